Context: an optimization exercise on an open-source flow, tuned for small area and a short achievable clock period. The choices shown serve that exercise and are no tape-out recipe. At most, simulation tests tie the RTL to the original design; equivalence was not proved. Runs are listed by start time; runs that overlapped did not see each other's results, and the first one shown may already differ from the original design. The series may have gaps, and a smaller design here may also do less where the tests do not look. The RTL of runs 3, 8, 13, 17, 21, 33, 37 and 38 was laid out without a check of its function. Power and IR drop assume default switching activity.

==> flow/design.v <==
package dq_pkg;
  localparam int FUNC_W = 3;
  localparam logic [FUNC_W-1:0] FUNC_PUSH_FRONT = 3'd0;
  localparam logic [FUNC_W-1:0] FUNC_PUSH_BACK  = 3'd1;
  localparam logic [FUNC_W-1:0] FUNC_POP_FRONT  = 3'd2;
  localparam logic [FUNC_W-1:0] FUNC_POP_BACK   = 3'd3;
  localparam logic [FUNC_W-1:0] FUNC_PEEK_FRONT = 3'd4;
  localparam logic [FUNC_W-1:0] FUNC_PEEK_BACK  = 3'd5;
  localparam logic [FUNC_W-1:0] FUNC_CLEAR      = 3'd6;
  typedef struct packed {
    logic push_front;
    logic push_back;
    logic pop_front;
    logic pop_back;
    logic clear;
  } dq_ctl_t;
endpackage
module dq_cell #(
  parameter int DATA_WIDTH = 32
) (
  input  logic                  clk,
  input  logic                  rst,
  input  dq_pkg::dq_ctl_t       ctl,
  input  logic [DATA_WIDTH-1:0] push_word,
  input  logic [DATA_WIDTH-1:0] left_data,
  input  logic                  left_valid,
  input  logic [DATA_WIDTH-1:0] right_data,
  input  logic                  right_valid,
  output logic [DATA_WIDTH-1:0] data,
  output logic                  valid,
  output logic [DATA_WIDTH-1:0] back_word
);
  logic is_back;
  assign is_back   = valid && !right_valid;
  assign back_word = is_back ? data : '0;
  always_ff @(posedge clk) begin
    if (ctl.push_front) begin
      data <= left_data;
    end else if (ctl.pop_front) begin
      data <= right_data;
    end else if (ctl.push_back && left_valid && !valid) begin
      data <= push_word;
    end
  end
  always_ff @(posedge clk) begin
    if (rst) begin
      valid <= 1'b0;
    end else if (ctl.clear) begin
      valid <= 1'b0;
    end else if (ctl.push_front) begin
      valid <= left_valid;
    end else if (ctl.pop_front) begin
      valid <= right_valid;
    end else if (ctl.push_back && left_valid) begin
      valid <= 1'b1;
    end else if (ctl.pop_back && is_back) begin
      valid <= 1'b0;
    end
  end
endmodule
module double_ended_queue #(
  parameter int DEPTH      = 16,
  parameter int DATA_WIDTH = 32
) (
  input  logic clk,
  input  logic rst,
  input  logic s_tvalid,
  output logic s_tready,
  input  logic [((DATA_WIDTH+7)/8)*8-1:0] s_tdata,
  input  logic [dq_pkg::FUNC_W-1:0] s_tuser,
  output logic m_tvalid,
  input  logic m_tready,
  output logic [((DATA_WIDTH+3+$clog2(DEPTH+1)+7)/8)*8-1:0] m_tdata
);
  localparam int CNT_W     = $clog2(DEPTH + 1);
  localparam int RES_W     = DATA_WIDTH + 3 + CNT_W;
  localparam int M_TDATA_W = ((RES_W + 7) / 8) * 8;
  logic [DATA_WIDTH-1:0] data_in;
  logic [dq_pkg::FUNC_W-1:0]     func;
  logic                  accept;
  logic [CNT_W-1:0] count;
  logic [CNT_W-1:0] count_next;
  logic             empty;
  logic             full;
  dq_pkg::dq_ctl_t               ctl;
  logic                  ok_next;
  logic [DATA_WIDTH-1:0] peek_next;
  logic [DATA_WIDTH-1:0] cell_data  [DEPTH];
  logic [DATA_WIDTH-1:0] cell_back  [DEPTH];
  logic [DEPTH-1:0]      cell_valid;
  logic [DATA_WIDTH-1:0] back_word;
  logic [RES_W-1:0] result;
  assign data_in  = s_tdata[DATA_WIDTH-1:0];
  assign func     = s_tuser;
  assign s_tready = !m_tvalid || m_tready;
  assign accept   = s_tvalid && s_tready;
  assign empty = (count == '0);
  assign full  = (count == CNT_W'(DEPTH));
  always_comb begin
    back_word = '0;
    for (int i = 0; i < DEPTH; i++) begin
      back_word = back_word | cell_back[i];
    end
  end
  always_comb begin
    ctl        = '0;
    ok_next    = 1'b0;
    peek_next  = '0;
    count_next = count;
    case (func)
      dq_pkg::FUNC_PUSH_FRONT: begin
        if (!full) begin
          ctl.push_front = accept;
          ok_next        = 1'b1;
          count_next     = count + 1'b1;
        end
      end
      dq_pkg::FUNC_PUSH_BACK: begin
        if (!full) begin
          ctl.push_back = accept;
          ok_next       = 1'b1;
          count_next    = count + 1'b1;
        end
      end
      dq_pkg::FUNC_POP_FRONT: begin
        if (!empty) begin
          ctl.pop_front = accept;
          ok_next       = 1'b1;
          count_next    = count - 1'b1;
        end
      end
      dq_pkg::FUNC_POP_BACK: begin
        if (!empty) begin
          ctl.pop_back = accept;
          ok_next      = 1'b1;
          count_next   = count - 1'b1;
        end
      end
      dq_pkg::FUNC_PEEK_FRONT: begin
        if (!empty) begin
          ok_next   = 1'b1;
          peek_next = cell_data[0];
        end
      end
      dq_pkg::FUNC_PEEK_BACK: begin
        if (!empty) begin
          ok_next   = 1'b1;
          peek_next = back_word;
        end
      end
      dq_pkg::FUNC_CLEAR: begin
        ctl.clear  = accept;
        ok_next    = !empty;
        count_next = '0;
      end
      default: begin
        ok_next = 1'b0;
      end
    endcase
  end
  for (genvar i = 0; i < DEPTH; i++) begin : g_cell
    logic [DATA_WIDTH-1:0] left_data;
    logic                  left_valid;
    logic [DATA_WIDTH-1:0] right_data;
    logic                  right_valid;
    if (i == 0) begin : g_first
      assign left_data  = data_in;
      assign left_valid = 1'b1;
    end else begin : g_inner_left
      assign left_data  = cell_data[i-1];
      assign left_valid = cell_valid[i-1];
    end
    if (i == DEPTH - 1) begin : g_last
      assign right_data  = '0;
      assign right_valid = 1'b0;
    end else begin : g_inner_right
      assign right_data  = cell_data[i+1];
      assign right_valid = cell_valid[i+1];
    end
    dq_cell #(
      .DATA_WIDTH(DATA_WIDTH)
    ) u_cell (
      .clk        (clk),
      .rst        (rst),
      .ctl        (ctl),
      .push_word  (data_in),
      .left_data  (left_data),
      .left_valid (left_valid),
      .right_data (right_data),
      .right_valid(right_valid),
      .data       (cell_data[i]),
      .valid      (cell_valid[i]),
      .back_word  (cell_back[i])
    );
  end
  always_ff @(posedge clk) begin
    if (rst) begin
      count    <= '0;
      m_tvalid <= 1'b0;
    end else begin
      if (accept) begin
        count <= count_next;
      end
      if (accept) begin
        m_tvalid <= 1'b1;
      end else if (m_tready) begin
        m_tvalid <= 1'b0;
      end
    end
  end
  always_ff @(posedge clk) begin
    if (accept) begin
      result <= {count_next,
                 (count_next == CNT_W'(DEPTH)),
                 (count_next == '0),
                 peek_next,
                 ok_next};
    end
  end
  assign m_tdata = M_TDATA_W'(result);
endmodule
==> flow/run.sh <==
#!/bin/bash
# synth_recipe.tcl (not shown) runs the flow's synth.tcl, then flattens the netlist and writes it again
# the make line also repeats each setting of config.mk as NAME=value (left out here)
make -C /OpenROAD-flow-scripts/flow DESIGN_CONFIG=/design/flow/config.mk WORK_HOME=/design/flow/orfs CLKGATE_MAP_FILE= SYNTH_SCRIPT=/design/flow/synth_recipe.tcl finish
==> flow/config.mk <==
export PLATFORM = sky130hd
export DESIGN_NAME = double_ended_queue
export DESIGN_NICKNAME = double_ended_queue
export VERILOG_FILES = /design/flow/design.v
export SDC_FILE = /design/flow/constraint.sdc
export NUM_CORES = 4
export LEC_CHECK = 0
export CAP_MARGIN = 20
export CORE_MARGIN = 2
export CORE_UTILIZATION = 30
export SLEW_MARGIN = 20
==> flow/constraint.sdc <==
create_clock -name core_clock -period 4.5 [get_ports {clk}]
set_input_delay 0.9000 -clock core_clock [delete_from_list [all_inputs] [get_ports {clk}]]
set_output_delay 0.9000 -clock core_clock [all_outputs]
set_load 0.01 [all_outputs]
==> results of run 1 <==
[through the flow]
step	instance area, sq um	worst slack, ns	power, uW
after floorplan	27800	-0.342	6990
after global placement	29900	0.708	7330
after detailed placement	30000	0.686	7370
final	32000	1.27	12500
after global routing	32000	1.14	12800
after CTS	32000	1.35	12500
[final cells by class]
type                       count  area, sq um
clock buffer                  65         1520
clock inverter                45          489
fill                        8800        59800
inverter                       8         31.3
multi-input combinational   1191         9630
sequential                   574        17000
tap                         1243         1560
timing repair buffer         172         1730
[placed cells by master, fill, tap and decap left out, drive strengths merged, types with 3 or more instances in the layout]
cell / count
a31oi: 7
a211oi: 11
o21ai: 42
buf: 92
nor4: 3
nor2: 27
nand3: 10
a22o: 81
a221o: 456
bufinv: 10
inv: 8
nor2b: 17
a21o: 33
nor3: 13
a221oi: 64
nand4: 50
clkinv: 32
a22oi: 138
a21oi: 14
nand2b: 5
o211ai: 6
dfxtp: 22
edfxtp: 552
and3: 33
nand2: 153
clkinvlp: 3
clkbuf: 65
clkdlybuf4s50: 80
[worst max-delay path, stage by stage]
cell and delay, ns:
clkdlybuf4s50_1 0.75, nand2b_1 0.26, nor3_4 0.32, nand2_4 0.24
buf_4 0.33, and3_1 0.42, a221o_1 0.35
[logic make-up (layout without fill, tap and decap cells)]
group                    Yosys count  count (layout)
buffers and inverters            277             290
XOR/XNOR                           2               2
AND/OR/NAND/NOR                  320             320
adder cells (fa/ha/maj)            2               2
flip-flops                       574             574
AO/OA/AOI/OAI                    867             867
[Yosys cell counts, types with 2 or more instances]
cell	count
nor4_1	3
and3_1	33
ha_1	2
buf_2	89
buf_1	13
nor2_1	27
buf_4	6
o21ai_0	42
clkbuf_2	3
nor3_1	12
a21o_1	33
o211ai_1	6
buf_6	37
nand3b_1	2
nand2b_1	5
edfxtp_1	552
o221ai_1	2
a22o_1	81
a221oi_1	64
a22oi_1	138
nand4_1	49
a31oi_1	7
nand3_1	10
a221o_1	456
a21oi_1	13
dfxtp_1	22
clkbuf_1	121
inv_1	8
o22ai_1	2
nor2b_1	17
nand2_1	152
a211oi_1	11
[registers in the layout, indices dropped and copies added, names as in the netlist]
| name | flops |
|---|---|
| g_cell.u_cell.data | 512 |
| count | 5 |
| m_tvalid | 1 |
| result | 40 |
| g_cell.u_cell.valid | 16 |
[final timing paths]
check	cells after the start	endpoint
max reg2reg	8	g_cell[11].u_cell.data[30]
min	2	g_cell[0].u_cell.valid
max	7	g_cell[11].u_cell.data[30]
min reg2reg	2	g_cell[0].u_cell.valid
[per-layer routing]
layer,track usage,share of wire,vias up
met4,0.0744,0.039,2
met5,0,0.00014,-
met3,0.0376,0.12,245
li1,-,-,8759
met1,0.266,0.40,10900
met2,0.292,0.45,1650
[power by group through the flow]
| stage | Clock, uW | Combinational (uW) | Sequential, uW |
|---|---|---|---|
| floorplan | 0 | 748 | 6240 |
| global placement | 0 | 1080 | 6260 |
| detailed placement | 0 | 1110 | 6260 |
| CTS | 5260 | 1120 | 6150 |
| global route | 5460 | 1200 | 6160 |
| finish | 5220 | 1130 | 6150 |
==> results.txt, run 1 <==
* Combinational power share at 0.091
* Core ar. at 91800 sq um
* Crit path kind: in2reg
* Placed Cells at 3188
* Synth Register Bits at 574
* Post-synthesis xor/xnor area fraction at 0.000630
* CP Capture Type: flop
* Sequential share of power at 0.492
* RSZ-0062 raised after global routing: no
* Seq/Total Area, Yosys at 0.612
* Die Y-Extent at 308 microns
* Reg-to-reg critical path startpoint: count[1]
* First-pass GRT wire length at 137000 microns
* Synth cell types at 56
* Skew-Pair Late Insertion Delay at 0.65 ns
* Vias in the first global route at 20100
* Drt pass-1 iters at 6
* Critical Path RT at 4.87 ns
* Final Hold Viols at 0
* Setup TNS Final at 0 ns
* Status: complete, no violations
* Post-CTS Setup Inserts at 0
* Fin util at 0.348
* Arrival @ worst endpoint at 3.60 ns
* Share of cells above drive strength 1 at 0.113
* HP Class: reg2reg
* Flop-to-flop setup slack at 1.46 ns
* Antenna Cells at 0
* CTS resizes at 0
* Clock group share of total power at 0.417
* Top cell type's share of synthesized area at 0.596
* Post-route insts no fill at 3298
* CTS tree: done
* Compound-Gate Fraction of Synth Area at 0.277
* Max_slew headroom at 0.261
* EDFF count, synth at 552
* Sink Count at 574
* Synthesized area at 27800 sq um
* Largest net degree at the start of global routing at 132
* Die width at 308 microns
* GP Congestion at 0.833
* Multiplexer share of the synthesized area at 0
* Adder-Cell Fraction of Synth Area at 0.000900
* Standard-cell rows at 111
* NumNets Final at 2047
* Final Setup Violations at 0
* Simple-Gate Fraction of Synth Area at 0.0569
* Vias at 21600
* Hold slack at 0.558 ns
* Final max-slew violation count at 0
* Startpoint Class: primary input
* Hold Path Origin: g_cell[0].u_cell.valid
* Post-DP HPWL at 52600 microns
* Cell taking the most area after synthesis: edfxtp_1
* Max H-tree Level at 2
* Post-synth ARST share at 0
* CP max FO at 26
* Avg Cell Area, Syn at 13.6 sq um
* Final period util at 0.718
* # hold bufs at CTS at 0
* NetSw at 2970 uW
* Starting Density at 0.303
* Vias per cell at 6.54
* Max Cap Violations at 0
* DRC viols at 0
* Max frequency at 310 MHz
* Switching Share at 0.238
* Cells after Synth at 2042
* # IOs at 81
* Yosys Warn Count at 4
* CTS max path bufs at 3
* Internal power at 9520 uW
* Area grow syn2layout at 15.1%
* Fin Clk Skew at 0.0354 ns
* PortBufs at 80
* Ys flop type: edfxtp_1
* Fin crit period at 3.23 ns
* Gr usage total at 0.191
* CTS clk-pin slew, worst paths at 0.06 ns
* Post-route ant nets at 0
* Largest family of logic cells by synthesized area: compound AO/OA/AOI/OAI gates
* Initial antenna violation count at 2
* Leak at 0.0105 uW
* Avg WL per Cell at 28.8 microns
* Peak supply drop at 269 uV
* Final WL at 94800 microns
* Die Area at 95100 sq um
* Worst Setup SP: s_tuser[1]
* Worst slew pin tran at 1.11 ns
* Total power per unit cell area at 391 nW/um^2
* Synthesized net count at 2083
* Total gr overflow at 0
* Synth top area cells: edfxtp_1 (60%), a221o_1 (16%), a22oi_1 (3.7%)
* Root Buffer: clkbuf_16
* CTS buffer count at 59
* First-iteration detailed-routing DRC count at 3454
==> run 2: changes to the inputs <==
==> flow/design.v (replaced) <==
package dq_pkg;
  localparam int FUNC_W = 3;
  localparam logic [FUNC_W-1:0] FUNC_PUSH_FRONT = 3'd0;
  localparam logic [FUNC_W-1:0] FUNC_PUSH_BACK  = 3'd1;
  localparam logic [FUNC_W-1:0] FUNC_POP_FRONT  = 3'd2;
  localparam logic [FUNC_W-1:0] FUNC_POP_BACK   = 3'd3;
  localparam logic [FUNC_W-1:0] FUNC_PEEK_FRONT = 3'd4;
  localparam logic [FUNC_W-1:0] FUNC_PEEK_BACK  = 3'd5;
  localparam logic [FUNC_W-1:0] FUNC_CLEAR      = 3'd6;
endpackage
module dq_cell #(
  parameter int DATA_WIDTH = 32
) (
  input  logic                  clk,
  input  logic                  we,
  input  logic [DATA_WIDTH-1:0] push_word,
  output logic [DATA_WIDTH-1:0] data
);
  always_ff @(posedge clk) begin
    if (we) begin
      data <= push_word;
    end
  end
endmodule
module double_ended_queue #(
  parameter int DEPTH      = 16,
  parameter int DATA_WIDTH = 32
) (
  input  logic clk,
  input  logic rst,
  input  logic s_tvalid,
  output logic s_tready,
  input  logic [((DATA_WIDTH+7)/8)*8-1:0] s_tdata,
  input  logic [dq_pkg::FUNC_W-1:0] s_tuser,
  output logic m_tvalid,
  input  logic m_tready,
  output logic [((DATA_WIDTH+3+$clog2(DEPTH+1)+7)/8)*8-1:0] m_tdata
);
  localparam int CNT_W     = $clog2(DEPTH + 1);
  localparam int PTR_W     = $clog2(DEPTH);
  localparam int RES_W     = DATA_WIDTH + 3 + CNT_W;
  localparam int M_TDATA_W = ((RES_W + 7) / 8) * 8;
  logic [dq_pkg::FUNC_W-1:0] func;
  logic                      accept;
  logic [CNT_W-1:0] count;
  logic [PTR_W-1:0] head;
  logic [PTR_W-1:0] tail;
  logic             empty;
  logic             full;
  logic             ok_q;
  logic             peek_front_q;
  logic             peek_back_q;
  logic [DEPTH-1:0] head_oh;
  logic [DEPTH-1:0] tail_oh;
  logic [DEPTH-1:0] we;
  logic [DEPTH-1:0] rsel;
  logic [DATA_WIDTH-1:0] mem [DEPTH];
  logic [DATA_WIDTH-1:0] peek_word;
  assign func     = s_tuser;
  assign s_tready = !m_tvalid || m_tready;
  assign accept   = s_tvalid && s_tready;
  assign empty = (count == '0);
  assign full  = (count == CNT_W'(DEPTH));
  always_comb begin
    for (int i = 0; i < DEPTH; i++) begin
      head_oh[i] = (head == PTR_W'(i));
      tail_oh[i] = (tail == PTR_W'(i));
    end
  end
  for (genvar i = 0; i < DEPTH; i++) begin : g_word
    assign we[i]   = !full && (head_oh[(i + 1) % DEPTH] || tail_oh[i]);
    assign rsel[i] = (peek_front_q && head_oh[i]) ||
                     (peek_back_q && tail_oh[(i + 1) % DEPTH]);
    dq_cell #(
      .DATA_WIDTH(DATA_WIDTH)
    ) u_cell (
      .clk      (clk),
      .we       (we[i]),
      .push_word(s_tdata[DATA_WIDTH-1:0]),
      .data     (mem[i])
    );
  end
  always_comb begin
    peek_word = '0;
    for (int i = 0; i < DEPTH; i++) begin
      peek_word = peek_word | (mem[i] & {DATA_WIDTH{rsel[i]}});
    end
  end
  always_ff @(posedge clk) begin
    if (rst) begin
      count    <= '0;
      tail     <= head;
      m_tvalid <= 1'b0;
    end else begin
      if (accept) begin
        case (func)
          dq_pkg::FUNC_PUSH_FRONT: begin
            if (!full) begin
              head  <= head - 1'b1;
              count <= count + 1'b1;
            end
          end
          dq_pkg::FUNC_PUSH_BACK: begin
            if (!full) begin
              tail  <= tail + 1'b1;
              count <= count + 1'b1;
            end
          end
          dq_pkg::FUNC_POP_FRONT: begin
            if (!empty) begin
              head  <= head + 1'b1;
              count <= count - 1'b1;
            end
          end
          dq_pkg::FUNC_POP_BACK: begin
            if (!empty) begin
              tail  <= tail - 1'b1;
              count <= count - 1'b1;
            end
          end
          dq_pkg::FUNC_CLEAR: begin
            tail  <= head;
            count <= '0;
          end
          default: ;
        endcase
      end
      if (accept) begin
        m_tvalid <= 1'b1;
      end else if (m_tready) begin
        m_tvalid <= 1'b0;
      end
    end
  end
  always_ff @(posedge clk) begin
    if (s_tready) begin
      case (func)
        dq_pkg::FUNC_PUSH_FRONT,
        dq_pkg::FUNC_PUSH_BACK:  ok_q <= !full;
        dq_pkg::FUNC_POP_FRONT,
        dq_pkg::FUNC_POP_BACK,
        dq_pkg::FUNC_PEEK_FRONT,
        dq_pkg::FUNC_PEEK_BACK,
        dq_pkg::FUNC_CLEAR:      ok_q <= !empty;
        default:                 ok_q <= 1'b0;
      endcase
      peek_front_q <= (func == dq_pkg::FUNC_PEEK_FRONT) && !empty;
      peek_back_q  <= (func == dq_pkg::FUNC_PEEK_BACK) && !empty;
    end
  end
  assign m_tdata = M_TDATA_W'({count, full, empty, peek_word, ok_q});
endmodule
==> results.txt, run 2 <==
* Final Setup Violations at 0 (unchanged)
* Synth top area cells: edfxtp_1 (80%), a22oi_1 (5.5%), a222oi_1 (3.8%) (was edfxtp_1 (60%), a221o_1 (16%), a22oi_1 (3.7%))
* Peak supply drop at 293 uV (was 269 uV)
* CP Capture Type: primary output (was flop)
* CTS tree: done (unchanged)
* Die width at 260 microns (was 308 microns)
* NumNets Final at 1263 (was 2047)
* Fin Clk Skew at 0.00842 ns (was 0.0354 ns)
* Avg WL per Cell at 25.9 microns (was 28.8 microns)
* CTS max path bufs at 3 (unchanged)
* Total power per unit cell area at 444 nW/um^2 (was 391 nW/um^2)
* Arrival @ worst endpoint at 3.50 ns (was 3.60 ns)
* Fin crit period at 4.40 ns (was 3.23 ns)
* Die Area at 67700 sq um (was 95100 sq um)
* Standard-cell rows at 93 (was 111)
* Sink Count at 529 (was 574)
* Clock group share of total power at 0.400 (was 0.417)
* Seq/Total Area, Yosys at 0.804 (was 0.612)
* Synthesized net count at 1122 (was 2083)
* Synth top cells by count: edfxtp_1 (523), a22oi_1 (145), a222oi_1 (74) (was edfxtp_1 (552), a221o_1 (456), nand2_1 (152))
* CP max FO at 16 (was 26)
* Flop-to-flop setup slack at 1.61 ns (was 1.46 ns)
* Gr usage total at 0.160 (was 0.191)
* Combinational power share at 0.064 (was 0.091)
* First-iteration detailed-routing DRC count at 1415 (was 3454)
* Synthesized area at 19700 sq um (was 27800 sq um)
* Ys flop type: edfxtp_1 (unchanged)
* Leak at 0.00736 uW (was 0.0105 uW)
* Hold Crit Depth at 2 (unchanged)
* Switching Share at 0.216 (was 0.238)
* Vias in the first global route at 11400 (was 20100)
* Post-DP HPWL at 29500 microns (was 52600 microns)
* HP Class: reg2reg (unchanged)
* Most frequent cells in the layout: edfxtp_1 (523), a22oi_1 (145), clkdlybuf4s50_1 (80) (was edfxtp_1 (552), a221o_1 (456), nand2_1 (150))
* Total gr overflow at 0 (unchanged)
* Yosys Warn Count at 3 (was 4)
* DRC viols at 0 (unchanged)
* Max Cap Violations at 0 (unchanged)
* Share of cells above drive strength 1 at 0.150 (was 0.113)
* Fin util at 0.371 (was 0.348)
* Top cell type's share of synthesized area at 0.798 (was 0.596)
* Commonest non-fill, non-tap cell in the layout: edfxtp_1 (unchanged)
* Reg-to-Reg End: g_word[10].u_cell.data[21] (was g_cell[11].u_cell.data[30])
* PortBufs at 80 (unchanged)
* GP Congestion at 0.795 (was 0.833)
* Post-synth ARST share at 0 (unchanged)
* Max frequency at 227 MHz (was 310 MHz)
* First-pass GRT wire length at 78900 microns (was 137000 microns)
* CTS buffer count at 53 (was 59)
* Startpoint Class: flop (was primary input)
* Vias per cell at 5.41 (was 6.54)
* Total power at 10700 uW (was 12500 uW)
* Status: complete, no violations (unchanged)
* Synth Register Bits at 529 (was 574)
* Final period util at 0.977 (was 0.718)
* Final max-slew violation count at 0 (unchanged)
* Most frequent cell after synthesis: edfxtp_1 (unchanged)
* Cells after Synth at 1069 (was 2042)
* Root Buffer: clkbuf_16 (unchanged)
* EDFF count, synth at 523 (was 552)
* Reg-to-reg critical path startpoint: head[2] (was count[1])
* Cell taking the most area after synthesis: edfxtp_1 (unchanged)
* # IOs at 81 (unchanged)
* Post-route ant nets at 0 (unchanged)
* Largest registers: g_word.u_cell.data x512, count x5 (was g_cell.u_cell.data x512, result x40, g_cell.u_cell.valid x16)
* Final worst setup slack at 0.103 ns (was 1.27 ns)
* Starting Density at 0.304 (was 0.303)
* Final WL at 54400 microns (was 94800 microns)
* Avg Cell Area, Syn at 18.4 sq um (was 13.6 sq um)
* Synth cell types at 47 (was 56)
* Final Hold Viols at 0 (unchanged)
* Skew-Pair Late Insertion Delay at 0.60 ns (was 0.65 ns)
* Vias at 11400 (was 21600)
* Die Y-Extent at 260 microns (was 308 microns)
* Sequential share of power at 0.536 (was 0.492)
* Critical Path RT at 3.60 ns (was 4.87 ns)
* CTS clk-pin slew, worst paths at 0.06 ns (about the same)
* Worst slew pin tran at 1.02 ns (was 1.11 ns)
* NetSw at 2300 uW (was 2970 uW)
* Crit path kind: reg2out (was in2reg)
* Core ar. at 64700 sq um (was 91800 sq um)
* Hold Path Origin: count[2] (was g_cell[0].u_cell.valid)
* Internal power at 8360 uW (was 9520 uW)
* Largest net degree at the start of global routing at 33 (was 132)
* Max_slew headroom at 0.311 (was 0.261)
* WHS Endpoint: count[2] (was g_cell[0].u_cell.valid)
* Max FFs per register at 512 (unchanged)
* FF-to-FF path depth at 5 (was 8)
* Max H-tree Level at 2 (unchanged)
* Initial antenna violation count at 4 (was 2)
* Drt pass-1 iters at 6 (unchanged)
* Largest Register: g_word.u_cell.data (was g_cell.u_cell.data)
* Dpl ws at 0.418 ns (was 0.686 ns)
* Area grow syn2layout at 21.9% (was 15.1%)
* Hold slack at 0.522 ns (was 0.558 ns)
==> run 2: cell count changes in the layout (fill, tap and decap cells not counted), moves of 64 or more <==
cell      previous run  this run
a222oi_1             0        74
a221o_1            456         0
nand2_1            150        21
a221oi_1            64         0
a22o_1              81         1
==> run 2: how the worst max path moves through the flow <==
stage,start,to,slack [ns],cells past startpoint
6_report,tail[1],m_tdata[28],0.10,9
5_1_grt,tail[0],m_tdata[9],-0.05,9
4_1_cts,tail[0],m_tdata[24],0.007,9
3_5_place_dp,head[0],m_tdata[22],0.42,9
3_3_place_gp,head[1],m_tdata[9],0.46,9
2_1_floorplan,tail[3],g_word[14].u_cell.data[0],1.44,4
==> run 2: per-stage QoR <==
step	TNS, ns	std cells	cell area (sq um)
3_5_place_dp	0	1992	22100
3_3_place_gp	0	1992	22100
5_1_grt	-0.0612	2102	24000
4_1_cts	0	2090	23800
6_report	0	2103	24000
2_1_floorplan	0	1069	19700
==> run 2: what timing repair did <==
| action | in CTS | in global routing |
|---|---|---|
| endpoints found under the setup margin | 32 | 27 |
| resized for setup | 3 | 6 |
| setup buffers | 7 | 11 |
| hold buffers | 0 | 0 |
| pin swaps | 5 | 4 |
==> run 2: logic make-up after synthesis <==
| group | Yosys count | synth area share |
|---|---|---|
| DFF | 529 | 0.804 |
| AOI/OAI and AO/OA | 285 | 0.120 |
| and+or+nand+nor | 150 | 0.0447 |
| buffers and inverters | 83 | 0.0184 |
| adders and majority gates | 14 | 0.00928 |
| xor gates and xnor gates | 7 | 0.00311 |
| muxes | 1 | 0.000509 |
==> run 2: layout make-up <==
type                    instances  area (sq um)
diodes                          2          5.00
clock buffers                  65          1390
clock inverters                26           279
fillers                      5956         40700
inverters                      17          63.8
multi-input cells             457          3840
flip-flops and latches        529         15800
well taps                     855          1070
repair buffers                152          1520
==> run 2: worst max-delay path, stage by stage (launching register included) <==
cell and delay (ns):
edfxtp_1 0.49, inv_1 0.17, ha_1 0.36, nand2b_2 0.18
o22ai_4 0.21, buf_4 0.35, a22oi_1 0.16, and4_1 0.21
nand4_1 0.16, clkdlybuf4s50_1 0.59
==> run 2: power groups by stage <==
stage	Sequential [uW]	Clock, uW	Combinational, uW
floorplan	5800	0	273
global placement	5800	0	658
detailed placement	5810	0	668
CTS	5710	4350	674
global route	5730	4550	724
finish	5710	4270	679
==> run 2: metal layers <==
metal	up-vias	share of wire	track usage
met5	-	0.00040	0
met4	4	0.021	0.0443
met3	80	0.085	0.0320
met2	526	0.48	0.260
met1	5904	0.41	0.217
li1	4872	-	-
==> run 3: changes to the inputs <==
--- a/flow/design.v
+++ b/flow/design.v
@@ -48,8 +48,9 @@
   logic             empty;
   logic             full;
   logic             ok_q;
-  logic             peek_front_q;
-  logic             peek_back_q;
+  logic [DATA_WIDTH-1:0] peek_q;
+  logic             peek_front;
+  logic             peek_back;
   logic [DEPTH-1:0] head_oh;
   logic [DEPTH-1:0] tail_oh;
   logic [DEPTH-1:0] we;
@@ -60,6 +61,8 @@
   assign s_tready = !m_tvalid || m_tready;
   assign accept   = s_tvalid && s_tready;
   assign empty = (count == '0);
+  assign peek_front = (func == dq_pkg::FUNC_PEEK_FRONT) && !empty;
+  assign peek_back  = (func == dq_pkg::FUNC_PEEK_BACK) && !empty;
   assign full  = (count == CNT_W'(DEPTH));
   always_comb begin
     for (int i = 0; i < DEPTH; i++) begin
@@ -69,8 +72,8 @@
   end
   for (genvar i = 0; i < DEPTH; i++) begin : g_word
     assign we[i]   = !full && (head_oh[(i + 1) % DEPTH] || tail_oh[i]);
-    assign rsel[i] = (peek_front_q && head_oh[i]) ||
-                     (peek_back_q && tail_oh[(i + 1) % DEPTH]);
+    assign rsel[i] = (peek_front && head_oh[i]) ||
+                     (peek_back && tail_oh[(i + 1) % DEPTH]);
     dq_cell #(
       .DATA_WIDTH(DATA_WIDTH)
     ) u_cell (
@@ -144,9 +147,8 @@
         dq_pkg::FUNC_CLEAR:      ok_q <= !empty;
         default:                 ok_q <= 1'b0;
       endcase
-      peek_front_q <= (func == dq_pkg::FUNC_PEEK_FRONT) && !empty;
-      peek_back_q  <= (func == dq_pkg::FUNC_PEEK_BACK) && !empty;
+      peek_q <= peek_word;
     end
   end
-  assign m_tdata = M_TDATA_W'({count, full, empty, peek_word, ok_q});
+  assign m_tdata = M_TDATA_W'({count, full, empty, peek_q, ok_q});
 endmodule
--- a/flow/config.mk
+++ b/flow/config.mk
@@ -8,4 +8,5 @@
 export CAP_MARGIN = 20
 export CORE_MARGIN = 2
 export CORE_UTILIZATION = 30
+export SETUP_SLACK_MARGIN = 2.0
 export SLEW_MARGIN = 20
==> results.txt, run 3 <==
* Avg Cell Area, Syn at 18.0 sq um (was 18.4 sq um)
* Die width at 268 microns (was 260 microns)
* GRT busiest layer: met2 (unchanged)
* EDFF count, synth at 553 (was 523)
* CP Capture Type: primary output (unchanged)
* Vias per cell at 5.25 (was 5.41)
* Largest registers: g_word.u_cell.data x512, peek_q x32, count x5 (was g_word.u_cell.data x512, count x5)
* Synth top cells by count: edfxtp_1 (553), a22oi_1 (138), a221oi_1 (64) (was edfxtp_1 (523), a22oi_1 (145), a222oi_1 (74))
* Placed Cells at 2142 (was 1992)
* HP Class: reg2reg (unchanged)
* CTS clk-pin slew, worst paths at 0.06 ns (about the same)
* Vias in the first global route at 12000 (was 11400)
* Vias at 12100 (was 11400)
* Met2 Use GR at 0.259 (was 0.260)
* Die Y-Extent at 268 microns (was 260 microns)
* Post-route insts no fill at 2298 (was 2103)
* DRC viols at 0 (unchanged)
* Area grow syn2layout at 25.2% (was 21.9%)
* Crit path kind: reg2out (unchanged)
* Largest net degree at the start of global routing at 34 (was 33)
* Standard-cell rows at 96 (was 93)
* Avg WL per Cell at 24.9 microns (was 25.9 microns)
* Cells after Synth at 1159 (was 1069)
* Peak supply drop at 292 uV (was 293 uV)
* Die Area at 71800 sq um (was 67700 sq um)
* Yosys Warn Count at 3 (unchanged)
* NumNets Final at 1376 (was 1263)
* Drt pass-1 iters at 5 (was 6)
* CTS buffer count at 56 (was 53)
* Final WL at 57300 microns (was 54400 microns)
* CTS max path bufs at 3 (unchanged)
* RSZ-0062 raised after global routing: yes
* Max frequency at 355 MHz (was 227 MHz)
* Total power per unit cell area at 424 nW/um^2 (was 444 nW/um^2)
* Max H-tree Level at 2 (unchanged)
* Final Hold Viols at 0 (unchanged)
* Status: complete, no violations (unchanged)
* Synth cell types at 53 (was 47)
* Met3 usage at 0.0312 (was 0.0320)
* Post-DP HPWL at 29500 microns (about the same)
* Final max-slew violation count at 0 (unchanged)
* Root Buffer: clkbuf_16 (unchanged)
* Max FFs per register at 512 (unchanged)
* Fin crit period at 2.82 ns (was 4.40 ns)
* Top cell type's share of synthesized area at 0.795 (was 0.798)
* Synthesized area at 20900 sq um (was 19700 sq um)
* Largest Register: g_word.u_cell.data (unchanged)
* Fill count at 6281 (was 5956)
* Share of cells above drive strength 1 at 0.216 (was 0.150)
* CP max FO at 2 (was 16)
* Post-synth ARST share at 0 (unchanged)
* Seq/Total Area, Yosys at 0.801 (was 0.804)
* Startpoint Class: flop (unchanged)
* Most frequent cells in the layout: edfxtp_1 (553), a22oi_1 (138), clkbuf_16 (60), clkdlybuf4s50_1 (60), buf_4 (59) (was edfxtp_1 (523), a22oi_1 (145), clkdlybuf4s50_1 (80))
* Core ar. at 68700 sq um (was 64700 sq um)
* Max Cap Violations at 0 (unchanged)
* Cell Area, Placed at 23200 sq um (was 22100 sq um)
* Footprint of the multi-input gates at 4630 sq um (was 3840 sq um)
* Final period util at 0.626 (was 0.977)
* Most frequent cell after synthesis: edfxtp_1 (unchanged)
* Worst slew pin tran at 0.745 ns (was 1.02 ns)
* CTS tree: done (unchanged)
* Sink Count at 559 (was 529)
* Commonest non-fill, non-tap cell in the layout: edfxtp_1 (unchanged)
* First-pass GRT wire length at 83000 microns (was 78900 microns)
* Leak at 0.00827 uW (was 0.00736 uW)
* Max_slew headroom at 0.503 (was 0.311)
* First-iteration detailed-routing DRC count at 1542 (was 1415)
* Skew-Pair Late Insertion Delay at 0.63 ns (was 0.60 ns)
* Initial antenna violation count at 5 (was 4)
* FF+latch area at 16700 sq um (was 15800 sq um)
* Final Setup Violations at 0 (unchanged)
* Cell taking the most area after synthesis: edfxtp_1 (unchanged)
* Post-route ant nets at 0 (unchanged)
* Setup TNS Final at 0 ns (unchanged)
* Fin Clk Skew at 0.0255 ns (was 0.00842 ns)
* Synthesized net count at 1212 (was 1122)
* Total gr overflow at 0 (unchanged)
* Synth top area cells: edfxtp_1 (79%), a22oi_1 (5.0%), a221oi_1 (2.7%) (was edfxtp_1 (80%), a22oi_1 (5.5%), a222oi_1 (3.8%))
* Starting Density at 0.304 (about the same)
* GP Congestion at 0.792 (was 0.795)
* Synth Register Bits at 559 (was 529)
* Gr usage total at 0.158 (was 0.160)
* PortBufs at 80 (unchanged)
* Fin area at 26100 sq um (was 24000 sq um)
* Arrival @ worst endpoint at 1.92 ns (was 3.50 ns)
* Ys flop type: edfxtp_1 (unchanged)
* # IOs at 81 (unchanged)
* GR Layer Usage met1 at 0.214 (was 0.217)
* Critical Path RT at 3.60 ns (about the same)
[run 3: final timing paths]
path | startpoint | end | slack, ns | cells past startpoint
hold reg to reg | g_word[15].u_cell.data[19] | peek_q[19] | 0.54 | 2
setup reg to reg | count[1] | peek_q[15] | 1.74 | 11
setup / recovery | count[1] | m_tdata[34] | 1.68 | 4
hold / removal | g_word[15].u_cell.data[19] | peek_q[19] | 0.54 | 2
[run 3: worst max-delay path, stage by stage (launching register included)]
cell and delay [ns]:
dfxtp_4 0.34, or4_4 0.58, buf_6 0.15, nor2_4 0.11, buf_6 0.12
[run 3: cells by family after synthesis]
family | share of synthesized area
AND/OR/NAND/NOR | 0.0442
XOR/XNOR | 0.00335
flip-flops | 0.801
AO/OA/AOI/OAI | 0.125
multiplexers | 0.000479
buffers and inverters | 0.0175
adder cells (fa/ha/maj) | 0.00875
[run 3: metrics by stage]
stage	util	power [uW]	setup slack (ns)	hold slack, ns
after detailed placement	0.337	6690	0.705	0.547
final	0.381	11100	1.68	0.544
after floorplan	-	6360	1.60	0.535
after CTS	0.378	11200	1.62	0.549
after global routing	0.381	11400	1.65	0.580
after global placement	0.337	6680	0.755	0.540
[run 3: report_power, final]
part | internal, uW | switching (uW) | total [uW]
Clock | 2460 | 1940 | 4400
Sequential | 5970 | 77.7 | 6050
Combinational | 207 | 415 | 623
Total | 8640 | 2440 | 11100
[run 3: cell type report]
| type | count | share of cell area |
|---|---|---|
| timing repair buffer | 174 | 0.0700 |
| clock inverter | 34 | 0.0107 |
| multi-input combinational | 518 | 0.177 |
| sequential | 559 | 0.640 |
| inverter | 14 | 0.00201 |
| clock buffer | 67 | 0.0552 |
| antenna | 1 | 0.0000957 |
| tap | 931 | 0.0446 |
[run 3: per-layer routing]
metal / share of wire / routed length, microns
met1: 0.42 / 24000
met2: 0.48 / 27500
met3: 0.078 / 4480
met4: 0.023 / 1320
met5: 0.00070 / 40
[run 3: what timing repair did]
action,4_1_cts,5_1_grt
resized for setup,146,29
pin swaps,63,31
endpoints found under the setup margin,372,120
setup buffers,41,3
hold buffers,0,0
gates cloned,10,0
==> run 4: changes to the inputs <==
--- a/flow/design.v
+++ b/flow/design.v
@@ -48,9 +48,8 @@
   logic             empty;
   logic             full;
   logic             ok_q;
-  logic [DATA_WIDTH-1:0] peek_q;
-  logic             peek_front;
-  logic             peek_back;
+  logic             peek_front_q;
+  logic             peek_back_q;
   logic [DEPTH-1:0] head_oh;
   logic [DEPTH-1:0] tail_oh;
   logic [DEPTH-1:0] we;
@@ -61,8 +60,6 @@
   assign s_tready = !m_tvalid || m_tready;
   assign accept   = s_tvalid && s_tready;
   assign empty = (count == '0);
-  assign peek_front = (func == dq_pkg::FUNC_PEEK_FRONT) && !empty;
-  assign peek_back  = (func == dq_pkg::FUNC_PEEK_BACK) && !empty;
   assign full  = (count == CNT_W'(DEPTH));
   always_comb begin
     for (int i = 0; i < DEPTH; i++) begin
@@ -72,8 +69,8 @@
   end
   for (genvar i = 0; i < DEPTH; i++) begin : g_word
     assign we[i]   = !full && (head_oh[(i + 1) % DEPTH] || tail_oh[i]);
-    assign rsel[i] = (peek_front && head_oh[i]) ||
-                     (peek_back && tail_oh[(i + 1) % DEPTH]);
+    assign rsel[i] = (peek_front_q && head_oh[i]) ||
+                     (peek_back_q && tail_oh[(i + 1) % DEPTH]);
     dq_cell #(
       .DATA_WIDTH(DATA_WIDTH)
     ) u_cell (
@@ -147,8 +144,9 @@
         dq_pkg::FUNC_CLEAR:      ok_q <= !empty;
         default:                 ok_q <= 1'b0;
       endcase
-      peek_q <= peek_word;
+      peek_front_q <= (func == dq_pkg::FUNC_PEEK_FRONT) && !empty;
+      peek_back_q  <= (func == dq_pkg::FUNC_PEEK_BACK) && !empty;
     end
   end
-  assign m_tdata = M_TDATA_W'({count, full, empty, peek_q, ok_q});
+  assign m_tdata = M_TDATA_W'({count, full, empty, peek_word, ok_q});
 endmodule
==> results.txt, run 4 <==
* GP Congestion at 0.792 (about the same)
* Cell taking the most area after synthesis: edfxtp_1 (unchanged)
* Status: complete, no violations (unchanged)
* Post-route insts no fill at 2207 (was 2298)
* # hold bufs at CTS at 0 (unchanged)
* Worst slew pin tran at 0.997 ns (was 0.745 ns)
* Die width at 260 microns (was 268 microns)
* Ys flop type: edfxtp_1 (unchanged)
* Yosys Warn Count at 3 (unchanged)
* Final max-slew violation count at 0 (unchanged)
* Max FFs per register at 512 (unchanged)
* Initial antenna violation count at 0 (was 5)
* Max frequency at 262 MHz (was 355 MHz)
* Avg Cell Area, Syn at 18.4 sq um (was 18.0 sq um)
* Post-DP HPWL at 29100 microns (was 29500 microns)
* Final worst setup slack at 0.688 ns (was 1.68 ns)
* Synth top cells by count: edfxtp_1 (523), a22oi_1 (145), a222oi_1 (74) (was edfxtp_1 (553), a22oi_1 (138), a221oi_1 (64))
* Die Y-Extent at 260 microns (was 268 microns)
* Standard-cell rows at 93 (was 96)
* Starting Density at 0.304 (about the same)
* Largest registers: g_word.u_cell.data x512, count x5 (was g_word.u_cell.data x512, peek_q x32, count x5)
* Synthesized net count at 1122 (was 1212)
* EDFF count, synth at 523 (was 553)
* Largest net degree at the start of global routing at 33 (was 34)
* Vias per cell at 5.43 (was 5.25)
* Sink Count at 529 (was 559)
* Switching Share at 0.221 (was 0.220)
* Skew-Pair Late Insertion Delay at 0.60 ns (was 0.63 ns)
* Synth top area cells: edfxtp_1 (80%), a22oi_1 (5.5%), a222oi_1 (3.8%) (was edfxtp_1 (79%), a22oi_1 (5.0%), a221oi_1 (2.7%))
* Final WL at 58300 microns (was 57300 microns)
* Arrival @ worst endpoint at 2.91 ns (was 1.92 ns)
* CP Capture Type: primary output (unchanged)
* Most frequent cells in the layout: edfxtp_1 (523), a22oi_1 (138), buf_4 (105) (was edfxtp_1 (553), a22oi_1 (138), clkbuf_16 (60), clkdlybuf4s50_1 (60), buf_4 (59))
* Root Buffer: clkbuf_16 (unchanged)
* Critical Path RT at 3.60 ns (about the same)
* First-pass GRT wire length at 83200 microns (was 83000 microns)
* Sequential share of power at 0.535 (was 0.546)
* Synthesized area at 19700 sq um (was 20900 sq um)
* Placed Cells at 1992 (was 2142)
* Total gr overflow at 0 (unchanged)
* Die Area at 67700 sq um (was 71800 sq um)
* Max H-tree Level at 2 (unchanged)
* Largest Register: g_word.u_cell.data (unchanged)
* Avg WL per Cell at 26.4 microns (was 24.9 microns)
* Slowest stage delay, CP at 0.50 ns (was 0.58 ns)
* CP Cell Sequence: buf_6 > ha_4 > nand2b_4 > o32ai_4 > buf_12 > a222oi_1 > and4_1 > nand4_1 > buf_2 (was or4_4 > buf_6 > nor2_4 > buf_6)
* Final Setup Violations at 0 (unchanged)
* Setup TNS Final at 0 ns (unchanged)
* CTS tree: done (unchanged)
* CTS clk-pin slew, worst paths at 0.06 ns (about the same)
* Most frequent cell after synthesis: edfxtp_1 (unchanged)
* HP Class: reg2reg (unchanged)
* Startpoint Class: flop (unchanged)
* Max Cap Violations at 0 (unchanged)
* Fin area at 25400 sq um (was 26100 sq um)
* Fin Clk Skew at 0.0140 ns (was 0.0255 ns)
* CP max FO at 6 (was 2)
* Commonest non-fill, non-tap cell in the layout: edfxtp_1 (unchanged)
* Area grow syn2layout at 29.3% (was 25.2%)
* Fin crit period at 3.81 ns (was 2.82 ns)
* Crit path kind: reg2out (unchanged)
* PortBufs at 80 (unchanged)
* Leak at 0.00821 uW (was 0.00827 uW)
* Top cell type's share of synthesized area at 0.798 (was 0.795)
* Critical-path top delay cell: edfxtp_1 (was or4_4)
* Dpl ws at 0.519 ns (was 0.705 ns)
* Post-route ant nets at 0 (unchanged)
* Synth Register Bits at 529 (was 559)
* Drt pass-1 iters at 6 (was 5)
* Seq/Total Area, Yosys at 0.804 (was 0.801)
* Combinational power share at 0.071 (was 0.056)
* Max_slew headroom at 0.329 (was 0.503)
* Peak supply drop at 280 uV (was 292 uV)
* Final period util at 0.847 (was 0.626)
* Clock group share of total power at 0.394 (was 0.398)
* Final Hold Viols at 0 (unchanged)
* RSZ-0062 raised after global routing: yes (unchanged)
* CTS max path bufs at 3 (unchanged)
* Cells after Synth at 1069 (was 1159)
* Vias at 12000 (was 12100)
* Antenna Cells at 0 (was 1)
* Post-synth ARST share at 0 (unchanged)
* NumNets Final at 1366 (was 1376)
* Internal power at 8310 uW (was 8640 uW)
* First-iteration detailed-routing DRC count at 1597 (was 1542)
* Cell Area, Placed at 22200 sq um (was 23200 sq um)
* # IOs at 81 (unchanged)
* Vias in the first global route at 11600 (was 12000)
* Total power per unit cell area at 419 nW/um^2 (was 424 nW/um^2)
* Core ar. at 64700 sq um (was 68700 sq um)
* Synth cell types at 47 (was 53)
* Share of cells above drive strength 1 at 0.274 (was 0.216)
* CTS buffer count at 51 (was 56)
* DRC viols at 0 (unchanged)
* NetSw at 2350 uW (was 2440 uW)
* Gr usage total at 0.170 (was 0.158)
-- run 4: changes by cell type after synthesis, moves of 8 or more --
| cell | change |
|---|---|
| a221oi_1 | -64 |
| a222oi_1 | +74 |
| a22o_1 | -30 |
| a32o_1 | -32 |
| and3_1 | -31 |
| and4_1 | +28 |
| edfxtp_1 | -30 |
| nand2_1 | +11 |
| nor2_1 | -11 |
| o22ai_1 | +9 |
| o32ai_2 | +8 |
-- run 4: critical path, delay by kind of cell, from the launching register on --
kind | cells | cell delay (ns)
flip-flops | 1 | 0.50
AND/OR/NAND/NOR | 3 | 0.56
AO/OA/AOI/OAI | 2 | 0.48
adder cells (fa/ha/maj) | 1 | 0.18
buffers and inverters | 3 | 0.58
-- run 4: logic make-up (layout without fill, tap and decap cells) --
logic type      after synthesis  count (layout)  synth area share
flops                       529             529             0.804
simple gates                150             150            0.0447
buf+inv                      83             366            0.0184
xor+xnor                      7               7           0.00311
mux                           1               1          0.000509
fa+ha+maj                    14              14           0.00928
compound gates              285             285             0.120
-- run 4: area by class of cell --
class	count	area [sq um]
timing repair buffer	257	2720
multi-input combinational	457	4120
sequential	529	15800
inverter	17	68.8
clock inverter	28	309
tap	855	1070
clock buffer	64	1330
fill	5847	39300
-- run 4: routing by layer --
layer | wire length (microns) | GRT usage | part of all wire | vias to the layer above
met5 | 0 | 0 | 0 | -
met4 | 1070 | 0.0375 | 0.018 | 0
met3 | 5340 | 0.0333 | 0.092 | 71
met2 | 28300 | 0.280 | 0.48 | 635
met1 | 23600 | 0.233 | 0.41 | 6189
li1 | - | - | - | 5091
-- run 4: through the flow --
stage	power, uW	hold slack, ns	utilization
floorplan	6080	0.514	-
global placement	6460	0.488	0.342
detailed placement	6480	0.498	0.342
CTS	10700	0.505	0.388
global route	11000	0.543	0.393
finish	10700	0.493	0.393
-- run 4: final timing paths --
| check | start | to | slack, ns | cells after the start |
|---|---|---|---|---|
| worst max-delay path | tail[0] | m_tdata[2] | 0.69 | 9 |
| worst min-delay path | count[2] | count[2] | 0.49 | 2 |
| worst max register to register | count[3] | g_word[6].u_cell.data[20] | 2.20 | 7 |
| worst min register to register | count[2] | count[2] | 0.49 | 2 |
-- run 4: power groups by stage --
stage | combinational [uW] | sequential (uW) | clock, uW
6_report | 762 | 5710 | 4200
5_1_grt | 808 | 5720 | 4450
4_1_cts | 740 | 5700 | 4250
3_5_place_dp | 668 | 5810 | 0
3_3_place_gp | 653 | 5810 | 0
2_1_floorplan | 284 | 5800 | 0
-- run 4: what timing repair did --
item | in CTS | in global routing
setup buffers | 93 | 21
gates cloned | 7 | 2
endpoints found under the setup margin | 120 | 47
resized for setup | 251 | 36
pin swaps | 101 | 46
==> run 5: changes to the inputs <==
--- a/flow/design.v
+++ b/flow/design.v
@@ -46,10 +46,12 @@
   logic [PTR_W-1:0] head;
   logic [PTR_W-1:0] tail;
   logic             empty;
+  logic [CNT_W-1:0] count_next;
   logic             full;
   logic             ok_q;
-  logic             peek_front_q;
-  logic             peek_back_q;
+  logic [DATA_WIDTH-1:0] peek_q;
+  logic             peek_front;
+  logic             peek_back;
   logic [DEPTH-1:0] head_oh;
   logic [DEPTH-1:0] tail_oh;
   logic [DEPTH-1:0] we;
@@ -59,8 +61,9 @@
   assign func     = s_tuser;
   assign s_tready = !m_tvalid || m_tready;
   assign accept   = s_tvalid && s_tready;
-  assign empty = (count == '0);
-  assign full  = (count == CNT_W'(DEPTH));
+  assign full  = count[CNT_W-1];
+  assign peek_front = (func == dq_pkg::FUNC_PEEK_FRONT) && !empty;
+  assign peek_back  = (func == dq_pkg::FUNC_PEEK_BACK) && !empty;
   always_comb begin
     for (int i = 0; i < DEPTH; i++) begin
       head_oh[i] = (head == PTR_W'(i));
@@ -69,8 +72,8 @@
   end
   for (genvar i = 0; i < DEPTH; i++) begin : g_word
     assign we[i]   = !full && (head_oh[(i + 1) % DEPTH] || tail_oh[i]);
-    assign rsel[i] = (peek_front_q && head_oh[i]) ||
-                     (peek_back_q && tail_oh[(i + 1) % DEPTH]);
+    assign rsel[i] = (peek_front && head_oh[i]) ||
+                     (peek_back && tail_oh[(i + 1) % DEPTH]);
     dq_cell #(
       .DATA_WIDTH(DATA_WIDTH)
     ) u_cell (
@@ -86,42 +89,33 @@
       peek_word = peek_word | (mem[i] & {DATA_WIDTH{rsel[i]}});
     end
   end
+  always_comb begin
+    count_next = count;
+    case (func)
+      dq_pkg::FUNC_PUSH_FRONT,
+      dq_pkg::FUNC_PUSH_BACK:  if (!full) count_next = count + 1'b1;
+      dq_pkg::FUNC_POP_FRONT,
+      dq_pkg::FUNC_POP_BACK:   if (!empty) count_next = count - 1'b1;
+      dq_pkg::FUNC_CLEAR:      count_next = '0;
+      default: ;
+    endcase
+  end
   always_ff @(posedge clk) begin
     if (rst) begin
       count    <= '0;
+      empty    <= 1'b1;
       tail     <= head;
       m_tvalid <= 1'b0;
     end else begin
       if (accept) begin
+        count <= count_next;
+        empty <= (count_next == '0);
         case (func)
-          dq_pkg::FUNC_PUSH_FRONT: begin
-            if (!full) begin
-              head  <= head - 1'b1;
-              count <= count + 1'b1;
-            end
-          end
-          dq_pkg::FUNC_PUSH_BACK: begin
-            if (!full) begin
-              tail  <= tail + 1'b1;
-              count <= count + 1'b1;
-            end
-          end
-          dq_pkg::FUNC_POP_FRONT: begin
-            if (!empty) begin
-              head  <= head + 1'b1;
-              count <= count - 1'b1;
-            end
-          end
-          dq_pkg::FUNC_POP_BACK: begin
-            if (!empty) begin
-              tail  <= tail - 1'b1;
-              count <= count - 1'b1;
-            end
-          end
-          dq_pkg::FUNC_CLEAR: begin
-            tail  <= head;
-            count <= '0;
-          end
+          dq_pkg::FUNC_PUSH_FRONT: if (!full) head <= head - 1'b1;
+          dq_pkg::FUNC_PUSH_BACK:  if (!full) tail <= tail + 1'b1;
+          dq_pkg::FUNC_POP_FRONT:  if (!empty) head <= head + 1'b1;
+          dq_pkg::FUNC_POP_BACK:   if (!empty) tail <= tail - 1'b1;
+          dq_pkg::FUNC_CLEAR:      tail <= head;
           default: ;
         endcase
       end
@@ -144,9 +138,8 @@
         dq_pkg::FUNC_CLEAR:      ok_q <= !empty;
         default:                 ok_q <= 1'b0;
       endcase
-      peek_front_q <= (func == dq_pkg::FUNC_PEEK_FRONT) && !empty;
-      peek_back_q  <= (func == dq_pkg::FUNC_PEEK_BACK) && !empty;
+      peek_q <= peek_word;
     end
   end
-  assign m_tdata = M_TDATA_W'({count, full, empty, peek_word, ok_q});
+  assign m_tdata = M_TDATA_W'({count, full, empty, peek_q, ok_q});
 endmodule
==> flow/flow/run.sh (new file) <==
#!/bin/bash
cp standard.sh standard_sh.txt
export BUFFER_PORTS_ARGS="-buffer_cell sky130_fd_sc_hd__buf_2"
bash standard.sh > standard.log 2>&1
==> flow/standard.sh (new file) <==
#!/bin/bash
# synth_recipe.tcl (not shown) runs the flow's synth.tcl, then flattens the netlist and writes it again
# the make line also repeats each setting of config.mk as NAME=value (left out here)
make -C /OpenROAD-flow-scripts/flow DESIGN_CONFIG=/design/flow/config.mk WORK_HOME=/design/flow/orfs CLKGATE_MAP_FILE= SYNTH_SCRIPT=/design/flow/synth_recipe.tcl "${@:-finish}"
removed: flow/run.sh
==> results.txt, run 5 <==
* Worst Setup SP: head[0] (was tail[0])
* CP Capture Type: flop (was primary output)
* Post-DP HPWL at 30600 microns (was 29100 microns)
* Avg WL per Cell at 24.3 microns (was 26.4 microns)
* FF-to-FF path depth at 10 (was 7)
* Drt pass-1 iters at 5 (was 6)
* Cells after Synth at 1156 (was 1069)
* Reg-to-reg critical path startpoint: head[0] (was count[3])
* CTS tree: done (unchanged)
* Fin crit period at 2.45 ns (was 3.81 ns)
* Critical-path top delay cell: edfxtp_1 (unchanged)
* Vias per cell at 5.20 (was 5.43)
* Crit path kind: reg2reg (was reg2out)
* Top cell type's share of synthesized area at 0.788 (was 0.798)
* Flop-to-flop setup slack at 2.05 ns (was 2.20 ns)
* Ys flop type: edfxtp_1 (unchanged)
* Max H-tree Level at 2 (unchanged)
* Startpoint Class: flop (unchanged)
* Die Area at 72300 sq um (was 67700 sq um)
* Status: complete, no violations (unchanged)
* CTS buffer count at 53 (was 51)
* Synthesized net count at 1207 (was 1122)
* Max Cap Violations at 0 (unchanged)
* Final WL at 56200 microns (was 58300 microns)
* Fin Clk Skew at 0.0179 ns (was 0.0140 ns)
* Arrival @ worst endpoint at 2.78 ns (was 2.91 ns)
* # hold bufs at CTS at 0 (unchanged)
* Setup TNS Final at 0 ns (unchanged)
* # IOs at 81 (unchanged)
* First-iteration detailed-routing DRC count at 1189 (was 1597)
* RSZ-0062 raised after global routing: yes (unchanged)
* Post-route ant nets at 0 (unchanged)
* Fill count at 6425 (was 5847)
* Largest net degree at the start of global routing at 37 (was 33)
* Seq/Total Area, Yosys at 0.795 (was 0.804)
* CP Cell Sequence: buf_6 > ha_4 > or3b_4 > o22ai_4 > buf_4 > buf_12 > a22o_1 > a221oi_2 > and3_1 > nand4_1 (was buf_6 > ha_4 > nand2b_4 > o32ai_4 > buf_12 > a222oi_1 > and4_1 > nand4_1 > buf_2)
* Die Y-Extent at 269 microns (was 260 microns)
* CTS clk-pin slew, worst paths at 0.06 ns (about the same)
* GP Congestion at 0.751 (was 0.792)
* Critical Path RT at 4.83 ns (was 3.60 ns)
* Root Buffer: clkbuf_16 (unchanged)
* Reg-to-Reg End: peek_q[3] (was g_word[6].u_cell.data[20])
* Vias in the first global route at 12000 (was 11600)
* Initial antenna violation count at 4 (was 0)
* Largest registers: g_word.u_cell.data x512, peek_q x32, count x5 (was g_word.u_cell.data x512, count x5)
* CP max FO at 8 (was 6)
* Number of stages on the worst setup path at 10 (was 9)
* Final max-slew violation count at 0 (unchanged)
* Area grow syn2layout at 21.9% (was 29.3%)
* Synth cell types at 49 (was 47)
* HP Class: reg2reg (unchanged)
* Final Hold Viols at 0 (unchanged)
* Synth top cells by count: edfxtp_1 (553), a22oi_1 (111), a221oi_1 (73) (was edfxtp_1 (523), a22oi_1 (145), a222oi_1 (74))
* Placed Cells at 2144 (was 1992)
* Standard-cell rows at 97 (was 93)
* Cell taking the most area after synthesis: edfxtp_1 (unchanged)
* DRC viols at 0 (unchanged)
* Gr usage total at 0.154 (was 0.170)
* Max_slew headroom at 0.388 (was 0.329)
* Starting Density at 0.302 (was 0.304)
* Crit path to: peek_q[3] (was m_tdata[2])
* Sink Count at 560 (was 529)
* Peak supply drop at 289 uV (was 280 uV)
* Largest Register: g_word.u_cell.data (unchanged)
* Final period util at 0.544 (was 0.847)
* Share of cells above drive strength 1 at 0.251 (was 0.274)
* Vias at 12000 (about the same)
* Avg Cell Area, Syn at 18.2 sq um (was 18.4 sq um)
* Commonest non-fill, non-tap cell in the layout: edfxtp_1 (unchanged)
* CTS max path bufs at 3 (unchanged)
* Post-route insts no fill at 2317 (was 2207)
* Total gr overflow at 0 (unchanged)
* Final Setup Violations at 0 (unchanged)
* Core ar. at 69800 sq um (was 64700 sq um)
* EDFF count, synth at 553 (was 523)
* Buf/Inv on CP at 3 (unchanged)
* Synth Register Bits at 560 (was 529)
* Cell family with most CP delay: simple AND/OR/NAND/NOR gates (was buffers and inverters)
* Most frequent cells in the layout: edfxtp_1 (553), a22oi_1 (111), buf_4 (87) (was edfxtp_1 (523), a22oi_1 (138), buf_4 (105))
* Slowest stage delay, CP at 0.46 ns (was 0.50 ns)
* Die width at 269 microns (was 260 microns)
* Worst slew pin tran at 0.918 ns (was 0.997 ns)
* Total power per unit cell area at 433 nW/um^2 (was 419 nW/um^2)
* Yosys Warn Count at 3 (unchanged)
* Synth top area cells: edfxtp_1 (79%), a22oi_1 (4.0%), a221oi_1 (3.0%) (was edfxtp_1 (80%), a22oi_1 (5.5%), a222oi_1 (3.8%))
* First-pass GRT wire length at 81200 microns (was 83200 microns)
* NumNets Final at 1385 (was 1366)
* Leak at 0.00823 uW (was 0.00821 uW)
* Most frequent cell after synthesis: edfxtp_1 (unchanged)
* Post-synth ARST share at 0 (unchanged)
* Max frequency at 408 MHz (was 262 MHz)
* PortBufs at 80 (unchanged)
* Synthesized area at 21100 sq um (was 19700 sq um)
* Skew-Pair Late Insertion Delay at 0.62 ns (was 0.60 ns)
* Max FFs per register at 512 (unchanged)
-- run 5: changes by cell type after synthesis, sizes merged, moves of 24 or more --
| cell | change |
|---|---|
| a22oi | -34 |
| and4 | -26 |
| edfxtp | +30 |
| a222oi | -74 |
| buf | +24 |
| and3 | +26 |
| a221oi | +73 |
| a22o | +71 |
-- run 5: where the power goes --
group          leakage, uW  internal, uW  switching (uW)
combinational      0.00215           141             360
sequential         0.00521          5980            71.3
clock             0.000869          2640            1930
-- run 5: kinds of logic (layout without fill, tap and decap cells) --
logic type | Yosys count | count (layout) | synth area share
adder cells (fa/ha/maj) | 12 | 12 | 0.00713
AO/OA/AOI/OAI | 330 | 331 | 0.127
flip-flops | 560 | 560 | 0.795
other | 0 | 1 | 0
XOR/XNOR | 8 | 8 | 0.00333
multiplexers | 2 | 2 | 0.000951
buffers and inverters | 83 | 302 | 0.0231
AND/OR/NAND/NOR | 161 | 161 | 0.0437
-- run 5: timing repair --
item,CTS,global route
setup endpoints to repair,296,97
resized for setup,26,33
gates cloned,2,2
hold endpoints to repair,0,0
pin swaps,23,13
setup buffers,53,18
-- run 5: final cells by class --
| class | instances | area (sq um) | share of cell area |
|---|---|---|---|
| Clock buffer | 64 | 1370 | 0.0533 |
| Tap cell | 940 | 1180 | 0.0458 |
| Antenna cell | 1 | 2.50 | 0.0000975 |
| Inverter | 9 | 33.8 | 0.00132 |
| Multi-Input combinational cell | 514 | 4280 | 0.167 |
| Timing Repair Buffer | 196 | 1640 | 0.0641 |
| Clock inverter | 33 | 413 | 0.0161 |
| Sequential cell | 560 | 16800 | 0.653 |
-- run 5: worst min path at each step --
stage / startpoint / end / slack [ns] / depth (start not counted)
floorplan: g_word[1].u_cell.data[23] / peek_q[23] / 0.52 / 2
global placement: count[0] / count[0] / 0.53 / 2
global route: count[0] / count[0] / 0.57 / 2
CTS: s_tvalid / m_tvalid / 0.54 / 3
finish: count[0] / count[0] / 0.54 / 2
detailed placement: count[0] / count[0] / 0.54 / 2
-- run 5: worst register-to-register path, stage by stage, from the launching register on --
cell and delay, ns:
edfxtp_1 0.46, buf_6 0.16, ha_4 0.17, or3b_4 0.26, o22ai_4 0.08, buf_4 0.15, buf_12 0.14, a22o_1 0.25
a221oi_2 0.20, and3_1 0.22, nand4_1 0.09
-- run 5: stage by stage --
stage                     worst slack [ns]  total power (uW)  instance area, sq um  hold slack [ns]   util
after detailed placement             0.638              6620                 22900            0.535  0.328
after floorplan                       1.52              6360                 21300            0.524      -
after global routing                  1.99             11400                 25700            0.574  0.368
after global placement               0.691              6600                 22900            0.527  0.328
after CTS                             1.98             11200                 25300            0.542  0.363
final                                 2.05             11100                 25700            0.543  0.368
-- run 5: per-layer routing --
metal  vias to the layer above  wire length (microns)  GRT usage
li1                       5232                      -          -
met1                      6285                  23100      0.197
met2                       422                  27700      0.261
met3                       101                   3840     0.0311
met4                         8                   1500     0.0492
met5                         -                     46          0
==> run 6: changes to the inputs <==
==> flow/run.sh (new file) <==
#!/bin/bash
# synth_recipe.tcl (not shown) runs the flow's synth.tcl, then flattens the netlist and writes it again
# the make line also repeats each setting of config.mk as NAME=value (left out here)
make -C /OpenROAD-flow-scripts/flow DESIGN_CONFIG=/design/flow/config.mk WORK_HOME=/design/flow/orfs CLKGATE_MAP_FILE= SYNTH_SCRIPT=/design/flow/synth_recipe.tcl finish
removed: flow/flow/run.sh
removed: flow/standard.sh
==> results.txt, run 6 <==
* Dpl ws at 0.512 ns (was 0.638 ns)
* Max frequency at 404 MHz (was 408 MHz)
* Starting Density at 0.302 (unchanged)
* GP Congestion at 0.762 (was 0.751)
* Critical-path top delay cell: edfxtp_1 (unchanged)
* Leak at 0.00841 uW (was 0.00823 uW)
* Share of cells above drive strength 1 at 0.215 (was 0.251)
* Total gr overflow at 0 (unchanged)
* Largest registers: g_word.u_cell.data x512, peek_q x32, count x5 (unchanged)
* # IOs at 81 (unchanged)
* CTS max path bufs at 3 (unchanged)
* CP Capture Type: flop (unchanged)
* Cell taking the most area after synthesis: edfxtp_1 (unchanged)
* Final period util at 0.550 (was 0.544)
* Initial antenna violation count at 2 (was 4)
* Final Setup Violations at 0 (unchanged)
* Area grow syn2layout at 25.2% (was 21.9%)
* Synth top cells by count: edfxtp_1 (553), a22oi_1 (111), a221oi_1 (73) (unchanged)
* Max H-tree Level at 2 (unchanged)
* Gr usage total at 0.160 (was 0.154)
* PortBufs at 80 (unchanged)
* Antenna Cells at 0 (was 1)
* CTS buffer count at 53 (unchanged)
* Avg WL per Cell at 25.3 microns (was 24.3 microns)
* FF+latch area at 16800 sq um (about the same)
* Synthesized area at 21100 sq um (unchanged)
* Avg Cell Area, Syn at 18.2 sq um (unchanged)
* Yosys Warn Count at 3 (unchanged)
* Switching Share at 0.216 (was 0.212)
* Arrival @ worst endpoint at 2.82 ns (was 2.78 ns)
* Combinational power share at 0.051 (was 0.045)
* Synth top area cells: edfxtp_1 (79%), a22oi_1 (4.0%), a221oi_1 (3.0%) (unchanged)
* Synth cell types at 49 (unchanged)
* CP max FO at 8 (unchanged)
* CTS clk-pin slew, worst paths at 0.07 ns (was 0.06 ns)
* Most frequent cells in the layout: edfxtp_1 (553), a22oi_1 (111), buf_4 (87) (unchanged)
* Final worst setup slack at 2.02 ns (was 2.05 ns)
* Total power per unit cell area at 414 nW/um^2 (was 433 nW/um^2)
* EDFF count, synth at 553 (unchanged)
* Status: complete, no violations (unchanged)
* Fin crit period at 2.48 ns (was 2.45 ns)
* Vias at 12200 (was 12000)
* HP Class: reg2reg (unchanged)
* Most frequent cell after synthesis: edfxtp_1 (unchanged)
* Sink Count at 560 (unchanged)
* NetSw at 2360 uW (about the same)
* Top cell type's share of synthesized area at 0.788 (unchanged)
* Crit path kind: reg2reg (unchanged)
* Slowest stage delay, CP at 0.41 ns (was 0.46 ns)
* DRC viols at 0 (unchanged)
* Synthesized net count at 1207 (unchanged)
* Cells after Synth at 1156 (unchanged)
* Largest net degree at the start of global routing at 33 (was 37)
* Clock group share of total power at 0.395 (was 0.411)
* Seq/Total Area, Yosys at 0.795 (unchanged)
* Fin Clk Skew at 0.0177 ns (was 0.0179 ns)
* Max FFs per register at 512 (unchanged)
* Buf/Inv on CP at 5 (was 3)
* NumNets Final at 1403 (was 1385)
* First-pass GRT wire length at 84200 microns (was 81200 microns)
* Die Area at 72300 sq um (unchanged)
* Die width at 269 microns (unchanged)
* Max_slew headroom at 0.326 (was 0.388)
* Standard-cell rows at 97 (unchanged)
* Footprint of the multi-input gates at 4380 sq um (was 4280 sq um)
* Largest Register: g_word.u_cell.data (unchanged)
* Final WL at 59000 microns (was 56200 microns)
* Skew-Pair Late Insertion Delay at 0.61 ns (was 0.62 ns)
* Fin util at 0.378 (was 0.368)
* Setup TNS Final at 0 ns (unchanged)
* Sequential share of power at 0.554 (was 0.544)
* Core ar. at 69800 sq um (unchanged)
* Post-synth ARST share at 0 (unchanged)
* Final max-slew violation count at 0 (unchanged)
* RSZ-0062 raised after global routing: yes (unchanged)
* Peak supply drop at 245 uV (was 289 uV)
* Internal power at 8570 uW (was 8760 uW)
* Ys flop type: edfxtp_1 (unchanged)
* CP most frequent cell: buf_12
* Die Y-Extent at 269 microns (unchanged)
* Critical Path RT at 4.84 ns (was 4.83 ns)
* CTS tree: done (unchanged)
* Root Buffer: clkbuf_16 (unchanged)
* Worst slew pin tran at 1.01 ns (was 0.918 ns)
* CP Cell Sequence: buf_4 > buf_6 > ha_4 > or3b_4 > o22ai_4 > buf_12 > buf_12 > buf_16 > a221oi_1 > and3_1 > nand4_1 (was buf_6 > ha_4 > or3b_4 > o22ai_4 > buf_4 > buf_12 > a22o_1 > a221oi_2 > and3_1 > nand4_1)
* Fill count at 6330 (was 6425)
* Commonest non-fill, non-tap cell in the layout: edfxtp_1 (unchanged)
* Vias in the first global route at 12200 (was 12000)
* Post-route ant nets at 0 (unchanged)
* Synth Register Bits at 560 (unchanged)
* First-iteration detailed-routing DRC count at 1338 (was 1189)
* Max Cap Violations at 0 (unchanged)
* Drt pass-1 iters at 5 (unchanged)
* Cell family with most CP delay: buffers and inverters (was simple AND/OR/NAND/NOR gates)
* Post-DP HPWL at 29900 microns (was 30600 microns)
* Final Hold Viols at 0 (unchanged)
* Startpoint Class: flop (unchanged)
* Vias per cell at 5.23 (was 5.20)
==> run 6: cell counts after synthesis <==
Identical to the previous run, type by type.
==> run 6: layout make-up <==
class                      instances  share of cell area
inverter                           9             0.00128
clock inverter                    33              0.0117
sequential                       560               0.636
timing repair buffer             212              0.0888
multi-input combinational        516               0.166
clock buffer                      62              0.0516
tap                              940              0.0446
==> run 6: through the flow <==
step / total power (uW) / hold slack (ns) / cell area, sq um / cells
finish: 10900 / 0.496 / 26400 / 2332
global route: 11200 / 0.532 / 26400 / 2332
CTS: 11000 / 0.500 / 26000 / 2317
detailed placement: 6660 / 0.531 / 23300 / 2145
global placement: 6640 / 0.528 / 23300 / 2145
floorplan: 6360 / 0.524 / 21300 / 1156
==> run 6: cells by family after synthesis <==
logic type	count (synthesis)	share of synthesized area
flip-flops	560	0.795
AO/OA/AOI/OAI	330	0.127
AND/OR/NAND/NOR	161	0.0437
multiplexers	2	0.000951
adder cells (fa/ha/maj)	12	0.00713
XOR/XNOR	8	0.00333
buffers and inverters	83	0.0231
==> run 6: power groups by stage <==
stage / sequential [uW] / combinational (uW) / clock, uW
after floorplan: 6150 / 206 / 0
after global placement: 6170 / 475 / 0
after detailed placement: 6170 / 484 / 0
after CTS: 6050 / 541 / 4380
after global routing: 6060 / 596 / 4590
final: 6050 / 561 / 4320
==> run 6: final timing paths <==
check,startpoint,endpoint,slack (ns),cells past startpoint
setup reg to reg,tail[1],peek_q[1],2.02,11
hold / removal,count[0],count[0],0.50,2
setup / recovery,tail[1],peek_q[1],2.02,11
hold reg to reg,count[0],count[0],0.50,2
==> run 6: repair_timing <==
item / CTS / global route
pin swaps: 23 / 19
endpoints found under the setup margin: 328 / 110
resized for setup: 64 / 43
setup buffers: 67 / 12
endpoints found under the hold margin: 0 / 0
hold buffers: 0 / 0
gates cloned: 10 / 3
==> run 6: tightest hold or removal path, delay by kind of cell (launching register included) <==
| family | cells | cell delay [ns] |
|---|---|---|
| flops | 1 | 0.35 |
| simple gates | 1 | 0.06 |
| compound gates | 1 | 0.05 |
==> run 6: routing by layer <==
layer,vias up,routed length (microns),GRT usage
li1,5267,-,-
met5,-,13,0
met2,464,29100,0.272
met3,113,4040,0.0268
met1,6348,24100,0.208
met4,2,1770,0.0542
==> run 7: changes to the inputs <==
==> flow/flow/run.sh (new file) <==
#!/bin/bash
cp standard.sh standard_sh.txt
export BUFFER_PORTS_ARGS="-buffer_cell sky130_fd_sc_hd__buf_2"
bash standard.sh > standard.log 2>&1
==> flow/standard.sh (new file) <==
#!/bin/bash
# synth_recipe.tcl (not shown) runs the flow's synth.tcl, then flattens the netlist and writes it again
# the make line also repeats each setting of config.mk as NAME=value (left out here)
make -C /OpenROAD-flow-scripts/flow DESIGN_CONFIG=/design/flow/config.mk WORK_HOME=/design/flow/orfs CLKGATE_MAP_FILE= SYNTH_SCRIPT=/design/flow/synth_recipe.tcl "${@:-finish}"
--- a/flow/config.mk
+++ b/flow/config.mk
@@ -8,5 +8,5 @@
 export CAP_MARGIN = 20
 export CORE_MARGIN = 2
 export CORE_UTILIZATION = 30
-export SETUP_SLACK_MARGIN = 2.0
+export SETUP_SLACK_MARGIN = 2.3
 export SLEW_MARGIN = 20
removed: flow/run.sh
==> results.txt, run 7 <==
* Multiplexer share of the synthesized area at 0.000951 (unchanged)
* NumNets Final at 1446 (was 1403)
* Fin Clk Skew at 0.0245 ns (was 0.0177 ns)
* Post-route ant nets at 0 (unchanged)
* Total power per unit cell area at 405 nW/um^2 (was 414 nW/um^2)
* Standard-cell rows at 97 (unchanged)
* Synth Register Bits at 560 (unchanged)
* First-pass GRT wire length at 88300 microns (was 84200 microns)
* Synthesized area at 21100 sq um (unchanged)
* Leak at 0.00873 uW (was 0.00841 uW)
* Vias per cell at 5.27 (was 5.23)
* Reg-to-Reg End: peek_q[11] (was peek_q[1])
* CP max FO at 11 (was 8)
* Adder-Cell Fraction of Synth Area at 0.00713 (unchanged)
* Root Buffer: clkbuf_16 (unchanged)
* Synth cell types at 49 (unchanged)
* Share of cells above drive strength 1 at 0.317 (was 0.215)
* # IOs at 81 (unchanged)
* CTS buffer count at 52 (was 53)
* Startpoint Class: primary input (was flop)
* Top cell type's share of synthesized area at 0.788 (unchanged)
* PortBufs at 80 (unchanged)
* Area grow syn2layout at 27.4% (was 25.2%)
* Compound-Gate Fraction of Synth Area at 0.127 (unchanged)
* WHS Endpoint: peek_q[16] (was count[0])
* Final WL at 61400 microns (was 59000 microns)
* Most frequent cell after synthesis: edfxtp_1 (unchanged)
* FF+latch area at 16800 sq um (about the same)
* Worst slew pin tran at 1.05 ns (was 1.01 ns)
* Total gr overflow at 0 (unchanged)
* Most frequent cells in the layout: edfxtp_1 (553), a22oi_1 (108), buf_4 (90) (was edfxtp_1 (553), a22oi_1 (111), buf_4 (87))
* Vias at 12500 (was 12200)
* CTS max path bufs at 3 (unchanged)
* Cell taking the most area after synthesis: edfxtp_1 (unchanged)
* HP Class: reg2reg (unchanged)
* Die width at 269 microns (unchanged)
* Final period util at 0.535 (was 0.550)
* Critical Path RT at 4.96 ns (was 4.84 ns)
* Ys flop type: edfxtp_1 (unchanged)
* Die Y-Extent at 269 microns (unchanged)
* Max FFs per register at 512 (unchanged)
* Skew-Pair Late Insertion Delay at 0.61 ns (about the same)
* Footprint of the multi-input gates at 4560 sq um (was 4380 sq um)
* Hold Path Origin: g_word[2].u_cell.data[16] (was count[0])
* EDFF count, synth at 553 (unchanged)
* Initial antenna violation count at 4 (was 2)
* Final Hold Viols at 0 (unchanged)
* Fin crit period at 2.41 ns (was 2.48 ns)
* Max_slew headroom at 0.298 (was 0.326)
* Fin area at 26800 sq um (was 26400 sq um)
* Die Area at 72300 sq um (unchanged)
* FF-to-FF path depth at 11 (unchanged)
* Synth top area cells: edfxtp_1 (79%), a22oi_1 (4.0%), a221oi_1 (3.0%) (unchanged)
* Simple-Gate Fraction of Synth Area at 0.0437 (unchanged)
* First-iteration detailed-routing DRC count at 1368 (was 1338)
* Final Setup Violations at 0 (unchanged)
* Largest net degree at the start of global routing at 33 (unchanged)
* Max H-tree Level at 2 (unchanged)
* Status: complete, no violations (unchanged)
* Crit path kind: in2reg (was reg2reg)
* Avg WL per Cell at 25.8 microns (was 25.3 microns)
* CTS clk-pin slew, worst paths at 0.06 ns (was 0.07 ns)
* Core ar. at 69800 sq um (unchanged)
* Largest family of logic cells by synthesized area: compound AO/OA/AOI/OAI gates (unchanged)
* DRC viols at 0 (unchanged)
* CP Capture Type: flop (unchanged)
* Fill count at 6238 (was 6330)
* RSZ-0062 raised after global routing: yes (unchanged)
* Avg Cell Area, Syn at 18.2 sq um (unchanged)
* Yosys Warn Count at 3 (unchanged)
* Synth top cells by count: edfxtp_1 (553), a22oi_1 (111), a221oi_1 (73) (unchanged)
* Peak supply drop at 290 uV (was 245 uV)
* Final max-slew violation count at 0 (unchanged)
* Hold Crit Depth at 2 (unchanged)
* Max Cap Violations at 0 (unchanged)
* Synthesized net count at 1207 (unchanged)
* Flop-to-flop setup slack at 2.10 ns (was 2.02 ns)
* Hold slack at 0.559 ns (was 0.496 ns)
* Starting Density at 0.302 (unchanged)
* Post-synth ARST share at 0 (unchanged)
* Setup TNS Final at 0 ns (unchanged)
* Largest registers: g_word.u_cell.data x512, peek_q x32, count x5 (unchanged)
* Max frequency at 415 MHz (was 404 MHz)
* Gr usage total at 0.170 (was 0.160)
* Cells after Synth at 1156 (unchanged)
* Largest Register: g_word.u_cell.data (unchanged)
* Post-DP HPWL at 30700 microns (was 29900 microns)
* Seq/Total Area, Yosys at 0.795 (unchanged)
* Post-synthesis xor/xnor area fraction at 0.00333 (unchanged)
* Commonest non-fill, non-tap cell in the layout: edfxtp_1 (unchanged)
* Arrival @ worst endpoint at 2.87 ns (was 2.82 ns)
* Drt pass-1 iters at 6 (was 5)
* CTS tree: done (unchanged)
* Reg-to-reg critical path startpoint: head[0] (was tail[1])
* Cell Area, Placed at 22900 sq um (was 23300 sq um)
* GP Congestion at 0.786 (was 0.762)
* Sink Count at 560 (unchanged)
* Vias in the first global route at 12500 (was 12200)
run 7: repair_timing:
item | 4_1_cts | 5_1_grt
hold buffers | 0 | 0
endpoints found under the setup margin | 490 | 148
setup buffers | 108 | 15
gates resized for setup | 150 | 34
pin swaps | 85 | 57
cloned | 11 | 1
run 7: logic make-up after synthesis:
kind of cell             Yosys count
AO/OA/AOI/OAI                    330
XOR/XNOR                           8
adder cells (fa/ha/maj)           12
buffers and inverters             83
flip-flops                       560
multiplexers                       2
AND/OR/NAND/NOR                  161
run 7: critical path, cell delays in order:
cell and delay (ns):
buf_12 0.12, or4b_4 0.59, buf_12 0.18, o22ai_4 0.19, buf_12 0.15, buf_4 0.12
buf_12 0.13, a22o_1 0.15, a221oi_2 0.04, and3_1 0.19, nand4_1 0.08
run 7: worst max-delay path by stage:
| stage | from | end | slack, ns | cells past startpoint |
|---|---|---|---|---|
| detailed placement | s_tuser[2] | peek_q[9] | 0.87 | 8 |
| global route | head[0] | peek_q[10] | 1.99 | 11 |
| floorplan | s_tuser[2] | peek_q[28] | 1.92 | 10 |
| CTS | head[0] | peek_q[31] | 1.98 | 11 |
| finish | s_tuser[0] | peek_q[31] | 2.09 | 11 |
| global placement | s_tuser[2] | peek_q[2] | 0.91 | 7 |
run 7: cell type report:
class,instances,area share
sequential,560,0.625
multi-input combinational,515,0.170
timing repair buffer,257,0.0989
clock buffer,59,0.0503
tap,940,0.0438
clock inverter,37,0.0111
inverter,9,0.00126
antenna,1,0.0000933
run 7: metrics by stage:
step / total power [uW] / instances / util / setup WS (ns)
2_1_floorplan: 6360 / 1156 / - / 1.92
3_3_place_gp: 6600 / 2146 / 0.328 / 0.910
4_1_cts: 10900 / 2361 / 0.380 / 1.98
3_5_place_dp: 6620 / 2146 / 0.328 / 0.873
5_1_grt: 11200 / 2378 / 0.384 / 1.99
6_report: 10900 / 2378 / 0.384 / 2.09
run 7: per-layer routing:
layer  routed length, microns  vias up  track usage
met5                       25        -            0
met4                     2050        4       0.0596
met3                     4680      122       0.0332
met2                    30500      518        0.287
met1                    24100     6529        0.217
li1                         -     5358            -
run 7: power breakdown:
part           internal [uW]  switching [uW]  leakage (uW)
clock                   2340            1920      0.000804
sequential              5980            75.7       0.00521
combinational            175             383       0.00272
total                   8490            2380       0.00873
==> run 8: changes to the inputs <==
--- a/flow/design.v
+++ b/flow/design.v
@@ -37,43 +37,57 @@
   output logic [((DATA_WIDTH+3+$clog2(DEPTH+1)+7)/8)*8-1:0] m_tdata
 );
   localparam int CNT_W     = $clog2(DEPTH + 1);
-  localparam int PTR_W     = $clog2(DEPTH);
+  localparam int JW        = DEPTH / 2;
   localparam int RES_W     = DATA_WIDTH + 3 + CNT_W;
   localparam int M_TDATA_W = ((RES_W + 7) / 8) * 8;
   logic [dq_pkg::FUNC_W-1:0] func;
   logic                      accept;
   logic [CNT_W-1:0] count;
-  logic [PTR_W-1:0] head;
-  logic [PTR_W-1:0] tail;
+  logic [CNT_W-1:0] count_next;
   logic             empty;
-  logic [CNT_W-1:0] count_next;
   logic             full;
+  logic [JW-1:0]    front_j;
+  logic [JW-1:0]    back_j;
+  logic [JW-1:0]    front_j_inc;
+  logic [JW-1:0]    front_j_dec;
+  logic [JW-1:0]    back_j_inc;
+  logic [JW-1:0]    back_j_dec;
+  logic [DEPTH-1:0] front_oh;
+  logic [DEPTH-1:0] back_oh;
+  logic [DEPTH-1:0] we;
+  logic [DEPTH-1:0] rsel;
   logic             ok_q;
   logic [DATA_WIDTH-1:0] peek_q;
   logic             peek_front;
   logic             peek_back;
-  logic [DEPTH-1:0] head_oh;
-  logic [DEPTH-1:0] tail_oh;
-  logic [DEPTH-1:0] we;
-  logic [DEPTH-1:0] rsel;
   logic [DATA_WIDTH-1:0] mem [DEPTH];
   logic [DATA_WIDTH-1:0] peek_word;
   assign func     = s_tuser;
   assign s_tready = !m_tvalid || m_tready;
   assign accept   = s_tvalid && s_tready;
-  assign full  = count[CNT_W-1];
+  assign full = count[CNT_W-1];
   assign peek_front = (func == dq_pkg::FUNC_PEEK_FRONT) && !empty;
   assign peek_back  = (func == dq_pkg::FUNC_PEEK_BACK) && !empty;
   always_comb begin
-    for (int i = 0; i < DEPTH; i++) begin
-      head_oh[i] = (head == PTR_W'(i));
-      tail_oh[i] = (tail == PTR_W'(i));
+    front_oh[0]  = !front_j[0] && !front_j[JW-1];
+    front_oh[JW] = front_j[0] && front_j[JW-1];
+    back_oh[0]   = !back_j[0] && !back_j[JW-1];
+    back_oh[JW]  = back_j[0] && back_j[JW-1];
+    for (int s = 1; s < JW; s++) begin
+      front_oh[s]      = front_j[s-1] && !front_j[s];
+      front_oh[JW + s] = !front_j[s-1] && front_j[s];
+      back_oh[s]       = back_j[s-1] && !back_j[s];
+      back_oh[JW + s]  = !back_j[s-1] && back_j[s];
     end
   end
+  assign front_j_inc = {front_j[JW-2:0], !front_j[JW-1]};
+  assign front_j_dec = {!front_j[0], front_j[JW-1:1]};
+  assign back_j_inc  = {back_j[JW-2:0], !back_j[JW-1]};
+  assign back_j_dec  = {!back_j[0], back_j[JW-1:1]};
   for (genvar i = 0; i < DEPTH; i++) begin : g_word
-    assign we[i]   = !full && (head_oh[(i + 1) % DEPTH] || tail_oh[i]);
-    assign rsel[i] = (peek_front && head_oh[i]) ||
-                     (peek_back && tail_oh[(i + 1) % DEPTH]);
+    assign we[i]   = !full && (front_oh[(i + 1) % DEPTH] ||
+                               back_oh[(i + DEPTH - 1) % DEPTH]);
+    assign rsel[i] = (peek_front && front_oh[i]) || (peek_back && back_oh[i]);
     dq_cell #(
       .DATA_WIDTH(DATA_WIDTH)
     ) u_cell (
@@ -104,18 +118,19 @@
     if (rst) begin
       count    <= '0;
       empty    <= 1'b1;
-      tail     <= head;
+      front_j  <= '0;
+      back_j   <= {1'b1, {(JW-1){1'b0}}};
       m_tvalid <= 1'b0;
     end else begin
       if (accept) begin
         count <= count_next;
         empty <= (count_next == '0);
         case (func)
-          dq_pkg::FUNC_PUSH_FRONT: if (!full) head <= head - 1'b1;
-          dq_pkg::FUNC_PUSH_BACK:  if (!full) tail <= tail + 1'b1;
-          dq_pkg::FUNC_POP_FRONT:  if (!empty) head <= head + 1'b1;
-          dq_pkg::FUNC_POP_BACK:   if (!empty) tail <= tail - 1'b1;
-          dq_pkg::FUNC_CLEAR:      tail <= head;
+          dq_pkg::FUNC_PUSH_FRONT: if (!full) front_j <= front_j_dec;
+          dq_pkg::FUNC_PUSH_BACK:  if (!full) back_j <= back_j_inc;
+          dq_pkg::FUNC_POP_FRONT:  if (!empty) front_j <= front_j_inc;
+          dq_pkg::FUNC_POP_BACK:   if (!empty) back_j <= back_j_dec;
+          dq_pkg::FUNC_CLEAR:      back_j <= front_j_dec;
           default: ;
         endcase
       end
--- a/flow/config.mk
+++ b/flow/config.mk
@@ -8,5 +8,5 @@
 export CAP_MARGIN = 20
 export CORE_MARGIN = 2
 export CORE_UTILIZATION = 30
-export SETUP_SLACK_MARGIN = 2.3
+export SETUP_SLACK_MARGIN = 2.0
 export SLEW_MARGIN = 20
==> results.txt, run 8 <==
* Fin area at 26600 sq um (was 26800 sq um)
* CTS max path bufs at 3 (unchanged)
* HP Class: reg2reg (unchanged)
* Cell Area, Placed at 23800 sq um (was 22900 sq um)
* Final WL at 67200 microns (was 61400 microns)
* Share of cells above drive strength 1 at 0.233 (was 0.317)
* Startpoint Class: flop (was primary input)
* Largest registers: g_word.u_cell.data x512, peek_q x32 (was g_word.u_cell.data x512, peek_q x32, count x5)
* RSZ-0062 raised after global routing: yes (unchanged)
* Synth Register Bits at 568 (was 560)
* CP max FO at 11 (unchanged)
* Max FFs per register at 512 (unchanged)
* Post-synth ARST share at 0 (unchanged)
* Peak supply drop at 314 uV (was 290 uV)
* CTS clk-pin slew, worst paths at 0.06 ns (about the same)
* Critical Path RT at 4.96 ns (about the same)
* Crit path kind: reg2reg (was in2reg)
* Largest Register: g_word.u_cell.data (unchanged)
* Worst slew pin tran at 0.911 ns (was 1.05 ns)
* FF-to-FF path depth at 8 (was 11)
* Final Hold Viols at 0 (unchanged)
* CP Capture Type: flop (unchanged)
* Most frequent cells in the layout: edfxtp_1 (545), a22oi_1 (110), buf_4 (88) (was edfxtp_1 (553), a22oi_1 (108), buf_4 (90))
* Post-route ant nets at 0 (unchanged)
* Synth top cells by count: edfxtp_1 (545), a22oi_1 (110), nor2_1 (62) (was edfxtp_1 (553), a22oi_1 (111), a221oi_1 (73))
* Die width at 274 microns (was 269 microns)
* Top cell type's share of synthesized area at 0.747 (was 0.788)
* Vias per cell at 5.62 (was 5.27)
* # IOs at 81 (unchanged)
* Total gr overflow at 0 (unchanged)
* Status: complete, no violations (unchanged)
* Vias at 14000 (was 12500)
* Reg-to-reg critical path startpoint: empty (was head[0])
* Max_slew headroom at 0.391 (was 0.298)
* First-iteration detailed-routing DRC count at 2087 (was 1368)
* Starting Density at 0.302 (about the same)
* Worst Setup SP: empty (was s_tuser[0])
* EDFF count, synth at 545 (was 553)
* Yosys Warn Count at 3 (unchanged)
* Core ar. at 72600 sq um (was 69800 sq um)
* Synth top area cells: edfxtp_1 (75%), a22oi_1 (3.8%), a222oi_1 (2.6%) (was edfxtp_1 (79%), a22oi_1 (4.0%), a221oi_1 (3.0%))
* Fin Clk Skew at 0.0224 ns (was 0.0245 ns)
* Avg WL per Cell at 27.0 microns (was 25.8 microns)
* Die Area at 75200 sq um (was 72300 sq um)
* Cells after Synth at 1318 (was 1156)
* Ys flop type: edfxtp_1 (unchanged)
* PortBufs at 80 (unchanged)
* Final max-slew violation count at 0 (unchanged)
* Standard-cell rows at 99 (was 97)
* GP Congestion at 0.838 (was 0.786)
* CTS tree: done (unchanged)
* Skew-Pair Late Insertion Delay at 0.61 ns (about the same)
* Reg-to-Reg End: peek_q[29] (was peek_q[11])
* Largest net degree at the start of global routing at 33 (unchanged)
* Total power per unit cell area at 421 nW/um^2 (was 405 nW/um^2)
* Synthesized net count at 1361 (was 1207)
* Slowest stage delay, CP at 0.65 ns (was 0.59 ns)
* Seq/Total Area, Yosys at 0.768 (was 0.795)
* First-pass GRT wire length at 95100 microns (was 88300 microns)
* Area grow syn2layout at 21.3% (was 27.4%)
* NumNets Final at 1530 (was 1446)
* Post-DP HPWL at 37900 microns (was 30700 microns)
* DRC viols at 0 (unchanged)
* Most frequent cell after synthesis: edfxtp_1 (unchanged)
* Fill count at 6760 (was 6238)
* Leak at 0.00862 uW (was 0.00873 uW)
* Drt pass-1 iters at 6 (unchanged)
* CP Cell Sequence: buf_12 > or4b_4 > nor2_1 > buf_4 > a22oi_1 > nand3_1 > a211oi_2 > nand4_1 (was buf_12 > or4b_4 > buf_12 > o22ai_4 > buf_12 > buf_4 > buf_12 > a22o_1 > a221oi_2 > and3_1 > nand4_1)
* Critical-path top delay cell: or4b_4 (unchanged)
* Initial antenna violation count at 6 (was 4)
* CTS buffer count at 55 (was 52)
* Arrival @ worst endpoint at 2.99 ns (was 2.87 ns)
* Sink Count at 568 (was 560)
* Vias in the first global route at 13300 (was 12500)
* Synth cell types at 67 (was 49)
* Max frequency at 395 MHz (was 415 MHz)
* Synthesized area at 21900 sq um (was 21100 sq um)
* Footprint of the multi-input gates at 5000 sq um (was 4560 sq um)
* Max Cap Violations at 0 (unchanged)
* Root Buffer: clkbuf_16 (unchanged)
* Avg Cell Area, Syn at 16.6 sq um (was 18.2 sq um)
* Fin crit period at 2.53 ns (was 2.41 ns)
* Cell taking the most area after synthesis: edfxtp_1 (unchanged)
* Final Setup Violations at 0 (unchanged)
* Final period util at 0.563 (was 0.535)
* FF+latch area at 16800 sq um (about the same)
* Die Y-Extent at 274 microns (was 269 microns)
* Crit path to: peek_q[29] (was peek_q[31])
* Setup TNS Final at 0 ns (unchanged)
* Commonest non-fill, non-tap cell in the layout: edfxtp_1 (unchanged)
* Gr usage total at 0.174 (was 0.170)
* # hold bufs at CTS at 0 (unchanged)
* Flop-to-flop setup slack at 1.97 ns (was 2.10 ns)
* Max H-tree Level at 2 (unchanged)
-- run 8: cell types whose count changed in the layout (fill, tap and decap cells not counted), moves of 20 or more --
cell,previous run,this run
a221oi_2,46,7
a222oi_1,0,57
a22o_1,71,19
buf_12,41,21
buf_6,32,7
nand2b_1,4,28
nand3_1,9,30
nor2_1,15,55
-- run 8: area by class of cell --
cell class / count / area share
Sequential cell: 568 / 0.633
Multi-Input combinational cell: 647 / 0.188
Timing Repair Buffer: 199 / 0.0629
Clock buffer: 63 / 0.0545
Tap cell: 959 / 0.0451
Clock inverter: 38 / 0.0134
Inverter: 16 / 0.00226
Antenna cell: 1 / 0.0000941
-- run 8: worst min path at each step --
stage | from | depth (start not counted) | endpoint | slack [ns]
after floorplan | g_word[4].u_cell.data[3] | 2 | peek_q[3] | 0.49
after global placement | g_word[4].u_cell.data[4] | 1 | peek_q[4] | 0.52
after detailed placement | g_word[4].u_cell.data[3] | 2 | peek_q[3] | 0.51
after CTS | s_tvalid | 3 | m_tvalid | 0.51
after global routing | s_tvalid | 3 | m_tvalid | 0.54
final | g_word[4].u_cell.data[3] | 2 | peek_q[3] | 0.52
-- run 8: where the power goes --
| group | switching [uW] | internal (uW) |
|---|---|---|
| Sequential | 77.9 | 5990 |
| Clock | 1940 | 2700 |
| Combinational | 350 | 141 |
| Total | 2370 | 8820 |
-- run 8: repair_timing --
item                                    in CTS  in global routing
endpoints found under the setup margin     141                 67
pin swaps                                   16                 10
cloned                                       5                  1
setup buffers                               46                 19
hold endpoints to repair                     0                  0
gates resized for setup                     30                 15
-- run 8: metrics by stage --
step | std cells | setup WS [ns] | utilization | hold WS [ns] | power (uW)
final | 2491 | 1.97 | 0.366 | 0.524 | 11200
after global routing | 2491 | 1.97 | 0.366 | 0.535 | 11500
after CTS | 2467 | 1.96 | 0.362 | 0.513 | 11200
after detailed placement | 2315 | 0.824 | 0.328 | 0.511 | 6630
after global placement | 2315 | 0.942 | 0.328 | 0.518 | 6610
after floorplan | 1318 | 1.55 | - | 0.495 | 6370
-- run 8: metal layers --
metal	up-vias	wire, microns	global-route usage
met2	862	30400	0.268
met1	7157	27200	0.247
met3	134	7510	0.0373
li1	5846	-	-
met4	8	1990	0.0529
met5	-	38	0
-- run 8: cell families after synthesis --
logic type	share of synthesized area
multiplexers	0.00411
AND/OR/NAND/NOR	0.0618
AO/OA/AOI/OAI	0.138
XOR/XNOR	0.00200
flip-flops	0.768
buffers and inverters	0.0243
adder cells (fa/ha/maj)	0.00228
-- run 8: critical path, delay by kind of cell (launching register included) --
kind | cells | cell delay [ns]
AO/OA/AOI/OAI | 2 | 0.19
buffers and inverters | 2 | 0.47
flip-flops | 1 | 0.38
AND/OR/NAND/NOR | 4 | 1.34
==> run 9: changes to the inputs <==
==> flow/design.v: back to that of run 5 <==
--- a/flow/config.mk
+++ b/flow/config.mk
@@ -8,5 +8,8 @@
 export CAP_MARGIN = 20
 export CORE_MARGIN = 2
 export CORE_UTILIZATION = 30
+export CTS_BUF_LIST = sky130_fd_sc_hd__clkbuf_8
+export CTS_CLUSTER_DIAMETER = 50
+export CTS_CLUSTER_SIZE = 20
 export SETUP_SLACK_MARGIN = 2.0
 export SLEW_MARGIN = 20
==> results.txt, run 9 <==
* Status: complete, no violations (unchanged)
* Total gr overflow at 0 (unchanged)
* Vias at 11900 (was 14000)
* Fin crit period at 2.47 ns (was 2.53 ns)
* Sequential share of power at 0.649 (was 0.542)
* Hold Path Origin: s_tvalid (was g_word[4].u_cell.data[3])
* Cell family with most CP delay: simple AND/OR/NAND/NOR gates (unchanged)
* CTS max path bufs at 3 (unchanged)
* Final Setup Violations at 0 (unchanged)
* Drt pass-1 iters at 5 (was 6)
* NetSw at 2210 uW (was 2370 uW)
* Slowest stage delay, CP at 0.63 ns (was 0.65 ns)
* Crit path kind: in2reg (was reg2reg)
* CTS tree: done (unchanged)
* Top cell type's share of synthesized area at 0.788 (was 0.747)
* Cell taking the most area after synthesis: edfxtp_1 (unchanged)
* Fin area at 24700 sq um (was 26600 sq um)
* Setup TNS Final at 0 ns (unchanged)
* Skew-Pair Late Insertion Delay at 0.68 ns (was 0.61 ns)
* Avg Cell Area, Syn at 18.2 sq um (was 16.6 sq um)
* Met2 Use GR at 0.259 (was 0.268)
* Cell Area, Placed at 22900 sq um (was 23800 sq um)
* Avg WL per Cell at 24.6 microns (was 27.0 microns)
* NumNets Final at 1368 (was 1530)
* First-iteration detailed-routing DRC count at 1292 (was 2087)
* GRT busiest layer: met2 (unchanged)
* Peak supply drop at 214 uV (was 314 uV)
* Cells after Synth at 1156 (was 1318)
* Synth cell types at 49 (was 67)
* Largest registers: g_word.u_cell.data x512, peek_q x32, count x5 (was g_word.u_cell.data x512, peek_q x32)
* CTS clk-pin slew, worst paths at 0.10 ns (was 0.06 ns)
* Gr usage total at 0.152 (was 0.174)
* # IOs at 81 (unchanged)
* Post-route ant nets at 0 (unchanged)
* Buf/Inv on CP at 3 (was 2)
* Critical Path RT at 5.02 ns (was 4.96 ns)
* CP max FO at 32 (was 11)
* Commonest non-fill, non-tap cell in the layout: edfxtp_1 (unchanged)
* Most frequent cells in the layout: edfxtp_1 (553), a22oi_1 (111), buf_4 (80) (was edfxtp_1 (545), a22oi_1 (110), buf_4 (88))
* GP Congestion at 0.751 (was 0.838)
* Largest net degree at the start of global routing at 37 (was 33)
* Yosys Warn Count at 3 (unchanged)
* Vias in the first global route at 11900 (was 13300)
* Combinational power share at 0.054 (was 0.044)
* Final max-slew violation count at 0 (unchanged)
* DRC viols at 0 (unchanged)
* First-pass GRT wire length at 80300 microns (was 95100 microns)
* Startpoint Class: primary input (was flop)
* PortBufs at 80 (unchanged)
* Max_slew headroom at 0.305 (was 0.391)
* CTS buffer count at 43 (was 55)
* GR Layer Usage met1 at 0.197 (was 0.247)
* Starting Density at 0.302 (about the same)
* Standard-cell rows at 97 (was 99)
* # hold bufs at CTS at 0 (unchanged)
* Synth top area cells: edfxtp_1 (79%), a22oi_1 (4.0%), a221oi_1 (3.0%) (was edfxtp_1 (75%), a22oi_1 (3.8%), a222oi_1 (2.6%))
* Critical-path top delay cell: or4b_4 (unchanged)
* Met3 usage at 0.0295 (was 0.0373)
* Fin util at 0.354 (was 0.366)
* Arrival @ worst endpoint at 2.99 ns (about the same)
* Clock group share of total power at 0.297 (was 0.414)
* Synthesized area at 21100 sq um (was 21900 sq um)
* Root Buffer: clkbuf_8 (was clkbuf_16)
* EDFF count, synth at 553 (was 545)
* Fin Clk Skew at 0.0527 ns (was 0.0224 ns)
* Max frequency at 405 MHz (was 395 MHz)
* Most frequent cell after synthesis: edfxtp_1 (unchanged)
* Seq/Total Area, Yosys at 0.795 (was 0.768)
* Vias per cell at 5.22 (was 5.62)
* Area grow syn2layout at 17.2% (was 21.3%)
* Largest Register: g_word.u_cell.data (unchanged)
* Final Hold Viols at 0 (unchanged)
* Worst slew pin tran at 1.04 ns (was 0.911 ns)
* Max H-tree Level at 2 (unchanged)
* Core ar. at 69800 sq um (was 72600 sq um)
* Die width at 269 microns (was 274 microns)
* Sink Count at 560 (was 568)
* Max Cap Violations at 0 (unchanged)
* Post-DP HPWL at 30600 microns (was 37900 microns)
* Ys flop type: edfxtp_1 (unchanged)
* Share of cells above drive strength 1 at 0.243 (was 0.233)
* Die Y-Extent at 269 microns (was 274 microns)
* Post-synth ARST share at 0 (unchanged)
* Final period util at 0.549 (was 0.563)
* Final WL at 56200 microns (was 67200 microns)
* Total power per unit cell area at 377 nW/um^2 (was 421 nW/um^2)
* Synthesized net count at 1207 (was 1361)
* HP Class: in2reg (was reg2reg)
* Synth Register Bits at 560 (was 568)
* Die Area at 72300 sq um (was 75200 sq um)
* Reg-to-reg critical path startpoint: tail[0] (was empty)
* Initial antenna violation count at 5 (was 6)
* CP Capture Type: flop (unchanged)
* RSZ-0062 raised after global routing: yes (unchanged)
* Synth top cells by count: edfxtp_1 (553), a22oi_1 (111), a221oi_1 (73) (was edfxtp_1 (545), a22oi_1 (110), nor2_1 (62))
* Switching Share at 0.237 (was 0.212)
* Leak at 0.00777 uW (was 0.00862 uW)
* Internal power at 7100 uW (was 8820 uW)
* CP Cell Sequence: clkbuf_4 > or4b_4 > buf_12 > o22ai_4 > buf_6 > a22o_1 > a221oi_2 > and3_1 > nand4_1 (was buf_12 > or4b_4 > nor2_1 > buf_4 > a22oi_1 > nand3_1 > a211oi_2 > nand4_1)
* Worst Setup SP: s_tuser[1] (was empty)
* Max FFs per register at 512 (unchanged)
## run 9: changes by cell type in the layout (fill, tap and decap cells not counted), moves of 13 or more
cell,before,now
nand3_1,30,10
o21ai_0,25,9
clkinv_1,18,4
clkbuf_8,0,43
nor2_1,55,16
a22o_1,19,72
a222oi_1,57,0
clkbuf_16,58,1
a21oi_1,30,17
a221oi_1,38,57
nand2b_1,28,4
## run 9: worst paths after layout
check | to | slack, ns | depth (start not counted)
worst max-delay path | peek_q[1] | 2.03 | 9
worst min-delay path | m_tvalid | 0.53 | 3
worst max register to register | peek_q[13] | 2.04 | 10
worst min register to register | count[0] | 0.55 | 2
## run 9: worst min-delay path: stages
cell     delay (ns)
buf_2          0.13
inv_1          0.05
a21oi_1        0.05
## run 9: cells by family (layout without fill, tap and decap cells)
kind of cell | after synthesis | in the layout | synth area share
other cells | 0 | 3 | 0
fa+ha+maj | 12 | 12 | 0.00713
simple gates | 161 | 161 | 0.0437
mux | 2 | 2 | 0.000951
compound gates | 330 | 331 | 0.127
buf+inv | 83 | 270 | 0.0231
xor+xnor | 8 | 8 | 0.00333
flops | 560 | 560 | 0.795
## run 9: per-layer routing
metal / vias up / share of wire
li1: 5165 / -
met1: 6206 / 0.41
met2: 460 / 0.49
met3: 98 / 0.075
met4: 6 / 0.024
met5: - / 0.00069
## run 9: per-stage QoR
| step | hold slack (ns) | cells | setup slack (ns) | power (uW) |
|---|---|---|---|---|
| finish | 0.533 | 2287 | 2.03 | 9300 |
| global route | 0.522 | 2285 | 1.96 | 9590 |
| CTS | 0.490 | 2262 | 1.90 | 9360 |
| detailed placement | 0.535 | 2144 | 0.638 | 6620 |
| global placement | 0.527 | 2144 | 0.691 | 6600 |
| floorplan | 0.524 | 1156 | 1.52 | 6360 |
## run 9: power groups by stage
stage                     clock, uW  combinational, uW  sequential [uW]
after global routing           2990                541             6060
after CTS                      2830                486             6040
after global placement            0                435             6160
final                          2760                504             6040
after floorplan                   0                206             6150
after detailed placement          0                445             6170
## run 9: what timing repair did
action / CTS / global route
setup buffers: 44 / 20
pin swaps: 20 / 12
cloned: 2 / 2
gates resized for setup: 21 / 29
endpoints found under the setup margin: 284 / 73
endpoints found under the hold margin: 0 / 0
## run 9: final cells by class
class	instances	area (sq um)
Timing Repair Buffer	189	1600
Clock inverter	29	260
Sequential cell	560	16800
Fill cell	6514	45100
Antenna cell	3	7.51
Tap cell	940	1180
Multi-Input combinational cell	514	4270
Clock buffer	43	592
Inverter	9	33.8
==> run 10: changes to the inputs <==
--- a/flow/config.mk
+++ b/flow/config.mk
@@ -5,11 +5,12 @@
 export SDC_FILE = /design/flow/constraint.sdc
 export NUM_CORES = 4
 export LEC_CHECK = 0
+export ABC_CLOCK_PERIOD_IN_PS = 2500
 export CAP_MARGIN = 20
 export CORE_MARGIN = 2
 export CORE_UTILIZATION = 30
 export CTS_BUF_LIST = sky130_fd_sc_hd__clkbuf_8
-export CTS_CLUSTER_DIAMETER = 50
-export CTS_CLUSTER_SIZE = 20
+export CTS_CLUSTER_DIAMETER = 45
+export CTS_CLUSTER_SIZE = 16
 export SETUP_SLACK_MARGIN = 2.0
 export SLEW_MARGIN = 20
==> results.txt, run 10 <==
* Max frequency at 407 MHz (was 405 MHz)
* Most frequent cell after synthesis: edfxtp_1 (unchanged)
* Synthesized area at 21100 sq um (unchanged)
* WL met1 at 23200 microns (was 22800 microns)
* Avg Cell Area, Syn at 18.2 sq um (unchanged)
* CP max FO at 22 (was 32)
* Max FFs per register at 512 (unchanged)
* Final max-slew violation count at 0 (unchanged)
* DR WL met3 at 3910 microns (was 4200 microns)
* Total gr overflow at 0 (unchanged)
* Top cell type's share of synthesized area at 0.788 (unchanged)
* Synth Register Bits at 560 (unchanged)
* Max Cap Violations at 0 (unchanged)
* Post-DP HPWL at 30600 microns (unchanged)
* Startpoint Class: primary input (unchanged)
* Synthesized net count at 1207 (unchanged)
* NumNets Final at 1376 (was 1368)
* Critical Path RT at 5.04 ns (was 5.02 ns)
* Cells after Synth at 1156 (unchanged)
* Status: complete, no violations (unchanged)
* Gr usage total at 0.153 (was 0.152)
* Final Hold Viols at 0 (unchanged)
* Initial antenna violation count at 4 (was 5)
* Ys flop type: edfxtp_1 (unchanged)
* CTS clk-pin slew, worst paths at 0.10 ns (about the same)
* Share of cells above drive strength 1 at 0.250 (was 0.243)
* Core ar. at 69800 sq um (unchanged)
* Synth cell types at 49 (unchanged)
* Final Setup Violations at 0 (unchanged)
* CTS tree: done (unchanged)
* Vias at 11900 (about the same)
* Most frequent cells in the layout: edfxtp_1 (553), a22oi_1 (111), buf_4 (81) (was edfxtp_1 (553), a22oi_1 (111), buf_4 (80))
* Fill count at 6518 (was 6514)
* Seq/Total Area, Yosys at 0.795 (unchanged)
* Crit path kind: in2reg (unchanged)
* # IOs at 81 (unchanged)
* RSZ-0062 raised after global routing: yes (unchanged)
* First-pass GRT wire length at 81100 microns (was 80300 microns)
* Synth top area cells: edfxtp_1 (79%), a22oi_1 (4.0%), a221oi_1 (3.0%) (unchanged)
* Die Y-Extent at 269 microns (unchanged)
* First-iteration detailed-routing DRC count at 1298 (was 1292)
* Arrival @ worst endpoint at 2.99 ns (about the same)
* Fin Clk Skew at 0.0356 ns (was 0.0527 ns)
* Leak at 0.00789 uW (was 0.00777 uW)
* Commonest non-fill, non-tap cell in the layout: edfxtp_1 (unchanged)
* Vias in the first global route at 11900 (about the same)
* HP Class: in2reg (unchanged)
* Hold slack at 0.491 ns (was 0.533 ns)
* Starting Density at 0.302 (unchanged)
* Area grow syn2layout at 18.2% (was 17.2%)
* Final period util at 0.546 (was 0.549)
* Peak supply drop at 200 uV (was 214 uV)
* Final WL at 56000 microns (was 56200 microns)
* Root Buffer: clkbuf_8 (unchanged)
* Max H-tree Level at 2 (unchanged)
* Setup TNS Final at 0 ns (unchanged)
* CTS buffer count at 50 (was 43)
* Footprint of the multi-input gates at 4290 sq um (was 4270 sq um)
* Top layer in use: met5 (unchanged)
* Largest net degree at the start of global routing at 37 (unchanged)
* Worst slew pin tran at 0.848 ns (was 1.04 ns)
* Largest Register: g_word.u_cell.data (unchanged)
* Post-route ant nets at 0 (unchanged)
* PortBufs at 80 (unchanged)
* Synth top cells by count: edfxtp_1 (553), a22oi_1 (111), a221oi_1 (73) (unchanged)
* GP Congestion at 0.751 (unchanged)
* DRC viols at 0 (unchanged)
* Hold Crit Depth at 3 (unchanged)
* FF-to-FF path depth at 8 (was 10)
* Total power per unit cell area at 391 nW/um^2 (was 377 nW/um^2)
* CTS max path bufs at 3 (unchanged)
* Sink Count at 560 (unchanged)
* Die Area at 72300 sq um (unchanged)
* FF+latch area at 16800 sq um (unchanged)
* Fin crit period at 2.46 ns (was 2.47 ns)
* Vias per cell at 5.15 (was 5.22)
* Avg WL per Cell at 24.4 microns (was 24.6 microns)
* Skew-Pair Late Insertion Delay at 0.69 ns (was 0.68 ns)
* Metal2 WL at 27600 microns (was 27800 microns)
* EDFF count, synth at 553 (unchanged)
* Die width at 269 microns (unchanged)
* Largest registers: g_word.u_cell.data x512, peek_q x32, count x5 (unchanged)
* Drt pass-1 iters at 7 (was 5)
* Standard-cell rows at 97 (unchanged)
* Post-synth ARST share at 0 (unchanged)
* Max_slew headroom at 0.434 (was 0.305)
* CP Capture Type: flop (unchanged)
* Cell taking the most area after synthesis: edfxtp_1 (unchanged)
* Yosys Warn Count at 3 (unchanged)
-- run 10: per-layer routing --
layer	GRT usage	up-vias
li1	-	5186
met1	0.199	6159
met2	0.258	419
met3	0.0335	90
met4	0.0446	6
met5	0	-
-- run 10: final timing paths --
path	from	endpoint	slack [ns]
min reg2reg	count[0]	count[0]	0.55
min	s_tvalid	m_tvalid	0.49
max reg2reg	tail[0]	peek_q[26]	2.06
max	s_tuser[1]	peek_q[7]	2.04
-- run 10: worst max-delay path, cell delays in order --
cell and delay (ns):
clkbuf_4 0.22, or4b_4 0.70, o22ai_4 0.48, buf_4 0.29, a22oi_1 0.11, and3_1 0.18
nand4_1 0.08
-- run 10: metrics by stage --
| step | util | setup WS (ns) | instance area [sq um] | total power, uW | cells |
|---|---|---|---|---|---|
| detailed placement | 0.328 | 0.638 | 22900 | 6620 | 2144 |
| global placement | 0.328 | 0.691 | 22900 | 6600 | 2144 |
| CTS | 0.352 | 1.85 | 24600 | 9800 | 2280 |
| global route | 0.357 | 1.96 | 24900 | 10100 | 2299 |
| floorplan | - | 1.52 | 21300 | 6360 | 1156 |
| finish | 0.357 | 2.04 | 24900 | 9740 | 2301 |
-- run 10: logic make-up (layout without fill, tap and decap cells) --
family          after synthesis  count (layout)  share of synthesized area
simple gates                161             162                     0.0437
other cells                   0               2                          0
xor+xnor                      8               8                    0.00333
mux                           2               2                   0.000951
flops                       560             560                      0.795
compound gates              330             331                      0.127
buf+inv                      83             284                     0.0231
fa+ha+maj                    12              12                    0.00713
-- run 10: where the power goes --
part | switching (uW) | internal [uW] | total (uW)
clock network | 1810 | 1400 | 3200
registers | 68.3 | 5970 | 6040
logic | 365 | 140 | 505
-- run 10: final cells by class --
| type | instances | area share |
|---|---|---|
| clock buffers | 50 | 0.0276 |
| diodes | 2 | 0.000201 |
| clock inverters | 36 | 0.0154 |
| multi-input cells | 515 | 0.172 |
| flip-flops and latches | 560 | 0.673 |
| well taps | 940 | 0.0472 |
| repair buffers | 189 | 0.0632 |
| inverters | 9 | 0.00136 |
-- run 10: timing repair --
item	in CTS	in global routing
resized for setup	21	36
cloned	2	1
setup buffers	48	18
hold buffers	0	0
pin swaps	19	8
endpoints found under the setup margin	298	88
==> run 11: changes to the inputs <==
--- a/flow/config.mk
+++ b/flow/config.mk
@@ -5,7 +5,6 @@
 export SDC_FILE = /design/flow/constraint.sdc
 export NUM_CORES = 4
 export LEC_CHECK = 0
-export ABC_CLOCK_PERIOD_IN_PS = 2500
 export CAP_MARGIN = 20
 export CORE_MARGIN = 2
 export CORE_UTILIZATION = 30
==> results.txt, run 11 <==
* Status: complete, no violations (unchanged)
* CP Capture Type: flop (unchanged)
* Avg Cell Area, Syn at 18.2 sq um (unchanged)
* Sequential share of power at 0.620 (about the same)
* Root Buffer: clkbuf_8 (unchanged)
* Cell taking the most area after synthesis: edfxtp_1 (unchanged)
* Worst slew pin tran at 0.848 ns (unchanged)
* Gr usage total at 0.153 (unchanged)
* Commonest non-fill, non-tap cell in the layout: edfxtp_1 (unchanged)
* First-iteration detailed-routing DRC count at 1298 (unchanged)
* Avg WL per Cell at 24.4 microns (unchanged)
* Max H-tree Level at 2 (unchanged)
* Switching Share at 0.230 (unchanged)
* Final WL at 56000 microns (unchanged)
* Synthesized area at 21100 sq um (unchanged)
* Worst Setup SP: s_tuser[1] (unchanged)
* Max_slew headroom at 0.434 (unchanged)
* Fin area at 24900 sq um (unchanged)
* RSZ-0062 raised after global routing: yes (unchanged)
* Arrival @ worst endpoint at 2.99 ns (about the same)
* Cells after Synth at 1156 (unchanged)
* Metal2 WL at 27600 microns (unchanged)
* Crit path to: peek_q[7] (unchanged)
* Most frequent cell after synthesis: edfxtp_1 (unchanged)
* Combinational power share at 0.052 (about the same)
* DR WL met3 at 3910 microns (unchanged)
* Area grow syn2layout at 18.2% (unchanged)
* Final Hold Viols at 0 (unchanged)
* Max frequency at 407 MHz (unchanged)
* Final Setup Violations at 0 (unchanged)
* Synth top area cells: edfxtp_1 (79%), a22oi_1 (4.0%), a221oi_1 (3.0%) (unchanged)
* Fin Clk Skew at 0.0356 ns (unchanged)
* Initial antenna violation count at 4 (unchanged)
* Max Cap Violations at 0 (unchanged)
* Fill count at 6518 (unchanged)
* Standard-cell rows at 97 (unchanged)
* Internal power at 7500 uW (unchanged)
* Sink Count at 560 (unchanged)
* Seq/Total Area, Yosys at 0.795 (unchanged)
* Flop-to-flop setup slack at 2.06 ns (about the same)
* Clock group share of total power at 0.329 (about the same)
* Skew-Pair Late Insertion Delay at 0.69 ns (about the same)
* Post-DP HPWL at 30600 microns (unchanged)
* Dpl ws at 0.638 ns (unchanged)
* Largest Register: g_word.u_cell.data (unchanged)
* EDFF count, synth at 553 (unchanged)
* Startpoint Class: primary input (unchanged)
* Vias in the first global route at 11900 (unchanged)
* Core ar. at 69800 sq um (unchanged)
* Ys flop type: edfxtp_1 (unchanged)
* FF-to-FF path depth at 8 (unchanged)
* Top cell type's share of synthesized area at 0.788 (unchanged)
* Final period util at 0.546 (unchanged)
* WL met1 at 23200 microns (unchanged)
* # IOs at 81 (unchanged)
* Vias at 11900 (unchanged)
* Largest net degree at the start of global routing at 37 (unchanged)
* Critical Path RT at 5.04 ns (about the same)
* Post-route ant nets at 0 (unchanged)
* Drt pass-1 iters at 7 (unchanged)
* Die Area at 72300 sq um (unchanged)
* CTS max path bufs at 3 (unchanged)
* Cell Area, Placed at 22900 sq um (unchanged)
* Vias per cell at 5.15 (unchanged)
* Final worst setup slack at 2.04 ns (unchanged)
* First-pass GRT wire length at 81100 microns (unchanged)
* NumNets Final at 1376 (unchanged)
* Final max-slew violation count at 0 (unchanged)
* DRC viols at 0 (unchanged)
* Post-synth ARST share at 0 (unchanged)
* Top layer in use: met5 (unchanged)
* NetSw at 2240 uW (unchanged)
* Most frequent cells in the layout: edfxtp_1 (553), a22oi_1 (111), buf_4 (81) (unchanged)
* Reg-to-Reg End: peek_q[26] (unchanged)
* Die Y-Extent at 269 microns (unchanged)
* Largest registers: g_word.u_cell.data x512, peek_q x32, count x5 (unchanged)
* Starting Density at 0.302 (unchanged)
* CTS tree: done (unchanged)
* Die width at 269 microns (unchanged)
* PortBufs at 80 (unchanged)
* Synthesized net count at 1207 (unchanged)
* HP Class: in2reg (unchanged)
* Setup TNS Final at 0 ns (unchanged)
* CTS clk-pin slew, worst paths at 0.10 ns (about the same)
* CP max FO at 22 (unchanged)
* GP Congestion at 0.751 (unchanged)
* Total power per unit cell area at 391 nW/um^2 (unchanged)
* CTS buffer count at 50 (unchanged)
* Fin crit period at 2.46 ns (unchanged)
* Yosys Warn Count at 3 (unchanged)
* Share of cells above drive strength 1 at 0.250 (unchanged)
* Crit path kind: in2reg (unchanged)
* Leak at 0.00789 uW (unchanged)
* Max FFs per register at 512 (unchanged)
* Synth top cells by count: edfxtp_1 (553), a22oi_1 (111), a221oi_1 (73) (unchanged)
* Synth Register Bits at 560 (unchanged)
* Synth cell types at 49 (unchanged)
* Total gr overflow at 0 (unchanged)
* Peak supply drop at 200 uV (unchanged)
* Reg-to-reg critical path startpoint: tail[0] (unchanged)
## run 11: cell counts after synthesis
No cell type changed its count.
## run 11: per-layer routing
layer / vias up / global-route usage
met4: 6 / 0.0446
met3: 90 / 0.0335
met5: - / 0
li1: 5186 / -
met2: 419 / 0.258
met1: 6159 / 0.199
## run 11: layout make-up
cell class	count	area [sq um]	share of cell area
multi-input cells	515	4290	0.172
repair buffers	189	1570	0.0632
clock buffers	50	688	0.0276
clock inverters	36	383	0.0154
diodes	2	5.00	0.000201
flip-flops and latches	560	16800	0.673
well taps	940	1180	0.0472
inverters	9	33.8	0.00136
## run 11: through the flow
stage          cells   util  hold WS [ns]  total power, uW
6_report        2301  0.357         0.491             9740
5_1_grt         2299  0.357         0.484            10100
4_1_cts         2280  0.352         0.446             9800
3_5_place_dp    2144  0.328         0.535             6620
3_3_place_gp    2144  0.328         0.527             6600
2_1_floorplan   1156      -         0.524             6360
## run 11: worst min-delay path by stage
stage                              startpoint         end  slack (ns)  depth (start not counted)
floorplan           g_word[1].u_cell.data[23]  peek_q[23]        0.52                          2
global placement                     count[0]    count[0]        0.53                          2
detailed placement                   count[0]    count[0]        0.54                          2
CTS                                  s_tvalid    m_tvalid        0.45                          3
global route                         s_tvalid    m_tvalid        0.48                          3
finish                               s_tvalid    m_tvalid        0.49                          3
## run 11: logic make-up (layout without fill, tap and decap cells)
logic type,Yosys count,in the layout,synth area share
AO/OA/AOI/OAI,330,331,0.127
XOR/XNOR,8,8,0.00333
adder cells (fa/ha/maj),12,12,0.00713
buffers and inverters,83,284,0.0231
flip-flops,560,560,0.795
multiplexers,2,2,0.000951
other,0,2,0
AND/OR/NAND/NOR,161,162,0.0437
## run 11: power by group through the flow
stage | logic, uW | registers [uW] | clock network [uW]
3_5_place_dp | 445 | 6170 | 0
5_1_grt | 543 | 6060 | 3460
4_1_cts | 494 | 6040 | 3270
3_3_place_gp | 435 | 6160 | 0
2_1_floorplan | 206 | 6150 | 0
6_report | 505 | 6040 | 3200
## run 11: worst max-delay path: stages
cell and delay, ns:
clkbuf_4 0.22, or4b_4 0.70, o22ai_4 0.48, buf_4 0.29
a22oi_1 0.11, and3_1 0.18, nand4_1 0.08
## run 11: what timing repair did
item                       CTS  global route
setup endpoints to repair  298            88
resized for setup           21            36
pin swaps                   19             8
setup buffers               48            18
gates cloned                 2             1
hold buffers                 0             0
==> run 12: changes to the inputs <==
--- a/flow/config.mk
+++ b/flow/config.mk
@@ -5,6 +5,7 @@
 export SDC_FILE = /design/flow/constraint.sdc
 export NUM_CORES = 4
 export LEC_CHECK = 0
+export ABC_AREA = 1
 export CAP_MARGIN = 20
 export CORE_MARGIN = 2
 export CORE_UTILIZATION = 30
==> results.txt, run 12 <==
* Cell taking the most area after synthesis: edfxtp_1 (unchanged)
* Worst slew pin tran at 0.945 ns (was 0.848 ns)
* Synth cell types at 29 (was 49)
* Final WL at 57500 microns (was 56000 microns)
* Cell family with most CP delay: compound AO/OA/AOI/OAI gates (was simple AND/OR/NAND/NOR gates)
* Buf/Inv on CP at 3 (was 2)
* Footprint of the multi-input gates at 5270 sq um (was 4290 sq um)
* Peak supply drop at 179 uV (was 200 uV)
* Root Buffer: clkbuf_8 (unchanged)
* Hold slack at 0.475 ns (was 0.491 ns)
* PortBufs at 80 (unchanged)
* RSZ-0062 raised after global routing: yes (unchanged)
* Largest registers: g_word.u_cell.data x512, peek_q x32, count x5 (unchanged)
* Vias per cell at 4.26 (was 5.15)
* Share of cells above drive strength 1 at 0.0970 (was 0.250)
* Ys flop type: edfxtp_1 (unchanged)
* Die Y-Extent at 282 microns (was 269 microns)
* Gr usage total at 0.143 (was 0.153)
* DRC viols at 0 (unchanged)
* Starting Density at 0.302 (about the same)
* NumNets Final at 2291 (was 1376)
* Final period util at 0.564 (was 0.546)
* Most frequent cell after synthesis: nand2_1 (was edfxtp_1)
* Status: complete, no violations (unchanged)
* EDFF count, synth at 553 (unchanged)
* Total gr overflow at 0 (unchanged)
* Max_slew headroom at 0.370 (was 0.434)
* Post-DP HPWL at 32600 microns (was 30600 microns)
* Top cell type's share of synthesized area at 0.715 (was 0.788)
* HP Class: in2reg (unchanged)
* Yosys Warn Count at 3 (unchanged)
* Commonest non-fill, non-tap cell in the layout: nand2_1 (was edfxtp_1)
* Largest Register: g_word.u_cell.data (unchanged)
* Standard-cell rows at 102 (was 97)
* CTS buffer count at 49 (was 50)
* Slowest stage delay, CP at 0.73 ns (was 0.70 ns)
* # hold bufs at CTS at 0 (unchanged)
* Crit path kind: reg2reg (was in2reg)
* CTS max path bufs at 3 (unchanged)
* CP max FO at 22 (unchanged)
* Critical-path top delay cell: o21a_2 (was or4b_4)
* Synth top cells by count: nand2_1 (1013), edfxtp_1 (553), inv_1 (286) (was edfxtp_1 (553), a22oi_1 (111), a221oi_1 (73))
* CTS tree: done (unchanged)
* Post-synth ARST share at 0 (unchanged)
* Sink Count at 560 (unchanged)
* Synth top area cells: edfxtp_1 (71%), nand2_1 (16%), inv_1 (4.6%) (was edfxtp_1 (79%), a22oi_1 (4.0%), a221oi_1 (3.0%))
* Die Area at 79700 sq um (was 72300 sq um)
* Arrival @ worst endpoint at 2.89 ns (was 2.99 ns)
* Post-route ant nets at 0 (unchanged)
* First-iteration detailed-routing DRC count at 1249 (was 1298)
* FF+latch area at 16700 sq um (was 16800 sq um)
* Initial antenna violation count at 6 (was 4)
* Max FFs per register at 512 (unchanged)
* Core ar. at 77100 sq um (was 69800 sq um)
* Largest net degree at the start of global routing at 33 (was 37)
* Synthesized net count at 2193 (was 1207)
* Skew-Pair Late Insertion Delay at 0.66 ns (was 0.69 ns)
* Area grow syn2layout at 11.6% (was 18.2%)
* GP Congestion at 0.836 (was 0.751)
* CP Capture Type: flop (unchanged)
* Synthesized area at 23200 sq um (was 21100 sq um)
* CTS clk-pin slew, worst paths at 0.10 ns (about the same)
* Vias at 14100 (was 11900)
* First-pass GRT wire length at 84900 microns (was 81100 microns)
* CP most frequent cell: inv_1
* Final Hold Viols at 0 (unchanged)
* Fin crit period at 2.54 ns (was 2.46 ns)
* Avg WL per Cell at 17.4 microns (was 24.4 microns)
* Leak at 0.0104 uW (was 0.00789 uW)
* Final Setup Violations at 0 (unchanged)
* Max Cap Violations at 0 (unchanged)
* Synth Register Bits at 560 (unchanged)
* CP Cell Sequence: inv_1 > ha_1 > inv_1 > nor2_1 > o21a_2 > buf_4 (was clkbuf_4 > or4b_4 > o22ai_4 > buf_4 > a22oi_1 > and3_1 > nand4_1)
* Critical Path RT at 4.85 ns (was 5.04 ns)
* Die width at 282 microns (was 269 microns)
* Cells after Synth at 2142 (was 1156)
* Most frequent cells in the layout: nand2_1 (1005), edfxtp_1 (553), inv_1 (289) (was edfxtp_1 (553), a22oi_1 (111), buf_4 (81))
* Startpoint Class: flop (was primary input)
* Drt pass-1 iters at 6 (was 7)
* Max H-tree Level at 2 (unchanged)
* Fin Clk Skew at 0.0314 ns (was 0.0356 ns)
* Setup TNS Final at 0 ns (unchanged)
* Fill count at 7748 (was 6518)
* Final max-slew violation count at 0 (unchanged)
* Avg Cell Area, Syn at 10.9 sq um (was 18.2 sq um)
* Seq/Total Area, Yosys at 0.721 (was 0.795)
* Total power per unit cell area at 362 nW/um^2 (was 391 nW/um^2)
* Vias in the first global route at 13300 (was 11900)
* # IOs at 81 (unchanged)
* Max frequency at 394 MHz (was 407 MHz)
-- run 12: changes by cell type in the layout (fill, tap and decap cells not counted), moves of 58 or more --
cell | before | now
a221oi_1 | 58 | 0
a22o_1 | 72 | 0
a22oi_1 | 111 | 0
buf_4 | 81 | 22
inv_1 | 11 | 289
nand2_1 | 25 | 1005
nor2_1 | 15 | 115
-- run 12: area by class of cell --
class,count,share of cell area
Sequential cell,560,0.645
Multi-Input combinational cell,1234,0.203
Tap cell,1040,0.0501
Inverter,291,0.0422
Clock buffer,49,0.0260
Timing Repair Buffer,104,0.0236
Clock inverter,31,0.00955
Antenna cell,2,0.000193
-- run 12: power by group --
group / switching (uW) / internal (uW)
Clock: 1770 / 1130
Combinational: 364 / 98.9
Sequential: 66.3 / 5970
-- run 12: cells by family after synthesis --
kind of cell / Yosys count / share of synthesized area
simple gates: 1171 / 0.193
flops: 560 / 0.721
buf+inv: 349 / 0.0661
compound gates: 43 / 0.0114
fa+ha+maj: 12 / 0.00646
xor+xnor: 7 / 0.00264
-- run 12: metrics by stage --
step / util / instances / total power (uW) / worst slack, ns / cell area [sq um]
6_report: 0.337 / 3311 / 9400 / 1.96 / 25900
5_1_grt: 0.337 / 3311 / 9730 / 1.81 / 25900
4_1_cts: 0.334 / 3303 / 9470 / 1.93 / 25700
3_5_place_dp: 0.321 / 3223 / 6610 / 1.39 / 24700
3_3_place_gp: 0.320 / 3222 / 6600 / 1.42 / 24700
2_1_floorplan: - / 2142 / 6350 / 2.24 / 23300
-- run 12: repair_timing --
action                     4_1_cts  5_1_grt
pin swaps                        0        1
setup buffers                    0        5
setup endpoints to repair       87      212
gates cloned                     0        1
gates resized for setup         15       24
-- run 12: worst paths after layout --
kind             from                         end  slack [ns]  depth (start not counted)
max           tail[0]  g_word[10].u_cell.data[29]        1.96                          6
min reg2reg  m_tvalid                    m_tvalid        0.63                          2
min               rst                    m_tvalid        0.48                          2
max reg2reg   tail[0]  g_word[10].u_cell.data[29]        1.96                          6
-- run 12: routing by layer --
| metal | global-route usage | wire length [microns] |
|---|---|---|
| met1 | 0.189 | 25200 |
| met2 | 0.242 | 27100 |
| met3 | 0.0257 | 3620 |
| met4 | 0.0415 | 1540 |
| met5 | 0 | 37 |
==> run 13: changes to the inputs <==
--- a/flow/design.v
+++ b/flow/design.v
@@ -50,8 +50,7 @@
   logic             full;
   logic             ok_q;
   logic [DATA_WIDTH-1:0] peek_q;
-  logic             peek_front;
-  logic             peek_back;
+  logic             peek_ok;
   logic [DEPTH-1:0] head_oh;
   logic [DEPTH-1:0] tail_oh;
   logic [DEPTH-1:0] we;
@@ -62,8 +61,7 @@
   assign s_tready = !m_tvalid || m_tready;
   assign accept   = s_tvalid && s_tready;
   assign full  = count[CNT_W-1];
-  assign peek_front = (func == dq_pkg::FUNC_PEEK_FRONT) && !empty;
-  assign peek_back  = (func == dq_pkg::FUNC_PEEK_BACK) && !empty;
+  assign peek_ok = (func[dq_pkg::FUNC_W-1:1] == dq_pkg::FUNC_PEEK_FRONT[dq_pkg::FUNC_W-1:1]) && !empty;
   always_comb begin
     for (int i = 0; i < DEPTH; i++) begin
       head_oh[i] = (head == PTR_W'(i));
@@ -72,8 +70,7 @@
   end
   for (genvar i = 0; i < DEPTH; i++) begin : g_word
     assign we[i]   = !full && (head_oh[(i + 1) % DEPTH] || tail_oh[i]);
-    assign rsel[i] = (peek_front && head_oh[i]) ||
-                     (peek_back && tail_oh[(i + 1) % DEPTH]);
+    assign rsel[i] = peek_ok && (func[0] ? tail_oh[(i + 1) % DEPTH] : head_oh[i]);
     dq_cell #(
       .DATA_WIDTH(DATA_WIDTH)
     ) u_cell (
--- a/flow/config.mk
+++ b/flow/config.mk
@@ -5,7 +5,6 @@
 export SDC_FILE = /design/flow/constraint.sdc
 export NUM_CORES = 4
 export LEC_CHECK = 0
-export ABC_AREA = 1
 export CAP_MARGIN = 20
 export CORE_MARGIN = 2
 export CORE_UTILIZATION = 30
==> results.txt, run 13 <==
* Status: complete, no violations (unchanged)
* Max frequency at 401 MHz (was 394 MHz)
* Commonest non-fill, non-tap cell in the layout: edfxtp_1 (was nand2_1)
* Startpoint Class: flop (unchanged)
* Sink Count at 560 (unchanged)
* Die Y-Extent at 270 microns (was 282 microns)
* Root Buffer: clkbuf_8 (unchanged)
* Share of cells above drive strength 1 at 0.271 (was 0.0970)
* Final Hold Viols at 0 (unchanged)
* Synth top cells by count: edfxtp_1 (553), a22o_1 (116), a221oi_1 (99) (was nand2_1 (1013), edfxtp_1 (553), inv_1 (286))
* Fin crit period at 2.50 ns (was 2.54 ns)
* Vias per cell at 5.43 (was 4.26)
* # IOs at 81 (unchanged)
* Post-route ant nets at 0 (unchanged)
* HP Class: in2reg (unchanged)
* Total power at 9890 uW (was 9400 uW)
* Post-synth ARST share at 0 (unchanged)
* Final period util at 0.555 (was 0.564)
* Cells after Synth at 1149 (was 2142)
* Cell Area, Placed at 23100 sq um (was 24700 sq um)
* Critical Path RT at 4.88 ns (was 4.85 ns)
* Largest Register: g_word.u_cell.data (unchanged)
* Max FFs per register at 512 (unchanged)
* Post-DP HPWL at 32500 microns (was 32600 microns)
* CTS clk-pin slew, worst paths at 0.09 ns (was 0.10 ns)
* Cell taking the most area after synthesis: edfxtp_1 (unchanged)
* Die width at 270 microns (was 282 microns)
* CTS tree: done (unchanged)
* Total gr overflow at 0 (unchanged)
* Synthesized net count at 1203 (was 2193)
* CTS max path bufs at 3 (unchanged)
* Seq/Total Area, Yosys at 0.787 (was 0.721)
* Standard-cell rows at 97 (was 102)
* Synth Register Bits at 560 (unchanged)
* Final Setup Violations at 0 (unchanged)
* Max_slew headroom at 0.297 (was 0.370)
* Final WL at 63600 microns (was 57500 microns)
* Largest net degree at the start of global routing at 34 (was 33)
* CP Capture Type: flop (unchanged)
* Largest registers: g_word.u_cell.data x512, peek_q x32, count x5 (unchanged)
* Vias at 12600 (was 14100)
* NumNets Final at 1398 (was 2291)
* GP Congestion at 0.781 (was 0.836)
* Hold slack at 0.501 ns (was 0.475 ns)
* Arrival @ worst endpoint at 2.88 ns (was 2.89 ns)
* Starting Density at 0.303 (was 0.302)
* Ys flop type: edfxtp_1 (unchanged)
* EDFF count, synth at 553 (unchanged)
* Drt pass-1 iters at 5 (was 6)
* Total power per unit cell area at 391 nW/um^2 (was 362 nW/um^2)
* Final max-slew violation count at 0 (unchanged)
* Leak at 0.00824 uW (was 0.0104 uW)
* Synthesized area at 21300 sq um (was 23200 sq um)
* Crit path kind: reg2reg (unchanged)
* Fin area at 25300 sq um (was 25900 sq um)
* Peak supply drop at 224 uV (was 179 uV)
* Fin Clk Skew at 0.0375 ns (was 0.0314 ns)
* Setup TNS Final at 0 ns (unchanged)
* Synth cell types at 54 (was 29)
* PortBufs at 80 (unchanged)
* Yosys Warn Count at 3 (unchanged)
* First-iteration detailed-routing DRC count at 1469 (was 1249)
* Max Cap Violations at 0 (unchanged)
* DRC viols at 0 (unchanged)
* Synth top area cells: edfxtp_1 (78%), a22o_1 (4.8%), a221oi_1 (4.1%) (was edfxtp_1 (71%), nand2_1 (16%), inv_1 (4.6%))
* Worst slew pin tran at 1.04 ns (was 0.945 ns)
* CTS buffer count at 51 (was 49)
* Top cell type's share of synthesized area at 0.781 (was 0.715)
* Avg Cell Area, Syn at 18.5 sq um (was 10.9 sq um)
* Die Area at 73000 sq um (was 79700 sq um)
* Area grow syn2layout at 19.1% (was 11.6%)
* Vias in the first global route at 12400 (was 13300)
* Max H-tree Level at 2 (unchanged)
* RSZ-0062 raised after global routing: yes (unchanged)
* Skew-Pair Late Insertion Delay at 0.69 ns (was 0.66 ns)
* Most frequent cell after synthesis: edfxtp_1 (was nand2_1)
* Gr usage total at 0.171 (was 0.143)
* Initial antenna violation count at 5 (was 6)
* First-pass GRT wire length at 91000 microns (was 84900 microns)
* CP max FO at 9 (was 22)
* Avg WL per Cell at 27.4 microns (was 17.4 microns)
* Core ar. at 70100 sq um (was 77100 sq um)
* Most frequent cells in the layout: edfxtp_1 (553), a22o_1 (116), buf_4 (104) (was nand2_1 (1005), edfxtp_1 (553), inv_1 (289))
## run 13: cell types whose count changed after synthesis, sizes merged, moves of 9 or more
cell     delta
nand2    -1004
inv       -277
a221oi    +117
a22o      +116
nor2       -92
a22oi      +41
nand4      +27
a21oi      +20
nand4b     +18
clkbuf     +17
o21a       -16
nand3      -15
nand4bb    +12
o21ai       -9
## run 13: final timing paths
| check | start | slack [ns] | endpoint | cells after the start |
|---|---|---|---|---|
| max | tail[1] | 2.00 | peek_q[20] | 8 |
| min | s_tvalid | 0.50 | m_tvalid | 3 |
| max reg2reg | tail[1] | 2.00 | peek_q[20] | 8 |
| min reg2reg | g_word[15].u_cell.data[10] | 0.56 | peek_q[10] | 2 |
## run 13: cells by family after synthesis
kind of cell / after synthesis / share of synthesized area
buf+inv: 91 / 0.0226
mux: 3 / 0.00141
compound gates: 325 / 0.133
flops: 560 / 0.787
fa+ha+maj: 15 / 0.00882
simple gates: 148 / 0.0439
xor+xnor: 7 / 0.00288
## run 13: power breakdown
part           leakage, uW  internal (uW)  total, uW  switching [uW]
Clock             0.000572           1440       3280            1840
Combinational      0.00245            163        565             402
Sequential         0.00521           5970       6050            78.9
## run 13: metal layers
layer	part of all wire	track usage
met1	0.39	0.216
met2	0.49	0.288
met3	0.080	0.0319
met4	0.041	0.0750
met5	0.00025	0
## run 13: critical path, stage by stage (launching register included)
cell and delay, ns:
edfxtp_1 0.52, buf_4 0.19, ha_2 0.24, nand4b_1 0.17, a21oi_4 0.11, buf_4 0.20, a22o_1 0.25, a221oi_2 0.29
nand4_1 0.23
## run 13: layout make-up
cell class	instances	area, sq um
Clock inverter	32	388
Tap cell	940	1180
Inverter	13	48.8
Antenna cell	4	10.0
Clock buffer	52	716
Fill cell	6591	44800
Sequential cell	560	16800
Multi-Input combinational cell	504	4510
Timing Repair Buffer	214	1730
## run 13: timing repair
action	CTS	global route
setup buffers	75	9
resized for setup	30	16
setup endpoints to repair	441	64
cloned	8	0
pin swaps	27	2
endpoints found under the hold margin	0	0
hold buffers	0	0
## run 13: metrics by stage
stage,instances,utilization,setup slack (ns)
after floorplan,1149,-,1.57
after global placement,2138,0.329,0.675
after detailed placement,2139,0.329,0.667
after CTS,2306,0.359,1.99
after global routing,2316,0.361,1.93
final,2319,0.361,2.00
==> run 14: changes to the inputs <==
--- a/flow/design.v
+++ b/flow/design.v
@@ -50,7 +50,8 @@
   logic             full;
   logic             ok_q;
   logic [DATA_WIDTH-1:0] peek_q;
-  logic             peek_ok;
+  logic             peek_front;
+  logic             peek_back;
   logic [DEPTH-1:0] head_oh;
   logic [DEPTH-1:0] tail_oh;
   logic [DEPTH-1:0] we;
@@ -61,7 +62,8 @@
   assign s_tready = !m_tvalid || m_tready;
   assign accept   = s_tvalid && s_tready;
   assign full  = count[CNT_W-1];
-  assign peek_ok = (func[dq_pkg::FUNC_W-1:1] == dq_pkg::FUNC_PEEK_FRONT[dq_pkg::FUNC_W-1:1]) && !empty;
+  assign peek_front = (func == dq_pkg::FUNC_PEEK_FRONT) && !empty;
+  assign peek_back  = (func == dq_pkg::FUNC_PEEK_BACK) && !empty;
   always_comb begin
     for (int i = 0; i < DEPTH; i++) begin
       head_oh[i] = (head == PTR_W'(i));
@@ -70,7 +72,8 @@
   end
   for (genvar i = 0; i < DEPTH; i++) begin : g_word
     assign we[i]   = !full && (head_oh[(i + 1) % DEPTH] || tail_oh[i]);
-    assign rsel[i] = peek_ok && (func[0] ? tail_oh[(i + 1) % DEPTH] : head_oh[i]);
+    assign rsel[i] = (peek_front && head_oh[i]) ||
+                     (peek_back && tail_oh[(i + 1) % DEPTH]);
     dq_cell #(
       .DATA_WIDTH(DATA_WIDTH)
     ) u_cell (
--- a/flow/config.mk
+++ b/flow/config.mk
@@ -11,5 +11,6 @@
 export CTS_BUF_LIST = sky130_fd_sc_hd__clkbuf_8
 export CTS_CLUSTER_DIAMETER = 45
 export CTS_CLUSTER_SIZE = 16
-export SETUP_SLACK_MARGIN = 2.0
+export SETUP_SLACK_MARGIN = 2.3
 export SLEW_MARGIN = 20
+export TNS_END_PERCENT = 5
==> results.txt, run 14 <==
* Most frequent cell after synthesis: edfxtp_1 (unchanged)
* Total gr overflow at 0 (unchanged)
* Placed Cells at 2146 (was 2139)
* Largest net degree at the start of global routing at 33 (was 34)
* Post-route insts no fill at 2396 (was 2319)
* Cell taking the most area after synthesis: edfxtp_1 (unchanged)
* FF-to-FF path depth at 4 (was 8)
* Skew-Pair Late Insertion Delay at 0.73 ns (was 0.69 ns)
* Sink Count at 560 (unchanged)
* Area grow syn2layout at 25.3% (was 19.1%)
* Synth top cells by count: edfxtp_1 (553), a22oi_1 (111), a221oi_1 (73) (was edfxtp_1 (553), a22o_1 (116), a221oi_1 (99))
* DRC viols at 0 (unchanged)
* WHS Endpoint: m_tvalid (unchanged)
* Avg WL per Cell at 25.5 microns (was 27.4 microns)
* Avg Cell Area, Syn at 18.2 sq um (was 18.5 sq um)
* Final period util at 0.562 (was 0.555)
* Max_slew headroom at 0.289 (was 0.297)
* Root Buffer: clkbuf_8 (unchanged)
* Drt pass-1 iters at 6 (was 5)
* Seq/Total Area, Yosys at 0.795 (was 0.787)
* Vias in the first global route at 12800 (was 12400)
* Largest Register: g_word.u_cell.data (unchanged)
* Max frequency at 395 MHz (was 401 MHz)
* Top cell type's share of synthesized area at 0.788 (was 0.781)
* Die width at 269 microns (was 270 microns)
* Final WL at 61000 microns (was 63600 microns)
* First-iteration detailed-routing DRC count at 1205 (was 1469)
* Vias at 12600 (about the same)
* Synth cell types at 49 (was 54)
* Final max-slew violation count at 0 (unchanged)
* Setup TNS Final at 0 ns (unchanged)
* GP Congestion at 0.775 (was 0.781)
* First-pass GRT wire length at 88700 microns (was 91000 microns)
* # IOs at 81 (unchanged)
* Slowest stage delay, CP at 0.89 ns (was 0.52 ns)
* CTS tree: done (unchanged)
* CTS clk-pin slew, worst paths at 0.08 ns (was 0.09 ns)
* Core ar. at 69800 sq um (was 70100 sq um)
* Synthesized net count at 1207 (was 1203)
* PortBufs at 80 (unchanged)
* Reg-to-reg critical path startpoint: head[3] (was tail[1])
* Max FFs per register at 512 (unchanged)
* Post-DP HPWL at 31200 microns (was 32500 microns)
* Fin util at 0.378 (was 0.361)
* Final Setup Violations at 0 (unchanged)
* NumNets Final at 1461 (was 1398)
* Critical-path top delay cell: a21oi_4 (was edfxtp_1)
* Max Cap Violations at 0 (unchanged)
* Initial antenna violation count at 4 (was 5)
* Startpoint Class: flop (unchanged)
* Largest registers: g_word.u_cell.data x512, peek_q x32, count x5 (unchanged)
* Status: complete, no violations (unchanged)
* # hold bufs at CTS at 0 (unchanged)
* Leak at 0.00857 uW (was 0.00824 uW)
* Most frequent cells in the layout: edfxtp_1 (553), buf_4 (114), a22oi_1 (109) (was edfxtp_1 (553), a22o_1 (116), buf_4 (104))
* CP Capture Type: flop (unchanged)
* Gr usage total at 0.169 (was 0.171)
* Synth top area cells: edfxtp_1 (79%), a22oi_1 (4.0%), a221oi_1 (3.0%) (was edfxtp_1 (78%), a22o_1 (4.8%), a221oi_1 (4.1%))
* Worst slew pin tran at 1.06 ns (was 1.04 ns)
* Ys flop type: edfxtp_1 (unchanged)
* CP max FO at 18 (was 9)
* Final Hold Viols at 0 (unchanged)
* Synthesized area at 21100 sq um (was 21300 sq um)
* CP Cell Sequence: buf_4 > nand3b_1 > a21oi_4 > buf_12 (was buf_4 > ha_2 > nand4b_1 > a21oi_4 > buf_4 > a22o_1 > a221oi_2 > nand4_1)
* Hold Crit Depth at 3 (unchanged)
* HP Class: in2reg (unchanged)
* Peak supply drop at 260 uV (was 224 uV)
* Hold Path Origin: s_tvalid (unchanged)
* EDFF count, synth at 553 (unchanged)
* Die Area at 72300 sq um (was 73000 sq um)
* Flop-to-flop setup slack at 1.97 ns (was 2.00 ns)
* Critical Path RT at 4.89 ns (was 4.88 ns)
* Reg-to-Reg End: g_word[6].u_cell.data[4] (was peek_q[20])
* Die Y-Extent at 269 microns (was 270 microns)
* Crit path kind: reg2reg (unchanged)
* Starting Density at 0.302 (was 0.303)
* Share of cells above drive strength 1 at 0.317 (was 0.271)
* RSZ-0062 raised after global routing: yes (unchanged)
* Yosys Warn Count at 3 (unchanged)
* Total power per unit cell area at 385 nW/um^2 (was 391 nW/um^2)
* Hold slack at 0.500 ns (was 0.501 ns)
* Vias per cell at 5.27 (was 5.43)
* Max H-tree Level at 2 (unchanged)
* Standard-cell rows at 97 (unchanged)
* Synth Register Bits at 560 (unchanged)
* Fin Clk Skew at 0.0496 ns (was 0.0375 ns)
* Cells after Synth at 1156 (was 1149)
* Commonest non-fill, non-tap cell in the layout: edfxtp_1 (unchanged)
* CTS buffer count at 58 (was 51)
* CTS max path bufs at 3 (unchanged)
* Post-route ant nets at 0 (unchanged)
* Fin crit period at 2.53 ns (was 2.50 ns)
* Post-synth ARST share at 0 (unchanged)
* Arrival @ worst endpoint at 2.92 ns (was 2.88 ns)
run 14: power breakdown:
part | leakage (uW) | switching [uW] | internal (uW)
clock network | 0.000650 | 2010 | 1570
logic | 0.00270 | 383 | 163
registers | 0.00521 | 65.1 | 5970
run 14: through the flow:
step	total power [uW]	setup WS, ns	instance area [sq um]
finish	10200	1.97	26400
detailed placement	6630	0.521	22900
global route	10500	1.89	26400
global placement	6600	0.566	22900
CTS	10200	1.87	26300
floorplan	6360	1.92	21200
run 14: routing by layer:
layer | part of all wire | vias up | global-route usage
li1 | - | 5397 | -
met1 | 0.39 | 6584 | 0.213
met2 | 0.50 | 516 | 0.291
met3 | 0.067 | 137 | 0.0311
met4 | 0.035 | 2 | 0.0602
met5 | 0.00021 | - | 0
run 14: critical path: cells and delay by family, from the launching register on:
kind | cells | cell delay, ns
AO/OA/AOI/OAI | 1 | 0.89
flip-flops | 1 | 0.57
buffers and inverters | 2 | 0.50
AND/OR/NAND/NOR | 1 | 0.26
run 14: cells by family after synthesis:
logic type | count (synthesis) | synth area share
and+or+nand+nor | 161 | 0.0437
adders and majority gates | 12 | 0.00713
buffers and inverters | 83 | 0.0231
DFF | 560 | 0.795
muxes | 2 | 0.000951
AOI/OAI and AO/OA | 330 | 0.127
xor gates and xnor gates | 8 | 0.00333
run 14: cell type report:
cell class / instances / area, sq um
Clock inverter: 45 / 499
Antenna cell: 3 / 7.51
Timing Repair Buffer: 266 / 2630
Multi-Input combinational cell: 515 / 4490
Fill cell: 6303 / 43400
Inverter: 9 / 33.8
Clock buffer: 58 / 798
Tap cell: 940 / 1180
Sequential cell: 560 / 16800
run 14: worst max-delay path by stage:
stage | startpoint | to | slack (ns) | depth (start not counted)
2_1_floorplan | s_tuser[2] | peek_q[28] | 1.92 | 10
3_3_place_gp | s_tuser[2] | peek_q[0] | 0.57 | 7
3_5_place_dp | s_tuser[2] | peek_q[0] | 0.52 | 7
4_1_cts | count[4] | m_tdata[39] | 1.87 | 1
5_1_grt | tail[1] | g_word[8].u_cell.data[27] | 1.89 | 5
6_report | head[3] | g_word[6].u_cell.data[4] | 1.97 | 4
run 14: timing repair:
| item | 4_1_cts | 5_1_grt |
|---|---|---|
| gates cloned | 16 | 0 |
| resized for setup | 138 | 0 |
| setup buffers | 118 | 10 |
| pin swaps | 60 | 2 |
| endpoints found under the setup margin | 516 | 378 |
| hold endpoints to repair | 0 | 0 |
==> run 15: changes to the inputs <==
--- a/flow/config.mk
+++ b/flow/config.mk
@@ -7,10 +7,9 @@
 export LEC_CHECK = 0
 export CAP_MARGIN = 20
 export CORE_MARGIN = 2
-export CORE_UTILIZATION = 30
+export CORE_UTILIZATION = 45
 export CTS_BUF_LIST = sky130_fd_sc_hd__clkbuf_8
 export CTS_CLUSTER_DIAMETER = 45
 export CTS_CLUSTER_SIZE = 16
-export SETUP_SLACK_MARGIN = 2.3
+export SETUP_SLACK_MARGIN = 2.0
 export SLEW_MARGIN = 20
-export TNS_END_PERCENT = 5
==> results.txt, run 15 <==
* Status: complete, no violations (unchanged)
* # IOs at 81 (unchanged)
* Drt pass-1 iters at 5 (was 6)
* Commonest non-fill, non-tap cell in the layout: edfxtp_1 (unchanged)
* Ys flop type: edfxtp_1 (unchanged)
* CP max FO at 25 (was 18)
* Fin crit period at 2.49 ns (was 2.53 ns)
* Peak supply drop at 256 uV (was 260 uV)
* Post-route ant nets at 0 (unchanged)
* Total power per unit cell area at 405 nW/um^2 (was 385 nW/um^2)
* PortBufs at 80 (unchanged)
* Fill count at 3580 (was 6303)
* Area grow syn2layout at 17.6% (was 25.3%)
* Post-DP HPWL at 29600 microns (was 31200 microns)
* Total power at 10000 uW (was 10200 uW)
* Most frequent cells in the layout: edfxtp_1 (553), a22oi_1 (111), buf_2 (80) (was edfxtp_1 (553), buf_4 (114), a22oi_1 (109))
* Synth top cells by count: edfxtp_1 (553), a22oi_1 (111), a221oi_1 (73) (unchanged)
* Max H-tree Level at 2 (unchanged)
* Startpoint Class: primary input (was flop)
* Final max-slew violation count at 0 (unchanged)
* First-pass GRT wire length at 81600 microns (was 88700 microns)
* Die width at 220 microns (was 269 microns)
* Max frequency at 402 MHz (was 395 MHz)
* # hold bufs at CTS at 0 (unchanged)
* Yosys Warn Count at 3 (unchanged)
* Sink Count at 560 (unchanged)
* Largest net degree at the start of global routing at 33 (unchanged)
* Top cell type's share of synthesized area at 0.788 (unchanged)
* Seq/Total Area, Yosys at 0.795 (unchanged)
* Synth top area cells: edfxtp_1 (79%), a22oi_1 (4.0%), a221oi_1 (3.0%) (unchanged)
* Avg WL per Cell at 28.8 microns (was 25.5 microns)
* Skew-Pair Late Insertion Delay at 0.69 ns (was 0.73 ns)
* Most frequent cell after synthesis: edfxtp_1 (unchanged)
* Synthesized area at 21100 sq um (unchanged)
* Critical Path RT at 5.01 ns (was 4.89 ns)
* GP Congestion at 0.798 (was 0.775)
* Vias in the first global route at 11900 (was 12800)
* Final period util at 0.553 (was 0.562)
* DRC viols at 0 (unchanged)
* Final WL at 57300 microns (was 61000 microns)
* Largest Register: g_word.u_cell.data (unchanged)
* Core ar. at 46400 sq um (was 69800 sq um)
* Gr usage total at 0.237 (was 0.169)
* Critical-path top delay cell: or4b_4 (was a21oi_4)
* Total gr overflow at 0 (unchanged)
* Fin util at 0.534 (was 0.378)
* Vias at 12200 (was 12600)
* EDFF count, synth at 553 (unchanged)
* Flop-to-flop setup slack at 2.02 ns (was 1.97 ns)
* Largest registers: g_word.u_cell.data x512, peek_q x32, count x5 (unchanged)
* First-iteration detailed-routing DRC count at 1308 (was 1205)
* Root Buffer: clkbuf_8 (unchanged)
* Starting Density at 0.454 (was 0.302)
* CP Cell Sequence: buf_2 > buf_8 > or4b_4 > buf_4 > o22ai_4 > buf_12 > a22o_1 > a221oi_1 > and3_1 > nand4_1 (was buf_4 > nand3b_1 > a21oi_4 > buf_12)
* Setup TNS Final at 0 ns (unchanged)
* Final Hold Viols at 0 (unchanged)
* Synthesized net count at 1207 (unchanged)
* Cell taking the most area after synthesis: edfxtp_1 (unchanged)
* Max_slew headroom at 0.253 (was 0.289)
* Fin Clk Skew at 0.0436 ns (was 0.0496 ns)
* Share of cells above drive strength 1 at 0.256 (was 0.317)
* Final Setup Violations at 0 (unchanged)
* Crit path kind: in2reg (was reg2reg)
* Arrival @ worst endpoint at 3.00 ns (was 2.92 ns)
* Slowest stage delay, CP at 0.59 ns (was 0.89 ns)
* Avg Cell Area, Syn at 18.2 sq um (unchanged)
* CP Capture Type: flop (unchanged)
* Max Cap Violations at 0 (unchanged)
* Synth cell types at 49 (unchanged)
* Vias per cell at 6.14 (was 5.27)
* RSZ-0062 raised after global routing: yes (unchanged)
* CTS clk-pin slew, worst paths at 0.09 ns (was 0.08 ns)
* HP Class: in2reg (unchanged)
* Max FFs per register at 512 (unchanged)
* Initial antenna violation count at 4 (unchanged)
* Synth Register Bits at 560 (unchanged)
* CTS buffer count at 55 (was 58)
* Leak at 0.00804 uW (was 0.00857 uW)
* CTS tree: done (unchanged)
* CTS max path bufs at 3 (unchanged)
* Die Area at 48500 sq um (was 72300 sq um)
* NumNets Final at 1393 (was 1461)
* Cells after Synth at 1156 (unchanged)
* Post-synth ARST share at 0 (unchanged)
* Standard-cell rows at 79 (was 97)
* Die Y-Extent at 220 microns (was 269 microns)
* Worst slew pin tran at 1.12 ns (was 1.06 ns)
-- run 15: cell counts after synthesis --
Identical to the previous run, type by type.
-- run 15: area by class of cell --
type                            count  area (sq um)  share of cell area
Timing Repair Buffer              200          1740              0.0705
Antenna cell                        1          2.50            0.000101
Sequential cell                   560         16800               0.677
Tap cell                          607           759              0.0307
Clock buffer                       56           771              0.0311
Inverter                            9          33.8             0.00136
Clock inverter                     42           450              0.0182
Multi-Input combinational cell    516          4250               0.171
-- run 15: metal layers --
layer,vias up,global-route usage,part of all wire
met5,-,0,0.00070
li1,5239,-,-
met2,549,0.384,0.48
met1,6329,0.321,0.40
met3,110,0.0525,0.083
met4,6,0.0740,0.031
-- run 15: final timing paths --
path                                   from  cells after the start         end
setup / recovery                 s_tuser[2]                     10  peek_q[15]
hold / removal                     s_tvalid                      3    m_tvalid
setup reg to reg                    head[3]                      9   peek_q[6]
hold reg to reg   g_word[14].u_cell.data[9]                      2   peek_q[9]
-- run 15: logic make-up after synthesis --
kind of cell    after synthesis  share of synthesized area
flops                       560                      0.795
fa+ha+maj                    12                    0.00713
xor+xnor                      8                    0.00333
mux                           2                   0.000951
buf+inv                      83                     0.0231
simple gates                161                     0.0437
compound gates              330                      0.127
-- run 15: per-stage QoR --
stage / instance area (sq um) / std cells / hold slack, ns / setup WS (ns)
after floorplan: 21300 / 1156 / 0.524 / 1.52
after global placement: 22600 / 1822 / 0.542 / 0.871
after detailed placement: 22600 / 1822 / 0.543 / 0.868
after CTS: 24500 / 1974 / 0.465 / 1.87
after global routing: 24800 / 1991 / 0.496 / 1.94
final: 24800 / 1991 / 0.517 / 2.01
-- run 15: repair_timing --
action,4_1_cts,5_1_grt
setup endpoints to repair,309,235
setup buffers,50,16
pin swaps,20,5
resized for setup,18,28
cloned,4,0
-- run 15: critical path, delay by kind of cell --
| family | cells | cell delay [ns] |
|---|---|---|
| and+or+nand+nor | 3 | 0.91 |
| buffers and inverters | 4 | 0.72 |
| AOI/OAI and AO/OA | 3 | 0.45 |
-- run 15: power by group --
part           internal (uW)  leakage [uW]  switching (uW)
sequential              5970       0.00521            67.3
combinational            142       0.00219             370
clock                   1590      0.000643            1890
total                   7700       0.00804            2320
==> run 16: changes to the inputs <==
--- a/flow/config.mk
+++ b/flow/config.mk
@@ -7,9 +7,10 @@
 export LEC_CHECK = 0
 export CAP_MARGIN = 20
 export CORE_MARGIN = 2
-export CORE_UTILIZATION = 45
+export CORE_UTILIZATION = 50
 export CTS_BUF_LIST = sky130_fd_sc_hd__clkbuf_8
 export CTS_CLUSTER_DIAMETER = 45
 export CTS_CLUSTER_SIZE = 16
+export PLACE_DENSITY = 0.7
 export SETUP_SLACK_MARGIN = 2.0
 export SLEW_MARGIN = 20
==> results.txt, run 16 <==
* Internal power at 7440 uW (was 7700 uW)
* Initial antenna violation count at 2 (was 4)
* Max Cap Violations at 0 (unchanged)
* Total power per unit cell area at 395 nW/um^2 (was 405 nW/um^2)
* Cells after Synth at 1156 (unchanged)
* Worst slew pin tran at 0.956 ns (was 1.12 ns)
* Final max-slew violation count at 0 (unchanged)
* Die Y-Extent at 209 microns (was 220 microns)
* Startpoint Class: flop (was primary input)
* Largest family of logic cells by synthesized area: compound AO/OA/AOI/OAI gates (unchanged)
* CP Capture Type: flop (unchanged)
* Final period util at 0.552 (was 0.553)
* Vias at 12400 (was 12200)
* DRC viols at 0 (unchanged)
* CP max FO at 26 (was 25)
* Sequential share of power at 0.621 (was 0.602)
* Compound-Gate Fraction of Synth Area at 0.127 (unchanged)
* Critical Path RT at 5.01 ns (about the same)
* RSZ-0062 raised after global routing: yes (unchanged)
* Avg Cell Area, Syn at 18.2 sq um (unchanged)
* Footprint of the multi-input gates at 4320 sq um (was 4250 sq um)
* CTS tree: done (unchanged)
* Drt pass-1 iters at 5 (unchanged)
* Area grow syn2layout at 16.9% (was 17.6%)
* FF-to-FF path depth at 8 (was 9)
* Fin crit period at 2.48 ns (was 2.49 ns)
* Skew-Pair Late Insertion Delay at 0.67 ns (was 0.69 ns)
* Vias in the first global route at 11800 (was 11900)
* Top cell type's share of synthesized area at 0.788 (unchanged)
* Gr usage total at 0.253 (was 0.237)
* Switching Share at 0.235 (was 0.232)
* Arrival @ worst endpoint at 3.00 ns (about the same)
* Starting Density at 0.504 (was 0.454)
* # IOs at 81 (unchanged)
* Post-synthesis xor/xnor area fraction at 0.00333 (unchanged)
* Max_slew headroom at 0.362 (was 0.253)
* Peak supply drop at 208 uV (was 256 uV)
* NetSw at 2290 uW (was 2320 uW)
* NumNets Final at 1399 (was 1393)
* Cell taking the most area after synthesis: edfxtp_1 (unchanged)
* Final WL at 56000 microns (was 57300 microns)
* Sink Count at 560 (unchanged)
* Ys flop type: edfxtp_1 (unchanged)
* Post-DP HPWL at 28200 microns (was 29600 microns)
* Core ar. at 41800 sq um (was 46400 sq um)
* Status: complete, no violations (unchanged)
* Post-synth ARST share at 0 (unchanged)
* Cell Area, Placed at 22400 sq um (was 22600 sq um)
* Simple-Gate Fraction of Synth Area at 0.0437 (unchanged)
* Synth Register Bits at 560 (unchanged)
* Total gr overflow at 0 (unchanged)
* Multiplexer share of the synthesized area at 0.000951 (unchanged)
* Most frequent cells in the layout: edfxtp_1 (553), a22oi_1 (111), buf_4 (95) (was edfxtp_1 (553), a22oi_1 (111), buf_2 (80))
* CTS clk-pin slew, worst paths at 0.09 ns (about the same)
* CTS max path bufs at 3 (unchanged)
* Commonest non-fill, non-tap cell in the layout: edfxtp_1 (unchanged)
* Most frequent cell after synthesis: edfxtp_1 (unchanged)
* First-iteration detailed-routing DRC count at 1611 (was 1308)
* Largest Register: g_word.u_cell.data (unchanged)
* CTS buffer count at 53 (was 55)
* Die Area at 43800 sq um (was 48500 sq um)
* Synth top cells by count: edfxtp_1 (553), a22oi_1 (111), a221oi_1 (73) (unchanged)
* Adder-Cell Fraction of Synth Area at 0.00713 (unchanged)
* Synth cell types at 49 (unchanged)
* Yosys Warn Count at 3 (unchanged)
* First-pass GRT wire length at 79500 microns (was 81600 microns)
* Vias per cell at 6.46 (was 6.14)
* Crit path kind: reg2reg (was in2reg)
* Avg WL per Cell at 29.2 microns (was 28.8 microns)
* FF+latch area at 16800 sq um (unchanged)
* Max FFs per register at 512 (unchanged)
* Seq/Total Area, Yosys at 0.795 (unchanged)
* Synthesized area at 21100 sq um (unchanged)
* Hold Crit Depth at 3 (unchanged)
* Standard-cell rows at 75 (was 79)
* Final Hold Viols at 0 (unchanged)
* GP Congestion at 0.795 (was 0.798)
* Largest net degree at the start of global routing at 33 (unchanged)
* Fill count at 2998 (was 3580)
* Leak at 0.00800 uW (was 0.00804 uW)
* Synthesized net count at 1207 (unchanged)
* Fin area at 24600 sq um (was 24800 sq um)
* Post-route ant nets at 0 (unchanged)
* EDFF count, synth at 553 (unchanged)
* Share of cells above drive strength 1 at 0.264 (was 0.256)
* Combinational power share at 0.054 (was 0.051)
* Die width at 209 microns (was 220 microns)
* Max H-tree Level at 2 (unchanged)
* Clock group share of total power at 0.325 (was 0.347)
* Root Buffer: clkbuf_8 (unchanged)
* Max frequency at 403 MHz (was 402 MHz)
* Setup TNS Final at 0 ns (unchanged)
* Fin Clk Skew at 0.0253 ns (was 0.0436 ns)
* Final Setup Violations at 0 (unchanged)
* HP Class: in2reg (unchanged)
* Synth top area cells: edfxtp_1 (79%), a22oi_1 (4.0%), a221oi_1 (3.0%) (unchanged)
* Largest registers: g_word.u_cell.data x512, peek_q x32, count x5 (unchanged)
* PortBufs at 80 (unchanged)
-- run 16: cell counts after synthesis --
No cell type changed its count.
-- run 16: cells by family (layout without fill, tap and decap cells) --
kind of cell,count (synthesis),in the layout
DFF,560,560
AOI/OAI and AO/OA,330,332
and+or+nand+nor,161,163
buffers and inverters,83,304
adders and majority gates,12,12
xor gates and xnor gates,8,8
muxes,2,2
other,0,1
-- run 16: cell type report --
class | count | share of cell area
well taps | 539 | 0.0274
clock buffers | 54 | 0.0302
flip-flops and latches | 560 | 0.680
inverters | 9 | 0.00137
multi-input cells | 517 | 0.175
repair buffers | 207 | 0.0715
clock inverters | 34 | 0.0139
diodes | 1 | 0.000102
-- run 16: worst paths after layout --
path / start / end / slack (ns)
min reg2reg: count[0] / count[0] / 0.55
max reg2reg: tail[3] / peek_q[19] / 2.02
min: s_tvalid / m_tvalid / 0.52
max: tail[3] / peek_q[19] / 2.02
-- run 16: per-stage QoR --
step	utilization	cells	setup WS, ns	hold slack, ns	total power, uW
global placement	0.536	1739	0.601	0.527	6590
finish	0.590	1921	2.02	0.522	9730
global route	0.590	1921	1.93	0.526	10000
CTS	0.580	1890	1.86	0.486	9760
floorplan	-	1156	1.52	0.524	6360
detailed placement	0.536	1739	0.589	0.539	6610
-- run 16: power by group through the flow --
stage / sequential, uW / clock [uW] / combinational (uW)
after floorplan: 6150 / 0 / 206
after global placement: 6160 / 0 / 426
final: 6040 / 3160 / 527
after CTS: 6040 / 3220 / 498
after global routing: 6060 / 3380 / 558
after detailed placement: 6170 / 0 / 439
-- run 16: what timing repair did --
item	CTS	global route
gates resized for setup	24	29
pin swaps	22	10
hold buffers	0	0
cloned	5	1
setup buffers	58	29
endpoints found under the setup margin	353	77
-- run 16: per-layer routing --
metal | vias to the layer above | part of all wire | track usage
met4 | 2 | 0.038 | 0.0990
met1 | 6318 | 0.39 | 0.348
li1 | 5254 | - | -
met2 | 729 | 0.47 | 0.406
met3 | 116 | 0.099 | 0.0472
met5 | - | 0.00025 | 0
-- run 16: worst max-delay path, cell delays in order (launching register included) --
cell and delay [ns]:
edfxtp_1 0.53, buf_4 0.20, nor2_1 0.30, nand2_1 0.22, o22ai_4 0.41, buf_12 0.29, a22o_1 0.18, a221oi_1 0.04
nand4_1 0.14
==> run 17: changes to the inputs <==
--- a/flow/design.v
+++ b/flow/design.v
@@ -50,8 +50,8 @@
   logic             full;
   logic             ok_q;
   logic [DATA_WIDTH-1:0] peek_q;
-  logic             peek_front;
-  logic             peek_back;
+  logic             is_peek;
+  logic [DATA_WIDTH-1:0] end_word;
   logic [DEPTH-1:0] head_oh;
   logic [DEPTH-1:0] tail_oh;
   logic [DEPTH-1:0] we;
@@ -62,8 +62,7 @@
   assign s_tready = !m_tvalid || m_tready;
   assign accept   = s_tvalid && s_tready;
   assign full  = count[CNT_W-1];
-  assign peek_front = (func == dq_pkg::FUNC_PEEK_FRONT) && !empty;
-  assign peek_back  = (func == dq_pkg::FUNC_PEEK_BACK) && !empty;
+  assign is_peek = (func[dq_pkg::FUNC_W-1:1] == dq_pkg::FUNC_PEEK_FRONT[dq_pkg::FUNC_W-1:1]) && !empty;
   always_comb begin
     for (int i = 0; i < DEPTH; i++) begin
       head_oh[i] = (head == PTR_W'(i));
@@ -72,8 +71,7 @@
   end
   for (genvar i = 0; i < DEPTH; i++) begin : g_word
     assign we[i]   = !full && (head_oh[(i + 1) % DEPTH] || tail_oh[i]);
-    assign rsel[i] = (peek_front && head_oh[i]) ||
-                     (peek_back && tail_oh[(i + 1) % DEPTH]);
+    assign rsel[i] = func[0] ? tail_oh[(i + 1) % DEPTH] : head_oh[i];
     dq_cell #(
       .DATA_WIDTH(DATA_WIDTH)
     ) u_cell (
@@ -84,11 +82,12 @@
     );
   end
   always_comb begin
-    peek_word = '0;
+    end_word = '0;
     for (int i = 0; i < DEPTH; i++) begin
-      peek_word = peek_word | (mem[i] & {DATA_WIDTH{rsel[i]}});
+      end_word = end_word | (mem[i] & {DATA_WIDTH{rsel[i]}});
     end
   end
+  assign peek_word = end_word & {DATA_WIDTH{is_peek}};
   always_comb begin
     count_next = count;
     case (func)
--- a/flow/config.mk
+++ b/flow/config.mk
@@ -7,10 +7,9 @@
 export LEC_CHECK = 0
 export CAP_MARGIN = 20
 export CORE_MARGIN = 2
-export CORE_UTILIZATION = 50
+export CORE_UTILIZATION = 30
 export CTS_BUF_LIST = sky130_fd_sc_hd__clkbuf_8
 export CTS_CLUSTER_DIAMETER = 45
 export CTS_CLUSTER_SIZE = 16
-export PLACE_DENSITY = 0.7
 export SETUP_SLACK_MARGIN = 2.0
 export SLEW_MARGIN = 20
==> results.txt, run 17 <==
* Post-DP HPWL at 38800 microns (was 28200 microns)
* Most frequent cells in the layout: edfxtp_1 (553), o21ai_0 (139), buf_4 (103) (was edfxtp_1 (553), a22oi_1 (111), buf_4 (95))
* Fin crit period at 2.52 ns (was 2.48 ns)
* DRC viols at 0 (unchanged)
* Vias per cell at 5.48 (was 6.46)
* Largest registers: g_word.u_cell.data x512, peek_q x32, count x5 (unchanged)
* Critical-path top delay cell: edfxtp_1 (unchanged)
* Total power per unit cell area at 394 nW/um^2 (was 395 nW/um^2)
* Synth top cells by count: edfxtp_1 (553), o21ai_0 (139), a22o_1 (93) (was edfxtp_1 (553), a22oi_1 (111), a221oi_1 (73))
* EDFF count, synth at 553 (unchanged)
* CTS tree: done (unchanged)
* Area grow syn2layout at 19.4% (was 16.9%)
* First-pass GRT wire length at 94200 microns (was 79500 microns)
* CP Cell Sequence: buf_4 > ha_4 > nor4bb_2 > buf_4 > or2_4 > buf_12 > a22o_1 > a221oi_2 > a41oi_1 (was buf_4 > nor2_1 > nand2_1 > o22ai_4 > buf_12 > a22o_1 > a221oi_1 > nand4_1)
* Largest Register: g_word.u_cell.data (unchanged)
* Final max-slew violation count at 0 (unchanged)
* First-iteration detailed-routing DRC count at 1869 (was 1611)
* Fin area at 26100 sq um (was 24600 sq um)
* Max Cap Violations at 0 (unchanged)
* Synth Register Bits at 560 (unchanged)
* Share of cells above drive strength 1 at 0.291 (was 0.264)
* Gr usage total at 0.173 (was 0.253)
* Post-synth ARST share at 0 (unchanged)
* Die width at 274 microns (was 209 microns)
* Ys flop type: edfxtp_1 (unchanged)
* Vias in the first global route at 13100 (was 11800)
* Avg WL per Cell at 27.1 microns (was 29.2 microns)
* Starting Density at 0.304 (was 0.504)
* Slowest stage delay, CP at 0.47 ns (was 0.53 ns)
* Die Y-Extent at 274 microns (was 209 microns)
* CTS max path bufs at 3 (unchanged)
* CTS clk-pin slew, worst paths at 0.09 ns (about the same)
* Total gr overflow at 0 (unchanged)
* Cell taking the most area after synthesis: edfxtp_1 (unchanged)
* GP Congestion at 0.846 (was 0.795)
* CP max FO at 12 (was 26)
* Commonest non-fill, non-tap cell in the layout: edfxtp_1 (unchanged)
* Standard-cell rows at 98 (was 75)
* Sink Count at 560 (unchanged)
* Avg Cell Area, Syn at 17.1 sq um (was 18.2 sq um)
* NumNets Final at 1524 (was 1399)
* Compound-Gate Fraction of Synth Area at 0.139 (was 0.127)
* Worst slew pin tran at 1.04 ns (was 0.956 ns)
* Cell Area, Placed at 23700 sq um (was 22400 sq um)
* Top cell type's share of synthesized area at 0.761 (was 0.788)
* Max_slew headroom at 0.300 (was 0.362)
* Largest net degree at the start of global routing at 37 (was 33)
* Post-route ant nets at 0 (unchanged)
* Final Setup Violations at 0 (unchanged)
* CP most frequent cell: buf_4
* Peak supply drop at 189 uV (was 208 uV)
* Max FFs per register at 512 (unchanged)
* Synth top area cells: edfxtp_1 (76%), a22o_1 (3.7%), o21ai_0 (3.2%) (was edfxtp_1 (79%), a22oi_1 (4.0%), a221oi_1 (3.0%))
* CTS buffer count at 54 (was 53)
* # IOs at 81 (unchanged)
* Status: complete, no violations (unchanged)
* Multiplexer share of the synthesized area at 0.00195 (was 0.000951)
* HP Class: in2reg (unchanged)
* Seq/Total Area, Yosys at 0.767 (was 0.795)
* Yosys Warn Count at 3 (unchanged)
* Setup TNS Final at 0 ns (unchanged)
* RSZ-0062 raised after global routing: yes (unchanged)
* Cells after Synth at 1279 (was 1156)
* Max H-tree Level at 2 (unchanged)
* Core ar. at 71700 sq um (was 41800 sq um)
* Critical Path RT at 4.90 ns (was 5.01 ns)
* Most frequent cell after synthesis: edfxtp_1 (unchanged)
* CP Capture Type: flop (unchanged)
* Final period util at 0.560 (was 0.552)
* Synthesized area at 21800 sq um (was 21100 sq um)
* Startpoint Class: flop (unchanged)
* Synthesized net count at 1333 (was 1207)
* Arrival @ worst endpoint at 2.91 ns (was 3.00 ns)
* Initial antenna violation count at 1 (was 2)
* Max frequency at 397 MHz (was 403 MHz)
* Leak at 0.00846 uW (was 0.00800 uW)
* Adder-Cell Fraction of Synth Area at 0.00860 (was 0.00713)
* # hold bufs at CTS at 0 (unchanged)
* Vias at 13500 (was 12400)
* Post-synthesis xor/xnor area fraction at 0.00241 (was 0.00333)
* Simple-Gate Fraction of Synth Area at 0.0550 (was 0.0437)
* Final WL at 66600 microns (was 56000 microns)
* Root Buffer: clkbuf_8 (unchanged)
* Die Area at 74900 sq um (was 43800 sq um)
* Fin Clk Skew at 0.0483 ns (was 0.0253 ns)
* Synth cell types at 65 (was 49)
* Crit path kind: reg2reg (unchanged)
* Drt pass-1 iters at 5 (unchanged)
* PortBufs at 80 (unchanged)
* Largest family of logic cells by synthesized area: compound AO/OA/AOI/OAI gates (unchanged)
* Final Hold Viols at 0 (unchanged)
* Skew-Pair Late Insertion Delay at 0.70 ns (was 0.67 ns)
==> run 17: cell types whose count changed in the layout (fill, tap and decap cells not counted), moves of 12 or more <==
| cell | previous run | this run |
|---|---|---|
| a22oi_1 | 111 | 81 |
| a41oi_1 | 0 | 26 |
| nor3_2 | 1 | 21 |
| nor2_4 | 1 | 13 |
| a22o_1 | 72 | 92 |
| a21oi_4 | 16 | 3 |
| o21ai_0 | 9 | 139 |
| a221oi_1 | 58 | 4 |
| and3_1 | 28 | 2 |
| o22ai_4 | 13 | 0 |
| or2_4 | 0 | 12 |
==> run 17: logic make-up (layout without fill, tap and decap cells) <==
group / after synthesis / in the layout
other: 0 / 1
xor gates and xnor gates: 6 / 6
and+or+nand+nor: 185 / 188
muxes: 4 / 4
adders and majority gates: 15 / 15
AOI/OAI and AO/OA: 409 / 409
buffers and inverters: 100 / 329
DFF: 560 / 560
==> run 17: worst max-delay path, delay by kind of cell, from the launching register on <==
kind,cells,cell delay [ns]
AOI/OAI and AO/OA,3,0.60
buffers and inverters,3,0.52
DFF,1,0.47
and+or+nand+nor,2,0.46
adders and majority gates,1,0.19
==> run 17: metal layers <==
layer / up-vias / GRT usage / wire length (microns)
li1: 5689 / - / -
met1: 7045 / 0.229 / 26700
met5: - / 0 / 0
met4: 0 / 0.0607 / 1740
met2: 653 / 0.289 / 32800
met3: 98 / 0.0268 / 5410
==> run 17: area by class of cell <==
type / count / area [sq um]
fill: 6667 / 45700
sequential: 560 / 16800
multi-input combinational: 622 / 5100
timing repair buffer: 218 / 1750
tap: 950 / 1190
clock buffer: 55 / 757
clock inverter: 42 / 453
inverter: 14 / 52.6
antenna: 1 / 2.50
==> run 17: through the flow <==
step                      instances   util  total power, uW  setup slack, ns  hold slack [ns]
after floorplan                1279      -             6500             1.49            0.554
after global placement         2291  0.330             6830            0.801            0.562
final                          2462  0.363            10300             1.98            0.497
after CTS                      2435  0.358            10300             1.98            0.458
after global routing           2462  0.363            10600             1.92            0.509
after detailed placement       2291  0.330             6850            0.777            0.575
==> run 17: final timing paths <==
check	startpoint	to	slack (ns)	depth (start not counted)
setup / recovery	tail[0]	peek_q[3]	1.98	9
hold / removal	s_tvalid	m_tvalid	0.50	3
setup reg to reg	tail[0]	peek_q[3]	1.98	9
hold reg to reg	count[3]	count[3]	0.60	2
==> run 17: timing repair <==
item	in CTS	in global routing
endpoints found under the setup margin	279	114
resized for setup	90	28
gates cloned	2	1
pin swaps	13	10
setup buffers	45	25
==> run 17: where the power goes <==
group / internal (uW) / switching, uW
clock: 1520 / 1910
combinational: 266 / 540
sequential: 5960 / 76.9
==> run 18: changes to the inputs <==
--- a/flow/design.v
+++ b/flow/design.v
@@ -50,8 +50,8 @@
   logic             full;
   logic             ok_q;
   logic [DATA_WIDTH-1:0] peek_q;
-  logic             is_peek;
-  logic [DATA_WIDTH-1:0] end_word;
+  logic             peek_front;
+  logic             peek_back;
   logic [DEPTH-1:0] head_oh;
   logic [DEPTH-1:0] tail_oh;
   logic [DEPTH-1:0] we;
@@ -62,7 +62,8 @@
   assign s_tready = !m_tvalid || m_tready;
   assign accept   = s_tvalid && s_tready;
   assign full  = count[CNT_W-1];
-  assign is_peek = (func[dq_pkg::FUNC_W-1:1] == dq_pkg::FUNC_PEEK_FRONT[dq_pkg::FUNC_W-1:1]) && !empty;
+  assign peek_front = (func == dq_pkg::FUNC_PEEK_FRONT) && !empty;
+  assign peek_back  = (func == dq_pkg::FUNC_PEEK_BACK) && !empty;
   always_comb begin
     for (int i = 0; i < DEPTH; i++) begin
       head_oh[i] = (head == PTR_W'(i));
@@ -71,7 +72,8 @@
   end
   for (genvar i = 0; i < DEPTH; i++) begin : g_word
     assign we[i]   = !full && (head_oh[(i + 1) % DEPTH] || tail_oh[i]);
-    assign rsel[i] = func[0] ? tail_oh[(i + 1) % DEPTH] : head_oh[i];
+    assign rsel[i] = (peek_front && head_oh[i]) ||
+                     (peek_back && tail_oh[(i + 1) % DEPTH]);
     dq_cell #(
       .DATA_WIDTH(DATA_WIDTH)
     ) u_cell (
@@ -82,12 +84,11 @@
     );
   end
   always_comb begin
-    end_word = '0;
+    peek_word = '0;
     for (int i = 0; i < DEPTH; i++) begin
-      end_word = end_word | (mem[i] & {DATA_WIDTH{rsel[i]}});
+      peek_word = peek_word | (mem[i] & {DATA_WIDTH{rsel[i]}});
     end
   end
-  assign peek_word = end_word & {DATA_WIDTH{is_peek}};
   always_comb begin
     count_next = count;
     case (func)
--- a/flow/config.mk
+++ b/flow/config.mk
@@ -5,6 +5,7 @@
 export SDC_FILE = /design/flow/constraint.sdc
 export NUM_CORES = 4
 export LEC_CHECK = 0
+export ABC_CLOCK_PERIOD_IN_PS = 1200
 export CAP_MARGIN = 20
 export CORE_MARGIN = 2
 export CORE_UTILIZATION = 30
==> results.txt, run 18 <==
* Synthesized net count at 1207 (was 1333)
* Peak supply drop at 200 uV (was 189 uV)
* Synthesized area at 21100 sq um (was 21800 sq um)
* Commonest non-fill, non-tap cell in the layout: edfxtp_1 (unchanged)
* Fin util at 0.357 (was 0.363)
* Synth top cells by count: edfxtp_1 (553), a22oi_1 (111), a221oi_1 (73) (was edfxtp_1 (553), o21ai_0 (139), a22o_1 (93))
* CTS clk-pin slew, worst paths at 0.10 ns (was 0.09 ns)
* Synth cell types at 49 (was 65)
* Sink Count at 560 (unchanged)
* Seq/Total Area, Yosys at 0.795 (was 0.767)
* Startpoint Class: primary input (was flop)
* Largest family of logic cells by synthesized area: compound AO/OA/AOI/OAI gates (unchanged)
* Starting Density at 0.302 (was 0.304)
* Vias per cell at 5.15 (was 5.48)
* Skew-Pair Late Insertion Delay at 0.69 ns (was 0.70 ns)
* # IOs at 81 (unchanged)
* Cell taking the most area after synthesis: edfxtp_1 (unchanged)
* Critical Path RT at 5.04 ns (was 4.90 ns)
* Area grow syn2layout at 18.2% (was 19.4%)
* Vias at 11900 (was 13500)
* Cell family with most CP delay: simple AND/OR/NAND/NOR gates (was compound AO/OA/AOI/OAI gates)
* Largest Register: g_word.u_cell.data (unchanged)
* Most frequent cell after synthesis: edfxtp_1 (unchanged)
* Standard-cell rows at 97 (was 98)
* Max Cap Violations at 0 (unchanged)
* Avg Cell Area, Syn at 18.2 sq um (was 17.1 sq um)
* Post-synthesis xor/xnor area fraction at 0.00333 (was 0.00241)
* Slowest stage delay, CP at 0.70 ns (was 0.47 ns)
* Fin crit period at 2.46 ns (was 2.52 ns)
* DRC viols at 0 (unchanged)
* Worst Setup SP: s_tuser[1] (was tail[0])
* EDFF count, synth at 553 (unchanged)
* Critical-path top delay cell: or4b_4 (was edfxtp_1)
* Core ar. at 69800 sq um (was 71700 sq um)
* Fin area at 24900 sq um (was 26100 sq um)
* Leak at 0.00789 uW (was 0.00846 uW)
* Die Area at 72300 sq um (was 74900 sq um)
* Total power per unit cell area at 391 nW/um^2 (was 394 nW/um^2)
* Setup TNS Final at 0 ns (unchanged)
* CP Cell Sequence: clkbuf_4 > or4b_4 > o22ai_4 > buf_4 > a22oi_1 > and3_1 > nand4_1 (was buf_4 > ha_4 > nor4bb_2 > buf_4 > or2_4 > buf_12 > a22o_1 > a221oi_2 > a41oi_1)
* Largest registers: g_word.u_cell.data x512, peek_q x32, count x5 (unchanged)
* Root Buffer: clkbuf_8 (unchanged)
* Synth top area cells: edfxtp_1 (79%), a22oi_1 (4.0%), a221oi_1 (3.0%) (was edfxtp_1 (76%), a22o_1 (3.7%), o21ai_0 (3.2%))
* First-iteration detailed-routing DRC count at 1298 (was 1869)
* Final Setup Violations at 0 (unchanged)
* CTS max path bufs at 3 (unchanged)
* Multiplexer share of the synthesized area at 0.000951 (was 0.00195)
* Post-route insts no fill at 2301 (was 2462)
* Arrival @ worst endpoint at 2.99 ns (was 2.91 ns)
* Post-route ant nets at 0 (unchanged)
* PortBufs at 80 (unchanged)
* Drt pass-1 iters at 7 (was 5)
* Avg WL per Cell at 24.4 microns (was 27.1 microns)
* Adder-Cell Fraction of Synth Area at 0.00713 (was 0.00860)
* Total gr overflow at 0 (unchanged)
* Final period util at 0.546 (was 0.560)
* RSZ-0062 raised after global routing: yes (unchanged)
* Max frequency at 407 MHz (was 397 MHz)
* Die width at 269 microns (was 274 microns)
* First-pass GRT wire length at 81100 microns (was 94200 microns)
* Final max-slew violation count at 0 (unchanged)
* Compound-Gate Fraction of Synth Area at 0.127 (was 0.139)
* Buf/Inv on CP at 2 (was 3)
* Fin Clk Skew at 0.0356 ns (was 0.0483 ns)
* Hold Path Origin: s_tvalid (unchanged)
* Largest net degree at the start of global routing at 37 (unchanged)
* Max_slew headroom at 0.434 (was 0.300)
* Initial antenna violation count at 4 (was 1)
* GP Congestion at 0.751 (was 0.846)
* Crit path kind: in2reg (was reg2reg)
* Top cell type's share of synthesized area at 0.788 (was 0.761)
* CTS buffer count at 50 (was 54)
* Synth Register Bits at 560 (unchanged)
* Max FFs per register at 512 (unchanged)
* Max H-tree Level at 2 (unchanged)
* Cells after Synth at 1156 (was 1279)
* Worst slew pin tran at 0.848 ns (was 1.04 ns)
* Yosys Warn Count at 3 (unchanged)
* Final WL at 56000 microns (was 66600 microns)
* Vias in the first global route at 11900 (was 13100)
* Post-synth ARST share at 0 (unchanged)
* NumNets Final at 1376 (was 1524)
* Post-DP HPWL at 30600 microns (was 38800 microns)
* Reg-to-reg critical path startpoint: tail[0] (unchanged)
* Gr usage total at 0.153 (was 0.173)
* Most frequent cells in the layout: edfxtp_1 (553), a22oi_1 (111), buf_4 (81) (was edfxtp_1 (553), o21ai_0 (139), buf_4 (103))
* CP Capture Type: flop (unchanged)
* Simple-Gate Fraction of Synth Area at 0.0437 (was 0.0550)
* Die Y-Extent at 269 microns (was 274 microns)
* CTS tree: done (unchanged)
* Placed Cells at 2144 (was 2291)
* HP Class: in2reg (unchanged)
* Cell Area, Placed at 22900 sq um (was 23700 sq um)
* Ys flop type: edfxtp_1 (unchanged)
* Share of cells above drive strength 1 at 0.250 (was 0.291)
* Status: complete, no violations (unchanged)
* Final Hold Viols at 0 (unchanged)
* CP max FO at 22 (was 12)
## run 18: worst reg2reg max path, stage by stage, from the launching register on
cell and delay [ns]:
edfxtp_1 0.47, buf_4 0.18, ha_2 0.24, nand2_1 0.19, o22ai_4 0.15, buf_4 0.24
a22o_1 0.25, a221oi_1 0.23, nand4_1 0.19
## run 18: path summary, 6_finish.rpt
check | slack, ns | cells past startpoint | endpoint
max | 2.04 | 7 | peek_q[7]
min reg2reg | 0.55 | 2 | count[0]
max reg2reg | 2.06 | 8 | peek_q[26]
min | 0.49 | 3 | m_tvalid
## run 18: cell families (layout without fill, tap and decap cells)
kind of cell | count (synthesis) | in the layout
compound gates | 330 | 331
xor+xnor | 8 | 8
fa+ha+maj | 12 | 12
buf+inv | 83 | 284
flops | 560 | 560
mux | 2 | 2
other cells | 0 | 2
simple gates | 161 | 162
## run 18: stage by stage
stage	hold WS (ns)	power, uW	setup WS (ns)
after floorplan	0.524	6360	1.52
after global placement	0.527	6600	0.691
after detailed placement	0.535	6620	0.638
after CTS	0.446	9800	1.85
after global routing	0.484	10100	1.96
final	0.491	9740	2.04
## run 18: timing repair
action	in CTS	in global routing
endpoints found under the setup margin	298	88
setup buffers	48	18
cloned	2	1
resized for setup	21	36
hold buffers	0	0
pin swaps	19	8
## run 18: layout make-up
cell class              count  area, sq um
flip-flops and latches    560        16800
clock inverters            36          383
multi-input cells         515         4290
clock buffers              50          688
repair buffers            189         1570
well taps                 940         1180
inverters                   9         33.8
diodes                      2         5.00
fillers                  6518        44900
## run 18: per-layer routing
metal,up-vias,track usage,share of wire
met5,-,0,0.00059
li1,5186,-,-
met4,6,0.0446,0.023
met3,90,0.0335,0.070
met2,419,0.258,0.49
met1,6159,0.199,0.41
## run 18: power breakdown
| group | internal, uW | switching (uW) | total, uW |
|---|---|---|---|
| registers | 5970 | 68.3 | 6040 |
| clock network | 1400 | 1810 | 3200 |
| logic | 140 | 365 | 505 |
| total | 7500 | 2240 | 9740 |
==> run 19: changes to the inputs <==
--- a/flow/config.mk
+++ b/flow/config.mk
@@ -5,12 +5,11 @@
 export SDC_FILE = /design/flow/constraint.sdc
 export NUM_CORES = 4
 export LEC_CHECK = 0
-export ABC_CLOCK_PERIOD_IN_PS = 1200
 export CAP_MARGIN = 20
 export CORE_MARGIN = 2
 export CORE_UTILIZATION = 30
 export CTS_BUF_LIST = sky130_fd_sc_hd__clkbuf_8
 export CTS_CLUSTER_DIAMETER = 45
 export CTS_CLUSTER_SIZE = 16
-export SETUP_SLACK_MARGIN = 2.0
+export SETUP_SLACK_MARGIN = 2.15
 export SLEW_MARGIN = 20
==> results.txt, run 19 <==
* Status: complete, no violations (unchanged)
* Final max-slew violation count at 0 (unchanged)
* Final period util at 0.547 (was 0.546)
* Cells after Synth at 1156 (unchanged)
* Fin Clk Skew at 0.0450 ns (was 0.0356 ns)
* Share of cells above drive strength 1 at 0.321 (was 0.250)
* CTS max path bufs at 3 (unchanged)
* Avg Cell Area, Syn at 18.2 sq um (unchanged)
* Yosys Warn Count at 3 (unchanged)
* CP Cell Sequence: buf_6 > buf_6 > ha_4 > buf_4 > a32o_4 > buf_4 > a221oi_2 > and3_1 > nand4_1 (was clkbuf_4 > or4b_4 > o22ai_4 > buf_4 > a22oi_1 > and3_1 > nand4_1)
* Fin crit period at 2.46 ns (about the same)
* First-iteration detailed-routing DRC count at 1509 (was 1298)
* PortBufs at 80 (unchanged)
* Max FFs per register at 512 (unchanged)
* Top cell type's share of synthesized area at 0.788 (unchanged)
* Post-route insts no fill at 2353 (was 2301)
* Fill count at 6381 (was 6518)
* Leak at 0.00834 uW (was 0.00789 uW)
* Starting Density at 0.302 (unchanged)
* NumNets Final at 1435 (was 1376)
* Slowest stage delay, CP at 0.43 ns (was 0.70 ns)
* DRC viols at 0 (unchanged)
* Area grow syn2layout at 23.7% (was 18.2%)
* CTS tree: done (unchanged)
* RSZ-0062 raised after global routing: yes (unchanged)
* Die Y-Extent at 269 microns (unchanged)
* Cell family with most CP delay: compound AO/OA/AOI/OAI gates (was simple AND/OR/NAND/NOR gates)
* Commonest non-fill, non-tap cell in the layout: edfxtp_1 (unchanged)
* Final Hold Viols at 0 (unchanged)
* Initial antenna violation count at 3 (was 4)
* Most frequent cell after synthesis: edfxtp_1 (unchanged)
* GP Congestion at 0.771 (was 0.751)
* Drt pass-1 iters at 5 (was 7)
* Total power per unit cell area at 368 nW/um^2 (was 391 nW/um^2)
* Max frequency at 406 MHz (was 407 MHz)
* CP max FO at 6 (was 22)
* Critical-path top delay cell: edfxtp_1 (was or4b_4)
* Critical Path RT at 4.91 ns (was 5.04 ns)
* GRT busiest layer: met2 (unchanged)
* Root Buffer: clkbuf_8 (unchanged)
* Largest registers: g_word.u_cell.data x512, peek_q x32, count x5 (unchanged)
* Met3 usage at 0.0319 (was 0.0335)
* Skew-Pair Late Insertion Delay at 0.70 ns (was 0.69 ns)
* Placed Cells at 2144 (unchanged)
* Largest net degree at the start of global routing at 33 (was 37)
* # IOs at 81 (unchanged)
* Post-DP HPWL at 30200 microns (was 30600 microns)
* HP Class: in2reg (unchanged)
* Synthesized area at 21100 sq um (unchanged)
* Crit path kind: reg2reg (was in2reg)
* Standard-cell rows at 97 (unchanged)
* Total gr overflow at 0 (unchanged)
* Vias per cell at 5.33 (was 5.15)
* Largest Register: g_word.u_cell.data (unchanged)
* Most frequent cells in the layout: edfxtp_1 (553), buf_4 (104), a22oi_1 (98) (was edfxtp_1 (553), a22oi_1 (111), buf_4 (81))
* Vias in the first global route at 12300 (was 11900)
* Core ar. at 69800 sq um (unchanged)
* Worst slew pin tran at 0.798 ns (was 0.848 ns)
* Hold Crit Depth at 3 (unchanged)
* Synth top area cells: edfxtp_1 (79%), a22oi_1 (4.0%), a221oi_1 (3.0%) (unchanged)
* Synth cell types at 49 (unchanged)
* Final WL at 61300 microns (was 56000 microns)
* Vias at 12500 (was 11900)
* CTS clk-pin slew, worst paths at 0.10 ns (about the same)
* Die Area at 72300 sq um (unchanged)
* Max Cap Violations at 0 (unchanged)
* Synth top cells by count: edfxtp_1 (553), a22oi_1 (111), a221oi_1 (73) (unchanged)
* Seq/Total Area, Yosys at 0.795 (unchanged)
* Buf/Inv on CP at 4 (was 2)
* Sink Count at 560 (unchanged)
* Final Setup Violations at 0 (unchanged)
* FF-to-FF path depth at 9 (was 8)
* # hold bufs at CTS at 0 (unchanged)
* CTS buffer count at 50 (unchanged)
* Max H-tree Level at 2 (unchanged)
* Number of stages on the worst setup path at 9 (was 7)
* Max_slew headroom at 0.467 (was 0.434)
* Post-synth ARST share at 0 (unchanged)
* Synth Register Bits at 560 (unchanged)
* Synthesized net count at 1207 (unchanged)
* CP Capture Type: flop (unchanged)
* Cell taking the most area after synthesis: edfxtp_1 (unchanged)
* GR Layer Usage met1 at 0.214 (was 0.199)
* Startpoint Class: flop (was primary input)
* Post-route ant nets at 0 (unchanged)
* Die width at 269 microns (unchanged)
* Met2 Use GR at 0.277 (was 0.258)
* EDFF count, synth at 553 (unchanged)
* First-pass GRT wire length at 86200 microns (was 81100 microns)
* Setup TNS Final at 0 ns (unchanged)
* Peak supply drop at 185 uV (was 200 uV)
* Gr usage total at 0.165 (was 0.153)
* Ys flop type: edfxtp_1 (unchanged)
* Avg WL per Cell at 26.1 microns (was 24.4 microns)
* Arrival @ worst endpoint at 2.87 ns (was 2.99 ns)
## run 19: cell counts after synthesis
No cell type changed its count.
## run 19: through the flow
step | instance area, sq um | hold WS (ns) | util | worst slack (ns) | power, uW
finish | 26100 | 0.489 | 0.373 | 2.04 | 9580
global route | 26000 | 0.503 | 0.373 | 2.00 | 9880
CTS | 25400 | 0.471 | 0.363 | 2.02 | 9620
detailed placement | 22900 | 0.525 | 0.328 | 0.850 | 6620
global placement | 22900 | 0.517 | 0.328 | 0.888 | 6600
floorplan | 21300 | 0.524 | - | 1.49 | 6360
## run 19: area by class of cell
class                   count  area (sq um)  area share
clock buffers              50           688      0.0264
flip-flops and latches    560         16800       0.643
diodes                      2          5.00    0.000192
inverters                   9          38.8     0.00149
well taps                 940          1180      0.0451
multi-input cells         518          4730       0.181
repair buffers            245          2380      0.0913
clock inverters            29           283      0.0109
## run 19: cells by family after synthesis
group           Yosys count  synth area share
compound gates          330             0.127
fa+ha+maj                12           0.00713
flops                   560             0.795
buf+inv                  83            0.0231
xor+xnor                  8           0.00333
simple gates            161            0.0437
mux                       2          0.000951
## run 19: report_power, final
part           internal [uW]  switching, uW
logic                    153            382
clock network           1170           1830
registers               5970           74.6
total                   7290           2290
## run 19: routing by layer
layer / vias to the layer above / part of all wire
li1: 5327 / -
met1: 6544 / 0.40
met2: 544 / 0.49
met3: 125 / 0.075
met4: 2 / 0.034
met5: - / 0.00021
## run 19: final timing paths
check,startpoint,slack (ns),end
worst max-delay path,head[1],2.04,peek_q[22]
worst min-delay path,s_tvalid,0.49,m_tvalid
worst max register to register,head[1],2.04,peek_q[22]
worst min register to register,count[0],0.55,count[0]
## run 19: what timing repair did
action	4_1_cts	5_1_grt
gates cloned	14	6
pin swaps	51	56
resized for setup	91	69
setup buffers	83	25
endpoints found under the hold margin	0	0
setup endpoints to repair	338	93
## run 19: worst reg2reg max path: cells and delay by family (launching register included)
kind                       cells  cell delay, ns
buffers and inverters          4            0.63
adders and majority gates      1            0.18
AOI/OAI and AO/OA              2            0.64
and+or+nand+nor                2            0.31
DFF                            1            0.43
==> run 20: changes to the inputs <==
--- a/flow/config.mk
+++ b/flow/config.mk
@@ -11,5 +11,5 @@
 export CTS_BUF_LIST = sky130_fd_sc_hd__clkbuf_8
 export CTS_CLUSTER_DIAMETER = 45
 export CTS_CLUSTER_SIZE = 16
-export SETUP_SLACK_MARGIN = 2.15
+export SETUP_SLACK_MARGIN = 1.8
 export SLEW_MARGIN = 20
==> results.txt, run 20 <==
* Status: complete, no violations (unchanged)
* Final max-slew violation count at 0 (unchanged)
* Critical Path RT at 4.81 ns (was 4.91 ns)
* Peak supply drop at 185 uV (about the same)
* Flop-to-flop setup slack at 1.86 ns (was 2.04 ns)
* Max H-tree Level at 2 (unchanged)
* Root Buffer: clkbuf_8 (unchanged)
* Die Y-Extent at 269 microns (unchanged)
* Final Setup Violations at 0 (unchanged)
* DRC viols at 0 (unchanged)
* First-pass GRT wire length at 80300 microns (was 86200 microns)
* PortBufs at 80 (unchanged)
* Synthesized net count at 1207 (unchanged)
* Skew-Pair Late Insertion Delay at 0.67 ns (was 0.70 ns)
* CTS max path bufs at 3 (unchanged)
* Fin Clk Skew at 0.0286 ns (was 0.0450 ns)
* CP Capture Type: flop (unchanged)
* Final period util at 0.587 (was 0.547)
* Cell taking the most area after synthesis: edfxtp_1 (unchanged)
* Share of cells above drive strength 1 at 0.211 (was 0.321)
* Largest registers: g_word.u_cell.data x512, peek_q x32, count x5 (unchanged)
* Max FFs per register at 512 (unchanged)
* Leak at 0.00766 uW (was 0.00834 uW)
* Max_slew headroom at 0.305 (was 0.467)
* Arrival @ worst endpoint at 2.95 ns (was 2.87 ns)
* Avg Cell Area, Syn at 18.2 sq um (unchanged)
* Area grow syn2layout at 15.4% (was 23.7%)
* Commonest non-fill, non-tap cell in the layout: edfxtp_1 (unchanged)
* Placed Cells at 2151 (was 2144)
* Synthesized area at 21100 sq um (unchanged)
* Synth cell types at 49 (unchanged)
* HP Class: in2reg (unchanged)
* Standard-cell rows at 97 (unchanged)
* Seq/Total Area, Yosys at 0.795 (unchanged)
* Fin crit period at 2.64 ns (was 2.46 ns)
* Dpl ws at 0.772 ns (was 0.850 ns)
* Post-route ant nets at 0 (unchanged)
* Synth Register Bits at 560 (unchanged)
* Starting Density at 0.302 (unchanged)
* GP Congestion at 0.780 (was 0.771)
* Post-DP HPWL at 30500 microns (was 30200 microns)
* Avg WL per Cell at 24.9 microns (was 26.1 microns)
* Setup TNS Final at 0 ns (unchanged)
* Post-synth ARST share at 0 (unchanged)
* Sink Count at 560 (unchanged)
* Max frequency at 379 MHz (was 406 MHz)
* Final Hold Viols at 0 (unchanged)
* Vias at 12000 (was 12500)
* Core ar. at 69800 sq um (unchanged)
* Vias in the first global route at 11600 (was 12300)
* Crit path kind: reg2reg (unchanged)
* Drt pass-1 iters at 5 (unchanged)
* CP max FO at 20 (was 6)
* Total power per unit cell area at 388 nW/um^2 (was 368 nW/um^2)
* Final worst setup slack at 1.86 ns (was 2.04 ns)
* WHS Endpoint: m_tvalid (unchanged)
* Ys flop type: edfxtp_1 (unchanged)
* First-iteration detailed-routing DRC count at 1424 (was 1509)
* Hold Crit Depth at 3 (unchanged)
* CTS buffer count at 47 (was 50)
* Gr usage total at 0.153 (was 0.165)
* Reg-to-reg critical path startpoint: tail[0] (was head[1])
* Most frequent cell after synthesis: edfxtp_1 (unchanged)
* Hold Path Origin: s_tvalid (unchanged)
* Initial antenna violation count at 6 (was 3)
* Vias per cell at 5.28 (was 5.33)
* Startpoint Class: flop (unchanged)
* Die width at 269 microns (unchanged)
* NumNets Final at 1355 (was 1435)
* Cells after Synth at 1156 (unchanged)
* Max Cap Violations at 0 (unchanged)
* Synth top area cells: edfxtp_1 (79%), a22oi_1 (4.0%), a221oi_1 (3.0%) (unchanged)
* Top cell type's share of synthesized area at 0.788 (unchanged)
* CTS clk-pin slew, worst paths at 0.09 ns (was 0.10 ns)
* FF-to-FF path depth at 5 (was 9)
* CTS tree: done (unchanged)
* Synth top cells by count: edfxtp_1 (553), a22oi_1 (111), a221oi_1 (73) (unchanged)
* Yosys Warn Count at 3 (unchanged)
* Post-route insts no fill at 2271 (was 2353)
* EDFF count, synth at 553 (unchanged)
* Die Area at 72300 sq um (unchanged)
* Largest net degree at the start of global routing at 37 (was 33)
* Largest Register: g_word.u_cell.data (unchanged)
* Worst slew pin tran at 1.04 ns (was 0.798 ns)
* Most frequent cells in the layout: edfxtp_1 (553), a22oi_1 (111), buf_2 (80) (was edfxtp_1 (553), buf_4 (104), a22oi_1 (98))
* Total gr overflow at 0 (unchanged)
* Final WL at 56500 microns (was 61300 microns)
* # IOs at 81 (unchanged)
* RSZ-0062 raised after global routing: no (was yes)
* Reg-to-Reg End: g_word[14].u_cell.data[18] (was peek_q[22])
run 20: cell counts after synthesis:
Identical to the previous run, type by type.
run 20: power breakdown:
group          switching (uW)  leakage, uW  internal (uW)
combinational             357      0.00196            134
clock                    1720     0.000484           1170
sequential               74.4      0.00521           5970
run 20: routing by layer:
metal / vias to the layer above / GRT usage / routed length (microns)
met5: - / 0 / 30
met4: 6 / 0.0468 / 1240
met3: 90 / 0.0364 / 4340
met2: 489 / 0.253 / 27400
met1: 6279 / 0.200 / 23500
li1: 5134 / - / -
run 20: cell type report:
| class | count | area (sq um) |
|---|---|---|
| Fill cell | 6476 | 45500 |
| Clock buffer | 49 | 674 |
| Inverter | 9 | 33.8 |
| Clock inverter | 25 | 230 |
| Tap cell | 940 | 1180 |
| Timing Repair Buffer | 171 | 1310 |
| Antenna cell | 2 | 5.00 |
| Multi-Input combinational cell | 515 | 4130 |
| Sequential cell | 560 | 16800 |
run 20: critical path, stage by stage, from the launching register on:
cell	delay, ns
edfxtp_1	0.47
inv_1	0.14
ha_1	0.25
nand3_1	0.22
a21oi_4	0.67
buf_4	0.53
run 20: worst max path at each step:
stage / slack (ns) / start / depth (start not counted) / to
after floorplan: 1.83 / s_tuser[2] / 9 / peek_q[1]
after global placement: 0.82 / s_tuser[0] / 8 / peek_q[13]
after detailed placement: 0.77 / s_tuser[0] / 8 / peek_q[30]
after CTS: 1.70 / tail[2] / 7 / peek_q[30]
after global routing: 1.76 / tail[0] / 5 / g_word[14].u_cell.data[5]
final: 1.86 / tail[0] / 5 / g_word[14].u_cell.data[18]
run 20: metrics by stage:
| stage | power [uW] | instance area, sq um | util | hold slack [ns] |
|---|---|---|---|---|
| after detailed placement | 6620 | 22900 | 0.329 | 0.528 |
| after floorplan | 6350 | 21100 | - | 0.524 |
| final | 9420 | 24300 | 0.348 | 0.529 |
| after global routing | 9700 | 24300 | 0.348 | 0.536 |
| after global placement | 6600 | 22900 | 0.329 | 0.516 |
| after CTS | 9450 | 24000 | 0.344 | 0.495 |
run 20: timing repair:
action	in CTS	in global routing
setup buffers	9	33
pin swaps	5	7
gates resized for setup	3	5
hold buffers	0	0
gates cloned	1	1
endpoints found under the setup margin	80	164
run 20: kinds of logic (layout without fill, tap and decap cells):
family,count (synthesis),after routing,share of synthesized area
muxes,2,2,0.000951
other,0,2,0
xor gates and xnor gates,8,8,0.00333
buffers and inverters,83,254,0.0231
adders and majority gates,12,12,0.00713
DFF,560,560,0.795
and+or+nand+nor,161,161,0.0437
AOI/OAI and AO/OA,330,332,0.127
==> run 21: changes to the inputs <==
--- a/flow/design.v
+++ b/flow/design.v
@@ -19,6 +19,21 @@
   always_ff @(posedge clk) begin
     if (we) begin
       data <= push_word;
+    end
+  end
+endmodule
+module dq_read #(
+  parameter int DEPTH      = 16,
+  parameter int DATA_WIDTH = 32
+) (
+  input  logic [DEPTH*DATA_WIDTH-1:0] words,
+  input  logic [DEPTH-1:0]            sel,
+  output logic [DATA_WIDTH-1:0]       word
+);
+  always_comb begin
+    word = '0;
+    for (int i = 0; i < DEPTH; i++) begin
+      word = word | (words[i*DATA_WIDTH +: DATA_WIDTH] & {DATA_WIDTH{sel[i]}});
     end
   end
 endmodule
@@ -83,12 +98,18 @@
       .data     (mem[i])
     );
   end
-  always_comb begin
-    peek_word = '0;
-    for (int i = 0; i < DEPTH; i++) begin
-      peek_word = peek_word | (mem[i] & {DATA_WIDTH{rsel[i]}});
-    end
+  logic [DEPTH*DATA_WIDTH-1:0] mem_flat;
+  for (genvar i = 0; i < DEPTH; i++) begin : g_flat
+    assign mem_flat[i*DATA_WIDTH +: DATA_WIDTH] = mem[i];
   end
+  dq_read #(
+    .DEPTH     (DEPTH),
+    .DATA_WIDTH(DATA_WIDTH)
+  ) u_read (
+    .words(mem_flat),
+    .sel  (rsel),
+    .word (peek_word)
+  );
   always_comb begin
     count_next = count;
     case (func)
--- a/flow/config.mk
+++ b/flow/config.mk
@@ -11,5 +11,6 @@
 export CTS_BUF_LIST = sky130_fd_sc_hd__clkbuf_8
 export CTS_CLUSTER_DIAMETER = 45
 export CTS_CLUSTER_SIZE = 16
-export SETUP_SLACK_MARGIN = 1.8
+export SETUP_SLACK_MARGIN = 2.0
 export SLEW_MARGIN = 20
+export SYNTH_HIERARCHICAL = 1
==> results.txt, run 21 <==
* Status: complete, no violations (unchanged)
* Most frequent cells in the layout: edfxtp_1 (553), a22o_1 (127), a221oi_1 (112) (was edfxtp_1 (553), a22oi_1 (111), buf_2 (80))
* Synthesized net count at 1160 (was 1207)
* CTS buffer count at 51 (was 47)
* Drt pass-1 iters at 5 (unchanged)
* Leak at 0.00815 uW (was 0.00766 uW)
* RSZ-0062 raised after global routing: yes (was no)
* Commonest non-fill, non-tap cell in the layout: edfxtp_1 (unchanged)
* Reg-to-reg critical path startpoint: tail[3] (was tail[0])
* CP max FO at 9 (was 20)
* Max frequency at 404 MHz (was 379 MHz)
* Final WL at 56200 microns (was 56500 microns)
* Synth top cells by count: edfxtp_1 (553), a221oi_1 (128), a22o_1 (127) (was edfxtp_1 (553), a22oi_1 (111), a221oi_1 (73))
* Yosys Warn Count at 10 (was 3)
* Die width at 268 microns (was 269 microns)
* Initial antenna violation count at 2 (was 6)
* Synthesized area at 20900 sq um (was 21100 sq um)
* Largest net degree at the start of global routing at 33 (was 37)
* Synth top area cells: edfxtp_1 (79%), a221oi_1 (5.4%), a22o_1 (5.3%) (was edfxtp_1 (79%), a22oi_1 (4.0%), a221oi_1 (3.0%))
* Avg WL per Cell at 24.8 microns (was 24.9 microns)
* Synth Register Bits at 560 (unchanged)
* Antenna Cells at 0 (was 2)
* Final period util at 0.550 (was 0.587)
* Post-synth ARST share at 0 (unchanged)
* Fin Clk Skew at 0.0469 ns (was 0.0286 ns)
* Crit path kind: reg2reg (unchanged)
* Final max-slew violation count at 0 (unchanged)
* Internal power at 7420 uW (was 7270 uW)
* WHS Endpoint: m_tvalid (unchanged)
* Total gr overflow at 0 (unchanged)
* Post-route insts no fill at 2268 (was 2271)
* Post-route ant nets at 0 (unchanged)
* EDFF count, synth at 553 (unchanged)
* Vias at 12000 (about the same)
* Die Y-Extent at 268 microns (was 269 microns)
* Fill count at 6299 (was 6476)
* Placed Cells at 2093 (was 2151)
* Cell taking the most area after synthesis: edfxtp_1 (unchanged)
* First-pass GRT wire length at 80700 microns (was 80300 microns)
* Clock group share of total power at 0.321 (was 0.306)
* Final Setup Violations at 0 (unchanged)
* Ys flop type: edfxtp_1 (unchanged)
* Peak supply drop at 216 uV (was 185 uV)
* Worst slew pin tran at 0.992 ns (was 1.04 ns)
* CP Capture Type: flop (unchanged)
* Gr usage total at 0.155 (was 0.153)
* CTS max path bufs at 3 (unchanged)
* # hold bufs at CTS at 0 (unchanged)
* Standard-cell rows at 96 (was 97)
* Sink Count at 560 (unchanged)
* Top cell type's share of synthesized area at 0.793 (was 0.788)
* Max Cap Violations at 0 (unchanged)
* Total power per unit cell area at 387 nW/um^2 (was 388 nW/um^2)
* Max_slew headroom at 0.333 (was 0.305)
* Post-DP HPWL at 30300 microns (was 30500 microns)
* FF-to-FF path depth at 7 (was 5)
* Worst Setup SP: tail[3] (was tail[0])
* Area grow syn2layout at 19.3% (was 15.4%)
* Critical Path RT at 4.87 ns (was 4.81 ns)
* Synth cell types at 50 (was 49)
* First-iteration detailed-routing DRC count at 1541 (was 1424)
* Startpoint Class: flop (unchanged)
* Core ar. at 68800 sq um (was 69800 sq um)
* Largest registers: g_word.u_cell.data x512, peek_q x32, count x5 (unchanged)
* Starting Density at 0.304 (was 0.302)
* Hold Path Origin: s_tvalid (unchanged)
* # IOs at 81 (unchanged)
* Flop-to-flop setup slack at 2.02 ns (was 1.86 ns)
* NetSw at 2250 uW (was 2150 uW)
* NumNets Final at 1351 (was 1355)
* Max FFs per register at 512 (unchanged)
* HP Class: in2reg (unchanged)
* Reg-to-Reg End: peek_q[2] (was g_word[14].u_cell.data[18])
* Cells after Synth at 1110 (was 1156)
* Vias per cell at 5.27 (was 5.28)
* Skew-Pair Late Insertion Delay at 0.68 ns (was 0.67 ns)
* Total power at 9670 uW (was 9420 uW)
* Seq/Total Area, Yosys at 0.800 (was 0.795)
* Sequential share of power at 0.624 (was 0.641)
* GP Congestion at 0.786 (was 0.780)
* Final Hold Viols at 0 (unchanged)
* Most frequent cell after synthesis: edfxtp_1 (unchanged)
* Combinational power share at 0.055 (was 0.052)
* Arrival @ worst endpoint at 2.85 ns (was 2.95 ns)
* Setup TNS Final at 0 ns (unchanged)
* Vias in the first global route at 11900 (was 11600)
* Hold slack at 0.498 ns (was 0.529 ns)
* Avg Cell Area, Syn at 18.9 sq um (was 18.2 sq um)
* Switching Share at 0.232 (was 0.229)
* Share of cells above drive strength 1 at 0.274 (was 0.211)
* CTS tree: done (unchanged)
* CTS clk-pin slew, worst paths at 0.09 ns (about the same)
* PortBufs at 80 (unchanged)
* Largest Register: g_word.u_cell.data (unchanged)
* Root Buffer: clkbuf_8 (unchanged)
* DRC viols at 0 (unchanged)
* Hold Crit Depth at 3 (unchanged)
* Die Area at 71900 sq um (was 72300 sq um)
* Max H-tree Level at 2 (unchanged)
* Fin crit period at 2.48 ns (was 2.64 ns)
-- run 21: changes by cell type in the layout (fill, tap and decap cells not counted), moves of 12 or more --
| cell | delta |
|---|---|
| a221oi_2 | +18 |
| buf_4 | +21 |
| and3_1 | -28 |
| a221oi_1 | +39 |
| a22oi_1 | -96 |
| a21oi_4 | -15 |
| nor2_4 | +17 |
| nand2_1 | -13 |
| nand3b_1 | -12 |
| a22o_1 | +55 |
-- run 21: per-stage QoR --
step | setup slack (ns) | instance area [sq um] | util
floorplan | 1.92 | 21100 | -
global placement | 0.867 | 22700 | 0.331
detailed placement | 0.839 | 22700 | 0.331
CTS | 1.88 | 24700 | 0.359
global route | 1.91 | 25000 | 0.363
finish | 2.02 | 25000 | 0.363
-- run 21: critical path, cell delays in order, from the launching register on --
cell and delay (ns):
edfxtp_1 0.52, buf_4 0.18, nand2b_2 0.35, o22ai_4 0.18, buf_4 0.22, a22o_1 0.21
a221oi_1 0.31, nand4_1 0.19
-- run 21: worst max-delay path by stage --
stage                 endpoint  slack [ns]  depth (start not counted)
finish               peek_q[2]        2.02                          7
global route         peek_q[2]        1.91                          8
CTS                  peek_q[2]        1.88                          8
detailed placement   peek_q[9]        0.84                          9
global placement     peek_q[9]        0.87                          9
floorplan           peek_q[20]        1.92                          8
-- run 21: power by group through the flow --
stage | combinational (uW) | sequential (uW) | clock, uW
4_1_cts | 519 | 6040 | 3180
3_3_place_gp | 446 | 6150 | 0
5_1_grt | 564 | 6050 | 3360
3_5_place_dp | 459 | 6160 | 0
6_report | 527 | 6030 | 3110
2_1_floorplan | 211 | 6140 | 0
-- run 21: what timing repair did --
action / 4_1_cts / 5_1_grt
setup buffers: 61 / 17
pin swaps: 27 / 6
resized for setup: 39 / 20
cloned: 8 / 0
setup endpoints to repair: 195 / 90
-- run 21: layout make-up --
class / instances / area [sq um] / share of cell area
Sequential cell: 560 / 16700 / 0.671
Multi-Input combinational cell: 478 / 4340 / 0.174
Timing Repair Buffer: 198 / 1600 / 0.0642
Tap cell: 931 / 1160 / 0.0467
Clock buffer: 52 / 716 / 0.0287
Clock inverter: 37 / 339 / 0.0136
Inverter: 12 / 45.0 / 0.00180
-- run 21: cell families after synthesis --
logic type / after synthesis / share of synthesized area
AO/OA/AOI/OAI: 333 / 0.134
XOR/XNOR: 5 / 0.00209
adder cells (fa/ha/maj): 11 / 0.00658
buffers and inverters: 79 / 0.0248
flip-flops: 560 / 0.800
multiplexers: 4 / 0.00197
AND/OR/NAND/NOR: 118 / 0.0308
-- run 21: layer usage --
| metal | GRT usage | part of all wire | up-vias |
|---|---|---|---|
| met5 | 0 | 0.00028 | - |
| met4 | 0.0655 | 0.038 | 2 |
| met2 | 0.256 | 0.48 | 506 |
| li1 | - | - | 5152 |
| met1 | 0.200 | 0.41 | 6173 |
| met3 | 0.0279 | 0.075 | 117 |
==> run 22: changes to the inputs <==
==> flow/design.v (replaced) <==
package dq_pkg;
  localparam int FUNC_W = 3;
  localparam logic [FUNC_W-1:0] FUNC_PUSH_FRONT = 3'd0;
  localparam logic [FUNC_W-1:0] FUNC_PUSH_BACK  = 3'd1;
  localparam logic [FUNC_W-1:0] FUNC_POP_FRONT  = 3'd2;
  localparam logic [FUNC_W-1:0] FUNC_POP_BACK   = 3'd3;
  localparam logic [FUNC_W-1:0] FUNC_PEEK_FRONT = 3'd4;
  localparam logic [FUNC_W-1:0] FUNC_PEEK_BACK  = 3'd5;
  localparam logic [FUNC_W-1:0] FUNC_CLEAR      = 3'd6;
endpackage
module dq_cell #(
  parameter int DATA_WIDTH = 32
) (
  input  logic                  clk,
  input  logic                  we,
  input  logic [DATA_WIDTH-1:0] push_word,
  output logic [DATA_WIDTH-1:0] data
);
  always_ff @(posedge clk) begin
    if (we) begin
      data <= push_word;
    end
  end
endmodule
module double_ended_queue #(
  parameter int DEPTH      = 16,
  parameter int DATA_WIDTH = 32
) (
  input  logic clk,
  input  logic rst,
  input  logic s_tvalid,
  output logic s_tready,
  input  logic [((DATA_WIDTH+7)/8)*8-1:0] s_tdata,
  input  logic [dq_pkg::FUNC_W-1:0] s_tuser,
  output logic m_tvalid,
  input  logic m_tready,
  output logic [((DATA_WIDTH+3+$clog2(DEPTH+1)+7)/8)*8-1:0] m_tdata
);
  localparam int CNT_W     = $clog2(DEPTH + 1);
  localparam int RES_W     = DATA_WIDTH + 3 + CNT_W;
  localparam int M_TDATA_W = ((RES_W + 7) / 8) * 8;
  logic [dq_pkg::FUNC_W-1:0] func;
  logic                      accept;
  logic [CNT_W-1:0] count;
  logic [CNT_W-1:0] count_next;
  logic             empty;
  logic             full;
  logic [DEPTH-1:0] before_front;
  logic [DEPTH-1:0] after_back;
  logic [DEPTH-1:0] we;
  logic [DEPTH-1:0] rsel;
  logic             ok_q;
  logic [DATA_WIDTH-1:0] peek_q;
  logic             peek_front;
  logic             peek_back;
  logic [DATA_WIDTH-1:0] mem [DEPTH];
  logic [DATA_WIDTH-1:0] peek_word;
  assign func     = s_tuser;
  assign s_tready = !m_tvalid || m_tready;
  assign accept   = s_tvalid && s_tready;
  assign full = count[CNT_W-1];
  assign peek_front = (func == dq_pkg::FUNC_PEEK_FRONT) && !empty;
  assign peek_back  = (func == dq_pkg::FUNC_PEEK_BACK) && !empty;
  for (genvar i = 0; i < DEPTH; i++) begin : g_word
    assign we[i]   = !full && (before_front[i] || after_back[i]);
    assign rsel[i] = (peek_front && before_front[(i + DEPTH - 1) % DEPTH]) ||
                     (peek_back && after_back[(i + 1) % DEPTH]);
    dq_cell #(
      .DATA_WIDTH(DATA_WIDTH)
    ) u_cell (
      .clk      (clk),
      .we       (we[i]),
      .push_word(s_tdata[DATA_WIDTH-1:0]),
      .data     (mem[i])
    );
  end
  always_comb begin
    peek_word = '0;
    for (int i = 0; i < DEPTH; i++) begin
      peek_word = peek_word | (mem[i] & {DATA_WIDTH{rsel[i]}});
    end
  end
  always_comb begin
    count_next = count;
    case (func)
      dq_pkg::FUNC_PUSH_FRONT,
      dq_pkg::FUNC_PUSH_BACK:  if (!full) count_next = count + 1'b1;
      dq_pkg::FUNC_POP_FRONT,
      dq_pkg::FUNC_POP_BACK:   if (!empty) count_next = count - 1'b1;
      dq_pkg::FUNC_CLEAR:      count_next = '0;
      default: ;
    endcase
  end
  function automatic logic [DEPTH-1:0] ring_up(input logic [DEPTH-1:0] r);
    ring_up = {r[DEPTH-2:0], r[DEPTH-1]};
  endfunction
  function automatic logic [DEPTH-1:0] ring_down(input logic [DEPTH-1:0] r);
    ring_down = {r[0], r[DEPTH-1:1]};
  endfunction
  always_ff @(posedge clk) begin
    if (rst) begin
      count        <= '0;
      empty        <= 1'b1;
      before_front <= DEPTH'(1) << (DEPTH - 1);
      after_back   <= DEPTH'(1);
      m_tvalid     <= 1'b0;
    end else begin
      if (accept) begin
        count <= count_next;
        empty <= (count_next == '0);
        case (func)
          dq_pkg::FUNC_PUSH_FRONT: if (!full) before_front <= ring_down(before_front);
          dq_pkg::FUNC_PUSH_BACK:  if (!full) after_back <= ring_up(after_back);
          dq_pkg::FUNC_POP_FRONT:  if (!empty) before_front <= ring_up(before_front);
          dq_pkg::FUNC_POP_BACK:   if (!empty) after_back <= ring_down(after_back);
          dq_pkg::FUNC_CLEAR:      after_back <= ring_up(before_front);
          default: ;
        endcase
      end
      if (accept) begin
        m_tvalid <= 1'b1;
      end else if (m_tready) begin
        m_tvalid <= 1'b0;
      end
    end
  end
  always_ff @(posedge clk) begin
    if (s_tready) begin
      case (func)
        dq_pkg::FUNC_PUSH_FRONT,
        dq_pkg::FUNC_PUSH_BACK:  ok_q <= !full;
        dq_pkg::FUNC_POP_FRONT,
        dq_pkg::FUNC_POP_BACK,
        dq_pkg::FUNC_PEEK_FRONT,
        dq_pkg::FUNC_PEEK_BACK,
        dq_pkg::FUNC_CLEAR:      ok_q <= !empty;
        default:                 ok_q <= 1'b0;
      endcase
      peek_q <= peek_word;
    end
  end
  assign m_tdata = M_TDATA_W'({count, full, empty, peek_q, ok_q});
endmodule
--- a/flow/config.mk
+++ b/flow/config.mk
@@ -13,4 +13,3 @@
 export CTS_CLUSTER_SIZE = 16
 export SETUP_SLACK_MARGIN = 2.0
 export SLEW_MARGIN = 20
-export SYNTH_HIERARCHICAL = 1
==> results.txt, run 22 <==
* Die width at 274 microns (was 268 microns)
* Largest registers: g_word.u_cell.data x512, peek_q x32 (was g_word.u_cell.data x512, peek_q x32, count x5)
* Leak at 0.00803 uW (was 0.00815 uW)
* Skew-Pair Late Insertion Delay at 0.69 ns (was 0.68 ns)
* Adder-Cell Fraction of Synth Area at 0.00114 (was 0.00658)
* Slowest stage delay, CP at 0.56 ns (was 0.52 ns)
* Max H-tree Level at 2 (unchanged)
* Drt pass-1 iters at 5 (unchanged)
* Vias at 13000 (was 12000)
* Post-route insts no fill at 2439 (was 2268)
* Largest Register: g_word.u_cell.data (unchanged)
* Simple-Gate Fraction of Synth Area at 0.0550 (was 0.0308)
* # IOs at 81 (unchanged)
* Vias per cell at 5.35 (was 5.27)
* Top cell type's share of synthesized area at 0.746 (was 0.793)
* Cells after Synth at 1290 (was 1110)
* DRC viols at 0 (unchanged)
* CTS clk-pin slew, worst paths at 0.09 ns (about the same)
* Most frequent cells in the layout: edfxtp_1 (545), a22oi_1 (202), buf_2 (79), buf_4 (79), clkbuf_8 (56) (was edfxtp_1 (553), a22o_1 (127), a221oi_1 (112))
* Worst slew pin tran at 1.10 ns (was 0.992 ns)
* Largest net degree at the start of global routing at 42 (was 33)
* Final period util at 0.549 (was 0.550)
* Root Buffer: clkbuf_8 (unchanged)
* Die Y-Extent at 274 microns (was 268 microns)
* Synthesized net count at 1331 (was 1160)
* Critical-path top delay cell: or4_1 (was edfxtp_1)
* Largest family of logic cells by synthesized area: compound AO/OA/AOI/OAI gates (unchanged)
* Synthesized area at 21900 sq um (was 20900 sq um)
* Crit path kind: in2reg (was reg2reg)
* PortBufs at 80 (unchanged)
* First-pass GRT wire length at 90200 microns (was 80700 microns)
* Starting Density at 0.302 (was 0.304)
* Standard-cell rows at 99 (was 96)
* Buf/Inv on CP at 3 (was 2)
* Ys flop type: edfxtp_1 (unchanged)
* Critical Path RT at 4.89 ns (was 4.87 ns)
* Final max-slew violation count at 0 (unchanged)
* Max Cap Violations at 0 (unchanged)
* Most frequent cell after synthesis: edfxtp_1 (unchanged)
* Sink Count at 584 (was 560)
* Synth top cells by count: edfxtp_1 (545), a22oi_1 (202), nor2_1 (72) (was edfxtp_1 (553), a221oi_1 (128), a22o_1 (127))
* Commonest non-fill, non-tap cell in the layout: edfxtp_1 (unchanged)
* Max frequency at 405 MHz (was 404 MHz)
* CP Cell Sequence: clkbuf_8 > mux2i_4 > buf_12 > nor2_4 > buf_12 > a22oi_1 > nand2_1 > or4_1 (was buf_4 > nand2b_2 > o22ai_4 > buf_4 > a22o_1 > a221oi_1 > nand4_1)
* Status: complete, no violations (unchanged)
* Total gr overflow at 0 (unchanged)
* Max FFs per register at 512 (unchanged)
* Setup TNS Final at 0 ns (unchanged)
* Vias in the first global route at 12700 (was 11900)
* Area grow syn2layout at 15.7% (was 19.3%)
* Seq/Total Area, Yosys at 0.782 (was 0.800)
* CP Capture Type: flop (unchanged)
* Multiplexer share of the synthesized area at 0.0151 (was 0.00197)
* Avg Cell Area, Syn at 17.0 sq um (was 18.9 sq um)
* Fin crit period at 2.47 ns (was 2.48 ns)
* Fin Clk Skew at 0.0313 ns (was 0.0469 ns)
* # hold bufs at CTS at 0 (unchanged)
* RSZ-0062 raised after global routing: no (was yes)
* Synth top area cells: edfxtp_1 (75%), a22oi_1 (6.9%), dfxtp_1 (3.6%) (was edfxtp_1 (79%), a221oi_1 (5.4%), a22o_1 (5.3%))
* Post-synthesis xor/xnor area fraction at 0.000399 (was 0.00209)
* Die Area at 75300 sq um (was 71900 sq um)
* CTS max path bufs at 3 (unchanged)
* Compound-Gate Fraction of Synth Area at 0.122 (was 0.134)
* First-iteration detailed-routing DRC count at 1598 (was 1541)
* Cell taking the most area after synthesis: edfxtp_1 (unchanged)
* CTS buffer count at 54 (was 51)
* Synth Register Bits at 584 (was 560)
* HP Class: in2reg (unchanged)
* Yosys Warn Count at 3 (was 10)
* Final Setup Violations at 0 (unchanged)
* Post-route ant nets at 0 (unchanged)
* Share of cells above drive strength 1 at 0.210 (was 0.274)
* Post-synth ARST share at 0 (unchanged)
* Final Hold Viols at 0 (unchanged)
* Final WL at 63400 microns (was 56200 microns)
* Initial antenna violation count at 5 (was 2)
* Peak supply drop at 186 uV (was 216 uV)
* Max_slew headroom at 0.260 (was 0.333)
* Gr usage total at 0.166 (was 0.155)
* Post-DP HPWL at 32700 microns (was 30300 microns)
* Startpoint Class: primary input (was flop)
* GP Congestion at 0.797 (was 0.786)
* EDFF count, synth at 545 (was 553)
* CP most frequent cell: buf_12 (was buf_4)
* Total power per unit cell area at 397 nW/um^2 (was 387 nW/um^2)
* NumNets Final at 1481 (was 1351)
* CTS tree: done (unchanged)
* CP max FO at 41 (was 9)
* Core ar. at 72700 sq um (was 68800 sq um)
* Avg WL per Cell at 26.0 microns (was 24.8 microns)
* Synth cell types at 55 (was 50)
* Placed Cells at 2295 (was 2093)
* Arrival @ worst endpoint at 2.86 ns (was 2.85 ns)
* Cell family with most CP delay: simple AND/OR/NAND/NOR gates (was compound AO/OA/AOI/OAI gates)
run 22: final cells by class:
cell class / count / area (sq um)
fillers: 6829 / 47300
flip-flops and latches: 584 / 17100
multi-input cells: 625 / 4610
repair buffers: 170 / 1220
well taps: 959 / 1200
clock buffers: 55 / 757
clock inverters: 40 / 437
inverters: 5 / 18.8
diodes: 1 / 2.50
run 22: per-stage QoR:
stage	cell area, sq um	hold slack [ns]	total power, uW	setup WS (ns)	utilization
after global routing	25400	0.487	10400	2.00	0.349
after CTS	25200	0.446	10100	1.95	0.347
after floorplan	21900	0.519	6470	1.85	-
after global placement	23500	0.546	6690	0.808	0.324
final	25400	0.494	10100	2.03	0.349
after detailed placement	23600	0.544	6720	0.767	0.324
run 22: where the power goes:
| group | leakage (uW) | internal (uW) | switching, uW | total, uW |
|---|---|---|---|---|
| Combinational | 0.00203 | 122 | 322 | 445 |
| Sequential | 0.00539 | 6100 | 64.5 | 6170 |
| Clock | 0.000613 | 1510 | 1950 | 3460 |
run 22: metal layers:
layer | wire (microns) | part of all wire | global-route usage
met5 | 54 | 0.00085 | 0
met4 | 1440 | 0.023 | 0.0446
met3 | 5180 | 0.082 | 0.0351
met2 | 31100 | 0.49 | 0.276
met1 | 25600 | 0.40 | 0.219
run 22: logic make-up (layout without fill, tap and decap cells):
logic type / after synthesis / in the layout
fa+ha+maj: 2 / 2
mux: 33 / 33
compound gates: 364 / 364
simple gates: 217 / 225
flops: 584 / 584
buf+inv: 89 / 270
other cells: 0 / 1
xor+xnor: 1 / 1
run 22: worst register-to-register path, cell delays in order (launching register included):
cell       delay [ns]
dfxtp_2          0.50
or3b_4           0.25
clkbuf_16        0.25
nor2_4           0.11
buf_4            0.23
a22oi_1          0.21
nand2_1          0.06
or4_1            0.53
run 22: what timing repair did:
action	CTS	global route
setup buffers	27	12
gates cloned	8	1
setup endpoints to repair	32	29
pin swaps	15	4
gates resized for setup	25	9
run 22: path summary, 6_finish.rpt:
path	from	endpoint	slack (ns)	depth (start not counted)
worst max register to register	empty	peek_q[11]	2.07	7
worst min register to register	g_word[9].u_cell.data[6]	peek_q[6]	0.56	2
worst max-delay path	s_tuser[0]	peek_q[11]	2.03	8
worst min-delay path	s_tvalid	m_tvalid	0.49	3
==> run 23: changes to the inputs <==
--- a/flow/config.mk
+++ b/flow/config.mk
@@ -11,5 +11,5 @@
 export CTS_BUF_LIST = sky130_fd_sc_hd__clkbuf_8
 export CTS_CLUSTER_DIAMETER = 45
 export CTS_CLUSTER_SIZE = 16
-export SETUP_SLACK_MARGIN = 2.0
+export SETUP_SLACK_MARGIN = 2.35
 export SLEW_MARGIN = 20
==> results.txt, run 23 <==
* First-pass GRT wire length at 92900 microns (was 90200 microns)
* Most frequent cells in the layout: edfxtp_1 (545), a22oi_1 (149), buf_4 (86) (was edfxtp_1 (545), a22oi_1 (202), buf_2 (79), buf_4 (79), clkbuf_8 (56))
* Max FFs per register at 512 (unchanged)
* CP max FO at 1 (was 41)
* Starting Density at 0.302 (unchanged)
* Final period util at 0.509 (was 0.549)
* CP Cell Sequence: buf_2 (was clkbuf_8 > mux2i_4 > buf_12 > nor2_4 > buf_12 > a22oi_1 > nand2_1 > or4_1)
* Synth cell types at 55 (unchanged)
* CTS buffer count at 58 (was 54)
* Peak supply drop at 235 uV (was 186 uV)
* Slowest stage delay, CP at 0.50 ns (was 0.56 ns)
* Fin Clk Skew at 0.0399 ns (was 0.0313 ns)
* Die width at 274 microns (unchanged)
* PortBufs at 80 (unchanged)
* Number of stages on the worst setup path at 1 (was 8)
* Worst slew pin tran at 0.920 ns (was 1.10 ns)
* Hold Crit Depth at 3 (unchanged)
* Dpl ws at 0.826 ns (was 0.767 ns)
* Total power per unit cell area at 368 nW/um^2 (was 397 nW/um^2)
* Vias in the first global route at 12800 (was 12700)
* Post-DP HPWL at 32400 microns (was 32700 microns)
* CTS tree: done (unchanged)
* Share of cells above drive strength 1 at 0.321 (was 0.210)
* Commonest non-fill, non-tap cell in the layout: edfxtp_1 (unchanged)
* NumNets Final at 1581 (was 1481)
* Crit path kind: reg2out (was in2reg)
* FF-to-FF path depth at 9 (was 7)
* Drt pass-1 iters at 6 (was 5)
* Skew-Pair Late Insertion Delay at 0.71 ns (was 0.69 ns)
* Cells after Synth at 1290 (unchanged)
* Area grow syn2layout at 26.0% (was 15.7%)
* DRC viols at 0 (unchanged)
* Max H-tree Level at 2 (unchanged)
* Max_slew headroom at 0.385 (was 0.260)
* HP Class: in2reg (unchanged)
* Fin util at 0.380 (was 0.349)
* Cell family with most CP delay: flip-flops (was simple AND/OR/NAND/NOR gates)
* Synthesized net count at 1331 (unchanged)
* Yosys Warn Count at 3 (unchanged)
* Most frequent cell after synthesis: edfxtp_1 (unchanged)
* Vias at 13600 (was 13000)
* Root Buffer: clkbuf_8 (unchanged)
* CTS clk-pin slew, worst paths at 0.10 ns (was 0.09 ns)
* Final worst setup slack at 2.21 ns (was 2.03 ns)
* Ys flop type: edfxtp_1 (unchanged)
* Total gr overflow at 0 (unchanged)
* Synthesized area at 21900 sq um (unchanged)
* Seq/Total Area, Yosys at 0.782 (unchanged)
* Vias per cell at 5.36 (was 5.35)
* Synth top cells by count: edfxtp_1 (545), a22oi_1 (202), nor2_1 (72) (unchanged)
* Post-route ant nets at 0 (unchanged)
* Final Hold Viols at 0 (unchanged)
* Largest registers: g_word.u_cell.data x512, peek_q x32 (unchanged)
* Final Setup Violations at 0 (unchanged)
* Buf/Inv on CP at 1 (was 3)
* Largest net degree at the start of global routing at 40 (was 42)
* Gr usage total at 0.170 (was 0.166)
* Critical Path RT at 3.60 ns (was 4.89 ns)
* # hold bufs at CTS at 0 (unchanged)
* Die Area at 75300 sq um (unchanged)
* CP Capture Type: primary output (was flop)
* Avg WL per Cell at 26.3 microns (was 26.0 microns)
* Final max-slew violation count at 0 (unchanged)
* Largest Register: g_word.u_cell.data (unchanged)
* Fin crit period at 2.29 ns (was 2.47 ns)
* Synth Register Bits at 584 (unchanged)
* Initial antenna violation count at 5 (unchanged)
* RSZ-0062 raised after global routing: yes (was no)
* First-iteration detailed-routing DRC count at 1719 (was 1598)
* Startpoint Class: flop (was primary input)
* Max frequency at 437 MHz (was 405 MHz)
* CTS max path bufs at 3 (unchanged)
* Cell taking the most area after synthesis: edfxtp_1 (unchanged)
* GP Congestion at 0.783 (was 0.797)
* Core ar. at 72700 sq um (unchanged)
* Status: complete, no violations (unchanged)
* Final WL at 66800 microns (was 63400 microns)
* # IOs at 81 (unchanged)
* Arrival @ worst endpoint at 1.39 ns (was 2.86 ns)
* Post-synth ARST share at 0 (unchanged)
* Standard-cell rows at 99 (unchanged)
* Critical-path top delay cell: edfxtp_1 (was or4_1)
* Setup TNS Final at 0 ns (unchanged)
* Sink Count at 584 (unchanged)
* EDFF count, synth at 545 (unchanged)
* Top cell type's share of synthesized area at 0.746 (unchanged)
* Synth top area cells: edfxtp_1 (75%), a22oi_1 (6.9%), dfxtp_1 (3.6%) (unchanged)
* Max Cap Violations at 0 (unchanged)
* Leak at 0.00890 uW (was 0.00803 uW)
* Die Y-Extent at 274 microns (unchanged)
* Avg Cell Area, Syn at 17.0 sq um (unchanged)
## run 23: routing by layer
layer  vias to the layer above  share of wire  GRT usage  wire, microns
met2                       649           0.47      0.277          31500
met5                         -        0.00037          0             25
met4                         4          0.028     0.0452           1860
met1                      7060           0.41      0.235          27500
li1                       5797              -          -              -
met3                       121          0.087     0.0312           5830
## run 23: where the power goes
group	switching (uW)	total (uW)	internal (uW)	leakage, uW
Clock	2050	3480	1440	0.000630
Combinational	353	523	170	0.00288
Sequential	61.6	6160	6100	0.00539
Total	2460	10200	7710	0.00890
## run 23: kinds of logic after synthesis
logic type | synth area share
DFF | 0.782
xor gates and xnor gates | 0.000399
and+or+nand+nor | 0.0550
AOI/OAI and AO/OA | 0.122
muxes | 0.0151
buffers and inverters | 0.0244
adders and majority gates | 0.00114
## run 23: final timing paths
check | startpoint | endpoint | slack [ns]
max reg2reg | empty | peek_q[26] | 2.27
max | peek_q[9] | m_tdata[10] | 2.21
min | s_tvalid | m_tvalid | 0.47
min reg2reg | g_word[1].u_cell.data[6] | peek_q[6] | 0.56
## run 23: repair_timing
action	CTS	global route
gates cloned	11	7
endpoints found under the hold margin	0	0
gates resized for setup	124	103
setup endpoints to repair	162	95
setup buffers	74	56
pin swaps	44	54
## run 23: layout make-up
cell class | count | area, sq um
antenna | 2 | 5.00
clock buffer | 58 | 798
clock inverter | 43 | 442
fill | 6554 | 45100
inverter | 5 | 18.8
multi-input combinational | 625 | 5100
sequential | 584 | 17200
tap | 959 | 1200
timing repair buffer | 266 | 2900
## run 23: stage by stage
stage,hold slack [ns],area (sq um),power [uW],instances
final,0.471,27600,10200,2542
after global routing,0.502,27600,10500,2541
after CTS,0.418,26400,10200,2477
after detailed placement,0.551,23700,6720,2291
after global placement,0.543,23700,6700,2291
after floorplan,0.519,22300,6480,1290
==> run 24: changes to the inputs <==
--- a/flow/config.mk
+++ b/flow/config.mk
@@ -11,5 +11,5 @@
 export CTS_BUF_LIST = sky130_fd_sc_hd__clkbuf_8
 export CTS_CLUSTER_DIAMETER = 45
 export CTS_CLUSTER_SIZE = 16
-export SETUP_SLACK_MARGIN = 2.35
+export SETUP_SLACK_MARGIN = 2.5
 export SLEW_MARGIN = 20
==> results.txt, run 24 <==
* # IOs at 81 (unchanged)
* Max Cap Violations at 0 (unchanged)
* EDFF count, synth at 545 (unchanged)
* Max frequency at 439 MHz (was 437 MHz)
* Max FFs per register at 512 (unchanged)
* Area grow syn2layout at 27.0% (was 26.0%)
* NumNets Final at 1591 (was 1581)
* # hold bufs at CTS at 0 (unchanged)
* Final WL at 68300 microns (was 66800 microns)
* Drt pass-1 iters at 6 (unchanged)
* Setup TNS Final at 0 ns (unchanged)
* Avg WL per Cell at 26.9 microns (was 26.3 microns)
* Final worst setup slack at 2.22 ns (was 2.21 ns)
* FF-to-FF path depth at 9 (unchanged)
* CP Cell Sequence: buf_2 (unchanged)
* Total power per unit cell area at 353 nW/um^2 (was 368 nW/um^2)
* Vias per cell at 5.37 (was 5.36)
* HP Class: in2reg (unchanged)
* CTS buffer count at 51 (was 58)
* GP Congestion at 0.772 (was 0.783)
* Synthesized area at 21900 sq um (unchanged)
* Seq/Total Area, Yosys at 0.782 (unchanged)
* First-iteration detailed-routing DRC count at 1480 (was 1719)
* Reg-to-reg critical path startpoint: empty (unchanged)
* Core ar. at 72700 sq um (unchanged)
* Share of cells above drive strength 1 at 0.334 (was 0.321)
* Die Y-Extent at 274 microns (unchanged)
* Flop-to-flop setup slack at 2.30 ns (was 2.27 ns)
* Cell family with most CP delay: flip-flops (unchanged)
* Max H-tree Level at 2 (unchanged)
* Gr usage total at 0.177 (was 0.170)
* Critical Path RT at 3.60 ns (about the same)
* Fin crit period at 2.28 ns (was 2.29 ns)
* CTS max path bufs at 3 (unchanged)
* Reg-to-Reg End: peek_q[23] (was peek_q[26])
* Total power at 9840 uW (was 10200 uW)
* FF+latch area at 17200 sq um (about the same)
* Initial antenna violation count at 3 (was 5)
* Synthesized net count at 1331 (unchanged)
* Buf/Inv on CP at 1 (unchanged)
* Hold Path Origin: s_tvalid (unchanged)
* Post-synth ARST share at 0 (unchanged)
* Dpl ws at 0.841 ns (was 0.826 ns)
* Most frequent cell after synthesis: edfxtp_1 (unchanged)
* Startpoint Class: flop (unchanged)
* Post-DP HPWL at 32400 microns (about the same)
* First-pass GRT wire length at 96100 microns (was 92900 microns)
* Arrival @ worst endpoint at 1.38 ns (was 1.39 ns)
* Status: complete, no violations (unchanged)
* Hold Crit Depth at 3 (unchanged)
* Vias in the first global route at 13300 (was 12800)
* Critical-path top delay cell: edfxtp_1 (unchanged)
* Fin util at 0.383 (was 0.380)
* CP Capture Type: primary output (unchanged)
* Crit path kind: reg2out (unchanged)
* Leak at 0.00897 uW (was 0.00890 uW)
* Standard-cell rows at 99 (unchanged)
* Cells after Synth at 1290 (unchanged)
* Largest Register: g_word.u_cell.data (unchanged)
* CTS clk-pin slew, worst paths at 0.10 ns (about the same)
* Fin Clk Skew at 0.0308 ns (was 0.0399 ns)
* Largest registers: g_word.u_cell.data x512, peek_q x32 (unchanged)
* RSZ-0062 raised after global routing: yes (unchanged)
* Synth Register Bits at 584 (unchanged)
* Final max-slew violation count at 0 (unchanged)
* Vias at 13600 (about the same)
* Synth top cells by count: edfxtp_1 (545), a22oi_1 (202), nor2_1 (72) (unchanged)
* Fill count at 6532 (was 6554)
* Slowest stage delay, CP at 0.50 ns (about the same)
* Final period util at 0.507 (was 0.509)
* Synth top area cells: edfxtp_1 (75%), a22oi_1 (6.9%), dfxtp_1 (3.6%) (unchanged)
* Cell taking the most area after synthesis: edfxtp_1 (unchanged)
* Synth cell types at 55 (unchanged)
* Root Buffer: clkbuf_8 (unchanged)
* Worst slew pin tran at 0.963 ns (was 0.920 ns)
* Ys flop type: edfxtp_1 (unchanged)
* DRC viols at 0 (unchanged)
* Starting Density at 0.302 (unchanged)
* Yosys Warn Count at 3 (unchanged)
* WHS Endpoint: m_tvalid (unchanged)
* Top cell type's share of synthesized area at 0.746 (unchanged)
* Most frequent cells in the layout: edfxtp_1 (545), a22oi_1 (133), buf_4 (85) (was edfxtp_1 (545), a22oi_1 (149), buf_4 (86))
* Post-route ant nets at 0 (unchanged)
* Sink Count at 584 (unchanged)
* CTS tree: done (unchanged)
* Die width at 274 microns (unchanged)
* CP max FO at 1 (unchanged)
* Footprint of the multi-input gates at 5200 sq um (was 5100 sq um)
* PortBufs at 80 (unchanged)
* Total gr overflow at 0 (unchanged)
* Die Area at 75300 sq um (unchanged)
* Avg Cell Area, Syn at 17.0 sq um (unchanged)
* Peak supply drop at 213 uV (was 235 uV)
* Max_slew headroom at 0.357 (was 0.385)
* Final Setup Violations at 0 (unchanged)
* Hold slack at 0.506 ns (was 0.471 ns)
* Final Hold Viols at 0 (unchanged)
* Largest net degree at the start of global routing at 40 (unchanged)
* Skew-Pair Late Insertion Delay at 0.69 ns (was 0.71 ns)
* Commonest non-fill, non-tap cell in the layout: edfxtp_1 (unchanged)
-- run 24: cell counts after synthesis --
Identical to the previous run, type by type.
-- run 24: through the flow --
step	cells	instance area, sq um
global route	2535	27900
CTS	2517	27300
floorplan	1290	22200
detailed placement	2288	23600
finish	2536	27900
global placement	2287	23600
-- run 24: logic make-up after synthesis --
logic type      after synthesis  share of synthesized area
flops                       584                      0.782
fa+ha+maj                     2                    0.00114
compound gates              364                      0.122
mux                          33                     0.0151
xor+xnor                      1                   0.000399
simple gates                217                     0.0550
buf+inv                      89                     0.0244
-- run 24: layer usage --
metal,global-route usage,wire (microns),part of all wire,up-vias
li1,-,-,-,5795
met1,0.229,27600,0.40,7138
met2,0.305,33700,0.49,578
met3,0.0305,5000,0.073,108
met4,0.0492,1970,0.029,4
met5,0,22,0.00032,-
-- run 24: worst max-delay path by stage --
| stage | slack, ns | depth (start not counted) | to | from |
|---|---|---|---|---|
| floorplan | 2.06 | 8 | peek_q[28] | s_tuser[2] |
| global placement | 0.83 | 8 | peek_q[27] | s_tuser[2] |
| detailed placement | 0.84 | 8 | peek_q[27] | s_tuser[2] |
| CTS | 2.18 | 1 | m_tdata[9] | peek_q[8] |
| global route | 2.18 | 1 | m_tdata[16] | peek_q[15] |
| finish | 2.22 | 1 | m_tdata[9] | peek_q[8] |
-- run 24: report_power, final --
| group | total (uW) | internal [uW] | leakage [uW] | switching [uW] |
|---|---|---|---|---|
| clock network | 3100 | 1250 | 0.000512 | 1860 |
| logic | 570 | 199 | 0.00307 | 372 |
| registers | 6170 | 6100 | 0.00539 | 67.8 |
| total | 9840 | 7550 | 0.00897 | 2300 |
-- run 24: area by class of cell --
cell class	count	share of cell area
Tap cell	959	0.0431
Clock inverter	26	0.00925
Sequential cell	584	0.616
Clock buffer	52	0.0257
Inverter	5	0.000674
Multi-Input combinational cell	624	0.187
Timing Repair Buffer	284	0.118
Antenna cell	2	0.000180
-- run 24: repair_timing --
| action | CTS | global route |
|---|---|---|
| cloned | 17 | 3 |
| pin swaps | 90 | 61 |
| setup buffers | 134 | 14 |
| setup endpoints to repair | 182 | 110 |
| gates resized for setup | 206 | 74 |
==> run 25: changes to the inputs <==
--- a/flow/config.mk
+++ b/flow/config.mk
@@ -11,5 +11,5 @@
 export CTS_BUF_LIST = sky130_fd_sc_hd__clkbuf_8
 export CTS_CLUSTER_DIAMETER = 45
 export CTS_CLUSTER_SIZE = 16
-export SETUP_SLACK_MARGIN = 2.5
+export SETUP_SLACK_MARGIN = 2.2
 export SLEW_MARGIN = 20
==> results.txt, run 25 <==
* Hold Path Origin: s_tvalid (unchanged)
* # IOs at 81 (unchanged)
* Root Buffer: clkbuf_8 (unchanged)
* Worst Setup SP: s_tuser[2] (was peek_q[8])
* Compound-Gate Fraction of Synth Area at 0.122 (unchanged)
* Slowest stage delay, CP at 0.55 ns (was 0.50 ns)
* Post-synth ARST share at 0 (unchanged)
* Max frequency at 430 MHz (was 439 MHz)
* First-pass GRT wire length at 93500 microns (was 96100 microns)
* Die width at 274 microns (unchanged)
* Critical-path top delay cell: or4_4 (was edfxtp_1)
* Standard-cell rows at 99 (unchanged)
* Vias at 13300 (was 13600)
* Share of cells above drive strength 1 at 0.249 (was 0.334)
* Final period util at 0.516 (was 0.507)
* Cell family with most CP delay: simple AND/OR/NAND/NOR gates (was flip-flops)
* Avg Cell Area, Syn at 17.0 sq um (unchanged)
* Synthesized area at 21900 sq um (unchanged)
* Arrival @ worst endpoint at 2.71 ns (was 1.38 ns)
* Synth top cells by count: edfxtp_1 (545), a22oi_1 (202), nor2_1 (72) (unchanged)
* Reg-to-reg critical path startpoint: empty (unchanged)
* Reg-to-Reg End: peek_q[20] (was peek_q[23])
* Seq/Total Area, Yosys at 0.782 (unchanged)
* Flop-to-flop setup slack at 2.20 ns (was 2.30 ns)
* First-iteration detailed-routing DRC count at 1426 (was 1480)
* Synth cell types at 55 (unchanged)
* Number of stages on the worst setup path at 10 (was 1)
* Max Cap Violations at 0 (unchanged)
* Max_slew headroom at 0.422 (was 0.357)
* CTS max path bufs at 3 (unchanged)
* Fin crit period at 2.32 ns (was 2.28 ns)
* Post-route ant nets at 0 (unchanged)
* Most frequent cells in the layout: edfxtp_1 (545), a22oi_1 (191), buf_4 (87) (was edfxtp_1 (545), a22oi_1 (133), buf_4 (85))
* Dpl ws at 0.827 ns (was 0.841 ns)
* Cell taking the most area after synthesis: edfxtp_1 (unchanged)
* Post-DP HPWL at 31900 microns (was 32400 microns)
* Synth Register Bits at 584 (unchanged)
* Final Hold Viols at 0 (unchanged)
* Hold Crit Depth at 3 (unchanged)
* Total gr overflow at 0 (unchanged)
* Commonest non-fill, non-tap cell in the layout: edfxtp_1 (unchanged)
* PortBufs at 80 (unchanged)
* Critical Path RT at 4.89 ns (was 3.60 ns)
* Synth top area cells: edfxtp_1 (75%), a22oi_1 (6.9%), dfxtp_1 (3.6%) (unchanged)
* Total power per unit cell area at 383 nW/um^2 (was 353 nW/um^2)
* Skew-Pair Late Insertion Delay at 0.68 ns (was 0.69 ns)
* DRC viols at 0 (unchanged)
* Vias per cell at 5.40 (was 5.37)
* Post-synthesis xor/xnor area fraction at 0.000399 (unchanged)
* Final worst setup slack at 2.18 ns (was 2.22 ns)
* Final WL at 65400 microns (was 68300 microns)
* Worst slew pin tran at 0.868 ns (was 0.963 ns)
* Final max-slew violation count at 0 (unchanged)
* Die Area at 75300 sq um (unchanged)
* Status: complete, no violations (unchanged)
* Vias in the first global route at 13000 (was 13300)
* Max FFs per register at 512 (unchanged)
* Yosys Warn Count at 3 (unchanged)
* Adder-Cell Fraction of Synth Area at 0.00114 (unchanged)
* Most frequent cell after synthesis: edfxtp_1 (unchanged)
* Largest family of logic cells by synthesized area: compound AO/OA/AOI/OAI gates (unchanged)
* HP Class: in2reg (unchanged)
* Fin Clk Skew at 0.0335 ns (was 0.0308 ns)
* CTS clk-pin slew, worst paths at 0.07 ns (was 0.10 ns)
* CP Capture Type: flop (was primary output)
* FF-to-FF path depth at 8 (was 9)
* Die Y-Extent at 274 microns (unchanged)
* Setup TNS Final at 0 ns (unchanged)
* WHS Endpoint: m_tvalid (unchanged)
* Cells after Synth at 1290 (unchanged)
* Drt pass-1 iters at 5 (was 6)
* Startpoint Class: primary input (was flop)
* Starting Density at 0.302 (unchanged)
* Fin util at 0.357 (was 0.383)
* Core ar. at 72700 sq um (unchanged)
* Crit path kind: in2reg (was reg2out)
* RSZ-0062 raised after global routing: yes (unchanged)
* Leak at 0.00821 uW (was 0.00897 uW)
* Largest registers: g_word.u_cell.data x512, peek_q x32 (unchanged)
* Largest Register: g_word.u_cell.data (unchanged)
* # hold bufs at CTS at 0 (unchanged)
* Gr usage total at 0.172 (was 0.177)
* Max H-tree Level at 2 (unchanged)
* Ys flop type: edfxtp_1 (unchanged)
* Largest net degree at the start of global routing at 40 (unchanged)
* CP max FO at 21 (was 1)
* CP most frequent cell: buf_12
* Simple-Gate Fraction of Synth Area at 0.0550 (unchanged)
* Multiplexer share of the synthesized area at 0.0151 (unchanged)
* Peak supply drop at 221 uV (was 213 uV)
* Area grow syn2layout at 18.5% (was 27.0%)
* Avg WL per Cell at 26.6 microns (was 26.9 microns)
* CTS buffer count at 53 (was 51)
* Final Setup Violations at 0 (unchanged)
* Buf/Inv on CP at 5 (was 1)
* Fill count at 6770 (was 6532)
* Initial antenna violation count at 4 (was 3)
* Sink Count at 584 (unchanged)
* CTS tree: done (unchanged)
* NumNets Final at 1509 (was 1591)
* GP Congestion at 0.776 (was 0.772)
* CP Cell Sequence: buf_6 > or3b_4 > buf_12 > buf_16 > nor2_4 > buf_12 > buf_12 > a22oi_1 > nand2_1 > or4_4 (was buf_2)
* Top cell type's share of synthesized area at 0.746 (unchanged)
* EDFF count, synth at 545 (unchanged)
* Synthesized net count at 1331 (unchanged)
-- run 25: cell counts after synthesis --
Identical to the previous run, type by type.
-- run 25: cell families after synthesis --
kind of cell,after synthesis
adder cells (fa/ha/maj),2
AO/OA/AOI/OAI,364
multiplexers,33
flip-flops,584
AND/OR/NAND/NOR,217
XOR/XNOR,1
buffers and inverters,89
-- run 25: worst min-delay path: stages --
cell and delay (ns):
buf_2 0.13, inv_1 0.05, a21oi_1 0.05
-- run 25: layer usage --
metal	GRT usage	part of all wire
met3	0.0301	0.080
met4	0.0555	0.030
met5	0	0.00031
met2	0.286	0.49
met1	0.228	0.40
-- run 25: how the worst max path moves through the flow --
stage	endpoint	slack (ns)
floorplan	g_word[3].u_cell.data[0]	1.85
global placement	peek_q[13]	0.82
detailed placement	peek_q[13]	0.83
CTS	peek_q[14]	2.17
global route	peek_q[28]	2.18
finish	peek_q[11]	2.18
-- run 25: layout make-up --
cell class	instances	area (sq um)	share of cell area
Antenna cell	1	2.50	0.0000963
Clock buffer	53	729	0.0281
Clock inverter	29	344	0.0132
Inverter	5	18.8	0.000722
Multi-Input combinational cell	628	4870	0.187
Sequential cell	584	17200	0.660
Tap cell	959	1200	0.0462
Timing Repair Buffer	196	1660	0.0640
-- run 25: repair_timing --
action	in CTS	in global routing
pin swaps	19	1
setup buffers	65	6
gates cloned	13	0
setup endpoints to repair	78	35
resized for setup	53	9
-- run 25: metrics by stage --
stage | power (uW) | cell area [sq um] | instances | hold WS [ns]
2_1_floorplan | 6480 | 22300 | 1290 | 0.519
3_3_place_gp | 6700 | 23700 | 2287 | 0.533
3_5_place_dp | 6710 | 23700 | 2287 | 0.545
4_1_cts | 10000 | 25800 | 2447 | 0.478
5_1_grt | 10200 | 26000 | 2455 | 0.505
6_report | 9950 | 26000 | 2455 | 0.519
-- run 25: power breakdown --
part	leakage [uW]	total [uW]	switching [uW]	internal, uW
combinational	0.00227	471	335	136
clock	0.000547	3310	1880	1440
sequential	0.00539	6160	63.0	6100
==> run 26: changes to the inputs <==
--- a/flow/config.mk
+++ b/flow/config.mk
@@ -5,11 +5,11 @@
 export SDC_FILE = /design/flow/constraint.sdc
 export NUM_CORES = 4
 export LEC_CHECK = 0
-export CAP_MARGIN = 20
+export CAP_MARGIN = 0
 export CORE_MARGIN = 2
 export CORE_UTILIZATION = 30
 export CTS_BUF_LIST = sky130_fd_sc_hd__clkbuf_8
 export CTS_CLUSTER_DIAMETER = 45
 export CTS_CLUSTER_SIZE = 16
 export SETUP_SLACK_MARGIN = 2.2
-export SLEW_MARGIN = 20
+export SLEW_MARGIN = 0
==> results.txt, run 26 <==
* DRC viols at 0 (unchanged)
* Final Hold Viols at 0 (unchanged)
* Vias at 13200 (was 13300)
* HP Class: in2reg (unchanged)
* Final period util at 0.516 (about the same)
* PortBufs at 80 (unchanged)
* Combinational power share at 0.047 (about the same)
* Peak supply drop at 221 uV (about the same)
* Final max-slew violation count at 0 (unchanged)
* CTS max path bufs at 3 (unchanged)
* Post-route ant nets at 0 (unchanged)
* Most frequent cell after synthesis: edfxtp_1 (unchanged)
* Max Cap Violations at 0 (unchanged)
* Skew-Pair Late Insertion Delay at 0.68 ns (about the same)
* Startpoint Class: primary input (unchanged)
* Seq/Total Area, Yosys at 0.782 (unchanged)
* Leak at 0.00820 uW (was 0.00821 uW)
* Synth cell types at 55 (unchanged)
* Largest net degree at the start of global routing at 40 (unchanged)
* Setup TNS Final at 0 ns (unchanged)
* Max FFs per register at 512 (unchanged)
* Largest Register: g_word.u_cell.data (unchanged)
* Max_slew headroom at 0.209 (was 0.422)
* Arrival @ worst endpoint at 2.71 ns (about the same)
* Cell Area, Placed at 23700 sq um (unchanged)
* Status: complete, no violations (unchanged)
* NetSw at 2270 uW (was 2280 uW)
* Synthesized net count at 1331 (unchanged)
* Vias per cell at 5.36 (was 5.40)
* Most frequent cells in the layout: edfxtp_1 (545), a22oi_1 (191), buf_4 (85) (was edfxtp_1 (545), a22oi_1 (191), buf_4 (87))
* Fill count at 6771 (was 6770)
* First-iteration detailed-routing DRC count at 1317 (was 1426)
* Largest registers: g_word.u_cell.data x512, peek_q x32 (unchanged)
* Final Setup Violations at 0 (unchanged)
* EDFF count, synth at 545 (unchanged)
* Fin area at 26000 sq um (about the same)
* Yosys Warn Count at 3 (unchanged)
* Die width at 274 microns (unchanged)
* Top cell type's share of synthesized area at 0.746 (unchanged)
* CP Capture Type: flop (unchanged)
* Switching Share at 0.229 (about the same)
* RSZ-0062 raised after global routing: yes (unchanged)
* Standard-cell rows at 99 (unchanged)
* Cells after Synth at 1290 (unchanged)
* Worst slew pin tran at 1.18 ns (was 0.868 ns)
* CP max FO at 21 (unchanged)
* Fin crit period at 2.32 ns (about the same)
* Crit path kind: in2reg (unchanged)
* NumNets Final at 1508 (was 1509)
* Area grow syn2layout at 18.4% (was 18.5%)
* Max H-tree Level at 2 (unchanged)
* Avg Cell Area, Syn at 17.0 sq um (unchanged)
* Synth top cells by count: edfxtp_1 (545), a22oi_1 (202), nor2_1 (72) (unchanged)
* Max frequency at 431 MHz (was 430 MHz)
* Drt pass-1 iters at 5 (unchanged)
* Total gr overflow at 0 (unchanged)
* Fin Clk Skew at 0.0318 ns (was 0.0335 ns)
* Synth Register Bits at 584 (unchanged)
* Cell taking the most area after synthesis: edfxtp_1 (unchanged)
* Critical Path RT at 4.89 ns (about the same)
* Starting Density at 0.302 (unchanged)
* Gr usage total at 0.172 (unchanged)
* Internal power at 7670 uW (about the same)
* Synthesized area at 21900 sq um (unchanged)
* Sink Count at 584 (unchanged)
* CTS tree: done (unchanged)
* CTS buffer count at 53 (unchanged)
* Synth top area cells: edfxtp_1 (75%), a22oi_1 (6.9%), dfxtp_1 (3.6%) (unchanged)
* Ys flop type: edfxtp_1 (unchanged)
* Final WL at 65400 microns (about the same)
* Sequential share of power at 0.620 (about the same)
* Post-DP HPWL at 31900 microns (unchanged)
* Commonest non-fill, non-tap cell in the layout: edfxtp_1 (unchanged)
* CTS clk-pin slew, worst paths at 0.07 ns (about the same)
* # IOs at 81 (unchanged)
* Vias in the first global route at 13000 (unchanged)
* First-pass GRT wire length at 93500 microns (unchanged)
* Die Y-Extent at 274 microns (unchanged)
* Share of cells above drive strength 1 at 0.249 (about the same)
* Total power per unit cell area at 383 nW/um^2 (about the same)
* Root Buffer: clkbuf_8 (unchanged)
* GP Congestion at 0.776 (unchanged)
* Initial antenna violation count at 4 (unchanged)
* Post-synth ARST share at 0 (unchanged)
* Core ar. at 72700 sq um (unchanged)
* Avg WL per Cell at 26.6 microns (about the same)
* Die Area at 75300 sq um (unchanged)
* Clock group share of total power at 0.333 (about the same)
-- run 26: cell counts after synthesis --
No cell type changed its count.
-- run 26: routing by layer --
layer | track usage | routed length, microns
met1 | 0.228 | 26500
met2 | 0.286 | 31600
met3 | 0.0301 | 5130
met4 | 0.0555 | 2080
met5 | 0 | 23
-- run 26: path summary, 6_finish.rpt --
path | start | endpoint | slack (ns) | cells past startpoint
hold / removal | s_tvalid | m_tvalid | 0.52 | 3
setup reg to reg | empty | peek_q[8] | 2.20 | 7
setup / recovery | s_tuser[2] | peek_q[11] | 2.18 | 10
hold reg to reg | count[0] | count[0] | 0.53 | 2
-- run 26: power by group through the flow --
stage	combinational (uW)	sequential (uW)	clock, uW
global placement	404	6300	0
finish	470	6160	3310
CTS	471	6170	3360
global route	502	6180	3560
floorplan	201	6280	0
detailed placement	413	6300	0
-- run 26: stage by stage --
stage / instances / power (uW) / setup slack [ns] / util / hold WS (ns)
finish: 2455 / 9950 / 2.18 / 0.357 / 0.520
global route: 2454 / 10200 / 2.18 / 0.357 / 0.505
CTS: 2447 / 10000 / 2.17 / 0.355 / 0.478
detailed placement: 2287 / 6710 / 0.827 / 0.325 / 0.545
global placement: 2287 / 6700 / 0.815 / 0.325 / 0.533
floorplan: 1290 / 6480 / 1.85 / - / 0.519
-- run 26: cells by family (layout without fill, tap and decap cells) --
| group | after synthesis | after routing | share of synthesized area |
|---|---|---|---|
| DFF | 584 | 584 | 0.782 |
| AOI/OAI and AO/OA | 364 | 364 | 0.122 |
| and+or+nand+nor | 217 | 228 | 0.0550 |
| buffers and inverters | 89 | 282 | 0.0244 |
| muxes | 33 | 33 | 0.0151 |
| adders and majority gates | 2 | 2 | 0.00114 |
| xor gates and xnor gates | 1 | 1 | 0.000399 |
| other | 0 | 2 | 0 |
-- run 26: area by class of cell --
class / count / area (sq um) / share of cell area
Timing Repair Buffer: 195 / 1640 / 0.0633
Clock inverter: 29 / 344 / 0.0133
Multi-Input combinational cell: 628 / 4870 / 0.187
Inverter: 5 / 18.8 / 0.000723
Sequential cell: 584 / 17200 / 0.661
Tap cell: 959 / 1200 / 0.0462
Clock buffer: 53 / 729 / 0.0281
Antenna cell: 2 / 5.00 / 0.000193
-- run 26: what timing repair did --
item | CTS | global route
gates resized for setup | 53 | 12
endpoints found under the setup margin | 78 | 46
gates cloned | 13 | 0
endpoints found under the hold margin | 0 | 0
setup buffers | 65 | 6
hold buffers | 0 | 0
pin swaps | 19 | 3
-- run 26: worst max-delay path: stages --
cell and delay [ns]:
buf_6 0.14, or3b_4 0.28, buf_12 0.13, buf_16 0.17, nor2_4 0.06, buf_12 0.14, buf_12 0.12, a22oi_1 0.13
nand2_1 0.08, or4_4 0.55
==> run 27: changes to the inputs <==
--- a/flow/config.mk
+++ b/flow/config.mk
@@ -8,8 +8,8 @@
 export CAP_MARGIN = 0
 export CORE_MARGIN = 2
 export CORE_UTILIZATION = 30
-export CTS_BUF_LIST = sky130_fd_sc_hd__clkbuf_8
-export CTS_CLUSTER_DIAMETER = 45
-export CTS_CLUSTER_SIZE = 16
+export CTS_BUF_LIST = sky130_fd_sc_hd__clkbuf_16
+export CTS_CLUSTER_DIAMETER = 70
+export CTS_CLUSTER_SIZE = 30
 export SETUP_SLACK_MARGIN = 2.2
 export SLEW_MARGIN = 0
==> results.txt, run 27 <==
* Leak at 0.00824 uW (was 0.00820 uW)
* GR Layer Usage met1 at 0.228 (about the same)
* CP Capture Type: flop (unchanged)
* Final worst setup slack at 2.18 ns (about the same)
* Synthesized net count at 1331 (unchanged)
* Synth Register Bits at 584 (unchanged)
* RSZ-0062 raised after global routing: yes (unchanged)
* Crit path kind: in2reg (unchanged)
* Final period util at 0.516 (about the same)
* Synth top cells by count: edfxtp_1 (545), a22oi_1 (202), nor2_1 (72) (unchanged)
* First-iteration detailed-routing DRC count at 1604 (was 1317)
* Setup TNS Final at 0 ns (unchanged)
* Largest Register: g_word.u_cell.data (unchanged)
* Avg WL per Cell at 27.1 microns (was 26.6 microns)
* Final WL at 65800 microns (was 65400 microns)
* Die Y-Extent at 274 microns (unchanged)
* Fill count at 6756 (was 6771)
* Max_slew headroom at 0.198 (was 0.209)
* Worst slew pin tran at 1.20 ns (was 1.18 ns)
* Vias in the first global route at 12900 (was 13000)
* Skew-Pair Late Insertion Delay at 0.62 ns (was 0.68 ns)
* PortBufs at 80 (unchanged)
* GRT busiest layer: met2 (unchanged)
* Dpl ws at 0.827 ns (unchanged)
* Die Area at 75300 sq um (unchanged)
* Avg Cell Area, Syn at 17.0 sq um (unchanged)
* Vias per cell at 5.45 (was 5.36)
* DRC viols at 0 (unchanged)
* Area grow syn2layout at 19.4% (was 18.4%)
* HP Class: reg2reg (was in2reg)
* EDFF count, synth at 545 (unchanged)
* Footprint of the multi-input gates at 4920 sq um (was 4870 sq um)
* Status: complete, no violations (unchanged)
* Vias at 13300 (was 13200)
* Post-DP HPWL at 31900 microns (unchanged)
* Sink Count at 584 (unchanged)
* Fin crit period at 2.32 ns (about the same)
* Met2 Use GR at 0.286 (about the same)
* Arrival @ worst endpoint at 2.64 ns (was 2.71 ns)
* Startpoint Class: primary input (unchanged)
* Synth cell types at 55 (unchanged)
* CP max FO at 17 (was 21)
* CTS buffer count at 29 (was 53)
* CTS tree: done (unchanged)
* Largest registers: g_word.u_cell.data x512, peek_q x32 (unchanged)
* Fin Clk Skew at 0.0331 ns (was 0.0318 ns)
* Starting Density at 0.302 (unchanged)
* Yosys Warn Count at 3 (unchanged)
* # IOs at 81 (unchanged)
* Synthesized area at 21900 sq um (unchanged)
* Post-route ant nets at 0 (unchanged)
* FF+latch area at 17200 sq um (about the same)
* Post-synth ARST share at 0 (unchanged)
* Max H-tree Level at 1 (was 2)
* Most frequent cell after synthesis: edfxtp_1 (unchanged)
* Total power per unit cell area at 376 nW/um^2 (was 383 nW/um^2)
* CTS clk-pin slew, worst paths at 0.10 ns (was 0.07 ns)
* Final Setup Violations at 0 (unchanged)
* Final max-slew violation count at 0 (unchanged)
* Root Buffer: clkbuf_16 (was clkbuf_8)
* Drt pass-1 iters at 5 (unchanged)
* Met3 usage at 0.0277 (was 0.0301)
* Critical Path RT at 4.82 ns (was 4.89 ns)
* Cell taking the most area after synthesis: edfxtp_1 (unchanged)
* Die width at 274 microns (unchanged)
* Seq/Total Area, Yosys at 0.782 (unchanged)
* Most frequent cells in the layout: edfxtp_1 (545), a22oi_1 (188), buf_4 (91) (was edfxtp_1 (545), a22oi_1 (191), buf_4 (85))
* Max frequency at 431 MHz (about the same)
* Ys flop type: edfxtp_1 (unchanged)
* Hold slack at 0.533 ns (was 0.520 ns)
* Total gr overflow at 0 (unchanged)
* Total power at 9840 uW (was 9950 uW)
* Synth top area cells: edfxtp_1 (75%), a22oi_1 (6.9%), dfxtp_1 (3.6%) (unchanged)
* Final Hold Viols at 0 (unchanged)
* NumNets Final at 1503 (was 1508)
* Max FFs per register at 512 (unchanged)
* Largest net degree at the start of global routing at 40 (unchanged)
* GP Congestion at 0.776 (unchanged)
* Cells after Synth at 1290 (unchanged)
* Initial antenna violation count at 5 (was 4)
* Max Cap Violations at 0 (unchanged)
* Core ar. at 72700 sq um (unchanged)
* Top cell type's share of synthesized area at 0.746 (unchanged)
* Share of cells above drive strength 1 at 0.246 (was 0.249)
* CTS max path bufs at 3 (unchanged)
* Commonest non-fill, non-tap cell in the layout: edfxtp_1 (unchanged)
* Standard-cell rows at 99 (unchanged)
* Peak supply drop at 352 uV (was 221 uV)
* Gr usage total at 0.170 (was 0.172)
* First-pass GRT wire length at 93300 microns (was 93500 microns)
==> run 27: power breakdown <==
part | switching, uW | leakage, uW | internal [uW]
Combinational | 347 | 0.00238 | 156
Sequential | 61.4 | 0.00539 | 6100
Clock | 1840 | 0.000467 | 1330
==> run 27: worst paths after layout <==
kind                            startpoint  slack [ns]  cells past startpoint          to
worst max-delay path            s_tuser[0]        2.18                      6  peek_q[11]
worst min-delay path              count[4]        0.53                      2    count[4]
worst max register to register       empty        2.27                     10  peek_q[20]
worst min register to register    count[4]        0.53                      2    count[4]
==> run 27: metal layers <==
layer	part of all wire	up-vias
li1	-	5618
met1	0.40	6887
met3	0.081	101
met5	0.00062	-
met2	0.49	643
met4	0.029	6
==> run 27: per-stage QoR <==
step,instance area [sq um],util,cells
3_5_place_dp,23700,0.325,2287
5_1_grt,26200,0.360,2432
4_1_cts,25900,0.356,2411
6_report,26200,0.360,2433
2_1_floorplan,22300,-,1290
3_3_place_gp,23700,0.325,2287
==> run 27: kinds of logic after synthesis <==
logic type | after synthesis | synth area share
buffers and inverters | 89 | 0.0244
AND/OR/NAND/NOR | 217 | 0.0550
adder cells (fa/ha/maj) | 2 | 0.00114
multiplexers | 33 | 0.0151
flip-flops | 584 | 0.782
AO/OA/AOI/OAI | 364 | 0.122
XOR/XNOR | 1 | 0.000399
==> run 27: what timing repair did <==
item | CTS | global route
pin swaps | 20 | 3
setup endpoints to repair | 79 | 43
setup buffers | 67 | 18
cloned | 15 | 3
gates resized for setup | 63 | 19
hold buffers | 0 | 0
==> run 27: area by class of cell <==
type	count	share of cell area
clock inverter	13	0.0103
tap	959	0.0458
clock buffer	29	0.0277
multi-input combinational	630	0.188
antenna	1	0.0000955
inverter	5	0.000716
sequential	584	0.655
timing repair buffer	212	0.0730
==> run 27: critical path, cell delays in order <==
cell and delay (ns):
buf_16 0.20, mux2i_4 0.47, nor2_2 0.21, a22oi_1 0.18, nand2_1 0.08, or4_4 0.55
==> run 28: changes to the inputs <==
--- a/flow/config.mk
+++ b/flow/config.mk
@@ -8,8 +8,8 @@
 export CAP_MARGIN = 0
 export CORE_MARGIN = 2
 export CORE_UTILIZATION = 30
-export CTS_BUF_LIST = sky130_fd_sc_hd__clkbuf_16
-export CTS_CLUSTER_DIAMETER = 70
-export CTS_CLUSTER_SIZE = 30
-export SETUP_SLACK_MARGIN = 2.2
+export CTS_BUF_LIST = sky130_fd_sc_hd__clkbuf_8
+export CTS_CLUSTER_DIAMETER = 45
+export CTS_CLUSTER_SIZE = 16
+export SETUP_SLACK_MARGIN = 2.27
 export SLEW_MARGIN = 0
==> results.txt, run 28 <==
* Status: complete, no violations (unchanged)
* Max_slew headroom at 0.197 (was 0.198)
* Ys flop type: edfxtp_1 (unchanged)
* Peak supply drop at 202 uV (was 352 uV)
* Switching Share at 0.237 (was 0.229)
* Total power per unit cell area at 378 nW/um^2 (was 376 nW/um^2)
* Compound-Gate Fraction of Synth Area at 0.122 (unchanged)
* Avg WL per Cell at 26.7 microns (was 27.1 microns)
* CP max FO at 1 (was 17)
* GP Congestion at 0.796 (was 0.776)
* Hold Path Origin: s_tvalid (was count[4])
* Commonest non-fill, non-tap cell in the layout: edfxtp_1 (unchanged)
* Total gr overflow at 0 (unchanged)
* Simple-Gate Fraction of Synth Area at 0.0550 (unchanged)
* Flop-to-flop setup slack at 2.25 ns (was 2.27 ns)
* CP Cell Sequence: buf_2 (was buf_16 > mux2i_4 > nor2_2 > a22oi_1 > nand2_1 > or4_4)
* Adder-Cell Fraction of Synth Area at 0.00114 (unchanged)
* Top layer in use: met5 (unchanged)
* Max FFs per register at 512 (unchanged)
* Leak at 0.00824 uW (about the same)
* Reg-to-reg critical path startpoint: empty (unchanged)
* Most frequent cell after synthesis: edfxtp_1 (unchanged)
* Arrival @ worst endpoint at 1.38 ns (was 2.64 ns)
* Reg-to-Reg End: peek_q[25] (was peek_q[20])
* WL met1 at 26500 microns (was 26400 microns)
* Clock group share of total power at 0.327 (was 0.322)
* Standard-cell rows at 99 (unchanged)
* Critical Path RT at 3.60 ns (was 4.82 ns)
* PortBufs at 80 (unchanged)
* CTS tree: done (unchanged)
* Synthesized area at 21900 sq um (unchanged)
* Post-route insts no fill at 2463 (was 2433)
* Vias per cell at 5.37 (was 5.45)
* CTS buffer count at 53 (was 29)
* Metal2 WL at 31700 microns (was 32100 microns)
* Post-synthesis xor/xnor area fraction at 0.000399 (unchanged)
* Post-DP HPWL at 31900 microns (about the same)
* Internal power at 7540 uW (was 7590 uW)
* Die Area at 75300 sq um (unchanged)
* Worst slew pin tran at 1.20 ns (about the same)
* Gr usage total at 0.171 (was 0.170)
* Vias in the first global route at 12700 (was 12900)
* Fill count at 6715 (was 6756)
* Hold Crit Depth at 3 (was 2)
* Avg Cell Area, Syn at 17.0 sq um (unchanged)
* CTS max path bufs at 3 (unchanged)
* Synth cell types at 55 (unchanged)
* Cell family with most CP delay: flip-flops (was simple AND/OR/NAND/NOR gates)
* WHS Endpoint: m_tvalid (was count[4])
* FF-to-FF path depth at 8 (was 10)
* Combinational power share at 0.049 (was 0.051)
* Area grow syn2layout at 19.2% (was 19.4%)
* Skew-Pair Late Insertion Delay at 0.71 ns (was 0.62 ns)
* Yosys Warn Count at 3 (unchanged)
* DR WL met3 at 6100 microns (was 5350 microns)
* Largest Register: g_word.u_cell.data (unchanged)
* Largest registers: g_word.u_cell.data x512, peek_q x32 (unchanged)
* Startpoint Class: flop (was primary input)
* Setup TNS Final at 0 ns (unchanged)
* Largest family of logic cells by synthesized area: compound AO/OA/AOI/OAI gates (unchanged)
* NetSw at 2350 uW (was 2250 uW)
* Post-route ant nets at 0 (unchanged)
* Fin Clk Skew at 0.0331 ns (about the same)
* Die width at 274 microns (unchanged)
* DRC viols at 0 (unchanged)
* Top cell type's share of synthesized area at 0.746 (unchanged)
* Share of cells above drive strength 1 at 0.255 (was 0.246)
* Worst Setup SP: peek_q[9] (was s_tuser[0])
* Post-synth ARST share at 0 (unchanged)
* Largest net degree at the start of global routing at 42 (was 40)
* Sequential share of power at 0.624 (was 0.626)
* EDFF count, synth at 545 (unchanged)
* Crit path kind: reg2out (was in2reg)
* Final WL at 65900 microns (was 65800 microns)
* Starting Density at 0.302 (unchanged)
* Vias at 13200 (was 13300)
* Slowest stage delay, CP at 0.49 ns (was 0.55 ns)
* Cells after Synth at 1290 (unchanged)
* # hold bufs at CTS at 0 (unchanged)
* Buf/Inv on CP at 1 (unchanged)
* First-iteration detailed-routing DRC count at 1660 (was 1604)
* HP Class: in2reg (was reg2reg)
* Final period util at 0.507 (was 0.516)
* CTS clk-pin slew, worst paths at 0.09 ns (was 0.10 ns)
* Synth Register Bits at 584 (unchanged)
* Number of stages on the worst setup path at 1 (was 6)
* Root Buffer: clkbuf_8 (was clkbuf_16)
* Sink Count at 584 (unchanged)
* Cell taking the most area after synthesis: edfxtp_1 (unchanged)
* Fin crit period at 2.28 ns (was 2.32 ns)
* RSZ-0062 raised after global routing: yes (unchanged)
* Seq/Total Area, Yosys at 0.782 (unchanged)
* Synth top cells by count: edfxtp_1 (545), a22oi_1 (202), nor2_1 (72) (unchanged)
* NumNets Final at 1510 (was 1503)
* Die Y-Extent at 274 microns (unchanged)
* Most frequent cells in the layout: edfxtp_1 (545), a22oi_1 (184), buf_2 (75) (was edfxtp_1 (545), a22oi_1 (188), buf_4 (91))
* CP Capture Type: primary output (was flop)
* Placed Cells at 2288 (was 2287)
* Final Hold Viols at 0 (unchanged)
* Synth top area cells: edfxtp_1 (75%), a22oi_1 (6.9%), dfxtp_1 (3.6%) (unchanged)
* Max Cap Violations at 0 (unchanged)
* Final max-slew violation count at 0 (unchanged)
* Max H-tree Level at 2 (was 1)
* First-pass GRT wire length at 92400 microns (was 93300 microns)
* Multiplexer share of the synthesized area at 0.0151 (unchanged)
* Critical-path top delay cell: edfxtp_1 (was or4_4)
* Initial antenna violation count at 7 (was 5)
* # IOs at 81 (unchanged)
* Drt pass-1 iters at 7 (was 5)
* Fin util at 0.360 (about the same)
* Final Setup Violations at 0 (unchanged)
* Max frequency at 438 MHz (was 431 MHz)
* Core ar. at 72700 sq um (unchanged)
* Synthesized net count at 1331 (unchanged)
-- run 28: tightest hold or removal path: cells and delay by family --
| kind | cells | cell delay, ns |
|---|---|---|
| compound gates | 1 | 0.05 |
| buf+inv | 2 | 0.18 |
-- run 28: power by group through the flow --
stage	sequential, uW	clock (uW)	combinational, uW
2_1_floorplan	6280	0	202
3_3_place_gp	6290	0	412
3_5_place_dp	6290	0	424
4_1_cts	6170	3300	470
5_1_grt	6180	3500	513
6_report	6170	3240	485
-- run 28: repair_timing --
| item | in CTS | in global routing |
|---|---|---|
| cloned | 14 | 3 |
| pin swaps | 21 | 13 |
| endpoints found under the setup margin | 124 | 50 |
| endpoints found under the hold margin | 0 | 0 |
| setup buffers | 48 | 20 |
| gates resized for setup | 57 | 31 |
-- run 28: through the flow --
step	setup slack, ns	hold slack (ns)	instance area [sq um]	total power, uW
after CTS	2.17	0.456	25700	9940
after floorplan	1.85	0.519	22300	6480
after global routing	2.18	0.484	26100	10200
final	2.22	0.498	26100	9890
after detailed placement	0.755	0.548	23700	6720
after global placement	0.802	0.534	23700	6700
-- run 28: how the worst max path moves through the flow --
| stage | to | slack, ns |
|---|---|---|
| floorplan | g_word[5].u_cell.data[0] | 1.85 |
| global placement | peek_q[29] | 0.80 |
| detailed placement | peek_q[2] | 0.76 |
| CTS | m_tdata[4] | 2.17 |
| global route | m_tdata[10] | 2.18 |
| finish | m_tdata[10] | 2.22 |
-- run 28: layout make-up --
cell class | count | area [sq um] | area share
flip-flops and latches | 584 | 17200 | 0.657
multi-input cells | 629 | 4880 | 0.187
repair buffers | 196 | 1820 | 0.0695
well taps | 959 | 1200 | 0.0459
clock buffers | 53 | 729 | 0.0279
clock inverters | 34 | 330 | 0.0126
inverters | 5 | 18.8 | 0.000718
diodes | 3 | 7.51 | 0.000287
-- run 28: routing by layer --
| metal | GRT usage | vias up |
|---|---|---|
| met3 | 0.0429 | 103 |
| met1 | 0.224 | 6803 |
| li1 | - | 5654 |
| met2 | 0.281 | 657 |
| met4 | 0.0473 | 8 |
| met5 | 0 | - |
-- run 28: logic make-up (layout without fill, tap and decap cells) --
group | after synthesis | after routing
AOI/OAI and AO/OA | 364 | 364
and+or+nand+nor | 217 | 229
DFF | 584 | 584
other | 0 | 3
adders and majority gates | 2 | 2
buffers and inverters | 89 | 288
muxes | 33 | 33
xor gates and xnor gates | 1 | 1
==> run 29: changes to the inputs <==
--- a/flow/design.v
+++ b/flow/design.v
@@ -51,20 +51,19 @@
   logic [DEPTH-1:0] rsel;
   logic             ok_q;
   logic [DATA_WIDTH-1:0] peek_q;
-  logic             peek_front;
-  logic             peek_back;
+  logic             is_peek;
+  logic [DATA_WIDTH-1:0] end_word;
   logic [DATA_WIDTH-1:0] mem [DEPTH];
   logic [DATA_WIDTH-1:0] peek_word;
   assign func     = s_tuser;
   assign s_tready = !m_tvalid || m_tready;
   assign accept   = s_tvalid && s_tready;
   assign full = count[CNT_W-1];
-  assign peek_front = (func == dq_pkg::FUNC_PEEK_FRONT) && !empty;
-  assign peek_back  = (func == dq_pkg::FUNC_PEEK_BACK) && !empty;
+  assign is_peek = (func[dq_pkg::FUNC_W-1:1] == dq_pkg::FUNC_PEEK_FRONT[dq_pkg::FUNC_W-1:1]) && !empty;
   for (genvar i = 0; i < DEPTH; i++) begin : g_word
     assign we[i]   = !full && (before_front[i] || after_back[i]);
-    assign rsel[i] = (peek_front && before_front[(i + DEPTH - 1) % DEPTH]) ||
-                     (peek_back && after_back[(i + 1) % DEPTH]);
+    assign rsel[i] = func[0] ? after_back[(i + 1) % DEPTH]
+                             : before_front[(i + DEPTH - 1) % DEPTH];
     dq_cell #(
       .DATA_WIDTH(DATA_WIDTH)
     ) u_cell (
@@ -75,11 +74,12 @@
     );
   end
   always_comb begin
-    peek_word = '0;
+    end_word = '0;
     for (int i = 0; i < DEPTH; i++) begin
-      peek_word = peek_word | (mem[i] & {DATA_WIDTH{rsel[i]}});
+      end_word = end_word | (mem[i] & {DATA_WIDTH{rsel[i]}});
     end
   end
+  assign peek_word = end_word & {DATA_WIDTH{is_peek}};
   always_comb begin
     count_next = count;
     case (func)
--- a/flow/config.mk
+++ b/flow/config.mk
@@ -11,5 +11,5 @@
 export CTS_BUF_LIST = sky130_fd_sc_hd__clkbuf_8
 export CTS_CLUSTER_DIAMETER = 45
 export CTS_CLUSTER_SIZE = 16
-export SETUP_SLACK_MARGIN = 2.27
+export SETUP_SLACK_MARGIN = 2.35
 export SLEW_MARGIN = 0
==> results.txt, run 29 <==
* Worst slew pin tran at 1.07 ns (was 1.20 ns)
* Sink Count at 584 (unchanged)
* Core ar. at 71900 sq um (was 72700 sq um)
* Ys flop type: edfxtp_1 (unchanged)
* CTS clk-pin slew, worst paths at 0.09 ns (about the same)
* Critical-path top delay cell: edfxtp_1 (unchanged)
* Final Setup Violations at 0 (unchanged)
* First-pass GRT wire length at 88700 microns (was 92400 microns)
* Die width at 274 microns (about the same)
* CTS tree: done (unchanged)
* Avg Cell Area, Syn at 17.7 sq um (was 17.0 sq um)
* Total gr overflow at 0 (unchanged)
* Switching Share at 0.254 (was 0.237)
* Max H-tree Level at 2 (unchanged)
* Skew-Pair Late Insertion Delay at 0.69 ns (was 0.71 ns)
* Most frequent cells in the layout: edfxtp_1 (545), a22oi_1 (88), a22o_1 (78) (was edfxtp_1 (545), a22oi_1 (184), buf_2 (75))
* Crit path to: m_tdata[2] (was m_tdata[10])
* Reg-to-reg critical path startpoint: after_back[9] (was empty)
* Largest Register: g_word.u_cell.data (unchanged)
* EDFF count, synth at 545 (unchanged)
* Initial antenna violation count at 8 (was 7)
* Internal power at 7900 uW (was 7540 uW)
* Combinational power share at 0.089 (was 0.049)
* Final max-slew violation count at 0 (unchanged)
* Worst Setup SP: peek_q[1] (was peek_q[9])
* Max Cap Violations at 0 (unchanged)
* Startpoint Class: flop (unchanged)
* Flop-to-flop setup slack at 2.18 ns (was 2.25 ns)
* Most frequent cell after synthesis: edfxtp_1 (unchanged)
* Arrival @ worst endpoint at 1.43 ns (was 1.38 ns)
* CTS buffer count at 52 (was 53)
* Max_slew headroom at 0.284 (was 0.197)
* Cell taking the most area after synthesis: edfxtp_1 (unchanged)
* Final WL at 67000 microns (was 65900 microns)
* Slowest stage delay, CP at 0.54 ns (was 0.49 ns)
* Synth top cells by count: edfxtp_1 (545), a22oi_1 (100), nor2_1 (84) (was edfxtp_1 (545), a22oi_1 (202), nor2_1 (72))
* PortBufs at 80 (unchanged)
* Commonest non-fill, non-tap cell in the layout: edfxtp_1 (unchanged)
* Placed Cells at 2210 (was 2288)
* DRC viols at 0 (unchanged)
* Vias in the first global route at 12600 (was 12700)
* GP Congestion at 0.756 (was 0.796)
* Final period util at 0.519 (was 0.507)
* Synth Register Bits at 584 (unchanged)
* Max FFs per register at 512 (unchanged)
* Yosys Warn Count at 3 (unchanged)
* CP Cell Sequence: buf_2 (unchanged)
* Top cell type's share of synthesized area at 0.749 (was 0.746)
* Starting Density at 0.304 (was 0.302)
* CTS max path bufs at 3 (unchanged)
* Number of stages on the worst setup path at 1 (unchanged)
* Drt pass-1 iters at 7 (unchanged)
* Die Area at 75000 sq um (was 75300 sq um)
* CP Capture Type: primary output (unchanged)
* Die Y-Extent at 274 microns (about the same)
* Total power at 10600 uW (was 9890 uW)
* Share of cells above drive strength 1 at 0.235 (was 0.255)
* RSZ-0062 raised after global routing: yes (unchanged)
* Crit path kind: reg2out (unchanged)
* NumNets Final at 1387 (was 1510)
* Total power per unit cell area at 418 nW/um^2 (was 378 nW/um^2)
* First-iteration detailed-routing DRC count at 1889 (was 1660)
* FF-to-FF path depth at 3 (was 8)
* Clock group share of total power at 0.313 (was 0.327)
* Cell family with most CP delay: flip-flops (unchanged)
* HP Class: in2reg (unchanged)
* CP max FO at 1 (unchanged)
* Peak supply drop at 241 uV (was 202 uV)
* Cells after Synth at 1236 (was 1290)
* Post-route ant nets at 0 (unchanged)
* Max frequency at 429 MHz (was 438 MHz)
* Gr usage total at 0.164 (was 0.171)
* Reg-to-Reg End: g_word[9].u_cell.data[22] (was peek_q[25])
* Fin Clk Skew at 0.0436 ns (was 0.0331 ns)
* Standard-cell rows at 98 (was 99)
* Vias at 13000 (was 13200)
* Setup TNS Final at 0 ns (unchanged)
* Sequential share of power at 0.598 (was 0.624)
* NetSw at 2690 uW (was 2350 uW)
* Vias per cell at 5.57 (was 5.37)
* Synth top area cells: edfxtp_1 (75%), dfxtp_1 (3.6%), a22oi_1 (3.4%) (was edfxtp_1 (75%), a22oi_1 (6.9%), dfxtp_1 (3.6%))
* Leak at 0.00800 uW (was 0.00824 uW)
* # hold bufs at CTS at 0 (unchanged)
* Final Hold Viols at 0 (unchanged)
* Largest registers: g_word.u_cell.data x512, peek_q x32 (unchanged)
* Area grow syn2layout at 15.9% (was 19.2%)
* Largest net degree at the start of global routing at 40 (was 42)
* Post-DP HPWL at 31000 microns (was 31900 microns)
* # IOs at 81 (unchanged)
* Post-synth ARST share at 0 (unchanged)
* Fin crit period at 2.33 ns (was 2.28 ns)
* Synthesized net count at 1277 (was 1331)
* Avg WL per Cell at 28.7 microns (was 26.7 microns)
* Critical Path RT at 3.60 ns (about the same)
* Buf/Inv on CP at 1 (unchanged)
* Synthesized area at 21900 sq um (about the same)
* Post-route insts no fill at 2337 (was 2463)
* Status: complete, no violations (unchanged)
* Seq/Total Area, Yosys at 0.784 (was 0.782)
* Synth cell types at 51 (was 55)
* Root Buffer: clkbuf_8 (unchanged)
-- run 29: cell count changes after synthesis, moves of 26 or more --
| cell | before | now |
|---|---|---|
| a22o_1 | 27 | 78 |
| a21oi_1 | 38 | 6 |
| nand2_1 | 46 | 8 |
| and4_1 | 27 | 0 |
| a221oi_1 | 28 | 79 |
| and3_1 | 0 | 26 |
| a22oi_1 | 202 | 100 |
-- run 29: cell families (layout without fill, tap and decap cells) --
logic type	Yosys count	in the layout	synth area share
other	0	3	0
AND/OR/NAND/NOR	164	172	0.0381
flip-flops	584	584	0.784
adder cells (fa/ha/maj)	2	2	0.00114
AO/OA/AOI/OAI	354	354	0.129
multiplexers	48	55	0.0250
buffers and inverters	84	217	0.0220
-- run 29: worst min path at each step --
stage                  endpoint  cells past startpoint  slack, ns        startpoint
2_1_floorplan  before_front[14]                      2       0.52  before_front[14]
3_3_place_gp           count[3]                      2       0.53          count[3]
3_5_place_dp           count[3]                      2       0.56          count[3]
4_1_cts                m_tvalid                      3       0.46          s_tvalid
5_1_grt                m_tvalid                      3       0.49          s_tvalid
6_report               m_tvalid                      3       0.49          s_tvalid
-- run 29: stage by stage --
stage               setup WS, ns   util  hold slack [ns]  area (sq um)
floorplan                   1.92      -            0.522         22400
detailed placement          1.08  0.329            0.555         23700
finish                      2.17  0.353            0.494         25300
global placement            1.16  0.329            0.532         23700
CTS                         2.17  0.347            0.460         25000
global route                2.17  0.353            0.494         25300
-- run 29: power groups by stage --
stage / sequential [uW] / combinational (uW) / clock, uW
6_report: 6340 / 939 / 3320
5_1_grt: 6360 / 988 / 3540
4_1_cts: 6330 / 880 / 3340
3_5_place_dp: 6470 / 833 / 0
3_3_place_gp: 6460 / 822 / 0
2_1_floorplan: 6440 / 483 / 0
-- run 29: area by class of cell --
| class | instances | area, sq um |
|---|---|---|
| well taps | 950 | 1190 |
| multi-input cells | 583 | 5060 |
| clock buffers | 52 | 716 |
| clock inverters | 40 | 378 |
| flip-flops and latches | 584 | 17200 |
| diodes | 3 | 7.51 |
| fillers | 6787 | 46500 |
| inverters | 5 | 18.8 |
| repair buffers | 120 | 796 |
-- run 29: routing by layer --
| layer | share of wire | track usage |
|---|---|---|
| met5 | 0.0014 | 0 |
| met2 | 0.45 | 0.257 |
| met4 | 0.022 | 0.0443 |
| met1 | 0.42 | 0.231 |
| met3 | 0.11 | 0.0348 |
-- run 29: what timing repair did --
action                     CTS  global route
pin swaps                    6             6
setup buffers                8             9
cloned                       4            11
resized for setup           25            18
setup endpoints to repair  248           113
==> run 30: changes to the inputs <==
--- a/flow/config.mk
+++ b/flow/config.mk
@@ -11,5 +11,5 @@
 export CTS_BUF_LIST = sky130_fd_sc_hd__clkbuf_8
 export CTS_CLUSTER_DIAMETER = 45
 export CTS_CLUSTER_SIZE = 16
-export SETUP_SLACK_MARGIN = 2.35
+export SETUP_SLACK_MARGIN = 2.27
 export SLEW_MARGIN = 0
==> results.txt, run 30 <==
* Setup TNS Final at 0 ns (unchanged)
* Cell family with most CP delay: buffers and inverters (was flip-flops)
* Total gr overflow at 0 (unchanged)
* Starting Density at 0.304 (unchanged)
* Root Buffer: clkbuf_8 (unchanged)
* Final period util at 0.499 (was 0.519)
* NumNets Final at 1363 (was 1387)
* Standard-cell rows at 98 (unchanged)
* Final Setup Violations at 0 (unchanged)
* CTS clk-pin slew, worst paths at 0.09 ns (about the same)
* Cell taking the most area after synthesis: edfxtp_1 (unchanged)
* GR Layer Usage met1 at 0.221 (was 0.231)
* Synthesized area at 21900 sq um (unchanged)
* Gr usage total at 0.160 (was 0.164)
* Die Y-Extent at 274 microns (unchanged)
* Post-synth ARST share at 0 (unchanged)
* Commonest non-fill, non-tap cell in the layout: edfxtp_1 (unchanged)
* Largest net degree at the start of global routing at 40 (unchanged)
* # hold bufs at CTS at 0 (unchanged)
* Die Area at 75000 sq um (unchanged)
* RSZ-0062 raised after global routing: yes (unchanged)
* Status: complete, no violations (unchanged)
* CTS tree: done (unchanged)
* Skew-Pair Late Insertion Delay at 0.71 ns (was 0.69 ns)
* Yosys Warn Count at 3 (unchanged)
* Share of cells above drive strength 1 at 0.217 (was 0.235)
* Met3 usage at 0.0335 (was 0.0348)
* Synth Register Bits at 584 (unchanged)
* Final Hold Viols at 0 (unchanged)
* CP Capture Type: primary output (unchanged)
* Total power per unit cell area at 425 nW/um^2 (was 418 nW/um^2)
* CTS max path bufs at 3 (unchanged)
* Hold Path Origin: s_tvalid (unchanged)
* GRT busiest layer: met2 (unchanged)
* Peak supply drop at 238 uV (was 241 uV)
* Critical Path RT at 3.60 ns (about the same)
* Ys flop type: edfxtp_1 (unchanged)
* Core ar. at 71900 sq um (unchanged)
* Synth top area cells: edfxtp_1 (75%), dfxtp_1 (3.6%), a22oi_1 (3.4%) (unchanged)
* Leak at 0.00787 uW (was 0.00800 uW)
* # IOs at 81 (unchanged)
* Buf/Inv on CP at 2 (was 1)
* Max Cap Violations at 0 (unchanged)
* Arrival @ worst endpoint at 1.35 ns (was 1.43 ns)
* Vias in the first global route at 12400 (was 12600)
* Worst Setup SP: m_tready (was peek_q[1])
* Vias per cell at 5.40 (was 5.57)
* Avg Cell Area, Syn at 17.7 sq um (unchanged)
* Reg-to-reg critical path startpoint: before_front[7] (was after_back[9])
* Avg WL per Cell at 26.8 microns (was 28.7 microns)
* Most frequent cells in the layout: edfxtp_1 (545), a22oi_1 (92), a22o_1 (78) (was edfxtp_1 (545), a22oi_1 (88), a22o_1 (78))
* CP Cell Sequence: buf_2 > nand2b_4 > buf_6 (was buf_2)
* Synthesized net count at 1277 (unchanged)
* Final max-slew violation count at 0 (unchanged)
* Post-DP HPWL at 30200 microns (was 31000 microns)
* Initial antenna violation count at 8 (unchanged)
* EDFF count, synth at 545 (unchanged)
* Cells after Synth at 1236 (unchanged)
* Synth cell types at 51 (unchanged)
* Total power at 10600 uW (about the same)
* Crit path kind: in2out (was reg2out)
* PortBufs at 80 (unchanged)
* Sink Count at 584 (unchanged)
* Seq/Total Area, Yosys at 0.784 (unchanged)
* Max H-tree Level at 2 (unchanged)
* Fill count at 6830 (was 6787)
* Fin Clk Skew at 0.0510 ns (was 0.0436 ns)
* DRC viols at 0 (unchanged)
* CP max FO at 2 (was 1)
* Top cell type's share of synthesized area at 0.749 (unchanged)
* Fin area at 25000 sq um (was 25300 sq um)
* Max frequency at 445 MHz (was 429 MHz)
* Cell Area, Placed at 23600 sq um (was 23700 sq um)
* Largest Register: g_word.u_cell.data (unchanged)
* Slowest stage delay, CP at 0.19 ns (was 0.54 ns)
* First-pass GRT wire length at 87200 microns (was 88700 microns)
* Area grow syn2layout at 14.2% (was 15.9%)
* Die width at 274 microns (unchanged)
* CTS buffer count at 53 (was 52)
* HP Class: in2reg (unchanged)
* Most frequent cell after synthesis: edfxtp_1 (unchanged)
* Worst slew pin tran at 1.31 ns (was 1.07 ns)
* Startpoint Class: primary input (was flop)
* Max FFs per register at 512 (unchanged)
* First-iteration detailed-routing DRC count at 1391 (was 1889)
* Post-route ant nets at 0 (unchanged)
* Met2 Use GR at 0.258 (was 0.257)
* Placed Cells at 2207 (was 2210)
* Vias at 12500 (was 13000)
* GP Congestion at 0.742 (was 0.756)
* Post-route insts no fill at 2314 (was 2337)
* Synth top cells by count: edfxtp_1 (545), a22oi_1 (100), nor2_1 (84) (unchanged)
* Final WL at 61900 microns (was 67000 microns)
* Largest registers: g_word.u_cell.data x512, peek_q x32 (unchanged)
* Drt pass-1 iters at 5 (was 7)
* Max_slew headroom at 0.127 (was 0.284)
* Critical-path top delay cell: nand2b_4 (was edfxtp_1)
* Fin crit period at 2.25 ns (was 2.33 ns)
## run 30: cell counts after synthesis
No cell type changed its count.
## run 30: cell type report
type	count	area, sq um	share of cell area
tap	950	1190	0.0476
antenna	3	7.51	0.000301
inverter	5	18.8	0.000752
timing repair buffer	106	666	0.0267
multi-input combinational	572	4770	0.191
clock buffer	53	729	0.0292
clock inverter	41	423	0.0169
sequential	584	17200	0.687
## run 30: final timing paths
kind	end	slack (ns)	depth (start not counted)
max	s_tready	2.25	3
min	m_tvalid	0.47	3
min reg2reg	count[3]	0.51	2
max reg2reg	g_word[7].u_cell.data[26]	2.31	3
## run 30: logic make-up after synthesis
kind of cell	after synthesis	synth area share
AOI/OAI and AO/OA	354	0.129
buffers and inverters	84	0.0220
adders and majority gates	2	0.00114
and+or+nand+nor	164	0.0381
DFF	584	0.784
muxes	48	0.0250
## run 30: timing repair
| item | 4_1_cts | 5_1_grt |
|---|---|---|
| setup buffers | 3 | 3 |
| pin swaps | 2 | 5 |
| setup endpoints to repair | 180 | 56 |
| resized for setup | 17 | 5 |
| cloned | 1 | 3 |
## run 30: per-stage QoR
stage	hold slack [ns]	util	worst slack, ns
6_report	0.470	0.347	2.25
2_1_floorplan	0.522	-	1.92
5_1_grt	0.465	0.347	2.20
3_5_place_dp	0.550	0.328	1.11
4_1_cts	0.434	0.346	2.18
3_3_place_gp	0.537	0.328	1.12
## run 30: worst min-delay path: cells and delay by family
family | cells | cell delay [ns]
AOI/OAI and AO/OA | 1 | 0.05
buffers and inverters | 2 | 0.18
## run 30: power breakdown
group	total, uW	leakage, uW	internal (uW)	switching, uW
clock network	3430	0.000583	1470	1960
logic	869	0.00186	264	604
registers	6330	0.00542	6230	98.5
## run 30: routing by layer
metal | vias to the layer above | wire (microns) | share of wire
li1 | 5316 | - | -
met1 | 6504 | 26000 | 0.42
met2 | 563 | 29300 | 0.47
met3 | 106 | 5290 | 0.085
met4 | 8 | 1320 | 0.021
met5 | - | 42 | 0.00068
==> run 31: changes to the inputs <==
--- a/flow/config.mk
+++ b/flow/config.mk
@@ -11,5 +11,5 @@
 export CTS_BUF_LIST = sky130_fd_sc_hd__clkbuf_8
 export CTS_CLUSTER_DIAMETER = 45
 export CTS_CLUSTER_SIZE = 16
-export SETUP_SLACK_MARGIN = 2.27
+export SETUP_SLACK_MARGIN = 2.2
 export SLEW_MARGIN = 0
==> results.txt, run 31 <==
* Status: complete, no violations (unchanged)
* Fin crit period at 2.26 ns (was 2.25 ns)
* Post-synth ARST share at 0 (unchanged)
* Worst slew pin tran at 1.21 ns (was 1.31 ns)
* Die Area at 75000 sq um (unchanged)
* Fin Clk Skew at 0.0328 ns (was 0.0510 ns)
* Core ar. at 71900 sq um (unchanged)
* Die width at 274 microns (unchanged)
* First-iteration detailed-routing DRC count at 1406 (was 1391)
* EDFF count, synth at 545 (unchanged)
* CTS tree: done (unchanged)
* Vias at 12700 (was 12500)
* Peak supply drop at 193 uV (was 238 uV)
* Largest Register: g_word.u_cell.data (unchanged)
* Share of cells above drive strength 1 at 0.186 (was 0.217)
* Reg-to-reg critical path startpoint: count[4] (was before_front[7])
* Sequential share of power at 0.597 (was 0.596)
* Ys flop type: edfxtp_1 (unchanged)
* Max FFs per register at 512 (unchanged)
* Max H-tree Level at 2 (unchanged)
* Leak at 0.00780 uW (was 0.00787 uW)
* Initial antenna violation count at 12 (was 8)
* Reg-to-Reg End: g_word[12].u_cell.data[22] (was g_word[7].u_cell.data[26])
* First-pass GRT wire length at 88500 microns (was 87200 microns)
* Gr usage total at 0.163 (was 0.160)
* Final Hold Viols at 0 (unchanged)
* Final max-slew violation count at 0 (unchanged)
* Starting Density at 0.304 (unchanged)
* Synth cell types at 51 (unchanged)
* Synthesized net count at 1277 (unchanged)
* Setup TNS Final at 0 ns (unchanged)
* Sink Count at 584 (unchanged)
* Seq/Total Area, Yosys at 0.784 (unchanged)
* CTS buffer count at 52 (was 53)
* Cell taking the most area after synthesis: edfxtp_1 (unchanged)
* Post-DP HPWL at 30400 microns (was 30200 microns)
* Synth top cells by count: edfxtp_1 (545), a22oi_1 (100), nor2_1 (84) (unchanged)
* # IOs at 81 (unchanged)
* Total power at 10600 uW (about the same)
* CP max FO at 32 (was 2)
* CP Capture Type: flop (was primary output)
* Arrival @ worst endpoint at 2.68 ns (was 1.35 ns)
* Internal power at 8000 uW (was 7960 uW)
* Max Cap Violations at 0 (unchanged)
* Final period util at 0.502 (was 0.499)
* FF-to-FF path depth at 4 (was 3)
* Root Buffer: clkbuf_8 (unchanged)
* Skew-Pair Late Insertion Delay at 0.69 ns (was 0.71 ns)
* Synth top area cells: edfxtp_1 (75%), dfxtp_1 (3.6%), a22oi_1 (3.4%) (unchanged)
* NumNets Final at 1365 (was 1363)
* Standard-cell rows at 98 (unchanged)
* DRC viols at 0 (unchanged)
* CTS clk-pin slew, worst paths at 0.10 ns (was 0.09 ns)
* Yosys Warn Count at 3 (unchanged)
* Hold Path Origin: s_tvalid (unchanged)
* Post-route ant nets at 0 (unchanged)
* Total gr overflow at 0 (unchanged)
* Crit path kind: in2reg (was in2out)
* Most frequent cell after synthesis: edfxtp_1 (unchanged)
* Commonest non-fill, non-tap cell in the layout: edfxtp_1 (unchanged)
* Vias per cell at 5.48 (was 5.40)
* PortBufs at 80 (unchanged)
* Clock group share of total power at 0.323 (was 0.322)
* Combinational power share at 0.079 (was 0.082)
* Critical Path RT at 4.92 ns (was 3.60 ns)
* Most frequent cells in the layout: edfxtp_1 (545), a22oi_1 (100), buf_2 (79) (was edfxtp_1 (545), a22oi_1 (92), a22o_1 (78))
* Avg Cell Area, Syn at 17.7 sq um (unchanged)
* Switching Share at 0.244 (was 0.250)
* Drt pass-1 iters at 5 (unchanged)
* RSZ-0062 raised after global routing: no (was yes)
* Startpoint Class: primary input (unchanged)
* GP Congestion at 0.765 (was 0.742)
* Die Y-Extent at 274 microns (unchanged)
* Total power per unit cell area at 429 nW/um^2 (was 425 nW/um^2)
* Avg WL per Cell at 26.9 microns (was 26.8 microns)
* Top cell type's share of synthesized area at 0.749 (unchanged)
* HP Class: in2reg (unchanged)
* Largest registers: g_word.u_cell.data x512, peek_q x32 (unchanged)
* Largest net degree at the start of global routing at 40 (unchanged)
* Vias in the first global route at 12600 (was 12400)
* Flop-to-flop setup slack at 2.26 ns (was 2.31 ns)
* Area grow syn2layout at 13.0% (was 14.2%)
* Hold Crit Depth at 3 (unchanged)
* Synth Register Bits at 584 (unchanged)
* Cells after Synth at 1236 (unchanged)
* Max_slew headroom at 0.193 (was 0.127)
* Final WL at 62100 microns (was 61900 microns)
* CTS max path bufs at 3 (unchanged)
* WHS Endpoint: m_tvalid (unchanged)
* Final Setup Violations at 0 (unchanged)
* Synthesized area at 21900 sq um (unchanged)
* NetSw at 2590 uW (was 2660 uW)
* Max frequency at 443 MHz (was 445 MHz)
run 31: logic make-up (layout without fill, tap and decap cells):
group	after synthesis	after routing	share of synthesized area
muxes	48	48	0.0250
AOI/OAI and AO/OA	354	354	0.129
adders and majority gates	2	2	0.00114
and+or+nand+nor	164	165	0.0381
DFF	584	584	0.784
buffers and inverters	84	205	0.0220
other	0	3	0
run 31: worst max path at each step:
stage,cells past startpoint,from,endpoint
6_report,5,s_tuser[1],peek_q[3]
2_1_floorplan,3,count[4],g_word[3].u_cell.data[0]
4_1_cts,6,s_tuser[0],peek_q[6]
5_1_grt,1,peek_q[10],m_tdata[11]
3_5_place_dp,6,s_tuser[0],peek_q[8]
3_3_place_gp,6,s_tuser[0],peek_q[23]
run 31: layout make-up:
type / count / area (sq um)
clock buffers: 54 / 743
inverters: 5 / 18.8
clock inverters: 34 / 400
multi-input cells: 569 / 4510
diodes: 3 / 7.51
fillers: 6850 / 47200
flip-flops and latches: 584 / 17200
repair buffers: 112 / 679
well taps: 950 / 1190
run 31: metal layers:
layer | track usage | share of wire | up-vias
li1 | - | - | 5314
met1 | 0.215 | 0.41 | 6682
met2 | 0.274 | 0.49 | 559
met3 | 0.0291 | 0.075 | 105
met4 | 0.0488 | 0.025 | 14
met5 | 0 | 0.0014 | -
run 31: power by group through the flow:
stage / Clock, uW / Sequential (uW) / Combinational [uW]
global route: 3660 / 6350 / 898
detailed placement: 0 / 6460 / 808
CTS: 3470 / 6320 / 839
floorplan: 0 / 6440 / 447
global placement: 0 / 6450 / 794
finish: 3420 / 6320 / 841
run 31: worst max-delay path, stage by stage:
cell and delay (ns):
buf_2 0.45, inv_1 0.31, nand3_2 0.47, buf_4 0.39, nor2_1 0.12
run 31: stage by stage:
stage,hold WS (ns),area [sq um],setup WS (ns),cells,util
floorplan,0.522,22000,1.92,1236,-
global placement,0.543,23300,1.11,2208,0.325
detailed placement,0.553,23300,1.08,2208,0.325
CTS,0.451,24600,2.21,2308,0.343
global route,0.493,24700,2.20,2310,0.344
finish,0.490,24700,2.24,2311,0.344
run 31: timing repair:
item,4_1_cts,5_1_grt
gates resized for setup,7,7
gates cloned,1,0
endpoints found under the setup margin,148,19
hold buffers,0,0
pin swaps,1,0
setup buffers,11,0
==> run 32: changes to the inputs <==
--- a/flow/config.mk
+++ b/flow/config.mk
@@ -11,5 +11,5 @@
 export CTS_BUF_LIST = sky130_fd_sc_hd__clkbuf_8
 export CTS_CLUSTER_DIAMETER = 45
 export CTS_CLUSTER_SIZE = 16
-export SETUP_SLACK_MARGIN = 2.2
+export SETUP_SLACK_MARGIN = 2.3
 export SLEW_MARGIN = 0
==> results.txt, run 32 <==
* Arrival @ worst endpoint at 2.65 ns (was 2.68 ns)
* Total power at 11100 uW (was 10600 uW)
* Critical-path top delay cell: nor2_4 (was nand3_2)
* Initial antenna violation count at 4 (was 12)
* Final Hold Viols at 0 (unchanged)
* CP Cell Sequence: nor2_1 > nor2_4 > buf_4 (was buf_2 > inv_1 > nand3_2 > buf_4 > nor2_1)
* Post-DP HPWL at 30300 microns (was 30400 microns)
* Setup TNS Final at 0 ns (unchanged)
* Max FFs per register at 512 (unchanged)
* HP Class: in2reg (unchanged)
* Cells after Synth at 1236 (unchanged)
* Worst slew pin tran at 1.06 ns (was 1.21 ns)
* CTS tree: done (unchanged)
* # hold bufs at CTS at 0 (unchanged)
* Final Setup Violations at 0 (unchanged)
* Largest Register: g_word.u_cell.data (unchanged)
* CP Capture Type: flop (unchanged)
* Max_slew headroom at 0.292 (was 0.193)
* Status: complete, no violations (unchanged)
* DRC viols at 0 (unchanged)
* NumNets Final at 1405 (was 1365)
* Synthesized net count at 1277 (unchanged)
* Largest registers: g_word.u_cell.data x512, peek_q x32 (unchanged)
* Max frequency at 432 MHz (was 443 MHz)
* Most frequent cells in the layout: edfxtp_1 (545), a22oi_1 (88), a22o_1 (78) (was edfxtp_1 (545), a22oi_1 (100), buf_2 (79))
* Avg Cell Area, Syn at 17.7 sq um (unchanged)
* Crit path kind: reg2reg (was in2reg)
* Post-synth ARST share at 0 (unchanged)
* GP Congestion at 0.751 (was 0.765)
* Synth top cells by count: edfxtp_1 (545), a22oi_1 (100), nor2_1 (84) (unchanged)
* Core ar. at 71900 sq um (unchanged)
* Drt pass-1 iters at 5 (unchanged)
* NetSw at 2800 uW (was 2590 uW)
* Top cell type's share of synthesized area at 0.749 (unchanged)
* Post-route ant nets at 0 (unchanged)
* Final max-slew violation count at 0 (unchanged)
* Post-route insts no fill at 2363 (was 2311)
* Sink Count at 584 (unchanged)
* Max H-tree Level at 2 (unchanged)
* Synth top area cells: edfxtp_1 (75%), dfxtp_1 (3.6%), a22oi_1 (3.4%) (unchanged)
* # IOs at 81 (unchanged)
* CTS clk-pin slew, worst paths at 0.09 ns (was 0.10 ns)
* Combinational power share at 0.084 (was 0.079)
* RSZ-0062 raised after global routing: yes (was no)
* First-iteration detailed-routing DRC count at 1739 (was 1406)
* Yosys Warn Count at 3 (unchanged)
* Ys flop type: edfxtp_1 (unchanged)
* Sequential share of power at 0.573 (was 0.597)
* First-pass GRT wire length at 87700 microns (was 88500 microns)
* Starting Density at 0.304 (unchanged)
* Synth cell types at 51 (unchanged)
* Most frequent cell after synthesis: edfxtp_1 (unchanged)
* Seq/Total Area, Yosys at 0.784 (unchanged)
* Final period util at 0.514 (was 0.502)
* Skew-Pair Late Insertion Delay at 0.71 ns (was 0.69 ns)
* Share of cells above drive strength 1 at 0.249 (was 0.186)
* Vias in the first global route at 12500 (was 12600)
* PortBufs at 80 (unchanged)
* Cell taking the most area after synthesis: edfxtp_1 (unchanged)
* Startpoint Class: flop (was primary input)
* Area grow syn2layout at 17.3% (was 13.0%)
* Slowest stage delay, CP at 0.66 ns (was 0.47 ns)
* Max Cap Violations at 0 (unchanged)
* Fin Clk Skew at 0.0575 ns (was 0.0328 ns)
* Total gr overflow at 0 (unchanged)
* Fin crit period at 2.31 ns (was 2.26 ns)
* Cell Area, Placed at 23600 sq um (was 23300 sq um)
* Buf/Inv on CP at 1 (was 3)
* Total power per unit cell area at 431 nW/um^2 (was 429 nW/um^2)
* Final worst setup slack at 2.19 ns (was 2.24 ns)
* Vias at 12900 (was 12700)
* Die Y-Extent at 274 microns (unchanged)
* EDFF count, synth at 545 (unchanged)
* Vias per cell at 5.46 (was 5.48)
* Leak at 0.00821 uW (was 0.00780 uW)
* Peak supply drop at 227 uV (was 193 uV)
* Standard-cell rows at 98 (unchanged)
* Cell family with most CP delay: simple AND/OR/NAND/NOR gates (was buffers and inverters)
* CP max FO at 17 (was 32)
* Gr usage total at 0.162 (was 0.163)
* Switching Share at 0.253 (was 0.244)
* Clock group share of total power at 0.343 (was 0.323)
* Dpl ws at 1.07 ns (was 1.08 ns)
* Fin area at 25600 sq um (was 24700 sq um)
* Largest net degree at the start of global routing at 40 (unchanged)
* Placed Cells at 2209 (was 2208)
* Synthesized area at 21900 sq um (unchanged)
* CTS buffer count at 58 (was 52)
* Root Buffer: clkbuf_8 (unchanged)
* Critical Path RT at 4.84 ns (was 4.92 ns)
* Die width at 274 microns (unchanged)
* Die Area at 75000 sq um (unchanged)
* Avg WL per Cell at 27.6 microns (was 26.9 microns)
* Commonest non-fill, non-tap cell in the layout: edfxtp_1 (unchanged)
* Final WL at 65200 microns (was 62100 microns)
* Synth Register Bits at 584 (unchanged)
* Internal power at 8250 uW (was 8000 uW)
* CTS max path bufs at 3 (unchanged)
==> run 32: cell counts after synthesis <==
No cell type changed its count.
==> run 32: cell type report <==
cell class,instances,area (sq um)
antenna,4,10.0
clock buffer,58,798
clock inverter,47,544
fill,6758,46200
inverter,5,18.8
multi-input combinational,578,4930
sequential,584,17200
tap,950,1190
timing repair buffer,137,991
==> run 32: layer usage <==
| layer | GRT usage | routed length (microns) |
|---|---|---|
| met5 | 0 | 37 |
| met1 | 0.228 | 27400 |
| met3 | 0.0387 | 6890 |
| met4 | 0.0379 | 1300 |
| met2 | 0.253 | 29600 |
==> run 32: what timing repair did <==
item,4_1_cts,5_1_grt
gates cloned,3,7
setup buffers,7,28
pin swaps,9,7
setup endpoints to repair,243,100
resized for setup,19,12
==> run 32: through the flow <==
stage | hold WS, ns | utilization
2_1_floorplan | 0.522 | -
3_3_place_gp | 0.535 | 0.329
3_5_place_dp | 0.553 | 0.329
4_1_cts | 0.441 | 0.351
5_1_grt | 0.487 | 0.357
6_report | 0.492 | 0.357
==> run 32: kinds of logic after synthesis <==
group	synth area share
buffers and inverters	0.0220
adder cells (fa/ha/maj)	0.00114
multiplexers	0.0250
AO/OA/AOI/OAI	0.129
AND/OR/NAND/NOR	0.0381
flip-flops	0.784
==> run 32: power groups by stage <==
stage / clock network (uW) / logic [uW] / registers, uW
2_1_floorplan: 0 / 483 / 6440
3_3_place_gp: 0 / 816 / 6460
3_5_place_dp: 0 / 832 / 6470
4_1_cts: 3850 / 876 / 6330
5_1_grt: 4040 / 989 / 6360
6_report: 3790 / 932 / 6340
==> run 32: final timing paths <==
path | startpoint | end | slack [ns] | depth (start not counted)
setup / recovery | before_front[8] | g_word[8].u_cell.data[30] | 2.19 | 3
hold / removal | s_tvalid | m_tvalid | 0.49 | 3
hold reg to reg | count[3] | count[3] | 0.52 | 2
setup reg to reg | before_front[8] | g_word[8].u_cell.data[30] | 2.19 | 3
==> run 32: worst min-delay path, delay by kind of cell <==
family	cells	cell delay (ns)
buffers and inverters	2	0.18
AO/OA/AOI/OAI	1	0.05
==> run 33: changes to the inputs <==
--- a/flow/design.v
+++ b/flow/design.v
@@ -19,6 +19,21 @@
   always_ff @(posedge clk) begin
     if (we) begin
       data <= push_word;
+    end
+  end
+endmodule
+module dq_read #(
+  parameter int DEPTH      = 16,
+  parameter int DATA_WIDTH = 32
+) (
+  input  logic [DEPTH*DATA_WIDTH-1:0] words,
+  input  logic [DEPTH-1:0]            sel,
+  output logic [DATA_WIDTH-1:0]       word
+);
+  always_comb begin
+    word = '0;
+    for (int i = 0; i < DEPTH; i++) begin
+      word = word | (words[i*DATA_WIDTH +: DATA_WIDTH] & {DATA_WIDTH{sel[i]}});
     end
   end
 endmodule
@@ -73,12 +88,18 @@
       .data     (mem[i])
     );
   end
-  always_comb begin
-    end_word = '0;
-    for (int i = 0; i < DEPTH; i++) begin
-      end_word = end_word | (mem[i] & {DATA_WIDTH{rsel[i]}});
-    end
+  logic [DEPTH*DATA_WIDTH-1:0] mem_flat;
+  for (genvar i = 0; i < DEPTH; i++) begin : g_flat
+    assign mem_flat[i*DATA_WIDTH +: DATA_WIDTH] = mem[i];
   end
+  dq_read #(
+    .DEPTH     (DEPTH),
+    .DATA_WIDTH(DATA_WIDTH)
+  ) u_read (
+    .words(mem_flat),
+    .sel  (rsel),
+    .word (end_word)
+  );
   assign peek_word = end_word & {DATA_WIDTH{is_peek}};
   always_comb begin
     count_next = count;
--- a/flow/config.mk
+++ b/flow/config.mk
@@ -11,5 +11,6 @@
 export CTS_BUF_LIST = sky130_fd_sc_hd__clkbuf_8
 export CTS_CLUSTER_DIAMETER = 45
 export CTS_CLUSTER_SIZE = 16
-export SETUP_SLACK_MARGIN = 2.3
+export SETUP_SLACK_MARGIN = 2.27
 export SLEW_MARGIN = 0
+export SYNTH_HIERARCHICAL = 1
==> results.txt, run 33 <==
* Area grow syn2layout at 18.9% (was 17.3%)
* Post-DP HPWL at 30700 microns (was 30300 microns)
* Most frequent cells in the layout: edfxtp_1 (545), a22o_1 (126), a221oi_2 (120) (was edfxtp_1 (545), a22oi_1 (88), a22o_1 (78))
* Most frequent cell after synthesis: edfxtp_1 (unchanged)
* Setup TNS Final at 0 ns (unchanged)
* Gr usage total at 0.156 (was 0.162)
* Final Hold Viols at 0 (unchanged)
* Largest net degree at the start of global routing at 40 (unchanged)
* # IOs at 81 (unchanged)
* Sink Count at 584 (unchanged)
* Fin crit period at 2.27 ns (was 2.31 ns)
* Largest registers: g_word.u_cell.data x512, peek_q x32 (unchanged)
* Final max-slew violation count at 0 (unchanged)
* Slowest stage delay, CP at 0.17 ns (was 0.66 ns)
* CP Capture Type: primary output (was flop)
* Post-route insts no fill at 2372 (was 2363)
* EDFF count, synth at 545 (unchanged)
* DRC viols at 0 (unchanged)
* Total power per unit cell area at 435 nW/um^2 (was 431 nW/um^2)
* Ys flop type: edfxtp_1 (unchanged)
* Standard-cell rows at 99 (was 98)
* Cell family with most CP delay: buffers and inverters (was simple AND/OR/NAND/NOR gates)
* Met2 Use GR at 0.256 (was 0.253)
* Max_slew headroom at 0.130 (was 0.292)
* Total power at 11400 uW (was 11100 uW)
* # hold bufs at CTS at 0 (unchanged)
* Synthesized net count at 1284 (was 1277)
* CTS tree: done (unchanged)
* Max frequency at 441 MHz (was 432 MHz)
* GR Layer Usage met1 at 0.204 (was 0.228)
* Vias per cell at 5.25 (was 5.46)
* Reg-to-reg critical path startpoint: before_front[13] (was before_front[8])
* Avg Cell Area, Syn at 17.8 sq um (was 17.7 sq um)
* Commonest non-fill, non-tap cell in the layout: edfxtp_1 (unchanged)
* Final WL at 59500 microns (was 65200 microns)
* Yosys Warn Count at 10 (was 3)
* Cell taking the most area after synthesis: edfxtp_1 (unchanged)
* HP Class: reg2reg (was in2reg)
* Skew-Pair Late Insertion Delay at 0.67 ns (was 0.71 ns)
* Leak at 0.00858 uW (was 0.00821 uW)
* Die Area at 75700 sq um (was 75000 sq um)
* Antenna Cells at 0 (was 4)
* Arrival @ worst endpoint at 1.37 ns (was 2.65 ns)
* Fill count at 6817 (was 6758)
* Initial antenna violation count at 2 (was 4)
* Crit path kind: in2out (was reg2reg)
* Die width at 275 microns (was 274 microns)
* First-pass GRT wire length at 86000 microns (was 87700 microns)
* Final period util at 0.504 (was 0.514)
* Synth top area cells: edfxtp_1 (74%), a221oi_1 (5.0%), a22o_1 (5.0%) (was edfxtp_1 (75%), dfxtp_1 (3.6%), a22oi_1 (3.4%))
* Max Cap Violations at 0 (unchanged)
* Max H-tree Level at 3 (was 2)
* Core ar. at 72800 sq um (was 71900 sq um)
* PortBufs at 80 (unchanged)
* Cells after Synth at 1243 (was 1236)
* Critical-path top delay cell: clkbuf_4 (was nor2_4)
* Share of cells above drive strength 1 at 0.311 (was 0.249)
* CP Cell Sequence: clkbuf_4 > nand2b_4 > buf_2 (was nor2_1 > nor2_4 > buf_4)
* Total gr overflow at 0 (unchanged)
* Placed Cells at 2227 (was 2209)
* Post-synth ARST share at 0 (unchanged)
* Worst Setup SP: m_tready (was before_front[8])
* Fin Clk Skew at 0.0283 ns (was 0.0575 ns)
* Largest Register: g_word.u_cell.data (unchanged)
* Seq/Total Area, Yosys at 0.777 (was 0.784)
* First-iteration detailed-routing DRC count at 1097 (was 1739)
* Synthesized area at 22100 sq um (was 21900 sq um)
* Final Setup Violations at 0 (unchanged)
* Max FFs per register at 512 (unchanged)
* Post-route ant nets at 0 (unchanged)
* Synth top cells by count: edfxtp_1 (545), a221oi_1 (127), a22o_1 (126) (was edfxtp_1 (545), a22oi_1 (100), nor2_1 (84))
* Peak supply drop at 182 uV (was 227 uV)
* Status: complete, no violations (unchanged)
* Buf/Inv on CP at 2 (was 1)
* CP max FO at 2 (was 17)
* Worst slew pin tran at 1.30 ns (was 1.06 ns)
* CTS max path bufs at 3 (unchanged)
* Hold Path Origin: after_back[14] (was s_tvalid)
* Synth Register Bits at 584 (unchanged)
* Avg WL per Cell at 25.1 microns (was 27.6 microns)
* CTS clk-pin slew, worst paths at 0.07 ns (was 0.09 ns)
* RSZ-0062 raised after global routing: yes (unchanged)
* Critical Path RT at 3.60 ns (was 4.84 ns)
* Vias in the first global route at 12500 (about the same)
* Vias at 12500 (was 12900)
* GRT busiest layer: met2 (unchanged)
* Drt pass-1 iters at 5 (unchanged)
* Met3 usage at 0.0358 (was 0.0387)
* CTS buffer count at 70 (was 58)
* Root Buffer: clkbuf_8 (unchanged)
* Synth cell types at 51 (unchanged)
* Starting Density at 0.303 (was 0.304)
* Die Y-Extent at 275 microns (was 274 microns)
* GP Congestion at 0.727 (was 0.751)
* Startpoint Class: primary input (was flop)
* NumNets Final at 1398 (was 1405)
* Fin util at 0.360 (was 0.357)
* Top cell type's share of synthesized area at 0.742 (was 0.749)
run 33: cell families (layout without fill, tap and decap cells):
group | Yosys count | after routing | synth area share
AOI/OAI and AO/OA | 346 | 346 | 0.133
xor gates and xnor gates | 2 | 2 | 0.000794
adders and majority gates | 2 | 2 | 0.00113
buffers and inverters | 88 | 254 | 0.0266
DFF | 584 | 584 | 0.777
muxes | 34 | 37 | 0.0164
and+or+nand+nor | 187 | 188 | 0.0450
run 33: path summary, 6_finish.rpt:
| kind | slack (ns) | cells past startpoint | to |
|---|---|---|---|
| max | 2.23 | 3 | s_tready |
| max reg2reg | 2.31 | 2 | g_word[13].u_cell.data[12] |
| min | 0.51 | 2 | after_back[14] |
| min reg2reg | 0.51 | 2 | after_back[14] |
run 33: final cells by class:
cell class	instances	area, sq um	area share
well taps	959	1200	0.0457
flip-flops and latches	584	17200	0.654
repair buffers	122	776	0.0296
inverters	4	15.0	0.000572
clock buffers	76	1050	0.0399
multi-input cells	575	5460	0.208
clock inverters	52	578	0.0220
run 33: metrics by stage:
stage,setup WS (ns),hold WS [ns],cell area [sq um]
after CTS,2.20,0.508,26000
after global placement,0.980,0.484,24200
after detailed placement,0.998,0.495,24200
after global routing,2.19,0.529,26200
after floorplan,1.82,0.467,22900
final,2.23,0.508,26200
run 33: what timing repair did:
action | CTS | global route
setup buffers | 1 | 12
gates cloned | 3 | 1
endpoints found under the hold margin | 0 | 0
setup endpoints to repair | 62 | 43
pin swaps | 0 | 1
gates resized for setup | 27 | 19
run 33: power breakdown:
group / switching (uW) / total (uW) / internal [uW]
clock network: 2140 / 4220 / 2080
logic: 568 / 849 / 282
registers: 109 / 6330 / 6220
total: 2820 / 11400 / 8590
run 33: worst register-to-register path: stages, from the launching register on:
cell     delay, ns
dfxtp_1       0.64
nor2_1        0.16
nor2_4        0.99
run 33: per-layer routing:
metal,routed length [microns],share of wire,vias up
met3,4200,0.071,105
met2,28600,0.48,453
met1,25000,0.42,6464
met5,13,0.00022,-
met4,1610,0.027,2
li1,-,-,5440
==> run 34: changes to the inputs <==
--- a/flow/design.v
+++ b/flow/design.v
@@ -19,21 +19,6 @@
   always_ff @(posedge clk) begin
     if (we) begin
       data <= push_word;
-    end
-  end
-endmodule
-module dq_read #(
-  parameter int DEPTH      = 16,
-  parameter int DATA_WIDTH = 32
-) (
-  input  logic [DEPTH*DATA_WIDTH-1:0] words,
-  input  logic [DEPTH-1:0]            sel,
-  output logic [DATA_WIDTH-1:0]       word
-);
-  always_comb begin
-    word = '0;
-    for (int i = 0; i < DEPTH; i++) begin
-      word = word | (words[i*DATA_WIDTH +: DATA_WIDTH] & {DATA_WIDTH{sel[i]}});
     end
   end
 endmodule
@@ -88,18 +73,12 @@
       .data     (mem[i])
     );
   end
-  logic [DEPTH*DATA_WIDTH-1:0] mem_flat;
-  for (genvar i = 0; i < DEPTH; i++) begin : g_flat
-    assign mem_flat[i*DATA_WIDTH +: DATA_WIDTH] = mem[i];
+  always_comb begin
+    end_word = '0;
+    for (int i = 0; i < DEPTH; i++) begin
+      end_word = end_word | (mem[i] & {DATA_WIDTH{rsel[i]}});
+    end
   end
-  dq_read #(
-    .DEPTH     (DEPTH),
-    .DATA_WIDTH(DATA_WIDTH)
-  ) u_read (
-    .words(mem_flat),
-    .sel  (rsel),
-    .word (end_word)
-  );
   assign peek_word = end_word & {DATA_WIDTH{is_peek}};
   always_comb begin
     count_next = count;
--- a/flow/config.mk
+++ b/flow/config.mk
@@ -9,8 +9,7 @@
 export CORE_MARGIN = 2
 export CORE_UTILIZATION = 30
 export CTS_BUF_LIST = sky130_fd_sc_hd__clkbuf_8
-export CTS_CLUSTER_DIAMETER = 45
-export CTS_CLUSTER_SIZE = 16
+export CTS_CLUSTER_DIAMETER = 50
+export CTS_CLUSTER_SIZE = 18
 export SETUP_SLACK_MARGIN = 2.27
 export SLEW_MARGIN = 0
-export SYNTH_HIERARCHICAL = 1
==> results.txt, run 34 <==
* Status: complete, no violations (unchanged)
* Crit path kind: in2reg (was in2out)
* Cells after Synth at 1236 (was 1243)
* Reg-to-Reg End: g_word[12].u_cell.data[10] (was g_word[13].u_cell.data[12])
* Fin util at 0.344 (was 0.360)
* Ys flop type: edfxtp_1 (unchanged)
* Starting Density at 0.304 (was 0.303)
* FF-to-FF path depth at 3 (was 2)
* Most frequent cell after synthesis: edfxtp_1 (unchanged)
* Worst slew pin tran at 1.22 ns (was 1.30 ns)
* Max_slew headroom at 0.187 (was 0.130)
* Standard-cell rows at 98 (was 99)
* Post-DP HPWL at 30200 microns (was 30700 microns)
* Final Setup Violations at 0 (unchanged)
* Placed Cells at 2207 (was 2227)
* Final Hold Viols at 0 (unchanged)
* Skew-Pair Late Insertion Delay at 0.67 ns (about the same)
* Drt pass-1 iters at 5 (unchanged)
* Final max-slew violation count at 0 (unchanged)
* Sink Count at 584 (unchanged)
* Most frequent cells in the layout: edfxtp_1 (545), a22oi_1 (92), a22o_1 (78) (was edfxtp_1 (545), a22o_1 (126), a221oi_2 (120))
* Synthesized net count at 1277 (was 1284)
* RSZ-0062 raised after global routing: yes (unchanged)
* Hold slack at 0.513 ns (was 0.508 ns)
* Largest registers: g_word.u_cell.data x512, peek_q x32 (unchanged)
* Seq/Total Area, Yosys at 0.784 (was 0.777)
* Avg Cell Area, Syn at 17.7 sq um (was 17.8 sq um)
* Fin crit period at 2.24 ns (was 2.27 ns)
* Synth top cells by count: edfxtp_1 (545), a22oi_1 (100), nor2_1 (84) (was edfxtp_1 (545), a221oi_1 (127), a22o_1 (126))
* Yosys Warn Count at 3 (was 10)
* Final period util at 0.497 (was 0.504)
* Post-route ant nets at 0 (unchanged)
* # hold bufs at CTS at 0 (unchanged)
* NumNets Final at 1361 (was 1398)
* EDFF count, synth at 545 (unchanged)
* Peak supply drop at 158 uV (was 182 uV)
* Area grow syn2layout at 13.2% (was 18.9%)
* First-pass GRT wire length at 87600 microns (was 86000 microns)
* Setup TNS Final at 0 ns (unchanged)
* HP Class: in2reg (was reg2reg)
* DRC viols at 0 (unchanged)
* GP Congestion at 0.742 (was 0.727)
* Arrival @ worst endpoint at 2.60 ns (was 1.37 ns)
* # IOs at 81 (unchanged)
* Max Cap Violations at 0 (unchanged)
* Cell taking the most area after synthesis: edfxtp_1 (unchanged)
* Synth cell types at 51 (unchanged)
* Max frequency at 447 MHz (was 441 MHz)
* WHS Endpoint: m_tvalid (was after_back[14])
* Synth top area cells: edfxtp_1 (75%), dfxtp_1 (3.6%), a22oi_1 (3.4%) (was edfxtp_1 (74%), a221oi_1 (5.0%), a22o_1 (5.0%))
* Vias at 12600 (was 12500)
* Avg WL per Cell at 26.9 microns (was 25.1 microns)
* Root Buffer: clkbuf_8 (unchanged)
* Synthesized area at 21900 sq um (was 22100 sq um)
* Core ar. at 71900 sq um (was 72800 sq um)
* Max FFs per register at 512 (unchanged)
* Leak at 0.00780 uW (was 0.00858 uW)
* Total power at 10200 uW (was 11400 uW)
* CTS max path bufs at 3 (unchanged)
* CP Capture Type: flop (was primary output)
* Initial antenna violation count at 7 (was 2)
* Critical Path RT at 4.87 ns (was 3.60 ns)
* Post-route insts no fill at 2297 (was 2372)
* Hold Path Origin: s_tvalid (was after_back[14])
* Largest net degree at the start of global routing at 40 (unchanged)
* CTS tree: done (unchanged)
* First-iteration detailed-routing DRC count at 1535 (was 1097)
* Largest Register: g_word.u_cell.data (unchanged)
* PortBufs at 80 (unchanged)
* Fin Clk Skew at 0.0498 ns (was 0.0283 ns)
* Gr usage total at 0.161 (was 0.156)
* CTS buffer count at 44 (was 70)
* Total power per unit cell area at 410 nW/um^2 (was 435 nW/um^2)
* Reg-to-reg critical path startpoint: before_front[12] (was before_front[13])
* Top cell type's share of synthesized area at 0.749 (was 0.742)
* Vias per cell at 5.49 (was 5.25)
* Die width at 274 microns (was 275 microns)
* Worst Setup SP: s_tuser[0] (was m_tready)
* Hold Crit Depth at 3 (was 2)
* Vias in the first global route at 12400 (was 12500)
* Synth Register Bits at 584 (unchanged)
* Commonest non-fill, non-tap cell in the layout: edfxtp_1 (unchanged)
* Final WL at 61900 microns (was 59500 microns)
* Post-synth ARST share at 0 (unchanged)
* Startpoint Class: primary input (unchanged)
* Flop-to-flop setup slack at 2.30 ns (was 2.31 ns)
* Share of cells above drive strength 1 at 0.210 (was 0.311)
* CTS clk-pin slew, worst paths at 0.10 ns (was 0.07 ns)
* Die Y-Extent at 274 microns (was 275 microns)
* Max H-tree Level at 2 (was 3)
* Total gr overflow at 0 (unchanged)
* Die Area at 75000 sq um (was 75700 sq um)
* CP max FO at 32 (was 2)
==> run 34: timing repair <==
item / CTS / global route
gates cloned: 3 / 1
setup buffers: 7 / 6
endpoints found under the hold margin: 0 / 0
pin swaps: 6 / 4
gates resized for setup: 15 / 5
endpoints found under the setup margin: 177 / 73
==> run 34: worst max-delay path: stages <==
cell	delay, ns
buf_6	0.26
mux2_4	0.60
a22o_1	0.32
a221oi_1	0.21
and3_1	0.19
a31oi_1	0.08
==> run 34: per-layer routing <==
metal,share of wire,global-route usage,vias to the layer above,wire (microns)
met2,0.48,0.262,567,29500
met1,0.42,0.224,6629,26000
li1,-,-,5306,-
met5,0.00078,0,-,48
met4,0.021,0.0420,8,1280
met3,0.081,0.0269,91,5010
==> run 34: cell type report <==
cell class / instances / area, sq um
antenna: 1 / 2.50
clock buffer: 46 / 633
clock inverter: 26 / 251
fill: 6835 / 47100
inverter: 5 / 18.8
multi-input combinational: 572 / 4750
sequential: 584 / 17200
tap: 950 / 1190
timing repair buffer: 113 / 748
==> run 34: report_power, final <==
group | total, uW | switching, uW | internal, uW
Sequential | 6330 | 97.7 | 6230
Clock | 2950 | 1780 | 1170
Combinational | 878 | 609 | 269
Total | 10200 | 2490 | 7670
==> run 34: metrics by stage <==
stage               instance area, sq um  setup slack [ns]
finish                             24800              2.26
global route                       24800              2.21
CTS                                24600              2.21
detailed placement                 23600              1.11
global placement                   23600              1.12
floorplan                          22300              1.92
==> run 34: how the worst max path moves through the flow <==
stage,endpoint,cells past startpoint
finish,peek_q[28],6
global route,peek_q[18],6
CTS,m_tdata[10],1
detailed placement,after_back[0],6
global placement,after_back[0],6
floorplan,g_word[2].u_cell.data[0],3
==> run 34: cell families (layout without fill, tap and decap cells) <==
logic type | Yosys count | count (layout) | share of synthesized area
and+or+nand+nor | 164 | 168 | 0.0381
other | 0 | 1 | 0
DFF | 584 | 584 | 0.784
buffers and inverters | 84 | 190 | 0.0220
AOI/OAI and AO/OA | 354 | 354 | 0.129
adders and majority gates | 2 | 2 | 0.00114
muxes | 48 | 48 | 0.0250
==> run 35: changes to the inputs <==
--- a/flow/config.mk
+++ b/flow/config.mk
@@ -9,7 +9,8 @@
 export CORE_MARGIN = 2
 export CORE_UTILIZATION = 30
 export CTS_BUF_LIST = sky130_fd_sc_hd__clkbuf_8
-export CTS_CLUSTER_DIAMETER = 50
-export CTS_CLUSTER_SIZE = 18
+export CTS_CLUSTER_DIAMETER = 45
+export CTS_CLUSTER_SIZE = 16
+export GPL_ROUTABILITY_DRIVEN = 0
 export SETUP_SLACK_MARGIN = 2.27
 export SLEW_MARGIN = 0
==> results.txt, run 35 <==
* Fin crit period at 2.25 ns (was 2.24 ns)
* First-iteration detailed-routing DRC count at 1391 (was 1535)
* Final Hold Viols at 0 (unchanged)
* Hold Crit Depth at 3 (unchanged)
* Reg-to-Reg End: g_word[7].u_cell.data[26] (was g_word[12].u_cell.data[10])
* Leak at 0.00787 uW (was 0.00780 uW)
* Total power per unit cell area at 425 nW/um^2 (was 410 nW/um^2)
* CTS tree: done (unchanged)
* Synthesized area at 21900 sq um (unchanged)
* Die Area at 75000 sq um (unchanged)
* Worst slew pin tran at 1.31 ns (was 1.22 ns)
* Fin Clk Skew at 0.0510 ns (was 0.0498 ns)
* Most frequent cells in the layout: edfxtp_1 (545), a22oi_1 (92), a22o_1 (78) (unchanged)
* Max Cap Violations at 0 (unchanged)
* Cell Area, Placed at 23600 sq um (unchanged)
* Max_slew headroom at 0.127 (was 0.187)
* CTS clk-pin slew, worst paths at 0.09 ns (was 0.10 ns)
* Largest net degree at the start of global routing at 40 (unchanged)
* Post-route ant nets at 0 (unchanged)
* Largest Register: g_word.u_cell.data (unchanged)
* RSZ-0062 raised after global routing: yes (unchanged)
* Flop-to-flop setup slack at 2.31 ns (was 2.30 ns)
* Arrival @ worst endpoint at 1.35 ns (was 2.60 ns)
* Commonest non-fill, non-tap cell in the layout: edfxtp_1 (unchanged)
* CP max FO at 2 (was 32)
* Top cell type's share of synthesized area at 0.749 (unchanged)
* Vias in the first global route at 12400 (about the same)
* Seq/Total Area, Yosys at 0.784 (unchanged)
* Standard-cell rows at 98 (unchanged)
* Die width at 274 microns (unchanged)
* Share of cells above drive strength 1 at 0.217 (was 0.210)
* NumNets Final at 1363 (was 1361)
* Status: complete, no violations (unchanged)
* Setup TNS Final at 0 ns (unchanged)
* Final max-slew violation count at 0 (unchanged)
* First-pass GRT wire length at 87200 microns (was 87600 microns)
* Die Y-Extent at 274 microns (unchanged)
* # IOs at 81 (unchanged)
* CP Capture Type: primary output (was flop)
* Vias at 12500 (was 12600)
* Critical Path RT at 3.60 ns (was 4.87 ns)
* CTS max path bufs at 3 (unchanged)
* Dpl ws at 1.11 ns (unchanged)
* CTS buffer count at 53 (was 44)
* Cell taking the most area after synthesis: edfxtp_1 (unchanged)
* Ys flop type: edfxtp_1 (unchanged)
* Area grow syn2layout at 14.2% (was 13.2%)
* PortBufs at 80 (unchanged)
* Synth cell types at 51 (unchanged)
* Max H-tree Level at 2 (unchanged)
* Peak supply drop at 238 uV (was 158 uV)
* Total gr overflow at 0 (unchanged)
* Skew-Pair Late Insertion Delay at 0.71 ns (was 0.67 ns)
* Starting Density at 0.304 (unchanged)
* Avg Cell Area, Syn at 17.7 sq um (unchanged)
* Sink Count at 584 (unchanged)
* WHS Endpoint: m_tvalid (unchanged)
* Core ar. at 71900 sq um (unchanged)
* Gr usage total at 0.160 (was 0.161)
* Largest registers: g_word.u_cell.data x512, peek_q x32 (unchanged)
* Yosys Warn Count at 3 (unchanged)
* Final period util at 0.499 (was 0.497)
* DRC viols at 0 (unchanged)
* Synthesized net count at 1277 (unchanged)
* Synth top cells by count: edfxtp_1 (545), a22oi_1 (100), nor2_1 (84) (unchanged)
* Vias per cell at 5.40 (was 5.49)
* Fin util at 0.347 (was 0.344)
* # hold bufs at CTS at 0 (unchanged)
* EDFF count, synth at 545 (unchanged)
* Initial antenna violation count at 8 (was 7)
* Max frequency at 445 MHz (was 447 MHz)
* Final worst setup slack at 2.25 ns (was 2.26 ns)
* Final Setup Violations at 0 (unchanged)
* Synth Register Bits at 584 (unchanged)
* Root Buffer: clkbuf_8 (unchanged)
* Post-DP HPWL at 30200 microns (unchanged)
* Most frequent cell after synthesis: edfxtp_1 (unchanged)
* Startpoint Class: primary input (unchanged)
* Drt pass-1 iters at 5 (unchanged)
* Hold Path Origin: s_tvalid (unchanged)
* Post-synth ARST share at 0 (unchanged)
* Avg WL per Cell at 26.8 microns (was 26.9 microns)
* FF-to-FF path depth at 3 (unchanged)
* Reg-to-reg critical path startpoint: before_front[7] (was before_front[12])
* Cells after Synth at 1236 (unchanged)
* Final WL at 61900 microns (about the same)
* HP Class: in2reg (unchanged)
* Fin area at 25000 sq um (was 24800 sq um)
* Crit path kind: in2out (was in2reg)
* Max FFs per register at 512 (unchanged)
* Synth top area cells: edfxtp_1 (75%), dfxtp_1 (3.6%), a22oi_1 (3.4%) (unchanged)
## run 35: cell counts after synthesis
Identical to the previous run, type by type.
## run 35: critical path: stages
cell and delay (ns):
buf_2 0.11, nand2b_4 0.19, buf_6 0.14
## run 35: worst max path at each step
stage                    start                  endpoint  slack (ns)  depth (start not counted)
finish                m_tready                  s_tready        2.25                          3
global route         peek_q[5]                m_tdata[6]        2.20                          1
CTS                  peek_q[5]                m_tdata[6]        2.18                          1
detailed placement  s_tuser[0]             after_back[0]        1.11                          6
global placement    s_tuser[0]             after_back[0]        1.12                          6
floorplan             count[4]  g_word[2].u_cell.data[0]        1.92                          3
## run 35: cell families after synthesis
kind of cell | Yosys count | share of synthesized area
AOI/OAI and AO/OA | 354 | 0.129
muxes | 48 | 0.0250
adders and majority gates | 2 | 0.00114
buffers and inverters | 84 | 0.0220
and+or+nand+nor | 164 | 0.0381
DFF | 584 | 0.784
## run 35: timing repair
action                                  4_1_cts  5_1_grt
pin swaps                                     2        5
endpoints found under the setup margin      180       56
setup buffers                                 3        3
gates resized for setup                      17        5
cloned                                        1        3
## run 35: area by class of cell
cell class / instances / area [sq um]
clock buffer: 53 / 729
inverter: 5 / 18.8
fill: 6830 / 46900
antenna: 3 / 7.51
multi-input combinational: 572 / 4770
tap: 950 / 1190
sequential: 584 / 17200
clock inverter: 41 / 423
timing repair buffer: 106 / 666
## run 35: report_power, final
group,switching [uW],internal [uW]
clock,1960,1470
combinational,604,264
sequential,98.5,6230
total,2660,7960
## run 35: layer usage
metal,share of wire,wire length [microns],global-route usage
met4,0.021,1320,0.0375
met2,0.47,29300,0.258
met5,0.00068,42,0
met3,0.085,5290,0.0335
met1,0.42,26000,0.221
## run 35: per-stage QoR
stage	total power [uW]	hold slack, ns	instances
after CTS	10700	0.434	2305
after detailed placement	7290	0.550	2207
final	10600	0.470	2314
after floorplan	6920	0.522	1236
after global placement	7270	0.537	2207
after global routing	11000	0.465	2312
==> run 36: changes to the inputs <==
--- a/flow/config.mk
+++ b/flow/config.mk
@@ -11,6 +11,6 @@
 export CTS_BUF_LIST = sky130_fd_sc_hd__clkbuf_8
 export CTS_CLUSTER_DIAMETER = 45
 export CTS_CLUSTER_SIZE = 16
-export GPL_ROUTABILITY_DRIVEN = 0
 export SETUP_SLACK_MARGIN = 2.27
 export SLEW_MARGIN = 0
+export TNS_END_PERCENT = 50
==> results.txt, run 36 <==
* Status: complete, no violations (unchanged)
* NetSw at 2560 uW (was 2660 uW)
* Hold Path Origin: s_tvalid (unchanged)
* Flop-to-flop setup slack at 2.13 ns (was 2.31 ns)
* Largest Register: g_word.u_cell.data (unchanged)
* Die Y-Extent at 274 microns (unchanged)
* Reg-to-Reg End: g_word[5].u_cell.data[21] (was g_word[7].u_cell.data[26])
* Avg Cell Area, Syn at 17.7 sq um (unchanged)
* Die Area at 75000 sq um (unchanged)
* EDFF count, synth at 545 (unchanged)
* Post-route ant nets at 0 (unchanged)
* Leak at 0.00783 uW (was 0.00787 uW)
* Hold Crit Depth at 3 (unchanged)
* Max Cap Violations at 0 (unchanged)
* Fill count at 6814 (was 6830)
* Synth top area cells: edfxtp_1 (75%), dfxtp_1 (3.6%), a22oi_1 (3.4%) (unchanged)
* Die width at 274 microns (unchanged)
* Internal power at 7830 uW (was 7960 uW)
* Top cell type's share of synthesized area at 0.749 (unchanged)
* Ys flop type: edfxtp_1 (unchanged)
* Critical-path top delay cell: nor2_4 (was nand2b_4)
* Commonest non-fill, non-tap cell in the layout: edfxtp_1 (unchanged)
* Max_slew headroom at 0.221 (was 0.127)
* Share of cells above drive strength 1 at 0.179 (was 0.217)
* # hold bufs at CTS at 0 (unchanged)
* Combinational power share at 0.082 (about the same)
* Max FFs per register at 512 (unchanged)
* Setup TNS Final at 0 ns (unchanged)
* Vias per cell at 5.48 (was 5.40)
* Synthesized area at 21900 sq um (unchanged)
* Area grow syn2layout at 13.2% (was 14.2%)
* Seq/Total Area, Yosys at 0.784 (unchanged)
* Final max-slew violation count at 0 (unchanged)
* CP Capture Type: flop (was primary output)
* Total power per unit cell area at 420 nW/um^2 (was 425 nW/um^2)
* Fin crit period at 2.37 ns (was 2.25 ns)
* Hold slack at 0.491 ns (was 0.470 ns)
* CP Cell Sequence: buf_4 > nor2_4 > buf_4 (was buf_2 > nand2b_4 > buf_6)
* DRC viols at 0 (unchanged)
* Post-synth ARST share at 0 (unchanged)
* Slowest stage delay, CP at 0.91 ns (was 0.19 ns)
* Arrival @ worst endpoint at 2.73 ns (was 1.35 ns)
* CTS clk-pin slew, worst paths at 0.09 ns (about the same)
* Final Hold Viols at 0 (unchanged)
* Clock group share of total power at 0.308 (was 0.322)
* Critical Path RT at 4.86 ns (was 3.60 ns)
* Crit path kind: reg2reg (was in2out)
* Final Setup Violations at 0 (unchanged)
* Standard-cell rows at 98 (unchanged)
* Gr usage total at 0.168 (was 0.160)
* Most frequent cell after synthesis: edfxtp_1 (unchanged)
* Synth cell types at 51 (unchanged)
* Initial antenna violation count at 9 (was 8)
* Final WL at 64100 microns (was 61900 microns)
* Largest registers: g_word.u_cell.data x512, peek_q x32 (unchanged)
* CTS buffer count at 50 (was 53)
* Starting Density at 0.304 (unchanged)
* Cells after Synth at 1236 (unchanged)
* HP Class: in2reg (unchanged)
* First-pass GRT wire length at 90800 microns (was 87200 microns)
* Startpoint Class: flop (was primary input)
* NumNets Final at 1369 (was 1363)
* Synthesized net count at 1277 (unchanged)
* Synth top cells by count: edfxtp_1 (545), a22oi_1 (100), nor2_1 (84) (unchanged)
* Vias at 12700 (was 12500)
* Switching Share at 0.246 (was 0.250)
* PortBufs at 80 (unchanged)
* Reg-to-reg critical path startpoint: count[4] (was before_front[7])
* CP most frequent cell: buf_4
* Yosys Warn Count at 3 (unchanged)
* Final period util at 0.527 (was 0.499)
* WHS Endpoint: m_tvalid (unchanged)
* Core ar. at 71900 sq um (unchanged)
* Max frequency at 422 MHz (was 445 MHz)
* Sequential share of power at 0.610 (was 0.596)
* Cell taking the most area after synthesis: edfxtp_1 (unchanged)
* Peak supply drop at 193 uV (was 238 uV)
* Root Buffer: clkbuf_8 (unchanged)
* # IOs at 81 (unchanged)
* Fin Clk Skew at 0.0592 ns (was 0.0510 ns)
* Worst slew pin tran at 1.17 ns (was 1.31 ns)
* RSZ-0062 raised after global routing: yes (unchanged)
* Max H-tree Level at 2 (unchanged)
* Skew-Pair Late Insertion Delay at 0.72 ns (was 0.71 ns)
* Post-DP HPWL at 30500 microns (was 30200 microns)
* First-iteration detailed-routing DRC count at 1369 (was 1391)
* CTS tree: done (unchanged)
* Total gr overflow at 0 (unchanged)
* Largest net degree at the start of global routing at 40 (unchanged)
* Vias in the first global route at 12500 (was 12400)
* FF-to-FF path depth at 3 (unchanged)
* CP max FO at 21 (was 2)
* GP Congestion at 0.751
* Most frequent cells in the layout: edfxtp_1 (545), a22oi_1 (100), a221oi_1 (79) (was edfxtp_1 (545), a22oi_1 (92), a22o_1 (78))
* CTS max path bufs at 3 (unchanged)
* Drt pass-1 iters at 5 (unchanged)
* Synth Register Bits at 584 (unchanged)
* Sink Count at 584 (unchanged)
* Avg WL per Cell at 27.7 microns (was 26.8 microns)
[run 36: through the flow]
step | instance area (sq um) | cells | worst slack [ns] | total power (uW) | utilization
finish | 24700 | 2310 | 2.13 | 10400 | 0.344
global route | 24700 | 2310 | 2.10 | 10700 | 0.344
CTS | 24600 | 2302 | 2.13 | 10400 | 0.343
detailed placement | 23300 | 2212 | 1.16 | 7260 | 0.324
global placement | 23300 | 2212 | 1.17 | 7240 | 0.324
floorplan | 21900 | 1236 | 1.92 | 6870 | -
[run 36: worst max-delay path by stage]
stage	start	endpoint	slack, ns	cells past startpoint
floorplan	count[4]	g_word[3].u_cell.data[0]	1.92	3
global placement	s_tuser[0]	peek_q[21]	1.17	6
detailed placement	s_tuser[0]	peek_q[9]	1.16	6
CTS	count[4]	g_word[5].u_cell.data[25]	2.13	3
global route	count[4]	g_word[5].u_cell.data[25]	2.10	3
finish	count[4]	g_word[5].u_cell.data[21]	2.13	3
[run 36: cell families after synthesis]
group,count (synthesis),synth area share
multiplexers,48,0.0250
AO/OA/AOI/OAI,354,0.129
AND/OR/NAND/NOR,164,0.0381
flip-flops,584,0.784
buffers and inverters,84,0.0220
adder cells (fa/ha/maj),2,0.00114
[run 36: metal layers]
metal	GRT usage	wire, microns
met5	0	56
met4	0.0671	2160
met3	0.0305	4850
met2	0.288	32300
met1	0.210	24700
[run 36: power groups by stage]
stage	Combinational, uW	Clock (uW)	Sequential (uW)
3_5_place_dp	814	0	6450
2_1_floorplan	438	0	6430
3_3_place_gp	804	0	6440
6_report	855	3200	6330
4_1_cts	848	3250	6330
5_1_grt	904	3430	6350
[run 36: cell type report]
type                    count  area, sq um  area share
flip-flops and latches    584        17200       0.693
well taps                 950         1190      0.0481
clock inverters            30          334      0.0135
diodes                      3         7.51    0.000303
multi-input cells         573         4570       0.185
inverters                   5         18.8    0.000759
repair buffers            114          763      0.0309
clock buffers              51          702      0.0284
[run 36: what timing repair did]
item                                    CTS  global route
pin swaps                                 5             7
setup buffers                             3             5
gates cloned                              6             0
resized for setup                        23             9
endpoints found under the setup margin  169           211
[run 36: critical path, delay by kind of cell, from the launching register on]
kind,cells,cell delay [ns]
and+or+nand+nor,1,0.91
buffers and inverters,2,0.73
DFF,1,0.40
==> run 37: changes to the inputs <==
--- a/flow/design.v
+++ b/flow/design.v
@@ -52,6 +52,11 @@
   logic             ok_q;
   logic [DATA_WIDTH-1:0] peek_q;
   logic             is_peek;
+  logic             is_peek_q;
+  logic             pick_back;
+  logic             pick_back_q;
+  logic             is_peek_sel;
+  logic             pick_back_sel;
   logic [DATA_WIDTH-1:0] end_word;
   logic [DATA_WIDTH-1:0] mem [DEPTH];
   logic [DATA_WIDTH-1:0] peek_word;
@@ -59,10 +64,13 @@
   assign s_tready = !m_tvalid || m_tready;
   assign accept   = s_tvalid && s_tready;
   assign full = count[CNT_W-1];
-  assign is_peek = (func[dq_pkg::FUNC_W-1:1] == dq_pkg::FUNC_PEEK_FRONT[dq_pkg::FUNC_W-1:1]) && !empty;
+  assign is_peek   = (func[dq_pkg::FUNC_W-1:1] == dq_pkg::FUNC_PEEK_FRONT[dq_pkg::FUNC_W-1:1]) && !empty;
+  assign pick_back = func[0];
+  assign is_peek_sel   = s_tready ? is_peek : is_peek_q;
+  assign pick_back_sel = s_tready ? pick_back : pick_back_q;
   for (genvar i = 0; i < DEPTH; i++) begin : g_word
     assign we[i]   = !full && (before_front[i] || after_back[i]);
-    assign rsel[i] = func[0] ? after_back[(i + 1) % DEPTH]
+    assign rsel[i] = pick_back_sel ? after_back[(i + 1) % DEPTH]
                              : before_front[(i + DEPTH - 1) % DEPTH];
     dq_cell #(
       .DATA_WIDTH(DATA_WIDTH)
@@ -79,7 +87,7 @@
       end_word = end_word | (mem[i] & {DATA_WIDTH{rsel[i]}});
     end
   end
-  assign peek_word = end_word & {DATA_WIDTH{is_peek}};
+  assign peek_word = end_word & {DATA_WIDTH{is_peek_sel}};
   always_comb begin
     count_next = count;
     case (func)
@@ -136,8 +144,12 @@
         dq_pkg::FUNC_CLEAR:      ok_q <= !empty;
         default:                 ok_q <= 1'b0;
       endcase
-      peek_q <= peek_word;
+      is_peek_q   <= is_peek;
+      pick_back_q <= pick_back;
     end
+  end
+  always_ff @(posedge clk) begin
+    peek_q <= peek_word;
   end
   assign m_tdata = M_TDATA_W'({count, full, empty, peek_q, ok_q});
 endmodule
--- a/flow/config.mk
+++ b/flow/config.mk
@@ -13,4 +13,3 @@
 export CTS_CLUSTER_SIZE = 16
 export SETUP_SLACK_MARGIN = 2.27
 export SLEW_MARGIN = 0
-export TNS_END_PERCENT = 50
==> results.txt, run 37 <==
* Status: complete, no violations (unchanged)
* Die width at 276 microns (was 274 microns)
* Core ar. at 73100 sq um (was 71900 sq um)
* Vias per cell at 5.39 (was 5.48)
* Standard-cell rows at 99 (was 98)
* Post-route ant nets at 0 (unchanged)
* Reg-to-reg critical path startpoint: m_tvalid (was count[4])
* NetSw at 2500 uW (was 2560 uW)
* Peak supply drop at 237 uV (was 193 uV)
* Worst Setup SP: m_tvalid (was count[4])
* WL met1 at 27100 microns (was 24700 microns)
* Simple-Gate Fraction of Synth Area at 0.0554 (was 0.0381)
* # IOs at 81 (unchanged)
* Drt pass-1 iters at 16 (was 5)
* Fin Clk Skew at 0.0456 ns (was 0.0592 ns)
* Setup TNS Final at 0 ns (unchanged)
* Synth top area cells: edfxtp_1 (70%), dfxtp_1 (6.6%), a22oi_1 (5.1%) (was edfxtp_1 (75%), dfxtp_1 (3.6%), a22oi_1 (3.4%))
* Area grow syn2layout at 19.6% (was 13.2%)
* Max frequency at 410 MHz (was 422 MHz)
* Crit path kind: reg2reg (unchanged)
* Fin crit period at 2.44 ns (was 2.37 ns)
* Synth top cells by count: edfxtp_1 (513), a22oi_1 (151), nor2_1 (101) (was edfxtp_1 (545), a22oi_1 (100), nor2_1 (84))
* Footprint of the multi-input gates at 5580 sq um (was 4570 sq um)
* CTS clk-pin slew, worst paths at 0.10 ns (was 0.09 ns)
* Final period util at 0.542 (was 0.527)
* Adder-Cell Fraction of Synth Area at 0.00113 (was 0.00114)
* Top layer in use: met5 (unchanged)
* GP Congestion at 0.785 (was 0.751)
* First-pass GRT wire length at 95200 microns (was 90800 microns)
* Vias in the first global route at 13500 (was 12500)
* CP Cell Sequence: nor2b_4 > buf_12 > buf_12 > mux2i_4 > buf_6 > mux2_8 > buf_12 > a22o_1 > a221oi_2 > a41oi_2 (was buf_4 > nor2_4 > buf_4)
* DRC viols at 0 (unchanged)
* Total gr overflow at 0 (unchanged)
* Sequential share of power at 0.596 (was 0.610)
* Buf/Inv on CP at 4 (was 2)
* Gr usage total at 0.174 (was 0.168)
* CTS max path bufs at 3 (unchanged)
* Cell family with most CP delay: multiplexers (was simple AND/OR/NAND/NOR gates)
* Skew-Pair Late Insertion Delay at 0.70 ns (was 0.72 ns)
* PortBufs at 80 (unchanged)
* Largest net degree at the start of global routing at 40 (unchanged)
* Initial antenna violation count at 5 (was 9)
* Seq/Total Area, Yosys at 0.761 (was 0.784)
* Multiplexer share of the synthesized area at 0.0181 (was 0.0250)
* Sink Count at 586 (was 584)
* Die Area at 76100 sq um (was 75000 sq um)
* Max_slew headroom at 0.298 (was 0.221)
* CP most frequent cell: buf_12 (was buf_4)
* Ys flop type: edfxtp_1 (unchanged)
* Startpoint Class: flop (unchanged)
* HP Class: in2reg (unchanged)
* Switching Share at 0.244 (was 0.246)
* Post-DP HPWL at 35700 microns (was 30500 microns)
* EDFF count, synth at 513 (was 545)
* Final max-slew violation count at 0 (unchanged)
* Most frequent cells in the layout: edfxtp_1 (513), a22oi_1 (124), nor2_1 (85) (was edfxtp_1 (545), a22oi_1 (100), a221oi_1 (79))
* Starting Density at 0.303 (was 0.304)
* Clock group share of total power at 0.342 (was 0.308)
* Hold Crit Depth at 3 (unchanged)
* Max H-tree Level at 2 (unchanged)
* Die Y-Extent at 276 microns (was 274 microns)
* Top cell type's share of synthesized area at 0.695 (was 0.749)
* Critical-path top delay cell: mux2_8 (was nor2_4)
* Final Hold Viols at 0 (unchanged)
* Combinational power share at 0.061 (was 0.082)
* Number of stages on the worst setup path at 10 (was 3)
* Final worst setup slack at 2.06 ns (was 2.13 ns)
* Fill count at 6798 (was 6814)
* Cells after Synth at 1393 (was 1236)
* RSZ-0062 raised after global routing: yes (unchanged)
* Max Cap Violations at 0 (unchanged)
* FF+latch area at 16900 sq um (was 17200 sq um)
* Commonest non-fill, non-tap cell in the layout: edfxtp_1 (unchanged)
* NumNets Final at 1604 (was 1369)
* Share of cells above drive strength 1 at 0.271 (was 0.179)
* Final Setup Violations at 0 (unchanged)
* Critical Path RT at 5.08 ns (was 4.86 ns)
* Leak at 0.00843 uW (was 0.00783 uW)
* Root Buffer: clkbuf_8 (unchanged)
* Synthesized area at 22200 sq um (was 21900 sq um)
* CP Capture Type: flop (unchanged)
* Arrival @ worst endpoint at 3.02 ns (was 2.73 ns)
* Post-synthesis xor/xnor area fraction at 0 (unchanged)
* Largest family of logic cells by synthesized area: compound AO/OA/AOI/OAI gates (unchanged)
* Cell taking the most area after synthesis: edfxtp_1 (unchanged)
* Compound-Gate Fraction of Synth Area at 0.140 (was 0.129)
* # hold bufs at CTS at 0 (unchanged)
* Largest Register: g_word.u_cell.data (unchanged)
* Internal power at 7770 uW (was 7830 uW)
* Worst slew pin tran at 1.05 ns (was 1.17 ns)
* Avg Cell Area, Syn at 15.9 sq um (was 17.7 sq um)
* Synthesized net count at 1434 (was 1277)
* Hold slack at 0.524 ns (was 0.491 ns)
* Post-synth ARST share at 0 (unchanged)
* CTS tree: done (unchanged)
* Metal2 WL at 32400 microns (was 32300 microns)
* DR WL met3 at 5560 microns (was 4850 microns)
* Synth cell types at 55 (was 51)
* Total power per unit cell area at 387 nW/um^2 (was 420 nW/um^2)
* Max FFs per register at 512 (unchanged)
* Largest registers: g_word.u_cell.data x512, peek_q x32 (unchanged)
* First-iteration detailed-routing DRC count at 1643 (was 1369)
* Avg WL per Cell at 26.1 microns (was 27.7 microns)
* CTS buffer count at 57 (was 50)
* Slowest stage delay, CP at 0.42 ns (was 0.91 ns)
* Synth Register Bits at 586 (was 584)
* Vias at 13900 (was 12700)
* Hold Path Origin: s_tvalid (unchanged)
* Yosys Warn Count at 3 (unchanged)
* Final WL at 67000 microns (was 64100 microns)
* Dpl ws at 1.00 ns (was 1.16 ns)
* Most frequent cell after synthesis: edfxtp_1 (unchanged)
* FF-to-FF path depth at 10 (was 3)
* CP max FO at 8 (was 21)
run 37: cell type report:
type	instances	area share
repair inverters	1	0.000236
multi-input cells	719	0.211
repair buffers	189	0.0575
diodes	3	0.000283
clock buffers	62	0.0322
well taps	959	0.0453
inverters	9	0.00160
clock inverters	42	0.0152
flip-flops and latches	586	0.637
run 37: path summary, 6_finish.rpt:
| path | to | slack (ns) |
|---|---|---|
| setup / recovery | peek_q[13] | 2.06 |
| hold / removal | m_tvalid | 0.52 |
| setup reg to reg | peek_q[13] | 2.06 |
| hold reg to reg | count[1] | 0.53 |
run 37: logic make-up (layout without fill, tap and decap cells):
logic type      count (synthesis)  count (layout)
compound gates                425             425
mux                            38              44
flops                         586             586
fa+ha+maj                       2               2
simple gates                  245             248
other cells                     0               3
buf+inv                        97             303
run 37: per-layer routing:
metal	vias to the layer above	GRT usage
met5	-	0
met4	8	0.0552
met3	105	0.0291
met2	629	0.291
met1	7167	0.230
li1	5943	-
run 37: timing repair:
item                       4_1_cts  5_1_grt
pin swaps                       25       23
setup endpoints to repair      126      135
gates cloned                    11        1
setup buffers                   39       10
gates resized for setup        103       32
run 37: power by group through the flow:
stage / registers, uW / clock network, uW / logic [uW]
final: 6120 / 3520 / 628
after global placement: 6240 / 0 / 522
after detailed placement: 6250 / 0 / 534
after global routing: 6140 / 3780 / 668
after CTS: 6120 / 3580 / 606
after floorplan: 6230 / 0 / 298
run 37: worst reg2reg max path, stage by stage, from the launching register on:
cell,delay [ns]
dfxtp_2,0.33
nor2b_4,0.15
buf_12,0.13
buf_12,0.12
mux2i_4,0.29
buf_6,0.14
mux2_8,0.42
buf_12,0.17
a22o_1,0.21
a221oi_2,0.21
a41oi_2,0.16
run 37: through the flow:
step	area [sq um]	total power [uW]	instances	utilization
after global placement	24000	6760	2402	0.329
final	26500	10300	2570	0.363
after CTS	26200	10300	2556	0.359
after global routing	26500	10600	2568	0.363
after detailed placement	24000	6780	2402	0.329
after floorplan	22500	6530	1393	-
==> run 38: changes to the inputs <==
--- a/flow/config.mk
+++ b/flow/config.mk
@@ -11,5 +11,5 @@
 export CTS_BUF_LIST = sky130_fd_sc_hd__clkbuf_8
 export CTS_CLUSTER_DIAMETER = 45
 export CTS_CLUSTER_SIZE = 16
-export SETUP_SLACK_MARGIN = 2.27
+export SETUP_SLACK_MARGIN = 2.15
 export SLEW_MARGIN = 0
==> results.txt, run 38 <==
* Most frequent cell after synthesis: edfxtp_1 (unchanged)
* Die width at 276 microns (unchanged)
* Switching Share at 0.241 (was 0.244)
* Arrival @ worst endpoint at 1.47 ns (was 3.02 ns)
* Adder-Cell Fraction of Synth Area at 0.00113 (unchanged)
* Cells after Synth at 1393 (unchanged)
* Commonest non-fill, non-tap cell in the layout: edfxtp_1 (unchanged)
* Synthesized area at 22200 sq um (unchanged)
* Startpoint Class: flop (unchanged)
* Avg WL per Cell at 25.3 microns (was 26.1 microns)
* Slowest stage delay, CP at 0.33 ns (was 0.42 ns)
* Root Buffer: clkbuf_8 (unchanged)
* Core ar. at 73100 sq um (unchanged)
* CP Capture Type: primary output (was flop)
* Vias at 13400 (was 13900)
* CP Cell Sequence: nor2b_4 > buf_12 > inv_8 > buf_6 (was nor2b_4 > buf_12 > buf_12 > mux2i_4 > buf_6 > mux2_8 > buf_12 > a22o_1 > a221oi_2 > a41oi_2)
* Compound-Gate Fraction of Synth Area at 0.140 (unchanged)
* First-pass GRT wire length at 91400 microns (was 95200 microns)
* DR WL met3 at 4760 microns (was 5560 microns)
* Max_slew headroom at 0.359 (was 0.298)
* Final max-slew violation count at 0 (unchanged)
* Synth top cells by count: edfxtp_1 (513), a22oi_1 (151), nor2_1 (101) (unchanged)
* Final WL at 63800 microns (was 67000 microns)
* Peak supply drop at 293 uV (was 237 uV)
* Worst slew pin tran at 0.959 ns (was 1.05 ns)
* Synth Register Bits at 586 (unchanged)
* # IOs at 81 (unchanged)
* Synthesized net count at 1434 (unchanged)
* Final period util at 0.527 (was 0.542)
* Area grow syn2layout at 15.9% (was 19.6%)
* Yosys Warn Count at 3 (unchanged)
* Max frequency at 421 MHz (was 410 MHz)
* Vias in the first global route at 13300 (was 13500)
* Vias per cell at 5.31 (was 5.39)
* Hold slack at 0.446 ns (was 0.524 ns)
* PortBufs at 80 (unchanged)
* Internal power at 7820 uW (was 7770 uW)
* Max H-tree Level at 2 (unchanged)
* Initial antenna violation count at 7 (was 5)
* Largest net degree at the start of global routing at 40 (unchanged)
* Total gr overflow at 0 (unchanged)
* Setup TNS Final at 0 ns (unchanged)
* # hold bufs at CTS at 0 (unchanged)
* CTS clk-pin slew, worst paths at 0.09 ns (was 0.10 ns)
* Cell taking the most area after synthesis: edfxtp_1 (unchanged)
* Metal2 WL at 31000 microns (was 32400 microns)
* Combinational power share at 0.056 (was 0.061)
* Most frequent cells in the layout: edfxtp_1 (513), a22oi_1 (137), nor2_1 (85) (was edfxtp_1 (513), a22oi_1 (124), nor2_1 (85))
* HP Class: in2reg (unchanged)
* Post-synth ARST share at 0 (unchanged)
* Top layer in use: met5 (unchanged)
* Post-route ant nets at 0 (unchanged)
* Drt pass-1 iters at 23 (was 16)
* EDFF count, synth at 513 (unchanged)
* Seq/Total Area, Yosys at 0.761 (unchanged)
* Top cell type's share of synthesized area at 0.695 (unchanged)
* Synth top area cells: edfxtp_1 (70%), dfxtp_1 (6.6%), a22oi_1 (5.1%) (unchanged)
* NumNets Final at 1553 (was 1604)
* Status: complete, no violations (unchanged)
* Multiplexer share of the synthesized area at 0.0181 (unchanged)
* DRC viols at 0 (unchanged)
* Avg Cell Area, Syn at 15.9 sq um (unchanged)
* Leak at 0.00809 uW (was 0.00843 uW)
* Max Cap Violations at 0 (unchanged)
* Max FFs per register at 512 (unchanged)
* RSZ-0062 raised after global routing: yes (unchanged)
* Final worst setup slack at 2.13 ns (was 2.06 ns)
* CTS tree: done (unchanged)
* WL met1 at 26500 microns (was 27100 microns)
* Largest Register: g_word.u_cell.data (unchanged)
* Critical Path RT at 3.60 ns (was 5.08 ns)
* CTS buffer count at 56 (was 57)
* Dpl ws at 0.889 ns (was 1.00 ns)
* Simple-Gate Fraction of Synth Area at 0.0554 (unchanged)
* Post-synthesis xor/xnor area fraction at 0 (unchanged)
* First-iteration detailed-routing DRC count at 1339 (was 1643)
* Clock group share of total power at 0.350 (was 0.342)
* Fin Clk Skew at 0.0497 ns (was 0.0456 ns)
* Final Hold Viols at 0 (unchanged)
* Ys flop type: edfxtp_1 (unchanged)
* CTS max path bufs at 3 (unchanged)
* Total power at 10300 uW (about the same)
* NetSw at 2480 uW (was 2500 uW)
* Sink Count at 586 (unchanged)
* Final Setup Violations at 0 (unchanged)
* Sequential share of power at 0.594 (was 0.596)
* Synth cell types at 55 (unchanged)
* Crit path kind: reg2out (was reg2reg)
* Share of cells above drive strength 1 at 0.220 (was 0.271)
* GP Congestion at 0.799 (was 0.785)
* Skew-Pair Late Insertion Delay at 0.72 ns (was 0.70 ns)
* Critical-path top delay cell: dfxtp_2 (was mux2_8)
* Total power per unit cell area at 401 nW/um^2 (was 387 nW/um^2)
* Fin crit period at 2.37 ns (was 2.44 ns)
* Die Area at 76100 sq um (unchanged)
* Largest registers: g_word.u_cell.data x512, peek_q x32 (unchanged)
* Starting Density at 0.303 (unchanged)
* Fin util at 0.352 (was 0.363)
* Standard-cell rows at 99 (unchanged)
* Post-DP HPWL at 35000 microns (was 35700 microns)
* Die Y-Extent at 276 microns (unchanged)
* Largest family of logic cells by synthesized area: compound AO/OA/AOI/OAI gates (unchanged)
* CP max FO at 5 (was 8)
* Gr usage total at 0.165 (was 0.174)
-- run 38: cells by family after synthesis --
group / Yosys count
AO/OA/AOI/OAI: 425
multiplexers: 38
adder cells (fa/ha/maj): 2
AND/OR/NAND/NOR: 245
flip-flops: 586
buffers and inverters: 97
-- run 38: worst max-delay path: cells and delay by family, from the launching register on --
kind	cells	cell delay [ns]
flip-flops	1	0.33
buffers and inverters	3	0.31
AND/OR/NAND/NOR	1	0.15
-- run 38: final timing paths --
path                            slack (ns)                  startpoint         end  cells past startpoint
worst min register to register        0.57  g_word[11].u_cell.data[30]  peek_q[30]                      2
worst max-delay path                  2.13                    m_tvalid    s_tready                      4
worst max register to register        2.17                    m_tvalid  peek_q[31]                      9
worst min-delay path                  0.45                    s_tvalid    m_tvalid                      3
-- run 38: per-stage QoR --
stage / std cells / cell area, sq um
6_report: 2523 / 25700
5_1_grt: 2522 / 25700
4_1_cts: 2511 / 25500
3_5_place_dp: 2387 / 23900
3_3_place_gp: 2387 / 23900
2_1_floorplan: 1393 / 22400
-- run 38: power groups by stage --
stage / Clock, uW / Sequential [uW] / Combinational, uW
final: 3610 / 6120 / 574
after global routing: 3870 / 6130 / 614
after CTS: 3670 / 6120 / 553
after detailed placement: 0 / 6250 / 525
after global placement: 0 / 6240 / 511
after floorplan: 0 / 6230 / 295
-- run 38: repair_timing --
| action | 4_1_cts | 5_1_grt |
|---|---|---|
| setup buffers | 14 | 7 |
| gates cloned | 4 | 1 |
| gates resized for setup | 25 | 26 |
| setup endpoints to repair | 36 | 66 |
-- run 38: layout make-up --
class,count,area [sq um]
Antenna cell,4,10.0
Clock buffer,58,798
Clock inverter,48,482
Fill cell,6936,47400
Inverter,9,45.0
Multi-Input combinational cell,714,5290
Sequential cell,586,16900
Tap cell,959,1200
Timing Repair Buffer,144,996
Timing Repair inverter,1,3.75
-- run 38: layer usage --
| layer | track usage | up-vias |
|---|---|---|
| met5 | 0 | - |
| met4 | 0.0456 | 8 |
| met3 | 0.0317 | 101 |
| met2 | 0.279 | 520 |
| met1 | 0.216 | 6920 |
| li1 | - | 5836 |
==> run 39: changes to the inputs <==
--- a/flow/design.v
+++ b/flow/design.v
@@ -52,11 +52,6 @@
   logic             ok_q;
   logic [DATA_WIDTH-1:0] peek_q;
   logic             is_peek;
-  logic             is_peek_q;
-  logic             pick_back;
-  logic             pick_back_q;
-  logic             is_peek_sel;
-  logic             pick_back_sel;
   logic [DATA_WIDTH-1:0] end_word;
   logic [DATA_WIDTH-1:0] mem [DEPTH];
   logic [DATA_WIDTH-1:0] peek_word;
@@ -64,13 +59,10 @@
   assign s_tready = !m_tvalid || m_tready;
   assign accept   = s_tvalid && s_tready;
   assign full = count[CNT_W-1];
-  assign is_peek   = (func[dq_pkg::FUNC_W-1:1] == dq_pkg::FUNC_PEEK_FRONT[dq_pkg::FUNC_W-1:1]) && !empty;
-  assign pick_back = func[0];
-  assign is_peek_sel   = s_tready ? is_peek : is_peek_q;
-  assign pick_back_sel = s_tready ? pick_back : pick_back_q;
+  assign is_peek = (func[dq_pkg::FUNC_W-1:1] == dq_pkg::FUNC_PEEK_FRONT[dq_pkg::FUNC_W-1:1]) && !empty;
   for (genvar i = 0; i < DEPTH; i++) begin : g_word
     assign we[i]   = !full && (before_front[i] || after_back[i]);
-    assign rsel[i] = pick_back_sel ? after_back[(i + 1) % DEPTH]
+    assign rsel[i] = func[0] ? after_back[(i + 1) % DEPTH]
                              : before_front[(i + DEPTH - 1) % DEPTH];
     dq_cell #(
       .DATA_WIDTH(DATA_WIDTH)
@@ -87,7 +79,7 @@
       end_word = end_word | (mem[i] & {DATA_WIDTH{rsel[i]}});
     end
   end
-  assign peek_word = end_word & {DATA_WIDTH{is_peek_sel}};
+  assign peek_word = end_word & {DATA_WIDTH{is_peek}};
   always_comb begin
     count_next = count;
     case (func)
@@ -144,12 +136,8 @@
         dq_pkg::FUNC_CLEAR:      ok_q <= !empty;
         default:                 ok_q <= 1'b0;
       endcase
-      is_peek_q   <= is_peek;
-      pick_back_q <= pick_back;
+      peek_q <= peek_word;
     end
-  end
-  always_ff @(posedge clk) begin
-    peek_q <= peek_word;
   end
   assign m_tdata = M_TDATA_W'({count, full, empty, peek_q, ok_q});
 endmodule
--- a/flow/config.mk
+++ b/flow/config.mk
@@ -11,5 +11,5 @@
 export CTS_BUF_LIST = sky130_fd_sc_hd__clkbuf_8
 export CTS_CLUSTER_DIAMETER = 45
 export CTS_CLUSTER_SIZE = 16
-export SETUP_SLACK_MARGIN = 2.15
+export SETUP_SLACK_MARGIN = 2.25
 export SLEW_MARGIN = 0
==> results.txt, run 39 <==
* Hold slack at 0.525 ns (was 0.446 ns)
* Final Setup Violations at 0 (unchanged)
* Fill count at 6819 (was 6936)
* Max Cap Violations at 0 (unchanged)
* Crit path to: g_word[8].u_cell.data[10] (was s_tready)
* Status: complete, no violations (unchanged)
* GP Congestion at 0.744 (was 0.799)
* Drt pass-1 iters at 7 (was 23)
* Core ar. at 71900 sq um (was 73100 sq um)
* Synth top area cells: edfxtp_1 (75%), dfxtp_1 (3.6%), a22oi_1 (3.4%) (was edfxtp_1 (70%), dfxtp_1 (6.6%), a22oi_1 (5.1%))
* Peak supply drop at 204 uV (was 293 uV)
* Total power per unit cell area at 420 nW/um^2 (was 401 nW/um^2)
* Largest registers: g_word.u_cell.data x512, peek_q x32 (unchanged)
* CTS clk-pin slew, worst paths at 0.09 ns (about the same)
* Gr usage total at 0.158 (was 0.165)
* Startpoint Class: flop (unchanged)
* Max H-tree Level at 2 (unchanged)
* Avg WL per Cell at 26.0 microns (was 25.3 microns)
* Crit path kind: reg2reg (was reg2out)
* Die Y-Extent at 274 microns (was 276 microns)
* Post-DP HPWL at 30100 microns (was 35000 microns)
* Commonest non-fill, non-tap cell in the layout: edfxtp_1 (unchanged)
* Synth top cells by count: edfxtp_1 (545), a22oi_1 (100), nor2_1 (84) (was edfxtp_1 (513), a22oi_1 (151), nor2_1 (101))
* Cell taking the most area after synthesis: edfxtp_1 (unchanged)
* Largest Register: g_word.u_cell.data (unchanged)
* Final Hold Viols at 0 (unchanged)
* Arrival @ worst endpoint at 2.67 ns (was 1.47 ns)
* Ys flop type: edfxtp_1 (unchanged)
* RSZ-0062 raised after global routing: yes (unchanged)
* Flop-to-flop setup slack at 2.16 ns (was 2.17 ns)
* Worst Setup SP: count[4] (was m_tvalid)
* Most frequent cell after synthesis: edfxtp_1 (unchanged)
* Yosys Warn Count at 3 (unchanged)
* Final period util at 0.520 (was 0.527)
* CP Capture Type: flop (was primary output)
* Setup TNS Final at 0 ns (unchanged)
* CTS max path bufs at 3 (unchanged)
* First-iteration detailed-routing DRC count at 1708 (was 1339)
* Standard-cell rows at 98 (was 99)
* Critical Path RT at 4.84 ns (was 3.60 ns)
* First-pass GRT wire length at 86000 microns (was 91400 microns)
* PortBufs at 80 (unchanged)
* Synthesized area at 21900 sq um (was 22200 sq um)
* Starting Density at 0.304 (was 0.303)
* Share of cells above drive strength 1 at 0.193 (was 0.220)
* Synth cell types at 51 (was 55)
* Final max-slew violation count at 0 (unchanged)
* Leak at 0.00780 uW (was 0.00809 uW)
* Top cell type's share of synthesized area at 0.749 (was 0.695)
* Initial antenna violation count at 9 (was 7)
* Fin crit period at 2.34 ns (was 2.37 ns)
* HP Class: in2reg (unchanged)
* Avg Cell Area, Syn at 17.7 sq um (was 15.9 sq um)
* Max frequency at 428 MHz (was 421 MHz)
* CTS buffer count at 50 (was 56)
* EDFF count, synth at 545 (was 513)
* Max_slew headroom at 0.209 (was 0.359)
* Reg-to-reg critical path startpoint: count[4] (was m_tvalid)
* # IOs at 81 (unchanged)
* Max FFs per register at 512 (unchanged)
* Fin util at 0.344 (was 0.352)
* DRC viols at 0 (unchanged)
* Vias at 12300 (was 13400)
* Total gr overflow at 0 (unchanged)
* Vias in the first global route at 12200 (was 13300)
* Worst slew pin tran at 1.18 ns (was 0.959 ns)
* CP max FO at 24 (was 5)
* Area grow syn2layout at 12.9% (was 15.9%)
* Most frequent cells in the layout: edfxtp_1 (545), a22oi_1 (94), a22o_1 (78) (was edfxtp_1 (513), a22oi_1 (137), nor2_1 (85))
* Skew-Pair Late Insertion Delay at 0.67 ns (was 0.72 ns)
* Reg-to-Reg End: g_word[8].u_cell.data[10] (was peek_q[31])
* Die Area at 75000 sq um (was 76100 sq um)
* Vias per cell at 5.37 (was 5.31)
* NumNets Final at 1357 (was 1553)
* Root Buffer: clkbuf_8 (unchanged)
* Post-synth ARST share at 0 (unchanged)
* Post-route ant nets at 0 (unchanged)
* CTS tree: done (unchanged)
* Largest net degree at the start of global routing at 40 (unchanged)
* Synthesized net count at 1277 (was 1434)
* Cells after Synth at 1236 (was 1393)
* Sink Count at 584 (was 586)
* Seq/Total Area, Yosys at 0.784 (was 0.761)
* Die width at 274 microns (was 276 microns)
* FF-to-FF path depth at 3 (was 9)
* Synth Register Bits at 584 (was 586)
* Fin Clk Skew at 0.0441 ns (was 0.0497 ns)
* Final WL at 59800 microns (was 63800 microns)
run 39: cell types whose count changed after synthesis, sizes merged, moves of 32 or more:
cell	before	now
a221oi	28	80
o21ai	51	6
dfxtp	73	39
edfxtp	513	545
a22oi	151	100
a21oi	72	7
run 39: report_power, final:
group          leakage, uW  switching [uW]  internal (uW)  total [uW]
registers          0.00542            98.8           6230        6330
clock network     0.000566            1860           1340        3200
logic              0.00182             577            256         833
run 39: how the worst min path moves through the flow:
stage,startpoint,endpoint,slack [ns],cells past startpoint
4_1_cts,s_tvalid,m_tvalid,0.48,3
3_5_place_dp,count[3],count[3],0.55,2
3_3_place_gp,count[3],count[3],0.53,2
5_1_grt,s_tvalid,m_tvalid,0.52,3
6_report,s_tvalid,m_tvalid,0.52,3
2_1_floorplan,before_front[14],before_front[14],0.52,2
run 39: cell type report:
class                   count  area (sq um)  area share
diodes                      1          2.50    0.000101
clock buffers              51           702      0.0284
clock inverters            34           327      0.0132
inverters                   5          18.8    0.000760
multi-input cells         568          4620       0.187
flip-flops and latches    584         17200       0.695
well taps                 950          1190      0.0481
repair buffers            107           674      0.0273
run 39: critical path, cell delays in order, from the launching register on:
cell,delay [ns]
dfxtp_4,0.41
buf_4,0.28
nor2_4,0.93
buf_4,0.39
run 39: per-layer routing:
metal	track usage	routed length [microns]	vias up
met1	0.223	25900	6412
met4	0.0432	1370	10
met2	0.250	28000	528
met3	0.0270	4550	102
met5	0	68	-
li1	-	-	5296
run 39: through the flow:
stage	instance area, sq um	power [uW]	std cells	worst slack [ns]
5_1_grt	24700	10700	2299	2.12
3_3_place_gp	23500	7250	2208	1.16
2_1_floorplan	22200	6910	1236	1.92
3_5_place_dp	23500	7270	2208	1.05
6_report	24700	10400	2300	2.16
4_1_cts	24600	10400	2297	2.16
run 39: what timing repair did:
item                                    4_1_cts  5_1_grt
endpoints found under the hold margin         0        0
hold buffers                                  0        0
endpoints found under the setup margin      131       63
setup buffers                                 4        2
resized for setup                             9        8
pin swaps                                     3        4
run 39: kinds of logic (layout without fill, tap and decap cells):
kind of cell    Yosys count  after routing  share of synthesized area
compound gates          354            354                      0.129
flops                   584            584                      0.784
simple gates            164            164                     0.0381
fa+ha+maj                 2              2                    0.00114
mux                      48             48                     0.0250
other cells               0              1                          0
buf+inv                  84            197                     0.0220
==> run 40: changes to the inputs <==
--- a/flow/config.mk
+++ b/flow/config.mk
@@ -11,5 +11,5 @@
 export CTS_BUF_LIST = sky130_fd_sc_hd__clkbuf_8
 export CTS_CLUSTER_DIAMETER = 45
 export CTS_CLUSTER_SIZE = 16
-export SETUP_SLACK_MARGIN = 2.25
+export SETUP_SLACK_MARGIN = 2.29
 export SLEW_MARGIN = 0
==> results.txt, run 40 <==
* Reg-to-reg critical path startpoint: before_front[1] (was count[4])
* Drt pass-1 iters at 7 (unchanged)
* Ys flop type: edfxtp_1 (unchanged)
* Sink Count at 584 (unchanged)
* # hold bufs at CTS at 0 (unchanged)
* Vias per cell at 5.47 (was 5.37)
* # IOs at 81 (unchanged)
* FF-to-FF path depth at 3 (unchanged)
* CTS clk-pin slew, worst paths at 0.10 ns (was 0.09 ns)
* Fin crit period at 2.29 ns (was 2.34 ns)
* Number of stages on the worst setup path at 1 (was 3)
* First-pass GRT wire length at 88000 microns (was 86000 microns)
* Max Cap Violations at 0 (unchanged)
* Slowest stage delay, CP at 0.52 ns (was 0.93 ns)
* Starting Density at 0.304 (unchanged)
* Post-route ant nets at 0 (unchanged)
* Setup TNS Final at 0 ns (unchanged)
* Largest net degree at the start of global routing at 40 (unchanged)
* Total gr overflow at 0 (unchanged)
* Worst Setup SP: peek_q[0] (was count[4])
* Area grow syn2layout at 14.7% (was 12.9%)
* Synth top cells by count: edfxtp_1 (545), a22oi_1 (100), nor2_1 (84) (unchanged)
* Worst slew pin tran at 1.22 ns (was 1.18 ns)
* Cell family with most CP delay: flip-flops (was simple AND/OR/NAND/NOR gates)
* Root Buffer: clkbuf_8 (unchanged)
* Cell taking the most area after synthesis: edfxtp_1 (unchanged)
* DR WL met3 at 7120 microns (was 4550 microns)
* Skew-Pair Late Insertion Delay at 0.69 ns (was 0.67 ns)
* Final max-slew violation count at 0 (unchanged)
* Vias in the first global route at 12500 (was 12200)
* Vias at 12700 (was 12300)
* Arrival @ worst endpoint at 1.39 ns (was 2.67 ns)
* Flop-to-flop setup slack at 2.30 ns (was 2.16 ns)
* Startpoint Class: flop (unchanged)
* Die Y-Extent at 274 microns (unchanged)
* Synthesized area at 21900 sq um (unchanged)
* Critical-path top delay cell: edfxtp_1 (was nor2_4)
* Total power per unit cell area at 418 nW/um^2 (was 420 nW/um^2)
* Reg-to-Reg End: g_word[1].u_cell.data[18] (was g_word[8].u_cell.data[10])
* GP Congestion at 0.735 (was 0.744)
* EDFF count, synth at 545 (unchanged)
* Leak at 0.00794 uW (was 0.00780 uW)
* Seq/Total Area, Yosys at 0.784 (unchanged)
* Max H-tree Level at 2 (unchanged)
* CP Cell Sequence: buf_2 (was buf_4 > nor2_4 > buf_4)
* CP max FO at 1 (was 24)
* Final WL at 63600 microns (was 59800 microns)
* Most frequent cell after synthesis: edfxtp_1 (unchanged)
* Share of cells above drive strength 1 at 0.225 (was 0.193)
* Synthesized net count at 1277 (unchanged)
* Max frequency at 436 MHz (was 428 MHz)
* CTS buffer count at 51 (was 50)
* First-iteration detailed-routing DRC count at 1479 (was 1708)
* Buf/Inv on CP at 1 (was 2)
* Dpl ws at 1.05 ns (about the same)
* Post-route insts no fill at 2324 (was 2300)
* Synth Register Bits at 584 (unchanged)
* CTS tree: done (unchanged)
* NumNets Final at 1378 (was 1357)
* Cells after Synth at 1236 (unchanged)
* Cell Area, Placed at 23600 sq um (was 23500 sq um)
* Crit path to: m_tdata[1] (was g_word[8].u_cell.data[10])
* HP Class: in2reg (unchanged)
* Max_slew headroom at 0.188 (was 0.209)
* Largest Register: g_word.u_cell.data (unchanged)
* Metal2 WL at 29000 microns (was 28000 microns)
* DRC viols at 0 (unchanged)
* Die Area at 75000 sq um (unchanged)
* Fin Clk Skew at 0.0531 ns (was 0.0441 ns)
* Synth cell types at 51 (unchanged)
* Peak supply drop at 223 uV (was 204 uV)
* Largest registers: g_word.u_cell.data x512, peek_q x32 (unchanged)
* Avg Cell Area, Syn at 17.7 sq um (unchanged)
* Top layer in use: met5 (unchanged)
* Final Setup Violations at 0 (unchanged)
* Final period util at 0.510 (was 0.520)
* Crit path kind: reg2out (was reg2reg)
* Final worst setup slack at 2.21 ns (was 2.16 ns)
* CTS max path bufs at 3 (unchanged)
* Top cell type's share of synthesized area at 0.749 (unchanged)
* Standard-cell rows at 98 (unchanged)
* Synth top area cells: edfxtp_1 (75%), dfxtp_1 (3.6%), a22oi_1 (3.4%) (unchanged)
* Avg WL per Cell at 27.4 microns (was 26.0 microns)
* Placed Cells at 2208 (unchanged)
* Max FFs per register at 512 (unchanged)
* CP Capture Type: primary output (was flop)
* Gr usage total at 0.162 (was 0.158)
* Commonest non-fill, non-tap cell in the layout: edfxtp_1 (unchanged)
* PortBufs at 80 (unchanged)
* Post-DP HPWL at 30200 microns (was 30100 microns)
* Final Hold Viols at 0 (unchanged)
* Yosys Warn Count at 3 (unchanged)
* Status: complete, no violations (unchanged)
* Core ar. at 71900 sq um (unchanged)
* RSZ-0062 raised after global routing: yes (unchanged)
* Die width at 274 microns (unchanged)
* Most frequent cells in the layout: edfxtp_1 (545), a22oi_1 (89), a22o_1 (78) (was edfxtp_1 (545), a22oi_1 (94), a22o_1 (78))
* Critical Path RT at 3.60 ns (was 4.84 ns)
* WL met1 at 26100 microns (was 25900 microns)
* Fin area at 25100 sq um (was 24700 sq um)
* Initial antenna violation count at 8 (was 9)
* Post-synth ARST share at 0 (unchanged)
-- run 40: cell counts after synthesis --
Identical to the previous run, type by type.
-- run 40: kinds of logic (layout without fill, tap and decap cells) --
group / Yosys count / count (layout) / share of synthesized area
buffers and inverters: 84 / 213 / 0.0220
adders and majority gates: 2 / 2 / 0.00114
AOI/OAI and AO/OA: 354 / 354 / 0.129
DFF: 584 / 584 / 0.784
and+or+nand+nor: 164 / 169 / 0.0381
muxes: 48 / 51 / 0.0250
other: 0 / 1 / 0
-- run 40: cell type report --
cell class,count,area (sq um)
fillers,6822,46800
flip-flops and latches,584,17200
multi-input cells,576,4870
well taps,950,1190
repair buffers,119,776
clock buffers,52,716
clock inverters,37,350
inverters,5,18.8
diodes,1,2.50
-- run 40: report_power, final --
part / switching, uW / leakage, uW / total [uW] / internal (uW)
sequential: 105 / 0.00542 / 6330 / 6230
clock: 1880 / 0.000548 / 3250 / 1360
combinational: 620 / 0.00197 / 898 / 278
-- run 40: layer usage --
metal | track usage | vias to the layer above
met5 | 0 | -
met1 | 0.223 | 6587
met4 | 0.0405 | 10
li1 | - | 5352
met3 | 0.0453 | 102
met2 | 0.254 | 670
-- run 40: repair_timing --
item | in CTS | in global routing
setup endpoints to repair | 187 | 72
gates cloned | 4 | 4
setup buffers | 11 | 7
pin swaps | 10 | 4
gates resized for setup | 14 | 8
-- run 40: worst min-delay path by stage --
stage	from	endpoint	slack, ns	cells past startpoint
after floorplan	before_front[14]	before_front[14]	0.52	2
after global placement	count[3]	count[3]	0.54	2
after detailed placement	count[3]	count[3]	0.55	2
after CTS	s_tvalid	m_tvalid	0.44	3
after global routing	s_tvalid	m_tvalid	0.47	3
final	s_tvalid	m_tvalid	0.48	3
-- run 40: worst min-delay path: stages --
cell     delay (ns)
buf_2          0.12
inv_1          0.05
a21oi_1        0.05
-- run 40: stage by stage --
| step | utilization | power, uW | hold slack [ns] |
|---|---|---|---|
| final | 0.349 | 10500 | 0.485 |
| after global routing | 0.349 | 10800 | 0.475 |
| after CTS | 0.346 | 10500 | 0.438 |
| after detailed placement | 0.329 | 7290 | 0.548 |
| after global placement | 0.329 | 7270 | 0.536 |
| after floorplan | - | 6930 | 0.522 |

[separate check: timing with driven ports]
No port has a modelled driver above. Below, the same layouts with a new extraction and two added sets of constraints. Step 1, drivers: a clkbuf_16 drives clk and a buf_2 each remaining input, both assumed. Step 2 adds t to the input delays and takes it off the output delays; t is the mean of the earliest and latest rising clock arrival at the registers after step 1. Input paths then give back, and output paths get back, about the clock's delay inside the block. Three values: ideal ports, drivers, drivers and shift; two values: the first two.
run	shift t [ns]	setup WS [ns]	worst data-port slew with drivers (ns)
run 1	0.691	1.270 / 1.300 / 0.610	0.07
run 2	0.653	0.103 / 0.046 / 0.699	0.13
run 3	0.671	1.683 / 1.625 / 1.171	0.11
run 4	0.654	0.688 / 0.630 / 1.284	0.10
run 5	0.663	2.050 / 2.050 / 1.418	0.12
run 6	0.670	2.025 / 1.976 / 1.396	0.14
run 7	0.649	2.090 / 2.073 / 1.424	0.10
run 8	0.659	1.967 / 1.967 / 1.372	0.09
run 9	0.716	2.028 / 2.042 / 1.348	0.13
run 10	0.720	2.043 / 2.059 / 1.350	0.12
run 11	0.720	2.043 / 2.059 / 1.350	0.12
run 12	0.702	1.961 / 1.961 / 1.624	0.09
run 13	0.722	2.003 / 2.003 / 1.426	0.12
run 14	0.752	1.971 / 1.971 / 1.257	0.12
run 15	0.720	2.012 / 2.017 / 1.318	0.09
run 16	0.705	2.017 / 2.017 / 1.344	0.10
run 17	0.730	1.982 / 1.982 / 1.523	0.07
run 18	0.720	2.043 / 2.059 / 1.350	0.12
run 19	0.738	2.038 / 2.038 / 1.362	0.11
run 20	0.706	1.860 / 1.860 / 1.223	0.11
run 21	0.713	2.023 / 2.023 / 1.409	0.09
run 22	0.725	2.031 / 2.045 / 1.320	0.10
run 23	0.751	2.210 / 2.153 / 1.465	0.19
run 24	0.732	2.220 / 2.157 / 1.514	0.16
run 25	0.718	2.177 / 2.145 / 1.428	0.11
run 26	0.716	2.179 / 2.156 / 1.440	0.11
run 27	0.655	2.180 / 2.068 / 1.412	0.17
run 28	0.748	2.218 / 2.165 / 1.449	0.18
run 29	0.726	2.166 / 2.109 / 1.568	0.10
run 30	0.733	2.254 / 2.214 / 1.559	0.09
run 31	0.722	2.241 / 2.194 / 1.544	0.09
run 32	0.734	2.186 / 2.140 / 1.587	0.11
run 33	0.706	2.230 / 2.207 / 1.523	0.10
run 34	0.701	2.264 / 2.227 / 1.578	0.10
run 35	0.733	2.254 / 2.214 / 1.559	0.09
run 36	0.738	2.130 / 2.130 / 1.601	0.12
run 37	0.738	2.062 / 2.062 / 1.361	0.11
run 38	0.741	2.127 / 2.076 / 1.470	0.11
run 39	0.707	2.161 / 2.162 / 1.492	0.09
run 40	0.716	2.207 / 2.154 / 1.554	0.10
After both steps setup and hold are still met in every run listed. The setup slack of run 28, which loses most, moves by -0.053 ns with the drivers and by -0.769 ns with both steps.
